This design comes from an exercise in tuning for small area and a short achievable clock period on the open sky130 flow, not from production work. Where RTL was checked, it was by simulation tests only, not by an equivalence proof against the original. The runs stand in the order in which they began. Some may have run side by side, so a run need not build on the results above it, and the first need not be the original design. Some runs may be left out. An edit can pass the tests and still lose a function that they never use. For runs 3 to 7, 10 to 17, 26, 27 and 39, only the layout was checked, not whether the RTL still works. No activity file was given, so power comes from the tool's default toggle rates.

<file path="design.v">
package dgcs_pkg;
   localparam int LINE_WIDTH_DEFAULT = 640;
   localparam int LINE_COUNT_DEFAULT = 480;
   localparam int POS_W   = 19;
   localparam int CSR_IDX_W  = 3;
   localparam int CSR_DATA_W = 24;
   localparam logic [CSR_IDX_W-1:0] CSR_NEAR_LIMIT = 3'd0;
   localparam logic [CSR_IDX_W-1:0] CSR_STATS_LIMIT = 3'd1;
   localparam logic [CSR_IDX_W-1:0] CSR_BOX_A_LOW = 3'd2;
   localparam logic [CSR_IDX_W-1:0] CSR_BOX_A_HIGH = 3'd3;
   localparam logic [CSR_IDX_W-1:0] CSR_BOX_B_LOW = 3'd4;
   localparam logic [CSR_IDX_W-1:0] CSR_BOX_B_HIGH = 3'd5;
   localparam logic [15:0] NEAR_LIMIT_RESET  = 16'd700;
   localparam logic [15:0] STATS_LIMIT_RESET = 16'd500;
   localparam logic [23:0] BOX_A_LOW_RESET   = 24'h003F84;
   localparam logic [23:0] BOX_A_HIGH_RESET  = 24'h64A3AF;
   localparam logic [23:0] BOX_B_LOW_RESET   = 24'h00BFBE;
   localparam logic [23:0] BOX_B_HIGH_RESET  = 24'h1414FF;
   localparam logic [1:0] CLASS_FAR     = 2'd0;
   localparam logic [1:0] CLASS_BOX_A   = 2'd1;
   localparam logic [1:0] CLASS_BOX_B   = 2'd2;
   localparam logic [1:0] CLASS_UNMATCH = 2'd3;
   localparam logic [31:0] FAR_FILL  = 32'hA0FFFFFF;
   localparam logic [31:0] MARK_FILL = 32'hFFFF00FF;
   localparam logic [31:0] MIN_CLEAR = 32'hFFFFFFFF;
   localparam logic [POS_W-1:0] SLOT_MAX = 19'h7FFFF;
   typedef struct packed {
      logic [31:0] pixel_color;
      logic [15:0] depth_mm;
      logic        frame_end;
   } req_type;
   typedef struct packed {
      logic [1:0]       pixel_class;
      logic [31:0]      shown_color;
      logic [POS_W-1:0] pixel_position;
      logic [POS_W-1:0] class_slot;
      logic [31:0]      frame_min_color;
      logic [31:0]      frame_max_color;
      logic             stats_valid;
      logic             frame_last;
   } rsp_type;
   typedef struct packed {
      logic [1:0]  pixel_class;
      logic [31:0] shown_color;
      logic        hit_a;
      logic        hit_b;
   } class_type;
endpackage
module dgcs_classify (
   input  logic [31:0]         pixel_color,
   input  logic [15:0]         depth_mm,
   input  logic [15:0]         near_limit,
   input  logic [23:0]         box_a_low,
   input  logic [23:0]         box_a_high,
   input  logic [23:0]         box_b_low,
   input  logic [23:0]         box_b_high,
   output dgcs_pkg::class_type result
);
   function automatic logic in_box(logic [23:0] color, logic [23:0] lo, logic [23:0] hi);
      logic ok;
      ok = 1'b1;
      for (int ch = 0; ch < 3; ch++) begin
         if (!((lo[ch*8 +: 8] < color[ch*8 +: 8]) && (color[ch*8 +: 8] < hi[ch*8 +: 8]))) begin
            ok = 1'b0;
         end
      end
      in_box = ok;
   endfunction
   logic is_near;
   logic match_a;
   logic match_b;
   assign is_near = depth_mm < near_limit;
   assign match_a = in_box(pixel_color[23:0], box_a_low, box_a_high);
   assign match_b = in_box(pixel_color[23:0], box_b_low, box_b_high);
   always_comb begin
      result.hit_a = 1'b0;
      result.hit_b = 1'b0;
      result.pixel_class = dgcs_pkg::CLASS_FAR;
      result.shown_color = dgcs_pkg::FAR_FILL;
      if (is_near) begin
         if (match_a) begin
            result.hit_a = 1'b1;
            result.pixel_class = dgcs_pkg::CLASS_BOX_A;
            result.shown_color = pixel_color;
         end else if (match_b) begin
            result.hit_b = 1'b1;
            result.pixel_class = dgcs_pkg::CLASS_BOX_B;
            result.shown_color = pixel_color;
         end else begin
            result.pixel_class = dgcs_pkg::CLASS_UNMATCH;
            result.shown_color = dgcs_pkg::MARK_FILL;
         end
      end
   end
endmodule
module depth_gated_color_segmenter #(
   parameter int LINE_WIDTH = dgcs_pkg::LINE_WIDTH_DEFAULT,
   parameter int LINE_COUNT = dgcs_pkg::LINE_COUNT_DEFAULT
) (
   input  logic                            clock,
   input  logic                            reset,
   input  logic                            req_valid,
   output logic                            req_stall,
   input  logic [48:0]                     req_payload,
   output logic                            rsp_valid,
   input  logic                            rsp_stall,
   output logic [137:0]                    rsp_payload,
   input  logic                            csr_write,
   input  logic [dgcs_pkg::CSR_IDX_W-1:0]  csr_index,
   input  logic [dgcs_pkg::CSR_DATA_W-1:0] csr_data
);
   localparam longint FRAME_SIZE = longint'(LINE_WIDTH) * longint'(LINE_COUNT);
   localparam logic [24:0] FRAME_SIZE_W = 25'(FRAME_SIZE);
   logic [15:0] near_limit_ff;
   logic [15:0] stats_limit_ff;
   logic [23:0] box_a_low_ff;
   logic [23:0] box_a_high_ff;
   logic [23:0] box_b_low_ff;
   logic [23:0] box_b_high_ff;
   logic        in_valid_ff;
   dgcs_pkg::req_type     in_req_ff;
   logic        out_valid_ff;
   dgcs_pkg::rsp_type     out_rsp_ff;
   dgcs_pkg::rsp_type     out_rsp_in;
   logic [dgcs_pkg::POS_W-1:0] position_ff;
   logic [dgcs_pkg::POS_W-1:0] position_in;
   logic [dgcs_pkg::POS_W-1:0] count_a_ff;
   logic [dgcs_pkg::POS_W-1:0] count_a_in;
   logic [dgcs_pkg::POS_W-1:0] count_b_ff;
   logic [dgcs_pkg::POS_W-1:0] count_b_in;
   logic [31:0]      run_min_ff;
   logic [31:0]      run_min_in;
   logic [31:0]      run_max_ff;
   logic [31:0]      run_max_in;
   logic        advance;
   dgcs_pkg::class_type   cls;
   logic        qualify;
   logic [31:0] new_min;
   logic [31:0] new_max;
   logic        have_stats;
   logic [dgcs_pkg::POS_W:0] pos_inc;
   always_ff @(posedge clock) begin
      if (reset) begin
         near_limit_ff  <= dgcs_pkg::NEAR_LIMIT_RESET;
         stats_limit_ff <= dgcs_pkg::STATS_LIMIT_RESET;
         box_a_low_ff   <= dgcs_pkg::BOX_A_LOW_RESET;
         box_a_high_ff  <= dgcs_pkg::BOX_A_HIGH_RESET;
         box_b_low_ff   <= dgcs_pkg::BOX_B_LOW_RESET;
         box_b_high_ff  <= dgcs_pkg::BOX_B_HIGH_RESET;
      end else if (csr_write) begin
         unique case (csr_index)
            dgcs_pkg::CSR_NEAR_LIMIT:  near_limit_ff  <= csr_data[15:0];
            dgcs_pkg::CSR_STATS_LIMIT: stats_limit_ff <= csr_data[15:0];
            dgcs_pkg::CSR_BOX_A_LOW:   box_a_low_ff   <= csr_data;
            dgcs_pkg::CSR_BOX_A_HIGH:  box_a_high_ff  <= csr_data;
            dgcs_pkg::CSR_BOX_B_LOW:   box_b_low_ff   <= csr_data;
            dgcs_pkg::CSR_BOX_B_HIGH:  box_b_high_ff  <= csr_data;
            default: begin
            end
         endcase
      end
   end
   assign advance   = in_valid_ff && (!out_valid_ff || !rsp_stall);
   assign req_stall = in_valid_ff && !advance;
   always_ff @(posedge clock) begin
      if (reset) begin
         in_valid_ff <= 1'b0;
      end else if (req_valid && !req_stall) begin
         in_valid_ff <= 1'b1;
      end else if (advance) begin
         in_valid_ff <= 1'b0;
      end
   end
   always_ff @(posedge clock) begin
      if (req_valid && !req_stall) begin
         in_req_ff <= req_payload;
      end
   end
   dgcs_classify u_classify (
      .pixel_color (in_req_ff.pixel_color),
      .depth_mm    (in_req_ff.depth_mm),
      .near_limit  (near_limit_ff),
      .box_a_low   (box_a_low_ff),
      .box_a_high  (box_a_high_ff),
      .box_b_low   (box_b_low_ff),
      .box_b_high  (box_b_high_ff),
      .result      (cls)
   );
   assign qualify = (in_req_ff.depth_mm < stats_limit_ff) && (cls.shown_color != dgcs_pkg::MARK_FILL)
                    && (cls.shown_color != 32'd0);
   assign new_min = (qualify && (cls.shown_color < run_min_ff)) ? cls.shown_color : run_min_ff;
   assign new_max = (qualify && (cls.shown_color > run_max_ff)) ? cls.shown_color : run_max_ff;
   assign have_stats = !((new_min == dgcs_pkg::MIN_CLEAR) && (new_max == 32'd0));
   assign pos_inc = {1'b0, position_ff} + {{dgcs_pkg::POS_W{1'b0}}, 1'b1};
   always_comb begin
      out_rsp_in.pixel_class    = cls.pixel_class;
      out_rsp_in.shown_color    = cls.shown_color;
      out_rsp_in.pixel_position = position_ff;
      out_rsp_in.class_slot     = cls.hit_a ? count_a_ff : (cls.hit_b ? count_b_ff : '0);
      out_rsp_in.frame_last     = in_req_ff.frame_end;
      out_rsp_in.stats_valid    = in_req_ff.frame_end && have_stats;
      out_rsp_in.frame_min_color = out_rsp_in.stats_valid ? new_min : 32'd0;
      out_rsp_in.frame_max_color = out_rsp_in.stats_valid ? new_max : 32'd0;
      count_a_in = count_a_ff;
      count_b_in = count_b_ff;
      if (cls.hit_a && (count_a_ff != dgcs_pkg::SLOT_MAX)) begin
         count_a_in = count_a_ff + 1'b1;
      end
      if (cls.hit_b && (count_b_ff != dgcs_pkg::SLOT_MAX)) begin
         count_b_in = count_b_ff + 1'b1;
      end
      if (25'(pos_inc) >= FRAME_SIZE_W) begin
         position_in = '0;
      end else begin
         position_in = pos_inc[dgcs_pkg::POS_W-1:0];
      end
      run_min_in = new_min;
      run_max_in = new_max;
      if (in_req_ff.frame_end) begin
         position_in = '0;
         count_a_in  = '0;
         count_b_in  = '0;
         run_min_in  = dgcs_pkg::MIN_CLEAR;
         run_max_in  = 32'd0;
      end
   end
   always_ff @(posedge clock) begin
      if (reset) begin
         position_ff <= '0;
         count_a_ff  <= '0;
         count_b_ff  <= '0;
         run_min_ff  <= dgcs_pkg::MIN_CLEAR;
         run_max_ff  <= 32'd0;
      end else if (advance) begin
         position_ff <= position_in;
         count_a_ff  <= count_a_in;
         count_b_ff  <= count_b_in;
         run_min_ff  <= run_min_in;
         run_max_ff  <= run_max_in;
      end
   end
   always_ff @(posedge clock) begin
      if (reset) begin
         out_valid_ff <= 1'b0;
      end else if (advance) begin
         out_valid_ff <= 1'b1;
      end else if (!rsp_stall) begin
         out_valid_ff <= 1'b0;
      end
   end
   always_ff @(posedge clock) begin
      if (advance) begin
         out_rsp_ff <= out_rsp_in;
      end
   end
   assign rsp_valid   = out_valid_ff;
   assign rsp_payload = out_rsp_ff;
endmodule
</file>
<file path="run.sh">
#!/bin/bash
# synth_recipe.tcl (not shown) runs the flow's synth.tcl, then flattens the netlist and writes it again
# the make line also repeats each setting of config.mk as NAME=value (left out here)
make -C /OpenROAD-flow-scripts/flow DESIGN_CONFIG=/design/flow/config.mk WORK_HOME=/design/flow/orfs CLKGATE_MAP_FILE= SYNTH_SCRIPT=/design/flow/synth_recipe.tcl finish
</file>
<file path="config.mk">
export PLATFORM = sky130hd
export DESIGN_NAME = depth_gated_color_segmenter
export DESIGN_NICKNAME = depth_gated_color_segmenter
export VERILOG_FILES = /design/flow/design.v
export SDC_FILE = /design/flow/constraint.sdc
export NUM_CORES = 4
export LEC_CHECK = 0
export CAP_MARGIN = 20
export CORE_MARGIN = 2
export CORE_UTILIZATION = 40
export PLACE_DENSITY = 0.6
export SLEW_MARGIN = 20
</file>
<file path="constraint.sdc">
create_clock -name core_clock -period 7.0 [get_ports {clock}]
set_input_delay 1.4000 -clock core_clock [delete_from_list [all_inputs] [get_ports {clock}]]
set_output_delay 1.4000 -clock core_clock [all_outputs]
set_load 0.01 [all_outputs]
</file>
==> impl_metrics.env, run 1 <==
export IMPL_status="finished clean"
export IMPL_place_area_um2=24000
export IMPL_period_needed_ns=6.41
export IMPL_grt_max_degree=77
export IMPL_synth_top_area_frac=0.267
export IMPL_cts_tree="built"
export IMPL_dp_final_hpwl_um=44500
export IMPL_vias=16803
export IMPL_ioPinCount=221
export IMPL_synth_largest_area_cell="edfxtp_1"
export IMPL_first_pass_iters=5
export IMPL_power_density_nw_per_um2=245
export IMPL_wl_met3_um=3210
export IMPL_ys_ff_latch=438
export IMPL_port_buffers=220
export IMPL_synth_common_cells="nand2_1, dfxtp_1, inv_1"
export IMPL_whs_path_depth=2
export IMPL_seqPwrFrac=0.451
export IMPL_clk_pin_slew_ns=0.06
export IMPL_arrival_ns=6.69
export IMPL_crit_path_start_kind="flip-flop"
export IMPL_routed_wirelength_um=61500
export IMPL_r2r_start="in_req_ff[40]"
export IMPL_hold_path_end="box_b_high_ff[14]"
export IMPL_grt_pass1_vias=16323
export IMPL_groute_usage_overall=0.224
export IMPL_synth_edf_count=187
export IMPL_syn_inst=2154
export IMPL_grt_pass1_wl_um=94100
export IMPL_min_delay_start="box_b_high_ff[14]"
export IMPL_async_flop_share=0
export IMPL_rsz0062_at_grt="false"
export IMPL_ir_worst_vdd_v=0.000151
export IMPL_cts_root_buf="clkbuf_16"
export IMPL_wire_per_inst_um=20.0
export IMPL_detail_route_antenna_nets=0
export IMPL_worst_pin_slew_ns=1.05
export IMPL_critPathBufInv=4
export IMPL_clock_sinks=438
export IMPL_ctsHoldBuffers=0
export IMPL_ys_warn_count=2
export IMPL_syn_area_um2=21000
export IMPL_layout_drive_gt1_share=0.0635
export IMPL_post_cts_buffers=0
export IMPL_max_clock_freq_mhz=156
export IMPL_m1WireLength_um=27900
export IMPL_timing_rr_end="out_rsp_ff[65]"
export IMPL_critPathKind="reg -> reg"
export IMPL_design_area_um2=25700
export IMPL_netlist_top_cells_area="edfxtp_1, dfxtp_1, ha_1, nand2_1, inv_1"
export IMPL_core_um2=52200
export IMPL_slowest_delay_ns=0.73
export IMPL_cp_slowest_cell="nor4_4"
export IMPL_p_int_w=0.00474
export IMPL_dieArea_um2=54400
export IMPL_min_path_type="reg -> reg"
export IMPL_vias_per_cell=5.45
export IMPL_die_height_um=233
export IMPL_drc=0
export IMPL_dr_wl_met2_um=28200
export IMPL_yosysMostFrequentCell="nand2_1"
export IMPL_overflow=0
export IMPL_dieWidth_um=233
export IMPL_nets=2613
export IMPL_antenna_found_initial=2
export IMPL_crit_fanout=33
export IMPL_maxSlewHeadroom=0.300
export IMPL_avgSynthCellArea_um2=9.76
export IMPL_clkLatencyLatePin_ns=0.59
export IMPL_final_util=0.492
export IMPL_r2r_slack_ns=0.59
export IMPL_yosysUniqueCellTypes=61
export IMPL_setup_viol=0
export IMPL_clock_path_buffers=3
export IMPL_skew_ns=0.0161
export IMPL_leakagePower_nw=10.0
export IMPL_num_rows=84
export IMPL_p_sw_w=0.00156
export IMPL_reg2reg_depth=23
export IMPL_post_route_period_util=0.916
export IMPL_area_growth_pct=22.3
export IMPL_worstPathCellList="inv_1 > ha_1 > a211oi_1 > nand4_1 > nor3_1 > nand4_1 > nor4_4 > o21ai_1 > buf_4 > nor2_1 > inv_1 > ha_1 > a21o_1 > a21o_1 > a21oi_1 > o22ai_1 > o41ai_1 > a22o_1 > a211oi_4 > nor3_1 > o21a_1 > buf_4 > a2111oi_0"
export IMPL_syn_nets=2416
export IMPL_start_util=0.403
export IMPL_required_ns=7.28
export IMPL_switching_share=0.248
export IMPL_tns_ns=0
export IMPL_hold_viol=0
export IMPL_fin_ws_ns=0.590
export IMPL_h_tree_depth=2
export IMPL_dpl_worst_slack_ns=0.566
export IMPL_first_iter_violations=1420
export IMPL_cts_resized_gates=0
export IMPL_p_comb_frac=0.115
export IMPL_seq_area_frac_synth=0.506
export IMPL_crit_family="compound AO/OA/AOI/OAI gates"
export IMPL_ys_flop_type="dfxtp_1"
export IMPL_dr_max_layer_used="met4"
export IMPL_cts_made_buffers=49
export IMPL_cap_violations=0
export IMPL_end_kind="flip-flop"
export IMPL_maxSlewViolCount=0
export IMPL_gp_congestion=0.891
export IMPL_clkPwrFrac=0.434
==> sequential cells by signal (all words and copies together) (netlist names) <==
signal and flops:
out_valid_ff 1, box_a_low_ff 24, count_b_ff 19, box_b_low_ff 24, in_valid_ff 1, position_ff 19
near_limit_ff 16, box_a_high_ff 24, run_min_ff 32, out_rsp_ff 138, run_max_ff 32, stats_limit_ff 16
count_a_ff 19, in_req_ff 49, box_b_high_ff 24
==> stage by stage <==
| stage | cells | total power (W) | hold WS (ns) |
|---|---|---|---|
| 3_3_place_gp | 2988 | 0.00360 | 0.440 |
| 3_5_place_dp | 2988 | 0.00362 | 0.447 |
| 4_1_cts | 3080 | 0.00636 | 0.455 |
| 6_report | 3083 | 0.00630 | 0.458 |
| 5_1_grt | 3082 | 0.00654 | 0.470 |
| 2_1_floorplan | 2154 | 0.00329 | 0.406 |
==> metal layers <==
metal | track usage | vias up
met5 | 0 | -
met4 | 0.0910 | 0
met3 | 0.0309 | 108
met2 | 0.360 | 469
met1 | 0.304 | 8089
li1 | - | 8137
==> area by class of cell <==
cell class	instances	area [um2]
fillers	4853	26500
flip-flops and latches	438	10600
inverters	192	726
multi-input cells	1424	9340
clock inverters	22	267
clock buffers	70	1460
repair buffers	246	2420
well taps	688	861
diodes	3	7.51
==> worst max path at each step <==
stage,startpoint,end,depth (start not counted)
finish,in_req_ff[40],out_rsp_ff[65],23
global route,in_req_ff[24],out_rsp_ff[65],22
CTS,in_req_ff[40],out_rsp_ff[63],21
detailed placement,in_req_ff[40],out_rsp_ff[63],21
global placement,in_req_ff[40],run_min_ff[25],21
floorplan,in_req_ff[24],out_rsp_ff[56],23
==> logic make-up (layout without fill, tap and decap cells) <==
kind of cell	Yosys count	in the layout	synth area share
multiplexers	15	15	0.00714
other	0	3	0
AND/OR/NAND/NOR	745	745	0.160
adder cells (fa/ha/maj)	181	181	0.108
XOR/XNOR	37	37	0.0154
AO/OA/AOI/OAI	446	446	0.151
flip-flops	438	438	0.506
buffers and inverters	292	530	0.0527
==> worst reg2reg max path: cells and delay by family, from the launching register on <==
| kind | cells | cell delay [ns] |
|---|---|---|
| flops | 1 | 0.54 |
| simple gates | 6 | 1.94 |
| fa+ha+maj | 2 | 0.69 |
| buf+inv | 4 | 0.96 |
| compound gates | 11 | 2.01 |
==> power groups by stage <==
stage / logic [W] / clock network [W] / registers [W]
final: 0.000725 / 0.00274 / 0.00284
after global routing: 0.000802 / 0.00289 / 0.00285
after CTS: 0.000728 / 0.00279 / 0.00284
after detailed placement: 0.000724 / 0 / 0.00289
after global placement: 0.000707 / 0 / 0.00289
after floorplan: 0.000398 / 0 / 0.00289
==> cells in the final DEF (no fill, tap or decap), types with 8 or more instances in the layout <==
| master | n |
|---|---|
| nand2_1 | 316 |
| dfxtp_1 | 251 |
| clkdlybuf4s50_1 | 219 |
| inv_1 | 189 |
| edfxtp_1 | 187 |
| ha_1 | 181 |
| nor2_1 | 172 |
| a21oi_1 | 137 |
| nand3_1 | 67 |
| o211ai_1 | 67 |
| nand4_1 | 57 |
| clkbuf_16 | 52 |
| o21ai_0 | 37 |
| a211oi_1 | 33 |
| nor3_1 | 28 |
| nor4_1 | 27 |
| o32ai_1 | 27 |
| xnor2_1 | 25 |
| buf_4 | 25 |
| a2111oi_2 | 22 |
| a21o_1 | 21 |
| a22o_1 | 20 |
| a31oi_1 | 15 |
| mux2i_1 | 15 |
| and3_1 | 14 |
| nand2b_1 | 14 |
| o21a_1 | 12 |
| xor2_1 | 12 |
| clkbuf_1 | 9 |
| clkinv_2 | 9 |
| clkbuf_8 | 9 |
| a211o_1 | 8 |
==> inputs of run 2 (changes only) <==
==> design.v (replaced) <==
package dgcs_pkg;
   localparam int LINE_WIDTH_DEFAULT = 640;
   localparam int LINE_COUNT_DEFAULT = 480;
   localparam int POS_W   = 19;
   localparam int CSR_IDX_W  = 3;
   localparam int CSR_DATA_W = 24;
   localparam logic [CSR_IDX_W-1:0] CSR_NEAR_LIMIT = 3'd0;
   localparam logic [CSR_IDX_W-1:0] CSR_STATS_LIMIT = 3'd1;
   localparam logic [CSR_IDX_W-1:0] CSR_BOX_A_LOW = 3'd2;
   localparam logic [CSR_IDX_W-1:0] CSR_BOX_A_HIGH = 3'd3;
   localparam logic [CSR_IDX_W-1:0] CSR_BOX_B_LOW = 3'd4;
   localparam logic [CSR_IDX_W-1:0] CSR_BOX_B_HIGH = 3'd5;
   localparam logic [15:0] NEAR_LIMIT_RESET  = 16'd700;
   localparam logic [15:0] STATS_LIMIT_RESET = 16'd500;
   localparam logic [23:0] BOX_A_LOW_RESET   = 24'h003F84;
   localparam logic [23:0] BOX_A_HIGH_RESET  = 24'h64A3AF;
   localparam logic [23:0] BOX_B_LOW_RESET   = 24'h00BFBE;
   localparam logic [23:0] BOX_B_HIGH_RESET  = 24'h1414FF;
   localparam logic [1:0] CLASS_FAR     = 2'd0;
   localparam logic [1:0] CLASS_BOX_A   = 2'd1;
   localparam logic [1:0] CLASS_BOX_B   = 2'd2;
   localparam logic [1:0] CLASS_UNMATCH = 2'd3;
   localparam logic [31:0] FAR_FILL  = 32'hA0FFFFFF;
   localparam logic [31:0] MARK_FILL = 32'hFFFF00FF;
   localparam logic [31:0] MIN_CLEAR = 32'hFFFFFFFF;
   localparam logic [POS_W-1:0] SLOT_MAX = 19'h7FFFF;
   typedef struct packed {
      logic [31:0] pixel_color;
      logic [15:0] depth_mm;
      logic        frame_end;
   } req_type;
   typedef struct packed {
      logic [1:0]       pixel_class;
      logic [31:0]      shown_color;
      logic [POS_W-1:0] pixel_position;
      logic [POS_W-1:0] class_slot;
      logic [31:0]      frame_min_color;
      logic [31:0]      frame_max_color;
      logic             stats_valid;
      logic             frame_last;
   } rsp_type;
   typedef struct packed {
      logic [1:0]  pixel_class;
      logic [31:0] shown_color;
      logic        hit_a;
      logic        hit_b;
   } class_type;
endpackage
module dgcs_classify (
   input  logic [23:0] pixel_rgb,
   input  logic [15:0] depth_mm,
   input  logic [15:0] near_limit,
   input  logic [23:0] box_a_low,
   input  logic [23:0] box_a_high,
   input  logic [23:0] box_b_low,
   input  logic [23:0] box_b_high,
   output logic        is_near,
   output logic        match_a,
   output logic        match_b
);
   function automatic logic in_box(logic [23:0] color, logic [23:0] lo, logic [23:0] hi);
      logic ok;
      ok = 1'b1;
      for (int ch = 0; ch < 3; ch++) begin
         if (!((lo[ch*8 +: 8] < color[ch*8 +: 8]) && (color[ch*8 +: 8] < hi[ch*8 +: 8]))) begin
            ok = 1'b0;
         end
      end
      in_box = ok;
   endfunction
   assign is_near = depth_mm < near_limit;
   assign match_a = in_box(pixel_rgb, box_a_low, box_a_high);
   assign match_b = in_box(pixel_rgb, box_b_low, box_b_high);
endmodule
module depth_gated_color_segmenter (
   input  logic                            clock,
   input  logic                            reset,
   input  logic                            req_valid,
   output logic                            req_stall,
   input  logic [48:0]                     req_payload,
   output logic                            rsp_valid,
   input  logic                            rsp_stall,
   output logic [137:0]                    rsp_payload,
   input  logic                            csr_write,
   input  logic [dgcs_pkg::CSR_IDX_W-1:0]  csr_index,
   input  logic [dgcs_pkg::CSR_DATA_W-1:0] csr_data
);
   localparam int PW = dgcs_pkg::POS_W;
   logic [15:0] near_limit_ff;
   logic [15:0] stats_limit_ff;
   logic [23:0] box_a_low_ff;
   logic [23:0] box_a_high_ff;
   logic [23:0] box_b_low_ff;
   logic [23:0] box_b_high_ff;
   logic [5:0] csr_we;
   always_comb begin
      for (int i = 0; i < 6; i++) begin
         csr_we[i] = reset || (csr_write && (csr_index == 3'(i)));
      end
   end
   always_ff @(posedge clock) begin
      if (csr_we[0]) near_limit_ff  <= reset ? dgcs_pkg::NEAR_LIMIT_RESET  : csr_data[15:0];
      if (csr_we[1]) stats_limit_ff <= reset ? dgcs_pkg::STATS_LIMIT_RESET : csr_data[15:0];
      if (csr_we[2]) box_a_low_ff   <= reset ? dgcs_pkg::BOX_A_LOW_RESET   : csr_data;
      if (csr_we[3]) box_a_high_ff  <= reset ? dgcs_pkg::BOX_A_HIGH_RESET  : csr_data;
      if (csr_we[4]) box_b_low_ff   <= reset ? dgcs_pkg::BOX_B_LOW_RESET   : csr_data;
      if (csr_we[5]) box_b_high_ff  <= reset ? dgcs_pkg::BOX_B_HIGH_RESET  : csr_data;
   end
   logic        in_valid_ff;
   logic [31:0] in_color_ff;
   logic [15:0] in_depth_ff;
   logic        in_end_ff;
   logic        out_valid_ff;
   logic [1:0]  out_class_ff;
   logic [31:0] out_color_ff;
   logic        out_last_ff;
   logic        advance;
   assign advance   = in_valid_ff && (!out_valid_ff || !rsp_stall);
   assign req_stall = in_valid_ff && out_valid_ff && rsp_stall;
   always_ff @(posedge clock) begin
      if (reset) begin
         in_valid_ff  <= 1'b0;
         out_valid_ff <= 1'b0;
      end else begin
         in_valid_ff  <= (req_valid && !req_stall) || (in_valid_ff && !advance);
         out_valid_ff <= advance || (out_valid_ff && rsp_stall);
      end
   end
   always_ff @(posedge clock) begin
      if (!req_stall) begin
         in_color_ff <= req_payload[48:17];
         in_depth_ff <= req_payload[16:1];
         in_end_ff   <= req_payload[0];
      end
   end
   logic is_near, match_a, match_b;
   logic hit_a, hit_b;
   logic [1:0] cls;
   dgcs_classify u_classify (
      .pixel_rgb  (in_color_ff[23:0]),
      .depth_mm   (in_depth_ff),
      .near_limit (near_limit_ff),
      .box_a_low  (box_a_low_ff),
      .box_a_high (box_a_high_ff),
      .box_b_low  (box_b_low_ff),
      .box_b_high (box_b_high_ff),
      .is_near    (is_near),
      .match_a    (match_a),
      .match_b    (match_b)
   );
   assign hit_a = is_near && match_a;
   assign hit_b = is_near && !match_a && match_b;
   assign cls   = !is_near ? dgcs_pkg::CLASS_FAR :
                  match_a  ? dgcs_pkg::CLASS_BOX_A :
                  match_b  ? dgcs_pkg::CLASS_BOX_B : dgcs_pkg::CLASS_UNMATCH;
   always_ff @(posedge clock) begin
      if (reset) begin
         out_last_ff <= 1'b1;
      end else if (advance) begin
         out_last_ff <= in_end_ff;
      end
   end
   always_ff @(posedge clock) begin
      if (advance) begin
         out_class_ff <= cls;
         out_color_ff <= in_color_ff;
      end
   end
   logic [PW-1:0] pos_ff;
   logic          pos_wrap;
   localparam logic [PW-1:0] POS_LAST = PW'(dgcs_pkg::LINE_WIDTH_DEFAULT * dgcs_pkg::LINE_COUNT_DEFAULT - 1);
   assign pos_wrap = &(pos_ff | ~POS_LAST);
   always_ff @(posedge clock) begin
      if (advance) begin
         pos_ff <= (out_last_ff || pos_wrap) ? '0 : pos_ff + 1'b1;
      end
   end
   logic [PW-1:0] slot_a_ff, slot_b_ff;
   logic          none_a_ff, none_b_ff;
   logic          none_a, none_b;
   assign none_a = none_a_ff || out_last_ff;
   assign none_b = none_b_ff || out_last_ff;
   always_ff @(posedge clock) begin
      if (advance) begin
         none_a_ff <= none_a && !hit_a;
         none_b_ff <= none_b && !hit_b;
         if (hit_a) slot_a_ff <= none_a ? '0 : slot_a_ff + PW'(!(&slot_a_ff));
         if (hit_b) slot_b_ff <= none_b ? '0 : slot_b_ff + PW'(!(&slot_b_ff));
      end
   end
   logic [31:0] min_ff, max_ff;
   logic        any_ff;
   logic        any_now;
   logic        qualify;
   logic [31:0] shown;
   logic        lt_min, gt_max;
   assign any_now = any_ff && !out_last_ff;
   assign shown   = is_near ? in_color_ff : dgcs_pkg::FAR_FILL;
   assign qualify = (in_depth_ff < stats_limit_ff) &&
                    (!is_near || ((match_a || match_b) &&
                                  (in_color_ff != dgcs_pkg::MARK_FILL) && (in_color_ff != 32'd0)));
   assign lt_min  = is_near ? (in_color_ff < min_ff) : (dgcs_pkg::FAR_FILL < min_ff);
   assign gt_max  = is_near ? (in_color_ff > max_ff) : (dgcs_pkg::FAR_FILL > max_ff);
   always_ff @(posedge clock) begin
      if (advance) begin
         any_ff <= any_now || qualify;
         if (qualify && (!any_now || lt_min)) min_ff <= shown;
         if (qualify && (!any_now || gt_max)) max_ff <= shown;
      end
   end
   logic        stats_valid;
   logic [31:0] shown_out;
   logic [PW-1:0] slot_out;
   assign stats_valid = out_last_ff && any_ff;
   always_comb begin
      unique case (out_class_ff)
         dgcs_pkg::CLASS_FAR:   shown_out = dgcs_pkg::FAR_FILL;
         dgcs_pkg::CLASS_BOX_A: shown_out = out_color_ff;
         dgcs_pkg::CLASS_BOX_B: shown_out = out_color_ff;
         default:               shown_out = dgcs_pkg::MARK_FILL;
      endcase
   end
   assign slot_out = (out_class_ff == dgcs_pkg::CLASS_BOX_A) ? slot_a_ff :
                     (out_class_ff == dgcs_pkg::CLASS_BOX_B) ? slot_b_ff : '0;
   assign rsp_valid   = out_valid_ff;
   assign rsp_payload = {out_class_ff, shown_out, pos_ff, slot_out,
                         stats_valid ? min_ff : 32'd0,
                         stats_valid ? max_ff : 32'd0,
                         stats_valid, out_last_ff};
endmodule
==> run 2 against run 1 <==
Still clean. Worst hold slack gained 0.0036 ns. Clock skew grew 0.013 ns. Clock power shrank about 30%. Highest routed layer unchanged.
==> impl_metrics.env, run 2 <==
export IMPL_synth_largest_area_cell="edfxtp_1"
export IMPL_crit_family="adder cells"
export IMPL_grt_max_degree=75
export IMPL_whs_path_depth=1
export IMPL_grt_use_met1=0.275
export IMPL_synth_compound_area_frac=0.0733
export IMPL_synth_simple_gate_area_frac=0.157
export IMPL_netlist_top_cells_area="edfxtp_1, ha_1, inv_1, nand2_1, and3_1"
export IMPL_cp_slowest_cell="ha_2"
export IMPL_avgSynthCellArea_um2=11.7
export IMPL_die_height_um=214
export IMPL_power_density_nw_per_um2=237
export IMPL_seqCellArea_um2=10100
export IMPL_vias=12335
export IMPL_reg2reg_depth=9
export IMPL_crit_path_start_kind="flip-flop"
export IMPL_leakagePower_nw=8.73
export IMPL_max_clock_freq_mhz=241
export IMPL_rsz0062_at_grt="false"
export IMPL_skew_ns=0.0293
export IMPL_clk_pin_slew_ns=0.06
export IMPL_syn_nets=1778
export IMPL_ctsHoldBuffers=0
export IMPL_first_pass_iters=6
export IMPL_wire_per_inst_um=20.0
export IMPL_layout_common_cells="edfxtp_1, clkdlybuf4s50_1, ha_1, inv_1, nand2_1"
export IMPL_cts_tree="built"
export IMPL_arrival_ns=2.75
export IMPL_start_util=0.408
export IMPL_vias_per_cell=5.26
export IMPL_seqPwrFrac=0.480
export IMPL_p_int_w=0.00385
export IMPL_hold_path_end="out_last_ff"
export IMPL_port_buffers=220
export IMPL_synth_edf_count=335
export IMPL_clkLatencyLatePin_ns=0.56
export IMPL_synth_mux_area_frac=0
export IMPL_critPathKind="reg -> out"
export IMPL_fin_cells=2345
export IMPL_grtUsageMet2=0.330
export IMPL_yosysMostFrequentCell="edfxtp_1"
export IMPL_routed_wirelength_um=46800
export IMPL_timing_rr_end="slot_b_ff[11]"
export IMPL_drc=0
export IMPL_cts_made_buffers=40
export IMPL_dieWidth_um=214
export IMPL_detail_route_antenna_nets=0
export IMPL_cts_root_buf="clkbuf_16"
export IMPL_dieArea_um2=45800
export IMPL_ir_worst_vdd_v=0.000144
export IMPL_tns_ns=0
export IMPL_required_ns=5.60
export IMPL_overflow=0
export IMPL_groute_usage_overall=0.204
export IMPL_worst_pin_slew_ns=0.908
export IMPL_critPathBufInv=2
export IMPL_grt_pass1_wl_um=72000
export IMPL_synth_xor_area_frac=0.0189
export IMPL_seq_area_frac_synth=0.574
export IMPL_min_delay_start="in_end_ff"
export IMPL_ys_warn_count=2
export IMPL_antenna_found_initial=0
export IMPL_async_flop_share=0
export IMPL_multi_input_area_um2=6760
export IMPL_final_common_cell="edfxtp_1"
export IMPL_synth_common_cells="edfxtp_1, ha_1, inv_1"
export IMPL_r2r_start="in_color_ff[23]"
export IMPL_gp_congestion=0.893
export IMPL_hold_viol=0
export IMPL_first_iter_violations=830
export IMPL_post_cts_buffers=0
export IMPL_maxSlewViolCount=0
export IMPL_fillers=3817
export IMPL_synth_fa_ha_area_frac=0.132
export IMPL_grt_busiest_layer="met2"
export IMPL_period_needed_ns=4.15
export IMPL_grt_pass1_vias=12520
export IMPL_end_kind="primary output"
export IMPL_num_rows=76
export IMPL_maxSlewHeadroom=0.395
export IMPL_layout_drive_gt1_share=0.0580
export IMPL_syn_area_um2=17600
export IMPL_dp_final_hpwl_um=34900
export IMPL_ys_flop_type="edfxtp_1"
export IMPL_ioPinCount=221
export IMPL_status="finished clean"
export IMPL_clock_path_buffers=3
export IMPL_finalPower_w=0.00515
export IMPL_clock_sinks=338
export IMPL_hold_worst_slack_ns=0.462
export IMPL_worstPathCellList="inv_1 > ha_2 > nor2_1 > a21o_1 > clkdlybuf4s50_1"
export IMPL_p_sw_w=0.00130
export IMPL_synth_top_area_frac=0.570
export IMPL_r2r_slack_ns=2.87
export IMPL_slowest_delay_ns=0.77
export IMPL_critical_path_cell_count=5
export IMPL_crit_fanout=33
export IMPL_switching_share=0.252
export IMPL_area_growth_pct=23.1
export IMPL_antenna_cells=0
export IMPL_placed_cells=2277
export IMPL_setup_viol=0
export IMPL_p_comb_frac=0.145
export IMPL_min_path_type="reg -> reg"
export IMPL_core_um2=43300
export IMPL_nets=2003
export IMPL_ys_ff_latch=338
export IMPL_post_route_period_util=0.593
export IMPL_yosysUniqueCellTypes=50
export IMPL_cts_resized_gates=0
export IMPL_clkPwrFrac=0.375
export IMPL_syn_inst=1511
export IMPL_cap_violations=0
export IMPL_synth_comb_area_leader="simple AND/OR/NAND/NOR gates"
export IMPL_met3_usage=0.0312
export IMPL_h_tree_depth=2
## run 2: cell types whose count changed after synthesis, sizes merged, moves of 62 or more
cell and delta:
o211ai -62, dfxtp -248, nand2 -181, edfxtp +148, a21oi -74, nor2 -91
## run 2: worst register-to-register path: stages, from the launching register on
cell       delay [ns]
edfxtp_1         0.55
inv_1            0.15
ha_1             0.35
a22o_1           0.22
a2111oi_2        0.39
nand4_1          0.13
nor4_1           0.40
nand4_1          0.24
nor4b_2          0.51
and3_1           0.81
## run 2: layout make-up
type                       instances  share of cell area
clock buffer                      48              0.0485
sequential                       338               0.466
multi-input combinational        963               0.311
timing repair buffer             229               0.106
inverter                         164              0.0283
tap                              585              0.0337
clock inverter                    18             0.00605
## run 2: metal layers
metal | vias to the layer above | share of wire
met4 | 0 | 0.034
met5 | - | 0
met1 | 5969 | 0.46
met2 | 341 | 0.46
met3 | 88 | 0.049
li1 | 5937 | -
## run 2: per-stage QoR
stage / cell area [um2] / setup WS [ns] / util
after floorplan: 17600 / 2.62 / -
after global placement: 20500 / 2.72 / 0.473
after detailed placement: 20500 / 2.68 / 0.473
after CTS: 21700 / 2.43 / 0.500
after global routing: 21700 / 2.66 / 0.502
final: 21700 / 2.85 / 0.502
## run 2: how the worst max path moves through the flow
stage / startpoint / end / slack [ns]
5_1_grt: in_color_ff[23] / slot_b_ff[13] / 2.66
4_1_cts: out_class_ff[1] / rsp_payload[131] / 2.43
6_report: out_class_ff[1] / rsp_payload[131] / 2.85
3_5_place_dp: rsp_stall / slot_a_ff[13] / 2.68
3_3_place_gp: rsp_stall / slot_a_ff[11] / 2.72
2_1_floorplan: rsp_stall / req_stall / 2.62
## run 2: power groups by stage
stage | Clock (W) | Sequential, W | Combinational, W
floorplan | 0 | 0.00246 | 0.000415
global placement | 0 | 0.00251 | 0.000729
detailed placement | 0 | 0.00251 | 0.000741
CTS | 0.00198 | 0.00247 | 0.000746
global route | 0.00206 | 0.00248 | 0.000826
finish | 0.00193 | 0.00247 | 0.000746
## run 2: cell families after synthesis
logic type                 after synthesis
and+or+nand+nor                        532
DFF                                    338
buffers and inverters                  210
AOI/OAI and AO/OA                      207
adders and majority gates              186
xor gates and xnor gates                38
==> inputs of run 3 (changes only) <==
--- a/design.v
+++ b/design.v
@@ -59,9 +59,22 @@
    output logic        match_b
 );
+   function automatic logic lt32(logic [31:0] a, logic [31:0] b);
+      logic [31:0] l;
+      logic [31:0] e;
+      l = ~a & b;
+      e = ~(a ^ b);
+      for (int w = 1; w < 32; w = w * 2) begin
+         for (int i = 0; i + w < 32; i = i + 2 * w) begin
+            l[i] = l[i + w] || (e[i + w] && l[i]);
+            e[i] = e[i + w] && e[i];
+         end
+      end
+      lt32 = l[0];
+   endfunction
    function automatic logic in_box(logic [23:0] color, logic [23:0] lo, logic [23:0] hi);
       logic ok;
       ok = 1'b1;
       for (int ch = 0; ch < 3; ch++) begin
-         if (!((lo[ch*8 +: 8] < color[ch*8 +: 8]) && (color[ch*8 +: 8] < hi[ch*8 +: 8]))) begin
+         if (!(lt32(32'(lo[ch*8 +: 8]), 32'(color[ch*8 +: 8])) && lt32(32'(color[ch*8 +: 8]), 32'(hi[ch*8 +: 8])))) begin
             ok = 1'b0;
          end
@@ -69,5 +82,5 @@
       in_box = ok;
    endfunction
-   assign is_near = depth_mm < near_limit;
+   assign is_near = lt32(32'(depth_mm), 32'(near_limit));
    assign match_a = in_box(pixel_rgb, box_a_low, box_a_high);
    assign match_b = in_box(pixel_rgb, box_b_low, box_b_high);
@@ -87,4 +100,17 @@
 );
    localparam int PW = dgcs_pkg::POS_W;
+   function automatic logic lt32(logic [31:0] a, logic [31:0] b);
+      logic [31:0] l;
+      logic [31:0] e;
+      l = ~a & b;
+      e = ~(a ^ b);
+      for (int w = 1; w < 32; w = w * 2) begin
+         for (int i = 0; i + w < 32; i = i + 2 * w) begin
+            l[i] = l[i + w] || (e[i + w] && l[i]);
+            e[i] = e[i + w] && e[i];
+         end
+      end
+      lt32 = l[0];
+   endfunction
    logic [15:0] near_limit_ff;
    logic [15:0] stats_limit_ff;
@@ -161,8 +187,11 @@
       end
    end
+   logic [31:0] shown;
+   assign shown = !is_near ? dgcs_pkg::FAR_FILL :
+                  (match_a || match_b) ? in_color_ff : dgcs_pkg::MARK_FILL;
    always_ff @(posedge clock) begin
       if (advance) begin
          out_class_ff <= cls;
-         out_color_ff <= in_color_ff;
+         out_color_ff <= shown;
       end
    end
@@ -193,13 +222,11 @@
    logic        any_now;
    logic        qualify;
-   logic [31:0] shown;
    logic        lt_min, gt_max;
    assign any_now = any_ff && !out_last_ff;
-   assign shown   = is_near ? in_color_ff : dgcs_pkg::FAR_FILL;
-   assign qualify = (in_depth_ff < stats_limit_ff) &&
+   assign qualify = lt32(32'(in_depth_ff), 32'(stats_limit_ff)) &&
                     (!is_near || ((match_a || match_b) &&
                                   (in_color_ff != dgcs_pkg::MARK_FILL) && (in_color_ff != 32'd0)));
-   assign lt_min  = is_near ? (in_color_ff < min_ff) : (dgcs_pkg::FAR_FILL < min_ff);
-   assign gt_max  = is_near ? (in_color_ff > max_ff) : (dgcs_pkg::FAR_FILL > max_ff);
+   assign lt_min  = is_near ? lt32(in_color_ff, min_ff) : lt32(dgcs_pkg::FAR_FILL, min_ff);
+   assign gt_max  = is_near ? lt32(max_ff, in_color_ff) : lt32(max_ff, dgcs_pkg::FAR_FILL);
    always_ff @(posedge clock) begin
       if (advance) begin
@@ -210,19 +237,10 @@
    end
    logic        stats_valid;
-   logic [31:0] shown_out;
    logic [PW-1:0] slot_out;
    assign stats_valid = out_last_ff && any_ff;
-   always_comb begin
-      unique case (out_class_ff)
-         dgcs_pkg::CLASS_FAR:   shown_out = dgcs_pkg::FAR_FILL;
-         dgcs_pkg::CLASS_BOX_A: shown_out = out_color_ff;
-         dgcs_pkg::CLASS_BOX_B: shown_out = out_color_ff;
-         default:               shown_out = dgcs_pkg::MARK_FILL;
-      endcase
-   end
    assign slot_out = (out_class_ff == dgcs_pkg::CLASS_BOX_A) ? slot_a_ff :
                      (out_class_ff == dgcs_pkg::CLASS_BOX_B) ? slot_b_ff : '0;
    assign rsp_valid   = out_valid_ff;
-   assign rsp_payload = {out_class_ff, shown_out, pos_ff, slot_out,
+   assign rsp_payload = {out_class_ff, out_color_ff, pos_ff, slot_out,
                          stats_valid ? min_ff : 32'd0,
                          stats_valid ? max_ff : 32'd0,
==> flow/run.sh (new file) <==
#!/bin/bash
# The standard layout, with plain sky130_fd_sc_hd__buf_1 cells as the port buffers (instead of
# the delay buffer the flow picks by default). ORFS's own logs stay under orfs/logs/.
set -euo pipefail
bash standard.sh 'BUFFER_PORTS_ARGS=-buffer_cell sky130_fd_sc_hd__buf_1' finish > standard.log 2>&1
==> standard.sh (new file) <==
#!/bin/bash
# synth_recipe.tcl (not shown) runs the flow's synth.tcl, then flattens the netlist and writes it again
# the make line also repeats each setting of config.mk as NAME=value (left out here)
make -C /OpenROAD-flow-scripts/flow DESIGN_CONFIG=/design/flow/config.mk WORK_HOME=/design/flow/orfs CLKGATE_MAP_FILE= SYNTH_SCRIPT=/design/flow/synth_recipe.tcl "${@:-finish}"
--- a/config.mk
+++ b/config.mk
@@ -9,4 +9,6 @@
 export CORE_MARGIN = 2
 export CORE_UTILIZATION = 40
+export CTS_BUF_LIST = sky130_fd_sc_hd__clkbuf_8
 export PLACE_DENSITY = 0.6
+export SETUP_SLACK_MARGIN = 3.7
 export SLEW_MARGIN = 20
removed: run.sh
==> run 3 against run 2 <==
Still clean. Critical path depth down 1. Cell area down 6.9%. Maximum frequency up 26%. Worst hold slack better by 0.0084 ns. Synthesized cell count down 8.7%. Sequential power down 2%. Register-to-register slack better by 0.93 ns. Wire length up 0.34%. Area after synthesis down 2.8%. Cell count down 3.9%.
==> impl_metrics.env, run 3 <==
export IMPL_status="finished clean"
export IMPL_power_density_nw_per_um2=229
export IMPL_final_common_cell="edfxtp_1"
export IMPL_num_rows=75
export IMPL_maxSlewViolCount=0
export IMPL_vias_per_cell=5.38
export IMPL_r2r_start="in_color_ff[23]"
export IMPL_worst_pin_slew_ns=0.986
export IMPL_grt_pass1_wl_um=69300
export IMPL_synth_edf_count=335
export IMPL_ys_warn_count=2
export IMPL_ys_flop_type="edfxtp_1"
export IMPL_gp_congestion=0.880
export IMPL_timing_rr_end="min_ff[31]"
export IMPL_synth_top_area_frac=0.587
export IMPL_netlist_top_cells_area="edfxtp_1, ha_1, inv_1, and3_1, a21oi_1"
export IMPL_r2r_slack_ns=3.80
export IMPL_start_util=0.407
export IMPL_first_iter_violations=888
export IMPL_area_growth_pct=17.9
export IMPL_min_delay_start="in_end_ff"
export IMPL_seq_area_frac_synth=0.590
export IMPL_dieArea_um2=44500
export IMPL_antenna_found_initial=0
export IMPL_placed_cells=2110
export IMPL_ctsHoldBuffers=0
export IMPL_cts_made_buffers=58
export IMPL_async_flop_share=0
export IMPL_cts_tree="built"
export IMPL_vias=12118
export IMPL_layout_drive_gt1_share=0.110
export IMPL_arrival_ns=1.89
export IMPL_ir_worst_vdd_v=0.000154
export IMPL_nets=1930
export IMPL_setup_viol=0
export IMPL_whs_path_depth=2
export IMPL_dp_final_hpwl_um=33600
export IMPL_leakagePower_nw=8.04
export IMPL_crit_fanout=15
export IMPL_first_pass_iters=5
export IMPL_drc=0
export IMPL_hold_path_end="out_last_ff"
export IMPL_synth_common_cells="edfxtp_1, ha_1, inv_1"
export IMPL_period_needed_ns=3.29
export IMPL_max_clock_freq_mhz=304
export IMPL_required_ns=5.60
export IMPL_wire_per_inst_um=20.8
export IMPL_grt_pass1_vias=11788
export IMPL_yosysMostFrequentCell="edfxtp_1"
export IMPL_groute_usage_overall=0.209
export IMPL_detail_route_antenna_nets=0
export IMPL_die_height_um=211
export IMPL_end_kind="primary output"
export IMPL_routed_wirelength_um=47000
export IMPL_syn_nets=1641
export IMPL_reg2reg_depth=11
export IMPL_dieWidth_um=211
export IMPL_yosysUniqueCellTypes=56
export IMPL_post_route_period_util=0.470
export IMPL_antenna_cells=0
export IMPL_skew_ns=0.0462
export IMPL_clkLatencyLatePin_ns=0.67
export IMPL_finalPower_w=0.00463
export IMPL_syn_area_um2=17100
export IMPL_overflow=0
export IMPL_layout_common_cells="edfxtp_1, buf_1, ha_1, inv_1, nand2_1"
export IMPL_ys_ff_latch=338
export IMPL_tns_ns=0
export IMPL_critPathKind="reg -> out"
export IMPL_syn_inst=1379
export IMPL_grt_max_degree=75
export IMPL_crit_path_start_kind="flip-flop"
export IMPL_fin_cells=2254
export IMPL_rsz0062_at_grt="true"
export IMPL_min_path_type="reg -> reg"
export IMPL_ioPinCount=221
export IMPL_hold_viol=0
export IMPL_cap_violations=0
export IMPL_fillers=3832
export IMPL_avgSynthCellArea_um2=12.4
export IMPL_h_tree_depth=2
export IMPL_clock_sinks=338
export IMPL_maxSlewHeadroom=0.343
export IMPL_synth_largest_area_cell="edfxtp_1"
export IMPL_core_um2=42100
export IMPL_port_buffers=220
export IMPL_clk_pin_slew_ns=0.06
export IMPL_cts_root_buf="clkbuf_8"
export IMPL_clock_path_buffers=3
-- run 3: what timing repair did --
| action | in CTS | in global routing |
|---|---|---|
| endpoints found under the setup margin | 203 | 141 |
| cloned | 2 | 1 |
| resized for setup | 26 | 23 |
| setup buffers | 15 | 19 |
| pin swaps | 7 | 9 |
-- run 3: layer usage --
layer  vias up  track usage  part of all wire
met5         -            0                 0
met2       464        0.325              0.46
met4         0       0.0896             0.034
met1      5862        0.286              0.44
li1       5710            -                 -
met3        82       0.0397             0.070
-- run 3: cell families after synthesis --
logic type | count (synthesis) | share of synthesized area
flip-flops | 338 | 0.590
XOR/XNOR | 43 | 0.0220
buffers and inverters | 175 | 0.0403
AO/OA/AOI/OAI | 192 | 0.0753
AND/OR/NAND/NOR | 448 | 0.139
adder cells (fa/ha/maj) | 181 | 0.132
multiplexers | 2 | 0.00124
-- run 3: how the worst max path moves through the flow --
stage | from | to | slack (ns) | depth (start not counted)
2_1_floorplan | rsp_stall | max_ff[0] | 3.18 | 5
3_3_place_gp | in_color_ff[23] | min_ff[18] | 3.09 | 10
3_5_place_dp | in_color_ff[23] | min_ff[18] | 3.04 | 10
4_1_cts | out_class_ff[1] | rsp_payload[66] | 3.70 | 4
5_1_grt | out_class_ff[1] | rsp_payload[70] | 3.66 | 4
6_report | out_class_ff[1] | rsp_payload[70] | 3.71 | 4
-- run 3: worst max-delay path, stage by stage (launching register included) --
cell	delay, ns
edfxtp_1	0.50
nor2b_4	0.19
buf_12	0.15
a22o_1	0.24
buf_2	0.15
-- run 3: per-stage QoR --
stage	cell area, um2	setup slack, ns	hold slack (ns)	utilization
floorplan	17200	3.18	0.433	-
global placement	18600	3.09	0.441	0.442
finish	20200	3.71	0.470	0.480
CTS	20000	3.70	0.476	0.474
detailed placement	18600	3.04	0.444	0.442
global route	20200	3.66	0.496	0.480
-- run 3: report_power, final --
group          total [W]  leakage (nW)  switching (W)  internal, W
combinational   0.000556          4.30       0.000347     0.000209
clock            0.00165         0.577       0.000831     0.000820
sequential       0.00242          3.16      0.0000643      0.00235
-- run 3: area by class of cell --
type	count	area (um2)	area share
Clock buffer	58	798	0.0395
Multi-Input combinational cell	866	6470	0.320
Timing Repair Buffer	266	1360	0.0675
Inverter	138	522	0.0258
Sequential cell	338	10100	0.501
Clock inverter	49	260	0.0129
Tap cell	539	674	0.0334
==> inputs of run 4 (changes only) <==
--- a/config.mk
+++ b/config.mk
@@ -11,4 +11,3 @@
 export CTS_BUF_LIST = sky130_fd_sc_hd__clkbuf_8
 export PLACE_DENSITY = 0.6
-export SETUP_SLACK_MARGIN = 3.7
 export SLEW_MARGIN = 20
==> run 4 against run 3 <==
Highest routed layer unchanged. Die area stayed put. Largest power group unchanged. Sequential cell count is the same. Count of clock-buffer cells in the layout unchanged. Still clean. Register-to-register slack lost 1.0 ns. Combinational power decreased by 7.9%. Worst hold slack improved by 0.060 ns. Setup slack worse by 0.96 ns. Clock power increased by 4%. Cell area shrank 2.7%. Cell count decreased by 1.6%.
==> impl_metrics.env, run 4 <==
export IMPL_layout_common_cells="edfxtp_1, buf_1, ha_1, inv_1, nand2_1"
export IMPL_first_iter_violations=979
export IMPL_final_common_cell="edfxtp_1"
export IMPL_synth_common_cells="edfxtp_1, ha_1, inv_1"
export IMPL_vias=11919
export IMPL_fillers=3837
export IMPL_clock_path_buffers=3
export IMPL_port_buffers=220
export IMPL_dp_final_hpwl_um=33500
export IMPL_nets=1893
export IMPL_cts_tree="built"
export IMPL_dieArea_um2=44500
export IMPL_cts_root_buf="clkbuf_8"
export IMPL_rsz0062_at_grt="false"
export IMPL_dieWidth_um=211
export IMPL_routed_wirelength_um=46100
export IMPL_yosysUniqueCellTypes=56
export IMPL_setup_viol=0
export IMPL_crit_fanout=17
export IMPL_skew_ns=0.0293
export IMPL_seq_area_frac_synth=0.590
export IMPL_ioPinCount=221
export IMPL_synth_largest_area_cell="edfxtp_1"
export IMPL_area_growth_pct=14.7
export IMPL_power_density_nw_per_um2=236
export IMPL_cts_made_buffers=58
export IMPL_multi_input_area_um2=6370
export IMPL_synth_top_area_frac=0.587
export IMPL_h_tree_depth=2
export IMPL_clkLatencyLatePin_ns=0.68
export IMPL_hold_viol=0
export IMPL_die_height_um=211
export IMPL_grt_max_degree=60
export IMPL_required_ns=7.33
export IMPL_hold_worst_slack_ns=0.530
export IMPL_first_pass_iters=5
export IMPL_gp_congestion=0.925
export IMPL_leakagePower_nw=7.72
export IMPL_post_route_period_util=0.607
export IMPL_final_util=0.466
export IMPL_core_um2=42100
export IMPL_ir_worst_vdd_v=0.000142
export IMPL_detail_route_antenna_nets=0
export IMPL_worst_pin_slew_ns=0.984
export IMPL_post_cts_buffers=0
export IMPL_critPathKind="reg -> reg"
export IMPL_netlist_top_cells_area="edfxtp_1, ha_1, inv_1, and3_1, a21oi_1"
export IMPL_end_kind="flip-flop"
export IMPL_worstPathCellList="ha_1 > a211oi_2 > a211oi_1 > a2111oi_1 > o21ai_1 > a31oi_4 > mux2_2 > a22oi_2 > buf_4"
export IMPL_antenna_found_initial=0
export IMPL_ys_flop_type="edfxtp_1"
export IMPL_synth_edf_count=335
export IMPL_num_rows=75
export IMPL_cp_slowest_cell="a22oi_2"
export IMPL_groute_usage_overall=0.205
export IMPL_arrival_ns=4.58
export IMPL_layout_drive_gt1_share=0.0745
export IMPL_vias_per_cell=5.38
export IMPL_maxSlewViolCount=0
export IMPL_antenna_cells=0
export IMPL_grt_pass1_vias=11675
export IMPL_wire_per_inst_um=20.8
export IMPL_maxSlewHeadroom=0.341
export IMPL_seqCellArea_um2=10100
export IMPL_overflow=0
export IMPL_grt_pass1_wl_um=68700
export IMPL_min_path_type="reg -> reg"
export IMPL_yosysMostFrequentCell="edfxtp_1"
export IMPL_syn_nets=1641
export IMPL_syn_area_um2=17100
export IMPL_status="finished clean"
export IMPL_crit_path_start_kind="flip-flop"
export IMPL_clk_pin_slew_ns=0.06
export IMPL_ys_ff_latch=338
export IMPL_syn_inst=1379
export IMPL_max_clock_freq_mhz=235
export IMPL_ys_warn_count=2
export IMPL_tns_ns=0
export IMPL_cap_violations=0
export IMPL_clock_sinks=338
export IMPL_period_needed_ns=4.25
export IMPL_avgSynthCellArea_um2=12.4
export IMPL_async_flop_share=0
export IMPL_start_util=0.407
export IMPL_slowest_delay_ns=0.77
export IMPL_cts_resized_gates=0
export IMPL_drc=0
export IMPL_ctsHoldBuffers=0
==> run 4: cell count changes in the layout (fill, tap and decap cells not counted), moves of 4 or more <==
| cell | previous run | this run |
|---|---|---|
| buf_1 | 202 | 219 |
| buf_12 | 6 | 0 |
| buf_4 | 35 | 9 |
| clkbuf_2 | 12 | 0 |
| clkinv_1 | 22 | 18 |
| clkinv_2 | 11 | 7 |
| clkinvlp_4 | 4 | 0 |
| inv_1 | 146 | 154 |
==> run 4: per-layer routing <==
metal  vias up  global-route usage  wire length, um
li1       5653                   -                -
met1      5766               0.281            20500
met2       418               0.325            21300
met3        82              0.0343             2790
met4         0              0.0838             1510
met5         -                   0                0
==> run 4: critical path, delay by kind of cell (launching register included) <==
kind / cells / cell delay (ns)
AO/OA/AOI/OAI: 6 / 2.35
multiplexers: 1 / 0.42
buffers and inverters: 1 / 0.42
flip-flops: 1 / 0.37
adder cells (fa/ha/maj): 1 / 0.33
==> run 4: worst paths after layout <==
path,startpoint,endpoint,slack [ns],cells past startpoint
max reg2reg,near_limit_ff[2],min_ff[28],2.75,9
min reg2reg,in_valid_ff,out_valid_ff,0.53,2
max,near_limit_ff[2],min_ff[28],2.75,9
min,in_valid_ff,out_valid_ff,0.53,2
==> run 4: cells by family (layout without fill, tap and decap cells) <==
kind of cell,Yosys count,count (layout),share of synthesized area
AO/OA/AOI/OAI,192,192,0.0753
flip-flops,338,338,0.590
multiplexers,2,2,0.00124
AND/OR/NAND/NOR,448,448,0.139
adder cells (fa/ha/maj),181,181,0.132
XOR/XNOR,43,43,0.0220
buffers and inverters,175,474,0.0403
==> run 4: where the power goes <==
group / switching [W] / internal, W
combinational: 0.000329 / 0.000183
sequential: 0.0000695 / 0.00235
clock: 0.000849 / 0.000856
total: 0.00125 / 0.00339
==> run 4: through the flow <==
| stage | cell area, um2 | setup WS, ns | power [W] | instances |
|---|---|---|---|---|
| after floorplan | 17100 | 1.86 | 0.00277 | 1379 |
| final | 19700 | 2.75 | 0.00464 | 2217 |
| after CTS | 19700 | 2.69 | 0.00469 | 2217 |
| after global routing | 19700 | 2.42 | 0.00485 | 2217 |
| after detailed placement | 18600 | 2.70 | 0.00298 | 2110 |
| after global placement | 18600 | 2.81 | 0.00296 | 2110 |
==> run 4: final cells by class <==
type,count,area share
multi-input cells,866,0.324
well taps,539,0.0343
clock buffers,58,0.0406
flip-flops and latches,338,0.515
clock inverters,49,0.0143
repair buffers,229,0.0455
inverters,138,0.0264
==> inputs of run 5 (changes only) <==
--- a/design.v
+++ b/design.v
@@ -201,7 +201,5 @@
    assign pos_wrap = &(pos_ff | ~POS_LAST);
    always_ff @(posedge clock) begin
-      if (advance) begin
-         pos_ff <= (out_last_ff || pos_wrap) ? '0 : pos_ff + 1'b1;
-      end
+      pos_ff <= (advance && (out_last_ff || pos_wrap)) ? '0 : pos_ff + PW'(advance);
    end
    logic [PW-1:0] slot_a_ff, slot_b_ff;
@@ -214,7 +212,9 @@
          none_a_ff <= none_a && !hit_a;
          none_b_ff <= none_b && !hit_b;
-         if (hit_a) slot_a_ff <= none_a ? '0 : slot_a_ff + PW'(!(&slot_a_ff));
-         if (hit_b) slot_b_ff <= none_b ? '0 : slot_b_ff + PW'(!(&slot_b_ff));
-      end
+      end
+      slot_a_ff <= (advance && hit_a && none_a) ? '0 :
+                   slot_a_ff + PW'(advance && hit_a && !(&slot_a_ff));
+      slot_b_ff <= (advance && hit_b && none_b) ? '0 :
+                   slot_b_ff + PW'(advance && hit_b && !(&slot_b_ff));
    end
    logic [31:0] min_ff, max_ff;
--- a/config.mk
+++ b/config.mk
@@ -11,3 +11,4 @@
 export CTS_BUF_LIST = sky130_fd_sc_hd__clkbuf_8
 export PLACE_DENSITY = 0.6
+export SETUP_SLACK_MARGIN = 3.7
 export SLEW_MARGIN = 20
==> run 5 against run 4 <==
Still clean. Clock skew rose by 0.0054 ns. Wire length increased by 2.7%. Core utilization is 3.6 points higher. Area after synthesis fell by 2.7%. Die area fell by 2.7%. Global-route usage up 0.90 points. Cell area increased by 4.9%. Synthesized cell count is 0.44% higher. Maximum frequency is 21% higher. Total power increased by 1.5%. Critical path depth increased by 10. Worst hold slack got worse by 0.068 ns. Critical path type unchanged. Highest routed layer unchanged.
==> impl_metrics.env, run 5 <==
export IMPL_end_kind="flip-flop"
export IMPL_final_common_cell="edfxtp_1"
export IMPL_ioPinCount=221
export IMPL_fillers=3674
export IMPL_layout_drive_gt1_share=0.169
export IMPL_worstPathCellList="buf_4 > inv_2 > ha_1 > and3b_1 > o21a_1 > o41ai_4 > a22oi_2 > buf_4 > a211oi_4 > nand2_1 > a21oi_2 > ha_4 > ha_4 > nand2_4 > nor2_4 > buf_4 > nand3_2 > xor2_1 > nor2_1"
export IMPL_syn_nets=1648
export IMPL_port_buffers=220
export IMPL_leakagePower_nw=8.43
export IMPL_grt_busiest_layer="met2"
export IMPL_crit_path_start_kind="flip-flop"
export IMPL_grt_pass1_wl_um=70300
export IMPL_worst_pin_slew_ns=0.775
export IMPL_detail_route_antenna_nets=0
export IMPL_area_growth_pct=23.7
export IMPL_crit_fanout=4
export IMPL_maxSlewViolCount=0
export IMPL_min_path_type="reg -> reg"
export IMPL_critPathBufInv=4
export IMPL_avgSynthCellArea_um2=12.0
export IMPL_skew_ns=0.0346
export IMPL_ys_ff_latch=338
export IMPL_overflow=0
export IMPL_first_pass_iters=5
export IMPL_groute_usage_overall=0.214
export IMPL_clk_pin_slew_ns=0.06
export IMPL_path_common_cell="buf_4"
export IMPL_clock_path_buffers=3
export IMPL_grt_pass1_vias=11946
export IMPL_async_flop_share=0
export IMPL_yosysMostFrequentCell="edfxtp_1"
export IMPL_ctsHoldBuffers=0
export IMPL_max_clock_freq_mhz=284
export IMPL_synth_edf_count=278
export IMPL_finalPower_w=0.00471
export IMPL_clock_sinks=338
export IMPL_rsz0062_at_grt="true"
export IMPL_yosysUniqueCellTypes=59
export IMPL_critPathKind="reg -> reg"
export IMPL_crit_family="compound AO/OA/AOI/OAI gates"
export IMPL_syn_area_um2=16700
export IMPL_grt_max_degree=51
export IMPL_cts_made_buffers=56
export IMPL_synth_common_cells="edfxtp_1, ha_1, inv_1"
export IMPL_synth_top_area_frac=0.501
export IMPL_tns_ns=0
export IMPL_netlist_top_cells_area="edfxtp_1, ha_1, dfxtp_1, inv_1, and3_1"
export IMPL_vias_per_cell=5.29
export IMPL_ys_warn_count=2
export IMPL_synth_largest_area_cell="edfxtp_1"
export IMPL_wire_per_inst_um=20.6
export IMPL_status="finished clean"
export IMPL_setup_viol=0
export IMPL_vias=12158
export IMPL_period_needed_ns=3.52
export IMPL_required_ns=7.53
export IMPL_seq_area_frac_synth=0.573
export IMPL_met3_usage=0.0534
export IMPL_grt_use_met1=0.286
export IMPL_grtUsageMet2=0.339
export IMPL_slowest_delay_ns=0.45
export IMPL_cts_root_buf="clkbuf_8"
export IMPL_maxSlewHeadroom=0.484
export IMPL_h_tree_depth=2
export IMPL_gp_congestion=0.886
export IMPL_die_height_um=208
export IMPL_drc=0
export IMPL_core_um2=41000
export IMPL_dieArea_um2=43300
export IMPL_first_iter_violations=859
export IMPL_cts_tree="built"
export IMPL_dp_final_hpwl_um=33200
export IMPL_ys_flop_type="edfxtp_1"
export IMPL_cap_violations=0
export IMPL_antenna_found_initial=2
export IMPL_post_route_period_util=0.503
export IMPL_routed_wirelength_um=47300
export IMPL_hold_viol=0
export IMPL_num_rows=74
export IMPL_dieWidth_um=208
export IMPL_layout_common_cells="edfxtp_1, buf_1, ha_1, inv_1, nor2_1"
export IMPL_arrival_ns=4.05
export IMPL_clkLatencyLatePin_ns=0.66
export IMPL_ir_worst_vdd_v=0.000144
export IMPL_start_util=0.406
export IMPL_nets=1981
export IMPL_power_density_nw_per_um2=228
export IMPL_cp_slowest_cell="edfxtp_1"
export IMPL_syn_inst=1385
-- run 5: cell types whose count changed after synthesis, sizes merged, moves of 5 or more --
cell    previous run  this run
a21o              17        22
dfxtp              3        60
edfxtp           335       278
nand3             41        28
nor2              82        91
or3               15         1
xor2              31        36
-- run 5: through the flow --
stage | worst slack [ns] | util | cells | hold slack, ns | area (um2)
2_1_floorplan | 3.52 | - | 1385 | 0.433 | 16800
3_3_place_gp | 2.74 | 0.443 | 2107 | 0.446 | 18200
3_5_place_dp | 2.70 | 0.443 | 2107 | 0.451 | 18200
4_1_cts | 3.44 | 0.489 | 2264 | 0.464 | 20000
5_1_grt | 3.32 | 0.503 | 2297 | 0.500 | 20600
6_report | 3.48 | 0.503 | 2299 | 0.462 | 20600
-- run 5: final cells by class --
class | count | area (um2) | share of cell area
timing repair inverter | 1 | 7.51 | 0.000364
antenna | 2 | 5.00 | 0.000243
multi-input combinational | 873 | 7050 | 0.342
inverter | 139 | 528 | 0.0256
clock inverter | 47 | 299 | 0.0145
tap | 532 | 666 | 0.0323
timing repair buffer | 309 | 1720 | 0.0833
clock buffer | 58 | 798 | 0.0387
sequential | 338 | 9550 | 0.463
-- run 5: kinds of logic after synthesis --
family                   Yosys count  share of synthesized area
AND/OR/NAND/NOR                  445                      0.144
buffers and inverters            176                     0.0431
flip-flops                       338                      0.573
XOR/XNOR                          51                     0.0268
AO/OA/AOI/OAI                    193                     0.0766
adder cells (fa/ha/maj)          182                      0.137
-- run 5: final timing paths --
| path | startpoint | to | slack (ns) | cells after the start |
|---|---|---|---|---|
| worst min register to register | in_end_ff | out_last_ff | 0.46 | 2 |
| worst max register to register | in_color_ff[17] | slot_b_ff[12] | 3.48 | 19 |
| worst min-delay path | in_end_ff | out_last_ff | 0.46 | 2 |
| worst max-delay path | in_color_ff[17] | slot_b_ff[12] | 3.48 | 19 |
-- run 5: power by group --
| group | switching (W) | leakage, nW | internal [W] |
|---|---|---|---|
| clock network | 0.000807 | 0.624 | 0.000917 |
| registers | 0.0000736 | 3.00 | 0.00231 |
| logic | 0.000365 | 4.80 | 0.000238 |
-- run 5: what timing repair did --
item                                    CTS  global route
gates cloned                              4             2
resized for setup                        70            67
setup buffers                            48            30
endpoints found under the setup margin  231           169
pin swaps                                32            22
-- run 5: routing by layer --
metal | vias up | wire (um)
met5 | - | 0
met4 | 0 | 1460
met1 | 5843 | 20500
li1 | 5758 | -
met3 | 85 | 3760
met2 | 472 | 21600
-- run 5: tightest hold or removal path: stages (launching register included) --
cell	delay, ns
edfxtp_1	0.32
nand2_1	0.04
nand3b_1	0.07
==> inputs of run 6 (changes only) <==
==> flow/run.sh (replaced) <==
#!/bin/bash
# The standard layout, with plain sky130_fd_sc_hd__buf_1 cells as the port buffers (instead of
# the delay buffer the flow picks by default) and larger clock-tree sink clusters without dummy
# loads. ORFS's own logs stay under orfs/logs/.
set -euo pipefail
bash standard.sh 'BUFFER_PORTS_ARGS=-buffer_cell sky130_fd_sc_hd__buf_1' \
  'CTS_ARGS=-sink_clustering_enable -repair_clock_nets -sink_clustering_size 20 -sink_clustering_max_diameter 80 -buf_list sky130_fd_sc_hd__clkbuf_4 sky130_fd_sc_hd__clkbuf_8 -dont_use_dummy_load' \
  finish > standard.log 2>&1
==> run 6 against run 5 <==
The flow now stops in 4_1_cts. Area after synthesis stayed put. Synthesized cell count unchanged.
==> impl_metrics.env, run 6 <==
export IMPL_error="[ERROR STA-0564] clock_tree_synthesis positional arguments not supported."
export IMPL_yosysUniqueCellTypes=59
export IMPL_async_flop_share=0
export IMPL_lastStage="4_1_cts"
export IMPL_synth_common_cells="edfxtp_1, ha_1, inv_1"
export IMPL_syn_area_um2=16700
export IMPL_ys_ff_latch=338
export IMPL_yosysMostFrequentCell="edfxtp_1"
export IMPL_dieWidth_um=208
export IMPL_die_height_um=208
export IMPL_seq_area_frac_synth=0.573
export IMPL_ys_warn_count=2
export IMPL_synth_top_area_frac=0.501
export IMPL_dpl_worst_slack_ns=2.70
export IMPL_dp_final_hpwl_um=33200
export IMPL_start_util=0.406
export IMPL_ioPinCount=221
export IMPL_synth_largest_area_cell="edfxtp_1"
export IMPL_avgSynthCellArea_um2=12.0
export IMPL_num_rows=74
export IMPL_synth_edf_count=278
export IMPL_gp_congestion=0.886
export IMPL_syn_inst=1385
export IMPL_syn_nets=1648
export IMPL_ys_flop_type="edfxtp_1"
export IMPL_port_buffers=220
export IMPL_status="aborted with a tool error"
export IMPL_netlist_top_cells_area="edfxtp_1, ha_1, dfxtp_1, inv_1, and3_1"
==> run 6: cell counts after synthesis <==
Identical to the previous run, type by type.
==> run 6: power groups by stage <==
stage / combinational (W) / clock (W) / sequential, W
after global placement: 0.000500 / 0 / 0.00243
after detailed placement: 0.000516 / 0 / 0.00243
after floorplan: 0.000338 / 0 / 0.00240
==> run 6: cell families after synthesis <==
| kind of cell | after synthesis | synth area share |
|---|---|---|
| flops | 338 | 0.573 |
| compound gates | 193 | 0.0766 |
| buf+inv | 176 | 0.0431 |
| simple gates | 445 | 0.144 |
| fa+ha+maj | 182 | 0.137 |
| xor+xnor | 51 | 0.0268 |
==> run 6: stage by stage <==
stage	std cells	utilization	instance area, um2	hold slack, ns	total power [W]
2_1_floorplan	1385	-	16800	0.433	0.00274
3_5_place_dp	2107	0.443	18200	0.451	0.00295
3_3_place_gp	2107	0.443	18200	0.446	0.00293
==> run 6: how the worst max path moves through the flow <==
stage	to	slack, ns	start	cells past startpoint
floorplan	min_ff[0]	3.52	in_color_ff[2]	9
global placement	pos_ff[18]	2.74	rsp_stall	11
detailed placement	pos_ff[18]	2.70	rsp_stall	11
==> inputs of run 7 (changes only) <==
==> flow/run.sh (replaced) <==
#!/bin/bash
# The standard layout, with plain sky130_fd_sc_hd__buf_1 cells as the port buffers (instead of
# the delay buffer the flow picks by default) and larger clock-tree sink clusters without dummy
# loads. ORFS's own logs stay under orfs/logs/.
set -euo pipefail
bash standard.sh 'BUFFER_PORTS_ARGS=-buffer_cell sky130_fd_sc_hd__buf_1' \
  'CTS_ARGS=-sink_clustering_enable -repair_clock_nets -sink_clustering_size 20 -sink_clustering_max_diameter 80 -buf_list {sky130_fd_sc_hd__clkbuf_4 sky130_fd_sc_hd__clkbuf_8} -dont_use_dummy_load' \
  finish > standard.log 2>&1
==> run 7 against run 6 <==
Now clean on timing, DRC and antenna. Synthesized cell count stayed put. Area after synthesis stayed put.
==> impl_metrics.env, run 7 <==
export IMPL_maxSlewHeadroom=0.491
export IMPL_r2r_start="in_color_ff[14]"
export IMPL_seq_area_frac_synth=0.573
export IMPL_grt_pass1_vias=11482
export IMPL_h_tree_depth=1
export IMPL_synth_edf_count=278
export IMPL_dp_final_hpwl_um=33200
export IMPL_min_delay_start="in_end_ff"
export IMPL_required_ns=7.51
export IMPL_whs_path_depth=2
export IMPL_synth_largest_area_cell="edfxtp_1"
export IMPL_post_route_period_util=0.502
export IMPL_hold_path_end="out_last_ff"
export IMPL_core_um2=41000
export IMPL_synth_top_area_frac=0.501
export IMPL_crit_fanout=4
export IMPL_avgSynthCellArea_um2=12.0
export IMPL_cap_violations=0
export IMPL_rsz0062_at_grt="true"
export IMPL_netlist_top_cells_area="edfxtp_1, ha_1, dfxtp_1, inv_1, and3_1"
export IMPL_wire_per_inst_um=20.8
export IMPL_gp_congestion=0.886
export IMPL_num_rows=74
export IMPL_port_buffers=220
export IMPL_antenna_cells=0
export IMPL_skew_ns=0.0515
export IMPL_vias_per_cell=5.37
export IMPL_yosysUniqueCellTypes=59
export IMPL_first_pass_iters=5
export IMPL_r2r_slack_ns=3.49
export IMPL_die_height_um=208
export IMPL_timing_rr_end="slot_b_ff[8]"
export IMPL_leakagePower_nw=7.80
export IMPL_ir_worst_vdd_v=0.000154
export IMPL_hold_viol=0
export IMPL_layout_common_cells="edfxtp_1, buf_1, ha_1, inv_1, nor2_1"
export IMPL_clkLatencyLatePin_ns=0.62
export IMPL_period_needed_ns=3.51
export IMPL_cts_made_buffers=24
export IMPL_dieArea_um2=43300
export IMPL_fillers=3769
export IMPL_max_clock_freq_mhz=285
export IMPL_power_density_nw_per_um2=198
export IMPL_ys_warn_count=2
export IMPL_status="finished clean"
export IMPL_drc=0
export IMPL_nets=1933
export IMPL_cts_tree="built"
export IMPL_ys_flop_type="edfxtp_1"
export IMPL_reg2reg_depth=17
export IMPL_grt_pass1_wl_um=68200
export IMPL_syn_area_um2=16700
export IMPL_multi_input_area_um2=6960
export IMPL_min_path_type="reg -> reg"
export IMPL_grt_max_degree=63
export IMPL_layout_drive_gt1_share=0.126
export IMPL_hold_worst_slack_ns=0.475
export IMPL_finalPower_w=0.00387
export IMPL_ioPinCount=221
export IMPL_clk_pin_slew_ns=0.12
export IMPL_dieWidth_um=208
export IMPL_groute_usage_overall=0.206
export IMPL_end_kind="flip-flop"
export IMPL_area_growth_pct=17.2
export IMPL_maxSlewViolCount=0
export IMPL_cts_root_buf="clkbuf_8"
export IMPL_arrival_ns=4.02
export IMPL_crit_path_start_kind="flip-flop"
export IMPL_tns_ns=0
export IMPL_ys_ff_latch=338
export IMPL_seqCellArea_um2=9550
export IMPL_syn_nets=1648
export IMPL_start_util=0.406
export IMPL_vias=11812
export IMPL_async_flop_share=0
export IMPL_clock_sinks=338
export IMPL_worst_pin_slew_ns=0.764
export IMPL_critPathKind="reg -> reg"
export IMPL_overflow=0
export IMPL_first_iter_violations=839
export IMPL_final_common_cell="edfxtp_1"
export IMPL_synth_common_cells="edfxtp_1, ha_1, inv_1"
export IMPL_yosysMostFrequentCell="edfxtp_1"
export IMPL_routed_wirelength_um=45700
export IMPL_syn_inst=1385
export IMPL_antenna_found_initial=0
export IMPL_clock_path_buffers=3
export IMPL_detail_route_antenna_nets=0
export IMPL_setup_viol=0
==> run 7: worst max-delay path by stage <==
stage,startpoint,endpoint,cells after the start
after floorplan,in_color_ff[2],min_ff[0],9
after CTS,in_color_ff[14],slot_b_ff[16],17
final,in_color_ff[14],slot_b_ff[8],17
after global routing,in_color_ff[7],slot_b_ff[8],16
after detailed placement,rsp_stall,pos_ff[18],11
after global placement,rsp_stall,pos_ff[18],11
==> run 7: what timing repair did <==
action | in CTS | in global routing
setup buffers | 46 | 19
hold buffers | 0 | 0
endpoints found under the hold margin | 0 | 0
pin swaps | 24 | 18
endpoints found under the setup margin | 231 | 128
cloned | 3 | 0
resized for setup | 65 | 34
==> run 7: logic make-up after synthesis <==
family | after synthesis | share of synthesized area
simple gates | 445 | 0.144
flops | 338 | 0.573
compound gates | 193 | 0.0766
xor+xnor | 51 | 0.0268
fa+ha+maj | 182 | 0.137
buf+inv | 176 | 0.0431
==> run 7: final cells by class <==
type,instances,share of cell area
inverters,139,0.0269
multi-input cells,873,0.356
flip-flops and latches,338,0.489
repair inverters,1,0.000384
clock buffers,24,0.0169
well taps,532,0.0341
repair buffers,293,0.0771
==> run 7: critical path, stage by stage (launching register included) <==
cell and delay [ns]:
edfxtp_1 0.50, buf_6 0.17, ha_4 0.25, nand4_1 0.13
a211oi_2 0.24, nor3_1 0.06, or4_4 0.59, a211oi_4 0.22
nand2_1 0.11, a21oi_2 0.15, ha_4 0.18, ha_4 0.15
nand2_4 0.06, nor2_4 0.17, buf_6 0.13, nand3_2 0.07
xor2_1 0.16, nor2_1 0.06
==> run 7: layer usage <==
| layer | wire (um) | GRT usage | share of wire |
|---|---|---|---|
| met1 | 20400 | 0.287 | 0.45 |
| met2 | 20400 | 0.325 | 0.45 |
| met3 | 3040 | 0.0331 | 0.066 |
| met4 | 1800 | 0.0737 | 0.039 |
| met5 | 0 | 0 | 0 |
==> run 7: per-stage QoR <==
step	setup WS (ns)	cell area (um2)	instances	utilization
after CTS	3.48	19200	2180	0.468
after global placement	2.74	18200	2107	0.443
after detailed placement	2.70	18200	2107	0.443
after global routing	3.38	19500	2200	0.477
after floorplan	3.52	16800	1385	-
final	3.49	19500	2200	0.477
==> run 7: power breakdown <==
part	internal [W]	switching [W]	total [W]
combinational	0.000228	0.000363	0.000591
sequential	0.00230	0.0000704	0.00237
clock	0.000308	0.000601	0.000909
total	0.00284	0.00103	0.00387
==> inputs of run 8 (changes only) <==
--- a/design.v
+++ b/design.v
@@ -200,6 +200,14 @@
    localparam logic [PW-1:0] POS_LAST = PW'(dgcs_pkg::LINE_WIDTH_DEFAULT * dgcs_pkg::LINE_COUNT_DEFAULT - 1);
    assign pos_wrap = &(pos_ff | ~POS_LAST);
-   always_ff @(posedge clock) begin
-      pos_ff <= (advance && (out_last_ff || pos_wrap)) ? '0 : pos_ff + PW'(advance);
+   function automatic logic [PW-1:0] step(logic [PW-1:0] q, logic inc);
+      logic [PW-1:0] ones;
+      ones[0] = 1'b1;
+      for (int i = 1; i < PW; i++) begin
+         ones[i] = ones[i-1] && q[i-1];
+      end
+      step = q ^ (ones & {PW{inc}});
+   endfunction
+   always_ff @(posedge clock) begin
+      pos_ff <= (advance && (out_last_ff || pos_wrap)) ? '0 : step(pos_ff, advance);
    end
    logic [PW-1:0] slot_a_ff, slot_b_ff;
@@ -214,7 +222,7 @@
       end
       slot_a_ff <= (advance && hit_a && none_a) ? '0 :
-                   slot_a_ff + PW'(advance && hit_a && !(&slot_a_ff));
+                   step(slot_a_ff, advance && hit_a && !(&slot_a_ff));
       slot_b_ff <= (advance && hit_b && none_b) ? '0 :
-                   slot_b_ff + PW'(advance && hit_b && !(&slot_b_ff));
+                   step(slot_b_ff, advance && hit_b && !(&slot_b_ff));
    end
    logic [31:0] min_ff, max_ff;
==> flow/run.sh (replaced) <==
#!/bin/bash
# The standard layout (standard.sh) with three changes, all logged under orfs/logs/ as usual:
#  - synthesis leaves adders and comparators to abc (no ADDER_MAP_FILE half/full-adder cells);
#    registers are untouched, so they match the standard synthesis by name and cell type;
#  - plain sky130_fd_sc_hd__buf_1 cells as the port buffers instead of the delay buffer the
#    flow picks by default;
#  - larger clock-tree sink clusters, clkbuf_8 only, no dummy loads.
set -euo pipefail
bash standard.sh 'ADDER_MAP_FILE=' \
  'BUFFER_PORTS_ARGS=-buffer_cell sky130_fd_sc_hd__buf_1' \
  'CTS_ARGS=-sink_clustering_enable -repair_clock_nets -sink_clustering_size 16 -sink_clustering_max_diameter 60 -buf_list {sky130_fd_sc_hd__clkbuf_8} -dont_use_dummy_load' \
  finish > standard.log 2>&1
--- a/config.mk
+++ b/config.mk
@@ -9,6 +9,5 @@
 export CORE_MARGIN = 2
 export CORE_UTILIZATION = 40
-export CTS_BUF_LIST = sky130_fd_sc_hd__clkbuf_8
 export PLACE_DENSITY = 0.6
-export SETUP_SLACK_MARGIN = 3.7
+export SETUP_SLACK_MARGIN = 4.0
 export SLEW_MARGIN = 20
==> run 8 against run 7 <==
Register-to-register slack better by 0.24 ns. Largest power group unchanged. Clock power increased by 18%. Cell count fell by 1.8%. Wire length rose by 7.5%.
==> impl_metrics.env, run 8 <==
export IMPL_status="finished clean"
export IMPL_max_clock_freq_mhz=306
export IMPL_setup_viol=0
export IMPL_cts_tree="built"
export IMPL_port_buffers=220
export IMPL_crit_path_start_kind="input pin"
export IMPL_skew_ns=0.0472
export IMPL_reg2reg_depth=12
export IMPL_critPathKind="in -> out"
export IMPL_ys_ff_latch=338
export IMPL_syn_nets=1428
export IMPL_core_um2=38700
export IMPL_synth_common_cells="edfxtp_1, nand2_1, o21ai_0"
export IMPL_synth_top_area_frac=0.530
export IMPL_routed_wirelength_um=49100
export IMPL_whs_path_depth=2
export IMPL_maxSlewHeadroom=0.280
export IMPL_rsz0062_at_grt="true"
export IMPL_ys_flop_type="edfxtp_1"
export IMPL_netlist_top_cells_area="edfxtp_1, dfxtp_1, maj3_1, and3_1, o21ai_0"
export IMPL_dieArea_um2=40900
export IMPL_clock_path_buffers=3
export IMPL_clkLatencyLatePin_ns=0.56
export IMPL_die_height_um=202
export IMPL_r2r_slack_ns=3.73
export IMPL_overflow=0
export IMPL_synth_comb_area_leader="simple AND/OR/NAND/NOR gates"
export IMPL_grt_pass1_vias=11705
export IMPL_ys_warn_count=2
export IMPL_min_delay_start="in_end_ff"
export IMPL_ioPinCount=221
export IMPL_fillers=3442
export IMPL_post_route_period_util=0.467
export IMPL_first_pass_iters=5
export IMPL_power_density_nw_per_um2=208
export IMPL_nets=1726
export IMPL_clk_pin_slew_ns=0.10
export IMPL_seqCellArea_um2=9550
export IMPL_end_kind="primary output"
export IMPL_min_path_type="reg -> reg"
export IMPL_leakagePower_nw=6.88
export IMPL_clock_sinks=338
export IMPL_synth_edf_count=278
export IMPL_synth_largest_area_cell="edfxtp_1"
export IMPL_antenna_cells=0
export IMPL_gp_congestion=0.918
export IMPL_grt_pass1_wl_um=71700
export IMPL_ctsHoldBuffers=0
export IMPL_cap_violations=0
export IMPL_synth_compound_area_frac=0.146
export IMPL_period_needed_ns=3.27
export IMPL_vias_per_cell=5.70
export IMPL_required_ns=5.60
export IMPL_detail_route_antenna_nets=0
export IMPL_syn_area_um2=15700
export IMPL_dieWidth_um=202
export IMPL_maxSlewViolCount=0
export IMPL_async_flop_share=0
export IMPL_design_area_um2=20000
export IMPL_yosysMostFrequentCell="edfxtp_1"
export IMPL_timing_rr_end="min_ff[4]"
export IMPL_antenna_found_initial=0
export IMPL_layout_common_cells="edfxtp_1, buf_1, buf_6, nand2_1, o21ai_0"
export IMPL_wire_per_inst_um=22.7
export IMPL_dp_final_hpwl_um=33200
export IMPL_syn_inst=1347
export IMPL_multi_input_area_um2=6450
export IMPL_layout_drive_gt1_share=0.251
export IMPL_synth_simple_gate_area_frac=0.148
export IMPL_hold_path_end="out_last_ff"
export IMPL_groute_usage_overall=0.232
export IMPL_yosysUniqueCellTypes=75
export IMPL_synth_mux_area_frac=0.000636
export IMPL_synth_fa_ha_area_frac=0.0365
export IMPL_start_util=0.406
export IMPL_r2r_start="in_color_ff[0]"
export IMPL_vias=12313
export IMPL_finalPower_w=0.00416
export IMPL_tns_ns=0
export IMPL_num_rows=72
export IMPL_area_growth_pct=27.2
export IMPL_ir_worst_vdd_v=0.000154
export IMPL_grt_max_degree=51
export IMPL_final_common_cell="edfxtp_1"
export IMPL_seq_area_frac_synth=0.607
export IMPL_place_area_um2=17100
export IMPL_cts_made_buffers=34
export IMPL_avgSynthCellArea_um2=11.7
export IMPL_first_iter_violations=1134
export IMPL_cts_root_buf="clkbuf_8"
export IMPL_crit_fanout=3
export IMPL_hold_viol=0
export IMPL_worst_pin_slew_ns=1.08
export IMPL_h_tree_depth=2
export IMPL_arrival_ns=1.87
export IMPL_drc=0
export IMPL_synth_xor_area_frac=0.0295
run 8: cell count changes in the layout (fill, tap and decap cells not counted), moves of 17 or more:
cell      previous run  this run
and3_1              77        11
and3_4               2        64
buf_1              217       133
buf_6               11        91
ha_1               169         0
inv_1              130        53
maj3_1               0        43
nand2b_1             2        40
nand4_1             41        16
nor2_1              82        35
nor2b_1             33        58
o21ai_0             25        68
o22ai_1              0        17
run 8: stage by stage:
stage,util,setup slack [ns],instances,hold WS (ns)
2_1_floorplan,-,3.46,1347,0.433
4_1_cts,0.501,3.73,2136,0.486
3_3_place_gp,0.442,2.71,2033,0.464
3_5_place_dp,0.442,2.66,2033,0.478
5_1_grt,0.517,3.64,2161,0.502
6_report,0.517,3.73,2161,0.489
run 8: worst max-delay path, cell delays in order:
cell and delay [ns]:
buf_8 0.08, nand3_4 0.18, inv_2 0.10, buf_6 0.10
run 8: layer usage:
| metal | global-route usage | wire, um | vias up |
|---|---|---|---|
| met3 | 0.0342 | 3620 | 93 |
| li1 | - | - | 5646 |
| met1 | 0.319 | 20900 | 6017 |
| met2 | 0.370 | 23000 | 557 |
| met4 | 0.0889 | 1630 | 0 |
| met5 | 0 | 0 | - |
run 8: cell type report:
| class | count | share of cell area |
|---|---|---|
| Multi-Input combinational cell | 883 | 0.322 |
| Sequential cell | 338 | 0.477 |
| Timing Repair Buffer | 323 | 0.131 |
| Inverter | 65 | 0.0134 |
| Clock buffer | 34 | 0.0234 |
| Tap cell | 518 | 0.0324 |
run 8: cells by family (layout without fill, tap and decap cells):
logic type,count (synthesis),count (layout)
buffers and inverters,128,422
AOI/OAI and AO/OA,342,343
DFF,338,338
muxes,1,1
adders and majority gates,57,57
xor gates and xnor gates,53,53
and+or+nand+nor,428,429
run 8: worst max path at each step:
stage               startpoint          to  slack, ns  depth (start not counted)
2_1_floorplan  box_a_low_ff[0]   min_ff[0]       3.46                          9
3_3_place_gp   in_color_ff[18]  min_ff[27]       2.71                         10
3_5_place_dp   in_color_ff[18]  min_ff[27]       2.66                         10
4_1_cts         in_color_ff[0]   min_ff[4]       3.73                         12
5_1_grt         in_color_ff[0]   min_ff[3]       3.64                         12
6_report             rsp_stall   req_stall       3.73                          4
run 8: power by group:
group	internal (W)	switching (W)	leakage, nW
Clock	0.000435	0.000636	0.244
Sequential	0.00231	0.0000888	3.00
Combinational	0.000334	0.000360	3.63
Total	0.00308	0.00108	6.88
run 8: repair_timing:
item                                    4_1_cts  5_1_grt
pin swaps                                    43       24
endpoints found under the setup margin      287      292
resized for setup                           289      128
setup buffers                                50       23
cloned                                       19        2
endpoints found under the hold margin         0        0
==> inputs of run 9 (changes only) <==
--- a/config.mk
+++ b/config.mk
@@ -10,4 +10,4 @@
 export CORE_UTILIZATION = 40
 export PLACE_DENSITY = 0.6
-export SETUP_SLACK_MARGIN = 4.0
+export SETUP_SLACK_MARGIN = 3.7
 export SLEW_MARGIN = 20
==> run 9 against run 8 <==
Global-route usage shrank 0.87 points. Worst hold slack lost 0.0040 ns. Core utilization is 4.3 points lower. Die area is the same. Via count shrank 2.8%. Sequential power about the same. Setup slack lost 0.089 ns. Maximum frequency shrank 2.6%. Total power decreased by 3.2%. Cell area is 8.2% lower. Clock power is essentially flat. Critical path type unchanged. Critical endpoint unchanged.
==> impl_metrics.env, run 9 <==
export IMPL_status="finished clean"
export IMPL_cts_tree="built"
export IMPL_maxSlewViolCount=0
export IMPL_grt_max_degree=82
export IMPL_timing_rr_end="max_ff[10]"
export IMPL_crit_fanout=2
export IMPL_nets=1690
export IMPL_seqCellArea_um2=9550
export IMPL_multi_input_area_um2=5910
export IMPL_cp_slowest_cell="buf_12"
export IMPL_grt_pass1_wl_um=69300
export IMPL_ys_ff_latch=338
export IMPL_grt_pass1_vias=11436
export IMPL_cap_violations=0
export IMPL_wire_per_inst_um=22.0
export IMPL_core_um2=38700
export IMPL_overflow=0
export IMPL_yosysMostFrequentCell="edfxtp_1"
export IMPL_first_iter_violations=1119
export IMPL_fillers=3607
export IMPL_routed_wirelength_um=46800
export IMPL_gp_congestion=0.885
export IMPL_crit_path_start_kind="input pin"
export IMPL_dpl_worst_slack_ns=2.65
export IMPL_critPathKind="in -> out"
export IMPL_dieArea_um2=40900
export IMPL_maxSlewHeadroom=0.399
export IMPL_first_pass_iters=6
export IMPL_dp_final_hpwl_um=33100
export IMPL_synth_common_cells="edfxtp_1, nand2_1, o21ai_0"
export IMPL_syn_area_um2=15700
export IMPL_leakagePower_nw=6.16
export IMPL_end_kind="primary output"
export IMPL_final_common_cell="edfxtp_1"
export IMPL_skew_ns=0.0590
export IMPL_detail_route_antenna_nets=0
export IMPL_h_tree_depth=2
export IMPL_ctsHoldBuffers=0
export IMPL_tns_ns=0
export IMPL_ys_warn_count=2
export IMPL_area_growth_pct=16.7
export IMPL_period_needed_ns=3.36
export IMPL_syn_nets=1428
export IMPL_async_flop_share=0
export IMPL_crit_family="buffers and inverters"
export IMPL_crit_end="req_stall"
export IMPL_rsz0062_at_grt="true"
export IMPL_ys_flop_type="edfxtp_1"
export IMPL_clkLatencyLatePin_ns=0.57
export IMPL_worstPathCellList="buf_12 > nand3_4 > buf_12 > clkinv_4 > buf_6"
export IMPL_netlist_top_cells_area="edfxtp_1, dfxtp_1, maj3_1, and3_1, o21ai_0"
export IMPL_yosysUniqueCellTypes=75
export IMPL_cts_made_buffers=35
export IMPL_synth_top_area_frac=0.530
export IMPL_power_density_nw_per_um2=219
export IMPL_antenna_cells=0
export IMPL_hold_viol=0
export IMPL_r2r_slack_ns=3.68
export IMPL_dieWidth_um=202
export IMPL_vias=11972
export IMPL_cts_root_buf="clkbuf_8"
export IMPL_worst_pin_slew_ns=0.899
export IMPL_syn_inst=1347
export IMPL_crit_start="rsp_stall"
export IMPL_ir_worst_vdd_v=0.000139
export IMPL_critPathBufInv=4
export IMPL_drc=0
export IMPL_antenna_found_initial=0
export IMPL_path_common_cell="buf_12"
export IMPL_post_route_period_util=0.480
export IMPL_num_rows=72
export IMPL_r2r_start="box_a_low_ff[0]"
export IMPL_synth_edf_count=278
export IMPL_start_util=0.406
export IMPL_layout_common_cells="edfxtp_1, buf_1, nand2_1, o21ai_0, and3_1"
export IMPL_slowest_delay_ns=0.20
export IMPL_reg2reg_depth=12
export IMPL_fin_ws_ns=3.64
export IMPL_synth_largest_area_cell="edfxtp_1"
export IMPL_port_buffers=220
export IMPL_setup_viol=0
export IMPL_groute_usage_overall=0.223
export IMPL_seq_area_frac_synth=0.607
export IMPL_vias_per_cell=5.63
export IMPL_critical_path_cell_count=5
export IMPL_clk_pin_slew_ns=0.04
export IMPL_clock_path_buffers=3
export IMPL_avgSynthCellArea_um2=11.7
export IMPL_max_clock_freq_mhz=298
export IMPL_min_delay_start="slot_a_ff[14]"
export IMPL_required_ns=5.60
export IMPL_arrival_ns=1.96
export IMPL_min_path_type="reg -> reg"
export IMPL_die_height_um=202
export IMPL_ioPinCount=221
export IMPL_clock_sinks=338
export IMPL_layout_drive_gt1_share=0.116
==> run 9: logic make-up after synthesis <==
family,synth area share
multiplexers,0.000636
flip-flops,0.607
adder cells (fa/ha/maj),0.0365
buffers and inverters,0.0320
AO/OA/AOI/OAI,0.146
XOR/XNOR,0.0295
AND/OR/NAND/NOR,0.148
==> run 9: layer usage <==
layer	GRT usage	wire length (um)
met5	0	0
met1	0.320	20500
met3	0.0318	3450
met4	0.0649	1120
met2	0.352	21700
==> run 9: where the power goes <==
part | internal, W | total [W] | leakage [nW] | switching (W)
combinational | 0.000215 | 0.000541 | 2.91 | 0.000327
sequential | 0.00231 | 0.00239 | 3.00 | 0.0000867
clock | 0.000448 | 0.00109 | 0.252 | 0.000646
total | 0.00297 | 0.00403 | 6.16 | 0.00106
==> run 9: worst min path at each step <==
| stage | end | slack (ns) | cells past startpoint |
|---|---|---|---|
| 2_1_floorplan | out_last_ff | 0.43 | 2 |
| 3_3_place_gp | slot_a_ff[13] | 0.47 | 1 |
| 3_5_place_dp | slot_a_ff[13] | 0.47 | 1 |
| 4_1_cts | slot_a_ff[13] | 0.49 | 1 |
| 5_1_grt | slot_a_ff[14] | 0.52 | 1 |
| 6_report | slot_a_ff[14] | 0.49 | 1 |
==> run 9: area by class of cell <==
cell class | instances | area share
Tap cell | 518 | 0.0353
Multi-Input combinational cell | 883 | 0.322
Inverter | 65 | 0.0145
Timing Repair Buffer | 286 | 0.0824
Sequential cell | 338 | 0.520
Clock buffer | 35 | 0.0262
==> run 9: timing repair <==
action	in CTS	in global routing
endpoints found under the setup margin	201	129
cloned	4	2
setup buffers	26	24
pin swaps	14	17
resized for setup	47	23
==> run 9: per-stage QoR <==
stage | instances | instance area, um2 | power [W] | utilization | hold WS [ns]
final | 2125 | 18400 | 0.00403 | 0.474 | 0.485
after detailed placement | 2034 | 17100 | 0.00292 | 0.443 | 0.473
after global placement | 2034 | 17100 | 0.00291 | 0.443 | 0.470
after floorplan | 1347 | 15800 | 0.00272 | - | 0.433
after CTS | 2099 | 18100 | 0.00403 | 0.466 | 0.489
after global routing | 2125 | 18400 | 0.00418 | 0.474 | 0.515
==> inputs of run 10 (changes only) <==
--- a/design.v
+++ b/design.v
@@ -142,17 +142,26 @@
    logic        out_last_ff;
    logic        advance;
-   assign advance   = in_valid_ff && (!out_valid_ff || !rsp_stall);
-   assign req_stall = in_valid_ff && out_valid_ff && rsp_stall;
+   logic        stall;
+   logic        in_valid_in;
+   logic        out_valid_in;
+   logic        both_valid_ff;
+   assign advance = in_valid_ff && (!out_valid_ff || !rsp_stall);
+   assign stall   = in_valid_ff && out_valid_ff && rsp_stall;
+   assign in_valid_in  = (req_valid && !stall) || (in_valid_ff && !advance);
+   assign out_valid_in = advance || (out_valid_ff && rsp_stall);
    always_ff @(posedge clock) begin
       if (reset) begin
-         in_valid_ff  <= 1'b0;
-         out_valid_ff <= 1'b0;
+         in_valid_ff   <= 1'b0;
+         out_valid_ff  <= 1'b0;
+         both_valid_ff <= 1'b0;
       end else begin
-         in_valid_ff  <= (req_valid && !req_stall) || (in_valid_ff && !advance);
-         out_valid_ff <= advance || (out_valid_ff && rsp_stall);
-      end
-   end
-   always_ff @(posedge clock) begin
-      if (!req_stall) begin
+         in_valid_ff   <= in_valid_in;
+         out_valid_ff  <= out_valid_in;
+         both_valid_ff <= in_valid_in && out_valid_in;
+      end
+   end
+   assign req_stall = both_valid_ff && rsp_stall;
+   always_ff @(posedge clock) begin
+      if (!stall) begin
          in_color_ff <= req_payload[48:17];
          in_depth_ff <= req_payload[16:1];
--- a/config.mk
+++ b/config.mk
@@ -10,4 +10,4 @@
 export CORE_UTILIZATION = 40
 export PLACE_DENSITY = 0.6
-export SETUP_SLACK_MARGIN = 3.7
+export SETUP_SLACK_MARGIN = 3.85
 export SLEW_MARGIN = 20
==> run 10 against run 9 <==
Still clean on timing, DRC and antenna. Count of clock-buffer cells in the layout shrank 1. Critical path depth grew 6. Cell count grew 3.3%. Via count grew 3.3%. Clock skew grew 0.012 ns. Register-to-register slack lost 0.03 ns. First-iteration DRC count shrank 5.4%. Largest power group unchanged.
==> impl_metrics.env, run 10 <==
export IMPL_grt_max_degree=52
export IMPL_groute_usage_overall=0.219
export IMPL_start_util=0.408
export IMPL_crit_fanout=6
export IMPL_ys_ff_latch=339
export IMPL_grt_pass1_vias=11624
export IMPL_crit_start="in_color_ff[12]"
export IMPL_synth_common_cells="edfxtp_1, nand2_1, and3_1"
export IMPL_clock_path_buffers=3
export IMPL_met3_usage=0.0353
export IMPL_drc=0
export IMPL_fin_cells=2195
export IMPL_ys_warn_count=2
export IMPL_grt_busiest_layer="met2"
export IMPL_multi_input_area_um2=6440
export IMPL_setup_viol=0
export IMPL_routed_wirelength_um=48100
export IMPL_ys_flop_type="edfxtp_1"
export IMPL_nets=1760
export IMPL_seqCellArea_um2=9570
export IMPL_die_height_um=203
export IMPL_end_kind="flip-flop"
export IMPL_synth_comb_area_leader="simple AND/OR/NAND/NOR gates"
export IMPL_dieArea_um2=41300
export IMPL_syn_nets=1447
export IMPL_design_area_um2=19800
export IMPL_synth_fa_ha_area_frac=0.0392
export IMPL_ioPinCount=221
export IMPL_maxSlewHeadroom=0.375
export IMPL_seq_area_frac_synth=0.603
export IMPL_whs_path_depth=2
export IMPL_yosysMostFrequentCell="edfxtp_1"
export IMPL_detail_route_antenna_nets=0
export IMPL_synth_xor_area_frac=0.0348
export IMPL_fin_ws_ns=3.65
export IMPL_yosysUniqueCellTypes=77
export IMPL_num_rows=72
export IMPL_final_common_cell="edfxtp_1"
export IMPL_syn_inst=1366
export IMPL_slowest_delay_ns=0.52
export IMPL_placed_cells=2063
export IMPL_worstPathCellList="inv_2 > a22o_1 > a2111oi_4 > nor3b_2 > or4b_4 > nor4_4 > a21oi_4 > a211o_4 > nor3b_4 > buf_6 > buf_16"
export IMPL_synth_compound_area_frac=0.124
export IMPL_clock_sinks=339
export IMPL_synth_simple_gate_area_frac=0.166
export IMPL_cts_made_buffers=34
export IMPL_cts_tree="built"
export IMPL_synth_mux_area_frac=0.000709
export IMPL_h_tree_depth=2
export IMPL_vias=12369
export IMPL_netlist_top_cells_area="edfxtp_1, dfxtp_1, maj3_1, and3_1, xor2_1"
export IMPL_max_clock_freq_mhz=298
export IMPL_async_flop_share=0
export IMPL_vias_per_cell=5.64
export IMPL_layout_drive_gt1_share=0.221
export IMPL_fillers=3490
export IMPL_critPathKind="reg -> reg"
export IMPL_dieWidth_um=203
export IMPL_rsz0062_at_grt="true"
export IMPL_avgSynthCellArea_um2=11.6
export IMPL_dp_final_hpwl_um=33200
export IMPL_synth_top_area_frac=0.526
export IMPL_cp_slowest_cell="or4b_4"
export IMPL_grt_use_met1=0.306
export IMPL_worst_pin_slew_ns=0.934
export IMPL_r2r_slack_ns=3.65
export IMPL_antenna_cells=0
export IMPL_layout_common_cells="edfxtp_1, buf_1, nand2_1"
export IMPL_synth_edf_count=278
export IMPL_core_um2=38900
export IMPL_power_density_nw_per_um2=206
export IMPL_place_area_um2=17300
export IMPL_reg2reg_depth=11
export IMPL_crit_path_start_kind="flip-flop"
export IMPL_tns_ns=0
export IMPL_cap_violations=0
export IMPL_clk_pin_slew_ns=0.10
export IMPL_arrival_ns=3.65
export IMPL_r2r_start="in_color_ff[12]"
export IMPL_gp_congestion=0.888
export IMPL_synth_largest_area_cell="edfxtp_1"
export IMPL_ctsHoldBuffers=0
export IMPL_status="finished clean"
export IMPL_area_growth_pct=24.9
export IMPL_first_iter_violations=1059
export IMPL_period_needed_ns=3.35
export IMPL_skew_ns=0.0705
export IMPL_antenna_found_initial=0
export IMPL_post_route_period_util=0.479
export IMPL_wire_per_inst_um=21.9
export IMPL_cts_root_buf="clkbuf_8"
export IMPL_hold_viol=0
export IMPL_grt_pass1_wl_um=68600
export IMPL_overflow=0
export IMPL_clkLatencyLatePin_ns=0.61
export IMPL_hold_worst_slack_ns=0.491
export IMPL_dpl_worst_slack_ns=2.59
export IMPL_required_ns=7.29
export IMPL_maxSlewViolCount=0
export IMPL_port_buffers=220
export IMPL_first_pass_iters=7
export IMPL_min_path_type="reg -> reg"
export IMPL_timing_rr_end="max_ff[22]"
export IMPL_crit_end="max_ff[22]"
export IMPL_grtUsageMet2=0.349
export IMPL_syn_area_um2=15900
export IMPL_leakagePower_nw=6.88
export IMPL_ir_worst_vdd_v=0.000137
==> run 10: cell types whose count changed after synthesis, moves of 11 or more <==
cell,before,now
xnor2_1,30,12
o21ai_1,2,18
nor2_2,0,11
clkbuf_1,50,38
nor4_1,3,14
a21oi_1,75,60
nor2_1,41,59
xor2_1,23,51
==> run 10: timing repair <==
action	in CTS	in global routing
setup endpoints to repair	284	230
gates cloned	6	11
setup buffers	58	23
gates resized for setup	74	246
pin swaps	12	52
==> run 10: layout make-up <==
class,count,share of cell area
clock buffers,34,0.0236
well taps,518,0.0327
inverters,73,0.0144
repair buffers,330,0.122
multi-input cells,901,0.325
flip-flops and latches,339,0.483
==> run 10: kinds of logic after synthesis <==
logic type	Yosys count
DFF	339
muxes	1
adders and majority gates	62
buffers and inverters	127
AOI/OAI and AO/OA	297
xor gates and xnor gates	63
and+or+nand+nor	477
==> run 10: how the worst min path moves through the flow <==
stage	start	endpoint	slack (ns)
after floorplan	in_end_ff	out_last_ff	0.43
after global placement	slot_a_ff[18]	slot_a_ff[18]	0.46
after detailed placement	slot_a_ff[18]	slot_a_ff[18]	0.47
after CTS	slot_a_ff[18]	slot_a_ff[18]	0.49
after global routing	slot_a_ff[18]	slot_a_ff[18]	0.52
final	slot_a_ff[18]	slot_a_ff[18]	0.49
==> run 10: layer usage <==
layer  wire, um  share of wire
met1      21100           0.44
met2      22400           0.47
met3       3120          0.065
met4       1440          0.030
met5          0              0
==> run 10: critical path, delay by kind of cell (launching register included) <==
| kind | cells | cell delay [ns] |
|---|---|---|
| flops | 1 | 0.45 |
| simple gates | 4 | 1.13 |
| compound gates | 4 | 1.08 |
| buf+inv | 3 | 0.39 |
==> run 10: through the flow <==
stage	power [W]	util
after detailed placement	0.00288	0.443
final	0.00409	0.510
after global placement	0.00288	0.443
after floorplan	0.00270	-
after global routing	0.00426	0.510
after CTS	0.00402	0.477
==> run 10: power by group <==
group	leakage [nW]	total, W	internal [W]	switching [W]
clock network	0.244	0.00108	0.000435	0.000647
logic	3.63	0.000628	0.000284	0.000344
registers	3.01	0.00238	0.00230	0.0000775
==> inputs of run 11 (changes only) <==
--- a/config.mk
+++ b/config.mk
@@ -10,4 +10,4 @@
 export CORE_UTILIZATION = 40
 export PLACE_DENSITY = 0.6
-export SETUP_SLACK_MARGIN = 3.85
+export SETUP_SLACK_MARGIN = 4.0
 export SLEW_MARGIN = 20
==> run 11 against run 10 <==
Clock skew rose by 0.025 ns. Via count rose by 1.2%. Combinational power rose by 15%. Sequential cell count did not move. Critical endpoint unchanged.
==> impl_metrics.env, run 11 <==
export IMPL_status="finished clean"
export IMPL_dpl_worst_slack_ns=2.58
export IMPL_groute_usage_overall=0.230
export IMPL_dp_final_hpwl_um=33300
export IMPL_synth_largest_area_cell="edfxtp_1"
export IMPL_ioPinCount=221
export IMPL_ys_ff_latch=339
export IMPL_skew_ns=0.0955
export IMPL_nets=1786
export IMPL_vias_per_cell=5.64
export IMPL_syn_inst=1366
export IMPL_grt_pass1_vias=11983
export IMPL_min_delay_start="slot_a_ff[18]"
export IMPL_worst_pin_slew_ns=1.07
export IMPL_clock_path_buffers=3
export IMPL_fillers=3277
export IMPL_antenna_cells=0
export IMPL_cts_made_buffers=31
export IMPL_grt_max_degree=52
export IMPL_netlist_top_cells_area="edfxtp_1, dfxtp_1, maj3_1, and3_1, xor2_1"
export IMPL_antenna_found_initial=0
export IMPL_setup_viol=0
export IMPL_clk_pin_slew_ns=0.10
export IMPL_synth_common_cells="edfxtp_1, nand2_1, and3_1"
export IMPL_hold_viol=0
export IMPL_yosysMostFrequentCell="edfxtp_1"
export IMPL_cap_violations=0
export IMPL_period_needed_ns=3.47
export IMPL_end_kind="flip-flop"
export IMPL_ctsHoldBuffers=0
export IMPL_max_clock_freq_mhz=288
export IMPL_vias=12516
export IMPL_tns_ns=0
export IMPL_ys_flop_type="edfxtp_1"
export IMPL_required_ns=7.31
export IMPL_seq_area_frac_synth=0.603
export IMPL_multi_input_area_um2=6860
export IMPL_wire_per_inst_um=22.8
export IMPL_final_common_cell="edfxtp_1"
export IMPL_maxSlewViolCount=0
export IMPL_detail_route_antenna_nets=0
export IMPL_arrival_ns=3.78
export IMPL_first_pass_iters=7
export IMPL_ys_warn_count=2
export IMPL_maxSlewHeadroom=0.284
export IMPL_seqCellArea_um2=9570
export IMPL_num_rows=72
export IMPL_gp_congestion=0.911
export IMPL_h_tree_depth=1
export IMPL_area_growth_pct=32.0
export IMPL_crit_start="max_ff[18]"
export IMPL_grt_pass1_wl_um=72500
export IMPL_ir_worst_vdd_v=0.000137
export IMPL_syn_area_um2=15900
export IMPL_die_height_um=203
export IMPL_routed_wirelength_um=50500
export IMPL_port_buffers=220
export IMPL_cts_tree="built"
export IMPL_clkLatencyLatePin_ns=0.66
export IMPL_synth_top_area_frac=0.526
export IMPL_avgSynthCellArea_um2=11.6
export IMPL_crit_fanout=8
export IMPL_yosysUniqueCellTypes=77
export IMPL_leakagePower_nw=7.40
export IMPL_power_density_nw_per_um2=197
export IMPL_layout_common_cells="edfxtp_1, buf_1, buf_6, nand2_1, nor2b_1"
export IMPL_clock_sinks=339
export IMPL_min_path_type="reg -> reg"
export IMPL_async_flop_share=0
export IMPL_dieWidth_um=203
export IMPL_dieArea_um2=41300
export IMPL_post_route_period_util=0.496
export IMPL_layout_drive_gt1_share=0.280
export IMPL_start_util=0.408
export IMPL_rsz0062_at_grt="true"
export IMPL_fin_ws_ns=3.53
export IMPL_crit_path_start_kind="flip-flop"
export IMPL_critPathKind="reg -> reg"
export IMPL_hold_worst_slack_ns=0.487
export IMPL_cts_root_buf="clkbuf_8"
export IMPL_core_um2=38900
export IMPL_overflow=0
export IMPL_drc=0
export IMPL_first_iter_violations=881
export IMPL_synth_edf_count=278
export IMPL_r2r_start="max_ff[18]"
export IMPL_syn_nets=1447
==> run 11: cell counts after synthesis <==
No cell type changed its count.
==> run 11: cell type report <==
class / instances / share of cell area
Multi-Input combinational cell: 901 / 0.327
Clock buffer: 31 / 0.0204
Tap cell: 518 / 0.0309
Timing Repair Buffer: 359 / 0.152
Sequential cell: 339 / 0.457
Inverter: 73 / 0.0132
==> run 11: logic make-up (layout without fill, tap and decap cells) <==
| kind of cell | Yosys count | after routing | synth area share |
|---|---|---|---|
| buffers and inverters | 127 | 463 | 0.0320 |
| AO/OA/AOI/OAI | 297 | 297 | 0.124 |
| adder cells (fa/ha/maj) | 62 | 62 | 0.0392 |
| XOR/XNOR | 63 | 63 | 0.0348 |
| flip-flops | 339 | 339 | 0.603 |
| AND/OR/NAND/NOR | 477 | 478 | 0.166 |
| multiplexers | 1 | 1 | 0.000709 |
==> run 11: critical path, stage by stage, from the launching register on <==
cell and delay (ns):
edfxtp_1 0.52, xor2_1 0.21, a211o_1 0.29, or4_1 0.59, nor3_2 0.28, o211ai_1 0.19, a21oi_1 0.24, nor4_1 0.09
a31oi_1 0.15, nor3b_4 0.26, buf_6 0.15, buf_12 0.13
==> run 11: power by group <==
group          switching [W]  internal, W
logic               0.000376     0.000349
registers          0.0000774      0.00230
clock network       0.000632     0.000392
==> run 11: timing repair <==
action                                  CTS  global route
setup buffers                            84            17
endpoints found under the setup margin  287           285
gates resized for setup                 289           187
pin swaps                                37            22
cloned                                   16            11
==> run 11: routing by layer <==
metal | wire (um) | GRT usage | share of wire | up-vias
li1 | - | - | - | 5755
met1 | 21400 | 0.317 | 0.42 | 6169
met2 | 24000 | 0.376 | 0.48 | 474
met3 | 3030 | 0.0294 | 0.060 | 118
met4 | 2110 | 0.0800 | 0.042 | 0
met5 | 0 | 0 | 0 | -
==> run 11: worst paths after layout <==
check | end | slack, ns | cells past startpoint
worst max-delay path | max_ff[22] | 3.53 | 11
worst min-delay path | slot_a_ff[18] | 0.49 | 2
worst max register to register | max_ff[22] | 3.53 | 11
worst min register to register | slot_a_ff[18] | 0.49 | 2
==> run 11: metrics by stage <==
stage / cells / instance area (um2) / power, W / util
after floorplan: 1366 / 15900 / 0.00270 / -
after global routing: 2221 / 21000 / 0.00429 / 0.539
after detailed placement: 2062 / 17300 / 0.00288 / 0.443
after global placement: 2062 / 17300 / 0.00288 / 0.443
final: 2221 / 21000 / 0.00413 / 0.539
after CTS: 2193 / 19800 / 0.00406 / 0.509
==> inputs of run 12 (changes only) <==
--- a/config.mk
+++ b/config.mk
@@ -10,4 +10,4 @@
 export CORE_UTILIZATION = 40
 export PLACE_DENSITY = 0.6
-export SETUP_SLACK_MARGIN = 4.0
+export SETUP_SLACK_MARGIN = 3.55
 export SLEW_MARGIN = 20
==> run 12 against run 11 <==
Clock power barely moved. Critical path depth fell by 3. Critical endpoint is now max_ff[11]. Critical path type unchanged. Cell area fell by 14%. Combinational power fell by 32%. First-iteration DRC count rose by 12%. Highest routed layer unchanged. Sequential power barely moved. Largest power group unchanged. Synthesized cell count did not move.
==> impl_metrics.env, run 12 <==
export IMPL_dieArea_um2=41300
export IMPL_ys_ff_latch=339
export IMPL_dp_final_hpwl_um=33000
export IMPL_crit_fanout=12
export IMPL_grtUsageMet2=0.333
export IMPL_synth_top_area_frac=0.526
export IMPL_ioPinCount=221
export IMPL_antenna_found_initial=0
export IMPL_hold_viol=0
export IMPL_post_route_period_util=0.482
export IMPL_maxSlewHeadroom=0.295
export IMPL_drc=0
export IMPL_async_flop_share=0
export IMPL_layout_drive_gt1_share=0.0950
export IMPL_hold_worst_slack_ns=0.487
export IMPL_path_common_cell="maj3_1"
export IMPL_grt_pass1_wl_um=65800
export IMPL_fillers=3644
export IMPL_yosysUniqueCellTypes=77
export IMPL_end_kind="flip-flop"
export IMPL_maxSlewViolCount=0
export IMPL_die_height_um=203
export IMPL_yosysMostFrequentCell="edfxtp_1"
export IMPL_netlist_top_cells_area="edfxtp_1, dfxtp_1, maj3_1, and3_1, xor2_1"
export IMPL_avgSynthCellArea_um2=11.6
export IMPL_clk_pin_slew_ns=0.09
export IMPL_cts_tree="built"
export IMPL_power_density_nw_per_um2=215
export IMPL_grt_busiest_layer="met2"
export IMPL_ir_worst_vdd_v=0.000135
export IMPL_critPathKind="reg -> reg"
export IMPL_status="finished clean"
export IMPL_nets=1693
export IMPL_design_area_um2=18100
export IMPL_ys_warn_count=2
export IMPL_routed_wirelength_um=44500
export IMPL_num_rows=72
export IMPL_antenna_cells=0
export IMPL_seq_area_frac_synth=0.603
export IMPL_clock_sinks=339
export IMPL_synth_largest_area_cell="edfxtp_1"
export IMPL_port_buffers=220
export IMPL_core_um2=38900
export IMPL_cp_slowest_cell="a221o_2"
export IMPL_wire_per_inst_um=20.9
export IMPL_final_common_cell="edfxtp_1"
export IMPL_place_area_um2=17200
export IMPL_syn_inst=1366
export IMPL_detail_route_antenna_nets=0
export IMPL_cts_made_buffers=31
export IMPL_first_pass_iters=6
export IMPL_synth_common_cells="edfxtp_1, nand2_1, and3_1"
export IMPL_met3_usage=0.0283
export IMPL_tns_ns=0
export IMPL_worstPathCellList="nor2b_1 > maj3_1 > maj3_1 > maj3_1 > a221o_2 > a211o_4 > nor3b_4 > bufbuf_16"
export IMPL_first_iter_violations=988
export IMPL_arrival_ns=3.73
export IMPL_worst_pin_slew_ns=1.06
export IMPL_skew_ns=0.0564
export IMPL_finalPower_w=0.00389
export IMPL_clock_path_buffers=3
export IMPL_groute_usage_overall=0.209
export IMPL_ys_flop_type="edfxtp_1"
export IMPL_cts_root_buf="clkbuf_8"
export IMPL_vias_per_cell=5.51
export IMPL_grt_max_degree=70
export IMPL_vias=11733
export IMPL_period_needed_ns=3.37
export IMPL_syn_area_um2=15900
export IMPL_required_ns=7.36
export IMPL_layout_common_cells="edfxtp_1, buf_1, nand2_1, and3_1, o21ai_0"
export IMPL_clkLatencyLatePin_ns=0.63
export IMPL_area_growth_pct=14.0
export IMPL_fin_ws_ns=3.63
export IMPL_grt_pass1_vias=11091
export IMPL_dieWidth_um=203
export IMPL_critPathBufInv=1
export IMPL_syn_nets=1447
export IMPL_cap_violations=0
export IMPL_crit_family="adder cells"
export IMPL_dpl_worst_slack_ns=2.59
export IMPL_start_util=0.408
export IMPL_synth_edf_count=278
export IMPL_crit_path_start_kind="flip-flop"
export IMPL_setup_viol=0
export IMPL_max_clock_freq_mhz=296
export IMPL_gp_congestion=0.928
export IMPL_leakagePower_nw=6.07
export IMPL_rsz0062_at_grt="false"
export IMPL_slowest_delay_ns=0.46
export IMPL_grt_use_met1=0.299
export IMPL_overflow=0
export IMPL_h_tree_depth=1
export IMPL_min_path_type="reg -> reg"
-- run 12: cell counts after synthesis --
No cell type changed its count.
-- run 12: worst reg2reg max path, cell delays in order, from the launching register on --
cell	delay (ns)
edfxtp_1	0.40
nor2b_1	0.15
maj3_1	0.36
maj3_1	0.36
maj3_1	0.38
a221o_2	0.46
a211o_4	0.43
nor3b_4	0.25
bufbuf_16	0.33
-- run 12: where the power goes --
| part | internal [W] | switching, W | leakage, nW |
|---|---|---|---|
| Combinational | 0.000187 | 0.000303 | 2.84 |
| Sequential | 0.00230 | 0.0000764 | 3.01 |
| Clock | 0.000392 | 0.000625 | 0.223 |
| Total | 0.00288 | 0.00100 | 6.07 |
-- run 12: logic make-up (layout without fill, tap and decap cells) --
logic type / count (synthesis) / in the layout / share of synthesized area
compound gates: 297 / 297 / 0.124
xor+xnor: 63 / 63 / 0.0348
fa+ha+maj: 62 / 62 / 0.0392
buf+inv: 127 / 371 / 0.0320
flops: 339 / 339 / 0.603
mux: 1 / 1 / 0.000709
simple gates: 477 / 477 / 0.166
-- run 12: path summary, 6_finish.rpt --
path,endpoint,start,slack [ns],depth (start not counted)
max,max_ff[11],near_limit_ff[12],3.63,8
min,slot_a_ff[18],slot_a_ff[18],0.49,2
max reg2reg,max_ff[11],near_limit_ff[12],3.63,8
min reg2reg,slot_a_ff[18],slot_a_ff[18],0.49,2
-- run 12: metal layers --
metal  wire length [um]  share of wire
met5                  0              0
met4               1250          0.028
met3               2830          0.064
met2              20200           0.46
met1              20200           0.45
-- run 12: cell type report --
type / count / area, um2 / share of cell area
well taps: 518 / 648 / 0.0358
repair buffers: 267 / 1280 / 0.0706
inverters: 73 / 278 / 0.0153
clock buffers: 31 / 427 / 0.0236
multi-input cells: 900 / 5900 / 0.326
flip-flops and latches: 339 / 9570 / 0.529
-- run 12: metrics by stage --
stage / std cells / utilization
4_1_cts: 2111 / 0.460
3_3_place_gp: 2061 / 0.443
3_5_place_dp: 2061 / 0.443
6_report: 2128 / 0.465
2_1_floorplan: 1366 / -
5_1_grt: 2128 / 0.465
-- run 12: timing repair --
item | CTS | global route
gates cloned | 1 | 0
hold buffers | 0 | 0
pin swaps | 7 | 3
resized for setup | 14 | 11
setup endpoints to repair | 204 | 139
setup buffers | 18 | 17
==> inputs of run 13 (changes only) <==
--- a/config.mk
+++ b/config.mk
@@ -10,4 +10,4 @@
 export CORE_UTILIZATION = 40
 export PLACE_DENSITY = 0.6
-export SETUP_SLACK_MARGIN = 3.55
+export SETUP_SLACK_MARGIN = 3.7
 export SLEW_MARGIN = 20
==> run 13 against run 12 <==
Still clean. Non-clock buffer count is 32 higher. Largest cell class unchanged. Sequential share of layout area shrank 1.3 points. Clock skew down 0.017 ns. Cell area grew 2.6%. Total power grew 1.3%. Die area stayed put. Setup slack worse by 0.037 ns. Critical path depth grew 4.
==> impl_metrics.env, run 13 <==
export IMPL_status="finished clean"
export IMPL_antenna_found_initial=1
export IMPL_cap_violations=0
export IMPL_arrival_ns=3.72
export IMPL_seq_area_frac_synth=0.603
export IMPL_drc=0
export IMPL_maxSlewHeadroom=0.358
export IMPL_vias=11997
export IMPL_tns_ns=0
export IMPL_routed_wirelength_um=45900
export IMPL_synth_edf_count=278
export IMPL_max_clock_freq_mhz=293
export IMPL_dp_final_hpwl_um=33200
export IMPL_finalPower_w=0.00394
export IMPL_wire_per_inst_um=21.2
export IMPL_synth_comb_area_leader="simple AND/OR/NAND/NOR gates"
export IMPL_layout_common_cells="edfxtp_1, buf_1, nand2_1, and3_1, o21ai_0"
export IMPL_clk_pin_slew_ns=0.09
export IMPL_ys_ff_latch=339
export IMPL_critPathKind="reg -> reg"
export IMPL_worst_pin_slew_ns=0.963
export IMPL_skew_ns=0.0399
export IMPL_ys_flop_type="edfxtp_1"
export IMPL_start_util=0.408
export IMPL_h_tree_depth=1
export IMPL_ioPinCount=221
export IMPL_cts_tree="built"
export IMPL_grt_pass1_vias=11470
export IMPL_rsz0062_at_grt="true"
export IMPL_antenna_cells=0
export IMPL_synth_xor_area_frac=0.0348
export IMPL_final_common_cell="edfxtp_1"
export IMPL_final_util=0.477
export IMPL_overflow=0
export IMPL_post_route_period_util=0.487
export IMPL_first_pass_iters=5
export IMPL_setup_viol=0
export IMPL_synth_largest_area_cell="edfxtp_1"
export IMPL_gp_congestion=0.869
export IMPL_clock_path_buffers=3
export IMPL_dieWidth_um=203
export IMPL_whs_path_depth=2
export IMPL_design_area_um2=18600
export IMPL_clock_sinks=339
export IMPL_layout_drive_gt1_share=0.120
export IMPL_crit_fanout=10
export IMPL_cts_root_buf="clkbuf_8"
export IMPL_async_flop_share=0
export IMPL_port_buffers=220
export IMPL_grt_max_degree=67
export IMPL_synth_top_area_frac=0.526
export IMPL_detail_route_antenna_nets=0
export IMPL_clkLatencyLatePin_ns=0.63
export IMPL_ir_worst_vdd_v=0.000164
export IMPL_synth_common_cells="edfxtp_1, nand2_1, and3_1"
export IMPL_period_needed_ns=3.41
export IMPL_end_kind="flip-flop"
export IMPL_netlist_top_cells_area="edfxtp_1, dfxtp_1, maj3_1, and3_1, xor2_1"
export IMPL_reg2reg_depth=12
export IMPL_area_growth_pct=17.0
export IMPL_crit_path_start_kind="flip-flop"
export IMPL_die_height_um=203
export IMPL_leakagePower_nw=6.28
export IMPL_synth_mux_area_frac=0.000709
export IMPL_maxSlewViolCount=0
export IMPL_yosysMostFrequentCell="edfxtp_1"
export IMPL_synth_compound_area_frac=0.124
export IMPL_power_density_nw_per_um2=212
export IMPL_hold_viol=0
export IMPL_avgSynthCellArea_um2=11.6
export IMPL_yosysUniqueCellTypes=77
export IMPL_grt_pass1_wl_um=68700
export IMPL_num_rows=72
export IMPL_syn_area_um2=15900
export IMPL_groute_usage_overall=0.218
export IMPL_fin_ws_ns=3.59
export IMPL_place_area_um2=17300
export IMPL_dieArea_um2=41300
export IMPL_dpl_worst_slack_ns=2.56
export IMPL_syn_inst=1366
export IMPL_syn_nets=1447
export IMPL_synth_simple_gate_area_frac=0.166
export IMPL_first_iter_violations=1148
export IMPL_vias_per_cell=5.55
export IMPL_cts_made_buffers=31
export IMPL_synth_fa_ha_area_frac=0.0392
export IMPL_min_path_type="reg -> reg"
export IMPL_core_um2=38900
export IMPL_ys_warn_count=2
export IMPL_required_ns=7.31
export IMPL_nets=1726
## run 13: cell counts after synthesis
No cell type changed its count.
## run 13: logic make-up after synthesis
kind of cell             count (synthesis)
AND/OR/NAND/NOR                        477
multiplexers                             1
XOR/XNOR                                63
AO/OA/AOI/OAI                          297
flip-flops                             339
adder cells (fa/ha/maj)                 62
buffers and inverters                  127
## run 13: what timing repair did
action,in CTS,in global routing
hold buffers,0,0
setup buffers,36,27
resized for setup,43,18
gates cloned,5,0
pin swaps,5,10
setup endpoints to repair,258,163
## run 13: path summary, 6_finish.rpt
check	startpoint	endpoint	slack (ns)
hold / removal	slot_a_ff[18]	slot_a_ff[18]	0.48
setup / recovery	max_ff[18]	max_ff[0]	3.59
hold reg to reg	slot_a_ff[18]	slot_a_ff[18]	0.48
setup reg to reg	max_ff[18]	max_ff[0]	3.59
## run 13: where the power goes
| part | switching (W) | internal, W | total, W |
|---|---|---|---|
| logic | 0.000327 | 0.000210 | 0.000537 |
| registers | 0.0000750 | 0.00230 | 0.00238 |
| clock network | 0.000628 | 0.000392 | 0.00102 |
## run 13: metrics by stage
step,hold WS (ns),cells
after global routing,0.495,2161
after CTS,0.479,2134
after detailed placement,0.462,2062
final,0.482,2161
after global placement,0.454,2062
after floorplan,0.433,1366
## run 13: layer usage
metal | vias to the layer above | track usage | part of all wire
met5 | - | 0 | 0
met4 | 0 | 0.0740 | 0.035
met3 | 84 | 0.0340 | 0.070
met2 | 467 | 0.339 | 0.45
met1 | 5818 | 0.311 | 0.44
li1 | 5628 | - | -
## run 13: critical path, stage by stage, from the launching register on
cell and delay [ns]:
edfxtp_1 0.53, xor2_1 0.21, a211o_1 0.30, or4_1 0.57, nor3_2 0.23, o211ai_1 0.16
a21oi_1 0.22, nor4_1 0.09, a31oi_1 0.18, nor3b_4 0.23, buf_6 0.15, buf_12 0.11
buf_12 0.13
## run 13: layout make-up
| class | count | area, um2 |
|---|---|---|
| tap | 518 | 648 |
| multi-input combinational | 901 | 5990 |
| timing repair buffer | 299 | 1660 |
| inverter | 73 | 279 |
| fill | 3604 | 20300 |
| clock buffer | 31 | 427 |
| sequential | 339 | 9570 |
==> inputs of run 14 (changes only) <==
--- a/config.mk
+++ b/config.mk
@@ -8,6 +8,6 @@
 export CAP_MARGIN = 20
 export CORE_MARGIN = 2
-export CORE_UTILIZATION = 40
-export PLACE_DENSITY = 0.6
-export SETUP_SLACK_MARGIN = 3.7
+export CORE_UTILIZATION = 55
+export PLACE_DENSITY = 0.7
+export SETUP_SLACK_MARGIN = 3.55
 export SLEW_MARGIN = 20
==> run 14 against run 13 <==
Clock skew increased by 0.0052 ns. Largest power group unchanged. Sequential share of layout area up 1.7 points. Critical path depth down 2. Total power fell by 2.6%. Synthesized cell count unchanged. Still clean. Critical path type unchanged.
==> impl_metrics.env, run 14 <==
export IMPL_path_common_cell="nor4_2"
export IMPL_avgSynthCellArea_um2=11.6
export IMPL_synth_top_area_frac=0.526
export IMPL_yosysUniqueCellTypes=77
export IMPL_worstPathCellList="xor2_1 > nor4_2 > and3_1 > a221oi_2 > buf_6 > buf_4 > nor4_2 > nand2_1 > or3_1 > a21oi_1"
export IMPL_hold_viol=0
export IMPL_leakagePower_nw=6.08
export IMPL_start_util=0.556
export IMPL_dp_final_hpwl_um=30200
export IMPL_tns_ns=0
export IMPL_vias_per_cell=6.01
export IMPL_grt_pass1_wl_um=62700
export IMPL_cts_root_buf="clkbuf_8"
export IMPL_ioPinCount=221
export IMPL_slowest_delay_ns=0.61
export IMPL_worst_pin_slew_ns=0.985
export IMPL_detail_route_antenna_nets=0
export IMPL_first_pass_iters=5
export IMPL_power_density_nw_per_um2=213
export IMPL_clkLatencyLatePin_ns=0.60
export IMPL_r2r_slack_ns=3.60
export IMPL_wire_per_inst_um=21.1
export IMPL_clock_sinks=339
export IMPL_seq_area_frac_synth=0.603
export IMPL_gp_congestion=0.873
export IMPL_post_route_period_util=0.486
export IMPL_min_path_type="reg -> reg"
export IMPL_cap_violations=0
export IMPL_synth_largest_area_cell="edfxtp_1"
export IMPL_end_kind="flip-flop"
export IMPL_status="finished clean"
export IMPL_fillers=2336
export IMPL_port_buffers=220
export IMPL_netlist_top_cells_area="edfxtp_1, dfxtp_1, maj3_1, and3_1, xor2_1"
export IMPL_grt_max_degree=70
export IMPL_yosysMostFrequentCell="edfxtp_1"
export IMPL_clk_pin_slew_ns=0.08
export IMPL_layout_common_cells="edfxtp_1, buf_1, nand2_1, and3_1"
export IMPL_ys_warn_count=2
export IMPL_cts_tree="built"
export IMPL_crit_start="in_depth_ff[14]"
export IMPL_syn_inst=1366
export IMPL_ys_ff_latch=339
export IMPL_skew_ns=0.0451
export IMPL_grt_pass1_vias=11241
export IMPL_ys_flop_type="edfxtp_1"
export IMPL_crit_fanout=8
export IMPL_groute_usage_overall=0.266
export IMPL_maxSlewHeadroom=0.343
export IMPL_dieWidth_um=174
export IMPL_arrival_ns=3.91
export IMPL_cp_slowest_cell="nor4_2"
export IMPL_required_ns=7.51
export IMPL_die_height_um=174
export IMPL_cts_made_buffers=28
export IMPL_dieArea_um2=30200
export IMPL_overflow=0
export IMPL_ir_worst_vdd_v=0.000169
export IMPL_reg2reg_depth=10
export IMPL_maxSlewViolCount=0
export IMPL_syn_nets=1447
export IMPL_drc=0
export IMPL_syn_area_um2=15900
export IMPL_antenna_found_initial=0
export IMPL_max_clock_freq_mhz=294
export IMPL_crit_end="slot_a_ff[16]"
export IMPL_critPathKind="reg -> reg"
export IMPL_timing_rr_end="slot_a_ff[16]"
export IMPL_core_um2=28500
export IMPL_crit_path_start_kind="flip-flop"
export IMPL_routed_wirelength_um=42100
export IMPL_r2r_start="in_depth_ff[14]"
export IMPL_vias=12025
export IMPL_synth_common_cells="edfxtp_1, nand2_1, and3_1"
export IMPL_period_needed_ns=3.40
export IMPL_finalPower_w=0.00383
export IMPL_clock_path_buffers=3
export IMPL_async_flop_share=0
export IMPL_ctsHoldBuffers=0
export IMPL_rsz0062_at_grt="true"
export IMPL_area_growth_pct=13.2
export IMPL_layout_drive_gt1_share=0.101
export IMPL_synth_edf_count=278
export IMPL_h_tree_depth=1
export IMPL_antenna_cells=0
export IMPL_setup_viol=0
export IMPL_num_rows=62
export IMPL_nets=1700
export IMPL_first_iter_violations=1397
export IMPL_final_common_cell="edfxtp_1"
==> run 14: cells by family (layout without fill, tap and decap cells) <==
logic type,after synthesis,after routing,share of synthesized area
simple gates,477,477,0.166
fa+ha+maj,62,62,0.0392
mux,1,1,0.000709
flops,339,339,0.603
buf+inv,127,377,0.0320
xor+xnor,63,63,0.0348
compound gates,297,298,0.124
==> run 14: per-layer routing <==
layer  share of wire  GRT usage
met1            0.43      0.383
met2            0.47      0.428
met3           0.079     0.0346
met4           0.029     0.0784
met5               0          0
==> run 14: power by group <==
group | total (W) | internal (W) | switching [W] | leakage [nW]
combinational | 0.000503 | 0.000192 | 0.000311 | 2.87
sequential | 0.00238 | 0.00230 | 0.0000748 | 3.01
clock | 0.000952 | 0.000356 | 0.000596 | 0.201
==> run 14: stage by stage <==
step                      setup WS [ns]  hold WS (ns)  cells  cell area (um2)   util
after CTS                          3.53         0.488   1978            17700  0.621
after global placement             2.88         0.466   1926            17100  0.598
after detailed placement           2.75         0.475   1926            17100  0.598
final                              3.60         0.488   2001            18000  0.630
after floorplan                    3.21         0.433   1366            15900      -
after global routing               3.46         0.529   2001            18000  0.630
==> run 14: how the worst min path moves through the flow <==
| stage | startpoint | end | slack (ns) | cells past startpoint |
|---|---|---|---|---|
| 2_1_floorplan | in_end_ff | out_last_ff | 0.43 | 2 |
| 3_3_place_gp | pos_ff[5] | pos_ff[5] | 0.47 | 1 |
| 3_5_place_dp | slot_a_ff[18] | slot_a_ff[18] | 0.47 | 2 |
| 4_1_cts | slot_a_ff[18] | slot_a_ff[18] | 0.49 | 2 |
| 5_1_grt | pos_ff[3] | pos_ff[3] | 0.53 | 1 |
| 6_report | slot_a_ff[18] | slot_a_ff[18] | 0.49 | 2 |
==> run 14: layout make-up <==
| type | instances | area [um2] | share of cell area |
|---|---|---|---|
| Tap cell | 384 | 480 | 0.0267 |
| Multi-Input combinational cell | 901 | 5950 | 0.331 |
| Sequential cell | 339 | 9570 | 0.532 |
| Clock buffer | 28 | 385 | 0.0214 |
| Timing Repair Buffer | 276 | 1310 | 0.0730 |
| Inverter | 73 | 275 | 0.0153 |
==> run 14: repair_timing <==
item,CTS,global route
setup buffers,23,22
pin swaps,6,3
gates cloned,1,1
endpoints found under the setup margin,213,183
hold endpoints to repair,0,0
resized for setup,17,17
==> run 14: worst max-delay path: cells and delay by family (launching register included) <==
family | cells | cell delay (ns)
simple gates | 5 | 2.08
xor+xnor | 1 | 0.21
buf+inv | 2 | 0.33
flops | 1 | 0.47
compound gates | 2 | 0.24
==> inputs of run 15 (changes only) <==
--- a/flow/run.sh
+++ b/flow/run.sh
@@ -9,4 +9,4 @@
 bash standard.sh 'ADDER_MAP_FILE=' \
   'BUFFER_PORTS_ARGS=-buffer_cell sky130_fd_sc_hd__buf_1' \
-  'CTS_ARGS=-sink_clustering_enable -repair_clock_nets -sink_clustering_size 16 -sink_clustering_max_diameter 60 -buf_list {sky130_fd_sc_hd__clkbuf_8} -dont_use_dummy_load' \
+  'CTS_ARGS=-sink_clustering_enable -repair_clock_nets -sink_clustering_size 10 -sink_clustering_max_diameter 50 -buf_list {sky130_fd_sc_hd__clkbuf_4} -dont_use_dummy_load' \
   finish > standard.log 2>&1
--- a/config.mk
+++ b/config.mk
@@ -8,6 +8,6 @@
 export CAP_MARGIN = 20
 export CORE_MARGIN = 2
-export CORE_UTILIZATION = 55
-export PLACE_DENSITY = 0.7
+export CORE_UTILIZATION = 40
+export PLACE_DENSITY = 0.6
 export SETUP_SLACK_MARGIN = 3.55
 export SLEW_MARGIN = 20
==> run 15 against run 14 <==
Via count is 1.1% lower. Largest cell class unchanged. Count of clock-buffer cells in the layout is 17 higher. Critical path type unchanged. Sequential power hardly changed. Clock power is 2.9% lower. Wire length is 7.0% higher. Core utilization is 17 points lower. Cell count is 7.1% higher.
==> impl_metrics.env, run 15 <==
export IMPL_status="finished clean"
export IMPL_crit_fanout=12
export IMPL_vias=11894
export IMPL_grt_pass1_vias=11325
export IMPL_tns_ns=0
export IMPL_finalPower_w=0.00380
export IMPL_routed_wirelength_um=45100
export IMPL_ys_ff_latch=339
export IMPL_grt_max_degree=70
export IMPL_max_clock_freq_mhz=294
export IMPL_worstPathCellList="nor2b_1 > maj3_1 > maj3_1 > maj3_1 > a221o_2 > a211o_4 > nor3b_4 > bufbuf_16"
export IMPL_final_common_cell="edfxtp_1"
export IMPL_rsz0062_at_grt="true"
export IMPL_arrival_ns=3.86
export IMPL_port_buffers=220
export IMPL_seq_area_frac_synth=0.603
export IMPL_avgSynthCellArea_um2=11.6
export IMPL_synth_largest_area_cell="edfxtp_1"
export IMPL_start_util=0.408
export IMPL_clk_pin_slew_ns=0.12
export IMPL_cts_made_buffers=45
export IMPL_skew_ns=0.0698
export IMPL_groute_usage_overall=0.213
export IMPL_drc=0
export IMPL_grt_pass1_wl_um=66400
export IMPL_min_path_type="reg -> reg"
export IMPL_num_rows=72
export IMPL_synth_top_area_frac=0.526
export IMPL_setup_viol=0
export IMPL_first_iter_violations=808
export IMPL_wire_per_inst_um=21.0
export IMPL_ir_worst_vdd_v=0.000127
export IMPL_maxSlewHeadroom=0.319
export IMPL_synth_common_cells="edfxtp_1, nand2_1, and3_1"
export IMPL_yosysMostFrequentCell="edfxtp_1"
export IMPL_seqCellArea_um2=9570
export IMPL_ys_flop_type="edfxtp_1"
export IMPL_syn_area_um2=15900
export IMPL_clkLatencyLatePin_ns=0.75
export IMPL_power_density_nw_per_um2=210
export IMPL_netlist_top_cells_area="edfxtp_1, dfxtp_1, maj3_1, and3_1, xor2_1"
export IMPL_clock_sinks=339
export IMPL_nets=1707
export IMPL_antenna_found_initial=1
export IMPL_ioPinCount=221
export IMPL_cts_root_buf="clkbuf_4"
export IMPL_syn_nets=1447
export IMPL_leakagePower_nw=6.07
export IMPL_overflow=0
export IMPL_critPathKind="reg -> reg"
export IMPL_syn_inst=1366
export IMPL_fillers=3680
export IMPL_first_pass_iters=5
export IMPL_layout_drive_gt1_share=0.105
export IMPL_layout_common_cells="edfxtp_1, buf_1, nand2_1, and3_1, o21ai_0"
export IMPL_post_route_period_util=0.486
export IMPL_cp_slowest_cell="a221o_2"
export IMPL_h_tree_depth=2
export IMPL_period_needed_ns=3.40
export IMPL_cts_tree="built"
export IMPL_multi_input_area_um2=5920
export IMPL_dp_final_hpwl_um=33000
export IMPL_ys_warn_count=2
export IMPL_detail_route_antenna_nets=0
export IMPL_yosysUniqueCellTypes=77
export IMPL_maxSlewViolCount=0
export IMPL_vias_per_cell=5.55
export IMPL_async_flop_share=0
export IMPL_dieWidth_um=203
export IMPL_dieArea_um2=41300
export IMPL_core_um2=38900
export IMPL_slowest_delay_ns=0.46
export IMPL_area_growth_pct=13.8
export IMPL_clock_path_buffers=3
export IMPL_hold_viol=0
export IMPL_cap_violations=0
export IMPL_required_ns=7.46
export IMPL_gp_congestion=0.928
export IMPL_path_common_cell="maj3_1"
export IMPL_crit_path_start_kind="flip-flop"
export IMPL_end_kind="flip-flop"
export IMPL_die_height_um=203
export IMPL_worst_pin_slew_ns=1.02
export IMPL_synth_edf_count=278
[run 15: path summary, 6_finish.rpt]
| path | from | cells after the start | slack, ns | to |
|---|---|---|---|---|
| worst max register to register | near_limit_ff[12] | 8 | 3.60 | max_ff[0] |
| worst min-delay path | slot_a_ff[18] | 2 | 0.49 | slot_a_ff[18] |
| worst min register to register | slot_a_ff[18] | 2 | 0.49 | slot_a_ff[18] |
| worst max-delay path | near_limit_ff[12] | 8 | 3.60 | max_ff[0] |
[run 15: repair_timing]
item / 4_1_cts / 5_1_grt
gates resized for setup: 19 / 15
gates cloned: 1 / 1
setup buffers: 20 / 14
hold buffers: 0 / 0
endpoints found under the setup margin: 226 / 147
pin swaps: 7 / 2
[run 15: worst max-delay path, delay by kind of cell, from the launching register on]
kind                     cells  cell delay [ns]
adder cells (fa/ha/maj)      3             1.10
AO/OA/AOI/OAI                2             0.88
AND/OR/NAND/NOR              2             0.38
flip-flops                   1             0.41
buffers and inverters        1             0.33
[run 15: area by class of cell]
type,count,area share
clock buffer,45,0.0187
multi-input combinational,900,0.328
antenna,2,0.000277
timing repair buffer,267,0.0726
inverter,73,0.0154
sequential,339,0.530
tap,518,0.0359
[run 15: logic make-up after synthesis]
family / synth area share
compound gates: 0.124
xor+xnor: 0.0348
fa+ha+maj: 0.0392
buf+inv: 0.0320
flops: 0.603
mux: 0.000709
simple gates: 0.166
[run 15: metal layers]
layer | part of all wire | global-route usage | up-vias
met5 | 0 | 0 | -
met4 | 0.033 | 0.0787 | 0
met3 | 0.070 | 0.0374 | 82
met2 | 0.46 | 0.337 | 433
met1 | 0.44 | 0.294 | 5776
li1 | - | - | 5603
[run 15: report_power, final]
part | internal [W] | total (W) | switching [W]
clock | 0.000295 | 0.000924 | 0.000630
sequential | 0.00230 | 0.00238 | 0.0000779
combinational | 0.000190 | 0.000496 | 0.000306
[run 15: through the flow]
| step | cells | setup slack (ns) | hold WS, ns | area, um2 | utilization |
|---|---|---|---|---|---|
| finish | 2144 | 3.60 | 0.491 | 18100 | 0.464 |
| global route | 2144 | 3.51 | 0.519 | 18100 | 0.464 |
| CTS | 2127 | 3.55 | 0.491 | 17900 | 0.459 |
| detailed placement | 2061 | 2.59 | 0.477 | 17200 | 0.443 |
| global placement | 2061 | 2.73 | 0.472 | 17200 | 0.443 |
| floorplan | 1366 | 3.21 | 0.433 | 15900 | - |
==> inputs of run 16 (changes only) <==
==> flow/run.sh (replaced) <==
#!/bin/bash
# The standard layout (standard.sh) with these changes, all logged under orfs/logs/ as usual:
#  - synthesis (flow/synth.tcl) maps logic with abc's default script and leaves adders and
#    comparators to abc (no ADDER_MAP_FILE cells); registers are mapped as in the standard
#    synthesis, so they match it by name and cell type;
#  - plain sky130_fd_sc_hd__buf_1 cells as the port buffers instead of the delay buffer the
#    flow picks by default;
#  - larger clock-tree sink clusters, clkbuf_8 only, no dummy loads.
set -euo pipefail
here=$(pwd)
bash standard.sh 'ADDER_MAP_FILE=' "SYNTH_SCRIPT=$here/flow/synth.tcl" \
  'BUFFER_PORTS_ARGS=-buffer_cell sky130_fd_sc_hd__buf_1' \
  'CTS_ARGS=-sink_clustering_enable -repair_clock_nets -sink_clustering_size 16 -sink_clustering_max_diameter 60 -buf_list {sky130_fd_sc_hd__clkbuf_8} -dont_use_dummy_load' \
  finish > standard.log 2>&1
==> flow/synth.tcl (new file) <==
# synth_recipe.tcl (the standard synthesis) with one change: abc maps the logic with its own
# default script (delay target 2500 ps) instead of ORFS's abc_speed.script. Registers are mapped
# before abc, by dfflibmap, exactly as in the standard synthesis.
proc synth {args} { yosys synth -nofsm -noshare {*}$args }
proc abc {args} {
  set out {}
  set skip 0
  foreach a $args {
    if {$skip} { set skip 0; continue }
    if {$a eq "-script" || $a eq "-D"} { set skip 1; continue }
    lappend out $a
  }
  yosys abc {*}$out -D 2500
}
source $::env(SCRIPTS_DIR)/synth.tcl
# left out here: clear keep_hierarchy, flatten, clean up, hide names made inside functions, write 1_2_yosys.v
==> run 16 against run 15 <==
Via count shrank 5.1%. Maximum frequency is 3.5% lower. Critical endpoint is now slot_b_ff[10]. Total power rose by 3.6%. Non-clock buffer count increased by 5. Largest power group unchanged. Area after synthesis decreased by 4.9%. Sequential power barely moved. Highest routed layer unchanged. Setup slack got worse by 0.12 ns. Clock skew fell by 0.0091 ns. Global-route usage about the same. Count of clock-buffer cells in the layout fell by 14. Cell count fell by 6.3%. Critical path depth rose by 7.
==> impl_metrics.env, run 16 <==
export IMPL_status="finished clean"
export IMPL_nets=1580
export IMPL_syn_nets=1316
export IMPL_fin_ws_ns=3.48
export IMPL_timing_rr_end="slot_b_ff[10]"
export IMPL_worst_pin_slew_ns=1.01
export IMPL_cts_tree="built"
export IMPL_ir_worst_vdd_v=0.000133
export IMPL_required_ns=7.61
export IMPL_vias=11288
export IMPL_clock_sinks=339
export IMPL_cts_root_buf="clkbuf_8"
export IMPL_dpl_worst_slack_ns=2.71
export IMPL_detail_route_antenna_nets=0
export IMPL_cap_violations=0
export IMPL_crit_end="slot_b_ff[10]"
export IMPL_port_buffers=220
export IMPL_power_density_nw_per_um2=222
export IMPL_final_common_cell="edfxtp_1"
export IMPL_grt_max_degree=71
export IMPL_antenna_found_initial=0
export IMPL_syn_area_um2=15100
export IMPL_arrival_ns=4.13
export IMPL_ys_flop_type="edfxtp_1"
export IMPL_reg2reg_depth=15
export IMPL_crit_path_start_kind="flip-flop"
export IMPL_crit_start="in_color_ff[8]"
export IMPL_skew_ns=0.0607
export IMPL_period_needed_ns=3.52
export IMPL_groute_usage_overall=0.213
export IMPL_first_pass_iters=5
export IMPL_die_height_um=198
export IMPL_finalPower_w=0.00394
export IMPL_synth_common_cells="edfxtp_1, and3_1, nor2_1, nor2b_1, inv_1"
export IMPL_tns_ns=0
export IMPL_layout_drive_gt1_share=0.121
export IMPL_clkLatencyLatePin_ns=0.64
export IMPL_yosysUniqueCellTypes=76
export IMPL_leakagePower_nw=6.10
export IMPL_setup_viol=0
export IMPL_ys_warn_count=2
export IMPL_syn_inst=1235
export IMPL_yosysMostFrequentCell="edfxtp_1"
export IMPL_area_growth_pct=17.4
export IMPL_fin_cells=2009
export IMPL_layout_common_cells="edfxtp_1, buf_1, and3_1, nor2b_1, nor2_1"
export IMPL_first_iter_violations=817
export IMPL_critical_path_cell_count=15
export IMPL_seq_area_frac_synth=0.634
export IMPL_crit_family="simple AND/OR/NAND/NOR gates"
export IMPL_routed_wirelength_um=42900
export IMPL_end_kind="flip-flop"
export IMPL_ys_ff_latch=339
export IMPL_ioPinCount=221
export IMPL_worstPathCellList="buf_6 > nand2b_4 > maj3_2 > a221oi_2 > o21ai_1 > a222oi_1 > a21oi_2 > or4_4 > nor4_4 > buf_4 > buf_6 > and4_4 > and4_4 > and2_4 > o211a_1"
export IMPL_synth_largest_area_cell="edfxtp_1"
export IMPL_min_path_type="reg -> reg"
export IMPL_critPathKind="reg -> reg"
export IMPL_h_tree_depth=1
export IMPL_clk_pin_slew_ns=0.10
export IMPL_placed_cells=1933
export IMPL_post_route_period_util=0.503
export IMPL_r2r_slack_ns=3.48
export IMPL_rsz0062_at_grt="true"
export IMPL_dp_final_hpwl_um=30500
export IMPL_netlist_top_cells_area="edfxtp_1, dfxtp_1, and3_1, nor2b_1, o22ai_1"
export IMPL_cts_made_buffers=31
export IMPL_hold_worst_slack_ns=0.470
export IMPL_whs_path_depth=2
export IMPL_gp_congestion=0.886
export IMPL_r2r_start="in_color_ff[8]"
export IMPL_num_rows=71
export IMPL_synth_top_area_frac=0.553
export IMPL_maxSlewViolCount=0
export IMPL_crit_fanout=5
export IMPL_hold_viol=0
export IMPL_clock_path_buffers=3
export IMPL_drc=0
export IMPL_start_util=0.404
export IMPL_maxSlewHeadroom=0.311
export IMPL_dieArea_um2=39300
export IMPL_synth_edf_count=278
export IMPL_critPathBufInv=3
export IMPL_async_flop_share=0
export IMPL_avgSynthCellArea_um2=12.2
export IMPL_overflow=0
export IMPL_core_um2=37400
export IMPL_slowest_delay_ns=0.47
export IMPL_dieWidth_um=198
export IMPL_cp_slowest_cell="or4_4"
export IMPL_max_clock_freq_mhz=284
export IMPL_wire_per_inst_um=21.3
export IMPL_vias_per_cell=5.62
export IMPL_grt_pass1_vias=10723
export IMPL_grt_pass1_wl_um=63500
==> run 16: worst min-delay path, stage by stage (launching register included) <==
cell      delay [ns]
edfxtp_1        0.34
nand2_1         0.06
nand2_1         0.05
==> run 16: worst min path at each step <==
stage | from | slack, ns | to
floorplan | in_end_ff | 0.41 | out_last_ff
global placement | in_end_ff | 0.43 | out_last_ff
detailed placement | in_end_ff | 0.43 | out_last_ff
CTS | in_end_ff | 0.47 | out_last_ff
global route | in_end_ff | 0.51 | out_last_ff
finish | in_end_ff | 0.47 | out_last_ff
==> run 16: power breakdown <==
group / internal, W / switching (W)
registers: 0.00232 / 0.0000919
clock network: 0.000392 / 0.000631
logic: 0.000195 / 0.000311
total: 0.00290 / 0.00103
==> run 16: kinds of logic (layout without fill, tap and decap cells) <==
group	count (synthesis)	in the layout	synth area share
compound gates	279	280	0.132
xor+xnor	19	19	0.0110
fa+ha+maj	23	23	0.0154
buf+inv	115	376	0.0292
flops	339	339	0.634
other cells	0	1	0
simple gates	460	460	0.178
==> run 16: area by class of cell <==
| class | instances | area [um2] |
|---|---|---|
| Tap cell | 511 | 639 |
| Clock buffer | 31 | 427 |
| Sequential cell | 339 | 9570 |
| Inverter | 73 | 312 |
| Multi-Input combinational cell | 782 | 5420 |
| Antenna cell | 1 | 2.50 |
| Fill cell | 3402 | 19700 |
| Timing Repair Buffer | 272 | 1350 |
==> run 16: metal layers <==
layer  GRT usage  wire length (um)
met1       0.290             18200
met2       0.350             20600
met3      0.0298              2820
met4      0.0730              1260
met5           0                 0
==> run 16: repair_timing <==
item                       CTS  global route
setup endpoints to repair  235           163
cloned                       3             0
gates resized for setup     26            42
setup buffers               34             7
hold buffers                 0             0
pin swaps                   15            16
==> run 16: per-stage QoR <==
stage | util | cell area (um2)
after CTS | 0.467 | 17500
after global placement | 0.444 | 16600
after floorplan | - | 15200
after detailed placement | 0.444 | 16600
final | 0.474 | 17700
after global routing | 0.474 | 17700
==> inputs of run 17 (changes only) <==
==> flow/run.sh (replaced) <==
#!/bin/bash
# The standard layout (standard.sh) with these changes, all logged under orfs/logs/ as usual:
#  - synthesis (flow/synth.tcl) maps logic with abc for area (flow/amap.abc) and leaves adders
#    and comparators to abc (no ADDER_MAP_FILE cells); registers are mapped as in the standard
#    synthesis, so they match it by name and cell type;
#  - plain sky130_fd_sc_hd__buf_1 cells as the port buffers instead of the delay buffer the
#    flow picks by default;
#  - larger clock-tree sink clusters, clkbuf_8 only, no dummy loads.
set -euo pipefail
here=$(pwd)
sed "s#@ABC_SCRIPT_FILE@#$here/flow/amap.abc#" flow/synth.tcl > synth_own.tcl
bash standard.sh 'ADDER_MAP_FILE=' "SYNTH_SCRIPT=$here/synth_own.tcl" \
  'BUFFER_PORTS_ARGS=-buffer_cell sky130_fd_sc_hd__buf_1' \
  'CTS_ARGS=-sink_clustering_enable -repair_clock_nets -sink_clustering_size 16 -sink_clustering_max_diameter 60 -buf_list {sky130_fd_sc_hd__clkbuf_8} -dont_use_dummy_load' \
  finish > standard.log 2>&1
==> flow/amap.abc (new file) <==
strash
ifraig
scorr
dc2
strash
&get -n
&dch -f
&put
amap
topo
==> flow/synth.tcl (replaced) <==
# synth_recipe.tcl (the standard synthesis) with one change: abc maps the logic for area with
# amap.abc (next to this file; run.sh puts its path in ABC_SCRIPT_FILE below) instead of ORFS's
# abc_speed.script, and timing is left to the flow's repair. Registers are mapped before abc, by
# dfflibmap, exactly as in the standard synthesis.
proc synth {args} { yosys synth -nofsm -noshare {*}$args }
proc abc {args} {
  set out {}
  set skip 0
  foreach a $args {
    if {$skip} { set skip 0; continue }
    if {$a eq "-script" || $a eq "-D"} { set skip 1; continue }
    lappend out $a
  }
  yosys abc {*}$out -script @ABC_SCRIPT_FILE@
}
source $::env(SCRIPTS_DIR)/synth.tcl
# left out here: clear keep_hierarchy, flatten, clean up, hide names made inside functions, write 1_2_yosys.v
==> run 17 against run 16 <==
Still clean. Clock power barely moved. Non-clock buffer count rose by 79. Sequential power barely moved. Total power rose by 4.1%. Sequential share of layout area fell by 2.7 points. Wire length rose by 0.62%. Via count rose by 4.3%. Global-route usage fell by 0.13 points. Combinational power rose by 28%. Sequential cell count did not move. Area after synthesis fell by 4.1%. Highest routed layer unchanged.
==> impl_metrics.env, run 17 <==
export IMPL_synth_top_area_frac=0.577
export IMPL_required_ns=7.55
export IMPL_clkLatencyLatePin_ns=0.64
export IMPL_status="finished clean"
export IMPL_drc=0
export IMPL_avgSynthCellArea_um2=11.2
export IMPL_overflow=0
export IMPL_dieWidth_um=194
export IMPL_first_pass_iters=7
export IMPL_ctsHoldBuffers=0
export IMPL_clock_sinks=339
export IMPL_ioPinCount=221
export IMPL_core_um2=35600
export IMPL_path_common_cell="nor2_4"
export IMPL_dp_final_hpwl_um=28400
export IMPL_slowest_delay_ns=0.57
export IMPL_ys_ff_latch=339
export IMPL_maxSlewViolCount=0
export IMPL_crit_family="simple AND/OR/NAND/NOR gates"
export IMPL_reg2reg_depth=27
export IMPL_wire_per_inst_um=20.2
export IMPL_syn_area_um2=14500
export IMPL_groute_usage_overall=0.212
export IMPL_critical_path_cell_count=27
export IMPL_post_route_period_util=0.669
export IMPL_synth_common_cells="edfxtp_1, nor2_1, clkinv_1"
export IMPL_syn_inst=1296
export IMPL_h_tree_depth=1
export IMPL_ys_warn_count=2
export IMPL_num_rows=69
export IMPL_synth_edf_count=278
export IMPL_cap_violations=0
export IMPL_start_util=0.407
export IMPL_placed_cells=1988
export IMPL_nets=1761
export IMPL_hold_viol=0
export IMPL_layout_drive_gt1_share=0.204
export IMPL_fin_cells=2140
export IMPL_gp_congestion=0.846
export IMPL_cp_slowest_cell="or4_4"
export IMPL_min_delay_start="slot_a_ff[17]"
export IMPL_end_kind="flip-flop"
export IMPL_grt_pass1_vias=11172
export IMPL_syn_nets=1377
export IMPL_area_growth_pct=28.9
export IMPL_grt_max_degree=50
export IMPL_vias=11773
export IMPL_clk_pin_slew_ns=0.10
export IMPL_arrival_ns=5.23
export IMPL_max_clock_freq_mhz=214
export IMPL_setup_viol=0
export IMPL_yosysMostFrequentCell="edfxtp_1"
export IMPL_cts_root_buf="clkbuf_8"
export IMPL_die_height_um=194
export IMPL_leakagePower_nw=6.33
export IMPL_synth_largest_area_cell="edfxtp_1"
export IMPL_routed_wirelength_um=43200
export IMPL_first_iter_violations=793
export IMPL_period_needed_ns=4.68
export IMPL_fillers=3142
export IMPL_yosysUniqueCellTypes=43
export IMPL_detail_route_antenna_nets=0
export IMPL_ys_flop_type="edfxtp_1"
export IMPL_grt_pass1_wl_um=62600
export IMPL_cts_made_buffers=30
export IMPL_async_flop_share=0
export IMPL_rsz0062_at_grt="true"
export IMPL_tns_ns=0
export IMPL_hold_worst_slack_ns=0.468
export IMPL_maxSlewHeadroom=0.450
export IMPL_crit_fanout=5
export IMPL_r2r_start="in_color_ff[1]"
export IMPL_layout_common_cells="edfxtp_1, buf_1, nor2_1, clkinv_1, buf_4"
export IMPL_whs_path_depth=1
export IMPL_crit_path_start_kind="flip-flop"
export IMPL_netlist_top_cells_area="edfxtp_1, dfxtp_1, nor2_1, clkinv_1, nand2_1"
export IMPL_dieArea_um2=37700
export IMPL_cts_tree="built"
export IMPL_ir_worst_vdd_v=0.000139
export IMPL_crit_start="in_color_ff[1]"
export IMPL_critPathBufInv=2
export IMPL_final_common_cell="edfxtp_1"
export IMPL_critPathKind="reg -> reg"
export IMPL_seq_area_frac_synth=0.661
export IMPL_vias_per_cell=5.50
export IMPL_skew_ns=0.0443
export IMPL_power_density_nw_per_um2=220
export IMPL_final_util=0.524
export IMPL_clock_path_buffers=3
export IMPL_min_path_type="reg -> reg"
export IMPL_antenna_found_initial=0
export IMPL_port_buffers=220
export IMPL_worst_pin_slew_ns=0.804
run 17: cells by family after synthesis:
| kind of cell | count (synthesis) | synth area share |
|---|---|---|
| and+or+nand+nor | 462 | 0.145 |
| buffers and inverters | 198 | 0.0519 |
| AOI/OAI and AO/OA | 297 | 0.142 |
| DFF | 339 | 0.661 |
run 17: path summary, 6_finish.rpt:
path | endpoint | slack [ns]
max reg2reg | slot_a_ff[17] | 2.32
max | slot_a_ff[17] | 2.32
min reg2reg | slot_a_ff[17] | 0.47
min | slot_a_ff[17] | 0.47
run 17: power breakdown:
part	switching, W	internal [W]	total, W
sequential	0.0000928	0.00235	0.00244
combinational	0.000396	0.000252	0.000647
clock	0.000632	0.000380	0.00101
run 17: final cells by class:
type	count	area [um2]	share of cell area
sequential	339	9570	0.513
multi-input combinational	761	5170	0.277
timing repair buffer	351	2110	0.113
inverter	196	806	0.0432
tap	461	577	0.0309
clock buffer	30	413	0.0221
timing repair inverter	1	5.00	0.000268
antenna	1	2.50	0.000134
run 17: per-layer routing:
layer	share of wire	vias to the layer above	wire [um]	global-route usage
li1	-	5519	-	-
met1	0.42	5764	18100	0.282
met2	0.49	415	21200	0.358
met3	0.063	75	2720	0.0358
met4	0.025	0	1080	0.0567
met5	0	-	0	0
run 17: what timing repair did:
item                                    4_1_cts  5_1_grt
gates cloned                                  2        6
gates resized for setup                     114      162
setup buffers                                62       51
pin swaps                                    31       54
endpoints found under the setup margin      290      223
run 17: stage by stage:
step	worst slack (ns)	total power (W)	instance area, um2
floorplan	2.37	0.00276	14600
global placement	1.79	0.00295	16100
detailed placement	1.58	0.00296	16100
CTS	2.26	0.00402	17400
global route	2.00	0.00426	18700
finish	2.32	0.00410	18700
==> inputs of run 18 (changes only) <==
--- a/design.v
+++ b/design.v
@@ -86,5 +86,8 @@
    assign match_b = in_box(pixel_rgb, box_b_low, box_b_high);
 endmodule
-module depth_gated_color_segmenter (
+module depth_gated_color_segmenter #(
+   parameter int LINE_WIDTH = dgcs_pkg::LINE_WIDTH_DEFAULT,
+   parameter int LINE_COUNT = dgcs_pkg::LINE_COUNT_DEFAULT
+) (
    input  logic                            clock,
    input  logic                            reset,
@@ -207,5 +210,5 @@
    logic [PW-1:0] pos_ff;
    logic          pos_wrap;
-   localparam logic [PW-1:0] POS_LAST = PW'(dgcs_pkg::LINE_WIDTH_DEFAULT * dgcs_pkg::LINE_COUNT_DEFAULT - 1);
+   localparam logic [PW-1:0] POS_LAST = PW'(LINE_WIDTH * LINE_COUNT - 1);
    assign pos_wrap = &(pos_ff | ~POS_LAST);
    function automatic logic [PW-1:0] step(logic [PW-1:0] q, logic inc);
@@ -229,9 +232,7 @@
          none_a_ff <= none_a && !hit_a;
          none_b_ff <= none_b && !hit_b;
-      end
-      slot_a_ff <= (advance && hit_a && none_a) ? '0 :
-                   step(slot_a_ff, advance && hit_a && !(&slot_a_ff));
-      slot_b_ff <= (advance && hit_b && none_b) ? '0 :
-                   step(slot_b_ff, advance && hit_b && !(&slot_b_ff));
+         if (hit_a) slot_a_ff <= none_a ? '0 : step(slot_a_ff, !(&slot_a_ff));
+         if (hit_b) slot_b_ff <= none_b ? '0 : step(slot_b_ff, !(&slot_b_ff));
+      end
    end
    logic [31:0] min_ff, max_ff;
==> flow/run.sh (replaced) <==
#!/bin/bash
# The standard layout (standard.sh) with three changes, all logged under orfs/logs/ as usual:
#  - synthesis leaves adders and comparators to abc (no ADDER_MAP_FILE half/full-adder cells);
#    registers are untouched, so they match the standard synthesis by name and cell type;
#  - plain sky130_fd_sc_hd__buf_1 cells as the port buffers instead of the delay buffer the
#    flow picks by default;
#  - larger clock-tree sink clusters, clkbuf_8 only, no dummy loads.
set -euo pipefail
bash standard.sh 'ADDER_MAP_FILE=' \
  'BUFFER_PORTS_ARGS=-buffer_cell sky130_fd_sc_hd__buf_1' \
  'CTS_ARGS=-sink_clustering_enable -repair_clock_nets -sink_clustering_size 16 -sink_clustering_max_diameter 60 -buf_list {sky130_fd_sc_hd__clkbuf_8} -dont_use_dummy_load' \
  finish > standard.log 2>&1
removed: flow/amap.abc
removed: flow/synth.tcl
==> run 18 against run 17 <==
Clock power about the same. Setup slack improved by 1.3 ns. Combinational power decreased by 28%. Cell area decreased by 3.3%. Sequential cell count unchanged. First-iteration DRC count decreased by 12%. Global-route usage decreased by 1.2 points. Critical path depth decreased by 17. Wire length decreased by 1.7%. Critical endpoint is now min_ff[8]. Largest cell class unchanged.
==> impl_metrics.env, run 18 <==
export IMPL_cts_made_buffers=30
export IMPL_core_um2=38800
export IMPL_dp_final_hpwl_um=31200
export IMPL_clkLatencyLatePin_ns=0.63
export IMPL_syn_area_um2=15800
export IMPL_yosysMostFrequentCell="edfxtp_1"
export IMPL_synth_largest_area_cell="edfxtp_1"
export IMPL_yosysUniqueCellTypes=69
export IMPL_detail_route_antenna_nets=0
export IMPL_nets=1617
export IMPL_post_route_period_util=0.487
export IMPL_final_util=0.464
export IMPL_num_rows=72
export IMPL_status="finished clean"
export IMPL_syn_inst=1288
export IMPL_syn_nets=1369
export IMPL_layout_common_cells="edfxtp_1, buf_1, and3_1, nor2_1, nand2_1"
export IMPL_period_needed_ns=3.41
export IMPL_groute_usage_overall=0.199
export IMPL_maxSlewViolCount=0
export IMPL_r2r_start="in_color_ff[8]"
export IMPL_slowest_delay_ns=0.64
export IMPL_start_util=0.408
export IMPL_dieArea_um2=41200
export IMPL_netlist_top_cells_area="edfxtp_1, maj3_1, and3_1, dfxtp_1, nor2b_1"
export IMPL_tns_ns=0
export IMPL_vias=11120
export IMPL_crit_path_start_kind="flip-flop"
export IMPL_hold_viol=0
export IMPL_drc=0
export IMPL_clock_sinks=339
export IMPL_dieWidth_um=203
export IMPL_fillers=3609
export IMPL_ir_worst_vdd_v=0.000139
export IMPL_hold_path_end="out_last_ff"
export IMPL_ctsHoldBuffers=0
export IMPL_setup_viol=0
export IMPL_m1WireLength_um=19200
export IMPL_ys_warn_count=2
export IMPL_synth_top_area_frac=0.599
export IMPL_avgSynthCellArea_um2=12.3
export IMPL_r2r_slack_ns=3.59
export IMPL_h_tree_depth=1
export IMPL_vias_per_cell=5.42
export IMPL_arrival_ns=3.75
export IMPL_clk_pin_slew_ns=0.10
export IMPL_antenna_found_initial=2
export IMPL_whs_path_depth=2
export IMPL_reg2reg_depth=10
export IMPL_seq_area_frac_synth=0.628
export IMPL_routed_wirelength_um=42400
export IMPL_dr_max_layer_used="met5"
export IMPL_overflow=0
export IMPL_end_kind="flip-flop"
export IMPL_port_buffers=220
export IMPL_hold_worst_slack_ns=0.461
export IMPL_layout_drive_gt1_share=0.0913
export IMPL_ys_flop_type="edfxtp_1"
export IMPL_wl_met3_um=2590
export IMPL_worst_pin_slew_ns=0.830
export IMPL_worstPathCellList="nor2b_1 > maj3_1 > maj3_2 > a2111oi_0 > a211oi_2 > nand4_1 > nand2_1 > o211ai_1 > a211oi_4 > buf_4"
export IMPL_antenna_cells=0
export IMPL_max_clock_freq_mhz=294
export IMPL_synth_common_cells="edfxtp_1, and3_1, nor2_1"
export IMPL_first_iter_violations=699
export IMPL_maxSlewHeadroom=0.445
export IMPL_skew_ns=0.0524
export IMPL_min_delay_start="in_end_ff"
export IMPL_wire_per_inst_um=20.7
export IMPL_grt_pass1_vias=10979
export IMPL_async_flop_share=0
export IMPL_leakagePower_nw=6.00
export IMPL_dr_wl_met2_um=19300
export IMPL_die_height_um=203
export IMPL_gp_congestion=0.862
export IMPL_critPathKind="reg -> reg"
export IMPL_cp_slowest_cell="a2111oi_0"
export IMPL_grt_max_degree=52
export IMPL_required_ns=7.34
export IMPL_cap_violations=0
export IMPL_cts_root_buf="clkbuf_8"
export IMPL_crit_fanout=13
export IMPL_power_density_nw_per_um2=216
export IMPL_ys_ff_latch=339
export IMPL_ioPinCount=221
export IMPL_final_common_cell="edfxtp_1"
export IMPL_first_pass_iters=7
export IMPL_timing_rr_end="min_ff[8]"
export IMPL_rsz0062_at_grt="true"
export IMPL_clock_path_buffers=3
export IMPL_area_growth_pct=13.8
export IMPL_grt_pass1_wl_um=63600
export IMPL_synth_edf_count=316
export IMPL_cts_tree="built"
export IMPL_min_path_type="reg -> reg"
run 18: how the worst max path moves through the flow:
| stage | cells past startpoint | to | slack [ns] | from |
|---|---|---|---|---|
| CTS | 10 | min_ff[13] | 3.56 | in_color_ff[18] |
| finish | 10 | min_ff[8] | 3.59 | in_color_ff[8] |
| detailed placement | 10 | min_ff[24] | 2.65 | near_limit_ff[0] |
| global placement | 10 | min_ff[16] | 2.64 | in_color_ff[22] |
| global route | 11 | min_ff[8] | 3.51 | in_color_ff[9] |
| floorplan | 9 | max_ff[0] | 3.55 | in_color_ff[3] |
run 18: cell type report:
| class | instances | area (um2) | share of cell area |
|---|---|---|---|
| Sequential cell | 339 | 9950 | 0.552 |
| Timing Repair Buffer | 261 | 1180 | 0.0656 |
| Tap cell | 518 | 648 | 0.0359 |
| Multi-Input combinational cell | 828 | 5540 | 0.307 |
| Clock buffer | 30 | 413 | 0.0229 |
| Inverter | 75 | 293 | 0.0162 |
| Timing Repair inverter | 1 | 5.00 | 0.000278 |
run 18: cells by family after synthesis:
group                      after synthesis  synth area share
muxes                                    1          0.000632
AOI/OAI and AO/OA                      244             0.108
adders and majority gates               63            0.0404
and+or+nand+nor                        449             0.154
xor gates and xnor gates                70            0.0387
DFF                                    339             0.628
buffers and inverters                  122            0.0302
run 18: power by group:
part	switching, W	total [W]	internal [W]
clock	0.000627	0.00101	0.000380
combinational	0.000283	0.000466	0.000183
sequential	0.0000780	0.00242	0.00234
run 18: per-stage QoR:
stage	setup WS (ns)	power (W)	instance area, um2	instances
2_1_floorplan	3.55	0.00272	15900	1288
3_3_place_gp	2.64	0.00289	17200	1988
3_5_place_dp	2.65	0.00290	17300	1989
4_1_cts	3.56	0.00391	17800	2026
5_1_grt	3.51	0.00405	18000	2052
6_report	3.59	0.00389	18000	2052
run 18: timing repair:
action	CTS	global route
pin swaps	1	4
setup buffers	7	24
setup endpoints to repair	197	116
resized for setup	16	13
gates cloned	0	2
run 18: worst max-delay path: cells and delay by family, from the launching register on:
| kind | cells | cell delay [ns] |
|---|---|---|
| AOI/OAI and AO/OA | 4 | 1.22 |
| adders and majority gates | 2 | 0.68 |
| buffers and inverters | 1 | 0.22 |
| DFF | 1 | 0.52 |
| and+or+nand+nor | 3 | 0.52 |
run 18: layer usage:
layer	GRT usage	vias to the layer above
met4	0.0607	2
met5	0	-
met3	0.0342	71
met2	0.316	376
met1	0.281	5403
li1	-	5268
==> inputs of run 19 (changes only) <==
==> flow/run.sh (replaced) <==
#!/bin/bash
# The standard layout (standard.sh) with these changes, all logged under orfs/logs/ as usual:
#  - synthesis (flow/synth.tcl) maps logic with abc's default script and leaves adders and
#    comparators to abc (no ADDER_MAP_FILE cells); registers are mapped as in the standard
#    synthesis, so they match it by name and cell type;
#  - plain sky130_fd_sc_hd__buf_1 cells as the port buffers instead of the delay buffer the
#    flow picks by default;
#  - larger clock-tree sink clusters, clkbuf_8 only, no dummy loads.
set -euo pipefail
here=$(pwd)
bash standard.sh 'ADDER_MAP_FILE=' "SYNTH_SCRIPT=$here/flow/synth.tcl" \
  'BUFFER_PORTS_ARGS=-buffer_cell sky130_fd_sc_hd__buf_1' \
  'CTS_ARGS=-sink_clustering_enable -repair_clock_nets -sink_clustering_size 16 -sink_clustering_max_diameter 60 -buf_list {sky130_fd_sc_hd__clkbuf_8} -dont_use_dummy_load' \
  finish > standard.log 2>&1
==> flow/synth.tcl (new file) <==
# synth_recipe.tcl (the standard synthesis) with one change: abc maps the logic with its own
# default script (delay target 2500 ps) instead of ORFS's abc_speed.script. Registers are mapped
# before abc, by dfflibmap, exactly as in the standard synthesis.
proc synth {args} { yosys synth -nofsm -noshare {*}$args }
proc abc {args} {
  set out {}
  set skip 0
  foreach a $args {
    if {$skip} { set skip 0; continue }
    if {$a eq "-script" || $a eq "-D"} { set skip 1; continue }
    lappend out $a
  }
  yosys abc {*}$out -D 2500
}
source $::env(SCRIPTS_DIR)/synth.tcl
# left out here: clear keep_hierarchy, flatten, clean up, hide names made inside functions, write 1_2_yosys.v
==> run 19 against run 18 <==
Sequential power about the same. Clock skew increased by 0.022 ns. Cell count decreased by 5.4%. Critical endpoint is now max_ff[22].
==> impl_metrics.env, run 19 <==
export IMPL_status="finished clean"
export IMPL_detail_route_antenna_nets=0
export IMPL_tns_ns=0
export IMPL_ys_flop_type="edfxtp_1"
export IMPL_synth_compound_area_frac=0.135
export IMPL_crit_family="compound AO/OA/AOI/OAI gates"
export IMPL_worstPathCellList="buf_6 > nand2b_1 > maj3_2 > maj3_1 > a21oi_1 > a2bb2oi_1 > maj3_1 > a21oi_1 > nor4_4 > buf_4 > o22ai_4 > a311oi_4 > buf_6 > clkbuf_16"
export IMPL_end_kind="flip-flop"
export IMPL_cap_violations=0
export IMPL_post_route_period_util=0.486
export IMPL_vias_per_cell=5.61
export IMPL_synth_edf_count=316
export IMPL_start_util=0.403
export IMPL_drc=0
export IMPL_yosysMostFrequentCell="edfxtp_1"
export IMPL_maxSlewViolCount=0
export IMPL_port_buffers=220
export IMPL_final_common_cell="edfxtp_1"
export IMPL_ys_warn_count=2
export IMPL_clk_pin_slew_ns=0.09
export IMPL_arrival_ns=3.72
export IMPL_dieArea_um2=39300
export IMPL_syn_area_um2=15100
export IMPL_syn_inst=1195
export IMPL_first_pass_iters=7
export IMPL_gp_congestion=0.902
export IMPL_synth_top_area_frac=0.629
export IMPL_netlist_top_cells_area="edfxtp_1, and3_1, dfxtp_1, nor2b_1, o22ai_1"
export IMPL_grt_pass1_vias=10250
export IMPL_nets=1514
export IMPL_core_um2=37400
export IMPL_clock_sinks=339
export IMPL_leakagePower_nw=5.90
export IMPL_power_density_nw_per_um2=224
export IMPL_ioPinCount=221
export IMPL_groute_usage_overall=0.210
export IMPL_grt_max_degree=73
export IMPL_overflow=0
export IMPL_critPathKind="reg -> reg"
export IMPL_routed_wirelength_um=42500
export IMPL_synth_simple_gate_area_frac=0.146
export IMPL_finalPower_w=0.00390
export IMPL_maxSlewHeadroom=0.338
export IMPL_clock_path_buffers=3
export IMPL_syn_nets=1276
export IMPL_crit_path_start_kind="flip-flop"
export IMPL_antenna_found_initial=0
export IMPL_required_ns=7.32
export IMPL_layout_drive_gt1_share=0.0992
export IMPL_max_clock_freq_mhz=294
export IMPL_fin_cells=1942
export IMPL_yosysUniqueCellTypes=65
export IMPL_setup_viol=0
export IMPL_hold_viol=0
export IMPL_antenna_cells=0
export IMPL_avgSynthCellArea_um2=12.6
export IMPL_synth_common_cells="edfxtp_1, and3_1, nor2_1"
export IMPL_first_iter_violations=860
export IMPL_placed_cells=1891
export IMPL_synth_fa_ha_area_frac=0.0173
export IMPL_ctsHoldBuffers=0
export IMPL_min_path_type="reg -> reg"
export IMPL_area_growth_pct=15.6
export IMPL_cts_root_buf="clkbuf_8"
export IMPL_synth_largest_area_cell="edfxtp_1"
export IMPL_slowest_delay_ns=0.41
export IMPL_period_needed_ns=3.40
export IMPL_synth_xor_area_frac=0.0139
export IMPL_wire_per_inst_um=21.9
export IMPL_dp_final_hpwl_um=29500
export IMPL_skew_ns=0.0748
export IMPL_cts_tree="built"
export IMPL_crit_fanout=8
export IMPL_ir_worst_vdd_v=0.000102
export IMPL_h_tree_depth=1
export IMPL_die_height_um=198
export IMPL_cp_slowest_cell="edfxtp_1"
export IMPL_num_rows=71
export IMPL_clkLatencyLatePin_ns=0.63
export IMPL_dieWidth_um=198
export IMPL_worst_pin_slew_ns=0.981
export IMPL_final_util=0.466
export IMPL_grt_pass1_wl_um=62700
export IMPL_critPathBufInv=4
export IMPL_rsz0062_at_grt="true"
export IMPL_synth_comb_area_leader="simple AND/OR/NAND/NOR gates"
export IMPL_vias=10892
export IMPL_layout_common_cells="edfxtp_1, buf_1, and3_1, nor2_1, inv_1"
export IMPL_ys_ff_latch=339
export IMPL_seq_area_frac_synth=0.659
export IMPL_hold_worst_slack_ns=0.439
export IMPL_cts_made_buffers=30
export IMPL_async_flop_share=0
export IMPL_synth_mux_area_frac=0
## run 19: cell types whose count changed after synthesis, sizes merged, moves of 12 or more
cell,previous run,this run
maj3,63,26
nand3,28,7
o21ai,62,46
nand2b,63,31
xnor2,28,14
o22ai,8,43
nand2,67,40
or3,2,18
a21oi,34,51
a22oi,7,19
xor2,42,10
## run 19: layout make-up
cell class | count | area [um2]
multi-input combinational | 743 | 4970
sequential | 339 | 9950
clock buffer | 30 | 413
tap | 511 | 639
timing repair buffer | 248 | 1180
inverter | 71 | 279
fill | 3428 | 20000
## run 19: worst min-delay path, cell delays in order (launching register included)
cell      delay (ns)
edfxtp_1        0.33
nand2_1         0.04
nand2_1         0.04
## run 19: where the power goes
| group | leakage [nW] | internal, W | switching, W |
|---|---|---|---|
| registers | 3.13 | 0.00234 | 0.0000863 |
| logic | 2.56 | 0.000179 | 0.000296 |
| clock network | 0.216 | 0.000380 | 0.000621 |
| total | 5.90 | 0.00290 | 0.00100 |
## run 19: per-layer routing
metal	vias to the layer above	wire, um	track usage
li1	5043	-	-
met1	5358	18900	0.305
met2	432	19500	0.330
met3	59	3140	0.0313
met4	0	965	0.0579
met5	-	0	0
## run 19: kinds of logic (layout without fill, tap and decap cells)
| kind of cell | count (synthesis) | in the layout |
|---|---|---|
| compound gates | 294 | 294 |
| buf+inv | 114 | 349 |
| xor+xnor | 24 | 24 |
| flops | 339 | 339 |
| simple gates | 398 | 399 |
| fa+ha+maj | 26 | 26 |
## run 19: per-stage QoR
stage	setup WS (ns)	instance area, um2
after floorplan	3.14	15200
after global placement	3.11	16600
after detailed placement	3.00	16600
after CTS	3.39	17200
after global routing	3.47	17400
final	3.60	17400
## run 19: worst paths after layout
path / startpoint / to / slack, ns / cells after the start
worst max-delay path: in_color_ff[0] / max_ff[22] / 3.60 / 14
worst min-delay path: in_end_ff / out_last_ff / 0.44 / 2
worst max register to register: in_color_ff[0] / max_ff[22] / 3.60 / 14
worst min register to register: in_end_ff / out_last_ff / 0.44 / 2
## run 19: timing repair
action	in CTS	in global routing
gates resized for setup	23	29
pin swaps	6	19
hold endpoints to repair	0	0
gates cloned	2	3
endpoints found under the setup margin	248	118
setup buffers	8	8
==> inputs of run 20 (changes only) <==
--- a/config.mk
+++ b/config.mk
@@ -10,4 +10,4 @@
 export CORE_UTILIZATION = 40
 export PLACE_DENSITY = 0.6
-export SETUP_SLACK_MARGIN = 3.55
+export SETUP_SLACK_MARGIN = 3.7
 export SLEW_MARGIN = 20
==> run 20 against run 19 <==
Clock skew is 0.016 ns higher. Core utilization up 0.97 points. Clock power increased by 7%. Maximum frequency fell by 2.1%. Sequential power about the same. Sequential share of layout area is 1.2 points lower. Cell count increased by 1.1%. Via count grew 0.89%. Cell area is 2.1% higher. Critical path type unchanged. Critical endpoint is now min_ff[17].
==> impl_metrics.env, run 20 <==
export IMPL_status="finished clean"
export IMPL_grt_max_degree=73
export IMPL_overflow=0
export IMPL_ir_worst_vdd_v=0.000135
export IMPL_period_needed_ns=3.47
export IMPL_timing_rr_end="min_ff[17]"
export IMPL_area_growth_pct=18.0
export IMPL_crit_fanout=8
export IMPL_arrival_ns=3.74
export IMPL_netlist_top_cells_area="edfxtp_1, and3_1, dfxtp_1, nor2b_1, o22ai_1"
export IMPL_power_density_nw_per_um2=225
export IMPL_crit_start="in_color_ff[0]"
export IMPL_port_buffers=220
export IMPL_syn_nets=1276
export IMPL_final_util=0.476
export IMPL_num_rows=71
export IMPL_h_tree_depth=2
export IMPL_avgSynthCellArea_um2=12.6
export IMPL_dp_final_hpwl_um=29500
export IMPL_crit_path_start_kind="flip-flop"
export IMPL_critPathKind="reg -> reg"
export IMPL_start_util=0.403
export IMPL_clock_path_buffers=3
export IMPL_syn_inst=1195
export IMPL_yosysMostFrequentCell="edfxtp_1"
export IMPL_gp_congestion=0.907
export IMPL_tns_ns=0
export IMPL_min_path_type="reg -> reg"
export IMPL_reg2reg_depth=14
export IMPL_drc=0
export IMPL_maxSlewHeadroom=0.299
export IMPL_worst_pin_slew_ns=1.04
export IMPL_grt_pass1_vias=10418
export IMPL_rsz0062_at_grt="true"
export IMPL_synth_common_cells="edfxtp_1, and3_1, nor2_1"
export IMPL_core_um2=37400
export IMPL_setup_viol=0
export IMPL_fillers=3403
export IMPL_end_kind="flip-flop"
export IMPL_crit_end="min_ff[17]"
export IMPL_ioPinCount=221
export IMPL_wire_per_inst_um=22.2
export IMPL_layout_drive_gt1_share=0.117
export IMPL_clkLatencyLatePin_ns=0.58
export IMPL_ys_ff_latch=339
export IMPL_vias_per_cell=5.60
export IMPL_syn_area_um2=15100
export IMPL_clk_pin_slew_ns=0.09
export IMPL_first_pass_iters=5
export IMPL_dieWidth_um=198
export IMPL_required_ns=7.27
export IMPL_placed_cells=1891
export IMPL_routed_wirelength_um=43500
export IMPL_detail_route_antenna_nets=0
export IMPL_cts_tree="built"
export IMPL_first_iter_violations=826
export IMPL_clock_sinks=339
export IMPL_yosysUniqueCellTypes=65
export IMPL_antenna_found_initial=1
export IMPL_synth_largest_area_cell="edfxtp_1"
export IMPL_layout_common_cells="edfxtp_1, buf_1, and3_1, nor2_1, inv_1"
export IMPL_leakagePower_nw=6.09
export IMPL_cts_made_buffers=34
export IMPL_cts_root_buf="clkbuf_8"
export IMPL_seq_area_frac_synth=0.659
export IMPL_fin_cells=1963
export IMPL_nets=1534
export IMPL_max_clock_freq_mhz=288
export IMPL_maxSlewViolCount=0
export IMPL_grt_pass1_wl_um=63200
export IMPL_r2r_start="in_color_ff[0]"
export IMPL_dieArea_um2=39300
export IMPL_vias=10989
export IMPL_final_common_cell="edfxtp_1"
export IMPL_async_flop_share=0
export IMPL_ctsHoldBuffers=0
export IMPL_post_route_period_util=0.496
export IMPL_synth_top_area_frac=0.629
export IMPL_r2r_slack_ns=3.53
export IMPL_synth_edf_count=316
export IMPL_hold_viol=0
export IMPL_ys_flop_type="edfxtp_1"
export IMPL_skew_ns=0.0909
export IMPL_ys_warn_count=2
export IMPL_die_height_um=198
export IMPL_groute_usage_overall=0.215
export IMPL_cap_violations=0
[run 20: stage by stage]
step	setup WS (ns)	area (um2)	hold WS [ns]	total power (W)
floorplan	3.14	15200	0.408	0.00273
CTS	3.60	17600	0.491	0.00402
detailed placement	3.04	16600	0.435	0.00291
finish	3.53	17800	0.490	0.00400
global placement	3.14	16600	0.416	0.00291
global route	3.41	17800	0.512	0.00415
[run 20: timing repair]
item                                    CTS  global route
endpoints found under the setup margin  251           208
pin swaps                                24             5
resized for setup                        58            15
cloned                                    7             2
setup buffers                            18            10
[run 20: power breakdown]
part / internal (W) / switching, W
Combinational: 0.000196 / 0.000309
Clock: 0.000435 / 0.000636
Sequential: 0.00234 / 0.0000855
[run 20: cell families (layout without fill, tap and decap cells)]
logic type,Yosys count,after routing,share of synthesized area
simple gates,398,401,0.146
flops,339,339,0.659
compound gates,294,294,0.135
buf+inv,114,367,0.0289
fa+ha+maj,26,26,0.0173
xor+xnor,24,24,0.0139
other cells,0,1,0
[run 20: area by class of cell]
| cell class | instances | area [um2] | area share |
|---|---|---|---|
| flip-flops and latches | 339 | 9950 | 0.559 |
| multi-input cells | 745 | 5050 | 0.283 |
| diodes | 1 | 2.50 | 0.000141 |
| repair buffers | 262 | 1410 | 0.0794 |
| inverters | 71 | 277 | 0.0155 |
| well taps | 511 | 639 | 0.0359 |
| clock buffers | 34 | 468 | 0.0263 |
[run 20: worst max-delay path: stages, from the launching register on]
cell      delay (ns)
edfxtp_1        0.44
nand2b_4        0.17
maj3_2          0.31
a21oi_2         0.13
o21bai_1        0.09
a31oi_1         0.18
o21bai_1        0.15
a221oi_2        0.34
o21ai_2         0.12
a211o_1         0.30
a41o_1          0.22
a211oi_4        0.29
buf_6           0.17
buf_12          0.11
buf_16          0.13
[run 20: worst min path at each step]
| stage | from | endpoint | slack (ns) | cells after the start |
|---|---|---|---|---|
| after CTS | in_end_ff | out_last_ff | 0.49 | 2 |
| after global routing | in_end_ff | out_last_ff | 0.51 | 2 |
| final | in_end_ff | out_last_ff | 0.49 | 2 |
| after global placement | in_end_ff | out_last_ff | 0.42 | 2 |
| after floorplan | in_end_ff | out_last_ff | 0.41 | 2 |
| after detailed placement | in_end_ff | out_last_ff | 0.44 | 2 |
[run 20: per-layer routing]
| metal | GRT usage | part of all wire | vias to the layer above |
|---|---|---|---|
| met5 | 0 | 0 | - |
| met1 | 0.300 | 0.44 | 5395 |
| li1 | - | - | 5097 |
| met2 | 0.344 | 0.47 | 447 |
| met4 | 0.0537 | 0.015 | 0 |
| met3 | 0.0421 | 0.078 | 50 |
==> inputs of run 21 (changes only) <==
--- a/config.mk
+++ b/config.mk
@@ -10,4 +10,4 @@
 export CORE_UTILIZATION = 40
 export PLACE_DENSITY = 0.6
-export SETUP_SLACK_MARGIN = 3.7
+export SETUP_SLACK_MARGIN = 3.4
 export SLEW_MARGIN = 20
==> run 21 against run 20 <==
Synthesized cell count unchanged. Area after synthesis unchanged. Cell count decreased by 0.61%. Setup slack improved by 0.015 ns. First-iteration DRC count increased by 7.6%. Critical path depth unchanged. Largest power group unchanged. Still clean on timing, DRC and antenna. Core utilization decreased by 0.95 points. Count of clock-buffer cells in the layout decreased by 3. Global-route usage decreased by 0.67 points.
==> impl_metrics.env, run 21 <==
export IMPL_status="finished clean"
export IMPL_ctsHoldBuffers=0
export IMPL_reg2reg_depth=14
export IMPL_min_path_type="reg -> reg"
export IMPL_first_iter_violations=889
export IMPL_ys_ff_latch=339
export IMPL_synth_top_area_frac=0.629
export IMPL_max_clock_freq_mhz=289
export IMPL_ir_worst_vdd_v=0.000128
export IMPL_groute_usage_overall=0.208
export IMPL_synth_largest_area_cell="edfxtp_1"
export IMPL_dieWidth_um=198
export IMPL_end_kind="flip-flop"
export IMPL_grt_busiest_layer="met2"
export IMPL_gp_congestion=0.890
export IMPL_crit_path_start_kind="flip-flop"
export IMPL_critPathKind="reg -> reg"
export IMPL_seq_area_frac_synth=0.659
export IMPL_start_util=0.403
export IMPL_layout_drive_gt1_share=0.103
export IMPL_switching_share=0.257
export IMPL_tns_ns=0
export IMPL_post_route_period_util=0.494
export IMPL_yosysMostFrequentCell="edfxtp_1"
export IMPL_setup_viol=0
export IMPL_h_tree_depth=1
export IMPL_nets=1523
export IMPL_r2r_slack_ns=3.54
export IMPL_cp_slowest_cell="edfxtp_1"
export IMPL_r2r_start="in_color_ff[0]"
export IMPL_period_needed_ns=3.46
export IMPL_cap_violations=0
export IMPL_min_delay_start="in_end_ff"
export IMPL_rsz0062_at_grt="false"
export IMPL_wire_per_inst_um=21.7
export IMPL_hold_path_end="out_last_ff"
export IMPL_synth_edf_count=316
export IMPL_whs_path_depth=2
export IMPL_cts_tree="built"
export IMPL_syn_area_um2=15100
export IMPL_worst_pin_slew_ns=1.13
export IMPL_detail_route_antenna_nets=0
export IMPL_num_rows=71
export IMPL_p_sw_w=0.00101
export IMPL_dp_final_hpwl_um=29600
export IMPL_clkPwrFrac=0.260
export IMPL_drc=0
export IMPL_syn_inst=1195
export IMPL_antenna_cells=0
export IMPL_avgSynthCellArea_um2=12.6
export IMPL_p_comb_frac=0.121
export IMPL_grt_use_met1=0.294
export IMPL_ys_warn_count=2
export IMPL_port_buffers=220
export IMPL_area_growth_pct=15.6
export IMPL_power_density_nw_per_um2=225
export IMPL_core_um2=37400
export IMPL_antenna_found_initial=0
export IMPL_yosysUniqueCellTypes=65
export IMPL_required_ns=7.32
export IMPL_ioPinCount=221
export IMPL_met3_usage=0.0443
export IMPL_leakagePower_nw=5.91
export IMPL_seqPwrFrac=0.619
export IMPL_cts_made_buffers=31
export IMPL_final_common_cell="edfxtp_1"
export IMPL_fin_ws_ns=3.54
export IMPL_maxSlewHeadroom=0.236
export IMPL_grt_max_degree=73
export IMPL_slowest_delay_ns=0.41
export IMPL_grtUsageMet2=0.320
export IMPL_clock_path_buffers=3
export IMPL_async_flop_share=0
export IMPL_die_height_um=198
export IMPL_skew_ns=0.0653
export IMPL_timing_rr_end="min_ff[1]"
export IMPL_clock_sinks=339
export IMPL_worstPathCellList="buf_4 > nand2b_1 > maj3_1 > a21oi_2 > o21bai_1 > a31oi_1 > o21bai_1 > a221oi_2 > o21ai_2 > a211o_1 > a41o_1 > a211oi_4 > buf_4 > buf_16"
export IMPL_clk_pin_slew_ns=0.10
export IMPL_synth_common_cells="edfxtp_1, and3_1, nor2_1"
export IMPL_cts_root_buf="clkbuf_8"
export IMPL_dpl_worst_slack_ns=3.10
export IMPL_p_int_w=0.00291
export IMPL_clkLatencyLatePin_ns=0.62
export IMPL_arrival_ns=3.78
export IMPL_grt_pass1_vias=10322
export IMPL_grt_pass1_wl_um=61600
export IMPL_dieArea_um2=39300
export IMPL_routed_wirelength_um=42400
export IMPL_netlist_top_cells_area="edfxtp_1, and3_1, dfxtp_1, nor2b_1, o22ai_1"
export IMPL_layout_common_cells="edfxtp_1, buf_1, and3_1, nor2_1, inv_1"
export IMPL_hold_viol=0
export IMPL_fillers=3444
export IMPL_syn_nets=1276
export IMPL_vias=10866
export IMPL_crit_fanout=16
export IMPL_overflow=0
export IMPL_ys_flop_type="edfxtp_1"
export IMPL_vias_per_cell=5.57
export IMPL_first_pass_iters=5
export IMPL_maxSlewViolCount=0
==> run 21: cell counts after synthesis <==
Identical to the previous run, type by type.
==> run 21: worst max path at each step <==
| stage | start | to | cells past startpoint |
|---|---|---|---|
| 2_1_floorplan | rsp_stall | pos_ff[17] | 12 |
| 3_3_place_gp | in_color_ff[11] | min_ff[0] | 11 |
| 3_5_place_dp | in_color_ff[11] | max_ff[18] | 11 |
| 4_1_cts | in_color_ff[1] | max_ff[28] | 11 |
| 5_1_grt | in_color_ff[0] | min_ff[1] | 14 |
| 6_report | in_color_ff[0] | min_ff[1] | 14 |
==> run 21: metrics by stage <==
stage / cell area (um2) / total power (W) / cells / util / hold WS (ns)
after floorplan: 15200 / 0.00273 / 1195 / - / 0.408
after global placement: 16600 / 0.00291 / 1892 / 0.444 / 0.423
after detailed placement: 16600 / 0.00291 / 1892 / 0.444 / 0.430
after CTS: 17100 / 0.00392 / 1929 / 0.458 / 0.454
after global routing: 17400 / 0.00407 / 1951 / 0.466 / 0.491
final: 17400 / 0.00392 / 1951 / 0.466 / 0.453
==> run 21: kinds of logic (layout without fill, tap and decap cells) <==
family,Yosys count,count (layout),share of synthesized area
flip-flops,339,339,0.659
buffers and inverters,114,359,0.0289
AO/OA/AOI/OAI,294,294,0.135
AND/OR/NAND/NOR,398,398,0.146
XOR/XNOR,24,24,0.0139
adder cells (fa/ha/maj),26,26,0.0173
==> run 21: final cells by class <==
class | count | area (um2) | share of cell area
well taps | 511 | 639 | 0.0367
inverters | 71 | 285 | 0.0164
repair buffers | 257 | 1190 | 0.0684
multi-input cells | 742 | 4950 | 0.284
flip-flops and latches | 339 | 9950 | 0.571
clock buffers | 31 | 427 | 0.0245
==> run 21: repair_timing <==
| action | 4_1_cts | 5_1_grt |
|---|---|---|
| gates resized for setup | 14 | 27 |
| pin swaps | 3 | 7 |
| setup endpoints to repair | 228 | 124 |
| gates cloned | 1 | 3 |
| setup buffers | 5 | 19 |
==> run 21: power by group through the flow <==
stage	clock (W)	sequential (W)	combinational [W]
finish	0.00102	0.00243	0.000475
global route	0.00111	0.00244	0.000516
CTS	0.00104	0.00243	0.000449
detailed placement	0	0.00248	0.000436
global placement	0	0.00247	0.000432
floorplan	0	0.00244	0.000286
==> run 21: critical path, delay by kind of cell (launching register included) <==
kind | cells | cell delay (ns)
AOI/OAI and AO/OA | 9 | 1.72
adders and majority gates | 1 | 0.37
buffers and inverters | 3 | 0.51
DFF | 1 | 0.41
and+or+nand+nor | 1 | 0.14
==> run 21: routing by layer <==
metal  vias to the layer above  wire, um
li1                       5062         -
met1                      5300     18400
met2                       424     19100
met3                        80      3460
met4                         0      1430
met5                         -         0
==> inputs of run 22 (changes only) <==
--- a/config.mk
+++ b/config.mk
@@ -10,4 +10,4 @@
 export CORE_UTILIZATION = 40
 export PLACE_DENSITY = 0.6
-export SETUP_SLACK_MARGIN = 3.4
+export SETUP_SLACK_MARGIN = 3.2
 export SLEW_MARGIN = 20
==> run 22 against run 21 <==
Non-clock buffer count down 24. Setup slack worse by 0.15 ns. Via count down 1.2%. Register-to-register slack worse by 0.13 ns. Area after synthesis unchanged. Synthesized cell count unchanged. Sequential cell count unchanged. Still clean. Sequential power about the same. Largest cell class unchanged. Maximum frequency down 4.3%. Total power down 1.3%. Wire length down 2.4%.
==> impl_metrics.env, run 22 <==
export IMPL_status="finished clean"
export IMPL_clock_path_buffers=3
export IMPL_yosysUniqueCellTypes=65
export IMPL_clk_pin_slew_ns=0.10
export IMPL_area_growth_pct=13.2
export IMPL_h_tree_depth=1
export IMPL_final_common_cell="edfxtp_1"
export IMPL_syn_area_um2=15100
export IMPL_final_util=0.457
export IMPL_grt_pass1_wl_um=61800
export IMPL_end_kind="primary output"
export IMPL_tns_ns=0
export IMPL_port_buffers=220
export IMPL_fillers=3464
export IMPL_rsz0062_at_grt="false"
export IMPL_required_ns=5.60
export IMPL_netlist_top_cells_area="edfxtp_1, and3_1, dfxtp_1, nor2b_1, o22ai_1"
export IMPL_detail_route_antenna_nets=0
export IMPL_synth_top_area_frac=0.629
export IMPL_placed_cells=1891
export IMPL_ys_ff_latch=339
export IMPL_power_density_nw_per_um2=227
export IMPL_syn_inst=1195
export IMPL_cts_tree="built"
export IMPL_hold_viol=0
export IMPL_place_area_um2=16600
export IMPL_overflow=0
export IMPL_num_rows=71
export IMPL_worst_pin_slew_ns=0.967
export IMPL_routed_wirelength_um=41400
export IMPL_ioPinCount=221
export IMPL_start_util=0.403
export IMPL_setup_viol=0
export IMPL_layout_drive_gt1_share=0.0728
export IMPL_skew_ns=0.0562
export IMPL_synth_common_cells="edfxtp_1, and3_1, nor2_1"
export IMPL_dieWidth_um=198
export IMPL_cp_slowest_cell="nor2b_2"
export IMPL_crit_path_start_kind="flip-flop"
export IMPL_antenna_found_initial=1
export IMPL_post_route_period_util=0.516
export IMPL_layout_common_cells="edfxtp_1, buf_1, and3_1, nor2_1, inv_1"
export IMPL_synth_edf_count=316
export IMPL_clock_sinks=339
export IMPL_die_height_um=198
export IMPL_maxSlewHeadroom=0.356
export IMPL_dieArea_um2=39300
export IMPL_ctsHoldBuffers=0
export IMPL_maxSlewViolCount=0
export IMPL_drc=0
export IMPL_yosysMostFrequentCell="edfxtp_1"
export IMPL_seq_area_frac_synth=0.659
export IMPL_ir_worst_vdd_v=0.000134
export IMPL_vias=10734
export IMPL_grt_pass1_vias=10363
export IMPL_critPathKind="reg -> out"
export IMPL_dp_final_hpwl_um=29400
export IMPL_vias_per_cell=5.57
export IMPL_ys_flop_type="edfxtp_1"
export IMPL_groute_usage_overall=0.207
export IMPL_slowest_delay_ns=0.69
export IMPL_cts_root_buf="clkbuf_8"
export IMPL_clkLatencyLatePin_ns=0.61
export IMPL_hold_worst_slack_ns=0.447
export IMPL_leakagePower_nw=5.75
export IMPL_ys_warn_count=2
export IMPL_min_path_type="reg -> reg"
export IMPL_crit_fanout=19
export IMPL_grt_max_degree=73
export IMPL_first_iter_violations=784
export IMPL_worstPathCellList="nor2b_2 > a22o_1 > buf_1"
export IMPL_async_flop_share=0
export IMPL_avgSynthCellArea_um2=12.6
export IMPL_synth_largest_area_cell="edfxtp_1"
export IMPL_design_area_um2=17100
export IMPL_arrival_ns=2.21
export IMPL_nets=1498
export IMPL_syn_nets=1276
export IMPL_gp_congestion=0.918
export IMPL_cap_violations=0
export IMPL_core_um2=37400
export IMPL_wire_per_inst_um=21.5
export IMPL_period_needed_ns=3.61
export IMPL_max_clock_freq_mhz=277
export IMPL_first_pass_iters=5
export IMPL_fin_cells=1927
export IMPL_cts_made_buffers=30
[run 22: area by class of cell]
cell class | instances | area (um2) | share of cell area
sequential | 339 | 9950 | 0.583
multi-input combinational | 742 | 4850 | 0.284
timing repair buffer | 233 | 945 | 0.0553
tap | 511 | 639 | 0.0374
clock buffer | 30 | 413 | 0.0242
inverter | 71 | 270 | 0.0158
antenna | 1 | 2.50 | 0.000147
[run 22: routing by layer]
| layer | vias up | routed length [um] | global-route usage |
|---|---|---|---|
| met4 | 0 | 956 | 0.0582 |
| met2 | 446 | 18900 | 0.321 |
| met3 | 55 | 3340 | 0.0385 |
| li1 | 5011 | - | - |
| met5 | - | 0 | 0 |
| met1 | 5222 | 18200 | 0.298 |
[run 22: cells by family after synthesis]
kind of cell | after synthesis | share of synthesized area
adder cells (fa/ha/maj) | 26 | 0.0173
AND/OR/NAND/NOR | 398 | 0.146
XOR/XNOR | 24 | 0.0139
flip-flops | 339 | 0.659
AO/OA/AOI/OAI | 294 | 0.135
buffers and inverters | 114 | 0.0289
[run 22: final timing paths]
path	start	end	slack, ns	depth (start not counted)
worst min-delay path	in_end_ff	out_last_ff	0.45	2
worst max register to register	in_color_ff[17]	max_ff[17]	3.41	12
worst max-delay path	out_class_ff[1]	rsp_payload[79]	3.39	3
worst min register to register	in_end_ff	out_last_ff	0.45	2
[run 22: per-stage QoR]
stage	total power [W]	worst slack (ns)
after floorplan	0.00273	3.14
after global placement	0.00291	3.17
after detailed placement	0.00291	3.09
after CTS	0.00390	3.20
after global routing	0.00402	3.20
final	0.00387	3.39
[run 22: where the power goes]
group / leakage, nW / total, W / internal, W / switching [W]
Sequential: 3.13 / 0.00243 / 0.00234 / 0.0000860
Clock: 0.216 / 0.00100 / 0.000380 / 0.000624
Combinational: 2.41 / 0.000440 / 0.000159 / 0.000281
Total: 5.75 / 0.00387 / 0.00288 / 0.000991
[run 22: critical path, delay by kind of cell (launching register included)]
family | cells | cell delay (ns)
AND/OR/NAND/NOR | 1 | 0.69
buffers and inverters | 1 | 0.17
flip-flops | 1 | 0.45
AO/OA/AOI/OAI | 1 | 0.29
[run 22: what timing repair did]
item / 4_1_cts / 5_1_grt
endpoints found under the hold margin: 0 / 0
endpoints found under the setup margin: 83 / 142
gates resized for setup: 4 / 6
setup buffers: 0 / 5
pin swaps: 1 / 2
==> inputs of run 23 (changes only) <==
--- a/design.v
+++ b/design.v
@@ -59,22 +59,9 @@
    output logic        match_b
 );
-   function automatic logic lt32(logic [31:0] a, logic [31:0] b);
-      logic [31:0] l;
-      logic [31:0] e;
-      l = ~a & b;
-      e = ~(a ^ b);
-      for (int w = 1; w < 32; w = w * 2) begin
-         for (int i = 0; i + w < 32; i = i + 2 * w) begin
-            l[i] = l[i + w] || (e[i + w] && l[i]);
-            e[i] = e[i + w] && e[i];
-         end
-      end
-      lt32 = l[0];
-   endfunction
    function automatic logic in_box(logic [23:0] color, logic [23:0] lo, logic [23:0] hi);
       logic ok;
       ok = 1'b1;
       for (int ch = 0; ch < 3; ch++) begin
-         if (!(lt32(32'(lo[ch*8 +: 8]), 32'(color[ch*8 +: 8])) && lt32(32'(color[ch*8 +: 8]), 32'(hi[ch*8 +: 8])))) begin
+         if (!((lo[ch*8 +: 8] < color[ch*8 +: 8]) && (color[ch*8 +: 8] < hi[ch*8 +: 8]))) begin
             ok = 1'b0;
          end
@@ -82,5 +69,5 @@
       in_box = ok;
    endfunction
-   assign is_near = lt32(32'(depth_mm), 32'(near_limit));
+   assign is_near = depth_mm < near_limit;
    assign match_a = in_box(pixel_rgb, box_a_low, box_a_high);
    assign match_b = in_box(pixel_rgb, box_b_low, box_b_high);
@@ -103,17 +90,4 @@
 );
    localparam int PW = dgcs_pkg::POS_W;
-   function automatic logic lt32(logic [31:0] a, logic [31:0] b);
-      logic [31:0] l;
-      logic [31:0] e;
-      l = ~a & b;
-      e = ~(a ^ b);
-      for (int w = 1; w < 32; w = w * 2) begin
-         for (int i = 0; i + w < 32; i = i + 2 * w) begin
-            l[i] = l[i + w] || (e[i + w] && l[i]);
-            e[i] = e[i + w] && e[i];
-         end
-      end
-      lt32 = l[0];
-   endfunction
    logic [15:0] near_limit_ff;
    logic [15:0] stats_limit_ff;
@@ -242,9 +216,9 @@
    logic        lt_min, gt_max;
    assign any_now = any_ff && !out_last_ff;
-   assign qualify = lt32(32'(in_depth_ff), 32'(stats_limit_ff)) &&
+   assign qualify = (in_depth_ff < stats_limit_ff) &&
                     (!is_near || ((match_a || match_b) &&
                                   (in_color_ff != dgcs_pkg::MARK_FILL) && (in_color_ff != 32'd0)));
-   assign lt_min  = is_near ? lt32(in_color_ff, min_ff) : lt32(dgcs_pkg::FAR_FILL, min_ff);
-   assign gt_max  = is_near ? lt32(max_ff, in_color_ff) : lt32(max_ff, dgcs_pkg::FAR_FILL);
+   assign lt_min  = is_near ? (in_color_ff < min_ff) : (dgcs_pkg::FAR_FILL < min_ff);
+   assign gt_max  = is_near ? (in_color_ff > max_ff) : (dgcs_pkg::FAR_FILL > max_ff);
    always_ff @(posedge clock) begin
       if (advance) begin
--- a/config.mk
+++ b/config.mk
@@ -10,4 +10,4 @@
 export CORE_UTILIZATION = 40
 export PLACE_DENSITY = 0.6
-export SETUP_SLACK_MARGIN = 3.2
+export SETUP_SLACK_MARGIN = 3.55
 export SLEW_MARGIN = 20
==> run 23 against run 22 <==
Critical path type unchanged. Cell area increased by 0.89%. Setup slack improved by 0.34 ns. Clock power about the same.
==> impl_metrics.env, run 23 <==
export IMPL_status="finished clean"
export IMPL_yosysMostFrequentCell="edfxtp_1"
export IMPL_layout_common_cells="edfxtp_1, buf_1, nor2_1, and3_1, nand2_1"
export IMPL_groute_usage_overall=0.203
export IMPL_arrival_ns=1.87
export IMPL_clock_path_buffers=3
export IMPL_min_path_type="reg -> reg"
export IMPL_gp_congestion=0.925
export IMPL_first_pass_iters=5
export IMPL_synth_largest_area_cell="edfxtp_1"
export IMPL_ioPinCount=221
export IMPL_synth_comb_area_leader="simple AND/OR/NAND/NOR gates"
export IMPL_syn_inst=1224
export IMPL_slowest_delay_ns=0.45
export IMPL_yosysUniqueCellTypes=58
export IMPL_avgSynthCellArea_um2=12.3
export IMPL_nets=1549
export IMPL_placed_cells=1924
export IMPL_leakagePower_nw=5.91
export IMPL_cts_root_buf="clkbuf_8"
export IMPL_grt_pass1_vias=10341
export IMPL_crit_fanout=19
export IMPL_hold_worst_slack_ns=0.446
export IMPL_ys_flop_type="edfxtp_1"
export IMPL_start_util=0.403
export IMPL_fin_cells=1977
export IMPL_vias_per_cell=5.52
export IMPL_synth_xor_area_frac=0.0128
export IMPL_synth_fa_ha_area_frac=0.00996
export IMPL_required_ns=5.60
export IMPL_worst_pin_slew_ns=0.877
export IMPL_rsz0062_at_grt="false"
export IMPL_hold_viol=0
export IMPL_dpl_worst_slack_ns=2.88
export IMPL_clkLatencyLatePin_ns=0.64
export IMPL_critPathKind="reg -> out"
export IMPL_synth_mux_area_frac=0
export IMPL_die_height_um=198
export IMPL_routed_wirelength_um=41000
export IMPL_ys_warn_count=2
export IMPL_wire_per_inst_um=20.8
export IMPL_area_growth_pct=14.3
export IMPL_post_route_period_util=0.468
export IMPL_end_kind="primary output"
export IMPL_synth_simple_gate_area_frac=0.152
export IMPL_grt_pass1_wl_um=60500
export IMPL_period_needed_ns=3.27
export IMPL_clock_sinks=339
export IMPL_vias=10916
export IMPL_async_flop_share=0
export IMPL_synth_compound_area_frac=0.136
export IMPL_design_area_um2=17200
export IMPL_overflow=0
export IMPL_cp_slowest_cell="edfxtp_1"
export IMPL_setup_viol=0
export IMPL_num_rows=71
export IMPL_r2r_slack_ns=3.75
export IMPL_ctsHoldBuffers=0
export IMPL_cap_violations=0
export IMPL_maxSlewHeadroom=0.414
export IMPL_worstPathCellList="nor2b_1 > buf_4 > a22o_1 > buf_1"
export IMPL_dieArea_um2=39300
export IMPL_final_common_cell="edfxtp_1"
export IMPL_max_clock_freq_mhz=305
export IMPL_layout_drive_gt1_share=0.0744
export IMPL_maxSlewViolCount=0
export IMPL_place_area_um2=16500
export IMPL_fin_ws_ns=3.73
export IMPL_h_tree_depth=1
export IMPL_tns_ns=0
export IMPL_synth_common_cells="edfxtp_1, nor2_1, and3_1"
export IMPL_clk_pin_slew_ns=0.10
export IMPL_seq_area_frac_synth=0.660
export IMPL_drc=0
export IMPL_detail_route_antenna_nets=0
export IMPL_dieWidth_um=198
export IMPL_antenna_cells=0
export IMPL_cts_tree="built"
export IMPL_syn_nets=1305
export IMPL_syn_area_um2=15100
export IMPL_netlist_top_cells_area="edfxtp_1, and3_1, dfxtp_1, o22ai_1, nor2b_1"
export IMPL_dp_final_hpwl_um=29500
export IMPL_synth_top_area_frac=0.629
export IMPL_core_um2=37400
export IMPL_ys_ff_latch=339
export IMPL_synth_edf_count=316
export IMPL_power_density_nw_per_um2=226
export IMPL_ir_worst_vdd_v=0.000158
export IMPL_antenna_found_initial=0
export IMPL_fillers=3408
export IMPL_cts_made_buffers=31
export IMPL_crit_path_start_kind="flip-flop"
export IMPL_first_iter_violations=817
export IMPL_grt_max_degree=74
export IMPL_port_buffers=220
export IMPL_skew_ns=0.0727
## run 23: cell count changes in the layout (fill, tap and decap cells not counted), sizes merged, moves of 6 or more
| cell | delta |
|---|---|
| maj3 | -11 |
| a22o | -6 |
| or3 | -18 |
| o22ai | +13 |
| nand2b | -6 |
| nand2 | +33 |
| nor2 | +12 |
| buf | +17 |
## run 23: final timing paths
check,depth (start not counted),to,start
worst max-delay path,4,rsp_payload[76],out_class_ff[1]
worst min-delay path,2,out_last_ff,in_end_ff
worst max register to register,12,max_ff[16],in_color_ff[17]
worst min register to register,2,out_last_ff,in_end_ff
## run 23: cells by family after synthesis
logic type,count (synthesis)
AO/OA/AOI/OAI,300
adder cells (fa/ha/maj),15
flip-flops,339
AND/OR/NAND/NOR,432
XOR/XNOR,22
buffers and inverters,116
## run 23: where the power goes
part	internal, W	switching, W
clock	0.000393	0.000622
sequential	0.00234	0.0000841
combinational	0.000169	0.000276
total	0.00290	0.000982
## run 23: what timing repair did
action                                  CTS  global route
pin swaps                                 0             3
endpoints found under the hold margin     0             0
resized for setup                         4             8
endpoints found under the setup margin  129            94
cloned                                    2             0
setup buffers                            10            10
## run 23: per-stage QoR
step,utilization,power [W]
after floorplan,-,0.00272
after global placement,0.442,0.00288
after detailed placement,0.442,0.00289
after CTS,0.458,0.00392
after global routing,0.461,0.00406
final,0.461,0.00389
## run 23: worst max-delay path: cells and delay by family, from the launching register on
kind / cells / cell delay (ns)
AO/OA/AOI/OAI: 1 / 0.28
AND/OR/NAND/NOR: 1 / 0.16
flip-flops: 1 / 0.45
buffers and inverters: 2 / 0.34
## run 23: per-layer routing
layer,vias to the layer above,part of all wire,track usage
met5,-,0,0
met4,0,0.030,0.0613
met3,69,0.062,0.0361
met2,401,0.46,0.327
met1,5300,0.45,0.282
li1,5146,-,-
## run 23: layout make-up
cell class / count / area, um2 / area share
flip-flops and latches: 339 / 9950 / 0.578
multi-input cells: 771 / 4790 / 0.278
repair buffers: 250 / 1120 / 0.0652
well taps: 511 / 639 / 0.0371
clock buffers: 31 / 427 / 0.0248
inverters: 75 / 293 / 0.0170
==> inputs of run 24 (changes only) <==
--- a/flow/run.sh
+++ b/flow/run.sh
@@ -11,4 +11,4 @@
 bash standard.sh 'ADDER_MAP_FILE=' "SYNTH_SCRIPT=$here/flow/synth.tcl" \
   'BUFFER_PORTS_ARGS=-buffer_cell sky130_fd_sc_hd__buf_1' \
-  'CTS_ARGS=-sink_clustering_enable -repair_clock_nets -sink_clustering_size 16 -sink_clustering_max_diameter 60 -buf_list {sky130_fd_sc_hd__clkbuf_8} -dont_use_dummy_load' \
+  'CTS_ARGS=-sink_clustering_enable -repair_clock_nets -sink_clustering_size 22 -sink_clustering_max_diameter 45 -buf_list {sky130_fd_sc_hd__clkbuf_8} -dont_use_dummy_load' \
   finish > standard.log 2>&1
==> run 24 against run 23 <==
Still clean on timing, DRC and antenna. Cell count grew 0.51%. Maximum frequency shrank 0.27%. Core utilization grew 0.39 points. Wire length grew 0.32%. Synthesized cell count is the same. Area after synthesis is the same. Total power grew 4.9%. Via count grew 0.71%. Combinational power grew 2%. Sequential cell count is the same. Cell area grew 0.86%. Global-route usage grew 0.21 points. Critical path type is now reg -> reg. Largest cell class unchanged. Highest routed layer unchanged.
==> impl_metrics.env, run 24 <==
export IMPL_clock_path_buffers=3
export IMPL_clock_sinks=339
export IMPL_first_pass_iters=5
export IMPL_status="finished clean"
export IMPL_cts_tree="built"
export IMPL_max_clock_freq_mhz=305
export IMPL_syn_area_um2=15100
export IMPL_syn_nets=1305
export IMPL_placed_cells=1924
export IMPL_core_um2=37400
export IMPL_synth_top_area_frac=0.629
export IMPL_synth_largest_area_cell="edfxtp_1"
export IMPL_period_needed_ns=3.28
export IMPL_first_iter_violations=787
export IMPL_power_density_nw_per_um2=235
export IMPL_dieArea_um2=39300
export IMPL_maxSlewHeadroom=0.423
export IMPL_reg2reg_depth=12
export IMPL_rsz0062_at_grt="false"
export IMPL_setup_viol=0
export IMPL_synth_fa_ha_area_frac=0.00996
export IMPL_synth_comb_area_leader="simple AND/OR/NAND/NOR gates"
export IMPL_ir_worst_vdd_v=0.000145
export IMPL_ioPinCount=221
export IMPL_crit_fanout=15
export IMPL_cts_made_buffers=42
export IMPL_hold_worst_slack_ns=0.447
export IMPL_synth_mux_area_frac=0
export IMPL_skew_ns=0.0713
export IMPL_clkLatencyLatePin_ns=0.60
export IMPL_layout_drive_gt1_share=0.0813
export IMPL_yosysUniqueCellTypes=58
export IMPL_synth_edf_count=316
export IMPL_maxSlewViolCount=0
export IMPL_routed_wirelength_um=41200
export IMPL_final_util=0.465
export IMPL_crit_path_start_kind="flip-flop"
export IMPL_synth_simple_gate_area_frac=0.152
export IMPL_required_ns=7.27
export IMPL_seq_area_frac_synth=0.660
export IMPL_cap_violations=0
export IMPL_syn_inst=1224
export IMPL_synth_compound_area_frac=0.136
export IMPL_ys_ff_latch=339
export IMPL_final_common_cell="edfxtp_1"
export IMPL_overflow=0
export IMPL_grt_max_degree=74
export IMPL_h_tree_depth=2
export IMPL_ys_warn_count=2
export IMPL_die_height_um=198
export IMPL_hold_viol=0
export IMPL_wire_per_inst_um=20.7
export IMPL_ys_flop_type="edfxtp_1"
export IMPL_nets=1559
export IMPL_num_rows=71
export IMPL_start_util=0.403
export IMPL_layout_common_cells="edfxtp_1, buf_1, nor2_1, and3_1, nand2_1"
export IMPL_grt_pass1_wl_um=60700
export IMPL_antenna_cells=0
export IMPL_worst_pin_slew_ns=0.864
export IMPL_vias_per_cell=5.53
export IMPL_slowest_delay_ns=0.42
export IMPL_end_kind="flip-flop"
export IMPL_dieWidth_um=198
export IMPL_leakagePower_nw=5.99
export IMPL_clk_pin_slew_ns=0.07
export IMPL_cts_root_buf="clkbuf_8"
export IMPL_area_growth_pct=15.3
export IMPL_synth_common_cells="edfxtp_1, nor2_1, and3_1"
export IMPL_vias=10993
export IMPL_critPathKind="reg -> reg"
export IMPL_worstPathCellList="inv_2 > maj3_1 > maj3_2 > a221oi_2 > o21ai_1 > a32oi_1 > nand4_1 > and3b_2 > nand4b_1 > buf_4 > a31oi_4 > buf_12"
export IMPL_grt_pass1_vias=10420
export IMPL_netlist_top_cells_area="edfxtp_1, and3_1, dfxtp_1, o22ai_1, nor2b_1"
export IMPL_groute_usage_overall=0.206
export IMPL_avgSynthCellArea_um2=12.3
export IMPL_synth_xor_area_frac=0.0128
export IMPL_port_buffers=220
export IMPL_post_route_period_util=0.469
export IMPL_detail_route_antenna_nets=0
export IMPL_gp_congestion=0.925
export IMPL_drc=0
export IMPL_dp_final_hpwl_um=29500
export IMPL_cp_slowest_cell="edfxtp_1"
export IMPL_antenna_found_initial=0
export IMPL_arrival_ns=3.55
export IMPL_fin_cells=1987
export IMPL_finalPower_w=0.00408
export IMPL_yosysMostFrequentCell="edfxtp_1"
export IMPL_fillers=3403
export IMPL_tns_ns=0
export IMPL_ctsHoldBuffers=0
export IMPL_min_path_type="reg -> reg"
export IMPL_whs_path_depth=2
export IMPL_async_flop_share=0
[run 24: cell counts after synthesis]
Identical to the previous run, type by type.
[run 24: cells by family after synthesis]
logic type	after synthesis
xor gates and xnor gates	22
AOI/OAI and AO/OA	300
buffers and inverters	116
adders and majority gates	15
and+or+nand+nor	432
DFF	339
[run 24: worst paths after layout]
check	slack (ns)	end	startpoint
setup / recovery	3.72	min_ff[16]	in_color_ff[17]
hold / removal	0.45	out_last_ff	in_end_ff
setup reg to reg	3.72	min_ff[16]	in_color_ff[17]
hold reg to reg	0.45	out_last_ff	in_end_ff
[run 24: cell type report]
class,count,area (um2),area share
Sequential cell,339,9950,0.573
Clock buffer,42,578,0.0333
Timing Repair Buffer,249,1100,0.0634
Tap cell,511,639,0.0368
Inverter,75,289,0.0166
Multi-Input combinational cell,771,4810,0.277
[run 24: repair_timing]
item / in CTS / in global routing
setup endpoints to repair: 129 / 84
pin swaps: 0 / 4
setup buffers: 8 / 10
gates cloned: 2 / 1
gates resized for setup: 4 / 10
[run 24: stage by stage]
stage	setup WS (ns)	area, um2
after CTS	3.55	17300
final	3.72	17400
after floorplan	3.54	15100
after global routing	3.54	17400
after global placement	2.97	16500
after detailed placement	2.88	16500
[run 24: worst max-delay path: cells and delay by family (launching register included)]
kind / cells / cell delay [ns]
buffers and inverters: 3 / 0.49
AND/OR/NAND/NOR: 3 / 0.68
flip-flops: 1 / 0.42
AO/OA/AOI/OAI: 4 / 0.70
adder cells (fa/ha/maj): 2 / 0.69
[run 24: layer usage]
layer  share of wire  track usage  vias up  wire length, um
li1                -            -     5159                -
met1            0.45        0.283     5347            18400
met2            0.45        0.322      404            18700
met3           0.069       0.0388       83             2830
met4           0.031       0.0810        0             1300
met5               0            0        -                0
[run 24: power breakdown]
group / leakage (nW) / total, W / internal (W) / switching, W
logic: 2.56 / 0.000453 / 0.000173 / 0.000280
clock network: 0.302 / 0.00119 / 0.000532 / 0.000662
registers: 3.14 / 0.00243 / 0.00234 / 0.0000840
total: 5.99 / 0.00408 / 0.00305 / 0.00103
==> inputs of run 25 (changes only) <==
--- a/flow/run.sh
+++ b/flow/run.sh
@@ -11,4 +11,4 @@
 bash standard.sh 'ADDER_MAP_FILE=' "SYNTH_SCRIPT=$here/flow/synth.tcl" \
   'BUFFER_PORTS_ARGS=-buffer_cell sky130_fd_sc_hd__buf_1' \
-  'CTS_ARGS=-sink_clustering_enable -repair_clock_nets -sink_clustering_size 22 -sink_clustering_max_diameter 45 -buf_list {sky130_fd_sc_hd__clkbuf_8} -dont_use_dummy_load' \
+  'CTS_ARGS=-sink_clustering_enable -repair_clock_nets -sink_clustering_size 16 -sink_clustering_max_diameter 60 -buf_list {sky130_fd_sc_hd__clkbuf_8} -dont_use_dummy_load' \
   finish > standard.log 2>&1
--- a/config.mk
+++ b/config.mk
@@ -12,2 +12,3 @@
 export SETUP_SLACK_MARGIN = 3.55
 export SLEW_MARGIN = 20
+export TNS_END_PERCENT = 20
==> run 25 against run 24 <==
Still clean. Clock power is 15% lower. Die area unchanged. Worst hold slack improved by 0.0010 ns. Combinational power down 4.4%. Synthesized cell count unchanged. Global-route usage decreased by 0.62 points. Register-to-register slack lost 0.07 ns. Maximum frequency decreased by 2.4%. Clock skew rose by 0.029 ns. Count of clock-buffer cells in the layout decreased by 11. Cell count decreased by 0.96%. Core utilization down 0.66 points. Critical endpoint is now rsp_payload[14].
==> impl_metrics.env, run 25 <==
export IMPL_status="finished clean"
export IMPL_placed_cells=1925
export IMPL_critPathKind="reg -> out"
export IMPL_crit_fanout=73
export IMPL_power_density_nw_per_um2=226
export IMPL_ys_ff_latch=339
export IMPL_max_clock_freq_mhz=297
export IMPL_wl_met3_um=2570
export IMPL_start_util=0.403
export IMPL_num_rows=71
export IMPL_setup_viol=0
export IMPL_leakagePower_nw=5.87
export IMPL_finalPower_w=0.00387
export IMPL_ir_worst_vdd_v=0.000147
export IMPL_fin_ws_ns=3.64
export IMPL_wire_per_inst_um=20.3
export IMPL_ctsHoldBuffers=0
export IMPL_yosysUniqueCellTypes=58
export IMPL_syn_area_um2=15100
export IMPL_dieWidth_um=198
export IMPL_h_tree_depth=1
export IMPL_ys_warn_count=2
export IMPL_layout_drive_gt1_share=0.0686
export IMPL_maxSlewHeadroom=0.329
export IMPL_routed_wirelength_um=39900
export IMPL_hold_viol=0
export IMPL_rsz0062_at_grt="true"
export IMPL_die_height_um=198
export IMPL_netlist_top_cells_area="edfxtp_1, and3_1, dfxtp_1, o22ai_1, nor2b_1"
export IMPL_antenna_cells=0
export IMPL_yosysMostFrequentCell="edfxtp_1"
export IMPL_syn_inst=1224
export IMPL_tns_ns=0
export IMPL_clock_path_buffers=3
export IMPL_overflow=0
export IMPL_detail_route_antenna_nets=0
export IMPL_first_pass_iters=5
export IMPL_ys_flop_type="edfxtp_1"
export IMPL_seq_area_frac_synth=0.660
export IMPL_clk_pin_slew_ns=0.10
export IMPL_nets=1540
export IMPL_async_flop_share=0
export IMPL_area_growth_pct=13.6
export IMPL_cts_tree="built"
export IMPL_skew_ns=0.100
export IMPL_cts_root_buf="clkbuf_8"
export IMPL_fin_cells=1968
export IMPL_dp_final_hpwl_um=28900
export IMPL_cts_made_buffers=31
export IMPL_dpl_worst_slack_ns=2.76
export IMPL_worst_pin_slew_ns=1.00
export IMPL_crit_start="out_last_ff"
export IMPL_layout_common_cells="edfxtp_1, buf_1, nor2_1, and3_1, nand2_1"
export IMPL_synth_edf_count=316
export IMPL_first_iter_violations=719
export IMPL_maxSlewViolCount=0
export IMPL_vias_per_cell=5.50
export IMPL_critPathBufInv=1
export IMPL_slowest_delay_ns=0.75
export IMPL_avgSynthCellArea_um2=12.3
export IMPL_dr_max_layer_used="met4"
export IMPL_clock_sinks=339
export IMPL_r2r_start="in_color_ff[17]"
export IMPL_port_buffers=220
export IMPL_required_ns=5.60
export IMPL_cap_violations=0
export IMPL_dr_wl_met2_um=18400
export IMPL_min_path_type="reg -> reg"
export IMPL_crit_path_start_kind="flip-flop"
export IMPL_gp_congestion=0.891
export IMPL_period_needed_ns=3.36
export IMPL_worstPathCellList="and3_1 > buf_1"
export IMPL_final_common_cell="edfxtp_1"
export IMPL_groute_usage_overall=0.199
export IMPL_post_route_period_util=0.481
export IMPL_drc=0
export IMPL_synth_largest_area_cell="edfxtp_1"
export IMPL_final_util=0.458
export IMPL_grt_pass1_vias=10470
export IMPL_ioPinCount=221
export IMPL_end_kind="primary output"
export IMPL_grt_pass1_wl_um=59600
export IMPL_synth_top_area_frac=0.629
export IMPL_clkLatencyLatePin_ns=0.65
export IMPL_synth_common_cells="edfxtp_1, nor2_1, and3_1"
export IMPL_core_um2=37400
export IMPL_crit_family="flip-flops"
export IMPL_m1WireLength_um=17800
export IMPL_grt_max_degree=74
export IMPL_dieArea_um2=39300
export IMPL_min_delay_start="in_end_ff"
export IMPL_arrival_ns=1.96
export IMPL_antenna_found_initial=0
export IMPL_syn_nets=1305
export IMPL_cp_slowest_cell="dfxtp_4"
export IMPL_vias=10827
## run 25: worst min-delay path: cells and delay by family (launching register included)
family | cells | cell delay [ns]
and+or+nand+nor | 2 | 0.09
DFF | 1 | 0.34
## run 25: worst paths after layout
| kind | slack, ns | end | cells after the start |
|---|---|---|---|
| setup / recovery | 3.64 | rsp_payload[14] | 2 |
| hold / removal | 0.45 | out_last_ff | 2 |
| setup reg to reg | 3.65 | min_ff[12] | 12 |
| hold reg to reg | 0.45 | out_last_ff | 2 |
## run 25: logic make-up after synthesis
family,share of synthesized area
AO/OA/AOI/OAI,0.136
XOR/XNOR,0.0128
adder cells (fa/ha/maj),0.00996
buffers and inverters,0.0294
flip-flops,0.660
AND/OR/NAND/NOR,0.152
## run 25: per-layer routing
| layer | up-vias | track usage |
|---|---|---|
| met5 | - | 0 |
| li1 | 5116 | - |
| met1 | 5272 | 0.282 |
| met2 | 374 | 0.319 |
| met4 | 0 | 0.0568 |
| met3 | 65 | 0.0308 |
## run 25: layout make-up
type                            instances  area [um2]
Inverter                               75         293
Sequential cell                       339        9950
Tap cell                              511         639
Multi-Input combinational cell        769        4750
Fill cell                            3431       20300
Clock buffer                           31         427
Timing Repair Buffer                  243        1070
## run 25: power breakdown
group          switching [W]  internal [W]
combinational       0.000269      0.000164
clock               0.000620      0.000392
sequential         0.0000837       0.00234
total               0.000973       0.00290
## run 25: through the flow
step | hold WS (ns) | cell area, um2
detailed placement | 0.431 | 16600
global placement | 0.419 | 16500
global route | 0.508 | 17100
finish | 0.448 | 17100
CTS | 0.450 | 17100
floorplan | 0.408 | 15100
## run 25: repair_timing
item                                    CTS  global route
endpoints found under the setup margin  148            87
pin swaps                                 3             0
gates resized for setup                   2             6
setup buffers                             7             5
==> inputs of run 26 (changes only) <==
--- a/design.v
+++ b/design.v
@@ -212,4 +212,5 @@
    logic [31:0] min_ff, max_ff;
    logic        any_ff;
+   logic        sv_min_ff, sv_max_ff;
    logic        any_now;
    logic        qualify;
@@ -224,17 +225,17 @@
       if (advance) begin
          any_ff <= any_now || qualify;
+         sv_min_ff <= in_end_ff && (any_now || qualify);
+         sv_max_ff <= in_end_ff && (any_now || qualify);
          if (qualify && (!any_now || lt_min)) min_ff <= shown;
          if (qualify && (!any_now || gt_max)) max_ff <= shown;
       end
    end
-   logic        stats_valid;
    logic [PW-1:0] slot_out;
-   assign stats_valid = out_last_ff && any_ff;
    assign slot_out = (out_class_ff == dgcs_pkg::CLASS_BOX_A) ? slot_a_ff :
                      (out_class_ff == dgcs_pkg::CLASS_BOX_B) ? slot_b_ff : '0;
    assign rsp_valid   = out_valid_ff;
    assign rsp_payload = {out_class_ff, out_color_ff, pos_ff, slot_out,
-                         stats_valid ? min_ff : 32'd0,
-                         stats_valid ? max_ff : 32'd0,
-                         stats_valid, out_last_ff};
+                         sv_min_ff ? min_ff : 32'd0,
+                         sv_max_ff ? max_ff : 32'd0,
+                         sv_min_ff, out_last_ff};
 endmodule
--- a/config.mk
+++ b/config.mk
@@ -12,3 +12,2 @@
 export SETUP_SLACK_MARGIN = 3.55
 export SLEW_MARGIN = 20
-export TNS_END_PERCENT = 20
==> run 26 against run 25 <==
Synthesized cell count increased by 0.57%. Still clean. Core utilization rose by 0.82 points. Maximum frequency decreased by 0.54%. Sequential power hardly changed. Non-clock buffer count is 13 higher. Critical path type is now reg -> reg.
==> impl_metrics.env, run 26 <==
export IMPL_wire_per_inst_um=20.2
export IMPL_seq_area_frac_synth=0.656
export IMPL_cap_violations=0
export IMPL_synth_common_cells="edfxtp_1, and2_1, inv_1"
export IMPL_fin_cells=1994
export IMPL_avgSynthCellArea_um2=12.4
export IMPL_vias=10852
export IMPL_arrival_ns=3.62
export IMPL_ioPinCount=221
export IMPL_yosysMostFrequentCell="edfxtp_1"
export IMPL_antenna_cells=0
export IMPL_cp_slowest_cell="a31oi_4"
export IMPL_setup_viol=0
export IMPL_cts_tree="built"
export IMPL_critPathKind="reg -> reg"
export IMPL_dp_final_hpwl_um=29500
export IMPL_start_util=0.405
export IMPL_synth_edf_count=317
export IMPL_dieWidth_um=199
export IMPL_crit_fanout=9
export IMPL_nets=1566
export IMPL_overflow=0
export IMPL_dieArea_um2=39600
export IMPL_skew_ns=0.0596
export IMPL_gp_congestion=0.879
export IMPL_routed_wirelength_um=40400
export IMPL_crit_path_start_kind="flip-flop"
export IMPL_synth_top_area_frac=0.626
export IMPL_groute_usage_overall=0.201
export IMPL_min_path_type="reg -> reg"
export IMPL_ctsHoldBuffers=0
export IMPL_fillers=3466
export IMPL_syn_inst=1231
export IMPL_slowest_delay_ns=0.44
export IMPL_clock_path_buffers=3
export IMPL_syn_nets=1312
export IMPL_critPathBufInv=1
export IMPL_die_height_um=199
export IMPL_grt_max_degree=66
export IMPL_cts_made_buffers=34
export IMPL_syn_area_um2=15200
export IMPL_clock_sinks=340
export IMPL_num_rows=71
export IMPL_end_kind="flip-flop"
export IMPL_cts_root_buf="clkbuf_8"
export IMPL_antenna_found_initial=0
export IMPL_rsz0062_at_grt="true"
export IMPL_tns_ns=0
export IMPL_layout_drive_gt1_share=0.0870
export IMPL_worst_pin_slew_ns=1.15
export IMPL_max_clock_freq_mhz=296
export IMPL_clkLatencyLatePin_ns=0.57
export IMPL_final_common_cell="edfxtp_1"
export IMPL_leakagePower_nw=5.86
export IMPL_grt_pass1_vias=10253
export IMPL_post_route_period_util=0.483
export IMPL_area_growth_pct=15.2
export IMPL_yosysUniqueCellTypes=65
export IMPL_maxSlewHeadroom=0.232
export IMPL_power_density_nw_per_um2=224
export IMPL_status="finished clean"
export IMPL_worstPathCellList="nor2b_1 > o221ai_1 > a21oi_1 > o22ai_1 > a21oi_1 > o221ai_1 > a41o_1 > a32o_1 > or2_2 > o211ai_1 > a31oi_4 > clkbuf_16"
export IMPL_ys_warn_count=2
export IMPL_vias_per_cell=5.44
export IMPL_h_tree_depth=2
export IMPL_grt_pass1_wl_um=59700
export IMPL_clk_pin_slew_ns=0.09
export IMPL_port_buffers=220
export IMPL_crit_family="compound AO/OA/AOI/OAI gates"
export IMPL_first_iter_violations=808
export IMPL_ys_ff_latch=340
export IMPL_synth_largest_area_cell="edfxtp_1"
export IMPL_hold_viol=0
export IMPL_ir_worst_vdd_v=0.000168
export IMPL_drc=0
export IMPL_async_flop_share=0
export IMPL_first_pass_iters=7
export IMPL_required_ns=7.24
export IMPL_period_needed_ns=3.38
export IMPL_ys_flop_type="edfxtp_1"
export IMPL_core_um2=37600
export IMPL_netlist_top_cells_area="edfxtp_1, and2_1, dfxtp_1, nor2b_1, a21oi_1"
export IMPL_placed_cells=1933
export IMPL_maxSlewViolCount=0
export IMPL_detail_route_antenna_nets=0
export IMPL_layout_common_cells="edfxtp_1, buf_1, and2_1, inv_1, a21oi_1"
## run 26: changes by cell type after synthesis, moves of 7 or more
cell	before	now
a22oi_1	22	15
nand2_1	73	55
nor2_1	83	62
nor2b_1	55	63
clkbuf_1	39	32
and3_1	81	17
a22o_1	21	28
nand2b_1	25	38
a21oi_1	49	64
nand3_1	11	25
and2_1	14	75
a31oi_1	5	13
## run 26: routing by layer
| metal | wire length, um | vias up | track usage |
|---|---|---|---|
| li1 | - | 5129 | - |
| met1 | 17900 | 5282 | 0.276 |
| met2 | 18600 | 379 | 0.318 |
| met3 | 2840 | 62 | 0.0434 |
| met4 | 1100 | 0 | 0.0633 |
| met5 | 0 | - | 0 |
## run 26: worst min-delay path, delay by kind of cell, from the launching register on
family | cells | cell delay (ns)
simple gates | 2 | 0.10
flops | 1 | 0.34
## run 26: final timing paths
| check | startpoint | end | slack (ns) | cells past startpoint |
|---|---|---|---|---|
| setup / recovery | near_limit_ff[0] | min_ff[7] | 3.62 | 12 |
| hold / removal | in_end_ff | out_last_ff | 0.45 | 2 |
| setup reg to reg | near_limit_ff[0] | min_ff[7] | 3.62 | 12 |
| hold reg to reg | in_end_ff | out_last_ff | 0.45 | 2 |
## run 26: what timing repair did
| action | CTS | global route |
|---|---|---|
| pin swaps | 2 | 7 |
| resized for setup | 11 | 16 |
| endpoints found under the setup margin | 125 | 82 |
| cloned | 2 | 2 |
| setup buffers | 8 | 14 |
## run 26: logic make-up (layout without fill, tap and decap cells)
family,count (synthesis),after routing,synth area share
xor gates and xnor gates,21,21,0.0121
DFF,340,340,0.656
adders and majority gates,19,19,0.0126
and+or+nand+nor,440,440,0.159
buffers and inverters,112,364,0.0283
muxes,2,2,0.00148
AOI/OAI and AO/OA,297,297,0.131
## run 26: layout make-up
class / count / area [um2] / area share
clock buffer: 34 / 468 / 0.0267
inverter: 74 / 287 / 0.0164
multi-input combinational: 779 / 4920 / 0.281
sequential: 340 / 9980 / 0.570
tap: 511 / 639 / 0.0365
timing repair buffer: 256 / 1230 / 0.0703
## run 26: power breakdown
part,switching [W],total [W],internal (W),leakage [nW]
logic,0.000273,0.000438,0.000165,2.47
registers,0.0000727,0.00242,0.00235,3.14
clock network,0.000625,0.00106,0.000435,0.244
## run 26: per-stage QoR
step | instance area [um2] | hold slack, ns | total power [W] | setup slack [ns] | utilization
global placement | 16600 | 0.455 | 0.00287 | 2.83 | 0.443
floorplan | 15300 | 0.425 | 0.00271 | 3.58 | -
CTS | 17400 | 0.453 | 0.00395 | 3.49 | 0.462
global route | 17500 | 0.504 | 0.00409 | 3.46 | 0.466
detailed placement | 16700 | 0.461 | 0.00288 | 2.90 | 0.444
finish | 17500 | 0.445 | 0.00392 | 3.62 | 0.466
==> inputs of run 27 (changes only) <==
--- a/design.v
+++ b/design.v
@@ -195,5 +195,5 @@
    endfunction
    always_ff @(posedge clock) begin
-      pos_ff <= (advance && (out_last_ff || pos_wrap)) ? '0 : step(pos_ff, advance);
+      if (advance) pos_ff <= (out_last_ff || pos_wrap) ? '0 : step(pos_ff, 1'b1);
    end
    logic [PW-1:0] slot_a_ff, slot_b_ff;
==> run 27 against run 26 <==
Still clean. Setup slack improved by 0.11 ns. Clock power barely moved. Via count fell by 1.1%. Core utilization fell by 0.45 points. Critical path depth fell by 9. Largest power group unchanged.
==> impl_metrics.env, run 27 <==
export IMPL_arrival_ns=1.87
export IMPL_drc=0
export IMPL_max_clock_freq_mhz=306
export IMPL_min_path_type="reg -> reg"
export IMPL_overflow=0
export IMPL_crit_path_start_kind="input pin"
export IMPL_first_pass_iters=5
export IMPL_grt_pass1_wl_um=59700
export IMPL_antenna_found_initial=1
export IMPL_hold_viol=0
export IMPL_netlist_top_cells_area="edfxtp_1, and2_1, nor2b_1, o22ai_1, nand2_1"
export IMPL_area_growth_pct=13.7
export IMPL_end_kind="primary output"
export IMPL_port_buffers=220
export IMPL_async_flop_share=0
export IMPL_worstPathCellList="buf_1 > and2_1 > buf_1"
export IMPL_placed_cells=1926
export IMPL_dp_final_hpwl_um=29500
export IMPL_vias_per_cell=5.45
export IMPL_cts_made_buffers=34
export IMPL_cap_violations=0
export IMPL_finalPower_w=0.00391
export IMPL_detail_route_antenna_nets=0
export IMPL_status="finished clean"
export IMPL_hold_worst_slack_ns=0.577
export IMPL_worst_pin_slew_ns=0.795
export IMPL_synth_edf_count=336
export IMPL_first_iter_violations=728
export IMPL_clock_sinks=340
export IMPL_syn_area_um2=15300
export IMPL_synth_common_cells="edfxtp_1, nand2_1, and2_1"
export IMPL_dieArea_um2=39800
export IMPL_layout_drive_gt1_share=0.0693
export IMPL_power_density_nw_per_um2=225
export IMPL_rsz0062_at_grt="false"
export IMPL_skew_ns=0.0914
export IMPL_groute_usage_overall=0.198
export IMPL_wire_per_inst_um=20.3
export IMPL_avgSynthCellArea_um2=12.5
export IMPL_r2r_start="max_ff[30]"
export IMPL_ys_ff_latch=340
export IMPL_whs_path_depth=2
export IMPL_start_util=0.406
export IMPL_dieWidth_um=200
export IMPL_period_needed_ns=3.27
export IMPL_setup_viol=0
export IMPL_critPathBufInv=2
export IMPL_die_height_um=200
export IMPL_critPathKind="in -> out"
export IMPL_syn_inst=1221
export IMPL_layout_common_cells="edfxtp_1, buf_1, nand2_1, and2_1, inv_1"
export IMPL_ys_warn_count=2
export IMPL_vias=10734
export IMPL_reg2reg_depth=11
export IMPL_tns_ns=0
export IMPL_core_um2=37700
export IMPL_ys_flop_type="edfxtp_1"
export IMPL_cp_slowest_cell="buf_1"
export IMPL_post_route_period_util=0.467
export IMPL_timing_rr_end="max_ff[12]"
export IMPL_ir_worst_vdd_v=0.000123
export IMPL_ctsHoldBuffers=0
export IMPL_clock_path_buffers=3
export IMPL_ioPinCount=221
export IMPL_clkLatencyLatePin_ns=0.58
export IMPL_grt_max_degree=52
export IMPL_fin_cells=1969
export IMPL_maxSlewViolCount=0
export IMPL_leakagePower_nw=5.69
export IMPL_syn_nets=1302
export IMPL_nets=1541
export IMPL_maxSlewHeadroom=0.470
export IMPL_h_tree_depth=2
export IMPL_yosysMostFrequentCell="edfxtp_1"
export IMPL_clk_pin_slew_ns=0.10
export IMPL_r2r_slack_ns=3.75
export IMPL_synth_largest_area_cell="edfxtp_1"
export IMPL_seq_area_frac_synth=0.664
export IMPL_antenna_cells=0
export IMPL_gp_congestion=0.873
export IMPL_grt_pass1_vias=10457
export IMPL_hold_path_end="out_last_ff"
export IMPL_crit_family="buffers and inverters"
export IMPL_crit_fanout=5
export IMPL_routed_wirelength_um=40000
export IMPL_synth_top_area_frac=0.659
export IMPL_final_common_cell="edfxtp_1"
export IMPL_cts_tree="built"
export IMPL_cts_root_buf="clkbuf_8"
export IMPL_num_rows=71
export IMPL_path_common_cell="buf_1"
export IMPL_required_ns=5.60
export IMPL_min_delay_start="in_end_ff"
export IMPL_yosysUniqueCellTypes=62
export IMPL_slowest_delay_ns=0.17
==> run 27: routing by layer <==
layer  routed length [um]  global-route usage
met1                17300               0.269
met2                18800               0.318
met3                 2650              0.0385
met4                 1260              0.0708
met5                   12                   0
==> run 27: worst max path at each step <==
stage | from | endpoint | cells after the start
after detailed placement | max_ff[30] | max_ff[19] | 11
after global routing | max_ff[30] | max_ff[3] | 11
after floorplan | in_depth_ff[0] | slot_a_ff[0] | 9
after global placement | max_ff[30] | max_ff[18] | 11
final | rsp_stall | req_stall | 3
after CTS | in_color_ff[2] | min_ff[4] | 11
==> run 27: cell type report <==
| cell class | count | area, um2 |
|---|---|---|
| Multi-Input combinational cell | 777 | 4850 |
| Fill cell | 3500 | 20300 |
| Timing Repair Buffer | 240 | 1000 |
| Tap cell | 511 | 639 |
| Inverter | 67 | 263 |
| Sequential cell | 340 | 10200 |
| Clock buffer | 34 | 468 |
==> run 27: repair_timing <==
| action | in CTS | in global routing |
|---|---|---|
| pin swaps | 1 | 2 |
| gates resized for setup | 12 | 9 |
| cloned | 0 | 0 |
| setup buffers | 1 | 8 |
| setup endpoints to repair | 88 | 78 |
==> run 27: cells by family (layout without fill, tap and decap cells) <==
logic type,after synthesis,after routing,share of synthesized area
fa+ha+maj,16,16,0.0105
flops,340,340,0.664
simple gates,441,441,0.156
buf+inv,104,341,0.0260
xor+xnor,23,23,0.0132
compound gates,297,297,0.130
==> run 27: report_power, final <==
part	switching (W)	internal, W	total (W)	leakage [nW]
Combinational	0.000255	0.000153	0.000408	2.27
Sequential	0.0000755	0.00237	0.00244	3.17
Clock	0.000625	0.000435	0.00106	0.244
==> run 27: tightest hold or removal path, cell delays in order, from the launching register on <==
cell and delay (ns):
edfxtp_1 0.41, nand2_1 0.07, nand2_1 0.05
==> run 27: stage by stage <==
| step | cell area, um2 | util | setup WS (ns) |
|---|---|---|---|
| global route | 17400 | 0.462 | 3.57 |
| floorplan | 15400 | - | 3.56 |
| global placement | 16800 | 0.445 | 2.86 |
| CTS | 17300 | 0.459 | 3.57 |
| detailed placement | 16800 | 0.445 | 2.81 |
| finish | 17400 | 0.462 | 3.73 |
==> inputs of run 28 (changes only) <==
--- a/design.v
+++ b/design.v
@@ -195,5 +195,5 @@
    endfunction
    always_ff @(posedge clock) begin
-      if (advance) pos_ff <= (out_last_ff || pos_wrap) ? '0 : step(pos_ff, 1'b1);
+      pos_ff <= (advance && (out_last_ff || pos_wrap)) ? '0 : step(pos_ff, advance);
    end
    logic [PW-1:0] slot_a_ff, slot_b_ff;
@@ -212,5 +212,4 @@
    logic [31:0] min_ff, max_ff;
    logic        any_ff;
-   logic        sv_min_ff, sv_max_ff;
    logic        any_now;
    logic        qualify;
@@ -225,17 +224,17 @@
       if (advance) begin
          any_ff <= any_now || qualify;
-         sv_min_ff <= in_end_ff && (any_now || qualify);
-         sv_max_ff <= in_end_ff && (any_now || qualify);
          if (qualify && (!any_now || lt_min)) min_ff <= shown;
          if (qualify && (!any_now || gt_max)) max_ff <= shown;
       end
    end
+   logic        stats_valid;
    logic [PW-1:0] slot_out;
+   assign stats_valid = out_last_ff && any_ff;
    assign slot_out = (out_class_ff == dgcs_pkg::CLASS_BOX_A) ? slot_a_ff :
                      (out_class_ff == dgcs_pkg::CLASS_BOX_B) ? slot_b_ff : '0;
    assign rsp_valid   = out_valid_ff;
    assign rsp_payload = {out_class_ff, out_color_ff, pos_ff, slot_out,
-                         sv_min_ff ? min_ff : 32'd0,
-                         sv_max_ff ? max_ff : 32'd0,
-                         sv_min_ff, out_last_ff};
+                         stats_valid ? min_ff : 32'd0,
+                         stats_valid ? max_ff : 32'd0,
+                         stats_valid, out_last_ff};
 endmodule
--- a/config.mk
+++ b/config.mk
@@ -10,4 +10,4 @@
 export CORE_UTILIZATION = 40
 export PLACE_DENSITY = 0.6
-export SETUP_SLACK_MARGIN = 3.55
+export SETUP_SLACK_MARGIN = 3.48
 export SLEW_MARGIN = 20
==> run 28 against run 27 <==
Total power is 0.48% higher. Die area fell by 1.5%. Highest routed layer is now met4. Critical path depth grew 9. Via count up 2.7%. Wire length up 2.5%. Still clean on timing, DRC and antenna. Core utilization about the same. Largest power group unchanged. Non-clock buffer count rose by 11. Synthesized cell count rose by 0.25%. Sequential share of layout area is 0.81 points lower. Count of clock-buffer cells in the layout unchanged. First-iteration DRC count rose by 12%. Sequential power hardly changed.
==> impl_metrics.env, run 28 <==
export IMPL_cap_violations=0
export IMPL_syn_nets=1305
export IMPL_ys_warn_count=2
export IMPL_dpl_worst_slack_ns=2.76
export IMPL_synth_common_cells="edfxtp_1, nor2_1, and3_1"
export IMPL_grt_max_degree=74
export IMPL_async_flop_share=0
export IMPL_first_iter_violations=818
export IMPL_maxSlewViolCount=0
export IMPL_reg2reg_depth=12
export IMPL_cts_made_buffers=34
export IMPL_end_kind="flip-flop"
export IMPL_area_growth_pct=14.5
export IMPL_layout_drive_gt1_share=0.0749
export IMPL_ir_worst_vdd_v=0.000123
export IMPL_fillers=3453
export IMPL_crit_family="compound AO/OA/AOI/OAI gates"
export IMPL_layout_common_cells="edfxtp_1, buf_1, nor2_1, and3_1, nand2_1"
export IMPL_groute_usage_overall=0.204
export IMPL_yosysUniqueCellTypes=58
export IMPL_whs_path_depth=2
export IMPL_critPathBufInv=3
export IMPL_synth_largest_area_cell="edfxtp_1"
export IMPL_dieWidth_um=198
export IMPL_num_rows=71
export IMPL_period_needed_ns=3.36
export IMPL_ctsHoldBuffers=0
export IMPL_status="finished clean"
export IMPL_syn_inst=1224
export IMPL_clk_pin_slew_ns=0.09
export IMPL_r2r_start="in_color_ff[17]"
export IMPL_crit_fanout=14
export IMPL_cts_root_buf="clkbuf_8"
export IMPL_avgSynthCellArea_um2=12.3
export IMPL_max_clock_freq_mhz=298
export IMPL_hold_viol=0
export IMPL_vias_per_cell=5.57
export IMPL_arrival_ns=3.58
export IMPL_fin_ws_ns=3.64
export IMPL_seq_area_frac_synth=0.660
export IMPL_clock_sinks=339
export IMPL_worstPathCellList="inv_2 > maj3_1 > maj3_1 > a221oi_1 > o21ai_1 > a32oi_2 > nand4_1 > and3b_2 > nand4b_1 > a31oi_4 > buf_16 > buf_16"
export IMPL_ys_flop_type="edfxtp_1"
export IMPL_vias=11029
export IMPL_tns_ns=0
export IMPL_syn_area_um2=15100
export IMPL_dieArea_um2=39300
export IMPL_clkLatencyLatePin_ns=0.55
export IMPL_start_util=0.403
export IMPL_synth_top_area_frac=0.629
export IMPL_multi_input_area_um2=4790
export IMPL_detail_route_antenna_nets=0
export IMPL_final_common_cell="edfxtp_1"
export IMPL_core_um2=37400
export IMPL_port_buffers=220
export IMPL_h_tree_depth=2
export IMPL_post_route_period_util=0.480
export IMPL_nets=1552
export IMPL_skew_ns=0.0526
export IMPL_grt_pass1_wl_um=60800
export IMPL_drc=0
export IMPL_cp_slowest_cell="edfxtp_1"
export IMPL_required_ns=7.22
export IMPL_rsz0062_at_grt="false"
export IMPL_critPathKind="reg -> reg"
export IMPL_wire_per_inst_um=20.7
export IMPL_dp_final_hpwl_um=29800
export IMPL_slowest_delay_ns=0.42
export IMPL_grt_pass1_vias=10446
export IMPL_timing_rr_end="min_ff[20]"
export IMPL_maxSlewHeadroom=0.270
export IMPL_gp_congestion=0.918
export IMPL_setup_viol=0
export IMPL_yosysMostFrequentCell="edfxtp_1"
export IMPL_die_height_um=198
export IMPL_antenna_found_initial=1
export IMPL_overflow=0
export IMPL_min_path_type="reg -> reg"
export IMPL_first_pass_iters=6
export IMPL_r2r_slack_ns=3.64
export IMPL_clock_path_buffers=3
export IMPL_netlist_top_cells_area="edfxtp_1, and3_1, dfxtp_1, o22ai_1, nor2b_1"
export IMPL_cts_tree="built"
export IMPL_routed_wirelength_um=41000
export IMPL_min_delay_start="in_end_ff"
export IMPL_ys_ff_latch=339
export IMPL_leakagePower_nw=5.94
export IMPL_hold_path_end="out_last_ff"
export IMPL_power_density_nw_per_um2=228
export IMPL_ioPinCount=221
export IMPL_crit_path_start_kind="flip-flop"
export IMPL_finalPower_w=0.00393
export IMPL_worst_pin_slew_ns=1.09
export IMPL_seqCellArea_um2=9950
export IMPL_synth_edf_count=316
[run 28: cell types whose count changed after synthesis, moves of 8 or more]
| cell | previous run | this run |
|---|---|---|
| nand2_1 | 81 | 73 |
| nor2_1 | 61 | 83 |
| and2_1 | 78 | 14 |
| edfxtp_1 | 336 | 316 |
| a31oi_1 | 14 | 5 |
| a22oi_1 | 7 | 22 |
| dfxtp_1 | 4 | 23 |
| and3_1 | 15 | 81 |
[run 28: stage by stage]
stage	std cells	area, um2	utilization	hold slack, ns
6_report	1981	17300	0.462	0.448
5_1_grt	1980	17300	0.462	0.487
4_1_cts	1969	17100	0.458	0.457
3_5_place_dp	1926	16600	0.443	0.434
3_3_place_gp	1924	16500	0.441	0.422
2_1_floorplan	1224	15100	-	0.408
[run 28: area by class of cell]
cell class              instances  area share
repair buffers                251      0.0649
flip-flops and latches        339       0.577
multi-input cells             770       0.278
well taps                     511      0.0370
clock buffers                  34      0.0271
inverters                      75      0.0167
diodes                          1    0.000145
[run 28: kinds of logic after synthesis]
kind of cell             share of synthesized area
AO/OA/AOI/OAI                                0.136
adder cells (fa/ha/maj)                    0.00996
buffers and inverters                       0.0294
flip-flops                                   0.660
AND/OR/NAND/NOR                              0.152
XOR/XNOR                                    0.0128
[run 28: how the worst max path moves through the flow]
stage | slack [ns] | end | cells after the start | from
after floorplan | 3.48 | max_ff[0] | 11 | box_b_low_ff[16]
after global placement | 2.85 | min_ff[0] | 10 | in_color_ff[16]
after detailed placement | 2.76 | max_ff[3] | 10 | in_color_ff[16]
after CTS | 3.48 | min_ff[17] | 12 | in_color_ff[16]
after global routing | 3.47 | min_ff[16] | 12 | in_color_ff[17]
final | 3.64 | min_ff[20] | 12 | in_color_ff[17]
[run 28: repair_timing]
item                       CTS  global route
resized for setup            4             9
setup buffers                8            11
pin swaps                    0             5
setup endpoints to repair   82            61
cloned                       1             0
[run 28: where the power goes]
group | total [W] | switching (W) | internal [W]
Sequential | 0.00242 | 0.0000824 | 0.00234
Combinational | 0.000446 | 0.000277 | 0.000169
Clock | 0.00106 | 0.000625 | 0.000435
[run 28: tightest hold or removal path, delay by kind of cell, from the launching register on]
family           cells  cell delay, ns
DFF                  1            0.33
and+or+nand+nor      2            0.10
[run 28: metal layers]
layer	routed length, um	track usage	vias up
met2	18600	0.315	419
met1	18500	0.291	5381
met3	2620	0.0327	78
met5	0	0	-
met4	1280	0.0724	0
li1	-	-	5151
==> inputs of run 29 (changes only) <==
--- a/config.mk
+++ b/config.mk
@@ -9,5 +9,5 @@
 export CORE_MARGIN = 2
 export CORE_UTILIZATION = 40
-export PLACE_DENSITY = 0.6
-export SETUP_SLACK_MARGIN = 3.48
+export PLACE_DENSITY = 0.7
+export SETUP_SLACK_MARGIN = 3.62
 export SLEW_MARGIN = 20
==> run 29 against run 28 <==
Wire length increased by 0.19%. Non-clock buffer count increased by 8. Via count increased by 0.87%. Critical path type unchanged. Highest routed layer unchanged.
==> impl_metrics.env, run 29 <==
export IMPL_overflow=0
export IMPL_drc=0
export IMPL_h_tree_depth=1
export IMPL_avgSynthCellArea_um2=12.3
export IMPL_area_growth_pct=15.8
export IMPL_max_clock_freq_mhz=304
export IMPL_synth_common_cells="edfxtp_1, nor2_1, and3_1"
export IMPL_clock_sinks=339
export IMPL_power_density_nw_per_um2=224
export IMPL_crit_path_start_kind="flip-flop"
export IMPL_required_ns=7.30
export IMPL_worst_pin_slew_ns=1.26
export IMPL_slowest_delay_ns=0.42
export IMPL_vias=11125
export IMPL_maxSlewViolCount=0
export IMPL_arrival_ns=3.59
export IMPL_ir_worst_vdd_v=0.000146
export IMPL_cts_made_buffers=31
export IMPL_setup_viol=0
export IMPL_groute_usage_overall=0.200
export IMPL_layout_drive_gt1_share=0.0908
export IMPL_dieWidth_um=198
export IMPL_crit_fanout=8
export IMPL_seqCellArea_um2=9950
export IMPL_fillers=3402
export IMPL_routed_wirelength_um=41100
export IMPL_leakagePower_nw=6.00
export IMPL_cts_tree="built"
export IMPL_ctsHoldBuffers=0
export IMPL_layout_common_cells="edfxtp_1, buf_1, nor2_1, and3_1, nand2_1"
export IMPL_maxSlewHeadroom=0.157
export IMPL_first_pass_iters=6
export IMPL_antenna_cells=0
export IMPL_whs_path_depth=2
export IMPL_start_util=0.403
export IMPL_grt_pass1_vias=10447
export IMPL_synth_largest_area_cell="edfxtp_1"
export IMPL_die_height_um=198
export IMPL_synth_top_area_frac=0.629
export IMPL_end_kind="flip-flop"
export IMPL_grt_pass1_wl_um=59900
export IMPL_post_route_period_util=0.470
export IMPL_yosysMostFrequentCell="edfxtp_1"
export IMPL_clk_pin_slew_ns=0.10
export IMPL_hold_viol=0
export IMPL_detail_route_antenna_nets=0
export IMPL_clkLatencyLatePin_ns=0.66
export IMPL_vias_per_cell=5.60
export IMPL_switching_share=0.254
export IMPL_reg2reg_depth=11
export IMPL_num_rows=71
export IMPL_yosysUniqueCellTypes=58
export IMPL_core_um2=37400
export IMPL_nets=1558
export IMPL_critPathKind="reg -> reg"
export IMPL_ys_ff_latch=339
export IMPL_final_util=0.467
export IMPL_final_common_cell="edfxtp_1"
export IMPL_status="finished clean"
export IMPL_async_flop_share=0
export IMPL_multi_input_area_um2=4890
export IMPL_port_buffers=220
export IMPL_worstPathCellList="inv_2 > maj3_2 > maj3_2 > a221oi_2 > o21ai_1 > a32oi_1 > nand4_1 > and3b_2 > nand4b_1 > a31oi_4 > clkbuf_16"
export IMPL_clkPwrFrac=0.259
export IMPL_first_iter_violations=1078
export IMPL_wire_per_inst_um=20.7
export IMPL_path_common_cell="maj3_2"
export IMPL_ioPinCount=221
export IMPL_gp_congestion=0.911
export IMPL_r2r_start="in_color_ff[17]"
export IMPL_period_needed_ns=3.29
export IMPL_cap_violations=0
export IMPL_seq_area_frac_synth=0.660
export IMPL_hold_path_end="out_last_ff"
export IMPL_tns_ns=0
export IMPL_synth_edf_count=316
export IMPL_syn_area_um2=15100
export IMPL_min_path_type="reg -> reg"
export IMPL_dp_final_hpwl_um=29100
export IMPL_syn_nets=1305
export IMPL_p_comb_frac=0.122
export IMPL_cp_slowest_cell="edfxtp_1"
export IMPL_rsz0062_at_grt="true"
export IMPL_ys_flop_type="edfxtp_1"
export IMPL_min_delay_start="in_end_ff"
export IMPL_skew_ns=0.0866
export IMPL_syn_inst=1224
export IMPL_dieArea_um2=39300
export IMPL_p_int_w=0.00292
export IMPL_antenna_found_initial=0
export IMPL_clock_path_buffers=3
export IMPL_r2r_slack_ns=3.71
export IMPL_cts_root_buf="clkbuf_8"
export IMPL_p_sw_w=0.000994
export IMPL_seqPwrFrac=0.619
export IMPL_timing_rr_end="min_ff[16]"
export IMPL_netlist_top_cells_area="edfxtp_1, and3_1, dfxtp_1, o22ai_1, nor2b_1"
export IMPL_ys_warn_count=2
export IMPL_grt_max_degree=74
-- run 29: cell types whose count changed in the layout (fill, tap and decap cells not counted), moves of 3 or more --
cell        change
buf_6           +5
clkinvlp_4      +5
a221oi_1        -3
a221oi_2        +3
buf_12          +3
clkbuf_8        -3
clkinv_1        -3
inv_1           -3
nor2b_1         -3
-- run 29: cells by family after synthesis --
group                    count (synthesis)  share of synthesized area
XOR/XNOR                                22                     0.0128
flip-flops                             339                      0.660
adder cells (fa/ha/maj)                 15                    0.00996
buffers and inverters                  116                     0.0294
AND/OR/NAND/NOR                        432                      0.152
AO/OA/AOI/OAI                          300                      0.136
-- run 29: area by class of cell --
type	instances	share of cell area
inverter	75	0.0176
tap	511	0.0366
multi-input combinational	770	0.280
clock buffer	31	0.0244
timing repair buffer	259	0.0710
timing repair inverter	1	0.000287
sequential	339	0.570
-- run 29: layer usage --
layer	up-vias	wire [um]	track usage
li1	5149	-	-
met1	5391	17200	0.280
met2	500	19400	0.323
met3	85	3320	0.0288
met4	0	1230	0.0624
met5	-	0	0
-- run 29: per-stage QoR --
stage	hold slack, ns	power, W	setup slack (ns)	std cells	cell area, um2
after floorplan	0.408	0.00272	3.62	1224	15200
after global placement	0.417	0.00288	2.77	1921	16500
after detailed placement	0.427	0.00290	2.74	1922	16600
after CTS	0.447	0.00391	3.63	1964	17100
after global routing	0.494	0.00406	3.58	1986	17500
final	0.440	0.00391	3.71	1986	17500
-- run 29: worst max-delay path by stage --
stage | startpoint | endpoint | slack, ns | depth (start not counted)
floorplan | rsp_stall | max_ff[0] | 3.62 | 5
CTS | in_depth_ff[1] | min_ff[16] | 3.63 | 12
global route | in_color_ff[17] | min_ff[16] | 3.58 | 11
detailed placement | rsp_stall | max_ff[3] | 2.74 | 6
global placement | rsp_stall | min_ff[4] | 2.77 | 6
finish | in_color_ff[17] | min_ff[16] | 3.71 | 11
-- run 29: power groups by stage --
stage	sequential, W	clock, W	combinational, W
floorplan	0.00244	0	0.000282
global placement	0.00246	0	0.000421
detailed placement	0.00246	0	0.000431
CTS	0.00242	0.00104	0.000443
global route	0.00243	0.00111	0.000520
finish	0.00242	0.00101	0.000479
-- run 29: critical path, delay by kind of cell (launching register included) --
kind            cells  cell delay (ns)
fa+ha+maj           2             0.62
compound gates      4             0.90
flops               1             0.42
buf+inv             2             0.35
simple gates        3             0.64
-- run 29: timing repair --
| action | 4_1_cts | 5_1_grt |
|---|---|---|
| gates resized for setup | 10 | 27 |
| setup endpoints to repair | 162 | 106 |
| pin swaps | 4 | 10 |
| cloned | 1 | 4 |
| setup buffers | 10 | 17 |
==> inputs of run 30 (changes only) <==
--- a/flow/run.sh
+++ b/flow/run.sh
@@ -11,4 +11,4 @@
 bash standard.sh 'ADDER_MAP_FILE=' "SYNTH_SCRIPT=$here/flow/synth.tcl" \
   'BUFFER_PORTS_ARGS=-buffer_cell sky130_fd_sc_hd__buf_1' \
-  'CTS_ARGS=-sink_clustering_enable -repair_clock_nets -sink_clustering_size 16 -sink_clustering_max_diameter 60 -buf_list {sky130_fd_sc_hd__clkbuf_8} -dont_use_dummy_load' \
+  'CTS_ARGS=-sink_clustering_enable -repair_clock_nets -sink_clustering_size 20 -sink_clustering_max_diameter 70 -buf_list {sky130_fd_sc_hd__clkbuf_8} -dont_use_dummy_load' \
   finish > standard.log 2>&1
--- a/config.mk
+++ b/config.mk
@@ -9,5 +9,5 @@
 export CORE_MARGIN = 2
 export CORE_UTILIZATION = 40
-export PLACE_DENSITY = 0.7
+export PLACE_DENSITY = 0.6
 export SETUP_SLACK_MARGIN = 3.62
 export SLEW_MARGIN = 20
==> run 30 against run 29 <==
Area after synthesis did not move. Global-route usage rose by 0.084 points. Count of clock-buffer cells in the layout fell by 3. Still clean. Largest power group unchanged. Core utilization fell by 0.37 points. Via count fell by 1.1%. Largest cell class unchanged. Setup slack improved by 0.056 ns. Sequential share of layout area rose by 0.47 points. Cell area fell by 0.79%. Sequential cell count did not move. Critical path depth fell by 8. Clock skew fell by 0.018 ns.
==> impl_metrics.env, run 30 <==
export IMPL_maxSlewViolCount=0
export IMPL_skew_ns=0.0684
export IMPL_dieWidth_um=198
export IMPL_first_pass_iters=6
export IMPL_leakagePower_nw=5.95
export IMPL_fin_ws_ns=3.77
export IMPL_nets=1552
export IMPL_overflow=0
export IMPL_syn_nets=1305
export IMPL_first_iter_violations=772
export IMPL_dieArea_um2=39300
export IMPL_design_area_um2=17300
export IMPL_netlist_top_cells_area="edfxtp_1, and3_1, dfxtp_1, o22ai_1, nor2b_1"
export IMPL_h_tree_depth=1
export IMPL_drc=0
export IMPL_ys_flop_type="edfxtp_1"
export IMPL_dpl_worst_slack_ns=2.64
export IMPL_rsz0062_at_grt="true"
export IMPL_seqCellArea_um2=9950
export IMPL_dp_final_hpwl_um=29000
export IMPL_grt_pass1_wl_um=59900
export IMPL_die_height_um=198
export IMPL_post_route_period_util=0.462
export IMPL_slowest_delay_ns=0.15
export IMPL_antenna_cells=0
export IMPL_area_growth_pct=14.9
export IMPL_layout_drive_gt1_share=0.0824
export IMPL_status="finished clean"
export IMPL_place_area_um2=16600
export IMPL_setup_viol=0
export IMPL_gp_congestion=0.897
export IMPL_vias_per_cell=5.56
export IMPL_power_density_nw_per_um2=222
export IMPL_groute_usage_overall=0.201
export IMPL_maxSlewHeadroom=0.330
export IMPL_clock_sinks=339
export IMPL_avgSynthCellArea_um2=12.3
export IMPL_start_util=0.403
export IMPL_syn_area_um2=15100
export IMPL_synth_edf_count=316
export IMPL_ir_worst_vdd_v=0.000167
export IMPL_required_ns=5.60
export IMPL_synth_top_area_frac=0.629
export IMPL_syn_inst=1224
export IMPL_ys_warn_count=2
export IMPL_grt_max_degree=52
export IMPL_layout_common_cells="edfxtp_1, buf_1, nor2_1, and3_1, nand2_1"
export IMPL_port_buffers=220
export IMPL_crit_path_start_kind="input pin"
export IMPL_antenna_found_initial=1
export IMPL_period_needed_ns=3.23
export IMPL_cts_tree="built"
export IMPL_end_kind="primary output"
export IMPL_clock_path_buffers=3
export IMPL_cts_made_buffers=28
export IMPL_yosysMostFrequentCell="edfxtp_1"
export IMPL_async_flop_share=0
export IMPL_grt_pass1_vias=10469
export IMPL_cp_slowest_cell="clkbuf_2"
export IMPL_vias=10999
export IMPL_cts_root_buf="clkbuf_8"
export IMPL_synth_common_cells="edfxtp_1, nor2_1, and3_1"
export IMPL_num_rows=71
export IMPL_ctsHoldBuffers=0
export IMPL_routed_wirelength_um=40900
export IMPL_worstPathCellList="clkbuf_2 > and2_1 > buf_1"
export IMPL_clkLatencyLatePin_ns=0.62
export IMPL_tns_ns=0
export IMPL_synth_compound_area_frac=0.136
export IMPL_ioPinCount=221
export IMPL_synth_comb_area_leader="simple AND/OR/NAND/NOR gates"
export IMPL_fillers=3472
export IMPL_min_path_type="reg -> reg"
export IMPL_hold_viol=0
export IMPL_arrival_ns=1.83
export IMPL_max_clock_freq_mhz=309
export IMPL_synth_simple_gate_area_frac=0.152
export IMPL_final_util=0.463
export IMPL_clk_pin_slew_ns=0.12
export IMPL_synth_mux_area_frac=0
export IMPL_multi_input_area_um2=4880
export IMPL_synth_fa_ha_area_frac=0.00996
export IMPL_core_um2=37400
export IMPL_ys_ff_latch=339
export IMPL_synth_largest_area_cell="edfxtp_1"
export IMPL_seq_area_frac_synth=0.660
export IMPL_wire_per_inst_um=20.7
export IMPL_worst_pin_slew_ns=1.00
export IMPL_synth_xor_area_frac=0.0128
export IMPL_final_common_cell="edfxtp_1"
export IMPL_detail_route_antenna_nets=0
export IMPL_yosysUniqueCellTypes=58
export IMPL_critPathKind="in -> out"
export IMPL_crit_fanout=3
export IMPL_cap_violations=0
[run 30: path summary, 6_finish.rpt]
path                                     start           to  slack, ns  cells after the start
worst max-delay path                 rsp_stall    req_stall       3.77                      3
worst min-delay path                 in_end_ff  out_last_ff       0.45                      2
worst max register to register  in_color_ff[9]   min_ff[25]       3.78                     12
worst min register to register       in_end_ff  out_last_ff       0.45                      2
[run 30: cell families after synthesis]
logic type / Yosys count
xor gates and xnor gates: 22
AOI/OAI and AO/OA: 300
buffers and inverters: 116
adders and majority gates: 15
DFF: 339
and+or+nand+nor: 432
[run 30: per-layer routing]
metal	routed length [um]	part of all wire	global-route usage
met1	17800	0.44	0.277
met2	18900	0.46	0.322
met3	2850	0.070	0.0339
met4	1360	0.033	0.0685
met5	0	0	0
[run 30: repair_timing]
action	CTS	global route
gates resized for setup	7	19
pin swaps	2	7
setup buffers	15	12
cloned	2	0
endpoints found under the setup margin	149	85
[run 30: critical path, delay by kind of cell]
kind	cells	cell delay, ns
simple gates	1	0.14
buf+inv	2	0.30
[run 30: power breakdown]
| group | internal (W) | total (W) | switching (W) | leakage [nW] |
|---|---|---|---|---|
| clock | 0.000356 | 0.000964 | 0.000608 | 0.201 |
| sequential | 0.00234 | 0.00242 | 0.0000818 | 3.14 |
| combinational | 0.000175 | 0.000462 | 0.000287 | 2.61 |
| total | 0.00287 | 0.00385 | 0.000977 | 5.95 |
[run 30: stage by stage]
step,std cells,power (W),hold WS [ns]
floorplan,1224,0.00272,0.408
global placement,1923,0.00289,0.418
detailed placement,1923,0.00290,0.435
CTS,1968,0.00387,0.456
global route,1980,0.00401,0.510
finish,1980,0.00385,0.451
[run 30: area by class of cell]
cell class,instances,area share
clock buffers,28,0.0223
flip-flops and latches,339,0.575
repair buffers,256,0.0670
well taps,511,0.0369
inverters,75,0.0171
multi-input cells,771,0.282
==> inputs of run 31 (changes only) <==
--- a/flow/run.sh
+++ b/flow/run.sh
@@ -11,4 +11,4 @@
 bash standard.sh 'ADDER_MAP_FILE=' "SYNTH_SCRIPT=$here/flow/synth.tcl" \
   'BUFFER_PORTS_ARGS=-buffer_cell sky130_fd_sc_hd__buf_1' \
-  'CTS_ARGS=-sink_clustering_enable -repair_clock_nets -sink_clustering_size 20 -sink_clustering_max_diameter 70 -buf_list {sky130_fd_sc_hd__clkbuf_8} -dont_use_dummy_load' \
+  'CTS_ARGS=-sink_clustering_enable -repair_clock_nets -sink_clustering_size 16 -sink_clustering_max_diameter 60 -buf_list {sky130_fd_sc_hd__clkbuf_8} -dont_use_dummy_load' \
   finish > standard.log 2>&1
==> run 31 against run 30 <==
Clock power is 11% higher. Sequential share of layout area barely moved. First-iteration DRC count grew 3.8%. Via count fell by 0.62%. Synthesized cell count unchanged. Sequential power is essentially flat. Sequential cell count did not move. Largest cell class unchanged. Largest power group unchanged.
==> impl_metrics.env, run 31 <==
export IMPL_status="finished clean"
export IMPL_ys_warn_count=2
export IMPL_end_kind="primary output"
export IMPL_maxSlewViolCount=0
export IMPL_clock_sinks=339
export IMPL_maxSlewHeadroom=0.328
export IMPL_ys_flop_type="edfxtp_1"
export IMPL_power_density_nw_per_um2=228
export IMPL_switching_share=0.253
export IMPL_required_ns=5.60
export IMPL_grt_pass1_vias=10486
export IMPL_final_common_cell="edfxtp_1"
export IMPL_clkLatencyLatePin_ns=0.58
export IMPL_p_int_w=0.00295
export IMPL_seq_area_frac_synth=0.660
export IMPL_dieWidth_um=198
export IMPL_layout_common_cells="edfxtp_1, buf_1, nor2_1, and3_1, nand2_1"
export IMPL_vias_per_cell=5.52
export IMPL_antenna_cells=0
export IMPL_async_flop_share=0
export IMPL_crit_fanout=3
export IMPL_grt_max_degree=74
export IMPL_layout_drive_gt1_share=0.0804
export IMPL_die_height_um=198
export IMPL_detail_route_antenna_nets=0
export IMPL_ioPinCount=221
export IMPL_crit_path_start_kind="input pin"
export IMPL_clock_path_buffers=3
export IMPL_grt_pass1_wl_um=59700
export IMPL_port_buffers=220
export IMPL_nets=1551
export IMPL_period_needed_ns=3.23
export IMPL_cap_violations=0
export IMPL_leakagePower_nw=5.95
export IMPL_routed_wirelength_um=40600
export IMPL_clkPwrFrac=0.271
export IMPL_core_um2=37400
export IMPL_dp_final_hpwl_um=29000
export IMPL_fin_ws_ns=3.77
export IMPL_cts_made_buffers=34
export IMPL_syn_inst=1224
export IMPL_tns_ns=0
export IMPL_gp_congestion=0.897
export IMPL_avgSynthCellArea_um2=12.3
export IMPL_synth_edf_count=316
export IMPL_ys_ff_latch=339
export IMPL_num_rows=71
export IMPL_ir_worst_vdd_v=0.000158
export IMPL_area_growth_pct=14.8
export IMPL_start_util=0.403
export IMPL_syn_area_um2=15100
export IMPL_overflow=0
export IMPL_wire_per_inst_um=20.5
export IMPL_finalPower_w=0.00395
export IMPL_dieArea_um2=39300
export IMPL_first_pass_iters=6
export IMPL_hold_viol=0
export IMPL_min_path_type="reg -> reg"
export IMPL_synth_common_cells="edfxtp_1, nor2_1, and3_1"
export IMPL_seqPwrFrac=0.613
export IMPL_skew_ns=0.0687
export IMPL_arrival_ns=1.83
export IMPL_cts_tree="built"
export IMPL_hold_worst_slack_ns=0.447
export IMPL_groute_usage_overall=0.201
export IMPL_h_tree_depth=2
export IMPL_vias=10931
export IMPL_synth_top_area_frac=0.629
export IMPL_drc=0
export IMPL_cts_root_buf="clkbuf_8"
export IMPL_p_sw_w=0.00100
export IMPL_yosysUniqueCellTypes=58
export IMPL_setup_viol=0
export IMPL_antenna_found_initial=0
export IMPL_max_clock_freq_mhz=309
export IMPL_syn_nets=1305
export IMPL_rsz0062_at_grt="false"
export IMPL_clk_pin_slew_ns=0.10
export IMPL_critPathKind="in -> out"
export IMPL_ctsHoldBuffers=0
export IMPL_netlist_top_cells_area="edfxtp_1, and3_1, dfxtp_1, o22ai_1, nor2b_1"
export IMPL_dpl_worst_slack_ns=2.64
export IMPL_post_route_period_util=0.462
export IMPL_worst_pin_slew_ns=1.01
export IMPL_yosysMostFrequentCell="edfxtp_1"
export IMPL_synth_largest_area_cell="edfxtp_1"
export IMPL_p_comb_frac=0.116
export IMPL_first_iter_violations=801
## run 31: path summary, 6_finish.rpt
| path | from | end | slack (ns) | depth (start not counted) |
|---|---|---|---|---|
| setup reg to reg | in_color_ff[9] | min_ff[21] | 3.78 | 12 |
| hold reg to reg | in_end_ff | out_last_ff | 0.45 | 2 |
| setup / recovery | rsp_stall | req_stall | 3.77 | 3 |
| hold / removal | in_end_ff | out_last_ff | 0.45 | 2 |
## run 31: per-layer routing
| metal | track usage | wire, um |
|---|---|---|
| met1 | 0.276 | 17700 |
| met3 | 0.0351 | 2900 |
| met5 | 0 | 0 |
| met4 | 0.0766 | 1250 |
| met2 | 0.319 | 18800 |
## run 31: power groups by stage
stage	clock, W	sequential (W)	combinational, W
6_report	0.00107	0.00242	0.000458
5_1_grt	0.00118	0.00244	0.000502
4_1_cts	0.00111	0.00243	0.000440
3_5_place_dp	0	0.00247	0.000424
3_3_place_gp	0	0.00247	0.000419
2_1_floorplan	0	0.00244	0.000282
## run 31: through the flow
step	util	area, um2	cells
floorplan	-	15200	1224
global placement	0.443	16600	1923
detailed placement	0.443	16600	1923
CTS	0.459	17200	1970
global route	0.463	17300	1979
finish	0.463	17300	1979
## run 31: what timing repair did
action / 4_1_cts / 5_1_grt
pin swaps: 1 / 3
endpoints found under the setup margin: 148 / 86
setup buffers: 11 / 9
resized for setup: 7 / 15
cloned: 2 / 0
## run 31: cell families (layout without fill, tap and decap cells)
kind of cell	Yosys count	in the layout	share of synthesized area
and+or+nand+nor	432	432	0.152
DFF	339	339	0.660
AOI/OAI and AO/OA	300	302	0.136
buffers and inverters	116	358	0.0294
xor gates and xnor gates	22	22	0.0128
adders and majority gates	15	15	0.00996
## run 31: cell type report
class / count / area (um2)
well taps: 511 / 639
fillers: 3458 / 20100
inverters: 75 / 293
multi-input cells: 771 / 4870
repair buffers: 249 / 1090
flip-flops and latches: 339 / 9950
clock buffers: 34 / 468
## run 31: worst max-delay path, cell delays in order
cell and delay, ns:
clkbuf_2 0.15, and2_1 0.14, buf_1 0.15
==> inputs of run 32 (changes only) <==
--- a/config.mk
+++ b/config.mk
@@ -10,4 +10,5 @@
 export CORE_UTILIZATION = 40
 export PLACE_DENSITY = 0.6
-export SETUP_SLACK_MARGIN = 3.62
+export SETUP_SLACK_MARGIN = 3.75
 export SLEW_MARGIN = 20
+export TNS_END_PERCENT = 10
==> run 32 against run 31 <==
Setup slack worse by 0.029 ns. Global-route usage is 0.37 points higher. Critical path depth is 9 higher. Clock skew is 0.012 ns lower. Critical path type is now reg -> reg. Largest cell class unchanged. Largest power group unchanged.
==> impl_metrics.env, run 32 <==
export IMPL_ys_flop_type="edfxtp_1"
export IMPL_skew_ns=0.0571
export IMPL_synth_edf_count=316
export IMPL_crit_fanout=17
export IMPL_timing_rr_end="max_ff[25]"
export IMPL_end_kind="flip-flop"
export IMPL_grt_pass1_vias=10464
export IMPL_h_tree_depth=2
export IMPL_drc=0
export IMPL_dieArea_um2=39300
export IMPL_num_rows=71
export IMPL_hold_worst_slack_ns=0.433
export IMPL_critPathKind="reg -> reg"
export IMPL_area_growth_pct=15.0
export IMPL_layout_drive_gt1_share=0.0803
export IMPL_antenna_cells=0
export IMPL_clk_pin_slew_ns=0.10
export IMPL_final_util=0.464
export IMPL_yosysUniqueCellTypes=58
export IMPL_vias_per_cell=5.52
export IMPL_fin_ws_ns=3.74
export IMPL_async_flop_share=0
export IMPL_vias=10927
export IMPL_hold_viol=0
export IMPL_dpl_worst_slack_ns=2.62
export IMPL_syn_inst=1224
export IMPL_ys_warn_count=2
export IMPL_first_iter_violations=969
export IMPL_dieWidth_um=198
export IMPL_detail_route_antenna_nets=0
export IMPL_status="finished clean"
export IMPL_period_needed_ns=3.26
export IMPL_avgSynthCellArea_um2=12.3
export IMPL_max_clock_freq_mhz=307
export IMPL_groute_usage_overall=0.205
export IMPL_final_common_cell="edfxtp_1"
export IMPL_grt_pass1_wl_um=60400
export IMPL_layout_common_cells="edfxtp_1, buf_1, and3_1, nor2_1, nand2_1"
export IMPL_first_pass_iters=7
export IMPL_start_util=0.403
export IMPL_r2r_slack_ns=3.74
export IMPL_clock_path_buffers=3
export IMPL_core_um2=37400
export IMPL_synth_top_area_frac=0.629
export IMPL_cts_made_buffers=35
export IMPL_min_delay_start="in_end_ff"
export IMPL_ioPinCount=221
export IMPL_cp_slowest_cell="edfxtp_1"
export IMPL_dp_final_hpwl_um=29000
export IMPL_rsz0062_at_grt="true"
export IMPL_maxSlewHeadroom=0.345
export IMPL_post_route_period_util=0.466
export IMPL_path_common_cell="maj3_2"
export IMPL_grt_max_degree=74
export IMPL_syn_nets=1305
export IMPL_r2r_start="in_color_ff[17]"
export IMPL_cap_violations=0
export IMPL_die_height_um=198
export IMPL_synth_common_cells="edfxtp_1, nor2_1, and3_1"
export IMPL_maxSlewViolCount=0
export IMPL_antenna_found_initial=0
export IMPL_power_density_nw_per_um2=230
export IMPL_fillers=3401
export IMPL_routed_wirelength_um=40900
export IMPL_clock_sinks=339
export IMPL_worstPathCellList="inv_2 > maj3_2 > maj3_2 > a221oi_2 > o21ai_1 > a32oi_1 > nand4_1 > and3b_2 > nand4b_1 > buf_4 > a31oi_4 > buf_16"
export IMPL_wire_per_inst_um=20.6
export IMPL_ys_ff_latch=339
export IMPL_syn_area_um2=15100
export IMPL_slowest_delay_ns=0.43
export IMPL_reg2reg_depth=12
export IMPL_port_buffers=220
export IMPL_finalPower_w=0.00398
export IMPL_overflow=0
export IMPL_cts_root_buf="clkbuf_8"
export IMPL_arrival_ns=3.53
export IMPL_worst_pin_slew_ns=0.980
export IMPL_crit_path_start_kind="flip-flop"
export IMPL_whs_path_depth=2
export IMPL_gp_congestion=0.901
export IMPL_clkLatencyLatePin_ns=0.60
export IMPL_setup_viol=0
export IMPL_min_path_type="reg -> reg"
export IMPL_netlist_top_cells_area="edfxtp_1, and3_1, dfxtp_1, o22ai_1, nor2b_1"
export IMPL_yosysMostFrequentCell="edfxtp_1"
export IMPL_cts_tree="built"
export IMPL_tns_ns=0
export IMPL_synth_largest_area_cell="edfxtp_1"
export IMPL_leakagePower_nw=5.97
export IMPL_required_ns=7.27
export IMPL_seq_area_frac_synth=0.660
export IMPL_hold_path_end="out_last_ff"
export IMPL_nets=1552
export IMPL_ir_worst_vdd_v=0.000116
-- run 32: cell counts after synthesis --
Identical to the previous run, type by type.
-- run 32: critical path: cells and delay by family (launching register included) --
kind	cells	cell delay [ns]
adder cells (fa/ha/maj)	2	0.64
AO/OA/AOI/OAI	4	0.75
buffers and inverters	3	0.54
flip-flops	1	0.43
AND/OR/NAND/NOR	3	0.55
-- run 32: repair_timing --
item,CTS,global route
setup buffers,15,3
gates resized for setup,10,10
endpoints found under the setup margin,150,168
pin swaps,3,4
hold buffers,0,0
cloned,1,2
-- run 32: cells by family after synthesis --
| kind of cell | count (synthesis) | share of synthesized area |
|---|---|---|
| AOI/OAI and AO/OA | 300 | 0.136 |
| xor gates and xnor gates | 22 | 0.0128 |
| adders and majority gates | 15 | 0.00996 |
| buffers and inverters | 116 | 0.0294 |
| DFF | 339 | 0.660 |
| and+or+nand+nor | 432 | 0.152 |
-- run 32: how the worst max path moves through the flow --
stage / start / endpoint
detailed placement: rsp_stall / min_ff[1]
global route: in_color_ff[17] / max_ff[20]
floorplan: in_depth_ff[1] / slot_a_ff[0]
global placement: rsp_stall / max_ff[0]
CTS: in_color_ff[2] / slot_b_ff[4]
finish: in_color_ff[17] / max_ff[25]
-- run 32: report_power, final --
group | switching [W] | leakage, nW | internal (W)
Sequential | 0.0000823 | 3.14 | 0.00234
Clock | 0.000653 | 0.252 | 0.000448
Combinational | 0.000282 | 2.59 | 0.000176
-- run 32: area by class of cell --
cell class / count / area (um2) / area share
well taps: 511 / 639 / 0.0369
inverters: 75 / 288 / 0.0166
flip-flops and latches: 339 / 9950 / 0.574
multi-input cells: 770 / 4830 / 0.279
clock buffers: 35 / 482 / 0.0278
repair buffers: 250 / 1150 / 0.0661
-- run 32: per-stage QoR --
stage / area [um2] / std cells
floorplan: 15200 / 1224
global placement: 16600 / 1923
detailed placement: 16600 / 1924
CTS: 17300 / 1975
global route: 17300 / 1980
finish: 17300 / 1980
-- run 32: layer usage --
| layer | track usage | wire length, um |
|---|---|---|
| met1 | 0.285 | 18200 |
| met2 | 0.319 | 18700 |
| met3 | 0.0400 | 2620 |
| met4 | 0.0746 | 1380 |
| met5 | 0 | 0 |
==> inputs of run 33 (changes only) <==
--- a/config.mk
+++ b/config.mk
@@ -10,5 +10,5 @@
 export CORE_UTILIZATION = 40
 export PLACE_DENSITY = 0.6
-export SETUP_SLACK_MARGIN = 3.75
+export SETUP_SLACK_MARGIN = 3.9
 export SLEW_MARGIN = 20
-export TNS_END_PERCENT = 10
+export TNS_END_PERCENT = 5
==> run 33 against run 32 <==
Sequential share of layout area fell by 0.28 points. Register-to-register slack improved by 0.03 ns. Clock skew fell by 0.0040 ns. Count of clock-buffer cells in the layout unchanged. Area after synthesis stayed put. Setup slack better by 0.030 ns. Wire length up 0.97%. Maximum frequency rose by 0.93%. Global-route usage grew 0.22 points. Total power rose by 0.15%. Combinational power rose by 1%. Worst hold slack improved by 0.0021 ns. Critical path type unchanged. Critical endpoint is now max_ff[20]. Largest cell class unchanged.
==> impl_metrics.env, run 33 <==
export IMPL_status="finished clean"
export IMPL_synth_compound_area_frac=0.136
export IMPL_required_ns=7.27
export IMPL_vias=10937
export IMPL_antenna_cells=0
export IMPL_syn_area_um2=15100
export IMPL_critPathKind="reg -> reg"
export IMPL_final_util=0.466
export IMPL_worstPathCellList="nand2b_1 > maj3_1 > o221ai_1 > a221oi_1 > a2bb2oi_1 > o211ai_1 > nand3_1 > a21oi_1 > nand4b_1 > buf_4 > a31oi_4 > buf_16"
export IMPL_leakagePower_nw=6.00
export IMPL_yosysMostFrequentCell="edfxtp_1"
export IMPL_crit_path_start_kind="flip-flop"
export IMPL_final_common_cell="edfxtp_1"
export IMPL_slowest_delay_ns=0.46
export IMPL_nets=1559
export IMPL_yosysUniqueCellTypes=58
export IMPL_ioPinCount=221
export IMPL_seq_area_frac_synth=0.660
export IMPL_syn_nets=1305
export IMPL_clk_pin_slew_ns=0.06
export IMPL_layout_common_cells="edfxtp_1, buf_1, and3_1, nor2_1, nand2_1"
export IMPL_grt_max_degree=52
export IMPL_synth_edf_count=316
export IMPL_clkLatencyLatePin_ns=0.60
export IMPL_end_kind="flip-flop"
export IMPL_synth_comb_area_leader="simple AND/OR/NAND/NOR gates"
export IMPL_ys_warn_count=2
export IMPL_maxSlewHeadroom=0.358
export IMPL_synth_largest_area_cell="edfxtp_1"
export IMPL_synth_xor_area_frac=0.0128
export IMPL_area_growth_pct=15.6
export IMPL_min_path_type="reg -> reg"
export IMPL_max_clock_freq_mhz=309
export IMPL_antenna_found_initial=0
export IMPL_async_flop_share=0
export IMPL_setup_viol=0
export IMPL_power_density_nw_per_um2=229
export IMPL_fillers=3401
export IMPL_routed_wirelength_um=41300
export IMPL_dieArea_um2=39300
export IMPL_placed_cells=1924
export IMPL_rsz0062_at_grt="true"
export IMPL_met3_usage=0.0409
export IMPL_first_pass_iters=6
export IMPL_netlist_top_cells_area="edfxtp_1, and3_1, dfxtp_1, o22ai_1, nor2b_1"
export IMPL_gp_congestion=0.901
export IMPL_synth_simple_gate_area_frac=0.152
export IMPL_start_util=0.403
export IMPL_crit_family="compound AO/OA/AOI/OAI gates"
export IMPL_clock_path_buffers=3
export IMPL_ctsHoldBuffers=0
export IMPL_hold_viol=0
export IMPL_core_um2=37400
export IMPL_worst_pin_slew_ns=0.962
export IMPL_cap_violations=0
export IMPL_overflow=0
export IMPL_cts_tree="built"
export IMPL_layout_drive_gt1_share=0.0888
export IMPL_detail_route_antenna_nets=0
export IMPL_grt_busiest_layer="met2"
export IMPL_period_needed_ns=3.23
export IMPL_grt_pass1_wl_um=61000
export IMPL_synth_top_area_frac=0.629
export IMPL_num_rows=71
export IMPL_drc=0
export IMPL_avgSynthCellArea_um2=12.3
export IMPL_critPathBufInv=2
export IMPL_maxSlewViolCount=0
export IMPL_wire_per_inst_um=20.8
export IMPL_synth_mux_area_frac=0
export IMPL_die_height_um=198
export IMPL_tns_ns=0
export IMPL_grt_use_met1=0.288
export IMPL_crit_fanout=17
export IMPL_post_route_period_util=0.462
export IMPL_fin_cells=1987
export IMPL_cp_slowest_cell="a21oi_1"
export IMPL_groute_usage_overall=0.207
export IMPL_arrival_ns=3.50
export IMPL_grtUsageMet2=0.323
export IMPL_ir_worst_vdd_v=0.000116
export IMPL_syn_inst=1224
export IMPL_synth_common_cells="edfxtp_1, nor2_1, and3_1"
export IMPL_port_buffers=220
export IMPL_finalPower_w=0.00399
export IMPL_first_iter_violations=901
export IMPL_dieWidth_um=198
export IMPL_synth_fa_ha_area_frac=0.00996
export IMPL_ys_ff_latch=339
export IMPL_ys_flop_type="edfxtp_1"
export IMPL_cts_root_buf="clkbuf_8"
export IMPL_skew_ns=0.0531
export IMPL_dp_final_hpwl_um=29000
export IMPL_h_tree_depth=2
export IMPL_cts_made_buffers=35
export IMPL_clock_sinks=339
export IMPL_vias_per_cell=5.50
export IMPL_grt_pass1_vias=10513
run 33: cell counts after synthesis:
Identical to the previous run, type by type.
run 33: routing by layer:
metal | up-vias | part of all wire
met3 | 78 | 0.068
met4 | 0 | 0.031
met2 | 385 | 0.46
li1 | 5160 | -
met1 | 5314 | 0.44
met5 | - | 0
run 33: cell type report:
type                    instances  area (um2)  share of cell area
well taps                     511         639              0.0367
multi-input cells             770        4870               0.279
clock buffers                  35         482              0.0276
repair buffers                257        1180              0.0677
flip-flops and latches        339        9950               0.571
inverters                      75         304              0.0174
run 33: repair_timing:
action                     CTS  global route
hold endpoints to repair     0             0
setup endpoints to repair  189           206
gates cloned                 2             1
setup buffers               18             7
pin swaps                    5             2
gates resized for setup     15            11
run 33: worst min-delay path, delay by kind of cell, from the launching register on:
family           cells  cell delay [ns]
DFF                  1             0.32
and+or+nand+nor      2             0.09
run 33: worst paths after layout:
path                   from           to  slack (ns)  cells past startpoint
max          in_depth_ff[0]   max_ff[20]        3.77                     12
min               in_end_ff  out_last_ff        0.44                      2
max reg2reg  in_depth_ff[0]   max_ff[20]        3.77                     12
min reg2reg       in_end_ff  out_last_ff        0.44                      2
run 33: power by group:
group,internal [W],switching [W]
Combinational,0.000176,0.000288
Sequential,0.00234,0.0000800
Clock,0.000448,0.000656
Total,0.00297,0.00102
run 33: kinds of logic after synthesis:
family                     count (synthesis)
AOI/OAI and AO/OA                        300
adders and majority gates                 15
and+or+nand+nor                          432
DFF                                      339
buffers and inverters                    116
xor gates and xnor gates                  22
run 33: stage by stage:
stage | hold WS [ns] | area, um2 | setup WS [ns]
global route | 0.497 | 17400 | 3.64
detailed placement | 0.424 | 16600 | 2.62
global placement | 0.420 | 16600 | 2.72
floorplan | 0.408 | 15200 | 3.48
CTS | 0.439 | 17300 | 3.76
finish | 0.435 | 17400 | 3.77
==> inputs of run 34 (changes only) <==
--- a/flow/synth.tcl
+++ b/flow/synth.tcl
@@ -1,4 +1,4 @@
 # synth_recipe.tcl (the standard synthesis) with one change: abc maps the logic with its own
-# default script (delay target 2500 ps) instead of ORFS's abc_speed.script. Registers are mapped
+# default script (delay target 3300 ps) instead of ORFS's abc_speed.script. Registers are mapped
 # before abc, by dfflibmap, exactly as in the standard synthesis.
 proc synth {args} { yosys synth -nofsm -noshare {*}$args }
@@ -11,5 +11,5 @@
     lappend out $a
   }
-  yosys abc {*}$out -D 2500
+  yosys abc {*}$out -D 3300
 }
 source $::env(SCRIPTS_DIR)/synth.tcl
--- a/config.mk
+++ b/config.mk
@@ -10,5 +10,4 @@
 export CORE_UTILIZATION = 40
 export PLACE_DENSITY = 0.6
-export SETUP_SLACK_MARGIN = 3.9
+export SETUP_SLACK_MARGIN = 3.62
 export SLEW_MARGIN = 20
-export TNS_END_PERCENT = 5
==> run 34 against run 33 <==
Critical endpoint is now req_stall. Wire length decreased by 1.6%. Critical path type is now in -> out. Register-to-register slack about the same. Sequential share of layout area rose by 0.36 points. Worst hold slack better by 0.012 ns.
==> impl_metrics.env, run 34 <==
export IMPL_crit_family="buffers and inverters"
export IMPL_required_ns=5.60
export IMPL_max_clock_freq_mhz=309
export IMPL_ctsHoldBuffers=0
export IMPL_dieWidth_um=198
export IMPL_grt_max_degree=74
export IMPL_seq_area_frac_synth=0.660
export IMPL_overflow=0
export IMPL_vias_per_cell=5.52
export IMPL_p_comb_frac=0.116
export IMPL_nets=1551
export IMPL_clkPwrFrac=0.271
export IMPL_arrival_ns=1.83
export IMPL_avgSynthCellArea_um2=12.3
export IMPL_final_common_cell="edfxtp_1"
export IMPL_period_needed_ns=3.23
export IMPL_worst_pin_slew_ns=1.01
export IMPL_drc=0
export IMPL_h_tree_depth=2
export IMPL_power_density_nw_per_um2=228
export IMPL_first_pass_iters=6
export IMPL_dieArea_um2=39300
export IMPL_ys_flop_type="edfxtp_1"
export IMPL_switching_share=0.253
export IMPL_crit_path_start_kind="input pin"
export IMPL_synth_largest_area_cell="edfxtp_1"
export IMPL_p_sw_w=0.00100
export IMPL_rsz0062_at_grt="false"
export IMPL_netlist_top_cells_area="edfxtp_1, and3_1, dfxtp_1, o22ai_1, nor2b_1"
export IMPL_first_iter_violations=801
export IMPL_maxSlewHeadroom=0.328
export IMPL_cap_violations=0
export IMPL_core_um2=37400
export IMPL_layout_drive_gt1_share=0.0804
export IMPL_ys_ff_latch=339
export IMPL_dpl_worst_slack_ns=2.64
export IMPL_routed_wirelength_um=40600
export IMPL_syn_inst=1224
export IMPL_num_rows=71
export IMPL_yosysMostFrequentCell="edfxtp_1"
export IMPL_critPathBufInv=2
export IMPL_syn_nets=1305
export IMPL_ys_warn_count=2
export IMPL_detail_route_antenna_nets=0
export IMPL_clkLatencyLatePin_ns=0.58
export IMPL_worstPathCellList="clkbuf_2 > and2_1 > buf_1"
export IMPL_hold_viol=0
export IMPL_groute_usage_overall=0.201
export IMPL_synth_common_cells="edfxtp_1, nor2_1, and3_1"
export IMPL_p_int_w=0.00295
export IMPL_ioPinCount=221
export IMPL_leakagePower_nw=5.95
export IMPL_end_kind="primary output"
export IMPL_port_buffers=220
export IMPL_status="finished clean"
export IMPL_dp_final_hpwl_um=29000
export IMPL_synth_top_area_frac=0.629
export IMPL_area_growth_pct=14.8
export IMPL_vias=10931
export IMPL_synth_edf_count=316
export IMPL_gp_congestion=0.897
export IMPL_finalPower_w=0.00395
export IMPL_critPathKind="in -> out"
export IMPL_cp_slowest_cell="clkbuf_2"
export IMPL_start_util=0.403
export IMPL_cts_made_buffers=34
export IMPL_clk_pin_slew_ns=0.10
export IMPL_crit_fanout=3
export IMPL_die_height_um=198
export IMPL_post_route_period_util=0.462
export IMPL_antenna_cells=0
export IMPL_min_path_type="reg -> reg"
export IMPL_fin_ws_ns=3.77
export IMPL_clock_path_buffers=3
export IMPL_grt_pass1_wl_um=59700
export IMPL_layout_common_cells="edfxtp_1, buf_1, nor2_1, and3_1, nand2_1"
export IMPL_wire_per_inst_um=20.5
export IMPL_syn_area_um2=15100
export IMPL_maxSlewViolCount=0
export IMPL_cts_tree="built"
export IMPL_skew_ns=0.0687
export IMPL_fillers=3458
export IMPL_grt_pass1_vias=10486
export IMPL_antenna_found_initial=0
export IMPL_yosysUniqueCellTypes=58
export IMPL_slowest_delay_ns=0.15
export IMPL_tns_ns=0
export IMPL_seqPwrFrac=0.613
export IMPL_ir_worst_vdd_v=0.000158
export IMPL_fin_cells=1979
export IMPL_cts_root_buf="clkbuf_8"
export IMPL_clock_sinks=339
export IMPL_place_area_um2=16600
export IMPL_placed_cells=1923
export IMPL_design_area_um2=17300
export IMPL_r2r_slack_ns=3.78
export IMPL_async_flop_share=0
export IMPL_setup_viol=0
## run 34: cell counts after synthesis
No cell type changed its count.
## run 34: stage by stage
step | util | hold WS (ns)
after global placement | 0.443 | 0.418
after detailed placement | 0.443 | 0.435
after CTS | 0.459 | 0.450
after floorplan | - | 0.408
after global routing | 0.463 | 0.504
final | 0.463 | 0.447
## run 34: logic make-up (layout without fill, tap and decap cells)
logic type	Yosys count	in the layout	share of synthesized area
DFF	339	339	0.660
adders and majority gates	15	15	0.00996
and+or+nand+nor	432	432	0.152
buffers and inverters	116	358	0.0294
xor gates and xnor gates	22	22	0.0128
AOI/OAI and AO/OA	300	302	0.136
## run 34: cell type report
class,instances,area [um2],share of cell area
timing repair buffer,249,1090,0.0631
multi-input combinational,771,4870,0.281
inverter,75,293,0.0169
sequential,339,9950,0.575
clock buffer,34,468,0.0270
tap,511,639,0.0369
## run 34: per-layer routing
| layer | part of all wire | GRT usage | vias to the layer above |
|---|---|---|---|
| met5 | 0 | 0 | - |
| met4 | 0.031 | 0.0766 | 0 |
| met3 | 0.071 | 0.0351 | 79 |
| met2 | 0.46 | 0.319 | 412 |
| met1 | 0.44 | 0.276 | 5290 |
| li1 | - | - | 5150 |
## run 34: power groups by stage
stage | Sequential [W] | Combinational [W] | Clock [W]
3_3_place_gp | 0.00247 | 0.000419 | 0
3_5_place_dp | 0.00247 | 0.000424 | 0
4_1_cts | 0.00243 | 0.000440 | 0.00111
2_1_floorplan | 0.00244 | 0.000282 | 0
6_report | 0.00242 | 0.000458 | 0.00107
5_1_grt | 0.00244 | 0.000502 | 0.00118
## run 34: final timing paths
check / from / end / depth (start not counted)
setup / recovery: rsp_stall / req_stall / 3
hold reg to reg: in_end_ff / out_last_ff / 2
setup reg to reg: in_color_ff[9] / min_ff[21] / 12
hold / removal: in_end_ff / out_last_ff / 2
## run 34: timing repair
item                       CTS  global route
pin swaps                    1             3
setup buffers               11             9
gates resized for setup      7            15
setup endpoints to repair  148            86
gates cloned                 2             0
## run 34: worst register-to-register path, cell delays in order, from the launching register on
cell	delay [ns]
edfxtp_1	0.42
inv_1	0.31
a22oi_1	0.16
o21a_1	0.21
o21ai_0	0.16
o221ai_1	0.14
a211oi_1	0.24
nand4_1	0.23
and3b_2	0.30
nand4b_1	0.17
buf_4	0.23
a31oi_4	0.15
buf_4	0.21
==> inputs of run 35 (changes only) <==
--- a/flow/synth.tcl
+++ b/flow/synth.tcl
@@ -1,4 +1,4 @@
 # synth_recipe.tcl (the standard synthesis) with one change: abc maps the logic with its own
-# default script (delay target 3300 ps) instead of ORFS's abc_speed.script. Registers are mapped
+# default script (delay target 4000 ps) instead of ORFS's abc_speed.script. Registers are mapped
 # before abc, by dfflibmap, exactly as in the standard synthesis.
 proc synth {args} { yosys synth -nofsm -noshare {*}$args }
@@ -11,5 +11,5 @@
     lappend out $a
   }
-  yosys abc {*}$out -D 3300
+  yosys abc {*}$out -D 4000
 }
 source $::env(SCRIPTS_DIR)/synth.tcl
==> run 35 against run 34 <==
Still clean. Clock power about the same. Critical path depth is the same. Cell count stayed put. Total power is the same. Via count is the same. Maximum frequency unchanged. Global-route usage unchanged. Synthesized cell count is the same. Critical path type unchanged.
==> impl_metrics.env, run 35 <==
export IMPL_vias_per_cell=5.52
export IMPL_async_flop_share=0
export IMPL_min_path_type="reg -> reg"
export IMPL_hold_viol=0
export IMPL_seq_area_frac_synth=0.660
export IMPL_clk_pin_slew_ns=0.10
export IMPL_dp_final_hpwl_um=29000
export IMPL_die_height_um=198
export IMPL_finalPower_w=0.00395
export IMPL_skew_ns=0.0687
export IMPL_cts_tree="built"
export IMPL_period_needed_ns=3.23
export IMPL_core_um2=37400
export IMPL_critPathBufInv=2
export IMPL_port_buffers=220
export IMPL_vias=10931
export IMPL_maxSlewHeadroom=0.328
export IMPL_cts_root_buf="clkbuf_8"
export IMPL_wire_per_inst_um=20.5
export IMPL_fin_cells=1979
export IMPL_synth_common_cells="edfxtp_1, nor2_1, and3_1"
export IMPL_ir_worst_vdd_v=0.000158
export IMPL_synth_edf_count=316
export IMPL_design_area_um2=17300
export IMPL_syn_nets=1305
export IMPL_slowest_delay_ns=0.15
export IMPL_first_pass_iters=6
export IMPL_detail_route_antenna_nets=0
export IMPL_start_util=0.403
export IMPL_cap_violations=0
export IMPL_p_sw_w=0.00100
export IMPL_cp_slowest_cell="clkbuf_2"
export IMPL_worst_pin_slew_ns=1.01
export IMPL_synth_largest_area_cell="edfxtp_1"
export IMPL_ys_ff_latch=339
export IMPL_ioPinCount=221
export IMPL_crit_family="buffers and inverters"
export IMPL_place_area_um2=16600
export IMPL_gp_congestion=0.897
export IMPL_critPathKind="in -> out"
export IMPL_yosysMostFrequentCell="edfxtp_1"
export IMPL_p_int_w=0.00295
export IMPL_syn_area_um2=15100
export IMPL_clock_sinks=339
export IMPL_end_kind="primary output"
export IMPL_grt_pass1_vias=10486
export IMPL_drc=0
export IMPL_tns_ns=0
export IMPL_leakagePower_nw=5.95
export IMPL_layout_drive_gt1_share=0.0804
export IMPL_grt_pass1_wl_um=59700
export IMPL_dieArea_um2=39300
export IMPL_antenna_cells=0
export IMPL_synth_top_area_frac=0.629
export IMPL_h_tree_depth=2
export IMPL_area_growth_pct=14.8
export IMPL_placed_cells=1923
export IMPL_maxSlewViolCount=0
export IMPL_routed_wirelength_um=40600
export IMPL_crit_path_start_kind="input pin"
export IMPL_first_iter_violations=801
export IMPL_overflow=0
export IMPL_required_ns=5.60
export IMPL_nets=1551
export IMPL_rsz0062_at_grt="false"
export IMPL_max_clock_freq_mhz=309
export IMPL_clkLatencyLatePin_ns=0.58
export IMPL_status="finished clean"
export IMPL_dieWidth_um=198
export IMPL_netlist_top_cells_area="edfxtp_1, and3_1, dfxtp_1, o22ai_1, nor2b_1"
export IMPL_r2r_slack_ns=3.78
export IMPL_groute_usage_overall=0.201
export IMPL_post_route_period_util=0.462
export IMPL_fillers=3458
export IMPL_seqPwrFrac=0.613
export IMPL_worstPathCellList="clkbuf_2 > and2_1 > buf_1"
export IMPL_switching_share=0.253
export IMPL_yosysUniqueCellTypes=58
export IMPL_ctsHoldBuffers=0
export IMPL_final_common_cell="edfxtp_1"
export IMPL_cts_made_buffers=34
export IMPL_syn_inst=1224
export IMPL_power_density_nw_per_um2=228
export IMPL_setup_viol=0
export IMPL_arrival_ns=1.83
export IMPL_ys_flop_type="edfxtp_1"
export IMPL_grt_max_degree=74
export IMPL_clkPwrFrac=0.271
export IMPL_num_rows=71
export IMPL_ys_warn_count=2
export IMPL_crit_fanout=3
export IMPL_final_util=0.463
export IMPL_layout_common_cells="edfxtp_1, buf_1, nor2_1, and3_1, nand2_1"
export IMPL_avgSynthCellArea_um2=12.3
export IMPL_clock_path_buffers=3
export IMPL_antenna_found_initial=0
export IMPL_p_comb_frac=0.116
-- run 35: cell counts after synthesis --
Identical to the previous run, type by type.
-- run 35: worst register-to-register path: stages, from the launching register on --
cell and delay [ns]:
edfxtp_1 0.42, inv_1 0.31, a22oi_1 0.16, o21a_1 0.21, o21ai_0 0.16, o221ai_1 0.14
a211oi_1 0.24, nand4_1 0.23, and3b_2 0.30, nand4b_1 0.17, buf_4 0.23, a31oi_4 0.15
buf_4 0.21
-- run 35: cell families after synthesis --
family	share of synthesized area
compound gates	0.136
buf+inv	0.0294
xor+xnor	0.0128
simple gates	0.152
fa+ha+maj	0.00996
flops	0.660
-- run 35: repair_timing --
action / CTS / global route
endpoints found under the setup margin: 148 / 86
pin swaps: 1 / 3
gates cloned: 2 / 0
setup buffers: 11 / 9
gates resized for setup: 7 / 15
-- run 35: through the flow --
step	worst slack, ns	hold slack (ns)
CTS	3.62	0.450
detailed placement	2.64	0.435
floorplan	3.62	0.408
global placement	2.74	0.418
finish	3.77	0.447
global route	3.60	0.504
-- run 35: layer usage --
layer	GRT usage	up-vias	wire length [um]
li1	-	5150	-
met1	0.276	5290	17700
met2	0.319	412	18800
met3	0.0351	79	2900
met4	0.0766	0	1250
met5	0	-	0
-- run 35: area by class of cell --
class | count | area (um2) | area share
Clock buffer | 34 | 468 | 0.0270
Inverter | 75 | 293 | 0.0169
Multi-Input combinational cell | 771 | 4870 | 0.281
Sequential cell | 339 | 9950 | 0.575
Tap cell | 511 | 639 | 0.0369
Timing Repair Buffer | 249 | 1090 | 0.0631
-- run 35: path summary, 6_finish.rpt --
| kind | depth (start not counted) | end | start |
|---|---|---|---|
| max | 3 | req_stall | rsp_stall |
| min | 2 | out_last_ff | in_end_ff |
| max reg2reg | 12 | min_ff[21] | in_color_ff[9] |
| min reg2reg | 2 | out_last_ff | in_end_ff |
-- run 35: power groups by stage --
stage          clock, W  sequential [W]  combinational [W]
5_1_grt         0.00118         0.00244           0.000502
2_1_floorplan         0         0.00244           0.000282
3_3_place_gp          0         0.00247           0.000419
4_1_cts         0.00111         0.00243           0.000440
6_report        0.00107         0.00242           0.000458
3_5_place_dp          0         0.00247           0.000424
==> inputs of run 36 (changes only) <==
--- a/flow/run.sh
+++ b/flow/run.sh
@@ -6,9 +6,9 @@
 #  - plain sky130_fd_sc_hd__buf_1 cells as the port buffers instead of the delay buffer the
 #    flow picks by default;
-#  - larger clock-tree sink clusters, clkbuf_8 only, no dummy loads.
+#  - larger clock-tree sink clusters, clkbuf_16 only, no dummy loads.
 set -euo pipefail
 here=$(pwd)
 bash standard.sh 'ADDER_MAP_FILE=' "SYNTH_SCRIPT=$here/flow/synth.tcl" \
   'BUFFER_PORTS_ARGS=-buffer_cell sky130_fd_sc_hd__buf_1' \
-  'CTS_ARGS=-sink_clustering_enable -repair_clock_nets -sink_clustering_size 16 -sink_clustering_max_diameter 60 -buf_list {sky130_fd_sc_hd__clkbuf_8} -dont_use_dummy_load' \
+  'CTS_ARGS=-sink_clustering_enable -repair_clock_nets -sink_clustering_size 24 -sink_clustering_max_diameter 60 -buf_list {sky130_fd_sc_hd__clkbuf_16} -dont_use_dummy_load' \
   finish > standard.log 2>&1
--- a/flow/synth.tcl
+++ b/flow/synth.tcl
@@ -1,4 +1,4 @@
 # synth_recipe.tcl (the standard synthesis) with one change: abc maps the logic with its own
-# default script (delay target 4000 ps) instead of ORFS's abc_speed.script. Registers are mapped
+# default script (delay target 2500 ps) instead of ORFS's abc_speed.script. Registers are mapped
 # before abc, by dfflibmap, exactly as in the standard synthesis.
 proc synth {args} { yosys synth -nofsm -noshare {*}$args }
@@ -11,5 +11,5 @@
     lappend out $a
   }
-  yosys abc {*}$out -D 4000
+  yosys abc {*}$out -D 2500
 }
 source $::env(SCRIPTS_DIR)/synth.tcl
==> run 36 against run 35 <==
Global-route usage fell by 0.26 points. Still clean on timing, DRC and antenna. Largest power group unchanged. Critical path type is now reg -> out. Wire length decreased by 0.50%. Sequential share of layout area shrank 1.0 points. Count of clock-buffer cells in the layout is 3 lower. Sequential cell count did not move. Cell area increased by 1.8%. Non-clock buffer count grew 1. Maximum frequency decreased by 1.1%. Core utilization is 0.85 points higher. Die area is the same. Largest cell class unchanged.
==> impl_metrics.env, run 36 <==
export IMPL_ys_ff_latch=339
export IMPL_leakagePower_nw=6.09
export IMPL_min_delay_start="in_end_ff"
export IMPL_async_flop_share=0
export IMPL_reg2reg_depth=12
export IMPL_clock_path_buffers=3
export IMPL_r2r_start="in_color_ff[9]"
export IMPL_ioPinCount=221
export IMPL_layout_common_cells="edfxtp_1, buf_1, nor2_1, and3_1, nand2_1"
export IMPL_hold_worst_slack_ns=0.440
export IMPL_gp_congestion=0.897
export IMPL_maxSlewViolCount=0
export IMPL_routed_wirelength_um=40400
export IMPL_p_int_w=0.00329
export IMPL_dieArea_um2=39300
export IMPL_first_pass_iters=6
export IMPL_min_path_type="reg -> reg"
export IMPL_yosysMostFrequentCell="edfxtp_1"
export IMPL_vias_per_cell=5.51
export IMPL_post_route_period_util=0.467
export IMPL_cts_tree="built"
export IMPL_layout_drive_gt1_share=0.0805
export IMPL_syn_inst=1224
export IMPL_p_comb_frac=0.104
export IMPL_ys_flop_type="edfxtp_1"
export IMPL_first_iter_violations=820
export IMPL_groute_usage_overall=0.199
export IMPL_synth_common_cells="edfxtp_1, nor2_1, and3_1"
export IMPL_grt_pass1_vias=10412
export IMPL_antenna_cells=0
export IMPL_whs_path_depth=2
export IMPL_rsz0062_at_grt="true"
export IMPL_switching_share=0.239
export IMPL_yosysUniqueCellTypes=58
export IMPL_cts_made_buffers=31
export IMPL_antenna_found_initial=0
export IMPL_wire_per_inst_um=20.4
export IMPL_timing_rr_end="min_ff[24]"
export IMPL_grt_max_degree=74
export IMPL_tns_ns=0
export IMPL_ir_worst_vdd_v=0.000182
export IMPL_syn_area_um2=15100
export IMPL_port_buffers=220
export IMPL_hold_path_end="out_last_ff"
export IMPL_r2r_slack_ns=3.76
export IMPL_h_tree_depth=1
export IMPL_start_util=0.403
export IMPL_syn_nets=1305
export IMPL_area_growth_pct=16.9
export IMPL_skew_ns=0.0773
export IMPL_max_clock_freq_mhz=306
export IMPL_num_rows=71
export IMPL_maxSlewHeadroom=0.338
export IMPL_crit_start="out_last_ff"
export IMPL_setup_viol=0
export IMPL_worst_pin_slew_ns=0.991
export IMPL_required_ns=5.60
export IMPL_fillers=3417
export IMPL_seqPwrFrac=0.563
export IMPL_crit_fanout=73
export IMPL_ys_warn_count=2
export IMPL_arrival_ns=1.87
export IMPL_clock_sinks=339
export IMPL_period_needed_ns=3.27
export IMPL_seq_area_frac_synth=0.660
export IMPL_vias=10900
export IMPL_grt_pass1_wl_um=59500
export IMPL_critPathKind="reg -> out"
export IMPL_crit_path_start_kind="flip-flop"
export IMPL_dp_final_hpwl_um=29000
export IMPL_die_height_um=198
export IMPL_cap_violations=0
export IMPL_overflow=0
export IMPL_finalPower_w=0.00432
export IMPL_avgSynthCellArea_um2=12.3
export IMPL_dieWidth_um=198
export IMPL_status="finished clean"
export IMPL_drc=0
export IMPL_synth_edf_count=316
export IMPL_p_sw_w=0.00103
export IMPL_detail_route_antenna_nets=0
export IMPL_hold_viol=0
export IMPL_cts_root_buf="clkbuf_16"
export IMPL_synth_largest_area_cell="edfxtp_1"
export IMPL_clkLatencyLatePin_ns=0.60
export IMPL_ctsHoldBuffers=0
export IMPL_clk_pin_slew_ns=0.08
export IMPL_core_um2=37400
export IMPL_final_common_cell="edfxtp_1"
export IMPL_power_density_nw_per_um2=245
export IMPL_clkPwrFrac=0.333
export IMPL_nets=1549
export IMPL_netlist_top_cells_area="edfxtp_1, and3_1, dfxtp_1, o22ai_1, nor2b_1"
export IMPL_synth_top_area_frac=0.629
export IMPL_end_kind="primary output"
## run 36: cell counts after synthesis
Identical to the previous run, type by type.
## run 36: layout make-up
| class | count | area, um2 | area share |
|---|---|---|---|
| clock buffers | 31 | 776 | 0.0440 |
| inverters | 75 | 293 | 0.0166 |
| well taps | 511 | 639 | 0.0363 |
| repair buffers | 250 | 1090 | 0.0618 |
| multi-input cells | 771 | 4880 | 0.277 |
| flip-flops and latches | 339 | 9950 | 0.565 |
## run 36: routing by layer
metal | global-route usage | vias to the layer above | part of all wire
met2 | 0.320 | 382 | 0.47
met3 | 0.0317 | 58 | 0.071
met4 | 0.0624 | 0 | 0.025
met5 | 0 | - | 0
li1 | - | 5153 | -
met1 | 0.276 | 5307 | 0.44
## run 36: kinds of logic (layout without fill, tap and decap cells)
logic type	Yosys count	in the layout	share of synthesized area
xor+xnor	22	22	0.0128
fa+ha+maj	15	15	0.00996
flops	339	339	0.660
simple gates	432	432	0.152
compound gates	300	302	0.136
buf+inv	116	356	0.0294
## run 36: worst max-delay path by stage
stage	end	slack, ns	cells after the start
6_report	rsp_payload[45]	3.73	2
5_1_grt	min_ff[25]	3.59	12
4_1_cts	rsp_payload[45]	3.63	3
3_5_place_dp	min_ff[0]	2.64	6
3_3_place_gp	min_ff[0]	2.74	6
2_1_floorplan	max_ff[0]	3.62	5
## run 36: worst max-delay path, cell delays in order, from the launching register on
cell	delay (ns)
dfxtp_4	0.75
and3_1	0.36
buf_1	0.18
## run 36: what timing repair did
item,CTS,global route
resized for setup,7,18
pin swaps,2,6
gates cloned,2,0
endpoints found under the setup margin,148,90
endpoints found under the hold margin,0,0
setup buffers,11,10
## run 36: stage by stage
stage	instance area (um2)	std cells	utilization	worst slack, ns
3_3_place_gp	16600	1923	0.443	2.74
6_report	17600	1977	0.471	3.73
2_1_floorplan	15200	1224	-	3.62
5_1_grt	17600	1977	0.471	3.59
3_5_place_dp	16600	1923	0.443	2.64
4_1_cts	17500	1967	0.467	3.63
## run 36: power groups by stage
stage,Combinational (W),Clock [W],Sequential (W)
final,0.000451,0.00144,0.00243
after global routing,0.000495,0.00155,0.00244
after CTS,0.000439,0.00148,0.00243
after detailed placement,0.000424,0,0.00247
after global placement,0.000419,0,0.00247
after floorplan,0.000282,0,0.00244
==> inputs of run 37 (changes only) <==
--- a/flow/run.sh
+++ b/flow/run.sh
@@ -11,4 +11,4 @@
 bash standard.sh 'ADDER_MAP_FILE=' "SYNTH_SCRIPT=$here/flow/synth.tcl" \
   'BUFFER_PORTS_ARGS=-buffer_cell sky130_fd_sc_hd__buf_1' \
-  'CTS_ARGS=-sink_clustering_enable -repair_clock_nets -sink_clustering_size 24 -sink_clustering_max_diameter 60 -buf_list {sky130_fd_sc_hd__clkbuf_16} -dont_use_dummy_load' \
+  'CTS_ARGS=-sink_clustering_enable -repair_clock_nets -sink_clustering_size 30 -sink_clustering_max_diameter 80 -buf_list {sky130_fd_sc_hd__clkbuf_16} -dont_use_dummy_load' \
   finish > standard.log 2>&1
==> run 37 against run 36 <==
Sequential power about the same. Clock skew decreased by 0.0086 ns. Non-clock buffer count grew 3. Total power shrank 5.7%. Sequential share of layout area rose by 0.50 points. Worst hold slack better by 0.0048 ns. Setup slack worse by 0.057 ns. Die area is the same. Still clean on timing, DRC and antenna. Sequential cell count stayed put. Highest routed layer unchanged. Critical endpoint unchanged. Cell count fell by 0.25%.
==> impl_metrics.env, run 37 <==
export IMPL_status="finished clean"
export IMPL_finalPower_w=0.00408
export IMPL_worst_pin_slew_ns=1.23
export IMPL_nets=1544
export IMPL_groute_usage_overall=0.198
export IMPL_cts_tree="built"
export IMPL_cap_violations=0
export IMPL_grt_pass1_vias=10378
export IMPL_end_kind="primary output"
export IMPL_layout_common_cells="edfxtp_1, buf_1, nor2_1, and3_1, nand2_1"
export IMPL_hold_path_end="out_last_ff"
export IMPL_timing_rr_end="slot_b_ff[18]"
export IMPL_hold_viol=0
export IMPL_worstPathCellList="buf_6 > and3_1 > buf_1"
export IMPL_overflow=0
export IMPL_clk_pin_slew_ns=0.09
export IMPL_critPathBufInv=2
export IMPL_num_rows=71
export IMPL_maxSlewViolCount=0
export IMPL_r2r_start="in_color_ff[9]"
export IMPL_clock_sinks=339
export IMPL_dieArea_um2=39300
export IMPL_synth_largest_area_cell="edfxtp_1"
export IMPL_m1WireLength_um=17600
export IMPL_final_common_cell="edfxtp_1"
export IMPL_ioPinCount=221
export IMPL_synth_edf_count=316
export IMPL_start_util=0.403
export IMPL_yosysMostFrequentCell="edfxtp_1"
export IMPL_routed_wirelength_um=40700
export IMPL_rsz0062_at_grt="true"
export IMPL_reg2reg_depth=11
export IMPL_clkLatencyLatePin_ns=0.57
export IMPL_ys_flop_type="edfxtp_1"
export IMPL_yosysUniqueCellTypes=58
export IMPL_syn_area_um2=15100
export IMPL_detail_route_antenna_nets=0
export IMPL_crit_fanout=44
export IMPL_synth_top_area_frac=0.629
export IMPL_vias=10909
export IMPL_power_density_nw_per_um2=233
export IMPL_wl_met3_um=2910
export IMPL_vias_per_cell=5.53
export IMPL_wire_per_inst_um=20.6
export IMPL_multi_input_area_um2=4880
export IMPL_fillers=3441
export IMPL_leakagePower_nw=5.99
export IMPL_ys_ff_latch=339
export IMPL_die_height_um=198
export IMPL_skew_ns=0.0686
export IMPL_syn_nets=1305
export IMPL_r2r_slack_ns=3.76
export IMPL_period_needed_ns=3.33
export IMPL_grt_max_degree=74
export IMPL_antenna_found_initial=0
export IMPL_dr_max_layer_used="met4"
export IMPL_syn_inst=1224
export IMPL_post_route_period_util=0.475
export IMPL_netlist_top_cells_area="edfxtp_1, and3_1, dfxtp_1, o22ai_1, nor2b_1"
export IMPL_arrival_ns=1.93
export IMPL_grt_pass1_wl_um=59200
export IMPL_maxSlewHeadroom=0.175
export IMPL_layout_drive_gt1_share=0.0780
export IMPL_seq_area_frac_synth=0.660
export IMPL_seqCellArea_um2=9950
export IMPL_h_tree_depth=1
export IMPL_port_buffers=220
export IMPL_slowest_delay_ns=0.61
export IMPL_ys_warn_count=2
export IMPL_dr_wl_met2_um=19000
export IMPL_max_clock_freq_mhz=301
export IMPL_min_delay_start="in_end_ff"
export IMPL_dp_final_hpwl_um=29000
export IMPL_drc=0
export IMPL_antenna_cells=0
export IMPL_critPathKind="reg -> out"
export IMPL_cts_made_buffers=22
export IMPL_async_flop_share=0
export IMPL_first_iter_violations=929
export IMPL_area_growth_pct=15.9
export IMPL_tns_ns=0
export IMPL_cp_slowest_cell="edfxtp_1"
export IMPL_setup_viol=0
export IMPL_crit_family="flip-flops"
export IMPL_required_ns=5.60
export IMPL_min_path_type="reg -> reg"
export IMPL_crit_path_start_kind="flip-flop"
export IMPL_avgSynthCellArea_um2=12.3
export IMPL_synth_common_cells="edfxtp_1, nor2_1, and3_1"
export IMPL_first_pass_iters=5
export IMPL_hold_worst_slack_ns=0.445
export IMPL_clock_path_buffers=3
export IMPL_dieWidth_um=198
export IMPL_ir_worst_vdd_v=0.000166
export IMPL_whs_path_depth=2
export IMPL_cts_root_buf="clkbuf_16"
export IMPL_core_um2=37400
export IMPL_gp_congestion=0.897
[run 37: kinds of logic after synthesis]
group                    count (synthesis)  share of synthesized area
buffers and inverters                  116                     0.0294
AO/OA/AOI/OAI                          300                      0.136
flip-flops                             339                      0.660
adder cells (fa/ha/maj)                 15                    0.00996
AND/OR/NAND/NOR                        432                      0.152
XOR/XNOR                                22                     0.0128
[run 37: layer usage]
metal  track usage  up-vias
met4        0.0574        0
met2         0.319      401
met5             0        -
li1              -     5140
met3        0.0305       64
met1         0.277     5304
[run 37: through the flow]
stage          setup WS (ns)  instance area (um2)  instances   util
2_1_floorplan           3.62                15200       1224      -
3_3_place_gp            2.74                16600       1923  0.443
3_5_place_dp            2.64                16600       1923  0.443
4_1_cts                 3.65                17300       1959  0.462
5_1_grt                 3.55                17500       1972  0.467
6_report                3.67                17500       1972  0.467
[run 37: how the worst max path moves through the flow]
stage	slack, ns	depth (start not counted)	from	endpoint
after floorplan	3.62	5	rsp_stall	max_ff[0]
after global placement	2.74	6	rsp_stall	min_ff[0]
after detailed placement	2.64	6	rsp_stall	min_ff[0]
after CTS	3.65	3	rsp_stall	req_stall
after global routing	3.55	11	in_color_ff[9]	slot_b_ff[15]
final	3.67	3	any_ff	rsp_payload[45]
[run 37: timing repair]
item,in CTS,in global routing
endpoints found under the setup margin,148,85
hold buffers,0,0
pin swaps,2,7
setup buffers,12,11
gates cloned,2,2
resized for setup,7,17
[run 37: layout make-up]
type	count	area share
sequential	339	0.569
clock buffer	22	0.0315
inverter	75	0.0172
multi-input combinational	771	0.279
tap	511	0.0366
timing repair buffer	253	0.0657
timing repair inverter	1	0.000286
[run 37: tightest hold or removal path, cell delays in order, from the launching register on]
cell,delay [ns]
edfxtp_1,0.33
nand2_1,0.05
nand2_1,0.04
[run 37: power by group]
part	internal [W]	switching, W
sequential	0.00234	0.0000852
combinational	0.000178	0.000285
clock	0.000558	0.000626
total	0.00308	0.000996
==> inputs of run 38 (changes only) <==
--- a/flow/run.sh
+++ b/flow/run.sh
@@ -6,9 +6,9 @@
 #  - plain sky130_fd_sc_hd__buf_1 cells as the port buffers instead of the delay buffer the
 #    flow picks by default;
-#  - larger clock-tree sink clusters, clkbuf_16 only, no dummy loads.
+#  - larger clock-tree sink clusters, clkbuf_8 only, no dummy loads.
 set -euo pipefail
 here=$(pwd)
 bash standard.sh 'ADDER_MAP_FILE=' "SYNTH_SCRIPT=$here/flow/synth.tcl" \
   'BUFFER_PORTS_ARGS=-buffer_cell sky130_fd_sc_hd__buf_1' \
-  'CTS_ARGS=-sink_clustering_enable -repair_clock_nets -sink_clustering_size 30 -sink_clustering_max_diameter 80 -buf_list {sky130_fd_sc_hd__clkbuf_16} -dont_use_dummy_load' \
+  'CTS_ARGS=-sink_clustering_enable -repair_clock_nets -sink_clustering_size 16 -sink_clustering_max_diameter 60 -buf_list {sky130_fd_sc_hd__clkbuf_8} -dont_use_dummy_load' \
   finish > standard.log 2>&1
--- a/config.mk
+++ b/config.mk
@@ -6,8 +6,8 @@
 export NUM_CORES = 4
 export LEC_CHECK = 0
-export CAP_MARGIN = 20
+export CAP_MARGIN = 5
 export CORE_MARGIN = 2
 export CORE_UTILIZATION = 40
 export PLACE_DENSITY = 0.6
 export SETUP_SLACK_MARGIN = 3.62
-export SLEW_MARGIN = 20
+export SLEW_MARGIN = 5
==> run 38 against run 37 <==
Clock power decreased by 9%. Count of clock-buffer cells in the layout rose by 12. Cell count rose by 0.35%. Global-route usage increased by 0.34 points. Cell area decreased by 0.94%. Worst hold slack barely moved. Critical endpoint is now req_stall. Largest cell class unchanged. Highest routed layer unchanged.
==> impl_metrics.env, run 38 <==
export IMPL_vias_per_cell=5.52
export IMPL_core_um2=37400
export IMPL_place_area_um2=16600
export IMPL_clock_sinks=339
export IMPL_async_flop_share=0
export IMPL_ys_flop_type="edfxtp_1"
export IMPL_crit_path_start_kind="input pin"
export IMPL_tns_ns=0
export IMPL_synth_edf_count=316
export IMPL_seq_area_frac_synth=0.660
export IMPL_critPathKind="in -> out"
export IMPL_max_clock_freq_mhz=309
export IMPL_groute_usage_overall=0.201
export IMPL_seqPwrFrac=0.613
export IMPL_multi_input_area_um2=4870
export IMPL_hold_worst_slack_ns=0.445
export IMPL_clk_pin_slew_ns=0.10
export IMPL_end_kind="primary output"
export IMPL_p_int_w=0.00295
export IMPL_overflow=0
export IMPL_ioPinCount=221
export IMPL_netlist_top_cells_area="edfxtp_1, and3_1, dfxtp_1, o22ai_1, nor2b_1"
export IMPL_design_area_um2=17300
export IMPL_grt_pass1_vias=10486
export IMPL_first_pass_iters=6
export IMPL_skew_ns=0.0685
export IMPL_min_path_type="reg -> reg"
export IMPL_maxSlewViolCount=0
export IMPL_arrival_ns=1.83
export IMPL_grt_pass1_wl_um=59700
export IMPL_vias=10923
export IMPL_nets=1551
export IMPL_clkLatencyLatePin_ns=0.58
export IMPL_status="finished clean"
export IMPL_routed_wirelength_um=40600
export IMPL_antenna_found_initial=0
export IMPL_p_sw_w=0.00100
export IMPL_area_growth_pct=14.8
export IMPL_ys_warn_count=2
export IMPL_synth_largest_area_cell="edfxtp_1"
export IMPL_yosysMostFrequentCell="edfxtp_1"
export IMPL_h_tree_depth=2
export IMPL_synth_top_area_frac=0.629
export IMPL_power_density_nw_per_um2=228
export IMPL_worst_pin_slew_ns=1.09
export IMPL_switching_share=0.253
export IMPL_antenna_cells=0
export IMPL_layout_drive_gt1_share=0.0797
export IMPL_dieWidth_um=198
export IMPL_post_route_period_util=0.462
export IMPL_avgSynthCellArea_um2=12.3
export IMPL_cp_slowest_cell="clkbuf_2"
export IMPL_slowest_delay_ns=0.15
export IMPL_syn_inst=1224
export IMPL_synth_common_cells="edfxtp_1, nor2_1, and3_1"
export IMPL_maxSlewHeadroom=0.270
export IMPL_cts_tree="built"
export IMPL_critPathBufInv=2
export IMPL_drc=0
export IMPL_wire_per_inst_um=20.5
export IMPL_period_needed_ns=3.23
export IMPL_syn_area_um2=15100
export IMPL_hold_viol=0
export IMPL_first_iter_violations=833
export IMPL_leakagePower_nw=5.95
export IMPL_rsz0062_at_grt="false"
export IMPL_final_common_cell="edfxtp_1"
export IMPL_syn_nets=1305
export IMPL_clkPwrFrac=0.271
export IMPL_fillers=3456
export IMPL_required_ns=5.60
export IMPL_detail_route_antenna_nets=0
export IMPL_cts_root_buf="clkbuf_8"
export IMPL_yosysUniqueCellTypes=58
export IMPL_dieArea_um2=39300
export IMPL_gp_congestion=0.897
export IMPL_layout_common_cells="edfxtp_1, buf_1, nor2_1, and3_1, nand2_1"
export IMPL_p_comb_frac=0.116
export IMPL_die_height_um=198
export IMPL_seqCellArea_um2=9950
export IMPL_grt_max_degree=74
export IMPL_ir_worst_vdd_v=0.000157
export IMPL_setup_viol=0
export IMPL_dp_final_hpwl_um=29000
export IMPL_worstPathCellList="clkbuf_2 > and2_1 > buf_1"
export IMPL_start_util=0.403
export IMPL_ys_ff_latch=339
export IMPL_cap_violations=0
export IMPL_cts_made_buffers=34
export IMPL_clock_path_buffers=3
export IMPL_port_buffers=220
export IMPL_ctsHoldBuffers=0
export IMPL_crit_fanout=3
export IMPL_crit_family="buffers and inverters"
export IMPL_num_rows=71
==> run 38: cell counts after synthesis <==
Identical to the previous run, type by type.
==> run 38: per-stage QoR <==
stage | instances | utilization | power, W | setup WS (ns)
global placement | 1923 | 0.443 | 0.00289 | 2.74
floorplan | 1224 | - | 0.00272 | 3.62
global route | 1979 | 0.463 | 0.00412 | 3.60
finish | 1979 | 0.463 | 0.00395 | 3.77
CTS | 1970 | 0.459 | 0.00398 | 3.62
detailed placement | 1923 | 0.443 | 0.00290 | 2.64
==> run 38: final cells by class <==
type	count	share of cell area
clock buffer	34	0.0270
inverter	75	0.0169
multi-input combinational	771	0.281
tap	511	0.0369
sequential	339	0.575
timing repair buffer	249	0.0631
==> run 38: layer usage <==
metal,vias up,wire length [um],GRT usage
met1,5298,17600,0.276
met2,405,18900,0.319
met5,-,0,0
li1,5149,-,-
met3,71,2930,0.0351
met4,0,1220,0.0766
==> run 38: timing repair <==
action	in CTS	in global routing
pin swaps	1	3
endpoints found under the setup margin	148	86
cloned	2	0
setup buffers	11	9
resized for setup	7	15
==> run 38: final timing paths <==
path                     from           to  slack [ns]  cells after the start
max                 rsp_stall    req_stall        3.77                      3
min                 in_end_ff  out_last_ff        0.45                      2
max reg2reg  box_b_low_ff[16]   min_ff[21]        3.77                     12
min reg2reg         in_end_ff  out_last_ff        0.45                      2
==> run 38: cell families (layout without fill, tap and decap cells) <==
kind of cell / after synthesis / after routing / share of synthesized area
XOR/XNOR: 22 / 22 / 0.0128
buffers and inverters: 116 / 358 / 0.0294
flip-flops: 339 / 339 / 0.660
AO/OA/AOI/OAI: 300 / 302 / 0.136
adder cells (fa/ha/maj): 15 / 15 / 0.00996
AND/OR/NAND/NOR: 432 / 432 / 0.152
==> run 38: power by group through the flow <==
stage,clock (W),sequential (W),combinational (W)
2_1_floorplan,0,0.00244,0.000282
3_3_place_gp,0,0.00247,0.000419
3_5_place_dp,0,0.00247,0.000424
4_1_cts,0.00111,0.00243,0.000440
5_1_grt,0.00118,0.00244,0.000502
6_report,0.00107,0.00242,0.000457
==> run 38: worst min-delay path, cell delays in order, from the launching register on <==
cell      delay [ns]
edfxtp_1        0.34
nand2_1         0.05
nand2_1         0.04
==> inputs of run 39 (changes only) <==
--- a/design.v
+++ b/design.v
@@ -195,5 +195,5 @@
    endfunction
    always_ff @(posedge clock) begin
-      pos_ff <= (advance && (out_last_ff || pos_wrap)) ? '0 : step(pos_ff, advance);
+      if (advance) pos_ff <= (out_last_ff || pos_wrap) ? '0 : step(pos_ff, 1'b1);
    end
    logic [PW-1:0] slot_a_ff, slot_b_ff;
@@ -212,4 +212,5 @@
    logic [31:0] min_ff, max_ff;
    logic        any_ff;
+   logic        sv_min_ff, sv_max_ff;
    logic        any_now;
    logic        qualify;
@@ -224,17 +225,17 @@
       if (advance) begin
          any_ff <= any_now || qualify;
+         sv_min_ff <= in_end_ff && (any_now || qualify);
+         sv_max_ff <= in_end_ff && (any_now || qualify);
          if (qualify && (!any_now || lt_min)) min_ff <= shown;
          if (qualify && (!any_now || gt_max)) max_ff <= shown;
       end
    end
-   logic        stats_valid;
    logic [PW-1:0] slot_out;
-   assign stats_valid = out_last_ff && any_ff;
    assign slot_out = (out_class_ff == dgcs_pkg::CLASS_BOX_A) ? slot_a_ff :
                      (out_class_ff == dgcs_pkg::CLASS_BOX_B) ? slot_b_ff : '0;
    assign rsp_valid   = out_valid_ff;
    assign rsp_payload = {out_class_ff, out_color_ff, pos_ff, slot_out,
-                         stats_valid ? min_ff : 32'd0,
-                         stats_valid ? max_ff : 32'd0,
-                         stats_valid, out_last_ff};
+                         sv_min_ff ? min_ff : 32'd0,
+                         sv_max_ff ? max_ff : 32'd0,
+                         sv_min_ff, out_last_ff};
 endmodule
--- a/config.mk
+++ b/config.mk
@@ -6,8 +6,8 @@
 export NUM_CORES = 4
 export LEC_CHECK = 0
-export CAP_MARGIN = 5
+export CAP_MARGIN = 20
 export CORE_MARGIN = 2
 export CORE_UTILIZATION = 40
 export PLACE_DENSITY = 0.6
 export SETUP_SLACK_MARGIN = 3.62
-export SLEW_MARGIN = 5
+export SLEW_MARGIN = 20
==> run 39 against run 38 <==
Wire length shrank 0.66%. First-iteration DRC count shrank 9.0%. Combinational power shrank 11%. Cell count shrank 0.66%. Register-to-register slack lost 0.03 ns. Synthesized cell count shrank 0.25%. Worst hold slack gained 0.084 ns. Sequential power is essentially flat. Cell area grew 0.12%. Die area grew 1.5%. Via count shrank 1.5%.
==> impl_metrics.env, run 39 <==
export IMPL_status="finished clean"
export IMPL_syn_inst=1221
export IMPL_required_ns=5.60
export IMPL_die_height_um=200
export IMPL_seq_area_frac_synth=0.664
export IMPL_synth_comb_area_leader="simple AND/OR/NAND/NOR gates"
export IMPL_dp_final_hpwl_um=29600
export IMPL_groute_usage_overall=0.199
export IMPL_ys_warn_count=2
export IMPL_clock_path_buffers=3
export IMPL_max_clock_freq_mhz=305
export IMPL_ys_ff_latch=340
export IMPL_gp_congestion=0.869
export IMPL_reg2reg_depth=9
export IMPL_final_common_cell="edfxtp_1"
export IMPL_cts_tree="built"
export IMPL_async_flop_share=0
export IMPL_core_um2=37700
export IMPL_r2r_slack_ns=3.74
export IMPL_synth_fa_ha_area_frac=0.0105
export IMPL_drc=0
export IMPL_first_iter_violations=758
export IMPL_hold_worst_slack_ns=0.529
export IMPL_grt_pass1_wl_um=60200
export IMPL_worst_pin_slew_ns=0.811
export IMPL_grt_max_degree=52
export IMPL_clk_pin_slew_ns=0.09
export IMPL_area_growth_pct=13.3
export IMPL_ys_flop_type="edfxtp_1"
export IMPL_critPathKind="in -> out"
export IMPL_timing_rr_end="min_ff[20]"
export IMPL_yosysUniqueCellTypes=62
export IMPL_port_buffers=220
export IMPL_synth_compound_area_frac=0.130
export IMPL_clkLatencyLatePin_ns=0.63
export IMPL_hold_path_end="out_last_ff"
export IMPL_ctsHoldBuffers=0
export IMPL_arrival_ns=1.88
export IMPL_vias_per_cell=5.47
export IMPL_num_rows=71
export IMPL_power_density_nw_per_um2=223
export IMPL_maxSlewViolCount=0
export IMPL_min_path_type="reg -> reg"
export IMPL_leakagePower_nw=5.67
export IMPL_syn_nets=1302
export IMPL_cap_violations=0
export IMPL_grt_pass1_vias=10480
export IMPL_setup_viol=0
export IMPL_vias=10755
export IMPL_layout_drive_gt1_share=0.0667
export IMPL_rsz0062_at_grt="true"
export IMPL_yosysMostFrequentCell="edfxtp_1"
export IMPL_end_kind="primary output"
export IMPL_syn_area_um2=15300
export IMPL_synth_edf_count=336
export IMPL_dieWidth_um=200
export IMPL_nets=1538
export IMPL_dieArea_um2=39800
export IMPL_synth_mux_area_frac=0
export IMPL_overflow=0
export IMPL_period_needed_ns=3.28
export IMPL_layout_common_cells="edfxtp_1, buf_1, nand2_1, and2_1, inv_1"
export IMPL_fin_cells=1966
export IMPL_cts_made_buffers=31
export IMPL_routed_wirelength_um=40400
export IMPL_ioPinCount=221
export IMPL_netlist_top_cells_area="edfxtp_1, and2_1, nor2b_1, o22ai_1, nand2_1"
export IMPL_synth_top_area_frac=0.659
export IMPL_post_route_period_util=0.468
export IMPL_wire_per_inst_um=20.5
export IMPL_skew_ns=0.0460
export IMPL_ir_worst_vdd_v=0.000116
export IMPL_avgSynthCellArea_um2=12.5
export IMPL_detail_route_antenna_nets=0
export IMPL_crit_path_start_kind="input pin"
export IMPL_crit_fanout=5
export IMPL_maxSlewHeadroom=0.459
export IMPL_first_pass_iters=5
export IMPL_clock_sinks=340
export IMPL_h_tree_depth=1
export IMPL_synth_xor_area_frac=0.0132
export IMPL_hold_viol=0
export IMPL_antenna_cells=0
export IMPL_cts_root_buf="clkbuf_8"
export IMPL_r2r_start="in_color_ff[30]"
export IMPL_antenna_found_initial=1
export IMPL_synth_simple_gate_area_frac=0.156
export IMPL_placed_cells=1926
export IMPL_synth_largest_area_cell="edfxtp_1"
export IMPL_min_delay_start="in_end_ff"
export IMPL_start_util=0.406
export IMPL_synth_common_cells="edfxtp_1, nand2_1, and2_1"
export IMPL_finalPower_w=0.00387
export IMPL_tns_ns=0
export IMPL_whs_path_depth=2
==> run 39: worst max path at each step <==
stage                    start       endpoint  slack, ns
2_1_floorplan   in_depth_ff[0]   slot_a_ff[0]       3.56
3_3_place_gp   in_color_ff[30]     max_ff[16]       2.74
3_5_place_dp   in_color_ff[30]     max_ff[16]       2.80
4_1_cts        in_color_ff[30]     max_ff[14]       3.65
5_1_grt        in_color_ff[10]  slot_b_ff[16]       3.56
6_report             rsp_stall      req_stall       3.72
==> run 39: cell families (layout without fill, tap and decap cells) <==
family,Yosys count,after routing
buf+inv,104,337
simple gates,441,442
flops,340,340
fa+ha+maj,16,16
xor+xnor,23,23
compound gates,297,297
==> run 39: repair_timing <==
item / in CTS / in global routing
endpoints found under the setup margin: 129 / 85
gates resized for setup: 9 / 7
setup buffers: 4 / 4
pin swaps: 2 / 2
endpoints found under the hold margin: 0 / 0
cloned: 0 / 1
==> run 39: metrics by stage <==
stage / area [um2] / setup slack, ns / utilization
2_1_floorplan: 15400 / 3.56 / -
3_3_place_gp: 16800 / 2.74 / 0.445
3_5_place_dp: 16800 / 2.80 / 0.445
4_1_cts: 17300 / 3.65 / 0.458
5_1_grt: 17300 / 3.56 / 0.460
6_report: 17300 / 3.72 / 0.460
==> run 39: worst max-delay path, cell delays in order <==
cell and delay [ns]:
buf_1 0.17, and2_1 0.16, buf_1 0.15
==> run 39: area by class of cell <==
type | instances | area (um2)
Clock buffer | 31 | 427
Fill cell | 3445 | 20300
Inverter | 67 | 255
Multi-Input combinational cell | 778 | 4860
Sequential cell | 340 | 10200
Tap cell | 511 | 639
Timing Repair Buffer | 239 | 981
==> run 39: layer usage <==
layer | GRT usage | routed length (um)
met1 | 0.269 | 17500
met2 | 0.327 | 19100
met3 | 0.0361 | 2660
met4 | 0.0598 | 1170
met5 | 0 | 11
==> run 39: power breakdown <==
group	total, W	switching, W	internal (W)
Clock	0.00102	0.000624	0.000392
Sequential	0.00244	0.0000760	0.00237
Combinational	0.000406	0.000256	0.000150
Total	0.00387	0.000956	0.00291

[separate check: timing with driven ports]
The flow's constraints put no driver on any port. The routed layouts listed below were extracted and timed again, unchanged, in two steps. Step 1 sets driving cells, clkbuf_16 on the clock port and buf_2 on the other inputs (assumed; they add their load-dependent delay and slew). Step 2 times the ports against the registers' clock, not the clock port: input delays grow and output delays shrink by t, the midpoint of the rising clock arrivals with the driver on. Three values: no drivers, after step 1, after step 2; two values: the first two.
run	t (ns)	setup WS [ns]	worst hold slack (ns)	worst setup path at the end	worst register clock-pin slew, ns
run 1	0.639	0.590 / 0.590 / 0.590	0.458 / 0.458 / 0.458	register to register	0.06 / 0.06
run 2	0.599	2.852 / 2.800 / 2.712	0.462 / 0.462 / 0.462	input to register	0.06 / 0.06
run 3	0.698	3.710 / 3.661 / 3.674	0.470 / 0.470 / 0.470	input to output	0.07 / 0.07
run 4	0.714	2.751 / 2.751 / 2.751	0.530 / 0.530 / 0.530	register to register	0.07 / 0.07
run 5	0.689	3.479 / 3.479 / 3.149	0.462 / 0.462 / 0.462	input to register	0.07 / 0.07
run 7	0.637	3.489 / 3.489 / 3.234	0.475 / 0.475 / 0.475	input to register	0.12 / 0.12
run 8	0.595	3.730 / 3.677 / 3.422	0.489 / 0.489 / 0.489	input to register	0.10 / 0.10
run 9	0.593	3.641 / 3.567 / 3.336	0.485 / 0.485 / 0.485	input to register	0.10 / 0.10
run 10	0.624	3.649 / 3.649 / 3.507	0.491 / 0.491 / 0.491	input to register	0.11 / 0.11
run 11	0.665	3.528 / 3.528 / 3.355	0.487 / 0.487 / 0.487	input to register	0.11 / 0.11
run 12	0.654	3.626 / 3.623 / 3.233	0.487 / 0.487 / 0.487	input to register	0.10 / 0.10
run 13	0.657	3.589 / 3.589 / 3.423	0.482 / 0.482 / 0.482	input to register	0.11 / 0.11
run 14	0.616	3.596 / 3.596 / 3.300	0.488 / 0.488 / 0.488	input to register	0.10 / 0.10
run 15	0.768	3.601 / 3.595 / 3.095	0.491 / 0.491 / 0.491	input to register	0.12 / 0.12
run 16	0.667	3.479 / 3.479 / 3.093	0.470 / 0.470 / 0.470	input to register	0.10 / 0.10
run 17	0.661	2.320 / 2.320 / 2.320	0.468 / 0.468 / 0.468	register to register	0.11 / 0.11
run 18	0.655	3.594 / 3.594 / 3.269	0.461 / 0.461 / 0.461	input to register	0.11 / 0.11
run 19	0.647	3.601 / 3.601 / 3.377	0.439 / 0.439 / 0.439	input to register	0.11 / 0.11
run 20	0.584	3.530 / 3.530 / 3.387	0.490 / 0.490 / 0.490	input to register	0.10 / 0.10
run 21	0.639	3.545 / 3.529 / 3.335	0.453 / 0.453 / 0.453	input to register	0.10 / 0.10
run 22	0.645	3.391 / 3.341 / 3.225	0.447 / 0.447 / 0.447	input to register	0.10 / 0.10
run 23	0.651	3.726 / 3.680 / 3.222	0.446 / 0.446 / 0.446	input to register	0.11 / 0.11
run 24	0.611	3.717 / 3.717 / 3.224	0.447 / 0.447 / 0.447	input to register	0.10 / 0.10
run 25	0.645	3.636 / 3.589 / 3.204	0.448 / 0.448 / 0.448	input to register	0.10 / 0.10
run 26	0.590	3.617 / 3.617 / 3.146	0.445 / 0.445 / 0.445	input to register	0.10 / 0.10
run 27	0.579	3.729 / 3.705 / 3.676	0.577 / 0.577 / 0.577	input to register	0.10 / 0.10
run 28	0.572	3.639 / 3.639 / 3.306	0.448 / 0.448 / 0.448	input to register	0.10 / 0.10
run 29	0.666	3.712 / 3.688 / 3.361	0.440 / 0.440 / 0.440	input to register	0.10 / 0.10
run 30	0.633	3.767 / 3.722 / 3.355	0.451 / 0.451 / 0.451	input to register	0.12 / 0.12
run 31	0.596	3.767 / 3.745 / 3.341	0.447 / 0.447 / 0.447	input to register	0.10 / 0.10
run 32	0.617	3.739 / 3.723 / 3.333	0.433 / 0.433 / 0.433	input to register	0.10 / 0.10
run 33	0.621	3.769 / 3.761 / 3.335	0.435 / 0.435 / 0.435	input to register	0.10 / 0.10
run 34	0.596	3.767 / 3.745 / 3.341	0.447 / 0.447 / 0.447	input to register	0.10 / 0.10
run 35	0.596	3.767 / 3.745 / 3.341	0.447 / 0.447 / 0.447	input to register	0.10 / 0.10
run 36	0.609	3.730 / 3.679 / 3.345	0.440 / 0.440 / 0.440	input to register	0.09 / 0.09
run 37	0.582	3.674 / 3.624 / 3.351	0.445 / 0.445 / 0.445	input to register	0.11 / 0.11
run 38	0.595	3.767 / 3.745 / 3.343	0.445 / 0.445 / 0.445	input to register	0.10 / 0.10
run 39	0.652	3.725 / 3.700 / 3.621	0.529 / 0.529 / 0.529	input to register	0.10 / 0.10
After both steps setup and hold are still met in every run listed. For run 15, which loses most, drivers alone change the setup slack by -0.006 ns; drivers and shift together by -0.506 ns.
